Background: an optimization exercise with open tools, aiming at small area and a short achievable clock period. Do not read the settings as production practice. RTL that was checked went through simulation tests only; none was proved equivalent to the original. The runs stand in the order in which they began. Some may have run side by side, so a run need not build on the results above it, and the first need not be the original design. The series may have gaps, and a smaller design here may also do less where the tests do not look. No functional check of the RTL was part of run 3.

**flow/design.v**
```verilog
package iir_pkg;
  localparam int DW_DEF    = 11;
  localparam int CW_DEF    = 11;
  localparam int ORDER_DEF = 2;
  localparam int FRAC_DEF  = 10;
  localparam int SAT_IN_W = 64;
  function automatic int clog2(input int value);
    int v;
    int r;
    v = value - 32'sd1;
    r = 32'sd0;
    while (v > 32'sd0) begin
      r = r + 32'sd1;
      v = v >>> 1;
    end
    clog2 = r;
  endfunction
  function automatic int acc_width(input int dw, input int cw, input int order);
    acc_width = dw + cw + clog2(32'sd2 * order + 32'sd1);
  endfunction
  localparam int ACC_W_DEF = acc_width(DW_DEF, CW_DEF, ORDER_DEF);
  function automatic logic signed [SAT_IN_W-1:0] saturate(
    input  logic signed [SAT_IN_W-1:0] value,
    input  int                         dw
  );
    logic signed [SAT_IN_W-1:0] max_v;
    logic signed [SAT_IN_W-1:0] min_v;
    max_v = (64'sd1 <<< (dw - 32'sd1)) - 64'sd1;
    min_v = -(64'sd1 <<< (dw - 32'sd1));
    if (value > max_v) begin
      saturate = max_v;
    end else if (value < min_v) begin
      saturate = min_v;
    end else begin
      saturate = value;
    end
  endfunction
  function automatic logic sat_flag(
    input  logic signed [SAT_IN_W-1:0] value,
    input  int                         dw
  );
    logic signed [SAT_IN_W-1:0] max_v;
    logic signed [SAT_IN_W-1:0] min_v;
    max_v = (64'sd1 <<< (dw - 32'sd1)) - 64'sd1;
    min_v = -(64'sd1 <<< (dw - 32'sd1));
    sat_flag = (value > max_v) || (value < min_v);
  endfunction
endpackage
module iir_delay_line #(
  parameter int W     = 11,
  parameter int DEPTH = 2
) (
  input  logic             CLK,
  input  logic             RST_n,
  input  logic             EN,
  input  logic             CLR,
  input  logic [W-1:0]     D,
  output logic [W*DEPTH-1:0] TAPS
);
  logic [W*DEPTH-1:0] taps_r;
  logic [W*DEPTH-1:0] shifted_s;
  if (DEPTH == 1) begin : g_single
    assign shifted_s = D;
  end else begin : g_multi
    assign shifted_s = {taps_r[W*(DEPTH-1)-1:0], D};
  end
  always_ff @(posedge CLK or negedge RST_n) begin
    if (!RST_n) begin
      taps_r <= '0;
    end else if (CLR) begin
      taps_r <= '0;
    end else if (EN) begin
      taps_r <= shifted_s;
    end
  end
  assign TAPS = taps_r;
endmodule
module iir_filter_gen #(
  parameter int DW    = iir_pkg::DW_DEF,
  parameter int CW    = iir_pkg::CW_DEF,
  parameter int ORDER = iir_pkg::ORDER_DEF,
  parameter int FRAC  = iir_pkg::FRAC_DEF
) (
  input  logic                    CLK,
  input  logic                    RST_n,
  input  logic signed [DW-1:0]    DIN,
  input  logic                    VIN,
  input  logic [(ORDER+1)*CW-1:0] B,
  input  logic [ORDER*CW-1:0]     A,
  input  logic                    COEF_LD,
  output logic signed [DW-1:0]    DOUT,
  output logic                    VOUT,
  output logic                    SAT
);
  localparam int PW    = DW + CW;
  localparam int ACC_W = iir_pkg::acc_width(DW, CW, ORDER);
  logic signed [CW-1:0]       b_sh_r [0:ORDER];
  logic signed [CW-1:0]       a_sh_r [1:ORDER];
  logic signed [DW-1:0]       x_reg_r;
  logic                       v_reg_r;
  logic signed [DW-1:0]       dout_r;
  logic                       vout_r;
  logic                       sat_r;
  logic [ORDER*DW-1:0]        x_taps_s;
  logic [ORDER*DW-1:0]        y_taps_s;
  logic signed [DW-1:0]       xv_s [0:ORDER];
  logic signed [DW-1:0]       yv_s [1:ORDER];
  logic signed [PW-1:0]       prod_s;
  logic signed [ACC_W-1:0]    acc_s;
  logic signed [ACC_W-1:0]    shifted_s;
  logic signed [iir_pkg::SAT_IN_W-1:0] sat_out_s;
  logic                       sat_s;
  logic signed [DW-1:0]       y_sat_s;
  always_ff @(posedge CLK or negedge RST_n) begin
    if (!RST_n) begin
      for (int k = 0; k <= ORDER; k++) b_sh_r[k] <= '0;
      for (int k = 1; k <= ORDER; k++) a_sh_r[k] <= '0;
    end else if (COEF_LD) begin
      for (int k = 0; k <= ORDER; k++) b_sh_r[k] <= B[k*CW +: CW];
      for (int k = 1; k <= ORDER; k++) a_sh_r[k] <= A[(k-1)*CW +: CW];
    end
  end
  always_ff @(posedge CLK or negedge RST_n) begin
    if (!RST_n) begin
      x_reg_r <= '0;
      v_reg_r <= 1'b0;
    end else begin
      if (VIN) begin
        x_reg_r <= DIN;
      end
      v_reg_r <= VIN;
    end
  end
  iir_delay_line #(.W(DW), .DEPTH(ORDER)) u_x_line (
    .CLK  (CLK),
    .RST_n(RST_n),
    .EN   (v_reg_r),
    .CLR  (COEF_LD),
    .D    (x_reg_r),
    .TAPS (x_taps_s)
  );
  iir_delay_line #(.W(DW), .DEPTH(ORDER)) u_y_line (
    .CLK  (CLK),
    .RST_n(RST_n),
    .EN   (v_reg_r),
    .CLR  (COEF_LD),
    .D    (y_sat_s),
    .TAPS (y_taps_s)
  );
  always_comb begin
    xv_s[0] = x_reg_r;
    for (int k = 1; k <= ORDER; k++) begin
      xv_s[k] = x_taps_s[(k-1)*DW +: DW];
      yv_s[k] = y_taps_s[(k-1)*DW +: DW];
    end
    prod_s = '0;
    acc_s  = '0;
    for (int k = 0; k <= ORDER; k++) begin
      prod_s = PW'(xv_s[k]) * PW'(b_sh_r[k]);
      acc_s  = acc_s + ACC_W'(prod_s);
    end
    for (int k = 1; k <= ORDER; k++) begin
      prod_s = PW'(yv_s[k]) * PW'(a_sh_r[k]);
      acc_s  = acc_s - ACC_W'(prod_s);
    end
    shifted_s = acc_s >>> FRAC;
    sat_out_s = iir_pkg::saturate(iir_pkg::SAT_IN_W'(shifted_s), DW);
    sat_s     = iir_pkg::sat_flag(iir_pkg::SAT_IN_W'(shifted_s), DW);
    y_sat_s   = DW'(sat_out_s);
  end
  always_ff @(posedge CLK or negedge RST_n) begin
    if (!RST_n) begin
      dout_r <= '0;
      sat_r  <= 1'b0;
      vout_r <= 1'b0;
    end else begin
      if (v_reg_r) begin
        dout_r <= y_sat_s;
        sat_r  <= sat_s;
      end
      vout_r <= v_reg_r;
    end
  end
  assign DOUT = dout_r;
  assign VOUT = vout_r;
  assign SAT  = sat_r;
endmodule
```
**flow/run.sh**
```bash
#!/bin/bash
# synth_recipe.tcl (not shown) runs the flow's synth.tcl, then flattens the netlist and writes it again
# the make line also repeats each setting of config.mk as NAME=value (left out here)
make -C /OpenROAD-flow-scripts/flow DESIGN_CONFIG=/design/flow/config.mk WORK_HOME=/design/flow/orfs CLKGATE_MAP_FILE= SYNTH_SCRIPT=/design/flow/synth_recipe.tcl finish
```
**flow/config.mk**
```make
export PLATFORM = sky130hd
export DESIGN_NAME = iir_filter_gen
export DESIGN_NICKNAME = iir_filter_gen
export VERILOG_FILES = /design/flow/design.v
export SDC_FILE = /design/flow/constraint.sdc
export NUM_CORES = 4
export LEC_CHECK = 0
export CAP_MARGIN = 20
export CORE_MARGIN = 2
export CORE_UTILIZATION = 40
export SLEW_MARGIN = 20
```
**flow/constraint.sdc**
```tcl
create_clock -name core_clock -period 10.0 [get_ports {CLK}]
set_input_delay 2.0000 -clock core_clock [delete_from_list [all_inputs] [get_ports {CLK}]]
set_output_delay 2.0000 -clock core_clock [all_outputs]
set_load 0.01 [all_outputs]
```
==> results.txt, run 1 <==
DRT antenna net count 0; Critical Path Start Type flip-flop; Fin Setup TNS 0 ps; routed wire length 77.53 mm; Post-synth ARST share 100.0%; Worst-Margin Slew between 1000 and 1500 ps; Syn Inst Count about 3100; status no timing/DRC/antenna violations; Clock Pin Slew Worst Setup and Hold Paths approximately 60 ps; most frequent cells in the layout 889 x inv_1, 789 x fa_1, 348 x nand2_1; Synth Area per Inst ~10 sq um; first-pass GRT wire length about 130 mm; maximum number of pins on one net before global-route repair 84; area of the multi-input gates 23540 sq um; diode count 0; CTS tree done; worst-path fanout max 17; mapped cell area 30520 sq um; gp weighted congestion roughly 0.96; commonest non-fill, non-tap cell in the layout inv_1; H-Tree Depth 4; crit path time final 9128 ps; clock latency (worst-skew pair) about 500 ps; top-level I/O count 83; effective utilization at floorplan between 40% and 50%; CORE AREA ~76000 sq um; RSZ-0062 raised after global routing no; full die area 78530 sq um; final-report hold violation count 0; Die W approximately 280 um; Final Max Tran Viols 0; Cell variety after synth 54; Max-slew headroom 31.76%; via count 19330; CTS buffer count 17; area post-placement about 32000 sq um; drt initial violations ~1100; maxcap violations 0; initial antenna violation count 2; Post-CTS Hold Fix Bufs 0; root buf cell clkbuf_16; GRT Total Usage a little over a fifth; #FFs+latches synth roughly 120; Fill cells 7277; post-CTS setup buffer count 0; Die H 280.2 um; Tcrit/Tclk final ~91%; Achievable Freq 109.6 MHz; nets@finish between 4000 and 5000; IO buf count between 80 and 90; Layout area overhead 7.395%; Hold Path Class flip-flop to flip-flop; grt ovf 0; Post-synth top flop dfrtp_1; critical path class flip-flop to flip-flop; Layout Skew 17.26 ps; Detail Placement HPWL 66.46 mm; number of global-route vias before repair approximately 22000; Site Rows slightly above 100; Reg area a little over 3000 sq um; post-synthesis sequential area ratio roughly a tenth; Crit. End Element flip-flop; CP Data Arrival Time between 9000 and 10000 ps; Worst EP required 10380 ps; Residual DRC 0; final non-filler cell area around 33000 sq um; DRT Pass-1 Iters 5; CTS sink cnt around 120; DR WL/cell a little under 20 um; Post-synth EDFFs 0; Max Buffers Root-to-Sink 2; post_cts resized 0; # setup viols final 0; Vias/cell roughly 4.8; yosys synthesis warning count 6; layout cell share with drive strength beyond 1 around 4.2%
## Yosys cell counts (all sizes together), types with 5 or more instances
cell,count,area share (%)
clkbuf,128,1.6
a31oi,5,0.17
o21a,5,0.12
a21oi,35,0.64
ha,190,7.8
dfrtp,124,10
fa,789,52
o211ai,5,0.12
mux2i,33,1.1
o21ai,18,0.33
and2,225,4.6
buf,8,0.16
nand3,6,0.11
xor2,5,0.14
a211oi,6,0.16
xnor2,29,0.86
a21o,6,0.15
nand2,348,4.3
nor2,61,0.75
nor2b,22,0.45
inv,889,11
mux2,63,2.3
nand2b,17,0.35
## stage by stage
step / worst slack [ps] / util [%] / instances / hold slack, ps
floorplan: 1964 / - / 3053 / 351.9
global placement: 1075 / 42.50 / 3995 / 455.1
detailed placement: 897.7 / 42.50 / 3995 / 451.2
CTS: 896.8 / 43.30 / 4026 / 464.7
global route: 383.2 / 43.30 / 4026 / 463.0
finish: 872.1 / 43.30 / 4026 / 451.6
## layout make-up
type                    instances  area share, %
flip-flops and latches        124          9.470
clock inverters                13         0.5077
clock buffers                  18          1.340
inverters                     892          10.21
repair buffers                100          2.912
multi-input cells            1901          71.82
well taps                     978          3.733
## critical path, cell delays in order, from the launching register on
cell	delay (ps)
dfrtp_1	630
and2_1	300
inv_1	90
fa_1	600
inv_1	160
fa_1	730
fa_1	490
fa_1	540
inv_1	50
fa_1	480
fa_1	620
fa_1	460
fa_1	500
inv_1	50
fa_1	470
inv_1	40
ha_1	430
a211o_1	170
a21oi_1	100
a21o_1	190
a22o_1	220
a21oi_1	290
a21oi_2	120
xnor2_2	690
o21ai_2	270
a221oi_1	340
## sequential cells by signal, summed over array words and instances, names as in the netlist
name             flops
a_sh_r              22
b_sh_r              33
dout_r              11
sat_r                1
u_x_line.taps_r     22
u_y_line.taps_r     22
v_reg_r              1
vout_r               1
x_reg_r             11
## kinds of logic after synthesis
logic type	count (synthesis)	synth area share [%]
compound gates	101	2.361
xor+xnor	34	1.000
fa+ha+maj	979	59.54
buf+inv	1028	12.70
flops	124	10.17
mux	96	3.407
simple gates	691	10.83
## routing by layer
metal	track usage [%]	vias to the layer above	share of wire, %
met4	6.966	4	2.9
met5	0	-	0.026
met3	2.740	91	4.5
li1	-	8607	-
met2	37.02	465	51
met1	29.21	10160	42
## final timing paths
kind                       cells past startpoint                 from  slack [ps]                 end
max                                           25  u_y_line.taps_r[10]         870  u_y_line.taps_r[7]
min                                            0              v_reg_r         450              vout_r
max reg2reg                                   25  u_y_line.taps_r[10]         870  u_y_line.taps_r[7]
min reg2reg                                    0              v_reg_r         450              vout_r
max in group asynchronous                      2                RST_n        7230  u_x_line.taps_r[4]
min in group asynchronous                      1                RST_n        1580              vout_r
Power of run 1 is left out: the tool's default activity adds up to more than one toggle a clock period on the data nets, which glitch-free logic cannot reach.
## Run 2: large edit since run 1, in outline
flow/design.v: 187 -> 1935 lines; modules unchanged: 0
  iir_sop_res: new, 763 lines, not shown
  iir_sop_ff: new, 1068 lines, shown in part
  iir_fa: new, 10 lines
  iir_ha: new, 9 lines
  iir_filter_gen: edited, 110 -> 85 lines
  removed: iir_delay_line
  code outside the modules changed too, not shown
==> module iir_sop_ff as of run 2, first 64 of 1068 lines <==
module iir_sop_ff (
  input  logic [10:0] b1,
  input  logic [10:0] x1,
  input  logic [10:0] b2,
  input  logic [10:0] x2,
  input  logic [10:0] a2,
  input  logic [10:0] y2,
  output logic [22:0] s
);
  wire t0 = b1[0] & x1[0];
  wire t1 = b2[0] & x2[0];
  wire t2 = ~(a2[0] & y2[0]);
  wire t3 = b1[0] & x1[1];
  wire t4 = b1[1] & x1[0];
  wire t5 = b2[0] & x2[1];
  wire t6 = b2[1] & x2[0];
  wire t7 = ~(a2[0] & y2[1]);
  wire t8 = ~(a2[1] & y2[0]);
  wire t9 = b1[0] & x1[2];
  wire t10 = b1[1] & x1[1];
  wire t11 = b1[2] & x1[0];
  wire t12 = b2[0] & x2[2];
  wire t13 = b2[1] & x2[1];
  wire t14 = b2[2] & x2[0];
  wire t15 = ~(a2[0] & y2[2]);
  wire t16 = ~(a2[1] & y2[1]);
  wire t17 = ~(a2[2] & y2[0]);
  wire t18 = b1[0] & x1[3];
  wire t19 = b1[1] & x1[2];
  wire t20 = b1[2] & x1[1];
  wire t21 = b1[3] & x1[0];
  wire t22 = b2[0] & x2[3];
  wire t23 = b2[1] & x2[2];
  wire t24 = b2[2] & x2[1];
  wire t25 = b2[3] & x2[0];
  wire t26 = ~(a2[0] & y2[3]);
  wire t27 = ~(a2[1] & y2[2]);
  wire t28 = ~(a2[2] & y2[1]);
  wire t29 = ~(a2[3] & y2[0]);
  wire t30 = b1[0] & x1[4];
  wire t31 = b1[1] & x1[3];
  wire t32 = b1[2] & x1[2];
  wire t33 = b1[3] & x1[1];
  wire t34 = b1[4] & x1[0];
  wire t35 = b2[0] & x2[4];
  wire t36 = b2[1] & x2[3];
  wire t37 = b2[2] & x2[2];
  wire t38 = b2[3] & x2[1];
  wire t39 = b2[4] & x2[0];
  wire t40 = ~(a2[0] & y2[4]);
  wire t41 = ~(a2[1] & y2[3]);
  wire t42 = ~(a2[2] & y2[2]);
  wire t43 = ~(a2[3] & y2[1]);
  wire t44 = ~(a2[4] & y2[0]);
  wire t45 = b1[0] & x1[5];
  wire t46 = b1[1] & x1[4];
  wire t47 = b1[2] & x1[3];
  wire t48 = b1[3] & x1[2];
  wire t49 = b1[4] & x1[1];
  wire t50 = b1[5] & x1[0];
  wire t51 = b2[0] & x2[5];
  wire t52 = b2[1] & x2[4];
  wire t53 = b2[2] & x2[3];
  wire t54 = b2[3] & x2[2];
==> module iir_fa as of run 2 <==
module iir_fa (
  input  logic a,
  input  logic b,
  input  logic c,
  output logic s,
  output logic co
);
  assign s  = a ^ b ^ c;
  assign co = (a & b) | (a & c) | (b & c);
endmodule
==> module iir_ha as of run 2 <==
module iir_ha (
  input  logic a,
  input  logic b,
  output logic s,
  output logic co
);
  assign s  = a ^ b;
  assign co = a & b;
endmodule
==> module iir_filter_gen as of run 2 <==
module iir_filter_gen (
  input  logic               CLK,
  input  logic               RST_n,
  input  logic signed [10:0] DIN,
  input  logic               VIN,
  input  logic [32:0]        B,
  input  logic [21:0]        A,
  input  logic               COEF_LD,
  output logic signed [10:0] DOUT,
  output logic               VOUT,
  output logic               SAT
);
  logic signed [10:0] b0_r, b1_r, b2_r, a1_r, a2_r;
  logic signed [10:0] x0_r, x1_r, x2_r, y2_r;
  logic               v_r, y1v_r;
  logic signed [10:0] dout_r;
  logic               vout_r, sat_r;
  logic signed [22:0] f_r;
  logic signed [10:0] y1_s, x1n_s, x2n_s, y2n_s;
  logic signed [22:0] f_s;
  logic signed [23:0] acc_s;
  logic signed [13:0] sh_s;
  logic               sat_s;
  logic signed [10:0] y_s;
  always_ff @(posedge CLK or negedge RST_n) begin
    if (!RST_n) begin
      b0_r <= '0; b1_r <= '0; b2_r <= '0; a1_r <= '0; a2_r <= '0;
    end else if (COEF_LD) begin
      b0_r <= B[10:0]; b1_r <= B[21:11]; b2_r <= B[32:22];
      a1_r <= A[10:0]; a2_r <= A[21:11];
    end
  end
  always_ff @(posedge CLK or negedge RST_n) begin
    if (!RST_n) begin
      x0_r <= '0;
      v_r  <= 1'b0;
    end else begin
      if (VIN) x0_r <= DIN;
      v_r <= VIN;
    end
  end
  assign y1_s = y1v_r ? dout_r : 11'sd0;
  always_ff @(posedge CLK or negedge RST_n) begin
    if (!RST_n) begin
      x1_r <= '0; x2_r <= '0; y2_r <= '0; y1v_r <= 1'b0;
    end else if (COEF_LD) begin
      x1_r <= '0; x2_r <= '0; y2_r <= '0; y1v_r <= 1'b0;
    end else if (v_r) begin
      x1_r <= x0_r; x2_r <= x1_r; y2_r <= y1_s; y1v_r <= 1'b1;
    end
  end
  assign x1n_s = v_r ? x0_r : x1_r;
  assign x2n_s = v_r ? x1_r : x2_r;
  assign y2n_s = v_r ? y1_s : y2_r;
  iir_sop_ff u_ff (
    .b1(b1_r), .x1(x1n_s), .b2(b2_r), .x2(x2n_s), .a2(a2_r), .y2(y2n_s), .s(f_s)
  );
  always_ff @(posedge CLK or negedge RST_n) begin
    if (!RST_n)       f_r <= '0;
    else if (COEF_LD) f_r <= '0;
    else              f_r <= f_s;
  end
  iir_sop_res u_res (
    .b0(b0_r), .x0(x0_r), .a1(a1_r), .y1(y1_s), .f(f_r), .s(acc_s)
  );
  assign sh_s  = acc_s[23:10];
  assign sat_s = (sh_s > 14'sd1023) || (sh_s < -14'sd1024);
  assign y_s   = sat_s ? (sh_s[13] ? -11'sd1024 : 11'sd1023) : sh_s[10:0];
  always_ff @(posedge CLK or negedge RST_n) begin
    if (!RST_n) begin
      dout_r <= '0;
      sat_r  <= 1'b0;
      vout_r <= 1'b0;
    end else begin
      if (v_r) begin
        dout_r <= y_s;
        sat_r  <= sat_s;
      end
      vout_r <= v_r;
    end
  end
  assign DOUT = dout_r;
  assign VOUT = vout_r;
  assign SAT  = sat_r;
endmodule
--- a/flow/config.mk
+++ b/flow/config.mk
@@ -10,2 +10,4 @@
 export CORE_UTILIZATION = 40
 export SLEW_MARGIN = 20
+export SYNTH_HIERARCHICAL = 1
+export SYNTH_MINIMUM_KEEP_SIZE = 0
==> run 2 against run 1 <==
  * First-iteration DRC count down 31%
  * Critical path depth decreased by 5
  * Fmax grew 20%
  * Sequential share of layout area rose by 4.5 points
  * Non-clock buffer count fell by 13
  * Synthesized cell count shrank 35%
  * Via count decreased by 23%
==> results.txt, run 2 <==
Post-CTS Hold Fix Bufs 0; root buf cell clkbuf_16; DRT Pass-1 Iters 5; HP Start sat_r; maximum number of pins on one net before global-route repair 60; post_cts resized 0; post-CTS setup buffer count 0; gp weighted congestion between 0.9 and 1; full die area between 50000 and 60000 sq um; yosys synthesis warning count 7; CP max stage cell dfrtp_2; Final Util a little over two fifths; number of global-route vias before repair around 17000; nets@finish 2672; Final Max Tran Viols 0; drt initial violations between 700 and 800; GR peak layer met2; RSZ-0062 raised after global routing no; M3 GR Usage ~4.6%; met2 usage 38.75%; CTS sink cnt 137; Max Buffers Root-to-Sink 2; grt ovf 0; Syn Inst Count 1980; worst r2r src v_r; CTS buffer count 17; GRT Total Usage a little under a quarter; DR WL/cell 23.49 um; Crit path top cell by count fa_1; Die W 242.1 um; Tcrit/Tclk final around 76%; first-pass GRT wire length 101.7 mm; DRT antenna net count 0; initial antenna violation count 1; Critical Path Start Type flip-flop; most frequent cells in the layout 563 x fa_1, 356 x and2_1, 290 x nand2_1; met1 Track Usage GR 29.78%; Synth Area per Inst 11.46 sq um; cell chain of the critical path buf_4 > mux2_2 > and2_1 > fa_1 > fa_1 > fa_1 > fa_1 > fa_1 > fa_1 > fa_1 > fa_1 > ha_1 > a21o_1 > a31oi_1 > o21ai_1 > a31oi_1 > o21ai_1 > a31oi_1 > xnor2_1 > nor2b_1; Max-slew headroom between 20% and 30%; Clock Pin Slew Worst Setup and Hold Paths 70 ps; via count 14880; IO buf count 82; Worst EP required between 10000 and 15000 ps; crit path time final about 7600 ps; diode count 0; H-Tree Depth 4; top-level I/O count 83; Largest register FFs 23; Crit. End Element flip-flop; max incr delay on CP 750 ps; CTS tree done; critical path class flip-flop to flip-flop; effective utilization at floorplan 40.30%; FF-to-FF setup slack between 2000 and 2500 ps; Layout area overhead 8.324%; worst-path fanout max 33; routed wire length between 60 and 70 mm; most flop-heavy register f_r; Hold Path Class flip-flop to flip-flop; Vias/cell 5.439; Residual DRC 0; Detail Placement HPWL approximately 50 mm; commonest non-fill, non-tap cell in the layout fa_1; status no timing/DRC/antenna violations; final-report hold violation count 0; Die H ~240 um; maxcap violations 0; CP Data Arrival Time between 7000 and 8000 ps; mapped cell area 22680 sq um; Achievable Freq 131.6 MHz; CORE AREA 56280 sq um; layout cell share with drive strength beyond 1 7.832%; clock latency (worst-skew pair) 490 ps; Worst-Margin Slew 1063 ps; # setup viols final 0; Site Rows slightly below 90; Layout Skew 22.02 ps; Worst Setup SP v_r; Fin Setup TNS 0 ps
==> run 2: routing by layer <==
metal | up-vias | share of wire [%]
li1 | 6182 | -
met1 | 7995 | 41
met2 | 553 | 50
met3 | 146 | 5.8
met4 | 0 | 3.3
met5 | - | 0
==> run 2: worst max-delay path, delay by kind of cell, from the launching register on <==
kind / cells / cell delay (ps)
AND/OR/NAND/NOR: 2 / 310
AO/OA/AOI/OAI: 6 / 1070
flip-flops: 1 / 750
buffers and inverters: 1 / 470
XOR/XNOR: 1 / 80
adder cells (fa/ha/maj): 9 / 4270
multiplexers: 1 / 490
==> run 2: path summary, 6_finish.rpt <==
| path | end | cells after the start |
|---|---|---|
| worst max-delay path | f_r[21] | 20 |
| worst min-delay path | sat_r | 2 |
| worst max register to register | f_r[21] | 20 |
| worst min register to register | sat_r | 2 |
| max in group asynchronous | f_r[13] | 3 |
| min in group asynchronous | b1_r[4] | 1 |
==> run 2: layout make-up <==
cell class / count / area, sq um
fill: 5302 / 31710
multi-input combinational: 1710 / 18690
sequential: 137 / 3430
tap: 756 / 945.9
timing repair buffer: 87 / 857.1
clock buffer: 17 / 425.4
clock inverter: 15 / 170.2
inverter: 13 / 48.80
==> run 2: through the flow <==
| stage | setup WS (ps) | instances | instance area [sq um] | hold WS [ps] |
|---|---|---|---|---|
| after detailed placement | 2428 | 2703 | 23970 | 546.3 |
| after global routing | 2016 | 2735 | 24570 | 571.5 |
| after CTS | 2407 | 2735 | 24570 | 558.4 |
| after floorplan | 3383 | 2003 | 22770 | 415.3 |
| after global placement | 2470 | 2703 | 23970 | 528.3 |
| final | 2402 | 2735 | 24570 | 550.8 |
Power of run 2 is left out for the same reason.
## Run 3: large edit since run 2, in outline
flow/design.v: 1935 -> 1841 lines; modules unchanged: 2
  iir_recode: new, 19 lines
  iir_k_load: new, 11 lines
  iir_f_load: new, 12 lines
  iir_sop_res: edited, 763 -> 650 lines, not shown
  iir_sop_ff: edited, 1068 -> 1012 lines, shown in part
  iir_sel: new, 11 lines
  iir_filter_gen: edited, 85 -> 107 lines
==> module iir_recode as of run 3 <==
module iir_recode (
  input  logic [11:0] c,
  input  logic        cin,
  output logic [5:0]  u,
  output logic [5:0]  v
);
  logic [5:0] k;
  always_comb begin
    k[0] = cin;
    for (int j = 0; j < 5; j++) begin
      u[j] = c[2*j] ^ k[j];
      v[j] = c[2*j+1] ^ (c[2*j] & k[j]);
      if (j < 4) k[j+1] = c[2*j+1] & (c[2*j] | k[j]);
      else       k[5]   = c[2*j+1] & (c[2*j] | k[j]);
    end
    u[5] = c[10] ^ k[5];
    v[5] = c[11] & ~k[5];
  end
endmodule
==> module iir_k_load as of run 3 <==
module iir_k_load (
  input  logic [5:0] b0_u, b0_v, b1_u, b1_v, b2_u, b2_v, a1_u, a1_v, a2_u, a2_v,
  output logic [4:0] k
);
  logic [2:0] c4, c5;
  assign c4 = 3'(b0_u[4] & b0_v[4]) + 3'(b1_u[4] & b1_v[4]) + 3'(b2_u[4] & b2_v[4])
            + 3'(a1_u[4] & a1_v[4]) + 3'(a2_u[4] & a2_v[4]);
  assign c5 = 3'(b0_u[5] & b0_v[5]) + 3'(b1_u[5] & b1_v[5]) + 3'(b2_u[5] & b2_v[5])
            + 3'(a1_u[5] & a1_v[5]) + 3'(a2_u[5] & a2_v[5]);
  assign k  = 5'd27 - ({2'b00, c4} + {c5, 2'b00});
endmodule
==> module iir_f_load as of run 3 <==
module iir_f_load (
  input  logic [5:0]  b0_u, b0_v, a1_u, a1_v,
  output logic [23:0] f
);
  logic [5:0] nb, na, s, c;
  assign nb = b0_u & b0_v;
  assign na = a1_u & a1_v;
  assign s  = nb ^ na;
  assign c  = nb & na;
  assign f = {{13{c[5]}}, ~s[5], ~c[4], ~s[4], ~c[3], ~s[3], ~c[2], ~s[2],
              ~c[1], ~s[1], ~c[0], ~s[0]};
endmodule
==> module iir_sop_ff, changes in run 3, first 63 of 2075 lines <==
@@ -1,1068 +1,1012 @@
 module iir_sop_ff (
-  input  logic [10:0] b1,
+  input  logic [5:0] b1_u,
+  input  logic [5:0] b1_v,
+  input  logic [5:0] b2_u,
+  input  logic [5:0] b2_v,
+  input  logic [5:0] a2_u,
+  input  logic [5:0] a2_v,
+  input  logic [5:0] b0_u,
+  input  logic [5:0] b0_v,
+  input  logic [5:0] a1_u,
+  input  logic [5:0] a1_v,
   input  logic [10:0] x1,
-  input  logic [10:0] b2,
   input  logic [10:0] x2,
-  input  logic [10:0] a2,
   input  logic [10:0] y2,
-  output logic [22:0] s
+  input  logic [4:0] k,
+  output logic [23:0] s
 );
-  wire t0 = b1[0] & x1[0];
-  wire t1 = b2[0] & x2[0];
-  wire t2 = ~(a2[0] & y2[0]);
-  wire t3 = b1[0] & x1[1];
-  wire t4 = b1[1] & x1[0];
-  wire t5 = b2[0] & x2[1];
-  wire t6 = b2[1] & x2[0];
-  wire t7 = ~(a2[0] & y2[1]);
-  wire t8 = ~(a2[1] & y2[0]);
-  wire t9 = b1[0] & x1[2];
-  wire t10 = b1[1] & x1[1];
-  wire t11 = b1[2] & x1[0];
-  wire t12 = b2[0] & x2[2];
-  wire t13 = b2[1] & x2[1];
-  wire t14 = b2[2] & x2[0];
-  wire t15 = ~(a2[0] & y2[2]);
-  wire t16 = ~(a2[1] & y2[1]);
-  wire t17 = ~(a2[2] & y2[0]);
-  wire t18 = b1[0] & x1[3];
-  wire t19 = b1[1] & x1[2];
-  wire t20 = b1[2] & x1[1];
-  wire t21 = b1[3] & x1[0];
-  wire t22 = b2[0] & x2[3];
-  wire t23 = b2[1] & x2[2];
-  wire t24 = b2[2] & x2[1];
-  wire t25 = b2[3] & x2[0];
-  wire t26 = ~(a2[0] & y2[3]);
-  wire t27 = ~(a2[1] & y2[2]);
-  wire t28 = ~(a2[2] & y2[1]);
-  wire t29 = ~(a2[3] & y2[0]);
-  wire t30 = b1[0] & x1[4];
-  wire t31 = b1[1] & x1[3];
-  wire t32 = b1[2] & x1[2];
-  wire t33 = b1[3] & x1[1];
-  wire t34 = b1[4] & x1[0];
-  wire t35 = b2[0] & x2[4];
-  wire t36 = b2[1] & x2[3];
-  wire t37 = b2[2] & x2[2];
-  wire t38 = b2[3] & x2[1];
-  wire t39 = b2[4] & x2[0];
-  wire t40 = ~(a2[0] & y2[4]);
==> module iir_sel as of run 3 <==
module iir_sel (
  input  logic p1,
  input  logic n1,
  input  logic t2,
  input  logic x,
  input  logic xn,
  input  logic xl,
  output logic q
);
  assign q = ~((p1 & x) | (n1 & xn) | (t2 & xl));
endmodule
==> module iir_filter_gen as of run 3 <==
module iir_filter_gen (
  input  logic               CLK,
  input  logic               RST_n,
  input  logic signed [10:0] DIN,
  input  logic               VIN,
  input  logic [32:0]        B,
  input  logic [21:0]        A,
  input  logic               COEF_LD,
  output logic signed [10:0] DOUT,
  output logic               VOUT,
  output logic               SAT
);
  localparam logic [4:0] K_OFF = 5'd27;
  logic [5:0]  b0_u, b0_v, b1_u, b1_v, b2_u, b2_v, a1_u, a1_v, a2_u, a2_v;
  logic [5:0]  b0_un, b0_vn, b1_un, b1_vn, b2_un, b2_vn, a1_un, a1_vn, a2_un, a2_vn;
  logic [10:0] x0_r, x1_r, y1_r;
  logic        v_r;
  logic [4:0]  k_r, k_ld_s;
  logic [10:0] dout_r;
  logic        vout_r, sat_r;
  logic [23:0] f_r;
  logic [23:0] f_s, f_ld_s, acc_s;
  logic        sat_s;
  logic [10:0] y_s;
  iir_recode u_rb0 (.c({B[10], B[10:0]}),    .cin(1'b0), .u(b0_un), .v(b0_vn));
  iir_recode u_rb1 (.c({B[21], B[21:11]}),   .cin(1'b0), .u(b1_un), .v(b1_vn));
  iir_recode u_rb2 (.c({B[32], B[32:22]}),   .cin(1'b0), .u(b2_un), .v(b2_vn));
  iir_recode u_ra1 (.c(~{A[10], A[10:0]}),   .cin(1'b1), .u(a1_un), .v(a1_vn));
  iir_recode u_ra2 (.c(~{A[21], A[21:11]}),  .cin(1'b1), .u(a2_un), .v(a2_vn));
  always_ff @(posedge CLK or negedge RST_n) begin
    if (!RST_n) begin
      b0_u <= '0; b0_v <= '0; b1_u <= '0; b1_v <= '0; b2_u <= '0; b2_v <= '0;
      a1_u <= '0; a1_v <= '0; a2_u <= '0; a2_v <= '0;
    end else if (COEF_LD) begin
      b0_u <= b0_un; b0_v <= b0_vn; b1_u <= b1_un; b1_v <= b1_vn;
      b2_u <= b2_un; b2_v <= b2_vn; a1_u <= a1_un; a1_v <= a1_vn;
      a2_u <= a2_un; a2_v <= a2_vn;
    end
  end
  always_ff @(posedge CLK) begin
    if (VIN) x0_r <= DIN;
  end
  always_ff @(posedge CLK or negedge RST_n) begin
    if (!RST_n) v_r <= 1'b0;
    else        v_r <= VIN;
  end
  always_ff @(posedge CLK) begin
    if (COEF_LD) begin
      x1_r <= '0;
      y1_r <= '0;
    end else if (v_r) begin
      x1_r <= x0_r;
      y1_r <= y_s;
    end
  end
  iir_k_load u_k_load (
    .b0_u(b0_un), .b0_v(b0_vn), .b1_u(b1_un), .b1_v(b1_vn), .b2_u(b2_un), .b2_v(b2_vn),
    .a1_u(a1_un), .a1_v(a1_vn), .a2_u(a2_un), .a2_v(a2_vn),
    .k   (k_ld_s)
  );
  always_ff @(posedge CLK or negedge RST_n) begin
    if (!RST_n)       k_r <= K_OFF;   
    else if (COEF_LD) k_r <= k_ld_s;
  end
  iir_sop_ff u_ff (
    .b1_u(b1_u), .b1_v(b1_v), .x1(x0_r),
    .b2_u(b2_u), .b2_v(b2_v), .x2(x1_r),
    .a2_u(a2_u), .a2_v(a2_v), .y2(y1_r),
    .b0_u(b0_u), .b0_v(b0_v),
    .a1_u(a1_u), .a1_v(a1_v),
    .k   (k_r),
    .s   (f_s)
  );
  iir_f_load u_f_load (
    .b0_u(b0_un), .b0_v(b0_vn), .a1_u(a1_un), .a1_v(a1_vn),
    .f   (f_ld_s)
  );
  always_ff @(posedge CLK or negedge RST_n) begin
    if (!RST_n)       f_r <= 24'h0007ff;   
    else if (COEF_LD) f_r <= f_ld_s;
    else if (v_r)     f_r <= f_s;
  end
  iir_sop_res u_res (
    .b0_u(b0_u), .b0_v(b0_v), .x0(x0_r),
    .a1_u(a1_u), .a1_v(a1_v), .y1(y1_r),
    .f   (f_r),
    .s   (acc_s)
  );
  assign sat_s = ~((acc_s[23:20] == 4'b0000) || (acc_s[23:20] == 4'b1111));
  assign y_s   = sat_s ? {acc_s[23], {10{~acc_s[23]}}} : acc_s[20:10];
  always_ff @(posedge CLK or negedge RST_n) begin
    if (!RST_n) begin
      dout_r <= '0;
      sat_r  <= 1'b0;
      vout_r <= 1'b0;
    end else begin
      if (v_r) begin
        dout_r <= y_s;
        sat_r  <= sat_s;
      end
      vout_r <= v_r;
    end
  end
  assign DOUT = dout_r;
  assign VOUT = vout_r;
  assign SAT  = sat_r;
endmodule
--- a/flow/config.mk
+++ b/flow/config.mk
@@ -7,6 +7,8 @@
 export LEC_CHECK = 0
 export CAP_MARGIN = 20
+export CELL_PAD_IN_SITES_DETAIL_PLACEMENT = 1
 export CORE_MARGIN = 2
 export CORE_UTILIZATION = 40
+export SETUP_SLACK_MARGIN = 3
 export SLEW_MARGIN = 20
 export SYNTH_HIERARCHICAL = 1
==> run 3 against run 2 <==
  * Clock skew shrank 7.5 ps
  * Register-to-register slack gained 810 ps
  * Die area shrank 7.4%
  * Critical path type unchanged
  * Highest routed layer unchanged
==> results.txt, run 3 <==
max incr delay on CP between 800 and 900 ps; critical path class flip-flop to flip-flop; status no timing/DRC/antenna violations; root buf cell clkbuf_16; Largest register FFs 24; cell chain of the critical path nor2b_1 > a222oi_1 > fa_1 > fa_1 > fa_1 > fa_1 > fa_1 > fa_1 > ha_1 > nand4_2 > or3_1 > o211ai_2 > o22ai_2 > and3_1 > nor3_1 > mux2i_1 > o21ai_0; initial antenna violation count 0; IO buf count 82; Crit path max-delay family adder cells; CORE AREA roughly 52000 sq um; routed wire length 75.59 mm; Vias/cell 6.723; Critical Path Start Type flip-flop; effective utilization at floorplan about 41%; DR WL/cell approximately 28 um; Fin Hold WS between 500 and 600 ps; pre-CTS WS roughly 2900 ps; CTS buffer count 17; top-level I/O count 83; Worst EP required between 10000 and 15000 ps; Clock Pin Slew Worst Setup and Hold Paths about 60 ps; Synth Area per Inst roughly 11 sq um; CP Data Arrival Time roughly 7000 ps; # setup viols final 0; Post-CTS Hold Fix Bufs 0; nets@finish 2608; Hold Path Class flip-flop to flip-flop; grt ovf 0; Fin Setup TNS 0 ps; via count 18460; H-Tree Depth 4; commonest non-fill, non-tap cell in the layout a222oi_1; maximum number of pins on one net before global-route repair around 100; Achievable Freq between 100 and 150 MHz; worst-path fanout max 12; Detail Placement HPWL about 60 mm; Die W approximately 230 um; gp weighted congestion roughly 1; Max Buffers Root-to-Sink 2; Tcrit/Tclk final about two thirds; CTS tree done; GRT Total Usage 28.43%; maxcap violations 0; first-pass GRT wire length between 100 and 150 mm; RSZ-0062 raised after global routing no; Final Max Tran Viols 0; number of global-route vias before repair 19550; Site Rows 83; Syn Inst Count 1917; crit path time final 6788 ps; CTS sink cnt 136; Crit path top cell by count fa_1; most flop-heavy register f_r; Layout Skew 14.51 ps; DRT Pass-1 Iters 13; DRT antenna net count 0; CP max stage cell nor2b_1; most frequent cells in the layout 360 x a222oi_1, 325 x fa_1, 250 x inv_1; post-CTS setup buffer count 0; Die H between 200 and 250 um; full die area roughly 54000 sq um; diode count 0; Layout area overhead 11.81%; Worst-Margin Slew ~1100 ps; Critical path buffers and inverters 0; final-report hold violation count 0; drt initial violations a little under 4000; Residual DRC 0; mapped cell area around 21000 sq um; Final WS setup about 3200 ps; Crit. End Element flip-flop; yosys synthesis warning count 8; Max-slew headroom between 20% and 30%; layout cell share with drive strength beyond 1 approximately 8.8%; clock latency (worst-skew pair) approximately 500 ps
[run 3: cell types whose count changed in the layout (fill, tap and decap cells not counted), moves of 46 or more]
| cell | delta |
|---|---|
| a222oi_1 | +360 |
| and2_1 | -314 |
| dfrtp_1 | -49 |
| fa_1 | -238 |
| ha_1 | +87 |
| inv_1 | +237 |
| nand2_1 | -211 |
| o21ai_0 | +46 |
[run 3: cell type report]
type | count | area (sq um)
inverters | 250 | 938.4
fillers | 5579 | 28150
well taps | 680 | 850.8
flip-flops and latches | 136 | 3369
multi-input cells | 1527 | 16610
clock buffers | 18 | 429.2
clock inverters | 14 | 147.6
repair buffers | 121 | 1112
[run 3: repair_timing]
item,in CTS,in global routing
endpoints found under the setup margin,2,22
pin swaps,0,1
hold endpoints to repair,0,0
cloned,0,0
resized for setup,1,14
[run 3: metrics by stage]
stage / cell area [sq um] / cells / util [%]
floorplan: 21130 / 1957 / -
CTS: 23420 / 2746 / 45.37
detailed placement: 22840 / 2714 / 44.25
global route: 23460 / 2746 / 45.45
finish: 23460 / 2746 / 45.45
global placement: 22840 / 2714 / 44.25
[run 3: routing by layer]
metal  part of all wire (%)  global-route usage, %  vias up
li1                       -                      -     7663
met1                     39                  34.78     9406
met2                     49                  49.47     1163
met3                    7.8                  4.400      228
met4                    4.4                  12.44        0
met5                      0                      0        -
[run 3: worst reg2reg max path: cells and delay by family, from the launching register on]
family / cells / cell delay [ps]
AO/OA/AOI/OAI: 4 / 810
adder cells (fa/ha/maj): 7 / 3470
multiplexers: 1 / 90
AND/OR/NAND/NOR: 5 / 1880
flip-flops: 1 / 460
[run 3: worst paths after layout]
kind                            from         to  slack, ps  depth (start not counted)
min                        dout_r[7]  dout_r[7]        520                          2
min reg2reg                dout_r[7]  dout_r[7]        520                          2
max                          a2_v[4]    f_r[23]       3210                         17
max reg2reg                  a2_v[4]    f_r[23]       3210                         17
max in group asynchronous      RST_n    b2_u[3]       7250                          2
min in group asynchronous      RST_n    a1_u[5]       1530                          1
Power of run 3 is left out for the same reason.
==> run 4, diff against run 3 <==
--- a/flow/design.v
+++ b/flow/design.v
@@ -18,26 +18,12 @@
   end
 endmodule
-module iir_k_load (
-  input  logic [5:0] b0_u, b0_v, b1_u, b1_v, b2_u, b2_v, a1_u, a1_v, a2_u, a2_v,
-  output logic [4:0] k
-);
-  logic [2:0] c4, c5;
-  assign c4 = 3'(b0_u[4] & b0_v[4]) + 3'(b1_u[4] & b1_v[4]) + 3'(b2_u[4] & b2_v[4])
-            + 3'(a1_u[4] & a1_v[4]) + 3'(a2_u[4] & a2_v[4]);
-  assign c5 = 3'(b0_u[5] & b0_v[5]) + 3'(b1_u[5] & b1_v[5]) + 3'(b2_u[5] & b2_v[5])
-            + 3'(a1_u[5] & a1_v[5]) + 3'(a2_u[5] & a2_v[5]);
-  assign k  = 5'd27 - ({2'b00, c4} + {c5, 2'b00});
-endmodule
 module iir_f_load (
-  input  logic [5:0]  b0_u, b0_v, a1_u, a1_v,
+  input  logic [5:0]  b0_u,
+  input  logic [5:0]  b0_v,
   output logic [23:0] f
 );
-  logic [5:0] nb, na, s, c;
-  assign nb = b0_u & b0_v;
-  assign na = a1_u & a1_v;
-  assign s  = nb ^ na;
-  assign c  = nb & na;
-  assign f = {{13{c[5]}}, ~s[5], ~c[4], ~s[4], ~c[3], ~s[3], ~c[2], ~s[2],
-              ~c[1], ~s[1], ~c[0], ~s[0]};
+  assign f = {12'h000, 1'b0, ~(b0_u[5] & b0_v[5]), 1'b1, ~(b0_u[4] & b0_v[4]),
+              1'b1, ~(b0_u[3] & b0_v[3]), 1'b1, ~(b0_u[2] & b0_v[2]),
+              1'b1, ~(b0_u[1] & b0_v[1]), 1'b1, ~(b0_u[0] & b0_v[0])};
 endmodule
 module iir_sop_res (
@@ -48,4 +34,5 @@
   input  logic [10:0] x0,
   input  logic [10:0] y1,
+  input  logic en_y,
   input  logic [23:0] f,
   output logic [23:0] s
@@ -71,22 +58,22 @@
   wire b0_d5_n1 = b0_u[5] & b0_v[5];
   wire b0_d5_t2 = ~b0_u[5] & b0_v[5];
-  wire a1_d0_p1 = a1_u[0] & ~a1_v[0];
-  wire a1_d0_n1 = a1_u[0] & a1_v[0];
-  wire a1_d0_t2 = ~a1_u[0] & a1_v[0];
-  wire a1_d1_p1 = a1_u[1] & ~a1_v[1];
-  wire a1_d1_n1 = a1_u[1] & a1_v[1];
-  wire a1_d1_t2 = ~a1_u[1] & a1_v[1];
-  wire a1_d2_p1 = a1_u[2] & ~a1_v[2];
-  wire a1_d2_n1 = a1_u[2] & a1_v[2];
-  wire a1_d2_t2 = ~a1_u[2] & a1_v[2];
-  wire a1_d3_p1 = a1_u[3] & ~a1_v[3];
-  wire a1_d3_n1 = a1_u[3] & a1_v[3];
-  wire a1_d3_t2 = ~a1_u[3] & a1_v[3];
-  wire a1_d4_p1 = a1_u[4] & ~a1_v[4];
-  wire a1_d4_n1 = a1_u[4] & a1_v[4];
-  wire a1_d4_t2 = ~a1_u[4] & a1_v[4];
-  wire a1_d5_p1 = a1_u[5] & ~a1_v[5];
-  wire a1_d5_n1 = a1_u[5] & a1_v[5];
-  wire a1_d5_t2 = ~a1_u[5] & a1_v[5];
+  wire a1_d0_p1 = a1_u[0] & ~a1_v[0] & en_y;
+  wire a1_d0_n1 = a1_u[0] & a1_v[0] & en_y;
+  wire a1_d0_t2 = ~a1_u[0] & a1_v[0] & en_y;
+  wire a1_d1_p1 = a1_u[1] & ~a1_v[1] & en_y;
+  wire a1_d1_n1 = a1_u[1] & a1_v[1] & en_y;
+  wire a1_d1_t2 = ~a1_u[1] & a1_v[1] & en_y;
+  wire a1_d2_p1 = a1_u[2] & ~a1_v[2] & en_y;
+  wire a1_d2_n1 = a1_u[2] & a1_v[2] & en_y;
+  wire a1_d2_t2 = ~a1_u[2] & a1_v[2] & en_y;
+  wire a1_d3_p1 = a1_u[3] & ~a1_v[3] & en_y;
+  wire a1_d3_n1 = a1_u[3] & a1_v[3] & en_y;
+  wire a1_d3_t2 = ~a1_u[3] & a1_v[3] & en_y;
+  wire a1_d4_p1 = a1_u[4] & ~a1_v[4] & en_y;
+  wire a1_d4_n1 = a1_u[4] & a1_v[4] & en_y;
+  wire a1_d4_t2 = ~a1_u[4] & a1_v[4] & en_y;
+  wire a1_d5_p1 = a1_u[5] & ~a1_v[5] & en_y;
+  wire a1_d5_n1 = a1_u[5] & a1_v[5] & en_y;
+  wire a1_d5_t2 = ~a1_u[5] & a1_v[5] & en_y;
   wire b0_d0_q0;
   iir_sel u_b0_d0_q0 (.p1(b0_d0_p1), .n1(b0_d0_n1), .t2(b0_d0_t2), .x(x0[0]), .xn(x0_n[0]), .xl(1'b0), .q(b0_d0_q0));
@@ -705,5 +692,5 @@
   input  logic [10:0] x2,
   input  logic [10:0] y2,
-  input  logic [4:0] k,
+  input  logic en_y,
   output logic [23:0] s
 );
@@ -729,40 +716,40 @@
   wire b1_d5_n1 = b1_u[5] & b1_v[5];
   wire b1_d5_t2 = ~b1_u[5] & b1_v[5];
-  wire b2_d0_p1 = b2_u[0] & ~b2_v[0];
-  wire b2_d0_n1 = b2_u[0] & b2_v[0];
-  wire b2_d0_t2 = ~b2_u[0] & b2_v[0];
-  wire b2_d1_p1 = b2_u[1] & ~b2_v[1];
-  wire b2_d1_n1 = b2_u[1] & b2_v[1];
-  wire b2_d1_t2 = ~b2_u[1] & b2_v[1];
-  wire b2_d2_p1 = b2_u[2] & ~b2_v[2];
-  wire b2_d2_n1 = b2_u[2] & b2_v[2];
-  wire b2_d2_t2 = ~b2_u[2] & b2_v[2];
-  wire b2_d3_p1 = b2_u[3] & ~b2_v[3];
-  wire b2_d3_n1 = b2_u[3] & b2_v[3];
-  wire b2_d3_t2 = ~b2_u[3] & b2_v[3];
-  wire b2_d4_p1 = b2_u[4] & ~b2_v[4];
-  wire b2_d4_n1 = b2_u[4] & b2_v[4];
-  wire b2_d4_t2 = ~b2_u[4] & b2_v[4];
-  wire b2_d5_p1 = b2_u[5] & ~b2_v[5];
-  wire b2_d5_n1 = b2_u[5] & b2_v[5];
-  wire b2_d5_t2 = ~b2_u[5] & b2_v[5];
-  wire a2_d0_p1 = a2_u[0] & ~a2_v[0];
-  wire a2_d0_n1 = a2_u[0] & a2_v[0];
-  wire a2_d0_t2 = ~a2_u[0] & a2_v[0];
-  wire a2_d1_p1 = a2_u[1] & ~a2_v[1];
-  wire a2_d1_n1 = a2_u[1] & a2_v[1];
-  wire a2_d1_t2 = ~a2_u[1] & a2_v[1];
-  wire a2_d2_p1 = a2_u[2] & ~a2_v[2];
-  wire a2_d2_n1 = a2_u[2] & a2_v[2];
-  wire a2_d2_t2 = ~a2_u[2] & a2_v[2];
-  wire a2_d3_p1 = a2_u[3] & ~a2_v[3];
-  wire a2_d3_n1 = a2_u[3] & a2_v[3];
-  wire a2_d3_t2 = ~a2_u[3] & a2_v[3];
-  wire a2_d4_p1 = a2_u[4] & ~a2_v[4];
-  wire a2_d4_n1 = a2_u[4] & a2_v[4];
-  wire a2_d4_t2 = ~a2_u[4] & a2_v[4];
-  wire a2_d5_p1 = a2_u[5] & ~a2_v[5];
-  wire a2_d5_n1 = a2_u[5] & a2_v[5];
-  wire a2_d5_t2 = ~a2_u[5] & a2_v[5];
+  wire b2_d0_p1 = b2_u[0] & ~b2_v[0] & en_y;
+  wire b2_d0_n1 = b2_u[0] & b2_v[0] & en_y;
+  wire b2_d0_t2 = ~b2_u[0] & b2_v[0] & en_y;
+  wire b2_d1_p1 = b2_u[1] & ~b2_v[1] & en_y;
+  wire b2_d1_n1 = b2_u[1] & b2_v[1] & en_y;
+  wire b2_d1_t2 = ~b2_u[1] & b2_v[1] & en_y;
+  wire b2_d2_p1 = b2_u[2] & ~b2_v[2] & en_y;
+  wire b2_d2_n1 = b2_u[2] & b2_v[2] & en_y;
+  wire b2_d2_t2 = ~b2_u[2] & b2_v[2] & en_y;
+  wire b2_d3_p1 = b2_u[3] & ~b2_v[3] & en_y;
+  wire b2_d3_n1 = b2_u[3] & b2_v[3] & en_y;
+  wire b2_d3_t2 = ~b2_u[3] & b2_v[3] & en_y;
+  wire b2_d4_p1 = b2_u[4] & ~b2_v[4] & en_y;
+  wire b2_d4_n1 = b2_u[4] & b2_v[4] & en_y;
+  wire b2_d4_t2 = ~b2_u[4] & b2_v[4] & en_y;
+  wire b2_d5_p1 = b2_u[5] & ~b2_v[5] & en_y;
+  wire b2_d5_n1 = b2_u[5] & b2_v[5] & en_y;
+  wire b2_d5_t2 = ~b2_u[5] & b2_v[5] & en_y;
+  wire a2_d0_p1 = a2_u[0] & ~a2_v[0] & en_y;
+  wire a2_d0_n1 = a2_u[0] & a2_v[0] & en_y;
+  wire a2_d0_t2 = ~a2_u[0] & a2_v[0] & en_y;
+  wire a2_d1_p1 = a2_u[1] & ~a2_v[1] & en_y;
+  wire a2_d1_n1 = a2_u[1] & a2_v[1] & en_y;
+  wire a2_d1_t2 = ~a2_u[1] & a2_v[1] & en_y;
+  wire a2_d2_p1 = a2_u[2] & ~a2_v[2] & en_y;
+  wire a2_d2_n1 = a2_u[2] & a2_v[2] & en_y;
+  wire a2_d2_t2 = ~a2_u[2] & a2_v[2] & en_y;
+  wire a2_d3_p1 = a2_u[3] & ~a2_v[3] & en_y;
+  wire a2_d3_n1 = a2_u[3] & a2_v[3] & en_y;
+  wire a2_d3_t2 = ~a2_u[3] & a2_v[3] & en_y;
+  wire a2_d4_p1 = a2_u[4] & ~a2_v[4] & en_y;
+  wire a2_d4_n1 = a2_u[4] & a2_v[4] & en_y;
+  wire a2_d4_t2 = ~a2_u[4] & a2_v[4] & en_y;
+  wire a2_d5_p1 = a2_u[5] & ~a2_v[5] & en_y;
+  wire a2_d5_n1 = a2_u[5] & a2_v[5] & en_y;
+  wire a2_d5_t2 = ~a2_u[5] & a2_v[5] & en_y;
   wire b0_d0_p1 = b0_u[0] & ~b0_v[0];
   wire b0_d0_n1 = b0_u[0] & b0_v[0];
@@ -1251,454 +1238,466 @@
   iir_sel u_a2_d5_q11 (.p1(a2_d5_p1), .n1(a2_d5_n1), .t2(a2_d5_t2), .x(y2[10]), .xn(y2_n[10]), .xl(y2[10]), .q(a2_d5_q11));
   wire a2_d5_r = ~a2_d5_q11;
-  wire t1_s = ~(a2_d0_q4 ^ a2_d1_q2);
-  wire t1_c = a2_d0_q4 | a2_d1_q2;
-  wire t2_s = ~(a2_d0_q6 ^ a2_d1_q4);
-  wire t2_c = a2_d0_q6 | a2_d1_q4;
+  wire t1_s = ~(a2_d0_q8 ^ a2_d1_q6);
+  wire t1_c = a2_d0_q8 | a2_d1_q6;
+  wire t2_s = ~(a2_d0_q10 ^ a2_d1_q8);
+  wire t2_c = a2_d0_q10 | a2_d1_q8;
   wire t3_s, t3_c;
-  iir_fa u_t3 (.a(a2_d2_q2), .b(a2_d3_q0), .c(b1_d0_q6), .s(t3_s), .co(t3_c));
+  iir_fa u_t3 (.a(a2_d2_q6), .b(a2_d3_q4), .c(a2_d4_q2), .s(t3_s), .co(t3_c));
   wire t4_s, t4_c;
-  iir_ha u_t4 (.a(b1_d1_q4), .b(b1_d2_q2), .s(t4_s), .co(t4_c));
+  iir_ha u_t4 (.a(a2_d5_q0), .b(b1_d0_q10), .s(t4_s), .co(t4_c));
   wire t5_s, t5_c;
-  iir_fa u_t5 (.a(a2_d0_q7), .b(a2_d1_q5), .c(a2_d2_q3), .s(t5_s), .co(t5_c));
-  wire t6_s = ~(a2_d0_q8 ^ a2_d1_q6);
-  wire t6_c = a2_d0_q8 | a2_d1_q6;
-  wire t7_s, t7_c;
-  iir_fa u_t7 (.a(a2_d2_q4), .b(a2_d3_q2), .c(a2_d4_q0), .s(t7_s), .co(t7_c));
+  iir_fa u_t5 (.a(a2_d0_r), .b(a2_d1_q9), .c(a2_d2_q7), .s(t5_s), .co(t5_c));
+  wire t6_s = ~(a2_d0_q4 ^ a2_d1_q2);
+  wire t6_c = a2_d0_q4 | a2_d1_q2;
+  wire t7_s = ~(a2_d0_q6 ^ a2_d1_q4);
+  wire t7_c = a2_d0_q6 | a2_d1_q4;
   wire t8_s, t8_c;
-  iir_ha u_t8 (.a(b1_d0_q8), .b(b1_d1_q6), .s(t8_s), .co(t8_c));
-  wire t9_s = ~(a2_d0_q9 ^ a2_d1_q7);
-  wire t9_c = a2_d0_q9 | a2_d1_q7;
+  iir_fa u_t8 (.a(a2_d2_q2), .b(a2_d3_q0), .c(b1_d0_q6), .s(t8_s), .co(t8_c));
+  wire t9_s, t9_c;
+  iir_ha u_t9 (.a(b1_d1_q4), .b(b1_d2_q2), .s(t9_s), .co(t9_c));
   wire t10_s, t10_c;
-  iir_fa u_t10 (.a(a2_d2_q5), .b(a2_d3_q3), .c(a2_d4_q1), .s(t10_s), .co(t10_c));
+  iir_fa u_t10 (.a(a2_d0_q7), .b(a2_d1_q5), .c(a2_d2_q3), .s(t10_s), .co(t10_c));
   wire t11_s, t11_c;
-  iir_fa u_t11 (.a(b1_d0_q9), .b(b1_d1_q7), .c(b1_d2_q5), .s(t11_s), .co(t11_c));
+  iir_fa u_t11 (.a(a2_d2_q4), .b(a2_d3_q2), .c(a2_d4_q0), .s(t11_s), .co(t11_c));
   wire t12_s, t12_c;
-  iir_ha u_t12 (.a(b1_d3_q3), .b(b1_d4_q1), .s(t12_s), .co(t12_c));
+  iir_fa u_t12 (.a(b1_d0_q8), .b(b1_d1_q6), .c(b1_d2_q4), .s(t12_s), .co(t12_c));
   wire t13_s, t13_c;
-  iir_fa u_t13 (.a(a2_d0_q10), .b(a2_d1_q8), .c(a2_d2_q6), .s(t13_s), .co(t13_c));
+  iir_fa u_t13 (.a(b1_d3_q2), .b(b1_d4_q0), .c(b2_d0_q8), .s(t13_s), .co(t13_c));
   wire t14_s, t14_c;
-  iir_fa u_t14 (.a(a2_d3_q4), .b(a2_d4_q2), .c(a2_d5_q0), .s(t14_s), .co(t14_c));
+  iir_ha u_t14 (.a(b2_d1_q6), .b(b2_d2_q4), .s(t14_s), .co(t14_c));
   wire t15_s, t15_c;
-  iir_fa u_t15 (.a(b1_d0_q10), .b(b1_d1_q8), .c(b1_d2_q6), .s(t15_s), .co(t15_c));
+  iir_fa u_t15 (.a(a2_d0_q9), .b(a2_d1_q7), .c(a2_d2_q5), .s(t15_s), .co(t15_c));
   wire t16_s, t16_c;
-  iir_fa u_t16 (.a(b1_d3_q4), .b(b1_d4_q2), .c(b1_d5_q0), .s(t16_s), .co(t16_c));
+  iir_fa u_t16 (.a(a2_d3_q3), .b(a2_d4_q1), .c(b1_d0_q9), .s(t16_s), .co(t16_c));
   wire t17_s, t17_c;
-  iir_fa u_t17 (.a(b2_d0_q10), .b(b2_d1_q8), .c(b2_d2_q6), .s(t17_s), .co(t17_c));
+  iir_fa u_t17 (.a(b1_d1_q7), .b(b1_d2_q5), .c(b1_d3_q3), .s(t17_s), .co(t17_c));
   wire t18_s, t18_c;
-  iir_fa u_t18 (.a(a2_d0_r), .b(a2_d1_q9), .c(a2_d2_q7), .s(t18_s), .co(t18_c));
+  iir_ha u_t18 (.a(b1_d4_q1), .b(b2_d0_q9), .s(t18_s), .co(t18_c));
   wire t19_s, t19_c;
-  iir_fa u_t19 (.a(a2_d3_q5), .b(a2_d4_q3), .c(a2_d5_q1), .s(t19_s), .co(t19_c));
+  iir_fa u_t19 (.a(b1_d1_q8), .b(b1_d2_q6), .c(b1_d3_q4), .s(t19_s), .co(t19_c));
   wire t20_s, t20_c;
-  iir_fa u_t20 (.a(b1_d0_r), .b(b1_d1_q9), .c(b1_d2_q7), .s(t20_s), .co(t20_c));
+  iir_fa u_t20 (.a(b1_d4_q2), .b(b1_d5_q0), .c(b2_d0_q10), .s(t20_s), .co(t20_c));
   wire t21_s, t21_c;
-  iir_fa u_t21 (.a(b1_d3_q5), .b(b1_d4_q3), .c(b1_d5_q1), .s(t21_s), .co(t21_c));
+  iir_fa u_t21 (.a(b2_d1_q8), .b(b2_d2_q6), .c(b2_d3_q4), .s(t21_s), .co(t21_c));
   wire t22_s, t22_c;
-  iir_fa u_t22 (.a(b2_d0_r), .b(b2_d1_q9), .c(b2_d2_q7), .s(t22_s), .co(t22_c));
+  iir_fa u_t22 (.a(b2_d4_q2), .b(b2_d5_q0), .c(~a1_d5_n1), .s(t22_s), .co(t22_c));
   wire t23_s, t23_c;
-  iir_ha u_t23 (.a(b2_d3_q5), .b(b2_d4_q3), .s(t23_s), .co(t23_c));
+  iir_fa u_t23 (.a(~a2_d5_n1), .b(~b0_d5_n1), .c(~b1_d5_n1), .s(t23_s), .co(t23_c));
   wire t24_s, t24_c;
-  iir_fa u_t24 (.a(a2_d1_q10), .b(a2_d2_q8), .c(a2_d3_q6), .s(t24_s), .co(t24_c));
+  iir_fa u_t24 (.a(a2_d3_q5), .b(a2_d4_q3), .c(a2_d5_q1), .s(t24_s), .co(t24_c));
   wire t25_s, t25_c;
-  iir_fa u_t25 (.a(a2_d4_q4), .b(a2_d5_q2), .c(b1_d1_q10), .s(t25_s), .co(t25_c));
+  iir_fa u_t25 (.a(b1_d0_r), .b(b1_d1_q9), .c(b1_d2_q7), .s(t25_s), .co(t25_c));
   wire t26_s, t26_c;
-  iir_fa u_t26 (.a(b1_d2_q8), .b(b1_d3_q6), .c(b1_d4_q4), .s(t26_s), .co(t26_c));
+  iir_fa u_t26 (.a(b1_d3_q5), .b(b1_d4_q3), .c(b1_d5_q1), .s(t26_s), .co(t26_c));
   wire t27_s, t27_c;
-  iir_fa u_t27 (.a(b1_d5_q2), .b(b2_d1_q10), .c(b2_d2_q8), .s(t27_s), .co(t27_c));
+  iir_fa u_t27 (.a(b2_d0_r), .b(b2_d1_q9), .c(b2_d2_q7), .s(t27_s), .co(t27_c));
   wire t28_s, t28_c;
-  iir_ha u_t28 (.a(b2_d3_q6), .b(b2_d4_q4), .s(t28_s), .co(t28_c));
+  iir_fa u_t28 (.a(b2_d3_q5), .b(b2_d4_q3), .c(b2_d5_q1), .s(t28_s), .co(t28_c));
   wire t29_s, t29_c;
-  iir_fa u_t29 (.a(a2_d1_r), .b(a2_d2_q9), .c(a2_d3_q7), .s(t29_s), .co(t29_c));
+  iir_ha u_t29 (.a(t2_c), .b(t3_c), .s(t29_s), .co(t29_c));
   wire t30_s, t30_c;
-  iir_fa u_t30 (.a(a2_d4_q5), .b(a2_d5_q3), .c(b1_d1_r), .s(t30_s), .co(t30_c));
+  iir_fa u_t30 (.a(a2_d1_q10), .b(a2_d2_q8), .c(a2_d3_q6), .s(t30_s), .co(t30_c));
   wire t31_s, t31_c;
-  iir_fa u_t31 (.a(b1_d2_q9), .b(b1_d3_q7), .c(b1_d4_q5), .s(t31_s), .co(t31_c));
+  iir_fa u_t31 (.a(a2_d4_q4), .b(a2_d5_q2), .c(b1_d1_q10), .s(t31_s), .co(t31_c));
   wire t32_s, t32_c;
-  iir_ha u_t32 (.a(b1_d5_q3), .b(b2_d1_r), .s(t32_s), .co(t32_c));
+  iir_fa u_t32 (.a(b1_d2_q8), .b(b1_d3_q6), .c(b1_d4_q4), .s(t32_s), .co(t32_c));
   wire t33_s, t33_c;
-  iir_fa u_t33 (.a(a2_d2_q10), .b(a2_d3_q8), .c(a2_d4_q6), .s(t33_s), .co(t33_c));
+  iir_fa u_t33 (.a(b1_d5_q2), .b(b2_d1_q10), .c(b2_d2_q8), .s(t33_s), .co(t33_c));
   wire t34_s, t34_c;
-  iir_ha u_t34 (.a(a2_d5_q4), .b(b1_d2_q10), .s(t34_s), .co(t34_c));
+  iir_ha u_t34 (.a(b2_d3_q6), .b(b2_d4_q4), .s(t34_s), .co(t34_c));
   wire t35_s, t35_c;
-  iir_ha u_t35 (.a(a2_d2_r), .b(a2_d3_q9), .s(t35_s), .co(t35_c));
-  wire t36_s = ~(a2_d0_q2 ^ a2_d1_q0);
-  wire t36_c = a2_d0_q2 | a2_d1_q0;
+  iir_fa u_t35 (.a(a2_d1_r), .b(a2_d2_q9), .c(a2_d3_q7), .s(t35_s), .co(t35_c));
+  wire t36_s, t36_c;
+  iir_fa u_t36 (.a(a2_d4_q5), .b(a2_d5_q3), .c(b1_d1_r), .s(t36_s), .co(t36_c));
   wire t37_s, t37_c;
-  iir_ha u_t37 (.a(b1_d0_q2), .b(b1_d1_q0), .s(t37_s), .co(t37_c));
+  iir_fa u_t37 (.a(b1_d2_q9), .b(b1_d3_q7), .c(b1_d4_q5), .s(t37_s), .co(t37_c));
   wire t38_s, t38_c;
-  iir_fa u_t38 (.a(a2_d2_q0), .b(b1_d0_q4), .c(b1_d1_q2), .s(t38_s), .co(t38_c));
+  iir_ha u_t38 (.a(b1_d5_q3), .b(b2_d1_r), .s(t38_s), .co(t38_c));
   wire t39_s, t39_c;
-  iir_fa u_t39 (.a(b1_d2_q0), .b(b2_d0_q4), .c(b2_d1_q2), .s(t39_s), .co(t39_c));
+  iir_fa u_t39 (.a(a2_d2_q10), .b(a2_d3_q8), .c(a2_d4_q6), .s(t39_s), .co(t39_c));
   wire t40_s, t40_c;
-  iir_fa u_t40 (.a(a2_d0_q5), .b(a2_d1_q3), .c(a2_d2_q1), .s(t40_s), .co(t40_c));
+  iir_ha u_t40 (.a(a2_d5_q4), .b(b1_d2_q10), .s(t40_s), .co(t40_c));
   wire t41_s, t41_c;
-  iir_ha u_t41 (.a(b1_d0_q5), .b(b1_d1_q3), .s(t41_s), .co(t41_c));
-  wire t42_s, t42_c;
-  iir_fa u_t42 (.a(b1_d3_q0), .b(b2_d0_q6), .c(b2_d1_q4), .s(t42_s), .co(t42_c));
+  iir_ha u_t41 (.a(a2_d2_r), .b(a2_d3_q9), .s(t41_s), .co(t41_c));
+  wire t42_s = ~(a2_d0_q2 ^ a2_d1_q0);
+  wire t42_c = a2_d0_q2 | a2_d1_q0;
   wire t43_s, t43_c;
-  iir_fa u_t43 (.a(b2_d2_q2), .b(b2_d3_q0), .c(~a1_d3_n1), .s(t43_s), .co(t43_c));
+  iir_ha u_t43 (.a(b1_d0_q2), .b(b1_d1_q0), .s(t43_s), .co(t43_c));
   wire t44_s, t44_c;
-  iir_fa u_t44 (.a(~a2_d3_n1), .b(~b0_d3_n1), .c(~b1_d3_n1), .s(t44_s), .co(t44_c));
+  iir_fa u_t44 (.a(a2_d2_q0), .b(b1_d0_q4), .c(b1_d1_q2), .s(t44_s), .co(t44_c));
   wire t45_s, t45_c;
-  iir_fa u_t45 (.a(a2_d3_q1), .b(b1_d0_q7), .c(b1_d1_q5), .s(t45_s), .co(t45_c));
+  iir_fa u_t45 (.a(b1_d2_q0), .b(b2_d0_q4), .c(b2_d1_q2), .s(t45_s), .co(t45_c));
   wire t46_s, t46_c;
-  iir_fa u_t46 (.a(b1_d2_q3), .b(b1_d3_q1), .c(b2_d0_q7), .s(t46_s), .co(t46_c));
+  iir_fa u_t46 (.a(a2_d0_q5), .b(a2_d1_q3), .c(a2_d2_q1), .s(t46_s), .co(t46_c));
   wire t47_s, t47_c;
-  iir_fa u_t47 (.a(b2_d1_q5), .b(b2_d2_q3), .c(b2_d3_q1), .s(t47_s), .co(t47_c));
+  iir_ha u_t47 (.a(b1_d0_q5), .b(b1_d1_q3), .s(t47_s), .co(t47_c));
   wire t48_s, t48_c;
-  iir_ha u_t48 (.a(t2_c), .b(t3_c), .s(t48_s), .co(t48_c));
+  iir_fa u_t48 (.a(b1_d3_q0), .b(b2_d0_q6), .c(b2_d1_q4), .s(t48_s), .co(t48_c));
   wire t49_s, t49_c;
-  iir_fa u_t49 (.a(b1_d2_q4), .b(b1_d3_q2), .c(b1_d4_q0), .s(t49_s), .co(t49_c));
+  iir_fa u_t49 (.a(b2_d2_q2), .b(b2_d3_q0), .c(~a1_d3_n1), .s(t49_s), .co(t49_c));
   wire t50_s, t50_c;
-  iir_fa u_t50 (.a(b2_d0_q8), .b(b2_d1_q6), .c(b2_d2_q4), .s(t50_s), .co(t50_c));
+  iir_fa u_t50 (.a(~a2_d3_n1), .b(~b0_d3_n1), .c(~b1_d3_n1), .s(t50_s), .co(t50_c));
   wire t51_s, t51_c;
-  iir_fa u_t51 (.a(b2_d3_q2), .b(b2_d4_q0), .c(k[0]), .s(t51_s), .co(t51_c));
+  iir_fa u_t51 (.a(a2_d3_q1), .b(b1_d0_q7), .c(b1_d1_q5), .s(t51_s), .co(t51_c));
   wire t52_s, t52_c;
-  iir_fa u_t52 (.a(t5_c), .b(t6_s), .c(t7_s), .s(t52_s), .co(t52_c));
+  iir_fa u_t52 (.a(b1_d2_q3), .b(b1_d3_q1), .c(b2_d0_q7), .s(t52_s), .co(t52_c));
   wire t53_s, t53_c;
-  iir_fa u_t53 (.a(b2_d0_q9), .b(b2_d1_q7), .c(b2_d2_q5), .s(t53_s), .co(t53_c));
+  iir_fa u_t53 (.a(b2_d1_q5), .b(b2_d2_q3), .c(b2_d3_q1), .s(t53_s), .co(t53_c));
   wire t54_s, t54_c;
-  iir_fa u_t54 (.a(b2_d3_q3), .b(b2_d4_q1), .c(k[1]), .s(t54_s), .co(t54_c));
+  iir_ha u_t54 (.a(t10_s), .b(t7_c), .s(t54_s), .co(t54_c));
   wire t55_s, t55_c;
-  iir_fa u_t55 (.a(t10_s), .b(t11_s), .c(t12_s), .s(t55_s), .co(t55_c));
+  iir_fa u_t55 (.a(b2_d3_q2), .b(b2_d4_q0), .c(~a1_d4_n1), .s(t55_s), .co(t55_c));
   wire t56_s, t56_c;
-  iir_fa u_t56 (.a(t6_c), .b(t7_c), .c(t8_c), .s(t56_s), .co(t56_c));
+  iir_fa u_t56 (.a(~a2_d4_n1), .b(~b0_d4_n1), .c(~b1_d4_n1), .s(t56_s), .co(t56_c));
   wire t57_s, t57_c;
-  iir_fa u_t57 (.a(b2_d3_q4), .b(b2_d4_q2), .c(b2_d5_q0), .s(t57_s), .co(t57_c));
+  iir_fa u_t57 (.a(~b2_d4_n1), .b(t10_c), .c(t11_s), .s(t57_s), .co(t57_c));
   wire t58_s, t58_c;
-  iir_fa u_t58 (.a(k[2]), .b(t10_c), .c(t11_c), .s(t58_s), .co(t58_c));
+  iir_fa u_t58 (.a(t12_s), .b(t13_s), .c(t14_s), .s(t58_s), .co(t58_c));
   wire t59_s, t59_c;
-  iir_fa u_t59 (.a(t12_c), .b(t13_s), .c(t14_s), .s(t59_s), .co(t59_c));
+  iir_fa u_t59 (.a(b2_d1_q7), .b(b2_d2_q5), .c(b2_d3_q3), .s(t59_s), .co(t59_c));
   wire t60_s, t60_c;
-  iir_fa u_t60 (.a(t15_s), .b(t16_s), .c(t17_s), .s(t60_s), .co(t60_c));
+  iir_fa u_t60 (.a(b2_d4_q1), .b(t11_c), .c(t12_c), .s(t60_s), .co(t60_c));
   wire t61_s, t61_c;
-  iir_fa u_t61 (.a(b2_d5_q1), .b(k[3]), .c(t13_c), .s(t61_s), .co(t61_c));
+  iir_fa u_t61 (.a(t13_c), .b(t14_c), .c(t15_s), .s(t61_s), .co(t61_c));
   wire t62_s, t62_c;
-  iir_fa u_t62 (.a(t14_c), .b(t15_c), .c(t16_c), .s(t62_s), .co(t62_c));
+  iir_fa u_t62 (.a(t16_s), .b(t17_s), .c(t18_s), .s(t62_s), .co(t62_c));
   wire t63_s, t63_c;
-  iir_fa u_t63 (.a(t17_c), .b(t18_s), .c(t19_s), .s(t63_s), .co(t63_c));
+  iir_fa u_t63 (.a(~b2_d5_n1), .b(t15_c), .c(t16_c), .s(t63_s), .co(t63_c));
   wire t64_s, t64_c;
-  iir_fa u_t64 (.a(t20_s), .b(t21_s), .c(t22_s), .s(t64_s), .co(t64_c));
+  iir_fa u_t64 (.a(t17_c), .b(t18_c), .c(t19_s), .s(t64_s), .co(t64_c));
   wire t65_s, t65_c;
-  iir_fa u_t65 (.a(b2_d5_q2), .b(k[4]), .c(t18_c), .s(t65_s), .co(t65_c));
+  iir_fa u_t65 (.a(t20_s), .b(t21_s), .c(t22_s), .s(t65_s), .co(t65_c));
   wire t66_s, t66_c;
-  iir_fa u_t66 (.a(t19_c), .b(t20_c), .c(t21_c), .s(t66_s), .co(t66_c));
+  iir_fa u_t66 (.a(t23_s), .b(t2_s), .c(t3_s), .s(t66_s), .co(t66_c));
   wire t67_s, t67_c;
-  iir_fa u_t67 (.a(t22_c), .b(t23_c), .c(t24_s), .s(t67_s), .co(t67_c));
+  iir_fa u_t67 (.a(t19_c), .b(t20_c), .c(t21_c), .s(t67_s), .co(t67_c));
   wire t68_s, t68_c;
-  iir_fa u_t68 (.a(t25_s), .b(t26_s), .c(t27_s), .s(t68_s), .co(t68_c));
+  iir_fa u_t68 (.a(t22_c), .b(t23_c), .c(t24_s), .s(t68_s), .co(t68_c));
   wire t69_s, t69_c;
-  iir_fa u_t69 (.a(b2_d2_q9), .b(b2_d3_q7), .c(b2_d4_q5), .s(t69_s), .co(t69_c));
+  iir_fa u_t69 (.a(t25_s), .b(t26_s), .c(t27_s), .s(t69_s), .co(t69_c));
   wire t70_s, t70_c;
-  iir_fa u_t70 (.a(b2_d5_q3), .b(t24_c), .c(t25_c), .s(t70_s), .co(t70_c));
+  iir_fa u_t70 (.a(t28_s), .b(t4_c), .c(t5_s), .s(t70_s), .co(t70_c));
   wire t71_s, t71_c;
-  iir_fa u_t71 (.a(t26_c), .b(t27_c), .c(t28_c), .s(t71_s), .co(t71_c));
+  iir_fa u_t71 (.a(b2_d5_q2), .b(t24_c), .c(t25_c), .s(t71_s), .co(t71_c));
   wire t72_s, t72_c;
-  iir_fa u_t72 (.a(t29_s), .b(t30_s), .c(t31_s), .s(t72_s), .co(t72_c));
+  iir_fa u_t72 (.a(t26_c), .b(t27_c), .c(t28_c), .s(t72_s), .co(t72_c));
   wire t73_s, t73_c;
-  iir_fa u_t73 (.a(b1_d3_q8), .b(b1_d4_q6), .c(b1_d5_q4), .s(t73_s), .co(t73_c));
+  iir_fa u_t73 (.a(t30_s), .b(t31_s), .c(t32_s), .s(t73_s), .co(t73_c));
   wire t74_s, t74_c;
-  iir_fa u_t74 (.a(b2_d2_q10), .b(b2_d3_q8), .c(b2_d4_q6), .s(t74_s), .co(t74_c));
+  iir_fa u_t74 (.a(t33_s), .b(t34_s), .c(t5_c), .s(t74_s), .co(t74_c));
   wire t75_s, t75_c;
-  iir_fa u_t75 (.a(b2_d5_q4), .b(t29_c), .c(t30_c), .s(t75_s), .co(t75_c));
+  iir_fa u_t75 (.a(b2_d2_q9), .b(b2_d3_q7), .c(b2_d4_q5), .s(t75_s), .co(t75_c));
   wire t76_s, t76_c;
-  iir_fa u_t76 (.a(t31_c), .b(t32_c), .c(t33_s), .s(t76_s), .co(t76_c));
+  iir_fa u_t76 (.a(b2_d5_q3), .b(t30_c), .c(t31_c), .s(t76_s), .co(t76_c));
   wire t77_s, t77_c;
-  iir_fa u_t77 (.a(a2_d4_q7), .b(a2_d5_q5), .c(b1_d2_r), .s(t77_s), .co(t77_c));
+  iir_fa u_t77 (.a(t32_c), .b(t33_c), .c(t34_c), .s(t77_s), .co(t77_c));
   wire t78_s, t78_c;
-  iir_fa u_t78 (.a(b1_d3_q9), .b(b1_d4_q7), .c(b1_d5_q5), .s(t78_s), .co(t78_c));
+  iir_fa u_t78 (.a(t35_s), .b(t36_s), .c(t37_s), .s(t78_s), .co(t78_c));
   wire t79_s, t79_c;
-  iir_fa u_t79 (.a(b2_d2_r), .b(b2_d3_q9), .c(b2_d4_q7), .s(t79_s), .co(t79_c));
+  iir_fa u_t79 (.a(b1_d3_q8), .b(b1_d4_q6), .c(b1_d5_q4), .s(t79_s), .co(t79_c));
   wire t80_s, t80_c;
-  iir_fa u_t80 (.a(b2_d5_q5), .b(t33_c), .c(t34_c), .s(t80_s), .co(t80_c));
+  iir_fa u_t80 (.a(b2_d2_q10), .b(b2_d3_q8), .c(b2_d4_q6), .s(t80_s), .co(t80_c));
   wire t81_s, t81_c;
-  iir_fa u_t81 (.a(a2_d3_q10), .b(a2_d4_q8), .c(a2_d5_q6), .s(t81_s), .co(t81_c));
+  iir_fa u_t81 (.a(b2_d5_q4), .b(t35_c), .c(t36_c), .s(t81_s), .co(t81_c));
   wire t82_s, t82_c;
-  iir_fa u_t82 (.a(b1_d3_q10), .b(b1_d4_q8), .c(b1_d5_q6), .s(t82_s), .co(t82_c));
+  iir_fa u_t82 (.a(t37_c), .b(t38_c), .c(t39_s), .s(t82_s), .co(t82_c));
   wire t83_s, t83_c;
-  iir_ha u_t83 (.a(b2_d3_q10), .b(b2_d4_q8), .s(t83_s), .co(t83_c));
+  iir_fa u_t83 (.a(a2_d4_q7), .b(a2_d5_q5), .c(b1_d2_r), .s(t83_s), .co(t83_c));
   wire t84_s, t84_c;
-  iir_fa u_t84 (.a(a2_d3_r), .b(a2_d4_q9), .c(a2_d5_q7), .s(t84_s), .co(t84_c));
+  iir_fa u_t84 (.a(b1_d3_q9), .b(b1_d4_q7), .c(b1_d5_q5), .s(t84_s), .co(t84_c));
   wire t85_s, t85_c;
-  iir_ha u_t85 (.a(b1_d3_r), .b(b1_d4_q9), .s(t85_s), .co(t85_c));
-  wire t86_s = ~(a2_d0_q0 ^ b1_d0_q0);
-  wire t86_c = a2_d0_q0 | b1_d0_q0;
+  iir_fa u_t85 (.a(b2_d2_r), .b(b2_d3_q9), .c(b2_d4_q7), .s(t85_s), .co(t85_c));
+  wire t86_s, t86_c;
+  iir_fa u_t86 (.a(b2_d5_q5), .b(t39_c), .c(t40_c), .s(t86_s), .co(t86_c));
   wire t87_s, t87_c;
-  iir_ha u_t87 (.a(b2_d0_q0), .b(~a1_d0_n1), .s(t87_s), .co(t87_c));
+  iir_fa u_t87 (.a(a2_d3_q10), .b(a2_d4_q8), .c(a2_d5_q6), .s(t87_s), .co(t87_c));
   wire t88_s, t88_c;
-  iir_fa u_t88 (.a(b2_d0_q2), .b(b2_d1_q0), .c(~a1_d1_n1), .s(t88_s), .co(t88_c));
+  iir_fa u_t88 (.a(b1_d3_q10), .b(b1_d4_q8), .c(b1_d5_q6), .s(t88_s), .co(t88_c));
   wire t89_s, t89_c;
-  iir_ha u_t89 (.a(~a2_d1_n1), .b(~b0_d1_n1), .s(t89_s), .co(t89_c));
+  iir_ha u_t89 (.a(b2_d3_q10), .b(b2_d4_q8), .s(t89_s), .co(t89_c));
   wire t90_s, t90_c;
-  iir_fa u_t90 (.a(a2_d0_q3), .b(a2_d1_q1), .c(b1_d0_q3), .s(t90_s), .co(t90_c));
+  iir_fa u_t90 (.a(a2_d3_r), .b(a2_d4_q9), .c(a2_d5_q7), .s(t90_s), .co(t90_c));
   wire t91_s, t91_c;
-  iir_fa u_t91 (.a(b1_d1_q1), .b(b2_d0_q3), .c(b2_d1_q1), .s(t91_s), .co(t91_c));
-  wire t92_s, t92_c;
-  iir_fa u_t92 (.a(b2_d2_q0), .b(~a1_d2_n1), .c(~a2_d2_n1), .s(t92_s), .co(t92_c));
+  iir_ha u_t91 (.a(b1_d3_r), .b(b1_d4_q9), .s(t91_s), .co(t91_c));
+  wire t92_s = ~(a2_d0_q0 ^ b1_d0_q0);
+  wire t92_c = a2_d0_q0 | b1_d0_q0;
   wire t93_s, t93_c;
-  iir_fa u_t93 (.a(~b0_d2_n1), .b(~b1_d2_n1), .c(~b2_d2_n1), .s(t93_s), .co(t93_c));
+  iir_ha u_t93 (.a(b2_d0_q0), .b(~a1_d0_n1), .s(t93_s), .co(t93_c));
   wire t94_s, t94_c;
-  iir_ha u_t94 (.a(t1_s), .b(t38_s), .s(t94_s), .co(t94_c));
+  iir_fa u_t94 (.a(b2_d0_q2), .b(b2_d1_q0), .c(~a1_d1_n1), .s(t94_s), .co(t94_c));
   wire t95_s, t95_c;
-  iir_fa u_t95 (.a(b1_d2_q1), .b(b2_d0_q5), .c(b2_d1_q3), .s(t95_s), .co(t95_c));
+  iir_ha u_t95 (.a(~a2_d1_n1), .b(~b0_d1_n1), .s(t95_s), .co(t95_c));
   wire t96_s, t96_c;
-  iir_fa u_t96 (.a(b2_d2_q1), .b(t1_c), .c(t38_c), .s(t96_s), .co(t96_c));
+  iir_fa u_t96 (.a(a2_d0_q3), .b(a2_d1_q1), .c(b1_d0_q3), .s(t96_s), .co(t96_c));
   wire t97_s, t97_c;
-  iir_fa u_t97 (.a(t39_c), .b(t40_s), .c(t41_s), .s(t97_s), .co(t97_c));
+  iir_fa u_t97 (.a(b1_d1_q1), .b(b2_d0_q3), .c(b2_d1_q1), .s(t97_s), .co(t97_c));
   wire t98_s, t98_c;
-  iir_fa u_t98 (.a(~b2_d3_n1), .b(t2_s), .c(t3_s), .s(t98_s), .co(t98_c));
+  iir_fa u_t98 (.a(b2_d2_q0), .b(~a1_d2_n1), .c(~a2_d2_n1), .s(t98_s), .co(t98_c));
   wire t99_s, t99_c;
-  iir_fa u_t99 (.a(t40_c), .b(t41_c), .c(t42_s), .s(t99_s), .co(t99_c));
+  iir_fa u_t99 (.a(~b0_d2_n1), .b(~b1_d2_n1), .c(~b2_d2_n1), .s(t99_s), .co(t99_c));
   wire t100_s, t100_c;
-  iir_fa u_t100 (.a(t43_s), .b(t44_s), .c(t4_s), .s(t100_s), .co(t100_c));
+  iir_ha u_t100 (.a(t44_s), .b(t45_s), .s(t100_s), .co(t100_c));
   wire t101_s, t101_c;
-  iir_fa u_t101 (.a(t42_c), .b(t43_c), .c(t44_c), .s(t101_s), .co(t101_c));
+  iir_fa u_t101 (.a(b1_d2_q1), .b(b2_d0_q5), .c(b2_d1_q3), .s(t101_s), .co(t101_c));
   wire t102_s, t102_c;
-  iir_fa u_t102 (.a(t45_s), .b(t46_s), .c(t47_s), .s(t102_s), .co(t102_c));
+  iir_fa u_t102 (.a(b2_d2_q1), .b(t44_c), .c(t45_c), .s(t102_s), .co(t102_c));
   wire t103_s, t103_c;
-  iir_fa u_t103 (.a(t4_c), .b(t5_s), .c(t48_s), .s(t103_s), .co(t103_c));
+  iir_fa u_t103 (.a(t46_s), .b(t47_s), .c(t6_c), .s(t103_s), .co(t103_c));
   wire t104_s, t104_c;
-  iir_fa u_t104 (.a(t45_c), .b(t46_c), .c(t47_c), .s(t104_s), .co(t104_c));
+  iir_fa u_t104 (.a(~b2_d3_n1), .b(t46_c), .c(t47_c), .s(t104_s), .co(t104_c));
   wire t105_s, t105_c;
-  iir_fa u_t105 (.a(t49_s), .b(t50_s), .c(t51_s), .s(t105_s), .co(t105_c));
+  iir_fa u_t105 (.a(t48_s), .b(t49_s), .c(t50_s), .s(t105_s), .co(t105_c));
   wire t106_s, t106_c;
-  iir_fa u_t106 (.a(t8_s), .b(t48_c), .c(t52_s), .s(t106_s), .co(t106_c));
+  iir_fa u_t106 (.a(t7_s), .b(t8_s), .c(t9_s), .s(t106_s), .co(t106_c));
   wire t107_s, t107_c;
-  iir_fa u_t107 (.a(t49_c), .b(t50_c), .c(t51_c), .s(t107_s), .co(t107_c));
+  iir_fa u_t107 (.a(t48_c), .b(t49_c), .c(t50_c), .s(t107_s), .co(t107_c));
   wire t108_s, t108_c;
-  iir_fa u_t108 (.a(t53_s), .b(t54_s), .c(t9_s), .s(t108_s), .co(t108_c));
+  iir_fa u_t108 (.a(t51_s), .b(t52_s), .c(t53_s), .s(t108_s), .co(t108_c));
   wire t109_s, t109_c;
-  iir_fa u_t109 (.a(t52_c), .b(t55_s), .c(t56_s), .s(t109_s), .co(t109_c));
+  iir_fa u_t109 (.a(t8_c), .b(t9_c), .c(t54_s), .s(t109_s), .co(t109_c));
   wire t110_s, t110_c;
-  iir_fa u_t110 (.a(t53_c), .b(t54_c), .c(t57_s), .s(t110_s), .co(t110_c));
+  iir_fa u_t110 (.a(t1_s), .b(t51_c), .c(t52_c), .s(t110_s), .co(t110_c));
   wire t111_s, t111_c;
-  iir_fa u_t111 (.a(t9_c), .b(t55_c), .c(t56_c), .s(t111_s), .co(t111_c));
+  iir_fa u_t111 (.a(t53_c), .b(t55_s), .c(t56_s), .s(t111_s), .co(t111_c));
   wire t112_s, t112_c;
-  iir_fa u_t112 (.a(t58_s), .b(t59_s), .c(t60_s), .s(t112_s), .co(t112_c));
+  iir_fa u_t112 (.a(t54_c), .b(t57_s), .c(t58_s), .s(t112_s), .co(t112_c));
   wire t113_s, t113_c;
-  iir_fa u_t113 (.a(t23_s), .b(t57_c), .c(t58_c), .s(t113_s), .co(t113_c));
+  iir_fa u_t113 (.a(t1_c), .b(t55_c), .c(t56_c), .s(t113_s), .co(t113_c));
   wire t114_s, t114_c;
-  iir_fa u_t114 (.a(t59_c), .b(t60_c), .c(t61_s), .s(t114_s), .co(t114_c));
+  iir_fa u_t114 (.a(t59_s), .b(t57_c), .c(t58_c), .s(t114_s), .co(t114_c));
   wire t115_s, t115_c;
-  iir_fa u_t115 (.a(t62_s), .b(t63_s), .c(t64_s), .s(t115_s), .co(t115_c));
+  iir_fa u_t115 (.a(t60_s), .b(t61_s), .c(t62_s), .s(t115_s), .co(t115_c));
   wire t116_s, t116_c;
-  iir_fa u_t116 (.a(t28_s), .b(t61_c), .c(t62_c), .s(t116_s), .co(t116_c));
+  iir_fa u_t116 (.a(t4_s), .b(t59_c), .c(t60_c), .s(t116_s), .co(t116_c));
   wire t117_s, t117_c;
-  iir_fa u_t117 (.a(t63_c), .b(t64_c), .c(t65_s), .s(t117_s), .co(t117_c));
+  iir_fa u_t117 (.a(t61_c), .b(t62_c), .c(t63_s), .s(t117_s), .co(t117_c));
   wire t118_s, t118_c;
-  iir_fa u_t118 (.a(t66_s), .b(t67_s), .c(t68_s), .s(t118_s), .co(t118_c));
+  iir_fa u_t118 (.a(t64_s), .b(t65_s), .c(t66_s), .s(t118_s), .co(t118_c));
   wire t119_s, t119_c;
-  iir_fa u_t119 (.a(t32_s), .b(t69_s), .c(t65_c), .s(t119_s), .co(t119_c));
+  iir_fa u_t119 (.a(t29_s), .b(t63_c), .c(t64_c), .s(t119_s), .co(t119_c));
   wire t120_s, t120_c;
-  iir_fa u_t120 (.a(t66_c), .b(t67_c), .c(t68_c), .s(t120_s), .co(t120_c));
+  iir_fa u_t120 (.a(t65_c), .b(t66_c), .c(t67_s), .s(t120_s), .co(t120_c));
   wire t121_s, t121_c;
-  iir_fa u_t121 (.a(t70_s), .b(t71_s), .c(t72_s), .s(t121_s), .co(t121_c));
+  iir_fa u_t121 (.a(t68_s), .b(t69_s), .c(t70_s), .s(t121_s), .co(t121_c));
   wire t122_s, t122_c;
-  iir_fa u_t122 (.a(t34_s), .b(t69_c), .c(t73_s), .s(t122_s), .co(t122_c));
+  iir_fa u_t122 (.a(t29_c), .b(t67_c), .c(t68_c), .s(t122_s), .co(t122_c));
   wire t123_s, t123_c;
-  iir_fa u_t123 (.a(t74_s), .b(t70_c), .c(t71_c), .s(t123_s), .co(t123_c));
+  iir_fa u_t123 (.a(t69_c), .b(t70_c), .c(t71_s), .s(t123_s), .co(t123_c));
   wire t124_s, t124_c;
-  iir_fa u_t124 (.a(t72_c), .b(t75_s), .c(t76_s), .s(t124_s), .co(t124_c));
+  iir_fa u_t124 (.a(t72_s), .b(t73_s), .c(t74_s), .s(t124_s), .co(t124_c));
   wire t125_s, t125_c;
-  iir_fa u_t125 (.a(t35_s), .b(t73_c), .c(t74_c), .s(t125_s), .co(t125_c));
+  iir_fa u_t125 (.a(t38_s), .b(t75_s), .c(t71_c), .s(t125_s), .co(t125_c));
   wire t126_s, t126_c;
-  iir_fa u_t126 (.a(t77_s), .b(t78_s), .c(t79_s), .s(t126_s), .co(t126_c));
+  iir_fa u_t126 (.a(t72_c), .b(t73_c), .c(t74_c), .s(t126_s), .co(t126_c));
   wire t127_s, t127_c;
-  iir_fa u_t127 (.a(t75_c), .b(t76_c), .c(t80_s), .s(t127_s), .co(t127_c));
+  iir_fa u_t127 (.a(t76_s), .b(t77_s), .c(t78_s), .s(t127_s), .co(t127_c));
   wire t128_s, t128_c;
-  iir_fa u_t128 (.a(b2_d5_q6), .b(t35_c), .c(t77_c), .s(t128_s), .co(t128_c));
+  iir_fa u_t128 (.a(t40_s), .b(t75_c), .c(t79_s), .s(t128_s), .co(t128_c));
   wire t129_s, t129_c;
-  iir_fa u_t129 (.a(t78_c), .b(t79_c), .c(t81_s), .s(t129_s), .co(t129_c));
+  iir_fa u_t129 (.a(t80_s), .b(t76_c), .c(t77_c), .s(t129_s), .co(t129_c));
   wire t130_s, t130_c;
-  iir_fa u_t130 (.a(t82_s), .b(t83_s), .c(t80_c), .s(t130_s), .co(t130_c));
+  iir_fa u_t130 (.a(t78_c), .b(t81_s), .c(t82_s), .s(t130_s), .co(t130_c));
   wire t131_s, t131_c;
-  iir_fa u_t131 (.a(b1_d5_q7), .b(b2_d3_r), .c(b2_d4_q9), .s(t131_s), .co(t131_c));
+  iir_fa u_t131 (.a(t41_s), .b(t79_c), .c(t80_c), .s(t131_s), .co(t131_c));
   wire t132_s, t132_c;
-  iir_fa u_t132 (.a(b2_d5_q7), .b(t81_c), .c(t82_c), .s(t132_s), .co(t132_c));
+  iir_fa u_t132 (.a(t83_s), .b(t84_s), .c(t85_s), .s(t132_s), .co(t132_c));
   wire t133_s, t133_c;
-  iir_fa u_t133 (.a(t83_c), .b(t84_s), .c(t85_s), .s(t133_s), .co(t133_c));
+  iir_fa u_t133 (.a(t81_c), .b(t82_c), .c(t86_s), .s(t133_s), .co(t133_c));
   wire t134_s, t134_c;
-  iir_fa u_t134 (.a(a2_d4_q10), .b(a2_d5_q8), .c(b1_d4_q10), .s(t134_s), .co(t134_c));
+  iir_fa u_t134 (.a(b2_d5_q6), .b(t41_c), .c(t83_c), .s(t134_s), .co(t134_c));
   wire t135_s, t135_c;
-  iir_fa u_t135 (.a(b1_d5_q8), .b(b2_d4_q10), .c(b2_d5_q8), .s(t135_s), .co(t135_c));
+  iir_fa u_t135 (.a(t84_c), .b(t85_c), .c(t87_s), .s(t135_s), .co(t135_c));
   wire t136_s, t136_c;
-  iir_ha u_t136 (.a(t84_c), .b(t85_c), .s(t136_s), .co(t136_c));
+  iir_fa u_t136 (.a(t88_s), .b(t89_s), .c(t86_c), .s(t136_s), .co(t136_c));
   wire t137_s, t137_c;
-  iir_fa u_t137 (.a(a2_d4_r), .b(a2_d5_q9), .c(b1_d4_r), .s(t137_s), .co(t137_c));
+  iir_fa u_t137 (.a(b1_d5_q7), .b(b2_d3_r), .c(b2_d4_q9), .s(t137_s), .co(t137_c));
   wire t138_s, t138_c;
-  iir_ha u_t138 (.a(b1_d5_q9), .b(b2_d4_r), .s(t138_s), .co(t138_c));
+  iir_fa u_t138 (.a(b2_d5_q7), .b(t87_c), .c(t88_c), .s(t138_s), .co(t138_c));
   wire t139_s, t139_c;
-  iir_fa u_t139 (.a(~a2_d0_n1), .b(~b0_d0_n1), .c(~b1_d0_n1), .s(t139_s), .co(t139_c));
+  iir_fa u_t139 (.a(t89_c), .b(t90_s), .c(t91_s), .s(t139_s), .co(t139_c));
   wire t140_s, t140_c;
-  iir_fa u_t140 (.a(a2_d0_q1), .b(b1_d0_q1), .c(b2_d0_q1), .s(t140_s), .co(t140_c));
+  iir_fa u_t140 (.a(a2_d4_q10), .b(a2_d5_q8), .c(b1_d4_q10), .s(t140_s), .co(t140_c));
   wire t141_s, t141_c;
-  iir_fa u_t141 (.a(~b1_d1_n1), .b(~b2_d1_n1), .c(t36_s), .s(t141_s), .co(t141_c));
+  iir_fa u_t141 (.a(b1_d5_q8), .b(b2_d4_q10), .c(b2_d5_q8), .s(t141_s), .co(t141_c));
   wire t142_s, t142_c;
-  iir_ha u_t142 (.a(t37_s), .b(t88_s), .s(t142_s), .co(t142_c));
+  iir_ha u_t142 (.a(t90_c), .b(t91_c), .s(t142_s), .co(t142_c));
   wire t143_s, t143_c;
-  iir_fa u_t143 (.a(t36_c), .b(t37_c), .c(t88_c), .s(t143_s), .co(t143_c));
+  iir_fa u_t143 (.a(a2_d4_r), .b(a2_d5_q9), .c(b1_d4_r), .s(t143_s), .co(t143_c));
   wire t144_s, t144_c;
-  iir_fa u_t144 (.a(t89_c), .b(t90_s), .c(t91_s), .s(t144_s), .co(t144_c));
+  iir_ha u_t144 (.a(b1_d5_q9), .b(b2_d4_r), .s(t144_s), .co(t144_c));
   wire t145_s, t145_c;
-  iir_fa u_t145 (.a(t39_s), .b(t90_c), .c(t91_c), .s(t145_s), .co(t145_c));
+  iir_fa u_t145 (.a(~a2_d0_n1), .b(~b0_d0_n1), .c(~b1_d0_n1), .s(t145_s), .co(t145_c));
   wire t146_s, t146_c;
-  iir_fa u_t146 (.a(t92_s), .b(t93_s), .c(t94_s), .s(t146_s), .co(t146_c));
+  iir_fa u_t146 (.a(a2_d0_q1), .b(b1_d0_q1), .c(b2_d0_q1), .s(t146_s), .co(t146_c));
   wire t147_s, t147_c;
-  iir_fa u_t147 (.a(t92_c), .b(t93_c), .c(t95_s), .s(t147_s), .co(t147_c));
+  iir_fa u_t147 (.a(~b1_d1_n1), .b(~b2_d1_n1), .c(t42_s), .s(t147_s), .co(t147_c));
   wire t148_s, t148_c;
-  iir_fa u_t148 (.a(t94_c), .b(t96_s), .c(t97_s), .s(t148_s), .co(t148_c));
+  iir_ha u_t148 (.a(t43_s), .b(t94_s), .s(t148_s), .co(t148_c));
   wire t149_s, t149_c;
-  iir_fa u_t149 (.a(t95_c), .b(t100_s), .c(t96_c), .s(t149_s), .co(t149_c));
+  iir_fa u_t149 (.a(t42_c), .b(t43_c), .c(t94_c), .s(t149_s), .co(t149_c));
   wire t150_s, t150_c;
-  iir_fa u_t150 (.a(t97_c), .b(t98_s), .c(t99_s), .s(t150_s), .co(t150_c));
+  iir_fa u_t150 (.a(t95_c), .b(t96_s), .c(t97_s), .s(t150_s), .co(t150_c));
   wire t151_s, t151_c;
-  iir_fa u_t151 (.a(t100_c), .b(t101_s), .c(t102_s), .s(t151_s), .co(t151_c));
+  iir_fa u_t151 (.a(t6_s), .b(t96_c), .c(t97_c), .s(t151_s), .co(t151_c));
   wire t152_s, t152_c;
-  iir_fa u_t152 (.a(t98_c), .b(t99_c), .c(t103_s), .s(t152_s), .co(t152_c));
+  iir_fa u_t152 (.a(t98_s), .b(t99_s), .c(t100_s), .s(t152_s), .co(t152_c));
   wire t153_s, t153_c;
-  iir_fa u_t153 (.a(t101_c), .b(t102_c), .c(t104_s), .s(t153_s), .co(t153_c));
+  iir_fa u_t153 (.a(t101_s), .b(t98_c), .c(t99_c), .s(t153_s), .co(t153_c));
   wire t154_s, t154_c;
-  iir_fa u_t154 (.a(t105_s), .b(t103_c), .c(t106_s), .s(t154_s), .co(t154_c));
+  iir_fa u_t154 (.a(t100_c), .b(t102_s), .c(t103_s), .s(t154_s), .co(t154_c));
   wire t155_s, t155_c;
-  iir_fa u_t155 (.a(t104_c), .b(t105_c), .c(t107_s), .s(t155_s), .co(t155_c));
+  iir_fa u_t155 (.a(t101_c), .b(t102_c), .c(t103_c), .s(t155_s), .co(t155_c));
   wire t156_s, t156_c;
-  iir_fa u_t156 (.a(t108_s), .b(t106_c), .c(t109_s), .s(t156_s), .co(t156_c));
+  iir_fa u_t156 (.a(t104_s), .b(t105_s), .c(t106_s), .s(t156_s), .co(t156_c));
   wire t157_s, t157_c;
-  iir_fa u_t157 (.a(t107_c), .b(t108_c), .c(t110_s), .s(t157_s), .co(t157_c));
+  iir_fa u_t157 (.a(t104_c), .b(t105_c), .c(t106_c), .s(t157_s), .co(t157_c));
   wire t158_s, t158_c;
-  iir_fa u_t158 (.a(t109_c), .b(t111_s), .c(t112_s), .s(t158_s), .co(t158_c));
+  iir_fa u_t158 (.a(t107_s), .b(t108_s), .c(t109_s), .s(t158_s), .co(t158_c));
   wire t159_s, t159_c;
-  iir_fa u_t159 (.a(t110_c), .b(t111_c), .c(t112_c), .s(t159_s), .co(t159_c));
+  iir_fa u_t159 (.a(t107_c), .b(t108_c), .c(t110_s), .s(t159_s), .co(t159_c));
   wire t160_s, t160_c;
-  iir_fa u_t160 (.a(t113_s), .b(t114_s), .c(t115_s), .s(t160_s), .co(t160_c));
+  iir_fa u_t160 (.a(t111_s), .b(t109_c), .c(t112_s), .s(t160_s), .co(t160_c));
   wire t161_s, t161_c;
-  iir_fa u_t161 (.a(t113_c), .b(t114_c), .c(t115_c), .s(t161_s), .co(t161_c));
+  iir_fa u_t161 (.a(t110_c), .b(t111_c), .c(t113_s), .s(t161_s), .co(t161_c));
   wire t162_s, t162_c;
-  iir_fa u_t162 (.a(t116_s), .b(t117_s), .c(t118_s), .s(t162_s), .co(t162_c));
+  iir_fa u_t162 (.a(t112_c), .b(t114_s), .c(t115_s), .s(t162_s), .co(t162_c));
   wire t163_s, t163_c;
-  iir_fa u_t163 (.a(t116_c), .b(t117_c), .c(t118_c), .s(t163_s), .co(t163_c));
+  iir_fa u_t163 (.a(t113_c), .b(t114_c), .c(t115_c), .s(t163_s), .co(t163_c));
   wire t164_s, t164_c;
-  iir_fa u_t164 (.a(t119_s), .b(t120_s), .c(t121_s), .s(t164_s), .co(t164_c));
+  iir_fa u_t164 (.a(t116_s), .b(t117_s), .c(t118_s), .s(t164_s), .co(t164_c));
   wire t165_s, t165_c;
-  iir_fa u_t165 (.a(t122_s), .b(t119_c), .c(t120_c), .s(t165_s), .co(t165_c));
+  iir_fa u_t165 (.a(t116_c), .b(t117_c), .c(t118_c), .s(t165_s), .co(t165_c));
   wire t166_s, t166_c;
-  iir_fa u_t166 (.a(t121_c), .b(t123_s), .c(t124_s), .s(t166_s), .co(t166_c));
+  iir_fa u_t166 (.a(t119_s), .b(t120_s), .c(t121_s), .s(t166_s), .co(t166_c));
   wire t167_s, t167_c;
-  iir_fa u_t167 (.a(t122_c), .b(t125_s), .c(t126_s), .s(t167_s), .co(t167_c));
+  iir_fa u_t167 (.a(t119_c), .b(t120_c), .c(t121_c), .s(t167_s), .co(t167_c));
   wire t168_s, t168_c;
-  iir_fa u_t168 (.a(t123_c), .b(t124_c), .c(t127_s), .s(t168_s), .co(t168_c));
+  iir_fa u_t168 (.a(t122_s), .b(t123_s), .c(t124_s), .s(t168_s), .co(t168_c));
   wire t169_s, t169_c;
-  iir_fa u_t169 (.a(t125_c), .b(t126_c), .c(t128_s), .s(t169_s), .co(t169_c));
+  iir_fa u_t169 (.a(t122_c), .b(t123_c), .c(t124_c), .s(t169_s), .co(t169_c));
   wire t170_s, t170_c;
-  iir_fa u_t170 (.a(t129_s), .b(t127_c), .c(t130_s), .s(t170_s), .co(t170_c));
+  iir_fa u_t170 (.a(t125_s), .b(t126_s), .c(t127_s), .s(t170_s), .co(t170_c));
   wire t171_s, t171_c;
-  iir_fa u_t171 (.a(t131_s), .b(t128_c), .c(t129_c), .s(t171_s), .co(t171_c));
+  iir_fa u_t171 (.a(t128_s), .b(t125_c), .c(t126_c), .s(t171_s), .co(t171_c));
   wire t172_s, t172_c;
-  iir_fa u_t172 (.a(t132_s), .b(t133_s), .c(t130_c), .s(t172_s), .co(t172_c));
+  iir_fa u_t172 (.a(t127_c), .b(t129_s), .c(t130_s), .s(t172_s), .co(t172_c));
   wire t173_s, t173_c;
-  iir_fa u_t173 (.a(t131_c), .b(t134_s), .c(t135_s), .s(t173_s), .co(t173_c));
+  iir_fa u_t173 (.a(t128_c), .b(t131_s), .c(t132_s), .s(t173_s), .co(t173_c));
   wire t174_s, t174_c;
-  iir_fa u_t174 (.a(t132_c), .b(t133_c), .c(t136_s), .s(t174_s), .co(t174_c));
+  iir_fa u_t174 (.a(t129_c), .b(t130_c), .c(t133_s), .s(t174_s), .co(t174_c));
   wire t175_s, t175_c;
-  iir_fa u_t175 (.a(b2_d5_q9), .b(t134_c), .c(t135_c), .s(t175_s), .co(t175_c));
+  iir_fa u_t175 (.a(t131_c), .b(t132_c), .c(t134_s), .s(t175_s), .co(t175_c));
   wire t176_s, t176_c;
-  iir_fa u_t176 (.a(t137_s), .b(t138_s), .c(t136_c), .s(t176_s), .co(t176_c));
+  iir_fa u_t176 (.a(t135_s), .b(t133_c), .c(t136_s), .s(t176_s), .co(t176_c));
   wire t177_s, t177_c;
-  iir_fa u_t177 (.a(a2_d5_q10), .b(b1_d5_q10), .c(b2_d5_q10), .s(t177_s), .co(t177_c));
+  iir_fa u_t177 (.a(t137_s), .b(t134_c), .c(t135_c), .s(t177_s), .co(t177_c));
   wire t178_s, t178_c;
-  iir_ha u_t178 (.a(t137_c), .b(t138_c), .s(t178_s), .co(t178_c));
+  iir_fa u_t178 (.a(t138_s), .b(t139_s), .c(t136_c), .s(t178_s), .co(t178_c));
   wire t179_s, t179_c;
-  iir_ha u_t179 (.a(a2_d5_r), .b(b1_d5_r), .s(t179_s), .co(t179_c));
+  iir_fa u_t179 (.a(t137_c), .b(t140_s), .c(t141_s), .s(t179_s), .co(t179_c));
   wire t180_s, t180_c;
-  iir_ha u_t180 (.a(~b2_d0_n1), .b(t139_s), .s(t180_s), .co(t180_c));
+  iir_fa u_t180 (.a(t138_c), .b(t139_c), .c(t142_s), .s(t180_s), .co(t180_c));
   wire t181_s, t181_c;
-  iir_fa u_t181 (.a(t139_c), .b(t140_s), .c(t86_c), .s(t181_s), .co(t181_c));
+  iir_fa u_t181 (.a(b2_d5_q9), .b(t140_c), .c(t141_c), .s(t181_s), .co(t181_c));
   wire t182_s, t182_c;
-  iir_fa u_t182 (.a(t140_c), .b(t89_s), .c(t141_s), .s(t182_s), .co(t182_c));
+  iir_fa u_t182 (.a(t143_s), .b(t144_s), .c(t142_c), .s(t182_s), .co(t182_c));
   wire t183_s, t183_c;
-  iir_fa u_t183 (.a(t141_c), .b(t142_c), .c(t143_s), .s(t183_s), .co(t183_c));
+  iir_fa u_t183 (.a(a2_d5_q10), .b(b1_d5_q10), .c(b2_d5_q10), .s(t183_s), .co(t183_c));
   wire t184_s, t184_c;
-  iir_fa u_t184 (.a(t143_c), .b(t144_c), .c(t145_s), .s(t184_s), .co(t184_c));
+  iir_ha u_t184 (.a(t143_c), .b(t144_c), .s(t184_s), .co(t184_c));
   wire t185_s, t185_c;
-  iir_fa u_t185 (.a(t145_c), .b(t147_s), .c(t146_c), .s(t185_s), .co(t185_c));
+  iir_ha u_t185 (.a(a2_d5_r), .b(b1_d5_r), .s(t185_s), .co(t185_c));
   wire t186_s, t186_c;
-  iir_fa u_t186 (.a(t147_c), .b(t148_c), .c(t149_s), .s(t186_s), .co(t186_c));
+  iir_ha u_t186 (.a(~b2_d0_n1), .b(t145_s), .s(t186_s), .co(t186_c));
   wire t187_s, t187_c;
-  iir_fa u_t187 (.a(t149_c), .b(t150_c), .c(t151_s), .s(t187_s), .co(t187_c));
+  iir_fa u_t187 (.a(t145_c), .b(t146_s), .c(t92_c), .s(t187_s), .co(t187_c));
   wire t188_s, t188_c;
-  iir_fa u_t188 (.a(t151_c), .b(t153_s), .c(t152_c), .s(t188_s), .co(t188_c));
+  iir_fa u_t188 (.a(t146_c), .b(t95_s), .c(t147_s), .s(t188_s), .co(t188_c));
   wire t189_s, t189_c;
-  iir_fa u_t189 (.a(t153_c), .b(t155_s), .c(t154_c), .s(t189_s), .co(t189_c));
+  iir_fa u_t189 (.a(t147_c), .b(t148_c), .c(t149_s), .s(t189_s), .co(t189_c));
   wire t190_s, t190_c;
-  iir_fa u_t190 (.a(t155_c), .b(t157_s), .c(t156_c), .s(t190_s), .co(t190_c));
+  iir_fa u_t190 (.a(t149_c), .b(t150_c), .c(t151_s), .s(t190_s), .co(t190_c));
   wire t191_s, t191_c;
-  iir_fa u_t191 (.a(t157_c), .b(t158_c), .c(t159_s), .s(t191_s), .co(t191_c));
+  iir_fa u_t191 (.a(t151_c), .b(t153_s), .c(t152_c), .s(t191_s), .co(t191_c));
   wire t192_s, t192_c;
-  iir_fa u_t192 (.a(t159_c), .b(t160_c), .c(t161_s), .s(t192_s), .co(t192_c));
+  iir_fa u_t192 (.a(t153_c), .b(t154_c), .c(t155_s), .s(t192_s), .co(t192_c));
   wire t193_s, t193_c;
-  iir_fa u_t193 (.a(t161_c), .b(t162_c), .c(t163_s), .s(t193_s), .co(t193_c));
+  iir_fa u_t193 (.a(t155_c), .b(t156_c), .c(t157_s), .s(t193_s), .co(t193_c));
   wire t194_s, t194_c;
-  iir_fa u_t194 (.a(t163_c), .b(t164_c), .c(t165_s), .s(t194_s), .co(t194_c));
+  iir_fa u_t194 (.a(t157_c), .b(t159_s), .c(t158_c), .s(t194_s), .co(t194_c));
   wire t195_s, t195_c;
-  iir_fa u_t195 (.a(t167_s), .b(t165_c), .c(t166_c), .s(t195_s), .co(t195_c));
+  iir_fa u_t195 (.a(t159_c), .b(t161_s), .c(t160_c), .s(t195_s), .co(t195_c));
   wire t196_s, t196_c;
-  iir_fa u_t196 (.a(t167_c), .b(t169_s), .c(t168_c), .s(t196_s), .co(t196_c));
+  iir_fa u_t196 (.a(t161_c), .b(t162_c), .c(t163_s), .s(t196_s), .co(t196_c));
   wire t197_s, t197_c;
-  iir_fa u_t197 (.a(t169_c), .b(t171_s), .c(t170_c), .s(t197_s), .co(t197_c));
+  iir_fa u_t197 (.a(t163_c), .b(t164_c), .c(t165_s), .s(t197_s), .co(t197_c));
   wire t198_s, t198_c;
-  iir_fa u_t198 (.a(t173_s), .b(t171_c), .c(t174_s), .s(t198_s), .co(t198_c));
+  iir_fa u_t198 (.a(t165_c), .b(t166_c), .c(t167_s), .s(t198_s), .co(t198_c));
   wire t199_s, t199_c;
-  iir_fa u_t199 (.a(t173_c), .b(t175_s), .c(t174_c), .s(t199_s), .co(t199_c));
+  iir_fa u_t199 (.a(t167_c), .b(t168_c), .c(t169_s), .s(t199_s), .co(t199_c));
   wire t200_s, t200_c;
-  iir_fa u_t200 (.a(t177_s), .b(t175_c), .c(t178_s), .s(t200_s), .co(t200_c));
+  iir_fa u_t200 (.a(t169_c), .b(t170_c), .c(t171_s), .s(t200_s), .co(t200_c));
   wire t201_s, t201_c;
-  iir_fa u_t201 (.a(b2_d5_r), .b(t177_c), .c(t179_s), .s(t201_s), .co(t201_c));
+  iir_fa u_t201 (.a(t173_s), .b(t171_c), .c(t172_c), .s(t201_s), .co(t201_c));
   wire t202_s, t202_c;
-  iir_ha u_t202 (.a(t86_s), .b(t87_s), .s(t202_s), .co(t202_c));
+  iir_fa u_t202 (.a(t173_c), .b(t175_s), .c(t174_c), .s(t202_s), .co(t202_c));
   wire t203_s, t203_c;
-  iir_fa u_t203 (.a(t87_c), .b(t180_c), .c(t181_s), .s(t203_s), .co(t203_c));
+  iir_fa u_t203 (.a(t175_c), .b(t177_s), .c(t176_c), .s(t203_s), .co(t203_c));
   wire t204_s, t204_c;
-  iir_fa u_t204 (.a(t142_s), .b(t181_c), .c(t182_s), .s(t204_s), .co(t204_c));
+  iir_fa u_t204 (.a(t179_s), .b(t177_c), .c(t180_s), .s(t204_s), .co(t204_c));
   wire t205_s, t205_c;
-  iir_fa u_t205 (.a(t144_s), .b(t182_c), .c(t183_s), .s(t205_s), .co(t205_c));
+  iir_fa u_t205 (.a(t179_c), .b(t181_s), .c(t180_c), .s(t205_s), .co(t205_c));
   wire t206_s, t206_c;
-  iir_fa u_t206 (.a(t146_s), .b(t183_c), .c(t184_s), .s(t206_s), .co(t206_c));
+  iir_fa u_t206 (.a(t183_s), .b(t181_c), .c(t184_s), .s(t206_s), .co(t206_c));
   wire t207_s, t207_c;
-  iir_fa u_t207 (.a(t148_s), .b(t184_c), .c(t185_s), .s(t207_s), .co(t207_c));
+  iir_fa u_t207 (.a(b2_d5_r), .b(t183_c), .c(t185_s), .s(t207_s), .co(t207_c));
   wire t208_s, t208_c;
-  iir_fa u_t208 (.a(t150_s), .b(t185_c), .c(t186_s), .s(t208_s), .co(t208_c));
+  iir_ha u_t208 (.a(t92_s), .b(t93_s), .s(t208_s), .co(t208_c));
   wire t209_s, t209_c;
-  iir_fa u_t209 (.a(t152_s), .b(t186_c), .c(t187_s), .s(t209_s), .co(t209_c));
+  iir_fa u_t209 (.a(t93_c), .b(t186_c), .c(t187_s), .s(t209_s), .co(t209_c));
   wire t210_s, t210_c;
-  iir_fa u_t210 (.a(t154_s), .b(t187_c), .c(t188_s), .s(t210_s), .co(t210_c));
+  iir_fa u_t210 (.a(t148_s), .b(t187_c), .c(t188_s), .s(t210_s), .co(t210_c));
   wire t211_s, t211_c;
-  iir_fa u_t211 (.a(t156_s), .b(t188_c), .c(t189_s), .s(t211_s), .co(t211_c));
+  iir_fa u_t211 (.a(t150_s), .b(t188_c), .c(t189_s), .s(t211_s), .co(t211_c));
   wire t212_s, t212_c;
-  iir_fa u_t212 (.a(t158_s), .b(t189_c), .c(t190_s), .s(t212_s), .co(t212_c));
+  iir_fa u_t212 (.a(t152_s), .b(t189_c), .c(t190_s), .s(t212_s), .co(t212_c));
   wire t213_s, t213_c;
-  iir_fa u_t213 (.a(t160_s), .b(t190_c), .c(t191_s), .s(t213_s), .co(t213_c));
+  iir_fa u_t213 (.a(t154_s), .b(t190_c), .c(t191_s), .s(t213_s), .co(t213_c));
   wire t214_s, t214_c;
-  iir_fa u_t214 (.a(t162_s), .b(t191_c), .c(t192_s), .s(t214_s), .co(t214_c));
+  iir_fa u_t214 (.a(t156_s), .b(t191_c), .c(t192_s), .s(t214_s), .co(t214_c));
   wire t215_s, t215_c;
-  iir_fa u_t215 (.a(t164_s), .b(t192_c), .c(t193_s), .s(t215_s), .co(t215_c));
+  iir_fa u_t215 (.a(t158_s), .b(t192_c), .c(t193_s), .s(t215_s), .co(t215_c));
   wire t216_s, t216_c;
-  iir_fa u_t216 (.a(t166_s), .b(t193_c), .c(t194_s), .s(t216_s), .co(t216_c));
+  iir_fa u_t216 (.a(t160_s), .b(t193_c), .c(t194_s), .s(t216_s), .co(t216_c));
   wire t217_s, t217_c;
-  iir_fa u_t217 (.a(t168_s), .b(t194_c), .c(t195_s), .s(t217_s), .co(t217_c));
+  iir_fa u_t217 (.a(t162_s), .b(t194_c), .c(t195_s), .s(t217_s), .co(t217_c));
   wire t218_s, t218_c;
-  iir_fa u_t218 (.a(t170_s), .b(t195_c), .c(t196_s), .s(t218_s), .co(t218_c));
+  iir_fa u_t218 (.a(t164_s), .b(t195_c), .c(t196_s), .s(t218_s), .co(t218_c));
   wire t219_s, t219_c;
-  iir_fa u_t219 (.a(t172_s), .b(t196_c), .c(t197_s), .s(t219_s), .co(t219_c));
+  iir_fa u_t219 (.a(t166_s), .b(t196_c), .c(t197_s), .s(t219_s), .co(t219_c));
   wire t220_s, t220_c;
-  iir_fa u_t220 (.a(t172_c), .b(t198_s), .c(t197_c), .s(t220_s), .co(t220_c));
+  iir_fa u_t220 (.a(t168_s), .b(t197_c), .c(t198_s), .s(t220_s), .co(t220_c));
   wire t221_s, t221_c;
-  iir_fa u_t221 (.a(t176_s), .b(t198_c), .c(t199_s), .s(t221_s), .co(t221_c));
+  iir_fa u_t221 (.a(t170_s), .b(t198_c), .c(t199_s), .s(t221_s), .co(t221_c));
   wire t222_s, t222_c;
-  iir_fa u_t222 (.a(t176_c), .b(t200_s), .c(t199_c), .s(t222_s), .co(t222_c));
+  iir_fa u_t222 (.a(t172_s), .b(t199_c), .c(t200_s), .s(t222_s), .co(t222_c));
   wire t223_s, t223_c;
-  iir_fa u_t223 (.a(t178_c), .b(t201_s), .c(t200_c), .s(t223_s), .co(t223_c));
+  iir_fa u_t223 (.a(t174_s), .b(t200_c), .c(t201_s), .s(t223_s), .co(t223_c));
   wire t224_s, t224_c;
-  iir_ha u_t224 (.a(t179_c), .b(t201_c), .s(t224_s), .co(t224_c));
-  wire [23:0] r0 = {1'b1, t224_s, t223_s, t221_c, t221_s, t219_c, t218_c, t217_c, t216_c, t215_c, t214_c, t213_c, t212_c, t211_c, t210_c, t209_c, t208_c, t207_c, t206_c, t205_c, t204_c, t203_c, t202_c, t180_s};
-  wire [23:0] r1 = {t224_c, t223_c, t222_c, t222_s, t220_c, t220_s, t219_s, t218_s, t217_s, t216_s, t215_s, t214_s, t213_s, t212_s, t211_s, t210_s, t209_s, t208_s, t207_s, t206_s, t205_s, t204_s, t203_s, t202_s};
+  iir_fa u_t224 (.a(t176_s), .b(t201_c), .c(t202_s), .s(t224_s), .co(t224_c));
+  wire t225_s, t225_c;
+  iir_fa u_t225 (.a(t178_s), .b(t202_c), .c(t203_s), .s(t225_s), .co(t225_c));
+  wire t226_s, t226_c;
+  iir_fa u_t226 (.a(t178_c), .b(t204_s), .c(t203_c), .s(t226_s), .co(t226_c));
+  wire t227_s, t227_c;
+  iir_fa u_t227 (.a(t182_s), .b(t204_c), .c(t205_s), .s(t227_s), .co(t227_c));
+  wire t228_s, t228_c;
+  iir_fa u_t228 (.a(t182_c), .b(t206_s), .c(t205_c), .s(t228_s), .co(t228_c));
+  wire t229_s, t229_c;
+  iir_fa u_t229 (.a(t184_c), .b(t207_s), .c(t206_c), .s(t229_s), .co(t229_c));
+  wire t230_s, t230_c;
+  iir_ha u_t230 (.a(t185_c), .b(t207_c), .s(t230_s), .co(t230_c));
+  wire [23:0] r0 = {1'b1, t230_s, t229_s, t227_c, t227_s, t225_c, t224_c, t223_c, t222_c, t221_c, t220_c, t219_c, t218_c, t217_c, t216_c, t215_c, t214_c, t213_c, t212_c, t211_c, t210_c, t209_c, t208_c, t186_s};
+  wire [23:0] r1 = {t230_c, t229_c, t228_c, t228_s, t226_c, t226_s, t225_s, t224_s, t223_s, t222_s, t221_s, t220_s, t219_s, t218_s, t217_s, t216_s, t215_s, t214_s, t213_s, t212_s, t211_s, t210_s, t209_s, t208_s};
   assign s = (r0 + r1);
 endmodule
@@ -1745,10 +1744,8 @@
   output logic               SAT
 );
-  localparam logic [4:0] K_OFF = 5'd27;
   logic [5:0]  b0_u, b0_v, b1_u, b1_v, b2_u, b2_v, a1_u, a1_v, a2_u, a2_v;
   logic [5:0]  b0_un, b0_vn, b1_un, b1_vn, b2_un, b2_vn, a1_un, a1_vn, a2_un, a2_vn;
-  logic [10:0] x0_r, x1_r, y1_r;
-  logic        v_r;
-  logic [4:0]  k_r, k_ld_s;
+  logic [10:0] x0_r, x1_r;
+  logic        v_r, y1v_r;
   logic [10:0] dout_r;
   logic        vout_r, sat_r;
@@ -1780,32 +1777,22 @@
   end
   always_ff @(posedge CLK) begin
-    if (COEF_LD) begin
-      x1_r <= '0;
-      y1_r <= '0;
-    end else if (v_r) begin
-      x1_r <= x0_r;
-      y1_r <= y_s;
-    end
+    if (v_r) x1_r <= x0_r;
   end
-  iir_k_load u_k_load (
-    .b0_u(b0_un), .b0_v(b0_vn), .b1_u(b1_un), .b1_v(b1_vn), .b2_u(b2_un), .b2_v(b2_vn),
-    .a1_u(a1_un), .a1_v(a1_vn), .a2_u(a2_un), .a2_v(a2_vn),
-    .k   (k_ld_s)
-  );
   always_ff @(posedge CLK or negedge RST_n) begin
-    if (!RST_n)       k_r <= K_OFF;   
-    else if (COEF_LD) k_r <= k_ld_s;
+    if (!RST_n)       y1v_r <= 1'b0;
+    else if (COEF_LD) y1v_r <= 1'b0;
+    else if (v_r)     y1v_r <= 1'b1;
   end
   iir_sop_ff u_ff (
     .b1_u(b1_u), .b1_v(b1_v), .x1(x0_r),
     .b2_u(b2_u), .b2_v(b2_v), .x2(x1_r),
-    .a2_u(a2_u), .a2_v(a2_v), .y2(y1_r),
+    .a2_u(a2_u), .a2_v(a2_v), .y2(dout_r),
     .b0_u(b0_u), .b0_v(b0_v),
     .a1_u(a1_u), .a1_v(a1_v),
-    .k   (k_r),
-    .s   (f_s)
+    .en_y(y1v_r),
+    .s(f_s)
   );
   iir_f_load u_f_load (
-    .b0_u(b0_un), .b0_v(b0_vn), .a1_u(a1_un), .a1_v(a1_vn),
+    .b0_u(b0_un), .b0_v(b0_vn),
     .f   (f_ld_s)
   );
@@ -1817,5 +1804,6 @@
   iir_sop_res u_res (
     .b0_u(b0_u), .b0_v(b0_v), .x0(x0_r),
-    .a1_u(a1_u), .a1_v(a1_v), .y1(y1_r),
+    .a1_u(a1_u), .a1_v(a1_v), .y1(dout_r),
+    .en_y(y1v_r),
     .f   (f_r),
     .s   (acc_s)
--- a/flow/config.mk
+++ b/flow/config.mk
@@ -7,5 +7,4 @@
 export LEC_CHECK = 0
 export CAP_MARGIN = 20
-export CELL_PAD_IN_SITES_DETAIL_PLACEMENT = 1
 export CORE_MARGIN = 2
 export CORE_UTILIZATION = 40
==> run 4 against run 3 <==
  * Register-to-register slack lost 50 ps
  * Die area shrank 2.8%
  * Cell count shrank 1.6%
==> results.txt, run 4 <==
critical path class flip-flop to flip-flop; DRT antenna net count 0; DR WL/cell roughly 28 um; r2r worst-path depth 18; layout cell share with drive strength beyond 1 12.27%; full die area between 50000 and 60000 sq um; Layout Skew ~15 ps; Fin Setup TNS 0 ps; worst r2r src dout_r[3]; gp weighted congestion a little under 1; hold path cells 1; Worst EP required slightly above 10000 ps; Critical path buffers and inverters 2; IO buf count 82; maximum number of pins on one net before global-route repair 75; Crit. End Element flip-flop; drt initial violations ~4300; final-report hold violation count 0; CTS tree done; Worst-Margin Slew between 1000 and 1500 ps; first-pass GRT wire length about 110 mm; Clock Pin Slew Worst Setup and Hold Paths about 60 ps; Max Buffers Root-to-Sink 2; Die H between 200 and 250 um; Crit path top cell by count fa_1; Largest register FFs 24; initial antenna violation count 0; grt ovf 0; M3 GR Usage around 6.2%; Detail Placement HPWL 57.28 mm; root buf cell clkbuf_16; diode count 0; Die W roughly 230 um; Fill cells around 4800; Syn Inst Count 1852; GR peak layer met2; Crit path max-delay family adder cells; Site Rows about 80; mapped cell area between 20000 and 25000 sq um; number of global-route vias before repair roughly 19000; GRT Total Usage between 20% and 30%; met2 usage a little under half; CP Data Arrival Time just over 7000 ps; via count approximately 18000; Worst R2R End sat_r; most frequent cells in the layout 360 x a222oi_1, 325 x fa_1, 218 x inv_1; Hold Path Class flip-flop to flip-flop; cell chain of the critical path buf_4 > inv_1 > a222oi_1 > fa_1 > fa_1 > fa_1 > fa_1 > fa_1 > ha_1 > a21o_1 > a31oi_1 > o211ai_1 > o21ai_1 > o311a_1 > xnor2_2 > and4_4 > nor2_1 > mux2_2; status no timing/DRC/antenna violations; effective utilization at floorplan 40.56%; Residual DRC 0; DRT Pass-1 Iters 22; commonest non-fill, non-tap cell in the layout a222oi_1; CP max stage cell fa_1; Max-slew headroom about a quarter; CTS buffer count 17; hold worst-path end sat_r; yosys synthesis warning count 8; max incr delay on CP approximately 540 ps; H-Tree Depth 4; top-level I/O count 83; Layout area overhead 13.69%; Vias/cell between 6 and 7; most flop-heavy register f_r; CORE AREA between 50000 and 60000 sq um; maxcap violations 0; nets@finish approximately 2600; RSZ-0062 raised after global routing yes; Tcrit/Tclk final between 60% and 70%; worst-path fanout max 28; crit path time final slightly below 7000 ps; Critical Path Start Type flip-flop; FF-to-FF setup slack around 3200 ps; clock latency (worst-skew pair) between 400 and 500 ps; Final Max Tran Viols 0; # setup viols final 0; Achievable Freq about 150 MHz; routed wire length about 75 mm; met1 Track Usage GR between 30% and 40%; HP Start sat_r; Synth Area per Inst around 11 sq um; CTS sink cnt roughly 120
==> run 4: stage by stage <==
stage | cell area, sq um | hold slack, ps | setup slack (ps) | std cells | utilization [%]
global route | 23180 | 540.8 | 2892 | 2702 | 46.12
detailed placement | 22240 | 513.9 | 2452 | 2649 | 44.24
finish | 23180 | 517.9 | 3164 | 2702 | 46.12
floorplan | 20600 | 518.4 | 3690 | 1908 | -
global placement | 22240 | 500.5 | 2484 | 2649 | 44.24
CTS | 22930 | 531.1 | 3095 | 2682 | 45.60
==> run 4: worst max path at each step <==
| stage | start | end | slack (ps) | cells after the start |
|---|---|---|---|---|
| 2_1_floorplan | y1v_r | f_r[23] | 3690 | 21 |
| 3_3_place_gp | y1v_r | sat_r | 2480 | 18 |
| 3_5_place_dp | y1v_r | sat_r | 2450 | 18 |
| 4_1_cts | y1v_r | f_r[23] | 3090 | 19 |
| 5_1_grt | y1v_r | f_r[23] | 2890 | 19 |
| 6_report | dout_r[3] | sat_r | 3160 | 18 |
==> run 4: layout make-up <==
class / count / area (sq um) / share of cell area [%]
Multi-Input combinational cell: 1508 / 16450 / 70.95
Sequential cell: 121 / 3157 / 13.62
Timing Repair Buffer: 141 / 1272 / 5.488
Inverter: 226 / 874.6 / 3.772
Tap cell: 672 / 840.8 / 3.627
Clock buffer: 19 / 464.2 / 2.002
Clock inverter: 13 / 116.4 / 0.5019
Timing Repair inverter: 2 / 10.01 / 0.04317
==> run 4: what timing repair did <==
item,CTS,global route
resized for setup,33,29
pin swaps,1,10
hold buffers,0,0
setup buffers,1,18
hold endpoints to repair,0,0
endpoints found under the setup margin,16,20
gates cloned,0,2
==> run 4: metal layers <==
metal	routed length, um	part of all wire, %
met5	0	0
met2	35140	47
met4	3754	5.0
met3	7088	9.5
met1	28930	39
Power of run 4 is left out for the same reason.
==> run 5, diff against run 4 <==
--- a/flow/design.v
+++ b/flow/design.v
@@ -18,12 +18,26 @@
   end
 endmodule
+module iir_k_load (
+  input  logic [5:0] b0_u, b0_v, b1_u, b1_v, b2_u, b2_v, a1_u, a1_v, a2_u, a2_v,
+  output logic [4:0] k
+);
+  logic [2:0] c4, c5;
+  assign c4 = 3'(b0_u[4] & b0_v[4]) + 3'(b1_u[4] & b1_v[4]) + 3'(b2_u[4] & b2_v[4])
+            + 3'(a1_u[4] & a1_v[4]) + 3'(a2_u[4] & a2_v[4]);
+  assign c5 = 3'(b0_u[5] & b0_v[5]) + 3'(b1_u[5] & b1_v[5]) + 3'(b2_u[5] & b2_v[5])
+            + 3'(a1_u[5] & a1_v[5]) + 3'(a2_u[5] & a2_v[5]);
+  assign k  = 5'd27 - ({2'b00, c4} + {c5, 2'b00});
+endmodule
 module iir_f_load (
-  input  logic [5:0]  b0_u,
-  input  logic [5:0]  b0_v,
+  input  logic [5:0]  b0_u, b0_v, a1_u, a1_v,
   output logic [23:0] f
 );
-  assign f = {12'h000, 1'b0, ~(b0_u[5] & b0_v[5]), 1'b1, ~(b0_u[4] & b0_v[4]),
-              1'b1, ~(b0_u[3] & b0_v[3]), 1'b1, ~(b0_u[2] & b0_v[2]),
-              1'b1, ~(b0_u[1] & b0_v[1]), 1'b1, ~(b0_u[0] & b0_v[0])};
+  logic [5:0] nb, na, s, c;
+  assign nb = b0_u & b0_v;
+  assign na = a1_u & a1_v;
+  assign s  = nb ^ na;
+  assign c  = nb & na;
+  assign f = {{13{c[5]}}, ~s[5], ~c[4], ~s[4], ~c[3], ~s[3], ~c[2], ~s[2],
+              ~c[1], ~s[1], ~c[0], ~s[0]};
 endmodule
 module iir_sop_res (
@@ -34,5 +48,4 @@
   input  logic [10:0] x0,
   input  logic [10:0] y1,
-  input  logic en_y,
   input  logic [23:0] f,
   output logic [23:0] s
@@ -58,22 +71,22 @@
   wire b0_d5_n1 = b0_u[5] & b0_v[5];
   wire b0_d5_t2 = ~b0_u[5] & b0_v[5];
-  wire a1_d0_p1 = a1_u[0] & ~a1_v[0] & en_y;
-  wire a1_d0_n1 = a1_u[0] & a1_v[0] & en_y;
-  wire a1_d0_t2 = ~a1_u[0] & a1_v[0] & en_y;
-  wire a1_d1_p1 = a1_u[1] & ~a1_v[1] & en_y;
-  wire a1_d1_n1 = a1_u[1] & a1_v[1] & en_y;
-  wire a1_d1_t2 = ~a1_u[1] & a1_v[1] & en_y;
-  wire a1_d2_p1 = a1_u[2] & ~a1_v[2] & en_y;
-  wire a1_d2_n1 = a1_u[2] & a1_v[2] & en_y;
-  wire a1_d2_t2 = ~a1_u[2] & a1_v[2] & en_y;
-  wire a1_d3_p1 = a1_u[3] & ~a1_v[3] & en_y;
-  wire a1_d3_n1 = a1_u[3] & a1_v[3] & en_y;
-  wire a1_d3_t2 = ~a1_u[3] & a1_v[3] & en_y;
-  wire a1_d4_p1 = a1_u[4] & ~a1_v[4] & en_y;
-  wire a1_d4_n1 = a1_u[4] & a1_v[4] & en_y;
-  wire a1_d4_t2 = ~a1_u[4] & a1_v[4] & en_y;
-  wire a1_d5_p1 = a1_u[5] & ~a1_v[5] & en_y;
-  wire a1_d5_n1 = a1_u[5] & a1_v[5] & en_y;
-  wire a1_d5_t2 = ~a1_u[5] & a1_v[5] & en_y;
+  wire a1_d0_p1 = a1_u[0] & ~a1_v[0];
+  wire a1_d0_n1 = a1_u[0] & a1_v[0];
+  wire a1_d0_t2 = ~a1_u[0] & a1_v[0];
+  wire a1_d1_p1 = a1_u[1] & ~a1_v[1];
+  wire a1_d1_n1 = a1_u[1] & a1_v[1];
+  wire a1_d1_t2 = ~a1_u[1] & a1_v[1];
+  wire a1_d2_p1 = a1_u[2] & ~a1_v[2];
+  wire a1_d2_n1 = a1_u[2] & a1_v[2];
+  wire a1_d2_t2 = ~a1_u[2] & a1_v[2];
+  wire a1_d3_p1 = a1_u[3] & ~a1_v[3];
+  wire a1_d3_n1 = a1_u[3] & a1_v[3];
+  wire a1_d3_t2 = ~a1_u[3] & a1_v[3];
+  wire a1_d4_p1 = a1_u[4] & ~a1_v[4];
+  wire a1_d4_n1 = a1_u[4] & a1_v[4];
+  wire a1_d4_t2 = ~a1_u[4] & a1_v[4];
+  wire a1_d5_p1 = a1_u[5] & ~a1_v[5];
+  wire a1_d5_n1 = a1_u[5] & a1_v[5];
+  wire a1_d5_t2 = ~a1_u[5] & a1_v[5];
   wire b0_d0_q0;
   iir_sel u_b0_d0_q0 (.p1(b0_d0_p1), .n1(b0_d0_n1), .t2(b0_d0_t2), .x(x0[0]), .xn(x0_n[0]), .xl(1'b0), .q(b0_d0_q0));
@@ -397,11 +410,11 @@
   iir_ha u_t10 (.a(b0_d3_q4), .b(b0_d4_q2), .s(t10_s), .co(t10_c));
   wire t11_s, t11_c;
-  iir_fa u_t11 (.a(a1_d0_r), .b(a1_d1_q9), .c(a1_d2_q7), .s(t11_s), .co(t11_c));
+  iir_fa u_t11 (.a(a1_d1_q9), .b(a1_d2_q7), .c(a1_d3_q5), .s(t11_s), .co(t11_c));
   wire t12_s, t12_c;
-  iir_fa u_t12 (.a(a1_d3_q5), .b(a1_d4_q3), .c(a1_d5_q1), .s(t12_s), .co(t12_c));
+  iir_fa u_t12 (.a(a1_d4_q3), .b(a1_d5_q1), .c(b0_d1_q9), .s(t12_s), .co(t12_c));
   wire t13_s, t13_c;
-  iir_fa u_t13 (.a(b0_d0_r), .b(b0_d1_q9), .c(b0_d2_q7), .s(t13_s), .co(t13_c));
+  iir_fa u_t13 (.a(b0_d2_q7), .b(b0_d3_q5), .c(b0_d4_q3), .s(t13_s), .co(t13_c));
   wire t14_s, t14_c;
-  iir_fa u_t14 (.a(b0_d3_q5), .b(b0_d4_q3), .c(b0_d5_q1), .s(t14_s), .co(t14_c));
+  iir_fa u_t14 (.a(b0_d5_q1), .b(f[11]), .c(a1_d0_r), .s(t14_s), .co(t14_c));
   wire t15_s = ~(a1_d1_q10 ^ a1_d2_q8);
   wire t15_c = a1_d1_q10 | a1_d2_q8;
@@ -412,20 +425,20 @@
   wire t18_s, t18_c;
   iir_ha u_t18 (.a(b0_d4_q4), .b(b0_d5_q2), .s(t18_s), .co(t18_c));
-  wire t19_s = ~(a1_d1_r ^ a1_d2_q9);
-  wire t19_c = a1_d1_r | a1_d2_q9;
+  wire t19_s = ~(a1_d2_q9 ^ a1_d3_q7);
+  wire t19_c = a1_d2_q9 | a1_d3_q7;
   wire t20_s, t20_c;
-  iir_fa u_t20 (.a(a1_d3_q7), .b(a1_d4_q5), .c(a1_d5_q3), .s(t20_s), .co(t20_c));
+  iir_fa u_t20 (.a(a1_d4_q5), .b(a1_d5_q3), .c(b0_d2_q9), .s(t20_s), .co(t20_c));
   wire t21_s, t21_c;
-  iir_fa u_t21 (.a(b0_d1_r), .b(b0_d2_q9), .c(b0_d3_q7), .s(t21_s), .co(t21_c));
+  iir_fa u_t21 (.a(b0_d3_q7), .b(b0_d4_q5), .c(b0_d5_q3), .s(t21_s), .co(t21_c));
   wire t22_s, t22_c;
-  iir_ha u_t22 (.a(b0_d4_q5), .b(b0_d5_q3), .s(t22_s), .co(t22_c));
+  iir_ha u_t22 (.a(f[13]), .b(a1_d1_r), .s(t22_s), .co(t22_c));
   wire t23_s, t23_c;
   iir_fa u_t23 (.a(a1_d2_q10), .b(a1_d3_q8), .c(a1_d4_q6), .s(t23_s), .co(t23_c));
   wire t24_s, t24_c;
   iir_fa u_t24 (.a(a1_d5_q4), .b(b0_d2_q10), .c(b0_d3_q8), .s(t24_s), .co(t24_c));
-  wire t25_s = ~(a1_d2_r ^ a1_d3_q9);
-  wire t25_c = a1_d2_r | a1_d3_q9;
+  wire t25_s = ~(a1_d3_q9 ^ a1_d4_q7);
+  wire t25_c = a1_d3_q9 | a1_d4_q7;
   wire t26_s, t26_c;
-  iir_ha u_t26 (.a(a1_d4_q7), .b(a1_d5_q5), .s(t26_s), .co(t26_c));
+  iir_ha u_t26 (.a(a1_d5_q5), .b(b0_d3_q9), .s(t26_s), .co(t26_c));
   wire t27_s, t27_c;
   iir_ha u_t27 (.a(a1_d0_q4), .b(a1_d1_q2), .s(t27_s), .co(t27_c));
@@ -465,17 +478,17 @@
   iir_fa u_t44 (.a(t7_s), .b(t8_s), .c(t9_s), .s(t44_s), .co(t44_c));
   wire t45_s, t45_c;
-  iir_fa u_t45 (.a(f[11]), .b(t10_c), .c(t11_s), .s(t45_s), .co(t45_c));
+  iir_fa u_t45 (.a(b0_d0_r), .b(t10_c), .c(t11_s), .s(t45_s), .co(t45_c));
   wire t46_s, t46_c;
-  iir_fa u_t46 (.a(t12_s), .b(t13_s), .c(t14_s), .s(t46_s), .co(t46_c));
+  iir_fa u_t46 (.a(t12_s), .b(t13_s), .c(t7_c), .s(t46_s), .co(t46_c));
   wire t47_s, t47_c;
-  iir_fa u_t47 (.a(t7_c), .b(t8_c), .c(t9_c), .s(t47_s), .co(t47_c));
+  iir_fa u_t47 (.a(t8_c), .b(t9_c), .c(t14_s), .s(t47_s), .co(t47_c));
   wire t48_s, t48_c;
   iir_fa u_t48 (.a(f[12]), .b(t11_c), .c(t12_c), .s(t48_s), .co(t48_c));
   wire t49_s, t49_c;
-  iir_fa u_t49 (.a(t13_c), .b(t14_c), .c(t15_s), .s(t49_s), .co(t49_c));
+  iir_fa u_t49 (.a(t13_c), .b(t15_s), .c(t16_s), .s(t49_s), .co(t49_c));
   wire t50_s, t50_c;
-  iir_fa u_t50 (.a(t16_s), .b(t17_s), .c(t18_s), .s(t50_s), .co(t50_c));
+  iir_fa u_t50 (.a(t17_s), .b(t18_s), .c(t14_c), .s(t50_s), .co(t50_c));
   wire t51_s, t51_c;
-  iir_fa u_t51 (.a(f[13]), .b(t15_c), .c(t16_c), .s(t51_s), .co(t51_c));
+  iir_fa u_t51 (.a(b0_d1_r), .b(t15_c), .c(t16_c), .s(t51_s), .co(t51_c));
   wire t52_s, t52_c;
   iir_fa u_t52 (.a(t17_c), .b(t18_c), .c(t19_s), .s(t52_s), .co(t52_c));
@@ -487,9 +500,9 @@
   iir_fa u_t55 (.a(t19_c), .b(t20_c), .c(t21_c), .s(t55_s), .co(t55_c));
   wire t56_s, t56_c;
-  iir_fa u_t56 (.a(t22_c), .b(t23_s), .c(t24_s), .s(t56_s), .co(t56_c));
+  iir_fa u_t56 (.a(t23_s), .b(t24_s), .c(t22_c), .s(t56_s), .co(t56_c));
   wire t57_s, t57_c;
-  iir_fa u_t57 (.a(b0_d2_r), .b(b0_d3_q9), .c(b0_d4_q7), .s(t57_s), .co(t57_c));
+  iir_fa u_t57 (.a(b0_d4_q7), .b(b0_d5_q5), .c(f[15]), .s(t57_s), .co(t57_c));
   wire t58_s, t58_c;
-  iir_fa u_t58 (.a(b0_d5_q5), .b(f[15]), .c(t23_c), .s(t58_s), .co(t58_c));
+  iir_fa u_t58 (.a(a1_d2_r), .b(b0_d2_r), .c(t23_c), .s(t58_s), .co(t58_c));
   wire t59_s, t59_c;
   iir_fa u_t59 (.a(t24_c), .b(t25_s), .c(t26_s), .s(t59_s), .co(t59_c));
@@ -500,14 +513,14 @@
   wire t62_s, t62_c;
   iir_fa u_t62 (.a(f[16]), .b(t25_c), .c(t26_c), .s(t62_s), .co(t62_c));
-  wire t63_s = ~(a1_d3_r ^ a1_d4_q9);
-  wire t63_c = a1_d3_r | a1_d4_q9;
+  wire t63_s = ~(a1_d4_q9 ^ a1_d5_q7);
+  wire t63_c = a1_d4_q9 | a1_d5_q7;
   wire t64_s, t64_c;
-  iir_fa u_t64 (.a(a1_d5_q7), .b(b0_d3_r), .c(b0_d4_q9), .s(t64_s), .co(t64_c));
+  iir_fa u_t64 (.a(b0_d4_q9), .b(b0_d5_q7), .c(f[17]), .s(t64_s), .co(t64_c));
   wire t65_s, t65_c;
-  iir_ha u_t65 (.a(b0_d5_q7), .b(f[17]), .s(t65_s), .co(t65_c));
+  iir_ha u_t65 (.a(a1_d3_r), .b(b0_d3_r), .s(t65_s), .co(t65_c));
   wire t66_s, t66_c;
   iir_fa u_t66 (.a(a1_d4_q10), .b(a1_d5_q8), .c(b0_d4_q10), .s(t66_s), .co(t66_c));
   wire t67_s, t67_c;
-  iir_ha u_t67 (.a(1'b1), .b(a1_d4_r), .s(t67_s), .co(t67_c));
+  iir_ha u_t67 (.a(1'b1), .b(a1_d5_q9), .s(t67_s), .co(t67_c));
   wire t68_s, t68_c;
   iir_ha u_t68 (.a(a1_d0_q2), .b(a1_d1_q0), .s(t68_s), .co(t68_c));
@@ -549,19 +562,19 @@
   iir_fa u_t86 (.a(t45_s), .b(t46_s), .c(t47_s), .s(t86_s), .co(t86_c));
   wire t87_s, t87_c;
-  iir_fa u_t87 (.a(t45_c), .b(t46_c), .c(t47_c), .s(t87_s), .co(t87_c));
+  iir_fa u_t87 (.a(t45_c), .b(t46_c), .c(t48_s), .s(t87_s), .co(t87_c));
   wire t88_s, t88_c;
-  iir_fa u_t88 (.a(t48_s), .b(t49_s), .c(t50_s), .s(t88_s), .co(t88_c));
+  iir_fa u_t88 (.a(t49_s), .b(t47_c), .c(t50_s), .s(t88_s), .co(t88_c));
   wire t89_s, t89_c;
-  iir_fa u_t89 (.a(t48_c), .b(t49_c), .c(t50_c), .s(t89_s), .co(t89_c));
+  iir_fa u_t89 (.a(t48_c), .b(t49_c), .c(t51_s), .s(t89_s), .co(t89_c));
   wire t90_s, t90_c;
-  iir_fa u_t90 (.a(t51_s), .b(t52_s), .c(t53_s), .s(t90_s), .co(t90_c));
+  iir_fa u_t90 (.a(t52_s), .b(t50_c), .c(t53_s), .s(t90_s), .co(t90_c));
   wire t91_s, t91_c;
   iir_fa u_t91 (.a(t54_s), .b(t51_c), .c(t52_c), .s(t91_s), .co(t91_c));
   wire t92_s, t92_c;
-  iir_fa u_t92 (.a(t53_c), .b(t55_s), .c(t56_s), .s(t92_s), .co(t92_c));
+  iir_fa u_t92 (.a(t55_s), .b(t53_c), .c(t56_s), .s(t92_s), .co(t92_c));
   wire t93_s, t93_c;
   iir_fa u_t93 (.a(t54_c), .b(t57_s), .c(t55_c), .s(t93_s), .co(t93_c));
   wire t94_s, t94_c;
-  iir_fa u_t94 (.a(t56_c), .b(t58_s), .c(t59_s), .s(t94_s), .co(t94_c));
+  iir_fa u_t94 (.a(t58_s), .b(t59_s), .c(t56_c), .s(t94_s), .co(t94_c));
   wire t95_s, t95_c;
   iir_fa u_t95 (.a(t57_c), .b(t60_s), .c(t61_s), .s(t95_s), .co(t95_c));
@@ -575,13 +588,13 @@
   iir_fa u_t99 (.a(b0_d5_q8), .b(f[18]), .c(t63_c), .s(t99_s), .co(t99_c));
   wire t100_s, t100_c;
-  iir_fa u_t100 (.a(t64_c), .b(t65_c), .c(t66_s), .s(t100_s), .co(t100_c));
+  iir_fa u_t100 (.a(t64_c), .b(t66_s), .c(t65_c), .s(t100_s), .co(t100_c));
   wire t101_s, t101_c;
-  iir_fa u_t101 (.a(a1_d5_q9), .b(b0_d4_r), .c(b0_d5_q9), .s(t101_s), .co(t101_c));
+  iir_fa u_t101 (.a(b0_d5_q9), .b(f[19]), .c(a1_d4_r), .s(t101_s), .co(t101_c));
   wire t102_s, t102_c;
-  iir_fa u_t102 (.a(f[19]), .b(t66_c), .c(t67_s), .s(t102_s), .co(t102_c));
+  iir_fa u_t102 (.a(b0_d4_r), .b(t66_c), .c(t67_s), .s(t102_s), .co(t102_c));
   wire t103_s, t103_c;
   iir_fa u_t103 (.a(a1_d5_q10), .b(b0_d5_q10), .c(f[20]), .s(t103_s), .co(t103_c));
   wire t104_s, t104_c;
-  iir_ha u_t104 (.a(1'b1), .b(a1_d5_r), .s(t104_s), .co(t104_c));
+  iir_ha u_t104 (.a(1'b1), .b(f[21]), .s(t104_s), .co(t104_c));
   wire t105_s, t105_c;
   iir_ha u_t105 (.a(1'b1), .b(a1_d0_q1), .s(t105_s), .co(t105_c));
@@ -607,23 +620,23 @@
   iir_fa u_t115 (.a(t83_c), .b(t84_c), .c(t85_s), .s(t115_s), .co(t115_c));
   wire t116_s, t116_c;
-  iir_fa u_t116 (.a(t85_c), .b(t86_c), .c(t87_s), .s(t116_s), .co(t116_c));
+  iir_fa u_t116 (.a(t85_c), .b(t87_s), .c(t86_c), .s(t116_s), .co(t116_c));
   wire t117_s, t117_c;
-  iir_fa u_t117 (.a(t87_c), .b(t88_c), .c(t89_s), .s(t117_s), .co(t117_c));
+  iir_fa u_t117 (.a(t87_c), .b(t89_s), .c(t88_c), .s(t117_s), .co(t117_c));
   wire t118_s, t118_c;
-  iir_fa u_t118 (.a(t89_c), .b(t90_c), .c(t91_s), .s(t118_s), .co(t118_c));
+  iir_fa u_t118 (.a(t89_c), .b(t91_s), .c(t90_c), .s(t118_s), .co(t118_c));
   wire t119_s, t119_c;
-  iir_fa u_t119 (.a(t91_c), .b(t92_c), .c(t93_s), .s(t119_s), .co(t119_c));
+  iir_fa u_t119 (.a(t91_c), .b(t93_s), .c(t92_c), .s(t119_s), .co(t119_c));
   wire t120_s, t120_c;
-  iir_fa u_t120 (.a(t95_s), .b(t93_c), .c(t94_c), .s(t120_s), .co(t120_c));
+  iir_fa u_t120 (.a(t95_s), .b(t93_c), .c(t96_s), .s(t120_s), .co(t120_c));
   wire t121_s, t121_c;
   iir_fa u_t121 (.a(t95_c), .b(t97_s), .c(t96_c), .s(t121_s), .co(t121_c));
   wire t122_s, t122_c;
-  iir_fa u_t122 (.a(t100_s), .b(t97_c), .c(t99_s), .s(t122_s), .co(t122_c));
+  iir_fa u_t122 (.a(t97_c), .b(t99_s), .c(t100_s), .s(t122_s), .co(t122_c));
   wire t123_s, t123_c;
-  iir_fa u_t123 (.a(t101_s), .b(t100_c), .c(t102_s), .s(t123_s), .co(t123_c));
+  iir_fa u_t123 (.a(t101_s), .b(t102_s), .c(t99_c), .s(t123_s), .co(t123_c));
   wire t124_s, t124_c;
-  iir_fa u_t124 (.a(t101_c), .b(t103_s), .c(t67_c), .s(t124_s), .co(t124_c));
+  iir_fa u_t124 (.a(t103_s), .b(t67_c), .c(t101_c), .s(t124_s), .co(t124_c));
   wire t125_s, t125_c;
-  iir_fa u_t125 (.a(b0_d5_r), .b(f[21]), .c(t103_c), .s(t125_s), .co(t125_c));
+  iir_fa u_t125 (.a(a1_d5_r), .b(b0_d5_r), .c(t103_c), .s(t125_s), .co(t125_c));
   wire t126_s, t126_c;
   iir_ha u_t126 (.a(a1_d0_q0), .b(b0_d0_q0), .s(t126_s), .co(t126_c));
@@ -659,21 +672,21 @@
   iir_fa u_t141 (.a(t94_s), .b(t118_c), .c(t119_s), .s(t141_s), .co(t141_c));
   wire t142_s, t142_c;
-  iir_fa u_t142 (.a(t96_s), .b(t119_c), .c(t120_s), .s(t142_s), .co(t142_c));
+  iir_fa u_t142 (.a(t94_c), .b(t120_s), .c(t119_c), .s(t142_s), .co(t142_c));
   wire t143_s, t143_c;
   iir_fa u_t143 (.a(t98_s), .b(t120_c), .c(t121_s), .s(t143_s), .co(t143_c));
   wire t144_s, t144_c;
-  iir_fa u_t144 (.a(t122_s), .b(t98_c), .c(t121_c), .s(t144_s), .co(t144_c));
+  iir_fa u_t144 (.a(t98_c), .b(t122_s), .c(t121_c), .s(t144_s), .co(t144_c));
   wire t145_s, t145_c;
-  iir_fa u_t145 (.a(t99_c), .b(t122_c), .c(t123_s), .s(t145_s), .co(t145_c));
+  iir_fa u_t145 (.a(t100_c), .b(t123_s), .c(t122_c), .s(t145_s), .co(t145_c));
   wire t146_s, t146_c;
   iir_fa u_t146 (.a(t102_c), .b(t124_s), .c(t123_c), .s(t146_s), .co(t146_c));
   wire t147_s, t147_c;
-  iir_fa u_t147 (.a(t104_s), .b(t124_c), .c(t125_s), .s(t147_s), .co(t147_c));
+  iir_fa u_t147 (.a(t104_s), .b(t125_s), .c(t124_c), .s(t147_s), .co(t147_c));
   wire t148_s, t148_c;
   iir_fa u_t148 (.a(f[22]), .b(t104_c), .c(t125_c), .s(t148_s), .co(t148_c));
   wire t149_s, t149_c;
   iir_ha u_t149 (.a(1'b1), .b(f[23]), .s(t149_s), .co(t149_c));
-  wire [23:0] r0 = {t149_s, t147_c, t147_s, t145_c, t145_s, t143_c, t142_c, t141_c, t140_c, t139_c, t138_c, t137_c, t136_c, t135_c, t134_c, t133_c, t132_c, t131_c, t130_c, t129_c, t128_c, t127_c, t126_c, f[0]};
-  wire [23:0] r1 = {t148_c, t148_s, t146_c, t146_s, t144_c, t144_s, t143_s, t142_s, t141_s, t140_s, t139_s, t138_s, t137_s, t136_s, t135_s, t134_s, t133_s, t132_s, t131_s, t130_s, t129_s, t128_s, t127_s, t126_s};
+  wire [23:0] r0 = {t149_s, t148_s, t147_s, t146_s, t145_s, t143_c, t143_s, t141_c, t140_c, t139_c, t138_c, t137_c, t136_c, t135_c, t134_c, t133_c, t132_c, t131_c, t130_c, t129_c, t128_c, t127_c, t126_c, f[0]};
+  wire [23:0] r1 = {t148_c, t147_c, t146_c, t145_c, t144_c, t144_s, t142_c, t142_s, t141_s, t140_s, t139_s, t138_s, t137_s, t136_s, t135_s, t134_s, t133_s, t132_s, t131_s, t130_s, t129_s, t128_s, t127_s, t126_s};
   assign s = ~(r0 + r1);
 endmodule
@@ -692,5 +705,5 @@
   input  logic [10:0] x2,
   input  logic [10:0] y2,
-  input  logic en_y,
+  input  logic [4:0] k,
   output logic [23:0] s
 );
@@ -716,40 +729,40 @@
   wire b1_d5_n1 = b1_u[5] & b1_v[5];
   wire b1_d5_t2 = ~b1_u[5] & b1_v[5];
-  wire b2_d0_p1 = b2_u[0] & ~b2_v[0] & en_y;
-  wire b2_d0_n1 = b2_u[0] & b2_v[0] & en_y;
-  wire b2_d0_t2 = ~b2_u[0] & b2_v[0] & en_y;
-  wire b2_d1_p1 = b2_u[1] & ~b2_v[1] & en_y;
-  wire b2_d1_n1 = b2_u[1] & b2_v[1] & en_y;
-  wire b2_d1_t2 = ~b2_u[1] & b2_v[1] & en_y;
-  wire b2_d2_p1 = b2_u[2] & ~b2_v[2] & en_y;
-  wire b2_d2_n1 = b2_u[2] & b2_v[2] & en_y;
-  wire b2_d2_t2 = ~b2_u[2] & b2_v[2] & en_y;
-  wire b2_d3_p1 = b2_u[3] & ~b2_v[3] & en_y;
-  wire b2_d3_n1 = b2_u[3] & b2_v[3] & en_y;
-  wire b2_d3_t2 = ~b2_u[3] & b2_v[3] & en_y;
-  wire b2_d4_p1 = b2_u[4] & ~b2_v[4] & en_y;
-  wire b2_d4_n1 = b2_u[4] & b2_v[4] & en_y;
-  wire b2_d4_t2 = ~b2_u[4] & b2_v[4] & en_y;
-  wire b2_d5_p1 = b2_u[5] & ~b2_v[5] & en_y;
-  wire b2_d5_n1 = b2_u[5] & b2_v[5] & en_y;
-  wire b2_d5_t2 = ~b2_u[5] & b2_v[5] & en_y;
-  wire a2_d0_p1 = a2_u[0] & ~a2_v[0] & en_y;
-  wire a2_d0_n1 = a2_u[0] & a2_v[0] & en_y;
-  wire a2_d0_t2 = ~a2_u[0] & a2_v[0] & en_y;
-  wire a2_d1_p1 = a2_u[1] & ~a2_v[1] & en_y;
-  wire a2_d1_n1 = a2_u[1] & a2_v[1] & en_y;
-  wire a2_d1_t2 = ~a2_u[1] & a2_v[1] & en_y;
-  wire a2_d2_p1 = a2_u[2] & ~a2_v[2] & en_y;
-  wire a2_d2_n1 = a2_u[2] & a2_v[2] & en_y;
-  wire a2_d2_t2 = ~a2_u[2] & a2_v[2] & en_y;
-  wire a2_d3_p1 = a2_u[3] & ~a2_v[3] & en_y;
-  wire a2_d3_n1 = a2_u[3] & a2_v[3] & en_y;
-  wire a2_d3_t2 = ~a2_u[3] & a2_v[3] & en_y;
-  wire a2_d4_p1 = a2_u[4] & ~a2_v[4] & en_y;
-  wire a2_d4_n1 = a2_u[4] & a2_v[4] & en_y;
-  wire a2_d4_t2 = ~a2_u[4] & a2_v[4] & en_y;
-  wire a2_d5_p1 = a2_u[5] & ~a2_v[5] & en_y;
-  wire a2_d5_n1 = a2_u[5] & a2_v[5] & en_y;
-  wire a2_d5_t2 = ~a2_u[5] & a2_v[5] & en_y;
+  wire b2_d0_p1 = b2_u[0] & ~b2_v[0];
+  wire b2_d0_n1 = b2_u[0] & b2_v[0];
+  wire b2_d0_t2 = ~b2_u[0] & b2_v[0];
+  wire b2_d1_p1 = b2_u[1] & ~b2_v[1];
+  wire b2_d1_n1 = b2_u[1] & b2_v[1];
+  wire b2_d1_t2 = ~b2_u[1] & b2_v[1];
+  wire b2_d2_p1 = b2_u[2] & ~b2_v[2];
+  wire b2_d2_n1 = b2_u[2] & b2_v[2];
+  wire b2_d2_t2 = ~b2_u[2] & b2_v[2];
+  wire b2_d3_p1 = b2_u[3] & ~b2_v[3];
+  wire b2_d3_n1 = b2_u[3] & b2_v[3];
+  wire b2_d3_t2 = ~b2_u[3] & b2_v[3];
+  wire b2_d4_p1 = b2_u[4] & ~b2_v[4];
+  wire b2_d4_n1 = b2_u[4] & b2_v[4];
+  wire b2_d4_t2 = ~b2_u[4] & b2_v[4];
+  wire b2_d5_p1 = b2_u[5] & ~b2_v[5];
+  wire b2_d5_n1 = b2_u[5] & b2_v[5];
+  wire b2_d5_t2 = ~b2_u[5] & b2_v[5];
+  wire a2_d0_p1 = a2_u[0] & ~a2_v[0];
+  wire a2_d0_n1 = a2_u[0] & a2_v[0];
+  wire a2_d0_t2 = ~a2_u[0] & a2_v[0];
+  wire a2_d1_p1 = a2_u[1] & ~a2_v[1];
+  wire a2_d1_n1 = a2_u[1] & a2_v[1];
+  wire a2_d1_t2 = ~a2_u[1] & a2_v[1];
+  wire a2_d2_p1 = a2_u[2] & ~a2_v[2];
+  wire a2_d2_n1 = a2_u[2] & a2_v[2];
+  wire a2_d2_t2 = ~a2_u[2] & a2_v[2];
+  wire a2_d3_p1 = a2_u[3] & ~a2_v[3];
+  wire a2_d3_n1 = a2_u[3] & a2_v[3];
+  wire a2_d3_t2 = ~a2_u[3] & a2_v[3];
+  wire a2_d4_p1 = a2_u[4] & ~a2_v[4];
+  wire a2_d4_n1 = a2_u[4] & a2_v[4];
+  wire a2_d4_t2 = ~a2_u[4] & a2_v[4];
+  wire a2_d5_p1 = a2_u[5] & ~a2_v[5];
+  wire a2_d5_n1 = a2_u[5] & a2_v[5];
+  wire a2_d5_t2 = ~a2_u[5] & a2_v[5];
   wire b0_d0_p1 = b0_u[0] & ~b0_v[0];
   wire b0_d0_n1 = b0_u[0] & b0_v[0];
@@ -1238,466 +1251,454 @@
   iir_sel u_a2_d5_q11 (.p1(a2_d5_p1), .n1(a2_d5_n1), .t2(a2_d5_t2), .x(y2[10]), .xn(y2_n[10]), .xl(y2[10]), .q(a2_d5_q11));
   wire a2_d5_r = ~a2_d5_q11;
-  wire t1_s = ~(a2_d0_q8 ^ a2_d1_q6);
-  wire t1_c = a2_d0_q8 | a2_d1_q6;
-  wire t2_s = ~(a2_d0_q10 ^ a2_d1_q8);
-  wire t2_c = a2_d0_q10 | a2_d1_q8;
+  wire t1_s = ~(a2_d0_q4 ^ a2_d1_q2);
+  wire t1_c = a2_d0_q4 | a2_d1_q2;
+  wire t2_s = ~(a2_d0_q6 ^ a2_d1_q4);
+  wire t2_c = a2_d0_q6 | a2_d1_q4;
   wire t3_s, t3_c;
-  iir_fa u_t3 (.a(a2_d2_q6), .b(a2_d3_q4), .c(a2_d4_q2), .s(t3_s), .co(t3_c));
+  iir_fa u_t3 (.a(a2_d2_q2), .b(a2_d3_q0), .c(b1_d0_q6), .s(t3_s), .co(t3_c));
   wire t4_s, t4_c;
-  iir_ha u_t4 (.a(a2_d5_q0), .b(b1_d0_q10), .s(t4_s), .co(t4_c));
+  iir_ha u_t4 (.a(b1_d1_q4), .b(b1_d2_q2), .s(t4_s), .co(t4_c));
   wire t5_s, t5_c;
-  iir_fa u_t5 (.a(a2_d0_r), .b(a2_d1_q9), .c(a2_d2_q7), .s(t5_s), .co(t5_c));
-  wire t6_s = ~(a2_d0_q4 ^ a2_d1_q2);
-  wire t6_c = a2_d0_q4 | a2_d1_q2;
-  wire t7_s = ~(a2_d0_q6 ^ a2_d1_q4);
-  wire t7_c = a2_d0_q6 | a2_d1_q4;
+  iir_fa u_t5 (.a(a2_d0_q7), .b(a2_d1_q5), .c(a2_d2_q3), .s(t5_s), .co(t5_c));
+  wire t6_s = ~(a2_d0_q8 ^ a2_d1_q6);
+  wire t6_c = a2_d0_q8 | a2_d1_q6;
+  wire t7_s, t7_c;
+  iir_fa u_t7 (.a(a2_d2_q4), .b(a2_d3_q2), .c(a2_d4_q0), .s(t7_s), .co(t7_c));
   wire t8_s, t8_c;
-  iir_fa u_t8 (.a(a2_d2_q2), .b(a2_d3_q0), .c(b1_d0_q6), .s(t8_s), .co(t8_c));
-  wire t9_s, t9_c;
-  iir_ha u_t9 (.a(b1_d1_q4), .b(b1_d2_q2), .s(t9_s), .co(t9_c));
+  iir_ha u_t8 (.a(b1_d0_q8), .b(b1_d1_q6), .s(t8_s), .co(t8_c));
+  wire t9_s = ~(a2_d0_q9 ^ a2_d1_q7);
+  wire t9_c = a2_d0_q9 | a2_d1_q7;
   wire t10_s, t10_c;
-  iir_fa u_t10 (.a(a2_d0_q7), .b(a2_d1_q5), .c(a2_d2_q3), .s(t10_s), .co(t10_c));
+  iir_fa u_t10 (.a(a2_d2_q5), .b(a2_d3_q3), .c(a2_d4_q1), .s(t10_s), .co(t10_c));
   wire t11_s, t11_c;
-  iir_fa u_t11 (.a(a2_d2_q4), .b(a2_d3_q2), .c(a2_d4_q0), .s(t11_s), .co(t11_c));
+  iir_fa u_t11 (.a(b1_d0_q9), .b(b1_d1_q7), .c(b1_d2_q5), .s(t11_s), .co(t11_c));
   wire t12_s, t12_c;
-  iir_fa u_t12 (.a(b1_d0_q8), .b(b1_d1_q6), .c(b1_d2_q4), .s(t12_s), .co(t12_c));
+  iir_ha u_t12 (.a(b1_d3_q3), .b(b1_d4_q1), .s(t12_s), .co(t12_c));
   wire t13_s, t13_c;
-  iir_fa u_t13 (.a(b1_d3_q2), .b(b1_d4_q0), .c(b2_d0_q8), .s(t13_s), .co(t13_c));
+  iir_fa u_t13 (.a(a2_d0_q10), .b(a2_d1_q8), .c(a2_d2_q6), .s(t13_s), .co(t13_c));
   wire t14_s, t14_c;
-  iir_ha u_t14 (.a(b2_d1_q6), .b(b2_d2_q4), .s(t14_s), .co(t14_c));
+  iir_fa u_t14 (.a(a2_d3_q4), .b(a2_d4_q2), .c(a2_d5_q0), .s(t14_s), .co(t14_c));
   wire t15_s, t15_c;
-  iir_fa u_t15 (.a(a2_d0_q9), .b(a2_d1_q7), .c(a2_d2_q5), .s(t15_s), .co(t15_c));
+  iir_fa u_t15 (.a(b1_d0_q10), .b(b1_d1_q8), .c(b1_d2_q6), .s(t15_s), .co(t15_c));
   wire t16_s, t16_c;
-  iir_fa u_t16 (.a(a2_d3_q3), .b(a2_d4_q1), .c(b1_d0_q9), .s(t16_s), .co(t16_c));
+  iir_fa u_t16 (.a(b1_d3_q4), .b(b1_d4_q2), .c(b1_d5_q0), .s(t16_s), .co(t16_c));
   wire t17_s, t17_c;
-  iir_fa u_t17 (.a(b1_d1_q7), .b(b1_d2_q5), .c(b1_d3_q3), .s(t17_s), .co(t17_c));
+  iir_fa u_t17 (.a(b2_d0_q10), .b(b2_d1_q8), .c(b2_d2_q6), .s(t17_s), .co(t17_c));
   wire t18_s, t18_c;
-  iir_ha u_t18 (.a(b1_d4_q1), .b(b2_d0_q9), .s(t18_s), .co(t18_c));
+  iir_fa u_t18 (.a(a2_d1_q9), .b(a2_d2_q7), .c(a2_d3_q5), .s(t18_s), .co(t18_c));
   wire t19_s, t19_c;
-  iir_fa u_t19 (.a(b1_d1_q8), .b(b1_d2_q6), .c(b1_d3_q4), .s(t19_s), .co(t19_c));
+  iir_fa u_t19 (.a(a2_d4_q3), .b(a2_d5_q1), .c(b1_d1_q9), .s(t19_s), .co(t19_c));
   wire t20_s, t20_c;
-  iir_fa u_t20 (.a(b1_d4_q2), .b(b1_d5_q0), .c(b2_d0_q10), .s(t20_s), .co(t20_c));
+  iir_fa u_t20 (.a(b1_d2_q7), .b(b1_d3_q5), .c(b1_d4_q3), .s(t20_s), .co(t20_c));
   wire t21_s, t21_c;
-  iir_fa u_t21 (.a(b2_d1_q8), .b(b2_d2_q6), .c(b2_d3_q4), .s(t21_s), .co(t21_c));
+  iir_fa u_t21 (.a(b1_d5_q1), .b(b2_d1_q9), .c(b2_d2_q7), .s(t21_s), .co(t21_c));
   wire t22_s, t22_c;
-  iir_fa u_t22 (.a(b2_d4_q2), .b(b2_d5_q0), .c(~a1_d5_n1), .s(t22_s), .co(t22_c));
+  iir_fa u_t22 (.a(b2_d3_q5), .b(b2_d4_q3), .c(b2_d5_q1), .s(t22_s), .co(t22_c));
   wire t23_s, t23_c;
-  iir_fa u_t23 (.a(~a2_d5_n1), .b(~b0_d5_n1), .c(~b1_d5_n1), .s(t23_s), .co(t23_c));
+  iir_ha u_t23 (.a(k[3]), .b(a2_d0_r), .s(t23_s), .co(t23_c));
   wire t24_s, t24_c;
-  iir_fa u_t24 (.a(a2_d3_q5), .b(a2_d4_q3), .c(a2_d5_q1), .s(t24_s), .co(t24_c));
+  iir_fa u_t24 (.a(a2_d1_q10), .b(a2_d2_q8), .c(a2_d3_q6), .s(t24_s), .co(t24_c));
   wire t25_s, t25_c;
-  iir_fa u_t25 (.a(b1_d0_r), .b(b1_d1_q9), .c(b1_d2_q7), .s(t25_s), .co(t25_c));
+  iir_fa u_t25 (.a(a2_d4_q4), .b(a2_d5_q2), .c(b1_d1_q10), .s(t25_s), .co(t25_c));
   wire t26_s, t26_c;
-  iir_fa u_t26 (.a(b1_d3_q5), .b(b1_d4_q3), .c(b1_d5_q1), .s(t26_s), .co(t26_c));
+  iir_fa u_t26 (.a(b1_d2_q8), .b(b1_d3_q6), .c(b1_d4_q4), .s(t26_s), .co(t26_c));
   wire t27_s, t27_c;
-  iir_fa u_t27 (.a(b2_d0_r), .b(b2_d1_q9), .c(b2_d2_q7), .s(t27_s), .co(t27_c));
+  iir_fa u_t27 (.a(b1_d5_q2), .b(b2_d1_q10), .c(b2_d2_q8), .s(t27_s), .co(t27_c));
   wire t28_s, t28_c;
-  iir_fa u_t28 (.a(b2_d3_q5), .b(b2_d4_q3), .c(b2_d5_q1), .s(t28_s), .co(t28_c));
+  iir_ha u_t28 (.a(b2_d3_q6), .b(b2_d4_q4), .s(t28_s), .co(t28_c));
   wire t29_s, t29_c;
-  iir_ha u_t29 (.a(t2_c), .b(t3_c), .s(t29_s), .co(t29_c));
+  iir_fa u_t29 (.a(a2_d2_q9), .b(a2_d3_q7), .c(a2_d4_q5), .s(t29_s), .co(t29_c));
   wire t30_s, t30_c;
-  iir_fa u_t30 (.a(a2_d1_q10), .b(a2_d2_q8), .c(a2_d3_q6), .s(t30_s), .co(t30_c));
+  iir_fa u_t30 (.a(a2_d5_q3), .b(b1_d2_q9), .c(b1_d3_q7), .s(t30_s), .co(t30_c));
   wire t31_s, t31_c;
-  iir_fa u_t31 (.a(a2_d4_q4), .b(a2_d5_q2), .c(b1_d1_q10), .s(t31_s), .co(t31_c));
+  iir_fa u_t31 (.a(b1_d4_q5), .b(b1_d5_q3), .c(b2_d2_q9), .s(t31_s), .co(t31_c));
   wire t32_s, t32_c;
-  iir_fa u_t32 (.a(b1_d2_q8), .b(b1_d3_q6), .c(b1_d4_q4), .s(t32_s), .co(t32_c));
+  iir_ha u_t32 (.a(b2_d3_q7), .b(b2_d4_q5), .s(t32_s), .co(t32_c));
   wire t33_s, t33_c;
-  iir_fa u_t33 (.a(b1_d5_q2), .b(b2_d1_q10), .c(b2_d2_q8), .s(t33_s), .co(t33_c));
+  iir_fa u_t33 (.a(a2_d2_q10), .b(a2_d3_q8), .c(a2_d4_q6), .s(t33_s), .co(t33_c));
   wire t34_s, t34_c;
-  iir_ha u_t34 (.a(b2_d3_q6), .b(b2_d4_q4), .s(t34_s), .co(t34_c));
+  iir_ha u_t34 (.a(a2_d5_q4), .b(b1_d2_q10), .s(t34_s), .co(t34_c));
   wire t35_s, t35_c;
-  iir_fa u_t35 (.a(a2_d1_r), .b(a2_d2_q9), .c(a2_d3_q7), .s(t35_s), .co(t35_c));
-  wire t36_s, t36_c;
-  iir_fa u_t36 (.a(a2_d4_q5), .b(a2_d5_q3), .c(b1_d1_r), .s(t36_s), .co(t36_c));
+  iir_ha u_t35 (.a(a2_d3_q9), .b(a2_d4_q7), .s(t35_s), .co(t35_c));
+  wire t36_s = ~(a2_d0_q2 ^ a2_d1_q0);
+  wire t36_c = a2_d0_q2 | a2_d1_q0;
   wire t37_s, t37_c;
-  iir_fa u_t37 (.a(b1_d2_q9), .b(b1_d3_q7), .c(b1_d4_q5), .s(t37_s), .co(t37_c));
+  iir_ha u_t37 (.a(b1_d0_q2), .b(b1_d1_q0), .s(t37_s), .co(t37_c));
   wire t38_s, t38_c;
-  iir_ha u_t38 (.a(b1_d5_q3), .b(b2_d1_r), .s(t38_s), .co(t38_c));
+  iir_fa u_t38 (.a(a2_d2_q0), .b(b1_d0_q4), .c(b1_d1_q2), .s(t38_s), .co(t38_c));
   wire t39_s, t39_c;
-  iir_fa u_t39 (.a(a2_d2_q10), .b(a2_d3_q8), .c(a2_d4_q6), .s(t39_s), .co(t39_c));
+  iir_fa u_t39 (.a(b1_d2_q0), .b(b2_d0_q4), .c(b2_d1_q2), .s(t39_s), .co(t39_c));
   wire t40_s, t40_c;
-  iir_ha u_t40 (.a(a2_d5_q4), .b(b1_d2_q10), .s(t40_s), .co(t40_c));
+  iir_fa u_t40 (.a(a2_d0_q5), .b(a2_d1_q3), .c(a2_d2_q1), .s(t40_s), .co(t40_c));
   wire t41_s, t41_c;
-  iir_ha u_t41 (.a(a2_d2_r), .b(a2_d3_q9), .s(t41_s), .co(t41_c));
-  wire t42_s = ~(a2_d0_q2 ^ a2_d1_q0);
-  wire t42_c = a2_d0_q2 | a2_d1_q0;
+  iir_ha u_t41 (.a(b1_d0_q5), .b(b1_d1_q3), .s(t41_s), .co(t41_c));
+  wire t42_s, t42_c;
+  iir_fa u_t42 (.a(b1_d3_q0), .b(b2_d0_q6), .c(b2_d1_q4), .s(t42_s), .co(t42_c));
   wire t43_s, t43_c;
-  iir_ha u_t43 (.a(b1_d0_q2), .b(b1_d1_q0), .s(t43_s), .co(t43_c));
+  iir_fa u_t43 (.a(b2_d2_q2), .b(b2_d3_q0), .c(~a1_d3_n1), .s(t43_s), .co(t43_c));
   wire t44_s, t44_c;
-  iir_fa u_t44 (.a(a2_d2_q0), .b(b1_d0_q4), .c(b1_d1_q2), .s(t44_s), .co(t44_c));
+  iir_fa u_t44 (.a(~a2_d3_n1), .b(~b0_d3_n1), .c(~b1_d3_n1), .s(t44_s), .co(t44_c));
   wire t45_s, t45_c;
-  iir_fa u_t45 (.a(b1_d2_q0), .b(b2_d0_q4), .c(b2_d1_q2), .s(t45_s), .co(t45_c));
+  iir_fa u_t45 (.a(a2_d3_q1), .b(b1_d0_q7), .c(b1_d1_q5), .s(t45_s), .co(t45_c));
   wire t46_s, t46_c;
-  iir_fa u_t46 (.a(a2_d0_q5), .b(a2_d1_q3), .c(a2_d2_q1), .s(t46_s), .co(t46_c));
+  iir_fa u_t46 (.a(b1_d2_q3), .b(b1_d3_q1), .c(b2_d0_q7), .s(t46_s), .co(t46_c));
   wire t47_s, t47_c;
-  iir_ha u_t47 (.a(b1_d0_q5), .b(b1_d1_q3), .s(t47_s), .co(t47_c));
+  iir_fa u_t47 (.a(b2_d1_q5), .b(b2_d2_q3), .c(b2_d3_q1), .s(t47_s), .co(t47_c));
   wire t48_s, t48_c;
-  iir_fa u_t48 (.a(b1_d3_q0), .b(b2_d0_q6), .c(b2_d1_q4), .s(t48_s), .co(t48_c));
+  iir_ha u_t48 (.a(t2_c), .b(t3_c), .s(t48_s), .co(t48_c));
   wire t49_s, t49_c;
-  iir_fa u_t49 (.a(b2_d2_q2), .b(b2_d3_q0), .c(~a1_d3_n1), .s(t49_s), .co(t49_c));
+  iir_fa u_t49 (.a(b1_d2_q4), .b(b1_d3_q2), .c(b1_d4_q0), .s(t49_s), .co(t49_c));
   wire t50_s, t50_c;
-  iir_fa u_t50 (.a(~a2_d3_n1), .b(~b0_d3_n1), .c(~b1_d3_n1), .s(t50_s), .co(t50_c));
+  iir_fa u_t50 (.a(b2_d0_q8), .b(b2_d1_q6), .c(b2_d2_q4), .s(t50_s), .co(t50_c));
   wire t51_s, t51_c;
-  iir_fa u_t51 (.a(a2_d3_q1), .b(b1_d0_q7), .c(b1_d1_q5), .s(t51_s), .co(t51_c));
+  iir_fa u_t51 (.a(b2_d3_q2), .b(b2_d4_q0), .c(k[0]), .s(t51_s), .co(t51_c));
   wire t52_s, t52_c;
-  iir_fa u_t52 (.a(b1_d2_q3), .b(b1_d3_q1), .c(b2_d0_q7), .s(t52_s), .co(t52_c));
+  iir_fa u_t52 (.a(t5_c), .b(t6_s), .c(t7_s), .s(t52_s), .co(t52_c));
   wire t53_s, t53_c;
-  iir_fa u_t53 (.a(b2_d1_q5), .b(b2_d2_q3), .c(b2_d3_q1), .s(t53_s), .co(t53_c));
+  iir_fa u_t53 (.a(b2_d0_q9), .b(b2_d1_q7), .c(b2_d2_q5), .s(t53_s), .co(t53_c));
   wire t54_s, t54_c;
-  iir_ha u_t54 (.a(t10_s), .b(t7_c), .s(t54_s), .co(t54_c));
+  iir_fa u_t54 (.a(b2_d3_q3), .b(b2_d4_q1), .c(k[1]), .s(t54_s), .co(t54_c));
   wire t55_s, t55_c;
-  iir_fa u_t55 (.a(b2_d3_q2), .b(b2_d4_q0), .c(~a1_d4_n1), .s(t55_s), .co(t55_c));
+  iir_fa u_t55 (.a(t10_s), .b(t11_s), .c(t12_s), .s(t55_s), .co(t55_c));
   wire t56_s, t56_c;
-  iir_fa u_t56 (.a(~a2_d4_n1), .b(~b0_d4_n1), .c(~b1_d4_n1), .s(t56_s), .co(t56_c));
+  iir_fa u_t56 (.a(t6_c), .b(t7_c), .c(t8_c), .s(t56_s), .co(t56_c));
   wire t57_s, t57_c;
-  iir_fa u_t57 (.a(~b2_d4_n1), .b(t10_c), .c(t11_s), .s(t57_s), .co(t57_c));
+  iir_fa u_t57 (.a(b2_d3_q4), .b(b2_d4_q2), .c(b2_d5_q0), .s(t57_s), .co(t57_c));
   wire t58_s, t58_c;
-  iir_fa u_t58 (.a(t12_s), .b(t13_s), .c(t14_s), .s(t58_s), .co(t58_c));
+  iir_fa u_t58 (.a(k[2]), .b(t10_c), .c(t11_c), .s(t58_s), .co(t58_c));
   wire t59_s, t59_c;
-  iir_fa u_t59 (.a(b2_d1_q7), .b(b2_d2_q5), .c(b2_d3_q3), .s(t59_s), .co(t59_c));
+  iir_fa u_t59 (.a(t12_c), .b(t13_s), .c(t14_s), .s(t59_s), .co(t59_c));
   wire t60_s, t60_c;
-  iir_fa u_t60 (.a(b2_d4_q1), .b(t11_c), .c(t12_c), .s(t60_s), .co(t60_c));
+  iir_fa u_t60 (.a(t15_s), .b(t16_s), .c(t17_s), .s(t60_s), .co(t60_c));
   wire t61_s, t61_c;
-  iir_fa u_t61 (.a(t13_c), .b(t14_c), .c(t15_s), .s(t61_s), .co(t61_c));
+  iir_fa u_t61 (.a(b1_d0_r), .b(b2_d0_r), .c(t13_c), .s(t61_s), .co(t61_c));
   wire t62_s, t62_c;
-  iir_fa u_t62 (.a(t16_s), .b(t17_s), .c(t18_s), .s(t62_s), .co(t62_c));
+  iir_fa u_t62 (.a(t14_c), .b(t15_c), .c(t16_c), .s(t62_s), .co(t62_c));
   wire t63_s, t63_c;
-  iir_fa u_t63 (.a(~b2_d5_n1), .b(t15_c), .c(t16_c), .s(t63_s), .co(t63_c));
+  iir_fa u_t63 (.a(t17_c), .b(t18_s), .c(t19_s), .s(t63_s), .co(t63_c));
   wire t64_s, t64_c;
-  iir_fa u_t64 (.a(t17_c), .b(t18_c), .c(t19_s), .s(t64_s), .co(t64_c));
+  iir_fa u_t64 (.a(t20_s), .b(t21_s), .c(t22_s), .s(t64_s), .co(t64_c));
   wire t65_s, t65_c;
-  iir_fa u_t65 (.a(t20_s), .b(t21_s), .c(t22_s), .s(t65_s), .co(t65_c));
+  iir_fa u_t65 (.a(b2_d5_q2), .b(k[4]), .c(t18_c), .s(t65_s), .co(t65_c));
   wire t66_s, t66_c;
-  iir_fa u_t66 (.a(t23_s), .b(t2_s), .c(t3_s), .s(t66_s), .co(t66_c));
+  iir_fa u_t66 (.a(t19_c), .b(t20_c), .c(t21_c), .s(t66_s), .co(t66_c));
   wire t67_s, t67_c;
-  iir_fa u_t67 (.a(t19_c), .b(t20_c), .c(t21_c), .s(t67_s), .co(t67_c));
+  iir_fa u_t67 (.a(t22_c), .b(t24_s), .c(t25_s), .s(t67_s), .co(t67_c));
   wire t68_s, t68_c;
-  iir_fa u_t68 (.a(t22_c), .b(t23_c), .c(t24_s), .s(t68_s), .co(t68_c));
+  iir_fa u_t68 (.a(t26_s), .b(t27_s), .c(t28_s), .s(t68_s), .co(t68_c));
   wire t69_s, t69_c;
-  iir_fa u_t69 (.a(t25_s), .b(t26_s), .c(t27_s), .s(t69_s), .co(t69_c));
+  iir_fa u_t69 (.a(b2_d5_q3), .b(a2_d1_r), .c(b1_d1_r), .s(t69_s), .co(t69_c));
   wire t70_s, t70_c;
-  iir_fa u_t70 (.a(t28_s), .b(t4_c), .c(t5_s), .s(t70_s), .co(t70_c));
+  iir_fa u_t70 (.a(b2_d1_r), .b(t24_c), .c(t25_c), .s(t70_s), .co(t70_c));
   wire t71_s, t71_c;
-  iir_fa u_t71 (.a(b2_d5_q2), .b(t24_c), .c(t25_c), .s(t71_s), .co(t71_c));
+  iir_fa u_t71 (.a(t26_c), .b(t27_c), .c(t28_c), .s(t71_s), .co(t71_c));
   wire t72_s, t72_c;
-  iir_fa u_t72 (.a(t26_c), .b(t27_c), .c(t28_c), .s(t72_s), .co(t72_c));
+  iir_fa u_t72 (.a(t29_s), .b(t30_s), .c(t31_s), .s(t72_s), .co(t72_c));
   wire t73_s, t73_c;
-  iir_fa u_t73 (.a(t30_s), .b(t31_s), .c(t32_s), .s(t73_s), .co(t73_c));
+  iir_fa u_t73 (.a(b1_d3_q8), .b(b1_d4_q6), .c(b1_d5_q4), .s(t73_s), .co(t73_c));
   wire t74_s, t74_c;
-  iir_fa u_t74 (.a(t33_s), .b(t34_s), .c(t5_c), .s(t74_s), .co(t74_c));
+  iir_fa u_t74 (.a(b2_d2_q10), .b(b2_d3_q8), .c(b2_d4_q6), .s(t74_s), .co(t74_c));
   wire t75_s, t75_c;
-  iir_fa u_t75 (.a(b2_d2_q9), .b(b2_d3_q7), .c(b2_d4_q5), .s(t75_s), .co(t75_c));
+  iir_fa u_t75 (.a(b2_d5_q4), .b(t29_c), .c(t30_c), .s(t75_s), .co(t75_c));
   wire t76_s, t76_c;
-  iir_fa u_t76 (.a(b2_d5_q3), .b(t30_c), .c(t31_c), .s(t76_s), .co(t76_c));
+  iir_fa u_t76 (.a(t31_c), .b(t32_c), .c(t33_s), .s(t76_s), .co(t76_c));
   wire t77_s, t77_c;
-  iir_fa u_t77 (.a(t32_c), .b(t33_c), .c(t34_c), .s(t77_s), .co(t77_c));
+  iir_fa u_t77 (.a(a2_d5_q5), .b(b1_d3_q9), .c(b1_d4_q7), .s(t77_s), .co(t77_c));
   wire t78_s, t78_c;
-  iir_fa u_t78 (.a(t35_s), .b(t36_s), .c(t37_s), .s(t78_s), .co(t78_c));
+  iir_fa u_t78 (.a(b1_d5_q5), .b(b2_d3_q9), .c(b2_d4_q7), .s(t78_s), .co(t78_c));
   wire t79_s, t79_c;
-  iir_fa u_t79 (.a(b1_d3_q8), .b(b1_d4_q6), .c(b1_d5_q4), .s(t79_s), .co(t79_c));
+  iir_fa u_t79 (.a(b2_d5_q5), .b(a2_d2_r), .c(b1_d2_r), .s(t79_s), .co(t79_c));
   wire t80_s, t80_c;
-  iir_fa u_t80 (.a(b2_d2_q10), .b(b2_d3_q8), .c(b2_d4_q6), .s(t80_s), .co(t80_c));
+  iir_fa u_t80 (.a(b2_d2_r), .b(t33_c), .c(t34_c), .s(t80_s), .co(t80_c));
   wire t81_s, t81_c;
-  iir_fa u_t81 (.a(b2_d5_q4), .b(t35_c), .c(t36_c), .s(t81_s), .co(t81_c));
+  iir_fa u_t81 (.a(a2_d3_q10), .b(a2_d4_q8), .c(a2_d5_q6), .s(t81_s), .co(t81_c));
   wire t82_s, t82_c;
-  iir_fa u_t82 (.a(t37_c), .b(t38_c), .c(t39_s), .s(t82_s), .co(t82_c));
+  iir_fa u_t82 (.a(b1_d3_q10), .b(b1_d4_q8), .c(b1_d5_q6), .s(t82_s), .co(t82_c));
   wire t83_s, t83_c;
-  iir_fa u_t83 (.a(a2_d4_q7), .b(a2_d5_q5), .c(b1_d2_r), .s(t83_s), .co(t83_c));
+  iir_ha u_t83 (.a(b2_d3_q10), .b(b2_d4_q8), .s(t83_s), .co(t83_c));
   wire t84_s, t84_c;
-  iir_fa u_t84 (.a(b1_d3_q9), .b(b1_d4_q7), .c(b1_d5_q5), .s(t84_s), .co(t84_c));
+  iir_fa u_t84 (.a(a2_d4_q9), .b(a2_d5_q7), .c(b1_d4_q9), .s(t84_s), .co(t84_c));
   wire t85_s, t85_c;
-  iir_fa u_t85 (.a(b2_d2_r), .b(b2_d3_q9), .c(b2_d4_q7), .s(t85_s), .co(t85_c));
-  wire t86_s, t86_c;
-  iir_fa u_t86 (.a(b2_d5_q5), .b(t39_c), .c(t40_c), .s(t86_s), .co(t86_c));
+  iir_ha u_t85 (.a(b1_d5_q7), .b(b2_d4_q9), .s(t85_s), .co(t85_c));
+  wire t86_s = ~(a2_d0_q0 ^ b1_d0_q0);
+  wire t86_c = a2_d0_q0 | b1_d0_q0;
   wire t87_s, t87_c;
-  iir_fa u_t87 (.a(a2_d3_q10), .b(a2_d4_q8), .c(a2_d5_q6), .s(t87_s), .co(t87_c));
+  iir_ha u_t87 (.a(b2_d0_q0), .b(~a1_d0_n1), .s(t87_s), .co(t87_c));
   wire t88_s, t88_c;
-  iir_fa u_t88 (.a(b1_d3_q10), .b(b1_d4_q8), .c(b1_d5_q6), .s(t88_s), .co(t88_c));
+  iir_fa u_t88 (.a(b2_d0_q2), .b(b2_d1_q0), .c(~a1_d1_n1), .s(t88_s), .co(t88_c));
   wire t89_s, t89_c;
-  iir_ha u_t89 (.a(b2_d3_q10), .b(b2_d4_q8), .s(t89_s), .co(t89_c));
+  iir_ha u_t89 (.a(~a2_d1_n1), .b(~b0_d1_n1), .s(t89_s), .co(t89_c));
   wire t90_s, t90_c;
-  iir_fa u_t90 (.a(a2_d3_r), .b(a2_d4_q9), .c(a2_d5_q7), .s(t90_s), .co(t90_c));
+  iir_fa u_t90 (.a(a2_d0_q3), .b(a2_d1_q1), .c(b1_d0_q3), .s(t90_s), .co(t90_c));
   wire t91_s, t91_c;
-  iir_ha u_t91 (.a(b1_d3_r), .b(b1_d4_q9), .s(t91_s), .co(t91_c));
-  wire t92_s = ~(a2_d0_q0 ^ b1_d0_q0);
-  wire t92_c = a2_d0_q0 | b1_d0_q0;
+  iir_fa u_t91 (.a(b1_d1_q1), .b(b2_d0_q3), .c(b2_d1_q1), .s(t91_s), .co(t91_c));
+  wire t92_s, t92_c;
+  iir_fa u_t92 (.a(b2_d2_q0), .b(~a1_d2_n1), .c(~a2_d2_n1), .s(t92_s), .co(t92_c));
   wire t93_s, t93_c;
-  iir_ha u_t93 (.a(b2_d0_q0), .b(~a1_d0_n1), .s(t93_s), .co(t93_c));
+  iir_fa u_t93 (.a(~b0_d2_n1), .b(~b1_d2_n1), .c(~b2_d2_n1), .s(t93_s), .co(t93_c));
   wire t94_s, t94_c;
-  iir_fa u_t94 (.a(b2_d0_q2), .b(b2_d1_q0), .c(~a1_d1_n1), .s(t94_s), .co(t94_c));
+  iir_ha u_t94 (.a(t1_s), .b(t38_s), .s(t94_s), .co(t94_c));
   wire t95_s, t95_c;
-  iir_ha u_t95 (.a(~a2_d1_n1), .b(~b0_d1_n1), .s(t95_s), .co(t95_c));
+  iir_fa u_t95 (.a(b1_d2_q1), .b(b2_d0_q5), .c(b2_d1_q3), .s(t95_s), .co(t95_c));
   wire t96_s, t96_c;
-  iir_fa u_t96 (.a(a2_d0_q3), .b(a2_d1_q1), .c(b1_d0_q3), .s(t96_s), .co(t96_c));
+  iir_fa u_t96 (.a(b2_d2_q1), .b(t1_c), .c(t38_c), .s(t96_s), .co(t96_c));
   wire t97_s, t97_c;
-  iir_fa u_t97 (.a(b1_d1_q1), .b(b2_d0_q3), .c(b2_d1_q1), .s(t97_s), .co(t97_c));
+  iir_fa u_t97 (.a(t39_c), .b(t40_s), .c(t41_s), .s(t97_s), .co(t97_c));
   wire t98_s, t98_c;
-  iir_fa u_t98 (.a(b2_d2_q0), .b(~a1_d2_n1), .c(~a2_d2_n1), .s(t98_s), .co(t98_c));
+  iir_fa u_t98 (.a(~b2_d3_n1), .b(t2_s), .c(t3_s), .s(t98_s), .co(t98_c));
   wire t99_s, t99_c;
-  iir_fa u_t99 (.a(~b0_d2_n1), .b(~b1_d2_n1), .c(~b2_d2_n1), .s(t99_s), .co(t99_c));
+  iir_fa u_t99 (.a(t40_c), .b(t41_c), .c(t42_s), .s(t99_s), .co(t99_c));
   wire t100_s, t100_c;
-  iir_ha u_t100 (.a(t44_s), .b(t45_s), .s(t100_s), .co(t100_c));
+  iir_fa u_t100 (.a(t43_s), .b(t44_s), .c(t4_s), .s(t100_s), .co(t100_c));
   wire t101_s, t101_c;
-  iir_fa u_t101 (.a(b1_d2_q1), .b(b2_d0_q5), .c(b2_d1_q3), .s(t101_s), .co(t101_c));
+  iir_fa u_t101 (.a(t42_c), .b(t43_c), .c(t44_c), .s(t101_s), .co(t101_c));
   wire t102_s, t102_c;
-  iir_fa u_t102 (.a(b2_d2_q1), .b(t44_c), .c(t45_c), .s(t102_s), .co(t102_c));
+  iir_fa u_t102 (.a(t45_s), .b(t46_s), .c(t47_s), .s(t102_s), .co(t102_c));
   wire t103_s, t103_c;
-  iir_fa u_t103 (.a(t46_s), .b(t47_s), .c(t6_c), .s(t103_s), .co(t103_c));
+  iir_fa u_t103 (.a(t4_c), .b(t5_s), .c(t48_s), .s(t103_s), .co(t103_c));
   wire t104_s, t104_c;
-  iir_fa u_t104 (.a(~b2_d3_n1), .b(t46_c), .c(t47_c), .s(t104_s), .co(t104_c));
+  iir_fa u_t104 (.a(t45_c), .b(t46_c), .c(t47_c), .s(t104_s), .co(t104_c));
   wire t105_s, t105_c;
-  iir_fa u_t105 (.a(t48_s), .b(t49_s), .c(t50_s), .s(t105_s), .co(t105_c));
+  iir_fa u_t105 (.a(t49_s), .b(t50_s), .c(t51_s), .s(t105_s), .co(t105_c));
   wire t106_s, t106_c;
-  iir_fa u_t106 (.a(t7_s), .b(t8_s), .c(t9_s), .s(t106_s), .co(t106_c));
+  iir_fa u_t106 (.a(t8_s), .b(t48_c), .c(t52_s), .s(t106_s), .co(t106_c));
   wire t107_s, t107_c;
-  iir_fa u_t107 (.a(t48_c), .b(t49_c), .c(t50_c), .s(t107_s), .co(t107_c));
+  iir_fa u_t107 (.a(t49_c), .b(t50_c), .c(t51_c), .s(t107_s), .co(t107_c));
   wire t108_s, t108_c;
-  iir_fa u_t108 (.a(t51_s), .b(t52_s), .c(t53_s), .s(t108_s), .co(t108_c));
+  iir_fa u_t108 (.a(t53_s), .b(t54_s), .c(t9_s), .s(t108_s), .co(t108_c));
   wire t109_s, t109_c;
-  iir_fa u_t109 (.a(t8_c), .b(t9_c), .c(t54_s), .s(t109_s), .co(t109_c));
+  iir_fa u_t109 (.a(t52_c), .b(t55_s), .c(t56_s), .s(t109_s), .co(t109_c));
   wire t110_s, t110_c;
-  iir_fa u_t110 (.a(t1_s), .b(t51_c), .c(t52_c), .s(t110_s), .co(t110_c));
+  iir_fa u_t110 (.a(t53_c), .b(t54_c), .c(t57_s), .s(t110_s), .co(t110_c));
   wire t111_s, t111_c;
-  iir_fa u_t111 (.a(t53_c), .b(t55_s), .c(t56_s), .s(t111_s), .co(t111_c));
+  iir_fa u_t111 (.a(t9_c), .b(t55_c), .c(t56_c), .s(t111_s), .co(t111_c));
   wire t112_s, t112_c;
-  iir_fa u_t112 (.a(t54_c), .b(t57_s), .c(t58_s), .s(t112_s), .co(t112_c));
+  iir_fa u_t112 (.a(t58_s), .b(t59_s), .c(t60_s), .s(t112_s), .co(t112_c));
   wire t113_s, t113_c;
-  iir_fa u_t113 (.a(t1_c), .b(t55_c), .c(t56_c), .s(t113_s), .co(t113_c));
+  iir_fa u_t113 (.a(t57_c), .b(t23_s), .c(t58_c), .s(t113_s), .co(t113_c));
   wire t114_s, t114_c;
-  iir_fa u_t114 (.a(t59_s), .b(t57_c), .c(t58_c), .s(t114_s), .co(t114_c));
+  iir_fa u_t114 (.a(t59_c), .b(t60_c), .c(t61_s), .s(t114_s), .co(t114_c));
   wire t115_s, t115_c;
-  iir_fa u_t115 (.a(t60_s), .b(t61_s), .c(t62_s), .s(t115_s), .co(t115_c));
+  iir_fa u_t115 (.a(t62_s), .b(t63_s), .c(t64_s), .s(t115_s), .co(t115_c));
   wire t116_s, t116_c;
-  iir_fa u_t116 (.a(t4_s), .b(t59_c), .c(t60_c), .s(t116_s), .co(t116_c));
+  iir_fa u_t116 (.a(t23_c), .b(t61_c), .c(t62_c), .s(t116_s), .co(t116_c));
   wire t117_s, t117_c;
-  iir_fa u_t117 (.a(t61_c), .b(t62_c), .c(t63_s), .s(t117_s), .co(t117_c));
+  iir_fa u_t117 (.a(t63_c), .b(t64_c), .c(t65_s), .s(t117_s), .co(t117_c));
   wire t118_s, t118_c;
-  iir_fa u_t118 (.a(t64_s), .b(t65_s), .c(t66_s), .s(t118_s), .co(t118_c));
+  iir_fa u_t118 (.a(t66_s), .b(t67_s), .c(t68_s), .s(t118_s), .co(t118_c));
   wire t119_s, t119_c;
-  iir_fa u_t119 (.a(t29_s), .b(t63_c), .c(t64_c), .s(t119_s), .co(t119_c));
+  iir_fa u_t119 (.a(t32_s), .b(t69_s), .c(t65_c), .s(t119_s), .co(t119_c));
   wire t120_s, t120_c;
-  iir_fa u_t120 (.a(t65_c), .b(t66_c), .c(t67_s), .s(t120_s), .co(t120_c));
+  iir_fa u_t120 (.a(t66_c), .b(t67_c), .c(t68_c), .s(t120_s), .co(t120_c));
   wire t121_s, t121_c;
-  iir_fa u_t121 (.a(t68_s), .b(t69_s), .c(t70_s), .s(t121_s), .co(t121_c));
+  iir_fa u_t121 (.a(t70_s), .b(t71_s), .c(t72_s), .s(t121_s), .co(t121_c));
   wire t122_s, t122_c;
-  iir_fa u_t122 (.a(t29_c), .b(t67_c), .c(t68_c), .s(t122_s), .co(t122_c));
+  iir_fa u_t122 (.a(t34_s), .b(t73_s), .c(t74_s), .s(t122_s), .co(t122_c));
   wire t123_s, t123_c;
-  iir_fa u_t123 (.a(t69_c), .b(t70_c), .c(t71_s), .s(t123_s), .co(t123_c));
+  iir_fa u_t123 (.a(t69_c), .b(t70_c), .c(t71_c), .s(t123_s), .co(t123_c));
   wire t124_s, t124_c;
-  iir_fa u_t124 (.a(t72_s), .b(t73_s), .c(t74_s), .s(t124_s), .co(t124_c));
+  iir_fa u_t124 (.a(t72_c), .b(t75_s), .c(t76_s), .s(t124_s), .co(t124_c));
   wire t125_s, t125_c;
-  iir_fa u_t125 (.a(t38_s), .b(t75_s), .c(t71_c), .s(t125_s), .co(t125_c));
+  iir_fa u_t125 (.a(t35_s), .b(t73_c), .c(t74_c), .s(t125_s), .co(t125_c));
   wire t126_s, t126_c;
-  iir_fa u_t126 (.a(t72_c), .b(t73_c), .c(t74_c), .s(t126_s), .co(t126_c));
+  iir_fa u_t126 (.a(t77_s), .b(t78_s), .c(t79_s), .s(t126_s), .co(t126_c));
   wire t127_s, t127_c;
-  iir_fa u_t127 (.a(t76_s), .b(t77_s), .c(t78_s), .s(t127_s), .co(t127_c));
+  iir_fa u_t127 (.a(t75_c), .b(t76_c), .c(t80_s), .s(t127_s), .co(t127_c));
   wire t128_s, t128_c;
-  iir_fa u_t128 (.a(t40_s), .b(t75_c), .c(t79_s), .s(t128_s), .co(t128_c));
+  iir_fa u_t128 (.a(b2_d5_q6), .b(t35_c), .c(t77_c), .s(t128_s), .co(t128_c));
   wire t129_s, t129_c;
-  iir_fa u_t129 (.a(t80_s), .b(t76_c), .c(t77_c), .s(t129_s), .co(t129_c));
+  iir_fa u_t129 (.a(t78_c), .b(t81_s), .c(t82_s), .s(t129_s), .co(t129_c));
   wire t130_s, t130_c;
-  iir_fa u_t130 (.a(t78_c), .b(t81_s), .c(t82_s), .s(t130_s), .co(t130_c));
+  iir_fa u_t130 (.a(t83_s), .b(t79_c), .c(t80_c), .s(t130_s), .co(t130_c));
   wire t131_s, t131_c;
-  iir_fa u_t131 (.a(t41_s), .b(t79_c), .c(t80_c), .s(t131_s), .co(t131_c));
+  iir_fa u_t131 (.a(b2_d5_q7), .b(a2_d3_r), .c(b1_d3_r), .s(t131_s), .co(t131_c));
   wire t132_s, t132_c;
-  iir_fa u_t132 (.a(t83_s), .b(t84_s), .c(t85_s), .s(t132_s), .co(t132_c));
+  iir_fa u_t132 (.a(b2_d3_r), .b(t81_c), .c(t82_c), .s(t132_s), .co(t132_c));
   wire t133_s, t133_c;
-  iir_fa u_t133 (.a(t81_c), .b(t82_c), .c(t86_s), .s(t133_s), .co(t133_c));
+  iir_fa u_t133 (.a(t83_c), .b(t84_s), .c(t85_s), .s(t133_s), .co(t133_c));
   wire t134_s, t134_c;
-  iir_fa u_t134 (.a(b2_d5_q6), .b(t41_c), .c(t83_c), .s(t134_s), .co(t134_c));
+  iir_fa u_t134 (.a(a2_d4_q10), .b(a2_d5_q8), .c(b1_d4_q10), .s(t134_s), .co(t134_c));
   wire t135_s, t135_c;
-  iir_fa u_t135 (.a(t84_c), .b(t85_c), .c(t87_s), .s(t135_s), .co(t135_c));
+  iir_fa u_t135 (.a(b1_d5_q8), .b(b2_d4_q10), .c(b2_d5_q8), .s(t135_s), .co(t135_c));
   wire t136_s, t136_c;
-  iir_fa u_t136 (.a(t88_s), .b(t89_s), .c(t86_c), .s(t136_s), .co(t136_c));
+  iir_ha u_t136 (.a(t84_c), .b(t85_c), .s(t136_s), .co(t136_c));
   wire t137_s, t137_c;
-  iir_fa u_t137 (.a(b1_d5_q7), .b(b2_d3_r), .c(b2_d4_q9), .s(t137_s), .co(t137_c));
+  iir_fa u_t137 (.a(a2_d5_q9), .b(b1_d5_q9), .c(b2_d5_q9), .s(t137_s), .co(t137_c));
   wire t138_s, t138_c;
-  iir_fa u_t138 (.a(b2_d5_q7), .b(t87_c), .c(t88_c), .s(t138_s), .co(t138_c));
+  iir_ha u_t138 (.a(a2_d4_r), .b(b1_d4_r), .s(t138_s), .co(t138_c));
   wire t139_s, t139_c;
-  iir_fa u_t139 (.a(t89_c), .b(t90_s), .c(t91_s), .s(t139_s), .co(t139_c));
+  iir_fa u_t139 (.a(~a2_d0_n1), .b(~b0_d0_n1), .c(~b1_d0_n1), .s(t139_s), .co(t139_c));
   wire t140_s, t140_c;
-  iir_fa u_t140 (.a(a2_d4_q10), .b(a2_d5_q8), .c(b1_d4_q10), .s(t140_s), .co(t140_c));
+  iir_fa u_t140 (.a(a2_d0_q1), .b(b1_d0_q1), .c(b2_d0_q1), .s(t140_s), .co(t140_c));
   wire t141_s, t141_c;
-  iir_fa u_t141 (.a(b1_d5_q8), .b(b2_d4_q10), .c(b2_d5_q8), .s(t141_s), .co(t141_c));
+  iir_fa u_t141 (.a(~b1_d1_n1), .b(~b2_d1_n1), .c(t36_s), .s(t141_s), .co(t141_c));
   wire t142_s, t142_c;
-  iir_ha u_t142 (.a(t90_c), .b(t91_c), .s(t142_s), .co(t142_c));
+  iir_ha u_t142 (.a(t37_s), .b(t88_s), .s(t142_s), .co(t142_c));
   wire t143_s, t143_c;
-  iir_fa u_t143 (.a(a2_d4_r), .b(a2_d5_q9), .c(b1_d4_r), .s(t143_s), .co(t143_c));
+  iir_fa u_t143 (.a(t36_c), .b(t37_c), .c(t88_c), .s(t143_s), .co(t143_c));
   wire t144_s, t144_c;
-  iir_ha u_t144 (.a(b1_d5_q9), .b(b2_d4_r), .s(t144_s), .co(t144_c));
+  iir_fa u_t144 (.a(t89_c), .b(t90_s), .c(t91_s), .s(t144_s), .co(t144_c));
   wire t145_s, t145_c;
-  iir_fa u_t145 (.a(~a2_d0_n1), .b(~b0_d0_n1), .c(~b1_d0_n1), .s(t145_s), .co(t145_c));
+  iir_fa u_t145 (.a(t39_s), .b(t90_c), .c(t91_c), .s(t145_s), .co(t145_c));
   wire t146_s, t146_c;
-  iir_fa u_t146 (.a(a2_d0_q1), .b(b1_d0_q1), .c(b2_d0_q1), .s(t146_s), .co(t146_c));
+  iir_fa u_t146 (.a(t92_s), .b(t93_s), .c(t94_s), .s(t146_s), .co(t146_c));
   wire t147_s, t147_c;
-  iir_fa u_t147 (.a(~b1_d1_n1), .b(~b2_d1_n1), .c(t42_s), .s(t147_s), .co(t147_c));
+  iir_fa u_t147 (.a(t92_c), .b(t93_c), .c(t95_s), .s(t147_s), .co(t147_c));
   wire t148_s, t148_c;
-  iir_ha u_t148 (.a(t43_s), .b(t94_s), .s(t148_s), .co(t148_c));
+  iir_fa u_t148 (.a(t94_c), .b(t96_s), .c(t97_s), .s(t148_s), .co(t148_c));
   wire t149_s, t149_c;
-  iir_fa u_t149 (.a(t42_c), .b(t43_c), .c(t94_c), .s(t149_s), .co(t149_c));
+  iir_fa u_t149 (.a(t95_c), .b(t100_s), .c(t96_c), .s(t149_s), .co(t149_c));
   wire t150_s, t150_c;
-  iir_fa u_t150 (.a(t95_c), .b(t96_s), .c(t97_s), .s(t150_s), .co(t150_c));
+  iir_fa u_t150 (.a(t97_c), .b(t98_s), .c(t99_s), .s(t150_s), .co(t150_c));
   wire t151_s, t151_c;
-  iir_fa u_t151 (.a(t6_s), .b(t96_c), .c(t97_c), .s(t151_s), .co(t151_c));
+  iir_fa u_t151 (.a(t100_c), .b(t101_s), .c(t102_s), .s(t151_s), .co(t151_c));
   wire t152_s, t152_c;
-  iir_fa u_t152 (.a(t98_s), .b(t99_s), .c(t100_s), .s(t152_s), .co(t152_c));
+  iir_fa u_t152 (.a(t98_c), .b(t99_c), .c(t103_s), .s(t152_s), .co(t152_c));
   wire t153_s, t153_c;
-  iir_fa u_t153 (.a(t101_s), .b(t98_c), .c(t99_c), .s(t153_s), .co(t153_c));
+  iir_fa u_t153 (.a(t101_c), .b(t102_c), .c(t104_s), .s(t153_s), .co(t153_c));
   wire t154_s, t154_c;
-  iir_fa u_t154 (.a(t100_c), .b(t102_s), .c(t103_s), .s(t154_s), .co(t154_c));
+  iir_fa u_t154 (.a(t105_s), .b(t103_c), .c(t106_s), .s(t154_s), .co(t154_c));
   wire t155_s, t155_c;
-  iir_fa u_t155 (.a(t101_c), .b(t102_c), .c(t103_c), .s(t155_s), .co(t155_c));
+  iir_fa u_t155 (.a(t104_c), .b(t105_c), .c(t107_s), .s(t155_s), .co(t155_c));
   wire t156_s, t156_c;
-  iir_fa u_t156 (.a(t104_s), .b(t105_s), .c(t106_s), .s(t156_s), .co(t156_c));
+  iir_fa u_t156 (.a(t108_s), .b(t106_c), .c(t109_s), .s(t156_s), .co(t156_c));
   wire t157_s, t157_c;
-  iir_fa u_t157 (.a(t104_c), .b(t105_c), .c(t106_c), .s(t157_s), .co(t157_c));
+  iir_fa u_t157 (.a(t107_c), .b(t108_c), .c(t110_s), .s(t157_s), .co(t157_c));
   wire t158_s, t158_c;
-  iir_fa u_t158 (.a(t107_s), .b(t108_s), .c(t109_s), .s(t158_s), .co(t158_c));
+  iir_fa u_t158 (.a(t109_c), .b(t111_s), .c(t112_s), .s(t158_s), .co(t158_c));
   wire t159_s, t159_c;
-  iir_fa u_t159 (.a(t107_c), .b(t108_c), .c(t110_s), .s(t159_s), .co(t159_c));
+  iir_fa u_t159 (.a(t110_c), .b(t111_c), .c(t112_c), .s(t159_s), .co(t159_c));
   wire t160_s, t160_c;
-  iir_fa u_t160 (.a(t111_s), .b(t109_c), .c(t112_s), .s(t160_s), .co(t160_c));
+  iir_fa u_t160 (.a(t113_s), .b(t114_s), .c(t115_s), .s(t160_s), .co(t160_c));
   wire t161_s, t161_c;
-  iir_fa u_t161 (.a(t110_c), .b(t111_c), .c(t113_s), .s(t161_s), .co(t161_c));
+  iir_fa u_t161 (.a(t113_c), .b(t114_c), .c(t115_c), .s(t161_s), .co(t161_c));
   wire t162_s, t162_c;
-  iir_fa u_t162 (.a(t112_c), .b(t114_s), .c(t115_s), .s(t162_s), .co(t162_c));
+  iir_fa u_t162 (.a(t116_s), .b(t117_s), .c(t118_s), .s(t162_s), .co(t162_c));
   wire t163_s, t163_c;
-  iir_fa u_t163 (.a(t113_c), .b(t114_c), .c(t115_c), .s(t163_s), .co(t163_c));
+  iir_fa u_t163 (.a(t116_c), .b(t117_c), .c(t118_c), .s(t163_s), .co(t163_c));
   wire t164_s, t164_c;
-  iir_fa u_t164 (.a(t116_s), .b(t117_s), .c(t118_s), .s(t164_s), .co(t164_c));
+  iir_fa u_t164 (.a(t119_s), .b(t120_s), .c(t121_s), .s(t164_s), .co(t164_c));
   wire t165_s, t165_c;
-  iir_fa u_t165 (.a(t116_c), .b(t117_c), .c(t118_c), .s(t165_s), .co(t165_c));
+  iir_fa u_t165 (.a(t122_s), .b(t119_c), .c(t120_c), .s(t165_s), .co(t165_c));
   wire t166_s, t166_c;
-  iir_fa u_t166 (.a(t119_s), .b(t120_s), .c(t121_s), .s(t166_s), .co(t166_c));
+  iir_fa u_t166 (.a(t121_c), .b(t123_s), .c(t124_s), .s(t166_s), .co(t166_c));
   wire t167_s, t167_c;
-  iir_fa u_t167 (.a(t119_c), .b(t120_c), .c(t121_c), .s(t167_s), .co(t167_c));
+  iir_fa u_t167 (.a(t122_c), .b(t125_s), .c(t126_s), .s(t167_s), .co(t167_c));
   wire t168_s, t168_c;
-  iir_fa u_t168 (.a(t122_s), .b(t123_s), .c(t124_s), .s(t168_s), .co(t168_c));
+  iir_fa u_t168 (.a(t123_c), .b(t124_c), .c(t127_s), .s(t168_s), .co(t168_c));
   wire t169_s, t169_c;
-  iir_fa u_t169 (.a(t122_c), .b(t123_c), .c(t124_c), .s(t169_s), .co(t169_c));
+  iir_fa u_t169 (.a(t125_c), .b(t128_s), .c(t129_s), .s(t169_s), .co(t169_c));
   wire t170_s, t170_c;
-  iir_fa u_t170 (.a(t125_s), .b(t126_s), .c(t127_s), .s(t170_s), .co(t170_c));
+  iir_fa u_t170 (.a(t126_c), .b(t127_c), .c(t130_s), .s(t170_s), .co(t170_c));
   wire t171_s, t171_c;
-  iir_fa u_t171 (.a(t128_s), .b(t125_c), .c(t126_c), .s(t171_s), .co(t171_c));
+  iir_fa u_t171 (.a(t131_s), .b(t128_c), .c(t129_c), .s(t171_s), .co(t171_c));
   wire t172_s, t172_c;
-  iir_fa u_t172 (.a(t127_c), .b(t129_s), .c(t130_s), .s(t172_s), .co(t172_c));
+  iir_fa u_t172 (.a(t132_s), .b(t133_s), .c(t130_c), .s(t172_s), .co(t172_c));
   wire t173_s, t173_c;
-  iir_fa u_t173 (.a(t128_c), .b(t131_s), .c(t132_s), .s(t173_s), .co(t173_c));
+  iir_fa u_t173 (.a(t134_s), .b(t135_s), .c(t131_c), .s(t173_s), .co(t173_c));
   wire t174_s, t174_c;
-  iir_fa u_t174 (.a(t129_c), .b(t130_c), .c(t133_s), .s(t174_s), .co(t174_c));
+  iir_fa u_t174 (.a(t132_c), .b(t133_c), .c(t136_s), .s(t174_s), .co(t174_c));
   wire t175_s, t175_c;
-  iir_fa u_t175 (.a(t131_c), .b(t132_c), .c(t134_s), .s(t175_s), .co(t175_c));
+  iir_fa u_t175 (.a(b2_d4_r), .b(t134_c), .c(t135_c), .s(t175_s), .co(t175_c));
   wire t176_s, t176_c;
-  iir_fa u_t176 (.a(t135_s), .b(t133_c), .c(t136_s), .s(t176_s), .co(t176_c));
+  iir_fa u_t176 (.a(t137_s), .b(t138_s), .c(t136_c), .s(t176_s), .co(t176_c));
   wire t177_s, t177_c;
-  iir_fa u_t177 (.a(t137_s), .b(t134_c), .c(t135_c), .s(t177_s), .co(t177_c));
+  iir_fa u_t177 (.a(a2_d5_q10), .b(b1_d5_q10), .c(b2_d5_q10), .s(t177_s), .co(t177_c));
   wire t178_s, t178_c;
-  iir_fa u_t178 (.a(t138_s), .b(t139_s), .c(t136_c), .s(t178_s), .co(t178_c));
+  iir_ha u_t178 (.a(t137_c), .b(t138_c), .s(t178_s), .co(t178_c));
   wire t179_s, t179_c;
-  iir_fa u_t179 (.a(t137_c), .b(t140_s), .c(t141_s), .s(t179_s), .co(t179_c));
+  iir_ha u_t179 (.a(a2_d5_r), .b(b1_d5_r), .s(t179_s), .co(t179_c));
   wire t180_s, t180_c;
-  iir_fa u_t180 (.a(t138_c), .b(t139_c), .c(t142_s), .s(t180_s), .co(t180_c));
+  iir_ha u_t180 (.a(~b2_d0_n1), .b(t139_s), .s(t180_s), .co(t180_c));
   wire t181_s, t181_c;
-  iir_fa u_t181 (.a(b2_d5_q9), .b(t140_c), .c(t141_c), .s(t181_s), .co(t181_c));
+  iir_fa u_t181 (.a(t139_c), .b(t140_s), .c(t86_c), .s(t181_s), .co(t181_c));
   wire t182_s, t182_c;
-  iir_fa u_t182 (.a(t143_s), .b(t144_s), .c(t142_c), .s(t182_s), .co(t182_c));
+  iir_fa u_t182 (.a(t140_c), .b(t89_s), .c(t141_s), .s(t182_s), .co(t182_c));
   wire t183_s, t183_c;
-  iir_fa u_t183 (.a(a2_d5_q10), .b(b1_d5_q10), .c(b2_d5_q10), .s(t183_s), .co(t183_c));
+  iir_fa u_t183 (.a(t141_c), .b(t142_c), .c(t143_s), .s(t183_s), .co(t183_c));
   wire t184_s, t184_c;
-  iir_ha u_t184 (.a(t143_c), .b(t144_c), .s(t184_s), .co(t184_c));
+  iir_fa u_t184 (.a(t143_c), .b(t144_c), .c(t145_s), .s(t184_s), .co(t184_c));
   wire t185_s, t185_c;
-  iir_ha u_t185 (.a(a2_d5_r), .b(b1_d5_r), .s(t185_s), .co(t185_c));
+  iir_fa u_t185 (.a(t145_c), .b(t147_s), .c(t146_c), .s(t185_s), .co(t185_c));
   wire t186_s, t186_c;
-  iir_ha u_t186 (.a(~b2_d0_n1), .b(t145_s), .s(t186_s), .co(t186_c));
+  iir_fa u_t186 (.a(t147_c), .b(t148_c), .c(t149_s), .s(t186_s), .co(t186_c));
   wire t187_s, t187_c;
-  iir_fa u_t187 (.a(t145_c), .b(t146_s), .c(t92_c), .s(t187_s), .co(t187_c));
+  iir_fa u_t187 (.a(t149_c), .b(t150_c), .c(t151_s), .s(t187_s), .co(t187_c));
   wire t188_s, t188_c;
-  iir_fa u_t188 (.a(t146_c), .b(t95_s), .c(t147_s), .s(t188_s), .co(t188_c));
+  iir_fa u_t188 (.a(t151_c), .b(t153_s), .c(t152_c), .s(t188_s), .co(t188_c));
   wire t189_s, t189_c;
-  iir_fa u_t189 (.a(t147_c), .b(t148_c), .c(t149_s), .s(t189_s), .co(t189_c));
+  iir_fa u_t189 (.a(t153_c), .b(t155_s), .c(t154_c), .s(t189_s), .co(t189_c));
   wire t190_s, t190_c;
-  iir_fa u_t190 (.a(t149_c), .b(t150_c), .c(t151_s), .s(t190_s), .co(t190_c));
+  iir_fa u_t190 (.a(t155_c), .b(t157_s), .c(t156_c), .s(t190_s), .co(t190_c));
   wire t191_s, t191_c;
-  iir_fa u_t191 (.a(t151_c), .b(t153_s), .c(t152_c), .s(t191_s), .co(t191_c));
+  iir_fa u_t191 (.a(t157_c), .b(t158_c), .c(t159_s), .s(t191_s), .co(t191_c));
   wire t192_s, t192_c;
-  iir_fa u_t192 (.a(t153_c), .b(t154_c), .c(t155_s), .s(t192_s), .co(t192_c));
+  iir_fa u_t192 (.a(t159_c), .b(t160_c), .c(t161_s), .s(t192_s), .co(t192_c));
   wire t193_s, t193_c;
-  iir_fa u_t193 (.a(t155_c), .b(t156_c), .c(t157_s), .s(t193_s), .co(t193_c));
+  iir_fa u_t193 (.a(t161_c), .b(t162_c), .c(t163_s), .s(t193_s), .co(t193_c));
   wire t194_s, t194_c;
-  iir_fa u_t194 (.a(t157_c), .b(t159_s), .c(t158_c), .s(t194_s), .co(t194_c));
+  iir_fa u_t194 (.a(t163_c), .b(t164_c), .c(t165_s), .s(t194_s), .co(t194_c));
   wire t195_s, t195_c;
-  iir_fa u_t195 (.a(t159_c), .b(t161_s), .c(t160_c), .s(t195_s), .co(t195_c));
+  iir_fa u_t195 (.a(t167_s), .b(t165_c), .c(t166_c), .s(t195_s), .co(t195_c));
   wire t196_s, t196_c;
-  iir_fa u_t196 (.a(t161_c), .b(t162_c), .c(t163_s), .s(t196_s), .co(t196_c));
+  iir_fa u_t196 (.a(t169_s), .b(t167_c), .c(t168_c), .s(t196_s), .co(t196_c));
   wire t197_s, t197_c;
-  iir_fa u_t197 (.a(t163_c), .b(t164_c), .c(t165_s), .s(t197_s), .co(t197_c));
+  iir_fa u_t197 (.a(t169_c), .b(t171_s), .c(t170_c), .s(t197_s), .co(t197_c));
   wire t198_s, t198_c;
-  iir_fa u_t198 (.a(t165_c), .b(t166_c), .c(t167_s), .s(t198_s), .co(t198_c));
+  iir_fa u_t198 (.a(t173_s), .b(t171_c), .c(t174_s), .s(t198_s), .co(t198_c));
   wire t199_s, t199_c;
-  iir_fa u_t199 (.a(t167_c), .b(t168_c), .c(t169_s), .s(t199_s), .co(t199_c));
+  iir_fa u_t199 (.a(t175_s), .b(t173_c), .c(t174_c), .s(t199_s), .co(t199_c));
   wire t200_s, t200_c;
-  iir_fa u_t200 (.a(t169_c), .b(t170_c), .c(t171_s), .s(t200_s), .co(t200_c));
+  iir_fa u_t200 (.a(t177_s), .b(t175_c), .c(t178_s), .s(t200_s), .co(t200_c));
   wire t201_s, t201_c;
-  iir_fa u_t201 (.a(t173_s), .b(t171_c), .c(t172_c), .s(t201_s), .co(t201_c));
+  iir_fa u_t201 (.a(b2_d5_r), .b(t177_c), .c(t179_s), .s(t201_s), .co(t201_c));
   wire t202_s, t202_c;
-  iir_fa u_t202 (.a(t173_c), .b(t175_s), .c(t174_c), .s(t202_s), .co(t202_c));
+  iir_ha u_t202 (.a(t86_s), .b(t87_s), .s(t202_s), .co(t202_c));
   wire t203_s, t203_c;
-  iir_fa u_t203 (.a(t175_c), .b(t177_s), .c(t176_c), .s(t203_s), .co(t203_c));
+  iir_fa u_t203 (.a(t87_c), .b(t180_c), .c(t181_s), .s(t203_s), .co(t203_c));
   wire t204_s, t204_c;
-  iir_fa u_t204 (.a(t179_s), .b(t177_c), .c(t180_s), .s(t204_s), .co(t204_c));
+  iir_fa u_t204 (.a(t142_s), .b(t181_c), .c(t182_s), .s(t204_s), .co(t204_c));
   wire t205_s, t205_c;
-  iir_fa u_t205 (.a(t179_c), .b(t181_s), .c(t180_c), .s(t205_s), .co(t205_c));
+  iir_fa u_t205 (.a(t144_s), .b(t182_c), .c(t183_s), .s(t205_s), .co(t205_c));
   wire t206_s, t206_c;
-  iir_fa u_t206 (.a(t183_s), .b(t181_c), .c(t184_s), .s(t206_s), .co(t206_c));
+  iir_fa u_t206 (.a(t146_s), .b(t183_c), .c(t184_s), .s(t206_s), .co(t206_c));
   wire t207_s, t207_c;
-  iir_fa u_t207 (.a(b2_d5_r), .b(t183_c), .c(t185_s), .s(t207_s), .co(t207_c));
+  iir_fa u_t207 (.a(t148_s), .b(t184_c), .c(t185_s), .s(t207_s), .co(t207_c));
   wire t208_s, t208_c;
-  iir_ha u_t208 (.a(t92_s), .b(t93_s), .s(t208_s), .co(t208_c));
+  iir_fa u_t208 (.a(t150_s), .b(t185_c), .c(t186_s), .s(t208_s), .co(t208_c));
   wire t209_s, t209_c;
-  iir_fa u_t209 (.a(t93_c), .b(t186_c), .c(t187_s), .s(t209_s), .co(t209_c));
+  iir_fa u_t209 (.a(t152_s), .b(t186_c), .c(t187_s), .s(t209_s), .co(t209_c));
   wire t210_s, t210_c;
-  iir_fa u_t210 (.a(t148_s), .b(t187_c), .c(t188_s), .s(t210_s), .co(t210_c));
+  iir_fa u_t210 (.a(t154_s), .b(t187_c), .c(t188_s), .s(t210_s), .co(t210_c));
   wire t211_s, t211_c;
-  iir_fa u_t211 (.a(t150_s), .b(t188_c), .c(t189_s), .s(t211_s), .co(t211_c));
+  iir_fa u_t211 (.a(t156_s), .b(t188_c), .c(t189_s), .s(t211_s), .co(t211_c));
   wire t212_s, t212_c;
-  iir_fa u_t212 (.a(t152_s), .b(t189_c), .c(t190_s), .s(t212_s), .co(t212_c));
+  iir_fa u_t212 (.a(t158_s), .b(t189_c), .c(t190_s), .s(t212_s), .co(t212_c));
   wire t213_s, t213_c;
-  iir_fa u_t213 (.a(t154_s), .b(t190_c), .c(t191_s), .s(t213_s), .co(t213_c));
+  iir_fa u_t213 (.a(t160_s), .b(t190_c), .c(t191_s), .s(t213_s), .co(t213_c));
   wire t214_s, t214_c;
-  iir_fa u_t214 (.a(t156_s), .b(t191_c), .c(t192_s), .s(t214_s), .co(t214_c));
+  iir_fa u_t214 (.a(t162_s), .b(t191_c), .c(t192_s), .s(t214_s), .co(t214_c));
   wire t215_s, t215_c;
-  iir_fa u_t215 (.a(t158_s), .b(t192_c), .c(t193_s), .s(t215_s), .co(t215_c));
+  iir_fa u_t215 (.a(t164_s), .b(t192_c), .c(t193_s), .s(t215_s), .co(t215_c));
   wire t216_s, t216_c;
-  iir_fa u_t216 (.a(t160_s), .b(t193_c), .c(t194_s), .s(t216_s), .co(t216_c));
+  iir_fa u_t216 (.a(t166_s), .b(t193_c), .c(t194_s), .s(t216_s), .co(t216_c));
   wire t217_s, t217_c;
-  iir_fa u_t217 (.a(t162_s), .b(t194_c), .c(t195_s), .s(t217_s), .co(t217_c));
+  iir_fa u_t217 (.a(t168_s), .b(t194_c), .c(t195_s), .s(t217_s), .co(t217_c));
   wire t218_s, t218_c;
-  iir_fa u_t218 (.a(t164_s), .b(t195_c), .c(t196_s), .s(t218_s), .co(t218_c));
+  iir_fa u_t218 (.a(t170_s), .b(t195_c), .c(t196_s), .s(t218_s), .co(t218_c));
   wire t219_s, t219_c;
-  iir_fa u_t219 (.a(t166_s), .b(t196_c), .c(t197_s), .s(t219_s), .co(t219_c));
+  iir_fa u_t219 (.a(t172_s), .b(t196_c), .c(t197_s), .s(t219_s), .co(t219_c));
   wire t220_s, t220_c;
-  iir_fa u_t220 (.a(t168_s), .b(t197_c), .c(t198_s), .s(t220_s), .co(t220_c));
+  iir_fa u_t220 (.a(t172_c), .b(t198_s), .c(t197_c), .s(t220_s), .co(t220_c));
   wire t221_s, t221_c;
-  iir_fa u_t221 (.a(t170_s), .b(t198_c), .c(t199_s), .s(t221_s), .co(t221_c));
+  iir_fa u_t221 (.a(t176_s), .b(t198_c), .c(t199_s), .s(t221_s), .co(t221_c));
   wire t222_s, t222_c;
-  iir_fa u_t222 (.a(t172_s), .b(t199_c), .c(t200_s), .s(t222_s), .co(t222_c));
+  iir_fa u_t222 (.a(t176_c), .b(t200_s), .c(t199_c), .s(t222_s), .co(t222_c));
   wire t223_s, t223_c;
-  iir_fa u_t223 (.a(t174_s), .b(t200_c), .c(t201_s), .s(t223_s), .co(t223_c));
+  iir_fa u_t223 (.a(t178_c), .b(t201_s), .c(t200_c), .s(t223_s), .co(t223_c));
   wire t224_s, t224_c;
-  iir_fa u_t224 (.a(t176_s), .b(t201_c), .c(t202_s), .s(t224_s), .co(t224_c));
-  wire t225_s, t225_c;
-  iir_fa u_t225 (.a(t178_s), .b(t202_c), .c(t203_s), .s(t225_s), .co(t225_c));
-  wire t226_s, t226_c;
-  iir_fa u_t226 (.a(t178_c), .b(t204_s), .c(t203_c), .s(t226_s), .co(t226_c));
-  wire t227_s, t227_c;
-  iir_fa u_t227 (.a(t182_s), .b(t204_c), .c(t205_s), .s(t227_s), .co(t227_c));
-  wire t228_s, t228_c;
-  iir_fa u_t228 (.a(t182_c), .b(t206_s), .c(t205_c), .s(t228_s), .co(t228_c));
-  wire t229_s, t229_c;
-  iir_fa u_t229 (.a(t184_c), .b(t207_s), .c(t206_c), .s(t229_s), .co(t229_c));
-  wire t230_s, t230_c;
-  iir_ha u_t230 (.a(t185_c), .b(t207_c), .s(t230_s), .co(t230_c));
-  wire [23:0] r0 = {1'b1, t230_s, t229_s, t227_c, t227_s, t225_c, t224_c, t223_c, t222_c, t221_c, t220_c, t219_c, t218_c, t217_c, t216_c, t215_c, t214_c, t213_c, t212_c, t211_c, t210_c, t209_c, t208_c, t186_s};
-  wire [23:0] r1 = {t230_c, t229_c, t228_c, t228_s, t226_c, t226_s, t225_s, t224_s, t223_s, t222_s, t221_s, t220_s, t219_s, t218_s, t217_s, t216_s, t215_s, t214_s, t213_s, t212_s, t211_s, t210_s, t209_s, t208_s};
+  iir_ha u_t224 (.a(t179_c), .b(t201_c), .s(t224_s), .co(t224_c));
+  wire [23:0] r0 = {1'b1, t224_s, t223_s, t221_c, t221_s, t219_c, t218_c, t217_c, t216_c, t215_c, t214_c, t213_c, t212_c, t211_c, t210_c, t209_c, t208_c, t207_c, t206_c, t205_c, t204_c, t203_c, t202_c, t180_s};
+  wire [23:0] r1 = {t224_c, t223_c, t222_c, t222_s, t220_c, t220_s, t219_s, t218_s, t217_s, t216_s, t215_s, t214_s, t213_s, t212_s, t211_s, t210_s, t209_s, t208_s, t207_s, t206_s, t205_s, t204_s, t203_s, t202_s};
   assign s = (r0 + r1);
 endmodule
@@ -1746,6 +1747,7 @@
   logic [5:0]  b0_u, b0_v, b1_u, b1_v, b2_u, b2_v, a1_u, a1_v, a2_u, a2_v;
   logic [5:0]  b0_un, b0_vn, b1_un, b1_vn, b2_un, b2_vn, a1_un, a1_vn, a2_un, a2_vn;
-  logic [10:0] x0_r, x1_r;
-  logic        v_r, y1v_r;
+  logic [10:0] x0_r, x1_r, y1_r;
+  logic        v_r, cv_r;
+  logic [4:0]  k_r, k_ld_s;
   logic [10:0] dout_r;
   logic        vout_r, sat_r;
@@ -1759,9 +1761,6 @@
   iir_recode u_ra1 (.c(~{A[10], A[10:0]}),   .cin(1'b1), .u(a1_un), .v(a1_vn));
   iir_recode u_ra2 (.c(~{A[21], A[21:11]}),  .cin(1'b1), .u(a2_un), .v(a2_vn));
-  always_ff @(posedge CLK or negedge RST_n) begin
-    if (!RST_n) begin
-      b0_u <= '0; b0_v <= '0; b1_u <= '0; b1_v <= '0; b2_u <= '0; b2_v <= '0;
-      a1_u <= '0; a1_v <= '0; a2_u <= '0; a2_v <= '0;
-    end else if (COEF_LD) begin
+  always_ff @(posedge CLK) begin
+    if (COEF_LD) begin
       b0_u <= b0_un; b0_v <= b0_vn; b1_u <= b1_un; b1_v <= b1_vn;
       b2_u <= b2_un; b2_v <= b2_vn; a1_u <= a1_un; a1_v <= a1_vn;
@@ -1769,4 +1768,8 @@
     end
   end
+  always_ff @(posedge CLK or negedge RST_n) begin
+    if (!RST_n)       cv_r <= 1'b0;
+    else if (COEF_LD) cv_r <= 1'b1;
+  end
   always_ff @(posedge CLK) begin
     if (VIN) x0_r <= DIN;
@@ -1777,33 +1780,40 @@
   end
   always_ff @(posedge CLK) begin
-    if (v_r) x1_r <= x0_r;
+    if (COEF_LD) begin
+      x1_r <= '0;
+      y1_r <= '0;
+    end else if (v_r) begin
+      x1_r <= x0_r;
+      y1_r <= y_s;
+    end
   end
-  always_ff @(posedge CLK or negedge RST_n) begin
-    if (!RST_n)       y1v_r <= 1'b0;
-    else if (COEF_LD) y1v_r <= 1'b0;
-    else if (v_r)     y1v_r <= 1'b1;
+  iir_k_load u_k_load (
+    .b0_u(b0_un), .b0_v(b0_vn), .b1_u(b1_un), .b1_v(b1_vn), .b2_u(b2_un), .b2_v(b2_vn),
+    .a1_u(a1_un), .a1_v(a1_vn), .a2_u(a2_un), .a2_v(a2_vn),
+    .k   (k_ld_s)
+  );
+  always_ff @(posedge CLK) begin
+    if (COEF_LD) k_r <= k_ld_s;
   end
   iir_sop_ff u_ff (
     .b1_u(b1_u), .b1_v(b1_v), .x1(x0_r),
     .b2_u(b2_u), .b2_v(b2_v), .x2(x1_r),
-    .a2_u(a2_u), .a2_v(a2_v), .y2(dout_r),
+    .a2_u(a2_u), .a2_v(a2_v), .y2(y1_r),
     .b0_u(b0_u), .b0_v(b0_v),
     .a1_u(a1_u), .a1_v(a1_v),
-    .en_y(y1v_r),
-    .s(f_s)
+    .k   (k_r),
+    .s   (f_s)
   );
   iir_f_load u_f_load (
-    .b0_u(b0_un), .b0_v(b0_vn),
+    .b0_u(b0_un), .b0_v(b0_vn), .a1_u(a1_un), .a1_v(a1_vn),
     .f   (f_ld_s)
   );
-  always_ff @(posedge CLK or negedge RST_n) begin
-    if (!RST_n)       f_r <= 24'h0007ff;   
-    else if (COEF_LD) f_r <= f_ld_s;
-    else if (v_r)     f_r <= f_s;
+  always_ff @(posedge CLK) begin
+    if (COEF_LD)  f_r <= f_ld_s;
+    else if (v_r) f_r <= f_s;
   end
   iir_sop_res u_res (
     .b0_u(b0_u), .b0_v(b0_v), .x0(x0_r),
-    .a1_u(a1_u), .a1_v(a1_v), .y1(dout_r),
-    .en_y(y1v_r),
+    .a1_u(a1_u), .a1_v(a1_v), .y1(y1_r),
     .f   (f_r),
     .s   (acc_s)
@@ -1818,6 +1828,6 @@
     end else begin
       if (v_r) begin
-        dout_r <= y_s;
-        sat_r  <= sat_s;
+        dout_r <= cv_r ? y_s : 11'd0;
+        sat_r  <= cv_r & sat_s;
       end
       vout_r <= v_r;
--- a/flow/config.mk
+++ b/flow/config.mk
@@ -9,5 +9,5 @@
 export CORE_MARGIN = 2
 export CORE_UTILIZATION = 40
-export SETUP_SLACK_MARGIN = 3
+export SETUP_SLACK_MARGIN = 4
 export SLEW_MARGIN = 20
 export SYNTH_HIERARCHICAL = 1
==> run 5 against run 4 <==
  * Still clean
  * Synthesized cell count decreased by 3.2%
  * Hold slack worse by 26 ps
  * Clock skew rose by 0.79 ps
  * Largest cell class unchanged
  * Highest routed layer is now met5
==> results.txt, run 5 <==
status no timing/DRC/antenna violations; most flop-heavy register f_r; initial antenna violation count 1; Layout Skew 15.67 ps; DRT Pass-1 Iters 17; Final WS setup roughly 3800 ps; final-report hold violation count 0; GRT Total Usage a little over a quarter; critical path class flip-flop to flip-flop; Detail Placement HPWL around 55 mm; Site Rows between 80 and 90; Layout area overhead 26.53%; Worst-Margin Slew ~860 ps; mapped cell area about 21000 sq um; CTS buffer count 17; routed wire length 75.69 mm; Max-slew headroom between 40% and 50%; Tcrit/Tclk final 62.12%; pre-CTS WS between 2000 and 3000 ps; Achievable Freq roughly 160 MHz; Hold Path Class flip-flop to flip-flop; Worst EP required between 10000 and 15000 ps; full die area 53250 sq um; Residual DRC 0; crit path time final between 6000 and 7000 ps; IO buf count between 80 and 90; grt ovf 0; Crit. End Element flip-flop; Die H around 230 um; clock latency (worst-skew pair) 490 ps; maximum number of pins on one net before global-route repair 62; Max Buffers Root-to-Sink 2; layout cell share with drive strength beyond 1 25.52%; most frequent cells in the layout 360 x a222oi_1, 290 x fa_1, 213 x inv_1; number of global-route vias before repair between 15000 and 20000; DR WL/cell around 27 um; Critical Path Start Type flip-flop; effective utilization at floorplan between 40% and 50%; RSZ-0062 raised after global routing yes; Synth Area per Inst 11.47 sq um; Clock Pin Slew Worst Setup and Hold Paths 70 ps; CORE AREA between 50000 and 60000 sq um; Vias/cell 6.566; first-pass GRT wire length between 100 and 150 mm; Largest register FFs 24; via count 18370; nets@finish about 2700; drt initial violations roughly 4000; DRT antenna net count 0; yosys synthesis warning count 8; Syn Inst Count 1793; Fin Setup TNS 0 ps; r2r worst-path depth 19; Die W between 200 and 250 um; Final Max Tran Viols 0; # setup viols final 0; worst-path fanout max 12; CTS tree done; maxcap violations 0; CTS sink cnt about 140; hold path cells 1; commonest non-fill, non-tap cell in the layout a222oi_1; H-Tree Depth 4; gp weighted congestion approximately 0.98; CP Data Arrival Time around 6600 ps; root buf cell clkbuf_16; top-level I/O count 83
## run 5: what timing repair did
| item | in CTS | in global routing |
|---|---|---|
| cloned | 0 | 7 |
| hold buffers | 0 | 0 |
| endpoints found under the setup margin | 37 | 36 |
| pin swaps | 143 | 119 |
| resized for setup | 225 | 176 |
| setup buffers | 61 | 86 |
## run 5: cell type report
cell class                      count  area [sq um]
Clock inverter                      7         53.80
Timing Repair inverter              1         5.005
Fill cell                        4498         25070
Inverter                          247          1040
Multi-Input combinational cell   1419         16990
Tap cell                          680         850.8
Clock buffer                       25         536.8
Antenna cell                        1         2.502
Timing Repair Buffer              280          2701
Sequential cell                   137          3844
## run 5: path summary, 6_finish.rpt
path / from / end / slack (ps)
worst min-delay path: cv_r / cv_r / 490
worst max-delay path: b0_v[2] / y1_r[2] / 3790
min in group asynchronous: RST_n / dout_r[0] / 1920
worst min register to register: cv_r / cv_r / 490
max in group asynchronous: RST_n / dout_r[5] / 7650
worst max register to register: b0_v[2] / y1_r[2] / 3790
## run 5: stage by stage
stage | instance area, sq um | instances | utilization (%) | hold WS (ps)
floorplan | 20850 | 1833 | - | 348.7
global placement | 22660 | 2610 | 44.35 | 486.7
detailed placement | 22660 | 2610 | 44.35 | 478.2
CTS | 24600 | 2703 | 48.16 | 495.3
global route | 26030 | 2796 | 50.94 | 515.8
finish | 26030 | 2797 | 50.94 | 491.9
## run 5: metal layers
layer | GRT usage, % | up-vias | routed length [um]
li1 | - | 7687 | -
met3 | 5.447 | 331 | 7076
met2 | 46.74 | 1360 | 35990
met5 | 0 | - | 49
met4 | 13.91 | 4 | 4777
met1 | 33.14 | 8984 | 27800
## run 5: critical path, cell delays in order, from the launching register on
cell and delay [ps]:
edfxtp_1 440, and2_1 360, a222oi_1 470, fa_1 540, fa_2 400, fa_2 560
fa_1 430, fa_1 490, ha_4 320, buf_4 110, buf_4 100, a21o_1 150
a21oi_2 80, a211o_1 330, a21o_4 260, a211oi_4 340, and4_4 330, buf_12 150
o21ai_4 60, a211oi_2 210
Power of run 5 is left out for the same reason.
==> run 6, diff against run 5 <==
--- a/flow/config.mk
+++ b/flow/config.mk
@@ -8,6 +8,6 @@
 export CAP_MARGIN = 20
 export CORE_MARGIN = 2
-export CORE_UTILIZATION = 40
-export SETUP_SLACK_MARGIN = 4
+export CORE_UTILIZATION = 55
+export SETUP_SLACK_MARGIN = 3
 export SLEW_MARGIN = 20
 export SYNTH_HIERARCHICAL = 1
==> run 6 against run 5 <==
  * Die area shrank 27%
  * Final area decreased by 12%
  * Sequential share of layout area rose by 1.9 points
  * Worst setup slack worse by 610 ps
  * Critical path depth decreased by 3
  * Hold slack gained 0.62 ps
  * Fmax decreased by 8.9%
  * Via count shrank 3.6%
  * Non-clock buffer count shrank 142
  * Core utilization rose by 12 points
  * First-iteration DRC count is 13% lower
  * Synthesized cell count is the same
==> results.txt, run 6 <==
clock latency (worst-skew pair) 460 ps; CTS tree done; Die H a little under 200 um; IO buf count 82; Tcrit/Tclk final about two thirds; area of the multi-input gates between 15000 and 20000 sq um; Crit path top cell by count fa_1; Largest register FFs 24; final-report hold violation count 0; status no timing/DRC/antenna violations; # setup viols final 0; via count around 18000; drt initial violations between 3000 and 4000; CTS buffer count 17; Fill cells approximately 3000; RSZ-0062 raised after global routing yes; Synth Area per Inst roughly 11 sq um; Critical Path Start Type flip-flop; Vias/cell just over 7; Hold Path Class flip-flop to flip-flop; initial antenna violation count 0; H-Tree Depth 4; HP Start cv_r; CP max stage cell nor2b_1; Reg area 3820 sq um; top-level I/O count 83; Die W about 200 um; Worst-Margin Slew ~1300 ps; root buf cell clkbuf_16; CP Data Arrival Time roughly 7000 ps; mapped cell area between 20000 and 25000 sq um; routed wire length 69.50 mm; max incr delay on CP slightly below 1000 ps; DRT Pass-1 Iters 22; Final Max Tran Viols 0; Layout area overhead 11.69%; Post-CTS Hold Fix Bufs 0; CORE AREA between 30000 and 40000 sq um; Achievable Freq 146.6 MHz; DR WL/cell 28.51 um; most frequent cells in the layout 360 x a222oi_1, 325 x fa_1, 247 x inv_1; nets@finish between 2000 and 3000; commonest non-fill, non-tap cell in the layout a222oi_1; worst r2r src a2_u[2]; effective utilization at floorplan 56.05%; diode count 0; Worst Setup SP a2_u[2]; Syn Inst Count roughly 1800; Worst EP required approximately 10000 ps; Clock Pin Slew Worst Setup and Hold Paths about 60 ps; grt ovf 0; Detail Placement HPWL ~54 mm; CTS sink cnt between 100 and 150; worst-path fanout max 12; maximum number of pins on one net before global-route repair 62; Layout Skew roughly 14 ps; gp weighted congestion between 0.9 and 1; crit path time final 6820 ps; Fin Setup TNS 0 ps; layout cell share with drive strength beyond 1 under 10%; full die area roughly 39000 sq um; DRT antenna net count 0; critical path class flip-flop to flip-flop; most flop-heavy register f_r; Max-slew headroom around 16%; Site Rows 70; number of global-route vias before repair around 18000; Residual DRC 0; cell chain of the critical path nor2b_1 > a222oi_1 > fa_1 > fa_1 > fa_1 > fa_1 > fa_1 > fa_1 > ha_1 > nand4_2 > or3_1 > o211ai_2 > o22ai_2 > nor3_1 > nor3_1 > mux2_2; maxcap violations 0; Crit. End Element flip-flop; yosys synthesis warning count 8; GRT Total Usage a little over a third; first-pass GRT wire length between 100 and 150 mm; Max Buffers Root-to-Sink 2
[run 6: worst max-delay path, delay by kind of cell (launching register included)]
family,cells,cell delay (ps)
DFF,1,420
AOI/OAI and AO/OA,3,630
muxes,1,250
adders and majority gates,7,3430
and+or+nand+nor,5,1820
[run 6: repair_timing]
| action | in CTS | in global routing |
|---|---|---|
| gates cloned | 0 | 0 |
| setup buffers | 1 | 4 |
| gates resized for setup | 2 | 14 |
| endpoints found under the setup margin | 2 | 22 |
| pin swaps | 0 | 2 |
[run 6: per-layer routing]
layer	vias up	share of wire, %	GRT usage (%)
li1	7382	-	-
met1	8646	37	45.31
met2	1390	47	62.05
met3	290	10	6.198
met4	0	5.5	16.07
met5	-	0	0
[run 6: worst paths after layout]
path | endpoint | slack, ps | cells past startpoint
max in group asynchronous | dout_r[10] | 7550 | 1
min reg2reg | cv_r | 490 | 1
min in group asynchronous | dout_r[7] | 1990 | 1
max | f_r[23] | 3180 | 16
max reg2reg | f_r[23] | 3180 | 16
min | cv_r | 490 | 1
[run 6: layout make-up]
cell class / count / area share, %
Multi-Input combinational cell: 1416 / 68.79
Tap cell: 468 / 2.549
Clock inverter: 9 / 0.2505
Clock buffer: 23 / 2.266
Inverter: 247 / 4.036
Timing Repair Buffer: 138 / 5.479
Sequential cell: 137 / 16.63
[run 6: through the flow]
step / hold WS [ps] / worst slack [ps] / util [%] / instance area, sq um / instances
finish: 492.5 / 3180 / 62.60 / 22970 / 2438
detailed placement: 481.4 / 2878 / 60.75 / 22290 / 2401
global placement: 481.0 / 2987 / 60.75 / 22290 / 2401
floorplan: 348.7 / 3627 / - / 20720 / 1833
CTS: 495.7 / 3015 / 62.37 / 22890 / 2434
global route: 527.8 / 2999 / 62.60 / 22970 / 2438
Power of run 6 is left out for the same reason.
==> run 7, diff against run 6 <==
==> flow/flow/run.sh (new file) <==
#!/bin/bash
# The standard layout (standard.sh, unchanged), with one difference:
# the buffers placed on the input and output ports are the smallest buffer
# cell, sky130_fd_sc_hd__buf_1, rather than the one buffer_ports picks.
set -euo pipefail
cp standard.sh standard_sh.log
export BUFFER_PORTS_ARGS="-buffer_cell sky130_fd_sc_hd__buf_1"
bash standard.sh > standard.log 2>&1
==> flow/standard.sh (new file) <==
#!/bin/bash
# synth_recipe.tcl (not shown) runs the flow's synth.tcl, then flattens the netlist and writes it again
# the make line also repeats each setting of config.mk as NAME=value (left out here)
make -C /OpenROAD-flow-scripts/flow DESIGN_CONFIG=/design/flow/config.mk WORK_HOME=/design/flow/orfs CLKGATE_MAP_FILE= SYNTH_SCRIPT=/design/flow/synth_recipe.tcl "${@:-finish}"
--- a/flow/config.mk
+++ b/flow/config.mk
@@ -8,6 +8,6 @@
 export CAP_MARGIN = 20
 export CORE_MARGIN = 2
-export CORE_UTILIZATION = 55
-export SETUP_SLACK_MARGIN = 3
+export CORE_UTILIZATION = 40
+export SETUP_SLACK_MARGIN = 3.5
 export SLEW_MARGIN = 20
 export SYNTH_HIERARCHICAL = 1
removed: flow/run.sh
==> run 7 against run 6 <==
  * Still clean
  * Sequential share of layout area decreased by 0.45 points
  * Global-route usage decreased by 8.3 points
  * Final area increased by 3.0%
  * Fmax increased by 4.9%
  * Synthesized cell count unchanged
  * Critical path depth increased by 2
  * Critical path type unchanged
  * Critical endpoint unchanged
==> results.txt, run 7 <==
Final Max Tran Viols 0; final-report hold violation count 0; yosys synthesis warning count 8; DRT Pass-1 Iters 20; initial antenna violation count 0; GRT Total Usage around 28%; mapped cell area about 21000 sq um; CTS buffer count 17; top-level I/O count 83; number of global-route vias before repair around 18000; worst-path fanout max 27; Critical Path Start Type flip-flop; via count between 15000 and 20000; Worst Setup SP x0_r[3]; root buf cell clkbuf_16; Fin Setup TNS 0 ps; Max-slew headroom 30.70%; IO buf count slightly above 80; Residual DRC 0; first-pass GRT wire length between 100 and 150 mm; maximum number of pins on one net before global-route repair 63; nets@finish between 2000 and 3000; most flop-heavy register f_r; Layout area overhead 15.07%; DR WL/cell between 20 and 30 um; Achievable Freq 153.8 MHz; RSZ-0062 raised after global routing yes; maxcap violations 0; routed wire length approximately 74 mm; # setup viols final 0; crit path time final 6504 ps; CTS sink cnt roughly 140; Vias/cell 6.588; grt ovf 0; worst r2r src x0_r[3]; commonest non-fill, non-tap cell in the layout a222oi_1; Die W 230.8 um; Crit. End Element flip-flop; layout cell share with drive strength beyond 1 between 10% and 20%; Site Rows 83; Clock Pin Slew Worst Setup and Hold Paths approximately 60 ps; Worst EP required between 10000 and 15000 ps; full die area 53250 sq um; status no timing/DRC/antenna violations; drt initial violations between 3000 and 4000; Largest register FFs 24; Worst-Margin Slew 1039 ps; clock latency (worst-skew pair) about 500 ps; gp weighted congestion between 0.9 and 1; most frequent cells in the layout 360 x a222oi_1, 320 x fa_1, 239 x inv_1; effective utilization at floorplan a little over 40%; Syn Inst Count roughly 1800; r2r worst-path depth 18; Setup crit end f_r[23]; Max Buffers Root-to-Sink 2; Hold Path Class flip-flop to flip-flop; diode count 0; CORE AREA 51090 sq um; Tcrit/Tclk final about two thirds; Worst R2R End f_r[23]; critical path class flip-flop to flip-flop; DRT antenna net count 0; Die H roughly 230 um; H-Tree Depth 4; CTS tree done; CP Data Arrival Time 6740 ps; Layout Skew 20.25 ps; FF-to-FF setup slack about 3500 ps; Detail Placement HPWL 56.41 mm; Synth Area per Inst ~11 sq um
## run 7: how the worst min path moves through the flow
stage	start	slack [ps]	end	depth (start not counted)
final	sat_r	520	sat_r	1
after global placement	cv_r	480	cv_r	1
after CTS	sat_r	530	sat_r	1
after global routing	cv_r	560	cv_r	1
after floorplan	v_r	350	vout_r	0
after detailed placement	sat_r	520	sat_r	1
## run 7: routing by layer
layer,global-route usage (%),routed length (um),vias up
met5,0,0,-
met4,13.00,3636,0
met3,6.238,6931,255
met2,47.24,35790,1197
met1,34.14,28140,8891
li1,-,-,7492
## run 7: final cells by class
| cell class | instances | area (sq um) |
|---|---|---|
| repair buffers | 194 | 1297 |
| clock inverters | 9 | 70.07 |
| inverters | 247 | 957.2 |
| flip-flops and latches | 137 | 3829 |
| well taps | 680 | 850.8 |
| clock buffers | 23 | 525.5 |
| fillers | 4781 | 27430 |
| multi-input cells | 1417 | 16140 |
## run 7: timing repair
item / in CTS / in global routing
cloned: 0 / 2
gates resized for setup: 39 / 99
setup buffers: 21 / 35
pin swaps: 6 / 55
hold buffers: 0 / 0
endpoints found under the setup margin: 31 / 31
## run 7: metrics by stage
| step | instance area, sq um | instances | worst slack (ps) | hold slack, ps | utilization (%) |
|---|---|---|---|---|---|
| 4_1_cts | 22970 | 2670 | 3482 | 529.9 | 44.95 |
| 3_3_place_gp | 22080 | 2617 | 2707 | 480.5 | 43.22 |
| 2_1_floorplan | 20720 | 1833 | 3627 | 348.7 | - |
| 3_5_place_dp | 22080 | 2617 | 2723 | 515.0 | 43.22 |
| 5_1_grt | 23670 | 2707 | 3334 | 561.0 | 46.32 |
| 6_report | 23670 | 2707 | 3496 | 519.0 | 46.32 |
## run 7: critical path: stages (launching register included)
cell and delay, ps:
edfxtp_1 340, buf_6 290, inv_1 270, a222oi_1 520
fa_1 520, fa_1 530, fa_1 430, fa_1 410
fa_1 490, fa_2 610, ha_4 240, a21oi_1 190
o21ai_0 170, a22oi_1 300, o211ai_2 210, o22ai_2 200
and3_1 190, nor3_1 50, mux2_2 250
Power of run 7 is left out for the same reason.
==> run 8, diff against run 7 <==
--- a/flow/design.v
+++ b/flow/design.v
@@ -1,11 +1,32 @@
-module iir_recode (
-  input  logic [11:0] c,
-  input  logic        cin,
+module iir_recode_b (
+  input  logic [10:0] b,
   output logic [5:0]  u,
   output logic [5:0]  v
 );
+  logic [11:0] c;
+  assign c = {b[10], b};
   logic [5:0] k;
   always_comb begin
-    k[0] = cin;
+    k[0] = 1'b0;
+    for (int j = 0; j < 5; j++) begin
+      u[j] = c[2*j] ^ k[j];
+      v[j] = c[2*j+1] ^ (c[2*j] & k[j]);
+      if (j < 4) k[j+1] = c[2*j+1] & (c[2*j] | k[j]);
+      else       k[5]   = c[2*j+1] & (c[2*j] | k[j]);
+    end
+    u[5] = c[10] ^ k[5];
+    v[5] = c[11] & ~k[5];
+  end
+endmodule
+module iir_recode_a (
+  input  logic [10:0] a,
+  output logic [5:0]  u,
+  output logic [5:0]  v
+);
+  logic [11:0] c;
+  assign c = ~{a[10], a};
+  logic [5:0] k;
+  always_comb begin
+    k[0] = 1'b1;
     for (int j = 0; j < 5; j++) begin
       u[j] = c[2*j] ^ k[j];
@@ -90,5 +111,5 @@
   wire a1_d5_t2 = ~a1_u[5] & a1_v[5];
   wire b0_d0_q0;
-  iir_sel u_b0_d0_q0 (.p1(b0_d0_p1), .n1(b0_d0_n1), .t2(b0_d0_t2), .x(x0[0]), .xn(x0_n[0]), .xl(1'b0), .q(b0_d0_q0));
+  iir_sel2 u_b0_d0_q0 (.p1(b0_d0_p1), .n1(b0_d0_n1), .x(x0[0]), .xn(x0_n[0]), .q(b0_d0_q0));
   wire b0_d0_q1;
   iir_sel u_b0_d0_q1 (.p1(b0_d0_p1), .n1(b0_d0_n1), .t2(b0_d0_t2), .x(x0[1]), .xn(x0_n[1]), .xl(x0[0]), .q(b0_d0_q1));
@@ -115,5 +136,5 @@
   wire b0_d0_r = ~b0_d0_q11;
   wire b0_d1_q0;
-  iir_sel u_b0_d1_q0 (.p1(b0_d1_p1), .n1(b0_d1_n1), .t2(b0_d1_t2), .x(x0[0]), .xn(x0_n[0]), .xl(1'b0), .q(b0_d1_q0));
+  iir_sel2 u_b0_d1_q0 (.p1(b0_d1_p1), .n1(b0_d1_n1), .x(x0[0]), .xn(x0_n[0]), .q(b0_d1_q0));
   wire b0_d1_q1;
   iir_sel u_b0_d1_q1 (.p1(b0_d1_p1), .n1(b0_d1_n1), .t2(b0_d1_t2), .x(x0[1]), .xn(x0_n[1]), .xl(x0[0]), .q(b0_d1_q1));
@@ -140,5 +161,5 @@
   wire b0_d1_r = ~b0_d1_q11;
   wire b0_d2_q0;
-  iir_sel u_b0_d2_q0 (.p1(b0_d2_p1), .n1(b0_d2_n1), .t2(b0_d2_t2), .x(x0[0]), .xn(x0_n[0]), .xl(1'b0), .q(b0_d2_q0));
+  iir_sel2 u_b0_d2_q0 (.p1(b0_d2_p1), .n1(b0_d2_n1), .x(x0[0]), .xn(x0_n[0]), .q(b0_d2_q0));
   wire b0_d2_q1;
   iir_sel u_b0_d2_q1 (.p1(b0_d2_p1), .n1(b0_d2_n1), .t2(b0_d2_t2), .x(x0[1]), .xn(x0_n[1]), .xl(x0[0]), .q(b0_d2_q1));
@@ -165,5 +186,5 @@
   wire b0_d2_r = ~b0_d2_q11;
   wire b0_d3_q0;
-  iir_sel u_b0_d3_q0 (.p1(b0_d3_p1), .n1(b0_d3_n1), .t2(b0_d3_t2), .x(x0[0]), .xn(x0_n[0]), .xl(1'b0), .q(b0_d3_q0));
+  iir_sel2 u_b0_d3_q0 (.p1(b0_d3_p1), .n1(b0_d3_n1), .x(x0[0]), .xn(x0_n[0]), .q(b0_d3_q0));
   wire b0_d3_q1;
   iir_sel u_b0_d3_q1 (.p1(b0_d3_p1), .n1(b0_d3_n1), .t2(b0_d3_t2), .x(x0[1]), .xn(x0_n[1]), .xl(x0[0]), .q(b0_d3_q1));
@@ -190,5 +211,5 @@
   wire b0_d3_r = ~b0_d3_q11;
   wire b0_d4_q0;
-  iir_sel u_b0_d4_q0 (.p1(b0_d4_p1), .n1(b0_d4_n1), .t2(b0_d4_t2), .x(x0[0]), .xn(x0_n[0]), .xl(1'b0), .q(b0_d4_q0));
+  iir_sel2 u_b0_d4_q0 (.p1(b0_d4_p1), .n1(b0_d4_n1), .x(x0[0]), .xn(x0_n[0]), .q(b0_d4_q0));
   wire b0_d4_q1;
   iir_sel u_b0_d4_q1 (.p1(b0_d4_p1), .n1(b0_d4_n1), .t2(b0_d4_t2), .x(x0[1]), .xn(x0_n[1]), .xl(x0[0]), .q(b0_d4_q1));
@@ -215,30 +236,28 @@
   wire b0_d4_r = ~b0_d4_q11;
   wire b0_d5_q0;
-  iir_sel u_b0_d5_q0 (.p1(b0_d5_p1), .n1(b0_d5_n1), .t2(b0_d5_t2), .x(x0[0]), .xn(x0_n[0]), .xl(1'b0), .q(b0_d5_q0));
+  iir_sel2 u_b0_d5_q0 (.p1(b0_d5_p1), .n1(b0_d5_n1), .x(x0[0]), .xn(x0_n[0]), .q(b0_d5_q0));
   wire b0_d5_q1;
-  iir_sel u_b0_d5_q1 (.p1(b0_d5_p1), .n1(b0_d5_n1), .t2(b0_d5_t2), .x(x0[1]), .xn(x0_n[1]), .xl(x0[0]), .q(b0_d5_q1));
+  iir_sel2 u_b0_d5_q1 (.p1(b0_d5_p1), .n1(b0_d5_n1), .x(x0[1]), .xn(x0_n[1]), .q(b0_d5_q1));
   wire b0_d5_q2;
-  iir_sel u_b0_d5_q2 (.p1(b0_d5_p1), .n1(b0_d5_n1), .t2(b0_d5_t2), .x(x0[2]), .xn(x0_n[2]), .xl(x0[1]), .q(b0_d5_q2));
+  iir_sel2 u_b0_d5_q2 (.p1(b0_d5_p1), .n1(b0_d5_n1), .x(x0[2]), .xn(x0_n[2]), .q(b0_d5_q2));
   wire b0_d5_q3;
-  iir_sel u_b0_d5_q3 (.p1(b0_d5_p1), .n1(b0_d5_n1), .t2(b0_d5_t2), .x(x0[3]), .xn(x0_n[3]), .xl(x0[2]), .q(b0_d5_q3));
+  iir_sel2 u_b0_d5_q3 (.p1(b0_d5_p1), .n1(b0_d5_n1), .x(x0[3]), .xn(x0_n[3]), .q(b0_d5_q3));
   wire b0_d5_q4;
-  iir_sel u_b0_d5_q4 (.p1(b0_d5_p1), .n1(b0_d5_n1), .t2(b0_d5_t2), .x(x0[4]), .xn(x0_n[4]), .xl(x0[3]), .q(b0_d5_q4));
+  iir_sel2 u_b0_d5_q4 (.p1(b0_d5_p1), .n1(b0_d5_n1), .x(x0[4]), .xn(x0_n[4]), .q(b0_d5_q4));
   wire b0_d5_q5;
-  iir_sel u_b0_d5_q5 (.p1(b0_d5_p1), .n1(b0_d5_n1), .t2(b0_d5_t2), .x(x0[5]), .xn(x0_n[5]), .xl(x0[4]), .q(b0_d5_q5));
+  iir_sel2 u_b0_d5_q5 (.p1(b0_d5_p1), .n1(b0_d5_n1), .x(x0[5]), .xn(x0_n[5]), .q(b0_d5_q5));
   wire b0_d5_q6;
-  iir_sel u_b0_d5_q6 (.p1(b0_d5_p1), .n1(b0_d5_n1), .t2(b0_d5_t2), .x(x0[6]), .xn(x0_n[6]), .xl(x0[5]), .q(b0_d5_q6));
+  iir_sel2 u_b0_d5_q6 (.p1(b0_d5_p1), .n1(b0_d5_n1), .x(x0[6]), .xn(x0_n[6]), .q(b0_d5_q6));
   wire b0_d5_q7;
-  iir_sel u_b0_d5_q7 (.p1(b0_d5_p1), .n1(b0_d5_n1), .t2(b0_d5_t2), .x(x0[7]), .xn(x0_n[7]), .xl(x0[6]), .q(b0_d5_q7));
+  iir_sel2 u_b0_d5_q7 (.p1(b0_d5_p1), .n1(b0_d5_n1), .x(x0[7]), .xn(x0_n[7]), .q(b0_d5_q7));
   wire b0_d5_q8;
-  iir_sel u_b0_d5_q8 (.p1(b0_d5_p1), .n1(b0_d5_n1), .t2(b0_d5_t2), .x(x0[8]), .xn(x0_n[8]), .xl(x0[7]), .q(b0_d5_q8));
+  iir_sel2 u_b0_d5_q8 (.p1(b0_d5_p1), .n1(b0_d5_n1), .x(x0[8]), .xn(x0_n[8]), .q(b0_d5_q8));
   wire b0_d5_q9;
-  iir_sel u_b0_d5_q9 (.p1(b0_d5_p1), .n1(b0_d5_n1), .t2(b0_d5_t2), .x(x0[9]), .xn(x0_n[9]), .xl(x0[8]), .q(b0_d5_q9));
+  iir_sel2 u_b0_d5_q9 (.p1(b0_d5_p1), .n1(b0_d5_n1), .x(x0[9]), .xn(x0_n[9]), .q(b0_d5_q9));
   wire b0_d5_q10;
-  iir_sel u_b0_d5_q10 (.p1(b0_d5_p1), .n1(b0_d5_n1), .t2(b0_d5_t2), .x(x0[10]), .xn(x0_n[10]), .xl(x0[9]), .q(b0_d5_q10));
-  wire b0_d5_q11;
-  iir_sel u_b0_d5_q11 (.p1(b0_d5_p1), .n1(b0_d5_n1), .t2(b0_d5_t2), .x(x0[10]), .xn(x0_n[10]), .xl(x0[10]), .q(b0_d5_q11));
-  wire b0_d5_r = ~b0_d5_q11;
+  iir_sel2 u_b0_d5_q10 (.p1(b0_d5_p1), .n1(b0_d5_n1), .x(x0[10]), .xn(x0_n[10]), .q(b0_d5_q10));
+  wire b0_d5_r = ~b0_d5_q10;
   wire a1_d0_q0;
-  iir_sel u_a1_d0_q0 (.p1(a1_d0_p1), .n1(a1_d0_n1), .t2(a1_d0_t2), .x(y1[0]), .xn(y1_n[0]), .xl(1'b0), .q(a1_d0_q0));
+  iir_sel2 u_a1_d0_q0 (.p1(a1_d0_p1), .n1(a1_d0_n1), .x(y1[0]), .xn(y1_n[0]), .q(a1_d0_q0));
   wire a1_d0_q1;
   iir_sel u_a1_d0_q1 (.p1(a1_d0_p1), .n1(a1_d0_n1), .t2(a1_d0_t2), .x(y1[1]), .xn(y1_n[1]), .xl(y1[0]), .q(a1_d0_q1));
@@ -265,5 +284,5 @@
   wire a1_d0_r = ~a1_d0_q11;
   wire a1_d1_q0;
-  iir_sel u_a1_d1_q0 (.p1(a1_d1_p1), .n1(a1_d1_n1), .t2(a1_d1_t2), .x(y1[0]), .xn(y1_n[0]), .xl(1'b0), .q(a1_d1_q0));
+  iir_sel2 u_a1_d1_q0 (.p1(a1_d1_p1), .n1(a1_d1_n1), .x(y1[0]), .xn(y1_n[0]), .q(a1_d1_q0));
   wire a1_d1_q1;
   iir_sel u_a1_d1_q1 (.p1(a1_d1_p1), .n1(a1_d1_n1), .t2(a1_d1_t2), .x(y1[1]), .xn(y1_n[1]), .xl(y1[0]), .q(a1_d1_q1));
@@ -290,5 +309,5 @@
   wire a1_d1_r = ~a1_d1_q11;
   wire a1_d2_q0;
-  iir_sel u_a1_d2_q0 (.p1(a1_d2_p1), .n1(a1_d2_n1), .t2(a1_d2_t2), .x(y1[0]), .xn(y1_n[0]), .xl(1'b0), .q(a1_d2_q0));
+  iir_sel2 u_a1_d2_q0 (.p1(a1_d2_p1), .n1(a1_d2_n1), .x(y1[0]), .xn(y1_n[0]), .q(a1_d2_q0));
   wire a1_d2_q1;
   iir_sel u_a1_d2_q1 (.p1(a1_d2_p1), .n1(a1_d2_n1), .t2(a1_d2_t2), .x(y1[1]), .xn(y1_n[1]), .xl(y1[0]), .q(a1_d2_q1));
@@ -315,5 +334,5 @@
   wire a1_d2_r = ~a1_d2_q11;
   wire a1_d3_q0;
-  iir_sel u_a1_d3_q0 (.p1(a1_d3_p1), .n1(a1_d3_n1), .t2(a1_d3_t2), .x(y1[0]), .xn(y1_n[0]), .xl(1'b0), .q(a1_d3_q0));
+  iir_sel2 u_a1_d3_q0 (.p1(a1_d3_p1), .n1(a1_d3_n1), .x(y1[0]), .xn(y1_n[0]), .q(a1_d3_q0));
   wire a1_d3_q1;
   iir_sel u_a1_d3_q1 (.p1(a1_d3_p1), .n1(a1_d3_n1), .t2(a1_d3_t2), .x(y1[1]), .xn(y1_n[1]), .xl(y1[0]), .q(a1_d3_q1));
@@ -340,5 +359,5 @@
   wire a1_d3_r = ~a1_d3_q11;
   wire a1_d4_q0;
-  iir_sel u_a1_d4_q0 (.p1(a1_d4_p1), .n1(a1_d4_n1), .t2(a1_d4_t2), .x(y1[0]), .xn(y1_n[0]), .xl(1'b0), .q(a1_d4_q0));
+  iir_sel2 u_a1_d4_q0 (.p1(a1_d4_p1), .n1(a1_d4_n1), .x(y1[0]), .xn(y1_n[0]), .q(a1_d4_q0));
   wire a1_d4_q1;
   iir_sel u_a1_d4_q1 (.p1(a1_d4_p1), .n1(a1_d4_n1), .t2(a1_d4_t2), .x(y1[1]), .xn(y1_n[1]), .xl(y1[0]), .q(a1_d4_q1));
@@ -365,28 +384,26 @@
   wire a1_d4_r = ~a1_d4_q11;
   wire a1_d5_q0;
-  iir_sel u_a1_d5_q0 (.p1(a1_d5_p1), .n1(a1_d5_n1), .t2(a1_d5_t2), .x(y1[0]), .xn(y1_n[0]), .xl(1'b0), .q(a1_d5_q0));
+  iir_sel2 u_a1_d5_q0 (.p1(a1_d5_p1), .n1(a1_d5_n1), .x(y1[0]), .xn(y1_n[0]), .q(a1_d5_q0));
   wire a1_d5_q1;
-  iir_sel u_a1_d5_q1 (.p1(a1_d5_p1), .n1(a1_d5_n1), .t2(a1_d5_t2), .x(y1[1]), .xn(y1_n[1]), .xl(y1[0]), .q(a1_d5_q1));
+  iir_sel2 u_a1_d5_q1 (.p1(a1_d5_p1), .n1(a1_d5_n1), .x(y1[1]), .xn(y1_n[1]), .q(a1_d5_q1));
   wire a1_d5_q2;
-  iir_sel u_a1_d5_q2 (.p1(a1_d5_p1), .n1(a1_d5_n1), .t2(a1_d5_t2), .x(y1[2]), .xn(y1_n[2]), .xl(y1[1]), .q(a1_d5_q2));
+  iir_sel2 u_a1_d5_q2 (.p1(a1_d5_p1), .n1(a1_d5_n1), .x(y1[2]), .xn(y1_n[2]), .q(a1_d5_q2));
   wire a1_d5_q3;
-  iir_sel u_a1_d5_q3 (.p1(a1_d5_p1), .n1(a1_d5_n1), .t2(a1_d5_t2), .x(y1[3]), .xn(y1_n[3]), .xl(y1[2]), .q(a1_d5_q3));
+  iir_sel2 u_a1_d5_q3 (.p1(a1_d5_p1), .n1(a1_d5_n1), .x(y1[3]), .xn(y1_n[3]), .q(a1_d5_q3));
   wire a1_d5_q4;
-  iir_sel u_a1_d5_q4 (.p1(a1_d5_p1), .n1(a1_d5_n1), .t2(a1_d5_t2), .x(y1[4]), .xn(y1_n[4]), .xl(y1[3]), .q(a1_d5_q4));
+  iir_sel2 u_a1_d5_q4 (.p1(a1_d5_p1), .n1(a1_d5_n1), .x(y1[4]), .xn(y1_n[4]), .q(a1_d5_q4));
   wire a1_d5_q5;
-  iir_sel u_a1_d5_q5 (.p1(a1_d5_p1), .n1(a1_d5_n1), .t2(a1_d5_t2), .x(y1[5]), .xn(y1_n[5]), .xl(y1[4]), .q(a1_d5_q5));
+  iir_sel2 u_a1_d5_q5 (.p1(a1_d5_p1), .n1(a1_d5_n1), .x(y1[5]), .xn(y1_n[5]), .q(a1_d5_q5));
   wire a1_d5_q6;
-  iir_sel u_a1_d5_q6 (.p1(a1_d5_p1), .n1(a1_d5_n1), .t2(a1_d5_t2), .x(y1[6]), .xn(y1_n[6]), .xl(y1[5]), .q(a1_d5_q6));
+  iir_sel2 u_a1_d5_q6 (.p1(a1_d5_p1), .n1(a1_d5_n1), .x(y1[6]), .xn(y1_n[6]), .q(a1_d5_q6));
   wire a1_d5_q7;
-  iir_sel u_a1_d5_q7 (.p1(a1_d5_p1), .n1(a1_d5_n1), .t2(a1_d5_t2), .x(y1[7]), .xn(y1_n[7]), .xl(y1[6]), .q(a1_d5_q7));
+  iir_sel2 u_a1_d5_q7 (.p1(a1_d5_p1), .n1(a1_d5_n1), .x(y1[7]), .xn(y1_n[7]), .q(a1_d5_q7));
   wire a1_d5_q8;
-  iir_sel u_a1_d5_q8 (.p1(a1_d5_p1), .n1(a1_d5_n1), .t2(a1_d5_t2), .x(y1[8]), .xn(y1_n[8]), .xl(y1[7]), .q(a1_d5_q8));
+  iir_sel2 u_a1_d5_q8 (.p1(a1_d5_p1), .n1(a1_d5_n1), .x(y1[8]), .xn(y1_n[8]), .q(a1_d5_q8));
   wire a1_d5_q9;
-  iir_sel u_a1_d5_q9 (.p1(a1_d5_p1), .n1(a1_d5_n1), .t2(a1_d5_t2), .x(y1[9]), .xn(y1_n[9]), .xl(y1[8]), .q(a1_d5_q9));
+  iir_sel2 u_a1_d5_q9 (.p1(a1_d5_p1), .n1(a1_d5_n1), .x(y1[9]), .xn(y1_n[9]), .q(a1_d5_q9));
   wire a1_d5_q10;
-  iir_sel u_a1_d5_q10 (.p1(a1_d5_p1), .n1(a1_d5_n1), .t2(a1_d5_t2), .x(y1[10]), .xn(y1_n[10]), .xl(y1[9]), .q(a1_d5_q10));
-  wire a1_d5_q11;
-  iir_sel u_a1_d5_q11 (.p1(a1_d5_p1), .n1(a1_d5_n1), .t2(a1_d5_t2), .x(y1[10]), .xn(y1_n[10]), .xl(y1[10]), .q(a1_d5_q11));
-  wire a1_d5_r = ~a1_d5_q11;
+  iir_sel2 u_a1_d5_q10 (.p1(a1_d5_p1), .n1(a1_d5_n1), .x(y1[10]), .xn(y1_n[10]), .q(a1_d5_q10));
+  wire a1_d5_r = ~a1_d5_q10;
   wire t1_s, t1_c;
   iir_ha u_t1 (.a(1'b1), .b(a1_d0_q7), .s(t1_s), .co(t1_c));
@@ -594,99 +611,95 @@
   iir_fa u_t102 (.a(b0_d4_r), .b(t66_c), .c(t67_s), .s(t102_s), .co(t102_c));
   wire t103_s, t103_c;
-  iir_fa u_t103 (.a(a1_d5_q10), .b(b0_d5_q10), .c(f[20]), .s(t103_s), .co(t103_c));
+  iir_fa u_t103 (.a(f[20]), .b(a1_d5_r), .c(b0_d5_r), .s(t103_s), .co(t103_c));
   wire t104_s, t104_c;
-  iir_ha u_t104 (.a(1'b1), .b(f[21]), .s(t104_s), .co(t104_c));
+  iir_ha u_t104 (.a(1'b1), .b(a1_d0_q1), .s(t104_s), .co(t104_c));
   wire t105_s, t105_c;
-  iir_ha u_t105 (.a(1'b1), .b(a1_d0_q1), .s(t105_s), .co(t105_c));
+  iir_fa u_t105 (.a(b0_d0_q2), .b(b0_d1_q0), .c(f[2]), .s(t105_s), .co(t105_c));
   wire t106_s, t106_c;
-  iir_fa u_t106 (.a(b0_d0_q2), .b(b0_d1_q0), .c(f[2]), .s(t106_s), .co(t106_c));
+  iir_fa u_t106 (.a(f[3]), .b(t68_c), .c(t69_s), .s(t106_s), .co(t106_c));
   wire t107_s, t107_c;
-  iir_fa u_t107 (.a(f[3]), .b(t68_c), .c(t69_s), .s(t107_s), .co(t107_c));
+  iir_fa u_t107 (.a(t69_c), .b(t70_c), .c(t71_s), .s(t107_s), .co(t107_c));
   wire t108_s, t108_c;
-  iir_fa u_t108 (.a(t69_c), .b(t70_c), .c(t71_s), .s(t108_s), .co(t108_c));
+  iir_fa u_t108 (.a(t71_c), .b(t73_s), .c(t72_c), .s(t108_s), .co(t108_c));
   wire t109_s, t109_c;
-  iir_fa u_t109 (.a(t71_c), .b(t73_s), .c(t72_c), .s(t109_s), .co(t109_c));
+  iir_fa u_t109 (.a(t73_c), .b(t74_c), .c(t75_s), .s(t109_s), .co(t109_c));
   wire t110_s, t110_c;
-  iir_fa u_t110 (.a(t73_c), .b(t74_c), .c(t75_s), .s(t110_s), .co(t110_c));
+  iir_fa u_t110 (.a(t75_c), .b(t76_c), .c(t77_s), .s(t110_s), .co(t110_c));
   wire t111_s, t111_c;
-  iir_fa u_t111 (.a(t75_c), .b(t76_c), .c(t77_s), .s(t111_s), .co(t111_c));
+  iir_fa u_t111 (.a(t77_c), .b(t79_s), .c(t78_c), .s(t111_s), .co(t111_c));
   wire t112_s, t112_c;
-  iir_fa u_t112 (.a(t77_c), .b(t79_s), .c(t78_c), .s(t112_s), .co(t112_c));
+  iir_fa u_t112 (.a(t79_c), .b(t81_s), .c(t80_c), .s(t112_s), .co(t112_c));
   wire t113_s, t113_c;
-  iir_fa u_t113 (.a(t79_c), .b(t81_s), .c(t80_c), .s(t113_s), .co(t113_c));
+  iir_fa u_t113 (.a(t81_c), .b(t82_c), .c(t83_s), .s(t113_s), .co(t113_c));
   wire t114_s, t114_c;
-  iir_fa u_t114 (.a(t81_c), .b(t82_c), .c(t83_s), .s(t114_s), .co(t114_c));
+  iir_fa u_t114 (.a(t83_c), .b(t84_c), .c(t85_s), .s(t114_s), .co(t114_c));
   wire t115_s, t115_c;
-  iir_fa u_t115 (.a(t83_c), .b(t84_c), .c(t85_s), .s(t115_s), .co(t115_c));
+  iir_fa u_t115 (.a(t85_c), .b(t87_s), .c(t86_c), .s(t115_s), .co(t115_c));
   wire t116_s, t116_c;
-  iir_fa u_t116 (.a(t85_c), .b(t87_s), .c(t86_c), .s(t116_s), .co(t116_c));
+  iir_fa u_t116 (.a(t87_c), .b(t89_s), .c(t88_c), .s(t116_s), .co(t116_c));
   wire t117_s, t117_c;
-  iir_fa u_t117 (.a(t87_c), .b(t89_s), .c(t88_c), .s(t117_s), .co(t117_c));
+  iir_fa u_t117 (.a(t89_c), .b(t91_s), .c(t90_c), .s(t117_s), .co(t117_c));
   wire t118_s, t118_c;
-  iir_fa u_t118 (.a(t89_c), .b(t91_s), .c(t90_c), .s(t118_s), .co(t118_c));
+  iir_fa u_t118 (.a(t91_c), .b(t93_s), .c(t92_c), .s(t118_s), .co(t118_c));
   wire t119_s, t119_c;
-  iir_fa u_t119 (.a(t91_c), .b(t93_s), .c(t92_c), .s(t119_s), .co(t119_c));
+  iir_fa u_t119 (.a(t95_s), .b(t93_c), .c(t96_s), .s(t119_s), .co(t119_c));
   wire t120_s, t120_c;
-  iir_fa u_t120 (.a(t95_s), .b(t93_c), .c(t96_s), .s(t120_s), .co(t120_c));
+  iir_fa u_t120 (.a(t95_c), .b(t97_s), .c(t96_c), .s(t120_s), .co(t120_c));
   wire t121_s, t121_c;
-  iir_fa u_t121 (.a(t95_c), .b(t97_s), .c(t96_c), .s(t121_s), .co(t121_c));
+  iir_fa u_t121 (.a(t97_c), .b(t99_s), .c(t100_s), .s(t121_s), .co(t121_c));
   wire t122_s, t122_c;
-  iir_fa u_t122 (.a(t97_c), .b(t99_s), .c(t100_s), .s(t122_s), .co(t122_c));
+  iir_fa u_t122 (.a(t101_s), .b(t102_s), .c(t99_c), .s(t122_s), .co(t122_c));
   wire t123_s, t123_c;
-  iir_fa u_t123 (.a(t101_s), .b(t102_s), .c(t99_c), .s(t123_s), .co(t123_c));
+  iir_fa u_t123 (.a(t67_c), .b(t101_c), .c(t103_s), .s(t123_s), .co(t123_c));
   wire t124_s, t124_c;
-  iir_fa u_t124 (.a(t103_s), .b(t67_c), .c(t101_c), .s(t124_s), .co(t124_c));
+  iir_ha u_t124 (.a(a1_d0_q0), .b(b0_d0_q0), .s(t124_s), .co(t124_c));
   wire t125_s, t125_c;
-  iir_fa u_t125 (.a(a1_d5_r), .b(b0_d5_r), .c(t103_c), .s(t125_s), .co(t125_c));
+  iir_fa u_t125 (.a(b0_d0_q1), .b(f[1]), .c(t104_s), .s(t125_s), .co(t125_c));
   wire t126_s, t126_c;
-  iir_ha u_t126 (.a(a1_d0_q0), .b(b0_d0_q0), .s(t126_s), .co(t126_c));
+  iir_fa u_t126 (.a(t104_c), .b(t105_s), .c(t68_s), .s(t126_s), .co(t126_c));
   wire t127_s, t127_c;
-  iir_fa u_t127 (.a(b0_d0_q1), .b(f[1]), .c(t105_s), .s(t127_s), .co(t127_c));
+  iir_fa u_t127 (.a(t105_c), .b(t70_s), .c(t106_s), .s(t127_s), .co(t127_c));
   wire t128_s, t128_c;
-  iir_fa u_t128 (.a(t105_c), .b(t106_s), .c(t68_s), .s(t128_s), .co(t128_c));
+  iir_fa u_t128 (.a(t106_c), .b(t107_s), .c(t72_s), .s(t128_s), .co(t128_c));
   wire t129_s, t129_c;
-  iir_fa u_t129 (.a(t106_c), .b(t70_s), .c(t107_s), .s(t129_s), .co(t129_c));
+  iir_fa u_t129 (.a(t107_c), .b(t74_s), .c(t108_s), .s(t129_s), .co(t129_c));
   wire t130_s, t130_c;
-  iir_fa u_t130 (.a(t107_c), .b(t108_s), .c(t72_s), .s(t130_s), .co(t130_c));
+  iir_fa u_t130 (.a(t76_s), .b(t108_c), .c(t109_s), .s(t130_s), .co(t130_c));
   wire t131_s, t131_c;
-  iir_fa u_t131 (.a(t108_c), .b(t74_s), .c(t109_s), .s(t131_s), .co(t131_c));
+  iir_fa u_t131 (.a(t109_c), .b(t110_s), .c(t78_s), .s(t131_s), .co(t131_c));
   wire t132_s, t132_c;
-  iir_fa u_t132 (.a(t76_s), .b(t109_c), .c(t110_s), .s(t132_s), .co(t132_c));
+  iir_fa u_t132 (.a(t110_c), .b(t80_s), .c(t111_s), .s(t132_s), .co(t132_c));
   wire t133_s, t133_c;
-  iir_fa u_t133 (.a(t110_c), .b(t111_s), .c(t78_s), .s(t133_s), .co(t133_c));
+  iir_fa u_t133 (.a(t82_s), .b(t111_c), .c(t112_s), .s(t133_s), .co(t133_c));
   wire t134_s, t134_c;
-  iir_fa u_t134 (.a(t111_c), .b(t80_s), .c(t112_s), .s(t134_s), .co(t134_c));
+  iir_fa u_t134 (.a(t84_s), .b(t112_c), .c(t113_s), .s(t134_s), .co(t134_c));
   wire t135_s, t135_c;
-  iir_fa u_t135 (.a(t82_s), .b(t112_c), .c(t113_s), .s(t135_s), .co(t135_c));
+  iir_fa u_t135 (.a(t86_s), .b(t113_c), .c(t114_s), .s(t135_s), .co(t135_c));
   wire t136_s, t136_c;
-  iir_fa u_t136 (.a(t84_s), .b(t113_c), .c(t114_s), .s(t136_s), .co(t136_c));
+  iir_fa u_t136 (.a(t88_s), .b(t114_c), .c(t115_s), .s(t136_s), .co(t136_c));
   wire t137_s, t137_c;
-  iir_fa u_t137 (.a(t86_s), .b(t114_c), .c(t115_s), .s(t137_s), .co(t137_c));
+  iir_fa u_t137 (.a(t90_s), .b(t115_c), .c(t116_s), .s(t137_s), .co(t137_c));
   wire t138_s, t138_c;
-  iir_fa u_t138 (.a(t88_s), .b(t115_c), .c(t116_s), .s(t138_s), .co(t138_c));
+  iir_fa u_t138 (.a(t92_s), .b(t116_c), .c(t117_s), .s(t138_s), .co(t138_c));
   wire t139_s, t139_c;
-  iir_fa u_t139 (.a(t90_s), .b(t116_c), .c(t117_s), .s(t139_s), .co(t139_c));
+  iir_fa u_t139 (.a(t94_s), .b(t117_c), .c(t118_s), .s(t139_s), .co(t139_c));
   wire t140_s, t140_c;
-  iir_fa u_t140 (.a(t92_s), .b(t117_c), .c(t118_s), .s(t140_s), .co(t140_c));
+  iir_fa u_t140 (.a(t94_c), .b(t119_s), .c(t118_c), .s(t140_s), .co(t140_c));
   wire t141_s, t141_c;
-  iir_fa u_t141 (.a(t94_s), .b(t118_c), .c(t119_s), .s(t141_s), .co(t141_c));
+  iir_fa u_t141 (.a(t98_s), .b(t119_c), .c(t120_s), .s(t141_s), .co(t141_c));
   wire t142_s, t142_c;
-  iir_fa u_t142 (.a(t94_c), .b(t120_s), .c(t119_c), .s(t142_s), .co(t142_c));
+  iir_fa u_t142 (.a(t98_c), .b(t121_s), .c(t120_c), .s(t142_s), .co(t142_c));
   wire t143_s, t143_c;
-  iir_fa u_t143 (.a(t98_s), .b(t120_c), .c(t121_s), .s(t143_s), .co(t143_c));
+  iir_fa u_t143 (.a(t100_c), .b(t122_s), .c(t121_c), .s(t143_s), .co(t143_c));
   wire t144_s, t144_c;
-  iir_fa u_t144 (.a(t98_c), .b(t122_s), .c(t121_c), .s(t144_s), .co(t144_c));
+  iir_fa u_t144 (.a(t102_c), .b(t123_s), .c(t122_c), .s(t144_s), .co(t144_c));
   wire t145_s, t145_c;
-  iir_fa u_t145 (.a(t100_c), .b(t123_s), .c(t122_c), .s(t145_s), .co(t145_c));
+  iir_fa u_t145 (.a(f[21]), .b(t103_c), .c(t123_c), .s(t145_s), .co(t145_c));
   wire t146_s, t146_c;
-  iir_fa u_t146 (.a(t102_c), .b(t124_s), .c(t123_c), .s(t146_s), .co(t146_c));
+  iir_ha u_t146 (.a(1'b1), .b(f[22]), .s(t146_s), .co(t146_c));
   wire t147_s, t147_c;
-  iir_fa u_t147 (.a(t104_s), .b(t125_s), .c(t124_c), .s(t147_s), .co(t147_c));
-  wire t148_s, t148_c;
-  iir_fa u_t148 (.a(f[22]), .b(t104_c), .c(t125_c), .s(t148_s), .co(t148_c));
-  wire t149_s, t149_c;
-  iir_ha u_t149 (.a(1'b1), .b(f[23]), .s(t149_s), .co(t149_c));
-  wire [23:0] r0 = {t149_s, t148_s, t147_s, t146_s, t145_s, t143_c, t143_s, t141_c, t140_c, t139_c, t138_c, t137_c, t136_c, t135_c, t134_c, t133_c, t132_c, t131_c, t130_c, t129_c, t128_c, t127_c, t126_c, f[0]};
-  wire [23:0] r1 = {t148_c, t147_c, t146_c, t145_c, t144_c, t144_s, t142_c, t142_s, t141_s, t140_s, t139_s, t138_s, t137_s, t136_s, t135_s, t134_s, t133_s, t132_s, t131_s, t130_s, t129_s, t128_s, t127_s, t126_s};
+  iir_ha u_t147 (.a(1'b1), .b(f[23]), .s(t147_s), .co(t147_c));
+  wire [23:0] r0 = {t146_c, t146_s, t145_s, t144_s, t143_s, t141_c, t141_s, t139_c, t138_c, t137_c, t136_c, t135_c, t134_c, t133_c, t132_c, t131_c, t130_c, t129_c, t128_c, t127_c, t126_c, t125_c, t124_c, f[0]};
+  wire [23:0] r1 = {t147_s, t145_c, t144_c, t143_c, t142_c, t142_s, t140_c, t140_s, t139_s, t138_s, t137_s, t136_s, t135_s, t134_s, t133_s, t132_s, t131_s, t130_s, t129_s, t128_s, t127_s, t126_s, t125_s, t124_s};
   assign s = ~(r0 + r1);
 endmodule
@@ -802,5 +815,5 @@
   wire a1_d5_t2 = ~a1_u[5] & a1_v[5];
   wire b1_d0_q0;
-  iir_sel u_b1_d0_q0 (.p1(b1_d0_p1), .n1(b1_d0_n1), .t2(b1_d0_t2), .x(x1[0]), .xn(x1_n[0]), .xl(1'b0), .q(b1_d0_q0));
+  iir_sel2 u_b1_d0_q0 (.p1(b1_d0_p1), .n1(b1_d0_n1), .x(x1[0]), .xn(x1_n[0]), .q(b1_d0_q0));
   wire b1_d0_q1;
   iir_sel u_b1_d0_q1 (.p1(b1_d0_p1), .n1(b1_d0_n1), .t2(b1_d0_t2), .x(x1[1]), .xn(x1_n[1]), .xl(x1[0]), .q(b1_d0_q1));
@@ -827,5 +840,5 @@
   wire b1_d0_r = ~b1_d0_q11;
   wire b1_d1_q0;
-  iir_sel u_b1_d1_q0 (.p1(b1_d1_p1), .n1(b1_d1_n1), .t2(b1_d1_t2), .x(x1[0]), .xn(x1_n[0]), .xl(1'b0), .q(b1_d1_q0));
+  iir_sel2 u_b1_d1_q0 (.p1(b1_d1_p1), .n1(b1_d1_n1), .x(x1[0]), .xn(x1_n[0]), .q(b1_d1_q0));
   wire b1_d1_q1;
   iir_sel u_b1_d1_q1 (.p1(b1_d1_p1), .n1(b1_d1_n1), .t2(b1_d1_t2), .x(x1[1]), .xn(x1_n[1]), .xl(x1[0]), .q(b1_d1_q1));
@@ -852,5 +865,5 @@
   wire b1_d1_r = ~b1_d1_q11;
   wire b1_d2_q0;
-  iir_sel u_b1_d2_q0 (.p1(b1_d2_p1), .n1(b1_d2_n1), .t2(b1_d2_t2), .x(x1[0]), .xn(x1_n[0]), .xl(1'b0), .q(b1_d2_q0));
+  iir_sel2 u_b1_d2_q0 (.p1(b1_d2_p1), .n1(b1_d2_n1), .x(x1[0]), .xn(x1_n[0]), .q(b1_d2_q0));
   wire b1_d2_q1;
   iir_sel u_b1_d2_q1 (.p1(b1_d2_p1), .n1(b1_d2_n1), .t2(b1_d2_t2), .x(x1[1]), .xn(x1_n[1]), .xl(x1[0]), .q(b1_d2_q1));
@@ -877,5 +890,5 @@
   wire b1_d2_r = ~b1_d2_q11;
   wire b1_d3_q0;
-  iir_sel u_b1_d3_q0 (.p1(b1_d3_p1), .n1(b1_d3_n1), .t2(b1_d3_t2), .x(x1[0]), .xn(x1_n[0]), .xl(1'b0), .q(b1_d3_q0));
+  iir_sel2 u_b1_d3_q0 (.p1(b1_d3_p1), .n1(b1_d3_n1), .x(x1[0]), .xn(x1_n[0]), .q(b1_d3_q0));
   wire b1_d3_q1;
   iir_sel u_b1_d3_q1 (.p1(b1_d3_p1), .n1(b1_d3_n1), .t2(b1_d3_t2), .x(x1[1]), .xn(x1_n[1]), .xl(x1[0]), .q(b1_d3_q1));
@@ -902,5 +915,5 @@
   wire b1_d3_r = ~b1_d3_q11;
   wire b1_d4_q0;
-  iir_sel u_b1_d4_q0 (.p1(b1_d4_p1), .n1(b1_d4_n1), .t2(b1_d4_t2), .x(x1[0]), .xn(x1_n[0]), .xl(1'b0), .q(b1_d4_q0));
+  iir_sel2 u_b1_d4_q0 (.p1(b1_d4_p1), .n1(b1_d4_n1), .x(x1[0]), .xn(x1_n[0]), .q(b1_d4_q0));
   wire b1_d4_q1;
   iir_sel u_b1_d4_q1 (.p1(b1_d4_p1), .n1(b1_d4_n1), .t2(b1_d4_t2), .x(x1[1]), .xn(x1_n[1]), .xl(x1[0]), .q(b1_d4_q1));
@@ -927,30 +940,28 @@
   wire b1_d4_r = ~b1_d4_q11;
   wire b1_d5_q0;
-  iir_sel u_b1_d5_q0 (.p1(b1_d5_p1), .n1(b1_d5_n1), .t2(b1_d5_t2), .x(x1[0]), .xn(x1_n[0]), .xl(1'b0), .q(b1_d5_q0));
+  iir_sel2 u_b1_d5_q0 (.p1(b1_d5_p1), .n1(b1_d5_n1), .x(x1[0]), .xn(x1_n[0]), .q(b1_d5_q0));
   wire b1_d5_q1;
-  iir_sel u_b1_d5_q1 (.p1(b1_d5_p1), .n1(b1_d5_n1), .t2(b1_d5_t2), .x(x1[1]), .xn(x1_n[1]), .xl(x1[0]), .q(b1_d5_q1));
+  iir_sel2 u_b1_d5_q1 (.p1(b1_d5_p1), .n1(b1_d5_n1), .x(x1[1]), .xn(x1_n[1]), .q(b1_d5_q1));
   wire b1_d5_q2;
-  iir_sel u_b1_d5_q2 (.p1(b1_d5_p1), .n1(b1_d5_n1), .t2(b1_d5_t2), .x(x1[2]), .xn(x1_n[2]), .xl(x1[1]), .q(b1_d5_q2));
+  iir_sel2 u_b1_d5_q2 (.p1(b1_d5_p1), .n1(b1_d5_n1), .x(x1[2]), .xn(x1_n[2]), .q(b1_d5_q2));
   wire b1_d5_q3;
-  iir_sel u_b1_d5_q3 (.p1(b1_d5_p1), .n1(b1_d5_n1), .t2(b1_d5_t2), .x(x1[3]), .xn(x1_n[3]), .xl(x1[2]), .q(b1_d5_q3));
+  iir_sel2 u_b1_d5_q3 (.p1(b1_d5_p1), .n1(b1_d5_n1), .x(x1[3]), .xn(x1_n[3]), .q(b1_d5_q3));
   wire b1_d5_q4;
-  iir_sel u_b1_d5_q4 (.p1(b1_d5_p1), .n1(b1_d5_n1), .t2(b1_d5_t2), .x(x1[4]), .xn(x1_n[4]), .xl(x1[3]), .q(b1_d5_q4));
+  iir_sel2 u_b1_d5_q4 (.p1(b1_d5_p1), .n1(b1_d5_n1), .x(x1[4]), .xn(x1_n[4]), .q(b1_d5_q4));
   wire b1_d5_q5;
-  iir_sel u_b1_d5_q5 (.p1(b1_d5_p1), .n1(b1_d5_n1), .t2(b1_d5_t2), .x(x1[5]), .xn(x1_n[5]), .xl(x1[4]), .q(b1_d5_q5));
+  iir_sel2 u_b1_d5_q5 (.p1(b1_d5_p1), .n1(b1_d5_n1), .x(x1[5]), .xn(x1_n[5]), .q(b1_d5_q5));
   wire b1_d5_q6;
-  iir_sel u_b1_d5_q6 (.p1(b1_d5_p1), .n1(b1_d5_n1), .t2(b1_d5_t2), .x(x1[6]), .xn(x1_n[6]), .xl(x1[5]), .q(b1_d5_q6));
+  iir_sel2 u_b1_d5_q6 (.p1(b1_d5_p1), .n1(b1_d5_n1), .x(x1[6]), .xn(x1_n[6]), .q(b1_d5_q6));
   wire b1_d5_q7;
-  iir_sel u_b1_d5_q7 (.p1(b1_d5_p1), .n1(b1_d5_n1), .t2(b1_d5_t2), .x(x1[7]), .xn(x1_n[7]), .xl(x1[6]), .q(b1_d5_q7));
+  iir_sel2 u_b1_d5_q7 (.p1(b1_d5_p1), .n1(b1_d5_n1), .x(x1[7]), .xn(x1_n[7]), .q(b1_d5_q7));
   wire b1_d5_q8;
-  iir_sel u_b1_d5_q8 (.p1(b1_d5_p1), .n1(b1_d5_n1), .t2(b1_d5_t2), .x(x1[8]), .xn(x1_n[8]), .xl(x1[7]), .q(b1_d5_q8));
+  iir_sel2 u_b1_d5_q8 (.p1(b1_d5_p1), .n1(b1_d5_n1), .x(x1[8]), .xn(x1_n[8]), .q(b1_d5_q8));
   wire b1_d5_q9;
-  iir_sel u_b1_d5_q9 (.p1(b1_d5_p1), .n1(b1_d5_n1), .t2(b1_d5_t2), .x(x1[9]), .xn(x1_n[9]), .xl(x1[8]), .q(b1_d5_q9));
+  iir_sel2 u_b1_d5_q9 (.p1(b1_d5_p1), .n1(b1_d5_n1), .x(x1[9]), .xn(x1_n[9]), .q(b1_d5_q9));
   wire b1_d5_q10;
-  iir_sel u_b1_d5_q10 (.p1(b1_d5_p1), .n1(b1_d5_n1), .t2(b1_d5_t2), .x(x1[10]), .xn(x1_n[10]), .xl(x1[9]), .q(b1_d5_q10));
-  wire b1_d5_q11;
-  iir_sel u_b1_d5_q11 (.p1(b1_d5_p1), .n1(b1_d5_n1), .t2(b1_d5_t2), .x(x1[10]), .xn(x1_n[10]), .xl(x1[10]), .q(b1_d5_q11));
-  wire b1_d5_r = ~b1_d5_q11;
+  iir_sel2 u_b1_d5_q10 (.p1(b1_d5_p1), .n1(b1_d5_n1), .x(x1[10]), .xn(x1_n[10]), .q(b1_d5_q10));
+  wire b1_d5_r = ~b1_d5_q10;
   wire b2_d0_q0;
-  iir_sel u_b2_d0_q0 (.p1(b2_d0_p1), .n1(b2_d0_n1), .t2(b2_d0_t2), .x(x2[0]), .xn(x2_n[0]), .xl(1'b0), .q(b2_d0_q0));
+  iir_sel2 u_b2_d0_q0 (.p1(b2_d0_p1), .n1(b2_d0_n1), .x(x2[0]), .xn(x2_n[0]), .q(b2_d0_q0));
   wire b2_d0_q1;
   iir_sel u_b2_d0_q1 (.p1(b2_d0_p1), .n1(b2_d0_n1), .t2(b2_d0_t2), .x(x2[1]), .xn(x2_n[1]), .xl(x2[0]), .q(b2_d0_q1));
@@ -977,5 +988,5 @@
   wire b2_d0_r = ~b2_d0_q11;
   wire b2_d1_q0;
-  iir_sel u_b2_d1_q0 (.p1(b2_d1_p1), .n1(b2_d1_n1), .t2(b2_d1_t2), .x(x2[0]), .xn(x2_n[0]), .xl(1'b0), .q(b2_d1_q0));
+  iir_sel2 u_b2_d1_q0 (.p1(b2_d1_p1), .n1(b2_d1_n1), .x(x2[0]), .xn(x2_n[0]), .q(b2_d1_q0));
   wire b2_d1_q1;
   iir_sel u_b2_d1_q1 (.p1(b2_d1_p1), .n1(b2_d1_n1), .t2(b2_d1_t2), .x(x2[1]), .xn(x2_n[1]), .xl(x2[0]), .q(b2_d1_q1));
@@ -1002,5 +1013,5 @@
   wire b2_d1_r = ~b2_d1_q11;
   wire b2_d2_q0;
-  iir_sel u_b2_d2_q0 (.p1(b2_d2_p1), .n1(b2_d2_n1), .t2(b2_d2_t2), .x(x2[0]), .xn(x2_n[0]), .xl(1'b0), .q(b2_d2_q0));
+  iir_sel2 u_b2_d2_q0 (.p1(b2_d2_p1), .n1(b2_d2_n1), .x(x2[0]), .xn(x2_n[0]), .q(b2_d2_q0));
   wire b2_d2_q1;
   iir_sel u_b2_d2_q1 (.p1(b2_d2_p1), .n1(b2_d2_n1), .t2(b2_d2_t2), .x(x2[1]), .xn(x2_n[1]), .xl(x2[0]), .q(b2_d2_q1));
@@ -1027,5 +1038,5 @@
   wire b2_d2_r = ~b2_d2_q11;
   wire b2_d3_q0;
-  iir_sel u_b2_d3_q0 (.p1(b2_d3_p1), .n1(b2_d3_n1), .t2(b2_d3_t2), .x(x2[0]), .xn(x2_n[0]), .xl(1'b0), .q(b2_d3_q0));
+  iir_sel2 u_b2_d3_q0 (.p1(b2_d3_p1), .n1(b2_d3_n1), .x(x2[0]), .xn(x2_n[0]), .q(b2_d3_q0));
   wire b2_d3_q1;
   iir_sel u_b2_d3_q1 (.p1(b2_d3_p1), .n1(b2_d3_n1), .t2(b2_d3_t2), .x(x2[1]), .xn(x2_n[1]), .xl(x2[0]), .q(b2_d3_q1));
@@ -1052,5 +1063,5 @@
   wire b2_d3_r = ~b2_d3_q11;
   wire b2_d4_q0;
-  iir_sel u_b2_d4_q0 (.p1(b2_d4_p1), .n1(b2_d4_n1), .t2(b2_d4_t2), .x(x2[0]), .xn(x2_n[0]), .xl(1'b0), .q(b2_d4_q0));
+  iir_sel2 u_b2_d4_q0 (.p1(b2_d4_p1), .n1(b2_d4_n1), .x(x2[0]), .xn(x2_n[0]), .q(b2_d4_q0));
   wire b2_d4_q1;
   iir_sel u_b2_d4_q1 (.p1(b2_d4_p1), .n1(b2_d4_n1), .t2(b2_d4_t2), .x(x2[1]), .xn(x2_n[1]), .xl(x2[0]), .q(b2_d4_q1));
@@ -1077,30 +1088,28 @@
   wire b2_d4_r = ~b2_d4_q11;
   wire b2_d5_q0;
-  iir_sel u_b2_d5_q0 (.p1(b2_d5_p1), .n1(b2_d5_n1), .t2(b2_d5_t2), .x(x2[0]), .xn(x2_n[0]), .xl(1'b0), .q(b2_d5_q0));
+  iir_sel2 u_b2_d5_q0 (.p1(b2_d5_p1), .n1(b2_d5_n1), .x(x2[0]), .xn(x2_n[0]), .q(b2_d5_q0));
   wire b2_d5_q1;
-  iir_sel u_b2_d5_q1 (.p1(b2_d5_p1), .n1(b2_d5_n1), .t2(b2_d5_t2), .x(x2[1]), .xn(x2_n[1]), .xl(x2[0]), .q(b2_d5_q1));
+  iir_sel2 u_b2_d5_q1 (.p1(b2_d5_p1), .n1(b2_d5_n1), .x(x2[1]), .xn(x2_n[1]), .q(b2_d5_q1));
   wire b2_d5_q2;
-  iir_sel u_b2_d5_q2 (.p1(b2_d5_p1), .n1(b2_d5_n1), .t2(b2_d5_t2), .x(x2[2]), .xn(x2_n[2]), .xl(x2[1]), .q(b2_d5_q2));
+  iir_sel2 u_b2_d5_q2 (.p1(b2_d5_p1), .n1(b2_d5_n1), .x(x2[2]), .xn(x2_n[2]), .q(b2_d5_q2));
   wire b2_d5_q3;
-  iir_sel u_b2_d5_q3 (.p1(b2_d5_p1), .n1(b2_d5_n1), .t2(b2_d5_t2), .x(x2[3]), .xn(x2_n[3]), .xl(x2[2]), .q(b2_d5_q3));
+  iir_sel2 u_b2_d5_q3 (.p1(b2_d5_p1), .n1(b2_d5_n1), .x(x2[3]), .xn(x2_n[3]), .q(b2_d5_q3));
   wire b2_d5_q4;
-  iir_sel u_b2_d5_q4 (.p1(b2_d5_p1), .n1(b2_d5_n1), .t2(b2_d5_t2), .x(x2[4]), .xn(x2_n[4]), .xl(x2[3]), .q(b2_d5_q4));
+  iir_sel2 u_b2_d5_q4 (.p1(b2_d5_p1), .n1(b2_d5_n1), .x(x2[4]), .xn(x2_n[4]), .q(b2_d5_q4));
   wire b2_d5_q5;
-  iir_sel u_b2_d5_q5 (.p1(b2_d5_p1), .n1(b2_d5_n1), .t2(b2_d5_t2), .x(x2[5]), .xn(x2_n[5]), .xl(x2[4]), .q(b2_d5_q5));
+  iir_sel2 u_b2_d5_q5 (.p1(b2_d5_p1), .n1(b2_d5_n1), .x(x2[5]), .xn(x2_n[5]), .q(b2_d5_q5));
   wire b2_d5_q6;
-  iir_sel u_b2_d5_q6 (.p1(b2_d5_p1), .n1(b2_d5_n1), .t2(b2_d5_t2), .x(x2[6]), .xn(x2_n[6]), .xl(x2[5]), .q(b2_d5_q6));
+  iir_sel2 u_b2_d5_q6 (.p1(b2_d5_p1), .n1(b2_d5_n1), .x(x2[6]), .xn(x2_n[6]), .q(b2_d5_q6));
   wire b2_d5_q7;
-  iir_sel u_b2_d5_q7 (.p1(b2_d5_p1), .n1(b2_d5_n1), .t2(b2_d5_t2), .x(x2[7]), .xn(x2_n[7]), .xl(x2[6]), .q(b2_d5_q7));
+  iir_sel2 u_b2_d5_q7 (.p1(b2_d5_p1), .n1(b2_d5_n1), .x(x2[7]), .xn(x2_n[7]), .q(b2_d5_q7));
   wire b2_d5_q8;
-  iir_sel u_b2_d5_q8 (.p1(b2_d5_p1), .n1(b2_d5_n1), .t2(b2_d5_t2), .x(x2[8]), .xn(x2_n[8]), .xl(x2[7]), .q(b2_d5_q8));
+  iir_sel2 u_b2_d5_q8 (.p1(b2_d5_p1), .n1(b2_d5_n1), .x(x2[8]), .xn(x2_n[8]), .q(b2_d5_q8));
   wire b2_d5_q9;
-  iir_sel u_b2_d5_q9 (.p1(b2_d5_p1), .n1(b2_d5_n1), .t2(b2_d5_t2), .x(x2[9]), .xn(x2_n[9]), .xl(x2[8]), .q(b2_d5_q9));
+  iir_sel2 u_b2_d5_q9 (.p1(b2_d5_p1), .n1(b2_d5_n1), .x(x2[9]), .xn(x2_n[9]), .q(b2_d5_q9));
   wire b2_d5_q10;
-  iir_sel u_b2_d5_q10 (.p1(b2_d5_p1), .n1(b2_d5_n1), .t2(b2_d5_t2), .x(x2[10]), .xn(x2_n[10]), .xl(x2[9]), .q(b2_d5_q10));
-  wire b2_d5_q11;
-  iir_sel u_b2_d5_q11 (.p1(b2_d5_p1), .n1(b2_d5_n1), .t2(b2_d5_t2), .x(x2[10]), .xn(x2_n[10]), .xl(x2[10]), .q(b2_d5_q11));
-  wire b2_d5_r = ~b2_d5_q11;
+  iir_sel2 u_b2_d5_q10 (.p1(b2_d5_p1), .n1(b2_d5_n1), .x(x2[10]), .xn(x2_n[10]), .q(b2_d5_q10));
+  wire b2_d5_r = ~b2_d5_q10;
   wire a2_d0_q0;
-  iir_sel u_a2_d0_q0 (.p1(a2_d0_p1), .n1(a2_d0_n1), .t2(a2_d0_t2), .x(y2[0]), .xn(y2_n[0]), .xl(1'b0), .q(a2_d0_q0));
+  iir_sel2 u_a2_d0_q0 (.p1(a2_d0_p1), .n1(a2_d0_n1), .x(y2[0]), .xn(y2_n[0]), .q(a2_d0_q0));
   wire a2_d0_q1;
   iir_sel u_a2_d0_q1 (.p1(a2_d0_p1), .n1(a2_d0_n1), .t2(a2_d0_t2), .x(y2[1]), .xn(y2_n[1]), .xl(y2[0]), .q(a2_d0_q1));
@@ -1127,5 +1136,5 @@
   wire a2_d0_r = ~a2_d0_q11;
   wire a2_d1_q0;
-  iir_sel u_a2_d1_q0 (.p1(a2_d1_p1), .n1(a2_d1_n1), .t2(a2_d1_t2), .x(y2[0]), .xn(y2_n[0]), .xl(1'b0), .q(a2_d1_q0));
+  iir_sel2 u_a2_d1_q0 (.p1(a2_d1_p1), .n1(a2_d1_n1), .x(y2[0]), .xn(y2_n[0]), .q(a2_d1_q0));
   wire a2_d1_q1;
   iir_sel u_a2_d1_q1 (.p1(a2_d1_p1), .n1(a2_d1_n1), .t2(a2_d1_t2), .x(y2[1]), .xn(y2_n[1]), .xl(y2[0]), .q(a2_d1_q1));
@@ -1152,5 +1161,5 @@
   wire a2_d1_r = ~a2_d1_q11;
   wire a2_d2_q0;
-  iir_sel u_a2_d2_q0 (.p1(a2_d2_p1), .n1(a2_d2_n1), .t2(a2_d2_t2), .x(y2[0]), .xn(y2_n[0]), .xl(1'b0), .q(a2_d2_q0));
+  iir_sel2 u_a2_d2_q0 (.p1(a2_d2_p1), .n1(a2_d2_n1), .x(y2[0]), .xn(y2_n[0]), .q(a2_d2_q0));
   wire a2_d2_q1;
   iir_sel u_a2_d2_q1 (.p1(a2_d2_p1), .n1(a2_d2_n1), .t2(a2_d2_t2), .x(y2[1]), .xn(y2_n[1]), .xl(y2[0]), .q(a2_d2_q1));
@@ -1177,5 +1186,5 @@
   wire a2_d2_r = ~a2_d2_q11;
   wire a2_d3_q0;
-  iir_sel u_a2_d3_q0 (.p1(a2_d3_p1), .n1(a2_d3_n1), .t2(a2_d3_t2), .x(y2[0]), .xn(y2_n[0]), .xl(1'b0), .q(a2_d3_q0));
+  iir_sel2 u_a2_d3_q0 (.p1(a2_d3_p1), .n1(a2_d3_n1), .x(y2[0]), .xn(y2_n[0]), .q(a2_d3_q0));
   wire a2_d3_q1;
   iir_sel u_a2_d3_q1 (.p1(a2_d3_p1), .n1(a2_d3_n1), .t2(a2_d3_t2), .x(y2[1]), .xn(y2_n[1]), .xl(y2[0]), .q(a2_d3_q1));
@@ -1202,5 +1211,5 @@
   wire a2_d3_r = ~a2_d3_q11;
   wire a2_d4_q0;
-  iir_sel u_a2_d4_q0 (.p1(a2_d4_p1), .n1(a2_d4_n1), .t2(a2_d4_t2), .x(y2[0]), .xn(y2_n[0]), .xl(1'b0), .q(a2_d4_q0));
+  iir_sel2 u_a2_d4_q0 (.p1(a2_d4_p1), .n1(a2_d4_n1), .x(y2[0]), .xn(y2_n[0]), .q(a2_d4_q0));
   wire a2_d4_q1;
   iir_sel u_a2_d4_q1 (.p1(a2_d4_p1), .n1(a2_d4_n1), .t2(a2_d4_t2), .x(y2[1]), .xn(y2_n[1]), .xl(y2[0]), .q(a2_d4_q1));
@@ -1227,28 +1236,26 @@
   wire a2_d4_r = ~a2_d4_q11;
   wire a2_d5_q0;
-  iir_sel u_a2_d5_q0 (.p1(a2_d5_p1), .n1(a2_d5_n1), .t2(a2_d5_t2), .x(y2[0]), .xn(y2_n[0]), .xl(1'b0), .q(a2_d5_q0));
+  iir_sel2 u_a2_d5_q0 (.p1(a2_d5_p1), .n1(a2_d5_n1), .x(y2[0]), .xn(y2_n[0]), .q(a2_d5_q0));
   wire a2_d5_q1;
-  iir_sel u_a2_d5_q1 (.p1(a2_d5_p1), .n1(a2_d5_n1), .t2(a2_d5_t2), .x(y2[1]), .xn(y2_n[1]), .xl(y2[0]), .q(a2_d5_q1));
+  iir_sel2 u_a2_d5_q1 (.p1(a2_d5_p1), .n1(a2_d5_n1), .x(y2[1]), .xn(y2_n[1]), .q(a2_d5_q1));
   wire a2_d5_q2;
-  iir_sel u_a2_d5_q2 (.p1(a2_d5_p1), .n1(a2_d5_n1), .t2(a2_d5_t2), .x(y2[2]), .xn(y2_n[2]), .xl(y2[1]), .q(a2_d5_q2));
+  iir_sel2 u_a2_d5_q2 (.p1(a2_d5_p1), .n1(a2_d5_n1), .x(y2[2]), .xn(y2_n[2]), .q(a2_d5_q2));
   wire a2_d5_q3;
-  iir_sel u_a2_d5_q3 (.p1(a2_d5_p1), .n1(a2_d5_n1), .t2(a2_d5_t2), .x(y2[3]), .xn(y2_n[3]), .xl(y2[2]), .q(a2_d5_q3));
+  iir_sel2 u_a2_d5_q3 (.p1(a2_d5_p1), .n1(a2_d5_n1), .x(y2[3]), .xn(y2_n[3]), .q(a2_d5_q3));
   wire a2_d5_q4;
-  iir_sel u_a2_d5_q4 (.p1(a2_d5_p1), .n1(a2_d5_n1), .t2(a2_d5_t2), .x(y2[4]), .xn(y2_n[4]), .xl(y2[3]), .q(a2_d5_q4));
+  iir_sel2 u_a2_d5_q4 (.p1(a2_d5_p1), .n1(a2_d5_n1), .x(y2[4]), .xn(y2_n[4]), .q(a2_d5_q4));
   wire a2_d5_q5;
-  iir_sel u_a2_d5_q5 (.p1(a2_d5_p1), .n1(a2_d5_n1), .t2(a2_d5_t2), .x(y2[5]), .xn(y2_n[5]), .xl(y2[4]), .q(a2_d5_q5));
+  iir_sel2 u_a2_d5_q5 (.p1(a2_d5_p1), .n1(a2_d5_n1), .x(y2[5]), .xn(y2_n[5]), .q(a2_d5_q5));
   wire a2_d5_q6;
-  iir_sel u_a2_d5_q6 (.p1(a2_d5_p1), .n1(a2_d5_n1), .t2(a2_d5_t2), .x(y2[6]), .xn(y2_n[6]), .xl(y2[5]), .q(a2_d5_q6));
+  iir_sel2 u_a2_d5_q6 (.p1(a2_d5_p1), .n1(a2_d5_n1), .x(y2[6]), .xn(y2_n[6]), .q(a2_d5_q6));
   wire a2_d5_q7;
-  iir_sel u_a2_d5_q7 (.p1(a2_d5_p1), .n1(a2_d5_n1), .t2(a2_d5_t2), .x(y2[7]), .xn(y2_n[7]), .xl(y2[6]), .q(a2_d5_q7));
+  iir_sel2 u_a2_d5_q7 (.p1(a2_d5_p1), .n1(a2_d5_n1), .x(y2[7]), .xn(y2_n[7]), .q(a2_d5_q7));
   wire a2_d5_q8;
-  iir_sel u_a2_d5_q8 (.p1(a2_d5_p1), .n1(a2_d5_n1), .t2(a2_d5_t2), .x(y2[8]), .xn(y2_n[8]), .xl(y2[7]), .q(a2_d5_q8));
+  iir_sel2 u_a2_d5_q8 (.p1(a2_d5_p1), .n1(a2_d5_n1), .x(y2[8]), .xn(y2_n[8]), .q(a2_d5_q8));
   wire a2_d5_q9;
-  iir_sel u_a2_d5_q9 (.p1(a2_d5_p1), .n1(a2_d5_n1), .t2(a2_d5_t2), .x(y2[9]), .xn(y2_n[9]), .xl(y2[8]), .q(a2_d5_q9));
+  iir_sel2 u_a2_d5_q9 (.p1(a2_d5_p1), .n1(a2_d5_n1), .x(y2[9]), .xn(y2_n[9]), .q(a2_d5_q9));
   wire a2_d5_q10;
-  iir_sel u_a2_d5_q10 (.p1(a2_d5_p1), .n1(a2_d5_n1), .t2(a2_d5_t2), .x(y2[10]), .xn(y2_n[10]), .xl(y2[9]), .q(a2_d5_q10));
-  wire a2_d5_q11;
-  iir_sel u_a2_d5_q11 (.p1(a2_d5_p1), .n1(a2_d5_n1), .t2(a2_d5_t2), .x(y2[10]), .xn(y2_n[10]), .xl(y2[10]), .q(a2_d5_q11));
-  wire a2_d5_r = ~a2_d5_q11;
+  iir_sel2 u_a2_d5_q10 (.p1(a2_d5_p1), .n1(a2_d5_n1), .x(y2[10]), .xn(y2_n[10]), .q(a2_d5_q10));
+  wire a2_d5_r = ~a2_d5_q10;
   wire t1_s = ~(a2_d0_q4 ^ a2_d1_q2);
   wire t1_c = a2_d0_q4 | a2_d1_q2;
@@ -1603,102 +1610,98 @@
   wire t176_s, t176_c;
   iir_fa u_t176 (.a(t137_s), .b(t138_s), .c(t136_c), .s(t176_s), .co(t176_c));
-  wire t177_s, t177_c;
-  iir_fa u_t177 (.a(a2_d5_q10), .b(b1_d5_q10), .c(b2_d5_q10), .s(t177_s), .co(t177_c));
+  wire t177_s = ~(a2_d5_r ^ b1_d5_r);
+  wire t177_c = a2_d5_r | b1_d5_r;
   wire t178_s, t178_c;
-  iir_ha u_t178 (.a(t137_c), .b(t138_c), .s(t178_s), .co(t178_c));
+  iir_fa u_t178 (.a(b2_d5_r), .b(t137_c), .c(t138_c), .s(t178_s), .co(t178_c));
   wire t179_s, t179_c;
-  iir_ha u_t179 (.a(a2_d5_r), .b(b1_d5_r), .s(t179_s), .co(t179_c));
+  iir_ha u_t179 (.a(~b2_d0_n1), .b(t139_s), .s(t179_s), .co(t179_c));
   wire t180_s, t180_c;
-  iir_ha u_t180 (.a(~b2_d0_n1), .b(t139_s), .s(t180_s), .co(t180_c));
+  iir_fa u_t180 (.a(t139_c), .b(t140_s), .c(t86_c), .s(t180_s), .co(t180_c));
   wire t181_s, t181_c;
-  iir_fa u_t181 (.a(t139_c), .b(t140_s), .c(t86_c), .s(t181_s), .co(t181_c));
+  iir_fa u_t181 (.a(t140_c), .b(t89_s), .c(t141_s), .s(t181_s), .co(t181_c));
   wire t182_s, t182_c;
-  iir_fa u_t182 (.a(t140_c), .b(t89_s), .c(t141_s), .s(t182_s), .co(t182_c));
+  iir_fa u_t182 (.a(t141_c), .b(t142_c), .c(t143_s), .s(t182_s), .co(t182_c));
   wire t183_s, t183_c;
-  iir_fa u_t183 (.a(t141_c), .b(t142_c), .c(t143_s), .s(t183_s), .co(t183_c));
+  iir_fa u_t183 (.a(t143_c), .b(t144_c), .c(t145_s), .s(t183_s), .co(t183_c));
   wire t184_s, t184_c;
-  iir_fa u_t184 (.a(t143_c), .b(t144_c), .c(t145_s), .s(t184_s), .co(t184_c));
+  iir_fa u_t184 (.a(t145_c), .b(t147_s), .c(t146_c), .s(t184_s), .co(t184_c));
   wire t185_s, t185_c;
-  iir_fa u_t185 (.a(t145_c), .b(t147_s), .c(t146_c), .s(t185_s), .co(t185_c));
+  iir_fa u_t185 (.a(t147_c), .b(t148_c), .c(t149_s), .s(t185_s), .co(t185_c));
   wire t186_s, t186_c;
-  iir_fa u_t186 (.a(t147_c), .b(t148_c), .c(t149_s), .s(t186_s), .co(t186_c));
+  iir_fa u_t186 (.a(t149_c), .b(t150_c), .c(t151_s), .s(t186_s), .co(t186_c));
   wire t187_s, t187_c;
-  iir_fa u_t187 (.a(t149_c), .b(t150_c), .c(t151_s), .s(t187_s), .co(t187_c));
+  iir_fa u_t187 (.a(t151_c), .b(t153_s), .c(t152_c), .s(t187_s), .co(t187_c));
   wire t188_s, t188_c;
-  iir_fa u_t188 (.a(t151_c), .b(t153_s), .c(t152_c), .s(t188_s), .co(t188_c));
+  iir_fa u_t188 (.a(t153_c), .b(t155_s), .c(t154_c), .s(t188_s), .co(t188_c));
   wire t189_s, t189_c;
-  iir_fa u_t189 (.a(t153_c), .b(t155_s), .c(t154_c), .s(t189_s), .co(t189_c));
+  iir_fa u_t189 (.a(t155_c), .b(t157_s), .c(t156_c), .s(t189_s), .co(t189_c));
   wire t190_s, t190_c;
-  iir_fa u_t190 (.a(t155_c), .b(t157_s), .c(t156_c), .s(t190_s), .co(t190_c));
+  iir_fa u_t190 (.a(t157_c), .b(t158_c), .c(t159_s), .s(t190_s), .co(t190_c));
   wire t191_s, t191_c;
-  iir_fa u_t191 (.a(t157_c), .b(t158_c), .c(t159_s), .s(t191_s), .co(t191_c));
+  iir_fa u_t191 (.a(t159_c), .b(t160_c), .c(t161_s), .s(t191_s), .co(t191_c));
   wire t192_s, t192_c;
-  iir_fa u_t192 (.a(t159_c), .b(t160_c), .c(t161_s), .s(t192_s), .co(t192_c));
+  iir_fa u_t192 (.a(t161_c), .b(t162_c), .c(t163_s), .s(t192_s), .co(t192_c));
   wire t193_s, t193_c;
-  iir_fa u_t193 (.a(t161_c), .b(t162_c), .c(t163_s), .s(t193_s), .co(t193_c));
+  iir_fa u_t193 (.a(t163_c), .b(t164_c), .c(t165_s), .s(t193_s), .co(t193_c));
   wire t194_s, t194_c;
-  iir_fa u_t194 (.a(t163_c), .b(t164_c), .c(t165_s), .s(t194_s), .co(t194_c));
+  iir_fa u_t194 (.a(t167_s), .b(t165_c), .c(t166_c), .s(t194_s), .co(t194_c));
   wire t195_s, t195_c;
-  iir_fa u_t195 (.a(t167_s), .b(t165_c), .c(t166_c), .s(t195_s), .co(t195_c));
+  iir_fa u_t195 (.a(t169_s), .b(t167_c), .c(t168_c), .s(t195_s), .co(t195_c));
   wire t196_s, t196_c;
-  iir_fa u_t196 (.a(t169_s), .b(t167_c), .c(t168_c), .s(t196_s), .co(t196_c));
+  iir_fa u_t196 (.a(t169_c), .b(t171_s), .c(t170_c), .s(t196_s), .co(t196_c));
   wire t197_s, t197_c;
-  iir_fa u_t197 (.a(t169_c), .b(t171_s), .c(t170_c), .s(t197_s), .co(t197_c));
+  iir_fa u_t197 (.a(t173_s), .b(t171_c), .c(t174_s), .s(t197_s), .co(t197_c));
   wire t198_s, t198_c;
-  iir_fa u_t198 (.a(t173_s), .b(t171_c), .c(t174_s), .s(t198_s), .co(t198_c));
+  iir_fa u_t198 (.a(t175_s), .b(t173_c), .c(t174_c), .s(t198_s), .co(t198_c));
   wire t199_s, t199_c;
-  iir_fa u_t199 (.a(t175_s), .b(t173_c), .c(t174_c), .s(t199_s), .co(t199_c));
+  iir_fa u_t199 (.a(t177_s), .b(t175_c), .c(t178_s), .s(t199_s), .co(t199_c));
   wire t200_s, t200_c;
-  iir_fa u_t200 (.a(t177_s), .b(t175_c), .c(t178_s), .s(t200_s), .co(t200_c));
+  iir_ha u_t200 (.a(1'b1), .b(t177_c), .s(t200_s), .co(t200_c));
   wire t201_s, t201_c;
-  iir_fa u_t201 (.a(b2_d5_r), .b(t177_c), .c(t179_s), .s(t201_s), .co(t201_c));
+  iir_ha u_t201 (.a(t86_s), .b(t87_s), .s(t201_s), .co(t201_c));
   wire t202_s, t202_c;
-  iir_ha u_t202 (.a(t86_s), .b(t87_s), .s(t202_s), .co(t202_c));
+  iir_fa u_t202 (.a(t87_c), .b(t179_c), .c(t180_s), .s(t202_s), .co(t202_c));
   wire t203_s, t203_c;
-  iir_fa u_t203 (.a(t87_c), .b(t180_c), .c(t181_s), .s(t203_s), .co(t203_c));
+  iir_fa u_t203 (.a(t142_s), .b(t180_c), .c(t181_s), .s(t203_s), .co(t203_c));
   wire t204_s, t204_c;
-  iir_fa u_t204 (.a(t142_s), .b(t181_c), .c(t182_s), .s(t204_s), .co(t204_c));
+  iir_fa u_t204 (.a(t144_s), .b(t181_c), .c(t182_s), .s(t204_s), .co(t204_c));
   wire t205_s, t205_c;
-  iir_fa u_t205 (.a(t144_s), .b(t182_c), .c(t183_s), .s(t205_s), .co(t205_c));
+  iir_fa u_t205 (.a(t146_s), .b(t182_c), .c(t183_s), .s(t205_s), .co(t205_c));
   wire t206_s, t206_c;
-  iir_fa u_t206 (.a(t146_s), .b(t183_c), .c(t184_s), .s(t206_s), .co(t206_c));
+  iir_fa u_t206 (.a(t148_s), .b(t183_c), .c(t184_s), .s(t206_s), .co(t206_c));
   wire t207_s, t207_c;
-  iir_fa u_t207 (.a(t148_s), .b(t184_c), .c(t185_s), .s(t207_s), .co(t207_c));
+  iir_fa u_t207 (.a(t150_s), .b(t184_c), .c(t185_s), .s(t207_s), .co(t207_c));
   wire t208_s, t208_c;
-  iir_fa u_t208 (.a(t150_s), .b(t185_c), .c(t186_s), .s(t208_s), .co(t208_c));
+  iir_fa u_t208 (.a(t152_s), .b(t185_c), .c(t186_s), .s(t208_s), .co(t208_c));
   wire t209_s, t209_c;
-  iir_fa u_t209 (.a(t152_s), .b(t186_c), .c(t187_s), .s(t209_s), .co(t209_c));
+  iir_fa u_t209 (.a(t154_s), .b(t186_c), .c(t187_s), .s(t209_s), .co(t209_c));
   wire t210_s, t210_c;
-  iir_fa u_t210 (.a(t154_s), .b(t187_c), .c(t188_s), .s(t210_s), .co(t210_c));
+  iir_fa u_t210 (.a(t156_s), .b(t187_c), .c(t188_s), .s(t210_s), .co(t210_c));
   wire t211_s, t211_c;
-  iir_fa u_t211 (.a(t156_s), .b(t188_c), .c(t189_s), .s(t211_s), .co(t211_c));
+  iir_fa u_t211 (.a(t158_s), .b(t188_c), .c(t189_s), .s(t211_s), .co(t211_c));
   wire t212_s, t212_c;
-  iir_fa u_t212 (.a(t158_s), .b(t189_c), .c(t190_s), .s(t212_s), .co(t212_c));
+  iir_fa u_t212 (.a(t160_s), .b(t189_c), .c(t190_s), .s(t212_s), .co(t212_c));
   wire t213_s, t213_c;
-  iir_fa u_t213 (.a(t160_s), .b(t190_c), .c(t191_s), .s(t213_s), .co(t213_c));
+  iir_fa u_t213 (.a(t162_s), .b(t190_c), .c(t191_s), .s(t213_s), .co(t213_c));
   wire t214_s, t214_c;
-  iir_fa u_t214 (.a(t162_s), .b(t191_c), .c(t192_s), .s(t214_s), .co(t214_c));
+  iir_fa u_t214 (.a(t164_s), .b(t191_c), .c(t192_s), .s(t214_s), .co(t214_c));
   wire t215_s, t215_c;
-  iir_fa u_t215 (.a(t164_s), .b(t192_c), .c(t193_s), .s(t215_s), .co(t215_c));
+  iir_fa u_t215 (.a(t166_s), .b(t192_c), .c(t193_s), .s(t215_s), .co(t215_c));
   wire t216_s, t216_c;
-  iir_fa u_t216 (.a(t166_s), .b(t193_c), .c(t194_s), .s(t216_s), .co(t216_c));
+  iir_fa u_t216 (.a(t168_s), .b(t193_c), .c(t194_s), .s(t216_s), .co(t216_c));
   wire t217_s, t217_c;
-  iir_fa u_t217 (.a(t168_s), .b(t194_c), .c(t195_s), .s(t217_s), .co(t217_c));
+  iir_fa u_t217 (.a(t170_s), .b(t194_c), .c(t195_s), .s(t217_s), .co(t217_c));
   wire t218_s, t218_c;
-  iir_fa u_t218 (.a(t170_s), .b(t195_c), .c(t196_s), .s(t218_s), .co(t218_c));
+  iir_fa u_t218 (.a(t172_s), .b(t195_c), .c(t196_s), .s(t218_s), .co(t218_c));
   wire t219_s, t219_c;
-  iir_fa u_t219 (.a(t172_s), .b(t196_c), .c(t197_s), .s(t219_s), .co(t219_c));
+  iir_fa u_t219 (.a(t172_c), .b(t197_s), .c(t196_c), .s(t219_s), .co(t219_c));
   wire t220_s, t220_c;
-  iir_fa u_t220 (.a(t172_c), .b(t198_s), .c(t197_c), .s(t220_s), .co(t220_c));
+  iir_fa u_t220 (.a(t176_s), .b(t197_c), .c(t198_s), .s(t220_s), .co(t220_c));
   wire t221_s, t221_c;
-  iir_fa u_t221 (.a(t176_s), .b(t198_c), .c(t199_s), .s(t221_s), .co(t221_c));
+  iir_fa u_t221 (.a(t176_c), .b(t199_s), .c(t198_c), .s(t221_s), .co(t221_c));
   wire t222_s, t222_c;
-  iir_fa u_t222 (.a(t176_c), .b(t200_s), .c(t199_c), .s(t222_s), .co(t222_c));
-  wire t223_s, t223_c;
-  iir_fa u_t223 (.a(t178_c), .b(t201_s), .c(t200_c), .s(t223_s), .co(t223_c));
-  wire t224_s, t224_c;
-  iir_ha u_t224 (.a(t179_c), .b(t201_c), .s(t224_s), .co(t224_c));
-  wire [23:0] r0 = {1'b1, t224_s, t223_s, t221_c, t221_s, t219_c, t218_c, t217_c, t216_c, t215_c, t214_c, t213_c, t212_c, t211_c, t210_c, t209_c, t208_c, t207_c, t206_c, t205_c, t204_c, t203_c, t202_c, t180_s};
-  wire [23:0] r1 = {t224_c, t223_c, t222_c, t222_s, t220_c, t220_s, t219_s, t218_s, t217_s, t216_s, t215_s, t214_s, t213_s, t212_s, t211_s, t210_s, t209_s, t208_s, t207_s, t206_s, t205_s, t204_s, t203_s, t202_s};
+  iir_fa u_t222 (.a(t178_c), .b(t200_s), .c(t199_c), .s(t222_s), .co(t222_c));
+  wire [23:0] r0 = {1'b1, t200_c, t222_s, t220_c, t220_s, t218_c, t217_c, t216_c, t215_c, t214_c, t213_c, t212_c, t211_c, t210_c, t209_c, t208_c, t207_c, t206_c, t205_c, t204_c, t203_c, t202_c, t201_c, t179_s};
+  wire [23:0] r1 = {1'b0, t222_c, t221_c, t221_s, t219_c, t219_s, t218_s, t217_s, t216_s, t215_s, t214_s, t213_s, t212_s, t211_s, t210_s, t209_s, t208_s, t207_s, t206_s, t205_s, t204_s, t203_s, t202_s, t201_s};
   assign s = (r0 + r1);
 endmodule
@@ -1733,4 +1736,13 @@
   assign q = ~((p1 & x) | (n1 & xn) | (t2 & xl));
 endmodule
+module iir_sel2 (
+  input  logic p1,
+  input  logic n1,
+  input  logic x,
+  input  logic xn,
+  output logic q
+);
+  assign q = ~((p1 & x) | (n1 & xn));
+endmodule
 module iir_filter_gen (
   input  logic               CLK,
@@ -1756,9 +1768,9 @@
   logic        sat_s;
   logic [10:0] y_s;
-  iir_recode u_rb0 (.c({B[10], B[10:0]}),    .cin(1'b0), .u(b0_un), .v(b0_vn));
-  iir_recode u_rb1 (.c({B[21], B[21:11]}),   .cin(1'b0), .u(b1_un), .v(b1_vn));
-  iir_recode u_rb2 (.c({B[32], B[32:22]}),   .cin(1'b0), .u(b2_un), .v(b2_vn));
-  iir_recode u_ra1 (.c(~{A[10], A[10:0]}),   .cin(1'b1), .u(a1_un), .v(a1_vn));
-  iir_recode u_ra2 (.c(~{A[21], A[21:11]}),  .cin(1'b1), .u(a2_un), .v(a2_vn));
+  iir_recode_b u_rb0 (.b(B[10:0]),  .u(b0_un), .v(b0_vn));
+  iir_recode_b u_rb1 (.b(B[21:11]), .u(b1_un), .v(b1_vn));
+  iir_recode_b u_rb2 (.b(B[32:22]), .u(b2_un), .v(b2_vn));
+  iir_recode_a u_ra1 (.a(A[10:0]),  .u(a1_un), .v(a1_vn));
+  iir_recode_a u_ra2 (.a(A[21:11]), .u(a2_un), .v(a2_vn));
   always_ff @(posedge CLK) begin
     if (COEF_LD) begin
==> run 8 against run 7 <==
  * Critical endpoint is now y1_r[7]
  * Clock skew decreased by 2.0 ps
  * Critical path type unchanged
  * Still clean on timing, DRC and antenna
  * Flip-flop and latch count is the same
  * Cell count fell by 4.3%
==> results.txt, run 8 <==
critical path class flip-flop to flip-flop; CTS tree done; most flop-heavy register f_r; diode count 0; Die W 230.1 um; IO buf count 82; Largest register FFs 24; first-pass GRT wire length 106.3 mm; Critical Path Start Type flip-flop; maximum number of pins on one net before global-route repair 65; H-Tree Depth 4; Achievable Freq roughly 160 MHz; mapped cell area slightly above 20000 sq um; Reg area between 3000 and 4000 sq um; Vias/cell approximately 6.5; nets@finish 2452; Layout area overhead 13.17%; Syn Inst Count around 1700; r2r worst-path depth 18; final non-filler cell area approximately 23000 sq um; commonest non-fill, non-tap cell in the layout fa_1; Max Buffers Root-to-Sink 2; grt ovf 0; Crit. End Element flip-flop; CP Data Arrival Time between 6000 and 7000 ps; crit path time final around 6400 ps; top-level I/O count between 80 and 90; routed wire length between 70 and 80 mm; Post-CTS Hold Fix Bufs 0; initial antenna violation count 0; Final Max Tran Viols 0; number of global-route vias before repair between 15000 and 20000; worst-path fanout max 11; DR WL/cell roughly 27 um; status no timing/DRC/antenna violations; full die area 52960 sq um; yosys synthesis warning count 9; root buf cell clkbuf_16; DRT antenna net count 0; # setup viols final 0; Fill cells 4714; hold worst-path end cv_r; Max-slew headroom about a quarter; Hold Path Class flip-flop to flip-flop; CTS sink cnt between 100 and 150; Layout Skew around 18 ps; GRT Total Usage between 20% and 30%; effective utilization at floorplan about 40%; HP Start cv_r; via count about 17000; CORE AREA 50270 sq um; Worst R2R End y1_r[7]; drt initial violations ~3500; worst r2r src b0_v[2]; Fin Setup TNS 0 ps; maxcap violations 0; CTS buffer count 17; Site Rows 82; Residual DRC 0; layout cell share with drive strength beyond 1 approximately a fifth; Worst-Margin Slew ~1100 ps; DRT Pass-1 Iters 19; area of the multi-input gates between 15000 and 20000 sq um; Die H roughly 230 um; most frequent cells in the layout 318 x fa_1, 275 x a222oi_1, 192 x inv_1; final-report hold violation count 0; clock latency (worst-skew pair) 480 ps; gp weighted congestion 0.9472; Detail Placement HPWL ~55 mm; Tcrit/Tclk final between 60% and 70%; area post-placement 21640 sq um; Worst EP required between 10000 and 15000 ps; FF-to-FF setup slack approximately 3600 ps; Clock Pin Slew Worst Setup and Hold Paths roughly 60 ps; Synth Area per Inst 11.75 sq um; hold path cells 1; RSZ-0062 raised after global routing yes
-- run 8: layer usage --
layer | routed length [um] | vias up | global-route usage, %
li1 | - | 7120 | -
met1 | 27570 | 8473 | 34.05
met2 | 33760 | 1130 | 45.51
met3 | 6232 | 233 | 4.303
met4 | 3501 | 0 | 10.38
met5 | 0 | - | 0
-- run 8: final cells by class --
cell class,instances,share of cell area (%)
clock inverters,11,0.3730
repair buffers,182,4.989
well taps,672,3.633
inverters,203,3.470
clock buffers,21,2.027
flip-flops and latches,137,16.61
multi-input cells,1365,68.90
-- run 8: worst max-delay path by stage --
stage             start  endpoint  slack [ps]  cells after the start
2_1_floorplan  y1_r[10]     sat_r        3660                     18
3_5_place_dp    x0_r[6]   y1_r[0]        2730                     17
5_1_grt         a1_v[1]   y1_r[7]        3430                     18
6_report        b0_v[2]   y1_r[7]        3600                     18
3_3_place_gp    x0_r[6]   y1_r[0]        2770                     17
4_1_cts         b0_u[1]   y1_r[0]        3500                     18
-- run 8: critical path, cell delays in order, from the launching register on --
cell,delay [ps]
edfxtp_1,420
nor2b_2,580
a222oi_1,250
fa_1,640
fa_1,470
fa_1,400
fa_1,530
fa_1,480
ha_4,330
nand2_1,90
nor4_2,310
a22oi_2,140
a211o_1,320
a21o_4,250
a211oi_4,330
and4_4,330
buf_4,150
o21ai_2,70
a211oi_2,220
-- run 8: repair_timing --
item                       CTS  global route
gates cloned                 0             0
pin swaps                    1            34
setup buffers               21            41
gates resized for setup     42            80
setup endpoints to repair   34            31
-- run 8: metrics by stage --
step / setup WS, ps / utilization, % / hold WS, ps / std cells
floorplan: 3664 / - / 348.7 / 1744
global placement: 2769 / 43.04 / 478.2 / 2497
detailed placement: 2734 / 43.04 / 481.0 / 2497
CTS: 3501 / 44.77 / 497.8 / 2550
global route: 3433 / 46.04 / 527.5 / 2591
finish: 3600 / 46.04 / 491.8 / 2591
Power of run 8 is left out for the same reason.
==> run 9, diff against run 8 <==
--- a/flow/config.mk
+++ b/flow/config.mk
@@ -9,5 +9,6 @@
 export CORE_MARGIN = 2
 export CORE_UTILIZATION = 40
-export SETUP_SLACK_MARGIN = 3.5
+export CTS_BUF_LIST = sky130_fd_sc_hd__clkbuf_4 sky130_fd_sc_hd__clkbuf_8
+export SETUP_SLACK_MARGIN = 3.75
 export SLEW_MARGIN = 20
 export SYNTH_HIERARCHICAL = 1
==> run 9 against run 8 <==
  * Still clean on timing, DRC and antenna
  * Non-clock buffer count grew 77
  * Die area is the same
  * Register-to-register slack better by 80 ps
  * Cell count up 3.0%
  * Clock skew increased by 6.4 ps
==> results.txt, run 9 <==
Max-slew headroom 27.21%; yosys synthesis warning count 9; Residual DRC 0; Critical Path Start Type flip-flop; number of global-route vias before repair about 17000; CORE AREA ~50000 sq um; maximum number of pins on one net before global-route repair between 60 and 70; H-Tree Depth 4; CP Data Arrival Time between 6000 and 7000 ps; CTS sink cnt 137; Die W roughly 230 um; IO buf count between 80 and 90; Worst EP required roughly 10000 ps; Largest register FFs 24; Fill cells around 4600; effective utilization at floorplan 40.68%; final-report hold violation count 0; Achievable Freq ~160 MHz; crit path time final 6320 ps; drt initial violations 3735; DR WL/cell 28.16 um; Vias/cell between 6 and 7; layout cell share with drive strength beyond 1 around a quarter; grt ovf 0; most flop-heavy register f_r; RSZ-0062 raised after global routing yes; Non-Filler Instances about 2700; Final Util between 40% and 50%; nets@finish between 2000 and 3000; Post-CTS Hold Fix Bufs 0; Max Buffers Root-to-Sink 2; Synth Area per Inst 11.75 sq um; top-level I/O count 83; CTS tree done; DRT Pass-1 Iters 22; CTS buffer count 17; via count between 15000 and 20000; clock latency (worst-skew pair) 580 ps; mapped cell area 20450 sq um; Crit. End Element flip-flop; Tcrit/Tclk final between 60% and 70%; DRT antenna net count 0; initial antenna violation count 1; maxcap violations 0; diode count 0; first-pass GRT wire length 110.6 mm; most frequent cells in the layout 301 x fa_1, 275 x a222oi_1, 184 x inv_1; Worst-Margin Slew 1092 ps; Die H between 200 and 250 um; Hold Path Class flip-flop to flip-flop; Final Max Tran Viols 0; Site Rows 82; Layout area overhead 18.76%; critical path class flip-flop to flip-flop; GRT Total Usage 28.09%; Layout Skew approximately 25 ps; routed wire length between 70 and 80 mm; status no timing/DRC/antenna violations; root buf cell clkbuf_8; # setup viols final 0; Fin Setup TNS 0 ps; worst-path fanout max 13; FF-to-FF setup slack 3680 ps; commonest non-fill, non-tap cell in the layout fa_1; DP Cell Count about 2500; Syn Inst Count 1740; Clock Pin Slew Worst Setup and Hold Paths roughly 100 ps; gp weighted congestion roughly 0.93; full die area between 50000 and 60000 sq um; Detail Placement HPWL about 56 mm
[run 9: routing by layer]
layer	track usage (%)	vias to the layer above	routed length (um)
met5	0	-	0
met2	46.88	1206	35520
met4	12.44	0	4052
met1	35.48	8663	28800
li1	-	7289	-
met3	5.270	265	6779
[run 9: repair_timing]
action                                  in CTS  in global routing
endpoints found under the setup margin      37                 29
cloned                                       0                  5
gates resized for setup                    132                120
pin swaps                                   56                130
setup buffers                               68                 69
[run 9: worst max-delay path: stages (launching register included)]
cell      delay [ps]
dfxtp_1          630
inv_1            260
a222oi_1         400
fa_1             540
fa_2             510
fa_1             390
fa_1             470
fa_1             530
fa_1             580
ha_4             330
and4_4           250
nor3b_4          210
or3b_4           410
nand3_2           90
a21oi_2           70
xnor2_2          150
mux2_2           280
[run 9: per-stage QoR]
stage	hold WS, ps	setup WS (ps)	instance area (sq um)
after CTS	520.2	3755	23170
final	504.9	3680	24290
after floorplan	348.7	3811	20470
after global routing	530.2	3558	24290
after global placement	479.9	2833	21630
after detailed placement	492.3	2742	21630
[run 9: worst paths after layout]
kind / to / depth (start not counted) / start
min in group asynchronous: dout_r[4] / 1 / RST_n
max in group asynchronous: dout_r[10] / 1 / RST_n
worst max-delay path: f_r[22] / 16 / x1_r[7]
worst min register to register: cv_r / 1 / cv_r
worst min-delay path: cv_r / 1 / cv_r
worst max register to register: f_r[22] / 16 / x1_r[7]
[run 9: layout make-up]
cell class | instances | area [sq um] | area share (%)
Clock buffer | 19 | 249.0 | 1.025
Clock inverter | 13 | 215.2 | 0.8860
Inverter | 203 | 833.3 | 3.431
Multi-Input combinational cell | 1366 | 16380 | 67.45
Sequential cell | 137 | 3851 | 15.86
Tap cell | 672 | 840.8 | 3.462
Timing Repair Buffer | 259 | 1916 | 7.887
Power of run 9 is left out for the same reason.
==> run 10, diff against run 9 <==
--- a/flow/config.mk
+++ b/flow/config.mk
@@ -10,5 +10,5 @@
 export CORE_UTILIZATION = 40
 export CTS_BUF_LIST = sky130_fd_sc_hd__clkbuf_4 sky130_fd_sc_hd__clkbuf_8
-export SETUP_SLACK_MARGIN = 3.75
+export SETUP_SLACK_MARGIN = 3.5
 export SLEW_MARGIN = 20
 export SYNTH_HIERARCHICAL = 1
==> run 10 against run 9 <==
  * Via count shrank 1.5%
  * Synthesized area is the same
  * Largest cell class unchanged
  * Synthesized cell count is the same
==> results.txt, run 10 <==
CTS buffer count 17; CP Data Arrival Time between 6000 and 7000 ps; RSZ-0062 raised after global routing no; final-report hold violation count 0; Layout Skew around 27 ps; # setup viols final 0; maxcap violations 0; Die W between 200 and 250 um; Worst-Margin Slew 1093 ps; Site Rows roughly 80; Max-slew headroom 27.13%; Post-CTS Hold Fix Bufs 0; diode count 0; nets@finish roughly 2500; first-pass GRT wire length 106.3 mm; Crit. End Element flip-flop; Tcrit/Tclk final between 60% and 70%; worst r2r src a1_v[0]; Largest register FFs 24; mapped cell area around 20000 sq um; Layout area overhead 13.53%; yosys synthesis warning count 9; Detail Placement HPWL 54.61 mm; via count roughly 17000; IO buf count 82; gp weighted congestion roughly 0.95; Final Max Tran Viols 0; GRT Total Usage 26.77%; Fin Setup TNS 0 ps; Clock Pin Slew Worst Setup and Hold Paths around 90 ps; Vias/cell 6.567; routed wire length ~72 mm; CTS sink cnt 137; CTS tree done; initial antenna violation count 0; DR WL/cell 27.44 um; maximum number of pins on one net before global-route repair between 60 and 70; layout cell share with drive strength beyond 1 20.04%; Synth Area per Inst 11.75 sq um; status no timing/DRC/antenna violations; Critical Path Start Type flip-flop; FF-to-FF setup slack approximately 3600 ps; most flop-heavy register f_r; top-level I/O count 83; grt ovf 0; Worst R2R End y1_r[7]; clock latency (worst-skew pair) 550 ps; H-Tree Depth 4; Worst Setup SP a1_v[0]; DRT antenna net count 0; Worst EP required 10440 ps; most frequent cells in the layout 318 x fa_1, 275 x a222oi_1, 189 x inv_1; Fill cells 4712; crit path time final 6383 ps; root buf cell clkbuf_8; Max Buffers Root-to-Sink 2; DRT Pass-1 Iters 17; Syn Inst Count around 1700; effective utilization at floorplan 40.68%; number of global-route vias before repair approximately 17000; r2r worst-path depth 19; Die H approximately 230 um; Achievable Freq between 150 and 200 MHz; worst-path fanout max 12; commonest non-fill, non-tap cell in the layout fa_1; Setup crit end y1_r[7]; Hold Path Class flip-flop to flip-flop; drt initial violations approximately 3600; full die area between 50000 and 60000 sq um; CORE AREA 50270 sq um; critical path class flip-flop to flip-flop; Residual DRC 0
## run 10: cell type report
cell class / instances / area, sq um / share of cell area, %
multi-input cells: 1365 / 16020 / 68.98
flip-flops and latches: 137 / 3846 / 16.56
repair buffers: 203 / 1324 / 5.701
well taps: 672 / 840.8 / 3.621
inverters: 203 / 814.5 / 3.508
clock buffers: 20 / 256.5 / 1.105
clock inverters: 12 / 116.4 / 0.5011
repair inverters: 1 / 5.005 / 0.02155
## run 10: repair_timing
action                                  4_1_cts  5_1_grt
gates cloned                                  0        1
resized for setup                            43      105
endpoints found under the setup margin       34       32
pin swaps                                     1       57
endpoints found under the hold margin         0        0
setup buffers                                21       62
## run 10: layer usage
metal / part of all wire, % / GRT usage (%)
met5: 0 / 0
met4: 5.0 / 9.940
met3: 8.7 / 4.923
met2: 47 / 45.58
met1: 39 / 33.87
## run 10: critical path, cell delays in order, from the launching register on
cell	delay (ps)
edfxtp_1	420
and2_1	370
a222oi_1	420
inv_1	100
fa_1	540
fa_1	450
fa_2	360
fa_1	500
fa_1	550
ha_4	330
nand2_1	90
nor4_2	340
a22oi_2	140
a211o_1	330
a21o_4	250
a211oi_4	330
and4_4	330
buf_4	150
o21ai_2	70
a211oi_2	220
## run 10: how the worst min path moves through the flow
stage / from / to / slack [ps] / cells after the start
CTS: cv_r / cv_r / 500 / 1
detailed placement: cv_r / cv_r / 480 / 1
finish: cv_r / cv_r / 500 / 1
global route: cv_r / cv_r / 530 / 1
floorplan: v_r / vout_r / 350 / 0
global placement: cv_r / cv_r / 480 / 1
## run 10: stage by stage
| step | hold WS (ps) | instance area (sq um) | utilization [%] | cells | setup WS [ps] |
|---|---|---|---|---|---|
| 6_report | 502.8 | 23220 | 46.19 | 2613 | 3617 |
| 5_1_grt | 535.0 | 23220 | 46.19 | 2613 | 3433 |
| 4_1_cts | 503.5 | 22330 | 44.42 | 2550 | 3495 |
| 3_5_place_dp | 481.0 | 21640 | 43.04 | 2497 | 2734 |
| 3_3_place_gp | 478.2 | 21640 | 43.04 | 2497 | 2769 |
| 2_1_floorplan | 348.7 | 20470 | - | 1744 | 3664 |
Power of run 10 is left out for the same reason.
==> run 11, diff against run 10 <==
--- a/flow/config.mk
+++ b/flow/config.mk
@@ -10,5 +10,5 @@
 export CORE_UTILIZATION = 40
 export CTS_BUF_LIST = sky130_fd_sc_hd__clkbuf_4 sky130_fd_sc_hd__clkbuf_8
-export SETUP_SLACK_MARGIN = 3.5
+export SETUP_SLACK_MARGIN = 3.25
 export SLEW_MARGIN = 20
 export SYNTH_HIERARCHICAL = 1
==> run 11 against run 10 <==
  * Clock skew down 4.3 ps
  * Synthesized area unchanged
  * Die area unchanged
  * Register-to-register slack worse by 180 ps
  * Core utilization fell by 1.5 points
  * Critical path type unchanged
  * Flip-flop and latch count unchanged
  * Critical path depth stayed put
  * Wire length is 2.4% lower
  * Fmax shrank 2.7%
  * Still clean
==> results.txt, run 11 <==
root buf cell clkbuf_8; layout cell share with drive strength beyond 1 15.01%; H-Tree Depth 4; Fin Setup TNS 0 ps; Syn Inst Count 1740; Final Max Tran Viols 0; crit path time final between 6000 and 7000 ps; first-pass GRT wire length 105.5 mm; Fin Hold WS between 400 and 500 ps; Layout area overhead 9.727%; RSZ-0062 raised after global routing yes; final non-filler cell area 22440 sq um; Layout Skew about 23 ps; maximum number of pins on one net before global-route repair 65; initial antenna violation count 1; diode count 0; area post-placement about 22000 sq um; most frequent cells in the layout 322 x fa_1, 275 x a222oi_1, 201 x inv_1; commonest non-fill, non-tap cell in the layout fa_1; Achievable Freq 152.5 MHz; CTS tree done; Max-slew headroom 25.64%; yosys synthesis warning count 9; CTS buffer count 17; maxcap violations 0; Largest register FFs 24; Tcrit/Tclk final between 60 and 70%; Die H about 230 um; gp weighted congestion roughly 0.95; effective utilization at floorplan ~40%; top-level I/O count 83; Site Rows between 80 and 90; Clock Pin Slew Worst Setup and Hold Paths 90 ps; IO buf count 82; Worst-Margin Slew 1115 ps; Residual DRC 0; nets@finish 2418; status no timing/DRC/antenna violations; DP Cell Count about 2500; Critical Path Start Type flip-flop; Vias/cell about 6.5; DRT Pass-1 Iters 20; number of global-route vias before repair about 17000; Max Buffers Root-to-Sink 2; mapped cell area 20450 sq um; DRT antenna net count 0; critical path class flip-flop to flip-flop; drt initial violations approximately 3600; Fill cells about 4800; CORE AREA 50270 sq um; Detail Placement HPWL approximately 55 mm; CTS sink cnt roughly 140; most flop-heavy register f_r; Non-Filler Instances between 2000 and 3000; # setup viols final 0; DR WL/cell 27.36 um; routed wire length 69.95 mm; GRT Total Usage 26.59%; Worst EP required 10450 ps; Hold Path Class flip-flop to flip-flop; Synth Area per Inst 11.75 sq um; worst-path fanout max 12; CP Data Arrival Time 7010 ps; via count 16740; clock latency (worst-skew pair) ~550 ps; Crit. End Element flip-flop; final-report hold violation count 0; grt ovf 0; Die W around 230 um; full die area roughly 53000 sq um
-- run 11: area by class of cell --
type / count / area [sq um] / share of cell area (%)
clock inverter: 12 / 116.4 / 0.5185
timing repair buffer: 148 / 863.3 / 3.847
multi-input combinational: 1365 / 15760 / 70.21
tap: 672 / 840.8 / 3.747
inverter: 203 / 769.5 / 3.429
sequential: 137 / 3839 / 17.11
clock buffer: 20 / 256.5 / 1.143
-- run 11: final timing paths --
| path | start | end | slack (ps) | cells past startpoint |
|---|---|---|---|---|
| worst max-delay path | a1_u[0] | y1_r[0] | 3440 | 19 |
| min in group asynchronous | RST_n | dout_r[3] | 1500 | 1 |
| worst max register to register | a1_u[0] | y1_r[0] | 3440 | 19 |
| worst min-delay path | cv_r | cv_r | 500 | 1 |
| worst min register to register | cv_r | cv_r | 500 | 1 |
| max in group asynchronous | RST_n | cv_r | 8000 | 1 |
-- run 11: what timing repair did --
item                                    CTS  global route
resized for setup                        16            42
endpoints found under the setup margin   29            30
pin swaps                                 1             6
hold buffers                              0             0
setup buffers                             8            20
-- run 11: layer usage --
layer	GRT usage [%]	routed length, um	vias to the layer above
li1	-	-	7059
met1	33.69	27610	8382
met2	45.14	33280	1097
met3	4.824	6057	202
met4	10.16	2996	2
met5	0	8	-
-- run 11: metrics by stage --
step | util (%) | setup slack (ps)
finish | 44.64 | 3442
global route | 44.64 | 3208
CTS | 44.02 | 3260
detailed placement | 43.04 | 2734
global placement | 43.04 | 2769
floorplan | - | 3664
-- run 11: critical path, cell delays in order, from the launching register on --
cell and delay [ps]:
edfxtp_1 420, nor2b_1 150, buf_4 180, a222oi_1 580, fa_1 550, fa_1 440
fa_1 450, fa_1 530, fa_1 420, ha_1 340, a21oi_1 320, o21ai_0 230
nand2_1 120, and3_1 170, o21ai_2 80, mux2i_1 160, a2111oi_4 460, and4_4 430
o21ai_0 160, a211oi_1 260
Power of run 11 is left out for the same reason.
==> run 12, diff against run 11 <==
--- a/flow/config.mk
+++ b/flow/config.mk
@@ -10,5 +10,6 @@
 export CORE_UTILIZATION = 40
 export CTS_BUF_LIST = sky130_fd_sc_hd__clkbuf_4 sky130_fd_sc_hd__clkbuf_8
-export SETUP_SLACK_MARGIN = 3.25
+export PLACE_DENSITY = 0.7
+export SETUP_SLACK_MARGIN = 3.5
 export SLEW_MARGIN = 20
 export SYNTH_HIERARCHICAL = 1
==> run 12 against run 11 <==
  * Flip-flop and latch count unchanged
  * Sequential share of layout area is 0.45 points lower
  * Register-to-register slack gained 140 ps
  * Non-clock buffer count is 34 higher
  * Cell count rose by 1.4%
  * Core utilization is 1.2 points higher
  * First-iteration DRC count decreased by 7.4%
==> results.txt, run 12 <==
GRT Total Usage between 20% and 30%; yosys synthesis warning count 9; Layout area overhead 12.72%; cell chain of the critical path buf_4 > inv_1 > a222oi_1 > fa_1 > fa_1 > fa_1 > fa_1 > fa_1 > fa_1 > ha_1 > o211ai_1 > or3b_4 > nand3_2 > a21oi_2 > xnor2_1 > mux2_2; Post-CTS Hold Fix Bufs 0; Hold Path Class flip-flop to flip-flop; Tcrit/Tclk final about 64%; clock latency (worst-skew pair) roughly 530 ps; maximum number of pins on one net before global-route repair 72; H-Tree Depth 4; commonest non-fill, non-tap cell in the layout fa_1; drt initial violations about 3300; critical path class flip-flop to flip-flop; Achievable Freq between 150 and 200 MHz; CTS tree done; number of global-route vias before repair between 15000 and 20000; Final Max Tran Viols 0; Synth Area per Inst between 10 and 15 sq um; root buf cell clkbuf_8; Fin Setup TNS 0 ps; Max-slew headroom between 30% and 40%; Worst-Margin Slew about 1000 ps; most frequent cells in the layout 316 x fa_1, 275 x a222oi_1, 194 x inv_1; Syn Inst Count 1740; Max Buffers Root-to-Sink 2; Die H around 230 um; Site Rows 82; Vias/cell between 6 and 7; CORE AREA 50270 sq um; Crit path top cell by count fa_1; first-pass GRT wire length 107.3 mm; CP Data Arrival Time approximately 6700 ps; DRT antenna net count 0; max incr delay on CP 520 ps; diode count 0; DRT Pass-1 Iters 20; Detail Placement HPWL around 54 mm; Crit path max-delay family adder cells; full die area roughly 53000 sq um; effective utilization at floorplan about two fifths; final-report hold violation count 0; layout cell share with drive strength beyond 1 a little under a fifth; routed wire length 71.06 mm; most flop-heavy register f_r; initial antenna violation count 0; Die W 230.1 um; Final Util a little under half; Crit. End Element flip-flop; maxcap violations 0; Worst EP required a little over 10000 ps; IO buf count between 80 and 90; DR WL/cell ~27 um; Largest register FFs 24; status no timing/DRC/antenna violations; grt ovf 0; mapped cell area approximately 20000 sq um; CTS buffer count 17; Critical path buffers and inverters 2; gp weighted congestion a little under 1; via count about 17000; nets@finish around 2500; top-level I/O count 83; # setup viols final 0; crit path time final around 6400 ps; Residual DRC 0; worst-path fanout max 25; RSZ-0062 raised after global routing no; Clock Pin Slew Worst Setup and Hold Paths approximately 90 ps; CP max stage cell fa_1; CTS sink cnt approximately 140; Critical Path Start Type flip-flop; Layout Skew roughly 24 ps
## run 12: cell types whose count changed in the layout (fill, tap and decap cells not counted), moves of 6 or more
cell	previous run	this run
fa_2	0	6
nor2b_2	31	23
clkinvlp_4	2	14
buf_4	58	79
ha_4	0	10
nor2b_4	0	9
buf_6	5	11
ha_1	154	141
inv_1	201	194
fa_1	322	316
## run 12: final timing paths
kind	startpoint	endpoint	slack, ps	cells after the start
setup / recovery	y1_r[2]	f_r[22]	3580	16
hold / removal	cv_r	cv_r	510	1
setup reg to reg	y1_r[2]	f_r[22]	3580	16
hold reg to reg	cv_r	cv_r	510	1
max in group asynchronous	RST_n	dout_r[6]	7940	1
min in group asynchronous	RST_n	dout_r[2]	1550	1
## run 12: metrics by stage
step	setup slack [ps]	instance area (sq um)	cells	hold slack [ps]
global route	3426	23050	2592	524.8
CTS	3496	22330	2551	507.5
detailed placement	2757	21650	2498	483.1
global placement	2852	21650	2498	477.4
floorplan	3664	20470	1744	348.7
finish	3583	23050	2592	506.9
## run 12: final cells by class
class	instances	area, sq um
Sequential cell	137	3840
Multi-Input combinational cell	1365	16020
Clock inverter	15	143.9
Fill cell	4666	27220
Clock buffer	17	234.0
Timing Repair Buffer	182	1176
Tap cell	672	840.8
Inverter	203	795.8
Timing Repair inverter	1	5.005
## run 12: layer usage
| metal | GRT usage [%] | vias up | wire [um] |
|---|---|---|---|
| li1 | - | 7134 | - |
| met1 | 33.99 | 8500 | 27170 |
| met2 | 45.22 | 1232 | 33650 |
| met5 | 0 | - | 0 |
| met3 | 5.456 | 266 | 6760 |
| met4 | 10.30 | 0 | 3478 |
## run 12: what timing repair did
item	CTS	global route
cloned	0	1
pin swaps	4	57
setup buffers	21	40
resized for setup	43	95
setup endpoints to repair	32	32
Power of run 12 is left out for the same reason.

-- static timing again, ports no longer ideal --
The flow's constraints put no driver on any port. The routed layouts listed below were extracted and timed again, unchanged, in two steps.
Step 1, drivers: a clkbuf_16 drives CLK and a buf_2 each remaining input, both assumed.
Step 2 moves the port delays by t, midway between the first and last clock arrival at a register: inputs arrive t later, outputs are due t later. That takes back most of the time a late clock gives input paths.
Slacks: ideal ports / drivers / drivers and shift; pairs: ideal ports / drivers.
| run | t, ns | setup WS [ns] | worst setup path after step 2 | cell pins on the clock port's net |
|---|---|---|---|---|
| run 1 | 0.552 | 0.872 / 0.872 / 0.872 | register to register | 1 |
| run 2 | 0.536 | 2.402 / 2.402 / 2.402 | register to register | 1 |
| run 3 | 0.548 | 3.212 / 3.212 / 2.840 | input to register | 1 |
| run 4 | 0.514 | 3.164 / 3.164 / 3.164 | register to register | 1 |
| run 5 | 0.540 | 3.788 / 3.788 / 3.672 | input to register | 1 |
| run 6 | 0.504 | 3.180 / 3.180 / 3.060 | input to register | 1 |
| run 7 | 0.546 | 3.496 / 3.496 / 3.313 | input to register | 1 |
| run 8 | 0.530 | 3.600 / 3.600 / 3.250 | input to register | 1 |
| run 9 | 0.619 | 3.680 / 3.680 / 3.314 | input to register | 1 |
| run 10 | 0.589 | 3.617 / 3.617 / 3.275 | input to register | 1 |
| run 11 | 0.595 | 3.442 / 3.442 / 3.224 | input to register | 1 |
| run 12 | 0.564 | 3.583 / 3.583 / 3.290 | input to register | 1 |
After both steps setup and hold are still met in every run listed. The setup slack of run 3, which loses most, moves by 0.000 ns with the drivers and by -0.372 ns with both steps.
